This is an optimization exercise on Yosys and OpenROAD, whose aim is small area, a short achievable clock period and few clock cycles, not a production implementation.
Where RTL was checked, it was by simulation tests only, not by an equivalence proof against the original.
Runs are listed by start time; runs that overlapped did not see each other's results, and the first one shown may already differ from the original design.
The series may have gaps, and a smaller design here may also do less where the tests do not look.
Only the layout flow was run in runs 6, 7, 9, 11 to 14, 16, 19, 27 and 29; the RTL was not checked for function there.
Power figures rest on the tool's default switching activity, not on a simulated workload.

==> design/flow/config.mk <==
export PLATFORM = sky130hd
export DESIGN_NAME = sme
export DESIGN_NICKNAME = sme
export VERILOG_FILES = /design/flow/design.v
export SDC_FILE = /design/flow/constraint.sdc
export NUM_CORES = 4
export LEC_CHECK = 0
export CAP_MARGIN = 20
export CORE_MARGIN = 2
export CORE_UTILIZATION = 40
export SLEW_MARGIN = 20
==> design/flow/constraint.sdc <==
create_clock -name core_clock -period 10.0 [get_ports {clk}]
set_input_delay 2.0000 -clock core_clock [delete_from_list [all_inputs] [get_ports {clk}]]
set_output_delay 2.0000 -clock core_clock [all_outputs]
set_load 0.01 [all_outputs]
==> design/flow/design.v <==
package sme_pkg;
    typedef logic [7:0] char_t;
    localparam char_t char_any   = 8'h2E;  
    localparam char_t char_head  = 8'h5E;  
    localparam char_t char_tail  = 8'h24;  
    localparam char_t char_space = 8'h20;
    typedef enum logic [1:0] {
        st_idle = 2'd0,
        st_scan = 2'd1,
        st_done = 2'd2
    } engine_state_t;
endpackage
module sme #(
    parameter int max_string_len  = 32,
    parameter int max_pattern_len = 8
) (
    input  logic                                 clk,
    input  logic                                 reset,
    input  sme_pkg::char_t                       chardata,
    input  logic                                 isstring,
    input  logic                                 ispattern,
    output logic                                 valid,
    output logic                                 match,
    output logic [$clog2(max_string_len)-1:0]    match_index
);
    localparam int N     = max_string_len;
    localparam int P     = max_pattern_len;
    localparam int idx_w = $clog2(N);
    localparam int len_w = $clog2(N + 1);
    localparam int cnt_w = $clog2(P + 1);
    sme_pkg::char_t   mem [N];
    logic [len_w-1:0] str_len;
    logic             isstring_d;
    logic [N:0]   at_len;    
    logic [N-1:0] in_str;    
    logic [N-1:0] is_sp;     
    logic [N-1:0] eq;        
    logic [N-1:0] we;
    always_comb begin
        for (int j = 0; j <= N; j++) at_len[j] = (str_len == len_w'(j));
        for (int j = 0; j < N; j++) begin
            in_str[j] = (str_len > len_w'(j));
            is_sp[j]  = (mem[j] == sme_pkg::char_space);
            eq[j]     = (mem[j] == chardata);
            we[j]     = isstring && (isstring_d ? at_len[j] : (j == 0));
        end
    end
    always_ff @(posedge clk or posedge reset) begin
        if (reset) begin
            isstring_d <= 1'b0;
            str_len    <= '0;
        end else begin
            isstring_d <= isstring;
            if (isstring) begin
                if (!isstring_d) str_len <= len_w'(1);
                else if (str_len != len_w'(N)) str_len <= str_len + 1'b1;
            end
        end
    end
    always_ff @(posedge clk) begin
        for (int j = 0; j < N; j++) begin
            if (we[j]) mem[j] <= chardata;
        end
    end
    logic [N:0]       e_vec;
    logic [cnt_w-1:0] raw_cnt;    
    logic [cnt_w-1:0] core_cnt;   
    logic             last_tail;  
    logic             tail_found;
    logic [idx_w-1:0] tail_idx;
    logic p_first, p_keep, c_dot, c_head, c_tail;
    logic [N:0] e_next, head_init, tail_mask, tail_vec;
    assign p_first = ispattern && (raw_cnt == '0);
    assign p_keep  = ispattern && (raw_cnt != cnt_w'(P));
    assign c_dot   = (chardata == sme_pkg::char_any);
    assign c_head  = (chardata == sme_pkg::char_head);
    assign c_tail  = (chardata == sme_pkg::char_tail);
    always_comb begin
        head_init[0] = 1'b1;
        e_next[0]    = 1'b0;
        for (int j = 1; j <= N; j++) begin
            head_init[j] = in_str[j-1] && is_sp[j-1];
            e_next[j]    = e_vec[j-1] && in_str[j-1] && (c_dot || eq[j-1]);
        end
        for (int j = 0; j < N; j++) tail_mask[j] = at_len[j] || (in_str[j] && is_sp[j]);
        tail_mask[N] = at_len[N];
        tail_vec = e_vec & tail_mask;
    end
    function automatic logic [len_w-1:0] first_set(input logic [N:0] v);
        first_set = '0;
        for (int j = N; j >= 0; j--) begin
            if (v[j]) first_set = len_w'(j);
        end
    endfunction
    logic [len_w-1:0] tail_pos, core_pos;
    assign tail_pos = first_set(tail_vec);
    assign core_pos = first_set(e_vec);
    always_ff @(posedge clk or posedge reset) begin
        if (reset) begin
            raw_cnt <= '0;
        end else if (!ispattern) begin
            raw_cnt <= '0;
        end else if (p_keep) begin
            raw_cnt <= raw_cnt + 1'b1;
        end
    end
    always_ff @(posedge clk) begin
        if (!ispattern) begin
            e_vec    <= '1;
            core_cnt <= '0;
        end else if (p_keep) begin
            if (p_first && c_head) begin
                e_vec <= head_init;
            end else begin
                e_vec    <= e_next;
                core_cnt <= core_cnt + 1'b1;
            end
            last_tail  <= c_tail;
            tail_found <= |tail_vec;
            tail_idx   <= (|tail_vec) ? idx_w'(tail_pos - len_w'(core_cnt)) : '0;
        end
    end
    always_ff @(posedge clk or posedge reset) begin
        if (reset) begin
            valid       <= 1'b0;
            match       <= 1'b0;
            match_index <= '0;
        end else begin
            valid <= !ispattern && (raw_cnt != '0);
            if (last_tail) begin
                match       <= tail_found;
                match_index <= tail_idx;
            end else begin
                match       <= |e_vec;
                match_index <= (|e_vec) ? idx_w'(core_pos - len_w'(core_cnt)) : '0;
            end
        end
    end
endmodule
==> design/flow/run.sh <==
#!/bin/bash
# synth_recipe.tcl (not shown) runs the flow's synth.tcl, then flattens the netlist and writes it again
# the make line also repeats each setting of config.mk as NAME=value (left out here)
make -C /OpenROAD-flow-scripts/flow DESIGN_CONFIG=/design/flow/config.mk WORK_HOME=/design/flow/orfs CLKGATE_MAP_FILE= SYNTH_SCRIPT=/design/flow/synth_recipe.tcl finish
==> Implementation_results.wiki, run 1 <==
{| class="wikitable"
! Metric !! Value
|-
| Final setup slack of the worst path || ~5 ns
|-
| Setup TNS || 0 ns
|-
| Number of setup buffers added after CTS || 0
|-
| Die Y || about 210 um
|-
| Number of buffers on the longest clock path || 3
|-
| Hold Violations, Final || 0
|-
| Count of cell types in the netlist || 86
|-
| Clock transition at path regs || 0.06 ns
|-
| Hold crit path type || flop to flop
|-
| Final RePlAce weighted congestion || 0.970
|-
| Net total in the final layout || 1439
|-
| Number of max-capacitance violations reported || 0
|-
| Sum of routed wire segments on met1 || 19300 um
|-
| Run status || complete, no violations
|-
| Total half-perimeter wirelength after legalization and detailed placement || between 20000 and 30000 um
|-
| Worst-path maximum fanout || 17
|-
| Synthesized instance count || about 1400
|-
| Count of flip-flops with a built-in enable after synthesis || between 200 and 300
|-
| Horizontal die dimension || roughly 210 um
|-
| Min Clock Period, post-route || around 4.9 ns
|-
| Clock buffers created by TritonCTS || 36
|-
| Count of boundary I/O pins || 19
|-
| Simple-gate share of the synthesized area || between 15 and 20%
|-
| Critical path start-end classification || flop to flop
|-
| Syn nets || 1440
|-
| Area of the core || ~0.041 sq mm
|-
| Yosys warnings || 2
|-
| Fin Clk Skew || 0.0282 ns
|-
| Share of synthesized area occupied by flip-flops and latches || 55.5%
|-
| Peak Freq || roughly 200 MHz
|-
| Via count of the first global-routing pass || between 10000 and 15000
|-
| Least-Margin Pin Slew || roughly 1.2 ns
|-
| Met3 wire length || ~2600 um
|-
| Gr usage total || about a fifth
|-
| Pre-Repair DR Iteration Count || 5
|-
| Post-synthesis area per instance || 11.6 sq um
|-
| Number of setup violations in the final report || 0
|-
| Maximum resistive drop on vdd || a little over 0.09 mV
|-
| DR DRC count || 0
|-
| Library cell with the largest summed area after synthesis || edfxtp_1
|-
| H-Tree Level Count || 2
|-
| Number of hold-repair buffers added at the cts stage || 0
|-
| Share of the synthesized area in compound gates (AO/OA/AOI/OAI) || about a tenth
|-
| PwrDens || between 150 and 200 mW/mm^2
|-
| Seq cells post-synth || 318
|-
| Pins over their slew limit || 0
|-
| DRT Wirelength || 44400 um
|-
| Floorplan die area || 0.0426 sq mm
|-
| Top post-synthesis cells by area || edfxtp_1, xnor2_1, dfxtp_1, xor2_1, nand4_1
|-
| Slew Limit Headroom || 21.2%
|-
| Portion of synthesized cell area occupied by the leading cell type || between 40% and 50%
|-
| Arrival time reported for the critical path endpoint || 5.16 ns
|-
| TritonCTS clock tree || built
|-
| Drt wl/cell || roughly 23 um
|-
| Worst slack, placed || approximately 5.2 ns
|-
| Proportion of register bits with asynchronous set or reset after synthesis || 5.66%
|-
| Vias per cell || slightly below 6
|-
| Global-route wire length before repair || 68900 um
|-
| Signed area change from the synthesized netlist to the final layout || 11.5%
|-
| Post-placement cell area || 0.0170 sq mm
|-
| Top sig layer || met4
|-
| Routed Antenna Nets || 0
|-
| Unrepaired setup endpoints after global routing || false
|-
| Share of the clock period used by the worst path after layout || 49.0%
|-
| Adder-Cell Fraction of Synth Area || ~1.4%
|-
| Kind of end point of the critical path || flop
|-
| Combined flip-flop and latch cell area || approximately 0.0091 sq mm
|-
| Most common cell after layout, fill and taps aside || edfxtp_1
|-
| Inserted Diodes || 0
|-
| Effective utilization at floorplan || approximately two fifths
|-
| Syn Std Cell Area || 0.0164 sq mm
|-
| Final global-route overflow total || 0
|-
| Initial detailed-routing violation count || 1194
|-
| Prevailing post-synth register cell || edfxtp_1
|-
| Most frequent cells in the layout || edfxtp_1, xnor2_1, nand2_1
|-
| Fraction of final layout cells sized beyond drive strength 1 || approximately 7.8%
|-
| Area of the multi-input gates || 0.00687 sq mm
|-
| Post-CTS sizing || 0
|-
| Worst EP required || 10.26 ns
|-
| Xor and xnor area share after synthesis || roughly 14%
|-
| Worst-skew pair later-pin latency || about 0.54 ns
|-
| Setup crit start kind || flop
|-
| Number of port buffers || 18
|-
| Largest family of logic cells by synthesized area || simple AND/OR/NAND/NOR gates
|-
| Pin count of the biggest net entering global routing || 48
|-
| Number of clock sinks || roughly 320
|-
| Mux cell area share after synthesis || 0%
|-
| Vias || about 11000
|-
| Post-Layout Inst Area || 0.0183 sq mm
|-
| Met2 wire length || 21200 um
|-
| Static leakage || ~0.0058 uW
|-
| Number of antenna violations at the first check in global routing || 0
|-
| Filler cell count in the final layout || approximately 3700
|-
| Clock tree root driver cell || clkbuf_16
|-
| Rows || 74
|}
[power breakdown]
| group | leakage, uW | switching [uW] | internal [uW] | total [uW] |
|---|---|---|---|---|
| registers | 0.00292 | 42.3 | 1480 | 1520 |
| logic | 0.00233 | 223 | 132 | 355 |
| clock network | 0.000601 | 516 | 839 | 1350 |
| total | 0.00585 | 781 | 2450 | 3230 |
[metrics by stage]
step | utilization [%] | hold slack, ns | power, uW | cells
final | 44.9 | 0.447 | 3230 | 1970
after global routing | 44.9 | 0.480 | 3350 | 1970
after CTS | 44.9 | 0.447 | 3260 | 1970
after detailed placement | 41.9 | 0.444 | 1900 | 1904
after global placement | 41.9 | 0.444 | 1890 | 1904
after floorplan | - | 0.428 | 1770 | 1411
[worst max-delay path, cell delays in order (launching register included)]
cell and delay, ns:
dfrtp_1 0.74, inv_1 0.16, ha_1 0.51, nand2b_1 0.35, a2111oi_0 0.73, o21ai_1 0.26
o2111ai_1 0.25, nor4_1 0.09, a31oi_1 0.25, ha_1 0.20, inv_1 0.06, fa_1 0.39
a21o_1 0.18, a21o_1 0.20, o2111ai_1 0.12, o311ai_2 0.13
[flip-flops by register name, summed over array words and instances, names as in the netlist]
signal       count
core_cnt         4
e_vec           33
isstring_d       1
last_tail        1
match            1
match_index      5
mem            256
raw_cnt          4
str_len          6
tail_found       1
tail_idx         5
valid            1
[synthesized netlist by cell type, types with 28 or more instances]
cell type / number
edfxtp_1: 263
nor2_1: 79
xnor2_1: 199
nand3_1: 43
nand4_1: 77
nand2_1: 82
nor4_1: 42
clkbuf_1: 49
o21ai_0: 54
xor2_1: 67
dfxtp_1: 37
inv_1: 28
a21oi_1: 43
[metal layers]
metal  up-vias  track usage (%)
met5         -                0
met4         0             6.84
li1       5306                -
met3        75             3.25
met2       399             35.5
met1      5641             28.6
[cells by family (layout without fill, tap and decap cells)]
logic type	count (synthesis)	in the layout
AND/OR/NAND/NOR	472	472
flip-flops	318	318
XOR/XNOR	266	266
adder cells (fa/ha/maj)	17	17
buffers and inverters	105	132
AO/OA/AOI/OAI	233	233
[area by class of cell]
| class | instances | area share [%] |
|---|---|---|
| flip-flops and latches | 318 | 49.8 |
| multi-input cells | 988 | 37.6 |
| clock buffers | 49 | 5.53 |
| well taps | 532 | 3.64 |
| repair buffers | 37 | 1.66 |
| clock inverters | 17 | 1.18 |
| inverters | 29 | 0.596 |
[worst paths after layout]
| path | startpoint | endpoint | slack (ns) | depth (start not counted) |
|---|---|---|---|---|
| worst min-delay path | tail_idx[0]$_SDFFCE_PN0P_ | match_index[0]$_DFF_PP0_ | 0.45 | 2 |
| min in group asynchronous | reset | str_len[1]$_DFFE_PP0P_ | 1.92 | 2 |
| worst min register to register | tail_idx[0]$_SDFFCE_PN0P_ | match_index[0]$_DFF_PP0_ | 0.45 | 2 |
| max in group asynchronous | reset | valid$_DFF_PP0_ | 7.55 | 2 |
| worst max-delay path | str_len[0]$_DFFE_PP0P_ | tail_idx[4]$_SDFFCE_PN0P_ | 5.10 | 15 |
| worst max register to register | str_len[0]$_DFFE_PP0P_ | tail_idx[4]$_SDFFCE_PN0P_ | 5.10 | 15 |
Testbench counts, summed over its fixed seeds: cycles 8,566.
==> run 2: changes to the inputs <==
--- a/design/flow/config.mk
+++ b/design/flow/config.mk
@@ -5,7 +5,9 @@
 export SDC_FILE = /design/flow/constraint.sdc
 export NUM_CORES = 4
 export LEC_CHECK = 0
+export ABC_CLOCK_PERIOD_IN_PS = 2000
 export CAP_MARGIN = 20
 export CORE_MARGIN = 2
 export CORE_UTILIZATION = 40
+export SETUP_SLACK_MARGIN = 5
 export SLEW_MARGIN = 20
==> run 2 against run 1 <==
  * Still clean
  * Clock power is essentially flat
  * Sequential cell count is the same
  * Critical path depth up 1
  * Setup slack improved by 0.20 ns
  * Critical path type unchanged
==> Implementation_results.wiki, run 2 <==
{| class="wikitable"
! Metric !! Value
|-
| Effective utilization at floorplan || 40.3% (unchanged)
|-
| Pins over their slew limit || 0 (unchanged)
|-
| Clock buffers created by TritonCTS || 36 (unchanged)
|-
| Vias || 11400 (about the same)
|-
| Kind of end point of the critical path || flop (unchanged)
|-
| Simple-gate share of the synthesized area || 16.6% (unchanged)
|-
| Library cell with the largest summed area after synthesis || edfxtp_1 (unchanged)
|-
| Fin Clk Skew || 0.0285 ns (was 0.0282 ns)
|-
| Number of antenna violations at the first check in global routing || 0 (unchanged)
|-
| Combined flip-flop and latch cell area || 0.00909 sq mm (about the same)
|-
| Setup TNS || 0 ns (unchanged)
|-
| Hold crit path type || flop to flop (unchanged)
|-
| Most frequent cells in the layout || edfxtp_1, xnor2_1, nand2_1 (unchanged)
|-
| Adder-Cell Fraction of Synth Area || 1.39% (unchanged)
|-
| Hold Violations, Final || 0 (unchanged)
|-
| Share of the synthesized area in compound gates (AO/OA/AOI/OAI) || 9.59% (unchanged)
|-
| Slew Limit Headroom || 20.4% (was 21.2%)
|-
| Final global-route overflow total || 0 (unchanged)
|-
| Signed area change from the synthesized netlist to the final layout || 11.5% (about the same)
|-
| Count of flip-flops with a built-in enable after synthesis || 263 (unchanged)
|-
| Number of clock sinks || 318 (unchanged)
|-
| Filler cell count in the final layout || 3647 (was 3650)
|-
| Routed Antenna Nets || 0 (unchanged)
|-
| Number of setup violations in the final report || 0 (unchanged)
|-
| Net total in the final layout || 1439 (unchanged)
|-
| Count of cell types in the netlist || 86 (unchanged)
|-
| Via count of the first global-routing pass || 11400 (unchanged)
|-
| Number of setup buffers added after CTS || 0 (unchanged)
|-
| Hold Path Origin || tail_idx[0]$_SDFFCE_PN0P_ (unchanged)
|-
| Clock tree root driver cell || clkbuf_16 (unchanged)
|-
| Proportion of register bits with asynchronous set or reset after synthesis || 5.66% (unchanged)
|-
| Share of the clock period used by the worst path after layout || 47.0% (was 49.0%)
|-
| Fraction of final layout cells sized beyond drive strength 1 || 7.93% (was 7.79%)
|-
| Worst path slowest cell || ha_1 (was dfrtp_1)
|-
| Syn Std Cell Area || 0.0164 sq mm (unchanged)
|-
| Synthesized instance count || 1411 (unchanged)
|-
| Global-route wire length before repair || 68900 um (unchanged)
|-
| Critical Path Source || str_len[1]$_DFFE_PP0P_ (was str_len[0]$_DFFE_PP0P_)
|-
| Peak Freq || 213 MHz (was 204 MHz)
|-
| Floorplan die area || 0.0426 sq mm (unchanged)
|-
| Registers with the most flip-flops || mem: 256 flops, e_vec: 33 flops, str_len: 6 flops (unchanged)
|-
| Unrepaired setup endpoints after global routing || false (unchanged)
|-
| Top reg by flops || mem (unchanged)
|-
| Area of the multi-input gates || 0.00688 sq mm (was 0.00687 sq mm)
|-
| Drt wl/cell || 22.5 um (about the same)
|-
| Worst-skew pair later-pin latency || 0.54 ns (about the same)
|-
| Pre-Repair DR Iteration Count || 6 (was 5)
|-
| Yosys warnings || 2 (unchanged)
|-
| Horizontal die dimension || 206 um (unchanged)
|-
| Leading cell types by count after synthesis || edfxtp_1, xnor2_1, nand2_1, nor2_1, nand4_1 (unchanged)
|-
| Xor and xnor area share after synthesis || 14.2% (unchanged)
|-
| Seq cells post-synth || 318 (unchanged)
|-
| Worst-path maximum fanout || 17 (unchanged)
|-
| Total half-perimeter wirelength after legalization and detailed placement || 29800 um (unchanged)
|-
| Static leakage || 0.00584 uW (was 0.00585 uW)
|-
| Number of max-capacitance violations reported || 0 (unchanged)
|-
| Initial detailed-routing violation count || 1191 (was 1194)
|-
| Gr usage total || 21.3% (unchanged)
|-
| Count of buffer and inverter cells on the critical path || 2 (unchanged)
|-
| Count of boundary I/O pins || 19 (unchanged)
|-
| Arrival time reported for the critical path endpoint || 4.96 ns (was 5.16 ns)
|-
| Setup crit start kind || flop (unchanged)
|-
| Cell family contributing the most delay on the critical path || compound AO/OA/AOI/OAI gates (unchanged)
|-
| Run status || complete, no violations (unchanged)
|-
| Most common cell after layout, fill and taps aside || edfxtp_1 (unchanged)
|-
| DRT Wirelength || 44400 um (about the same)
|-
| Largest family of logic cells by synthesized area || simple AND/OR/NAND/NOR gates (unchanged)
|-
| Min Clock Period, post-route || 4.70 ns (was 4.90 ns)
|-
| Chain of cells forming the critical path || inv_1, ha_1, and2b_1, o21ai_1, a32o_1, a2111oi_0, o31a_1, nor4_1, a31oi_1, ha_1, inv_1, fa_1, a21o_1, a21o_1, o2111ai_1, o311ai_2 (was inv_1, ha_1, nand2b_1, a2111oi_0, o21ai_1, o2111ai_1, nor4_1, a31oi_1, ha_1, inv_1, fa_1, a21o_1, a21o_1, o2111ai_1, o311ai_2)
|-
| Worst EP required || 10.26 ns (about the same)
|-
| Rows || 74 (unchanged)
|-
| Syn nets || 1440 (unchanged)
|-
| Critical path start-end classification || flop to flop (unchanged)
|-
| H-Tree Level Count || 2 (unchanged)
|-
| DR DRC count || 0 (unchanged)
|-
| Count leader, synth || edfxtp_1 (unchanged)
|-
| Maximum resistive drop on vdd || 0.0907 mV (was 0.0905 mV)
|-
| Number of port buffers || 18 (unchanged)
|-
| R2r startpoint || str_len[1]$_DFFE_PP0P_ (was str_len[0]$_DFFE_PP0P_)
|-
| Stage delay of the slowest cell on the critical path || 0.67 ns (was 0.74 ns)
|-
| Mux cell area share after synthesis || 0% (unchanged)
|-
| Clock transition at path regs || 0.06 ns (about the same)
|-
| Number of buffers on the longest clock path || 3 (unchanged)
|-
| Least-Margin Pin Slew || 1.19 ns (was 1.18 ns)
|-
| Share of synthesized area occupied by flip-flops and latches || 55.5% (unchanged)
|-
| Die Y || 206 um (unchanged)
|-
| Final instance count without filler cells || 1970 (unchanged)
|-
| Vias per cell || 5.80 (about the same)
|-
| PwrDens || 177 mW/mm^2 (about the same)
|-
| Final RePlAce weighted congestion || 0.970 (unchanged)
|-
| Portion of synthesized cell area occupied by the leading cell type || 48.2% (unchanged)
|-
| Placed Cells incl. Taps || 1904 (unchanged)
|-
| Pin count of the biggest net entering global routing || 48 (unchanged)
|-
| Area of the core || 0.0406 sq mm (unchanged)
|-
| TritonCTS clock tree || built (unchanged)
|-
| Top post-synthesis cells by area || edfxtp_1, xnor2_1, dfxtp_1, xor2_1, nand4_1 (unchanged)
|-
| Prevailing post-synth register cell || edfxtp_1 (unchanged)
|-
| Inserted Diodes || 0 (unchanged)
|-
| Post-synthesis area per instance || 11.6 sq um (unchanged)
|-
| Number of flip-flops in the largest register || 256 (unchanged)
|}
[run 2: worst register-to-register path, stage by stage (launching register included)]
cell and delay (ns):
dfrtp_2 0.53, inv_1 0.16, ha_1 0.67, and2b_1 0.35
o21ai_1 0.22, a32o_1 0.29, a2111oi_0 0.38, o31a_1 0.22
nor4_1 0.06, a31oi_1 0.26, ha_1 0.20, inv_1 0.06
fa_1 0.39, a21o_1 0.18, a21o_1 0.20, o2111ai_1 0.12
o311ai_2 0.13
[run 2: cell families (layout without fill, tap and decap cells)]
family | Yosys count | in the layout
adder cells (fa/ha/maj) | 17 | 17
flip-flops | 318 | 318
AND/OR/NAND/NOR | 472 | 472
buffers and inverters | 105 | 132
AO/OA/AOI/OAI | 233 | 233
XOR/XNOR | 266 | 266
[run 2: metal layers]
metal	track usage (%)	routed length (um)	part of all wire [%]	vias up
li1	-	-	-	5301
met2	35.5	21300	48	365
met3	3.25	2510	5.7	82
met4	6.84	1250	2.8	0
met1	28.6	19300	44	5680
met5	0	0	0	-
[run 2: report_power, final]
part	switching, uW	internal, uW	total [uW]
Combinational	223	132	355
Clock	518	839	1360
Sequential	42.1	1480	1520
Total	783	2450	3230
[run 2: cell type report]
class	count	area share, %
Sequential cell	318	49.8
Clock buffer	49	5.53
Tap cell	532	3.64
Clock inverter	17	1.18
Timing Repair Buffer	37	1.66
Multi-Input combinational cell	988	37.6
Inverter	29	0.596
[run 2: through the flow]
stage	power, uW	instance area, sq um	util (%)	hold WS, ns	worst slack [ns]
after global routing	3360	18300	44.9	0.480	5.03
after detailed placement	1900	17000	41.9	0.444	5.15
final	3230	18300	44.9	0.447	5.30
after CTS	3260	18300	44.9	0.447	5.19
after floorplan	1770	16400	-	0.428	6.16
after global placement	1890	17000	41.9	0.444	5.20
[run 2: worst paths after layout]
| check | slack, ns | cells after the start | endpoint |
|---|---|---|---|
| worst max-delay path | 5.30 | 16 | tail_idx[4]$_SDFFCE_PN0P_ |
| worst min-delay path | 0.45 | 2 | match_index[0]$_DFF_PP0_ |
| worst max register to register | 5.30 | 16 | tail_idx[4]$_SDFFCE_PN0P_ |
| worst min register to register | 0.45 | 2 | match_index[0]$_DFF_PP0_ |
| max in group asynchronous | 7.53 | 2 | str_len[0]$_DFFE_PP0P_ |
| min in group asynchronous | 1.92 | 2 | isstring_d$_DFF_PP0_ |
[run 2: timing repair]
action | CTS | global route
endpoints found under the hold margin | 0 | 0
gates resized for setup | 0 | 3
setup endpoints to repair | 0 | 1
hold buffers | 0 | 0
==> run 3: changes to the inputs <==
--- a/design/flow/config.mk
+++ b/design/flow/config.mk
@@ -5,7 +5,6 @@
 export SDC_FILE = /design/flow/constraint.sdc
 export NUM_CORES = 4
 export LEC_CHECK = 0
-export ABC_CLOCK_PERIOD_IN_PS = 2000
 export CAP_MARGIN = 20
 export CORE_MARGIN = 2
 export CORE_UTILIZATION = 40
==> run 3 against run 2 <==
  * Still clean on timing, DRC and antenna
  * Combinational power is essentially flat
  * Via count unchanged
  * Die area stayed put
  * Global-route usage did not move
  * Critical path type unchanged
==> Implementation_results.wiki, run 3 <==
{| class="wikitable"
! Metric !! Value
|-
| Run status || complete, no violations (unchanged)
|-
| Portion of synthesized cell area occupied by the leading cell type || 48.2% (unchanged)
|-
| Net total in the final layout || 1439 (unchanged)
|-
| Vias per cell || 5.80 (unchanged)
|-
| Die Y || 206 um (unchanged)
|-
| Unrepaired setup endpoints after global routing || false (unchanged)
|-
| Clock tree root driver cell || clkbuf_16 (unchanged)
|-
| Worst-path maximum fanout || 17 (unchanged)
|-
| Critical path start-end classification || flop to flop (unchanged)
|-
| Hold crit path type || flop to flop (unchanged)
|-
| Top reg by flops || mem (unchanged)
|-
| Number of buffers on the longest clock path || 3 (unchanged)
|-
| Effective utilization at floorplan || 40.3% (unchanged)
|-
| Rows || 74 (unchanged)
|-
| Number of setup buffers added after CTS || 0 (unchanged)
|-
| Fin Clk Skew || 0.0285 ns (unchanged)
|-
| Worst path slowest cell || ha_1 (unchanged)
|-
| Pins over their slew limit || 0 (unchanged)
|-
| Gr usage total || 21.3% (unchanged)
|-
| Final setup slack of the worst path || 5.30 ns (unchanged)
|-
| Fraction of final layout cells sized beyond drive strength 1 || 7.93% (unchanged)
|-
| Number of clock sinks || 318 (unchanged)
|-
| Min Clock Period, post-route || 4.70 ns (unchanged)
|-
| Leading cell types by count after synthesis || edfxtp_1, xnor2_1, nand2_1, nor2_1, nand4_1 (unchanged)
|-
| Share of synthesized area occupied by flip-flops and latches || 55.5% (unchanged)
|-
| Cell count of the worst reg-to-reg path || 16 (unchanged)
|-
| Arrival time reported for the critical path endpoint || 4.96 ns (about the same)
|-
| Number of flip-flops in the largest register || 256 (unchanged)
|-
| Count of flip-flops with a built-in enable after synthesis || 263 (unchanged)
|-
| Post-synthesis area per instance || 11.6 sq um (unchanged)
|-
| Hold Path Origin || tail_idx[0]$_SDFFCE_PN0P_ (unchanged)
|-
| Worst-skew pair later-pin latency || 0.54 ns (about the same)
|-
| Kind of end point of the critical path || flop (unchanged)
|-
| Total half-perimeter wirelength after legalization and detailed placement || 29800 um (unchanged)
|-
| Hold path endpoint || match_index[0]$_DFF_PP0_ (unchanged)
|-
| Register-to-register setup slack || 5.30 ns (about the same)
|-
| Placed Cells incl. Taps || 1904 (unchanged)
|-
| Signed area change from the synthesized netlist to the final layout || 11.5% (unchanged)
|-
| Number of antenna violations at the first check in global routing || 0 (unchanged)
|-
| DRT Wirelength || 44400 um (unchanged)
|-
| Routed Antenna Nets || 0 (unchanged)
|-
| Maximum resistive drop on vdd || 0.0907 mV (unchanged)
|-
| Top post-synthesis cells by area || edfxtp_1, xnor2_1, dfxtp_1, xor2_1, nand4_1 (unchanged)
|-
| Hold Violations, Final || 0 (unchanged)
|-
| R2r startpoint || str_len[1]$_DFFE_PP0P_ (unchanged)
|-
| Count of buffer and inverter cells on the critical path || 2 (unchanged)
|-
| TritonCTS clock tree || built (unchanged)
|-
| Most common cell after layout, fill and taps aside || edfxtp_1 (unchanged)
|-
| Cell family contributing the most delay on the critical path || compound AO/OA/AOI/OAI gates (unchanged)
|-
| Pre-Repair DR Iteration Count || 6 (unchanged)
|-
| H-Tree Level Count || 2 (unchanged)
|-
| Yosys warnings || 2 (unchanged)
|-
| Drt wl/cell || 22.5 um (unchanged)
|-
| Proportion of register bits with asynchronous set or reset after synthesis || 5.66% (unchanged)
|-
| Post-placement cell area || 0.0170 sq mm (unchanged)
|-
| Least-Margin Pin Slew || 1.19 ns (unchanged)
|-
| Slew Limit Headroom || 20.4% (unchanged)
|-
| Filler cell count in the final layout || 3647 (unchanged)
|-
| Library cell with the largest summed area after synthesis || edfxtp_1 (unchanged)
|-
| Critical Path Source || str_len[1]$_DFFE_PP0P_ (unchanged)
|-
| Chain of cells forming the critical path || inv_1, ha_1, and2b_1, o21ai_1, a32o_1, a2111oi_0, o31a_1, nor4_1, a31oi_1, ha_1, inv_1, fa_1, a21o_1, a21o_1, o2111ai_1, o311ai_2 (unchanged)
|-
| Worst slack, placed || 5.15 ns (unchanged)
|-
| Most frequent cells in the layout || edfxtp_1, xnor2_1, nand2_1 (unchanged)
|-
| Static leakage || 0.00584 uW (unchanged)
|-
| Synthesized instance count || 1411 (unchanged)
|-
| Stage delay of the slowest cell on the critical path || 0.67 ns (about the same)
|-
| Pin count of the biggest net entering global routing || 48 (unchanged)
|-
| Final global-route overflow total || 0 (unchanged)
|-
| Setup crit start kind || flop (unchanged)
|-
| Number of setup violations in the final report || 0 (unchanged)
|-
| PwrDens || 177 mW/mm^2 (unchanged)
|-
| Count of boundary I/O pins || 19 (unchanged)
|-
| Share of the clock period used by the worst path after layout || 47.0% (unchanged)
|-
| Number of port buffers || 18 (unchanged)
|-
| Floorplan die area || 0.0426 sq mm (unchanged)
|-
| Area of the core || 0.0406 sq mm (unchanged)
|-
| Syn Std Cell Area || 0.0164 sq mm (unchanged)
|-
| Final instance count without filler cells || 1970 (unchanged)
|-
| Setup TNS || 0 ns (unchanged)
|-
| Number of max-capacitance violations reported || 0 (unchanged)
|-
| DR DRC count || 0 (unchanged)
|-
| Seq cells post-synth || 318 (unchanged)
|-
| Inserted Diodes || 0 (unchanged)
|-
| Peak Freq || 213 MHz (unchanged)
|-
| Core Util, Final || 44.9% (unchanged)
|-
| Worst EP required || 10.26 ns (about the same)
|-
| Syn nets || 1440 (unchanged)
|-
| Prevailing post-synth register cell || edfxtp_1 (unchanged)
|-
| Clock buffers created by TritonCTS || 36 (unchanged)
|-
| Initial detailed-routing violation count || 1191 (unchanged)
|-
| Registers with the most flip-flops || mem: 256 flops, e_vec: 33 flops, str_len: 6 flops (unchanged)
|-
| Horizontal die dimension || 206 um (unchanged)
|-
| FF-to-FF End || tail_idx[4]$_SDFFCE_PN0P_ (unchanged)
|-
| Final RePlAce weighted congestion || 0.970 (unchanged)
|-
| Global-route wire length before repair || 68900 um (unchanged)
|-
| Post-Layout Inst Area || 0.0183 sq mm (unchanged)
|-
| Via count of the first global-routing pass || 11400 (unchanged)
|-
| Count of cell types in the netlist || 86 (unchanged)
|-
| Clock transition at path regs || 0.06 ns (about the same)
|-
| Count leader, synth || edfxtp_1 (unchanged)
|-
| Count of cells along the worst hold path || 2 (unchanged)
|-
| Vias || 11400 (unchanged)
|}
-- run 3: cells by family after synthesis --
group / Yosys count / share of synthesized area, %
AOI/OAI and AO/OA: 233 / 9.59
xor gates and xnor gates: 266 / 14.2
DFF: 318 / 55.5
buffers and inverters: 105 / 2.73
adders and majority gates: 17 / 1.39
and+or+nand+nor: 472 / 16.6
-- run 3: what timing repair did --
action	in CTS	in global routing
hold buffers	0	0
resized for setup	0	3
setup endpoints to repair	0	1
-- run 3: through the flow --
stage,hold WS (ns),total power (uW)
2_1_floorplan,0.428,1770
3_3_place_gp,0.444,1890
3_5_place_dp,0.444,1900
4_1_cts,0.447,3260
5_1_grt,0.480,3360
6_report,0.447,3230
-- run 3: per-layer routing --
| metal | GRT usage, % | part of all wire [%] |
|---|---|---|
| met1 | 28.6 | 44 |
| met2 | 35.5 | 48 |
| met3 | 3.25 | 5.7 |
| met4 | 6.84 | 2.8 |
| met5 | 0 | 0 |
-- run 3: where the power goes --
part | internal, uW | switching (uW)
clock | 839 | 518
combinational | 132 | 223
sequential | 1480 | 42.1
-- run 3: area by class of cell --
| type | instances | area [sq um] | area share (%) |
|---|---|---|---|
| Tap cell | 532 | 666 | 3.64 |
| Multi-Input combinational cell | 988 | 6880 | 37.6 |
| Sequential cell | 318 | 9090 | 49.8 |
| Clock buffer | 49 | 1010 | 5.53 |
| Timing Repair Buffer | 37 | 303 | 1.66 |
| Inverter | 29 | 109 | 0.596 |
| Clock inverter | 17 | 215 | 1.18 |
-- run 3: worst register-to-register path: cells and delay by family, from the launching register on --
family | cells | cell delay (ns)
AOI/OAI and AO/OA | 9 | 2.00
DFF | 1 | 0.53
and+or+nand+nor | 2 | 0.41
adders and majority gates | 3 | 1.26
buffers and inverters | 2 | 0.22
-- run 3: worst max-delay path by stage --
stage	cells past startpoint	slack, ns	endpoint
after floorplan	16	6.16	tail_idx[4]$_SDFFCE_PN0P_
after global placement	8	5.20	e_vec[20]$_SDFFE_PN1P_
after detailed placement	8	5.15	e_vec[9]$_SDFFE_PN1P_
after CTS	15	5.19	tail_idx[4]$_SDFFCE_PN0P_
after global routing	16	5.03	tail_idx[4]$_SDFFCE_PN0P_
final	16	5.30	tail_idx[4]$_SDFFCE_PN0P_
==> run 4: changes to the inputs <==
==> design/flow/flow/run.sh (new file) <==
#!/bin/bash
# Standard ORFS layout, with repair_timing aiming for extra setup slack.
set -euo pipefail
bash standard.sh SETUP_SLACK_MARGIN=6 finish > standard_flow.log 2>&1
==> design/flow/standard.sh (new file) <==
#!/bin/bash
# synth_recipe.tcl (not shown) runs the flow's synth.tcl, then flattens the netlist and writes it again
# the make line also repeats each setting of config.mk as NAME=value (left out here)
make -C /OpenROAD-flow-scripts/flow DESIGN_CONFIG=/design/flow/config.mk WORK_HOME=/design/flow/orfs CLKGATE_MAP_FILE= SYNTH_SCRIPT=/design/flow/synth_recipe.tcl "${@:-finish}"
--- a/design/flow/config.mk
+++ b/design/flow/config.mk
@@ -8,5 +8,4 @@
 export CAP_MARGIN = 20
 export CORE_MARGIN = 2
 export CORE_UTILIZATION = 40
-export SETUP_SLACK_MARGIN = 5
 export SLEW_MARGIN = 20
removed: design/flow/run.sh
==> run 4 against run 3 <==
  * Still clean
  * Clock-buffer cell count unchanged
  * Clock power is essentially flat
  * Routed wire length rose by 0.97%
  * Largest power group unchanged
  * Highest routed layer unchanged
==> Implementation_results.wiki, run 4 <==
{| class="wikitable"
! Metric !! Value
|-
| Run status || complete, no violations (unchanged)
|-
| Pins over their slew limit || 0 (unchanged)
|-
| Clock tree root driver cell || clkbuf_16 (unchanged)
|-
| Pre-Repair DR Iteration Count || 5 (was 6)
|-
| Worst EP required || 10.23 ns (was 10.26 ns)
|-
| Share of power burned in the clock network || 41.5% (was 42.0%)
|-
| Portion of synthesized cell area occupied by the leading cell type || 48.2% (unchanged)
|-
| Hold crit path type || flop to flop (unchanged)
|-
| Inserted Diodes || 0 (unchanged)
|-
| Kind of end point of the critical path || flop (unchanged)
|-
| Sequential Power Share || 46.4% (was 47.0%)
|-
| Syn nets || 1440 (unchanged)
|-
| Chain of cells forming the critical path || clkdlybuf4s50_1, and2_1, nand2_1, nor4_1, buf_4 (was inv_1, ha_1, and2b_1, o21ai_1, a32o_1, a2111oi_0, o31a_1, nor4_1, a31oi_1, ha_1, inv_1, fa_1, a21o_1, a21o_1, o2111ai_1, o311ai_2)
|-
| Register-to-register setup slack || 5.96 ns (was 5.30 ns)
|-
| Setup crit start kind || primary input (was flop)
|-
| Min Clock Period, post-route || 4.05 ns (was 4.70 ns)
|-
| Number of setup violations in the final report || 0 (unchanged)
|-
| Count leader, synth || edfxtp_1 (unchanged)
|-
| Unrepaired setup endpoints after global routing || true (was false)
|-
| Core Util, Final || 45.5% (was 44.9%)
|-
| Seq cells post-synth || 318 (unchanged)
|-
| Count of boundary I/O pins || 19 (unchanged)
|-
| Least-Margin Pin Slew || 0.856 ns (was 1.19 ns)
|-
| Post-synthesis area per instance || 11.6 sq um (unchanged)
|-
| Signed area change from the synthesized netlist to the final layout || 12.8% (was 11.5%)
|-
| Top post-synthesis cells by area || edfxtp_1, xnor2_1, dfxtp_1, xor2_1, nand4_1 (unchanged)
|-
| Count of flip-flops with a built-in enable after synthesis || 263 (unchanged)
|-
| Most frequent cells in the layout || edfxtp_1, xnor2_1, nand2_1 (unchanged)
|-
| Number of port buffers || 18 (unchanged)
|-
| Yosys warnings || 2 (unchanged)
|-
| Worst-path maximum fanout || 8 (was 17)
|-
| Clock transition at path regs || 0.05 ns (was 0.06 ns)
|-
| Prevailing post-synth register cell || edfxtp_1 (unchanged)
|-
| Die Y || 206 um (unchanged)
|-
| Clock buffers created by TritonCTS || 36 (unchanged)
|-
| Via count of the first global-routing pass || 11400 (about the same)
|-
| Worst path slowest cell || clkdlybuf4s50_1 (was ha_1)
|-
| Switching part of the total power || 24.3% (about the same)
|-
| Library cell with the largest summed area after synthesis || edfxtp_1 (unchanged)
|-
| Drt wl/cell || 22.6 um (was 22.5 um)
|-
| Internal Pwr Total || 2470 uW (was 2450 uW)
|-
| Placed Cells incl. Taps || 1904 (unchanged)
|-
| Slew Limit Headroom || 42.9% (was 20.4%)
|-
| Number of clock sinks || 318 (unchanged)
|-
| Area of the core || 0.0406 sq mm (unchanged)
|-
| Arrival time reported for the critical path endpoint || 4.27 ns (was 4.96 ns)
|-
| Peak Freq || 247 MHz (was 213 MHz)
|-
| Static leakage || 0.00591 uW (was 0.00584 uW)
|-
| Worst Hold Margin || 0.448 ns (was 0.447 ns)
|-
| Sw Pwr || 792 uW (was 783 uW)
|-
| Routed Antenna Nets || 0 (unchanged)
|-
| PwrDens || 177 mW/mm^2 (about the same)
|-
| Fraction of final layout cells sized beyond drive strength 1 || 10.2% (was 7.93%)
|-
| Syn Std Cell Area || 0.0164 sq mm (unchanged)
|-
| Rows || 74 (unchanged)
|-
| Top reg by flops || mem (unchanged)
|-
| Floorplan die area || 0.0426 sq mm (unchanged)
|-
| DRT Wirelength || 44800 um (was 44400 um)
|-
| Vias || 11600 (was 11400)
|-
| Number of antenna violations at the first check in global routing || 0 (unchanged)
|-
| Final global-route overflow total || 0 (unchanged)
|-
| Pin count of the biggest net entering global routing || 48 (unchanged)
|-
| Initial detailed-routing violation count || 1212 (was 1191)
|-
| Synthesized instance count || 1411 (unchanged)
|-
| Leading cell types by count after synthesis || edfxtp_1, xnor2_1, nand2_1, nor2_1, nand4_1 (unchanged)
|-
| Number of max-capacitance violations reported || 0 (unchanged)
|-
| Number of buffers on the longest clock path || 3 (unchanged)
|-
| Critical path start-end classification || primary input to flop (was flop to flop)
|-
| Setup TNS || 0 ns (unchanged)
|-
| Worst-skew pair later-pin latency || 0.54 ns (about the same)
|-
| Number of hold-repair buffers added at the cts stage || 0 (unchanged)
|-
| Maximum resistive drop on vdd || 0.0905 mV (was 0.0907 mV)
|-
| TritonCTS clock tree || built (unchanged)
|-
| Most common cell after layout, fill and taps aside || edfxtp_1 (unchanged)
|-
| Fin Clk Skew || 0.0298 ns (was 0.0285 ns)
|-
| Registers with the most flip-flops || mem: 256 flops, e_vec: 33 flops, str_len: 6 flops (unchanged)
|-
| Count of cell types in the netlist || 86 (unchanged)
|-
| Number of flip-flops in the largest register || 256 (unchanged)
|-
| Proportion of register bits with asynchronous set or reset after synthesis || 5.66% (unchanged)
|-
| Final RePlAce weighted congestion || 0.970 (unchanged)
|-
| Stage delay of the slowest cell on the critical path || 0.58 ns (was 0.67 ns)
|-
| Vias per cell || 5.85 (was 5.80)
|-
| Final instance count without filler cells || 1981 (was 1970)
|-
| H-Tree Level Count || 2 (unchanged)
|-
| Portion of total power attributed to combinational logic || 12.1% (was 11.0%)
|-
| Net total in the final layout || 1450 (was 1439)
|-
| Horizontal die dimension || 206 um (unchanged)
|-
| Share of synthesized area occupied by flip-flops and latches || 55.5% (unchanged)
|-
| Gr usage total || 21.4% (was 21.3%)
|-
| Effective utilization at floorplan || 40.3% (unchanged)
|-
| DR DRC count || 0 (unchanged)
|-
| Global-route wire length before repair || 69200 um (was 68900 um)
|-
| Total half-perimeter wirelength after legalization and detailed placement || 29800 um (unchanged)
|-
| Hold Violations, Final || 0 (unchanged)
|-
| Share of the clock period used by the worst path after layout || 40.5% (was 47.0%)
|}
==> run 4: changes by cell type in the layout (fill, tap and decap cells not counted), moves of 3 or more <==
cell      previous run  this run
nor2_1              78        73
a211oi_1            12         9
buf_4               27        36
a211oi_2             0         3
ha_1                15        12
nor2_2               2         5
==> run 4: routing by layer <==
metal  wire length [um]  global-route usage [%]  vias to the layer above
met2              21500                    35.7                      398
met4               1230                    6.84                        0
li1                   -                       -                     5328
met3               2470                    3.44                       75
met5                  0                       0                        -
met1              19600                    28.5                     5794
==> run 4: cell type report <==
cell class | count | area (sq um)
Fill cell | 3613 | 22200
Sequential cell | 318 | 9090
Multi-Input combinational cell | 988 | 6990
Clock buffer | 49 | 1010
Tap cell | 532 | 666
Timing Repair Buffer | 48 | 397
Clock inverter | 17 | 215
Inverter | 29 | 109
==> run 4: path summary, 6_finish.rpt <==
check                                          start  cells past startpoint                        end
setup / recovery                            isstring                      5        mem[8][1]$_DFFE_PP_
hold / removal             tail_idx[0]$_SDFFCE_PN0P_                      2   match_index[0]$_DFF_PP0_
setup reg to reg                 mem[6][0]$_DFFE_PP_                     14  tail_idx[4]$_SDFFCE_PN0P_
hold reg to reg            tail_idx[0]$_SDFFCE_PN0P_                      2   match_index[0]$_DFF_PP0_
max in group asynchronous                      reset                      2     str_len[0]$_DFFE_PP0P_
min in group asynchronous                      reset                      2     str_len[1]$_DFFE_PP0P_
==> run 4: repair_timing <==
item,CTS,global route
setup endpoints to repair,51,53
pin swaps,1,3
gates resized for setup,15,20
setup buffers,5,6
cloned,0,0
==> run 4: power by group through the flow <==
| stage | clock [uW] | sequential [uW] | combinational, uW |
|---|---|---|---|
| after floorplan | 0 | 1530 | 245 |
| after global placement | 0 | 1540 | 349 |
| after detailed placement | 0 | 1540 | 354 |
| after CTS | 1390 | 1510 | 377 |
| after global routing | 1440 | 1520 | 428 |
| final | 1350 | 1510 | 394 |
==> run 4: stage by stage <==
stage,total power [uW],instance area [sq um],setup slack [ns]
floorplan,1770,16400,6.16
global placement,1890,17000,5.20
finish,3260,18500,5.95
global route,3390,18500,5.79
CTS,3270,18400,5.87
detailed placement,1900,17000,5.15
==> run 4: cells by family (layout without fill, tap and decap cells) <==
logic type      after synthesis  count (layout)  synth area share (%)
buf+inv                     105             143                  2.73
fa+ha+maj                    17              17                  1.39
flops                       318             318                  55.5
compound gates              233             233                  9.59
simple gates                472             472                  16.6
xor+xnor                    266             266                  14.2
==> run 4: critical path: cells and delay by family <==
| family | cells | cell delay, ns |
|---|---|---|
| simple gates | 3 | 1.41 |
| buf+inv | 2 | 0.85 |
==> run 5: changes to the inputs <==
==> design/flow/flow/run.sh (replaced) <==
#!/bin/bash
# Standard ORFS layout, with repair_timing aiming for extra setup slack.
set -euo pipefail
bash standard.sh SETUP_SLACK_MARGIN=7 finish > standard_flow.log 2>&1
==> run 5 against run 4 <==
  * Still clean
  * Design area increased by 14%
  * Global-route usage increased by 3.0 points
  * Routed wire length increased by 18%
  * Maximum frequency is 5.9% higher
  * Final cell count up 5.4%
  * Clock-buffer cell count decreased by 7
  * Synthesized cell count did not move
  * Sequential cell count unchanged
  * Register-to-register slack improved by 0.22 ns
  * Critical path type is now flop to flop
  * Largest cell class unchanged
  * Largest power group unchanged
==> Implementation_results.wiki, run 5 <==
{| class="wikitable"
! Metric !! Value
|-
| Run status || complete, no violations (unchanged)
|-
| Floorplan die area || 0.0426 sq mm (unchanged)
|-
| PwrDens || 165 mW/mm^2 (was 177 mW/mm^2)
|-
| Worst-path maximum fanout || 7 (was 8)
|-
| Post-Layout Inst Area || 0.0211 sq mm (was 0.0185 sq mm)
|-
| Final RePlAce weighted congestion || 0.968 (was 0.970)
|-
| Number of antenna violations at the first check in global routing || 0 (unchanged)
|-
| Worst EP required || 10.28 ns (was 10.23 ns)
|-
| Proportion of register bits with asynchronous set or reset after synthesis || 5.66% (unchanged)
|-
| Count leader, synth || edfxtp_1 (unchanged)
|-
| Count of boundary I/O pins || 19 (unchanged)
|-
| Effective utilization at floorplan || 40.3% (unchanged)
|-
| TritonCTS clock tree || built (unchanged)
|-
| Post-placement cell area || 0.0173 sq mm (was 0.0170 sq mm)
|-
| Pre-Repair DR Iteration Count || 6 (was 5)
|-
| Number of hold-repair buffers added at the cts stage || 0 (unchanged)
|-
| Vias per cell || 6.02 (was 5.85)
|-
| Count of flip-flops with a built-in enable after synthesis || 263 (unchanged)
|-
| Rows || 74 (unchanged)
|-
| Inserted Diodes || 0 (unchanged)
|-
| Pins over their slew limit || 0 (unchanged)
|-
| Drt wl/cell || 25.3 um (was 22.6 um)
|-
| Least-Margin Pin Slew || 0.877 ns (was 0.856 ns)
|-
| Critical path start-end classification || flop to flop (was primary input to flop)
|-
| Slew Limit Headroom || 41.3% (was 42.9%)
|-
| Total half-perimeter wirelength after legalization and detailed placement || 29100 um (was 29800 um)
|-
| Min Clock Period, post-route || 3.82 ns (was 4.05 ns)
|-
| Top reg by flops || mem (unchanged)
|-
| Worst slack, placed || 5.00 ns (was 5.15 ns)
|-
| Filler cell count in the final layout || 3389 (was 3613)
|-
| Gr usage total || 24.4% (was 21.4%)
|-
| Synthesized instance count || 1411 (unchanged)
|-
| Final setup slack of the worst path || 6.18 ns (was 5.95 ns)
|-
| Leading cell types by count after synthesis || edfxtp_1, xnor2_1, nand2_1, nor2_1, nand4_1 (unchanged)
|-
| Number of flip-flops in the largest register || 256 (unchanged)
|-
| Registers with the most flip-flops || mem: 256 flops, e_vec: 33 flops, str_len: 6 flops (unchanged)
|-
| Hold Violations, Final || 0 (unchanged)
|-
| Count of cell types in the netlist || 86 (unchanged)
|-
| Fraction of final layout cells sized beyond drive strength 1 || 25.6% (was 10.2%)
|-
| Hold crit path type || flop to flop (unchanged)
|-
| Clock buffers created by TritonCTS || 35 (was 36)
|-
| Worst-skew pair later-pin latency || 0.55 ns (was 0.54 ns)
|-
| H-Tree Level Count || 2 (unchanged)
|-
| Peak Freq || 262 MHz (was 247 MHz)
|-
| DRT Wirelength || 52800 um (was 44800 um)
|-
| Final global-route overflow total || 0 (unchanged)
|-
| Routed Antenna Nets || 0 (unchanged)
|-
| Seq cells post-synth || 318 (unchanged)
|-
| Number of max-capacitance violations reported || 0 (unchanged)
|-
| DR DRC count || 0 (unchanged)
|-
| Most frequent cells in the layout || edfxtp_1, xnor2_1, nand4_1 (was edfxtp_1, xnor2_1, nand2_1)
|-
| Vias || 12600 (was 11600)
|-
| Share of the clock period used by the worst path after layout || 38.2% (was 40.5%)
|-
| Post-synthesis area per instance || 11.6 sq um (unchanged)
|-
| Pin count of the biggest net entering global routing || 47 (was 48)
|-
| Library cell with the largest summed area after synthesis || edfxtp_1 (unchanged)
|-
| Number of setup violations in the final report || 0 (unchanged)
|-
| Clock transition at path regs || 0.07 ns (was 0.05 ns)
|-
| Most common cell after layout, fill and taps aside || edfxtp_1 (unchanged)
|-
| Top post-synthesis cells by area || edfxtp_1, xnor2_1, dfxtp_1, xor2_1, nand4_1 (unchanged)
|-
| Syn Std Cell Area || 0.0164 sq mm (unchanged)
|-
| Horizontal die dimension || 206 um (unchanged)
|-
| Signed area change from the synthesized netlist to the final layout || 29.0% (was 12.8%)
|-
| Die Y || 206 um (unchanged)
|-
| Net total in the final layout || 1560 (was 1450)
|-
| Setup crit start kind || flop (was primary input)
|-
| Initial detailed-routing violation count || 1255 (was 1212)
|-
| Yosys warnings || 2 (unchanged)
|-
| Prevailing post-synth register cell || edfxtp_1 (unchanged)
|-
| Portion of synthesized cell area occupied by the leading cell type || 48.2% (unchanged)
|-
| Number of buffers on the longest clock path || 3 (unchanged)
|-
| Syn nets || 1440 (unchanged)
|-
| Area of the core || 0.0406 sq mm (unchanged)
|-
| Setup TNS || 0 ns (unchanged)
|-
| Share of synthesized area occupied by flip-flops and latches || 55.5% (unchanged)
|-
| Number of port buffers || 18 (unchanged)
|-
| Maximum resistive drop on vdd || 0.0881 mV (was 0.0905 mV)
|-
| Power consumption || 3490 uW (was 3260 uW)
|-
| Static leakage || 0.00704 uW (was 0.00591 uW)
|-
| Fin Clk Skew || 0.0207 ns (was 0.0298 ns)
|-
| Unrepaired setup endpoints after global routing || true (unchanged)
|-
| Via count of the first global-routing pass || 12400 (was 11400)
|-
| Arrival time reported for the critical path endpoint || 4.10 ns (was 4.27 ns)
|-
| Clock tree root driver cell || clkbuf_16 (unchanged)
|-
| Number of clock sinks || 318 (unchanged)
|-
| Kind of end point of the critical path || flop (unchanged)
|-
| Global-route wire length before repair || 76800 um (was 69200 um)
|-
| Register-to-register setup slack || 6.18 ns (was 5.96 ns)
|}
==> run 5: final timing paths <==
path,startpoint,end,cells past startpoint
min in group asynchronous,reset,str_len[1]$_DFFE_PP0P_,2
worst max register to register,str_len[0]$_DFFE_PP0P_,tail_idx[4]$_SDFFCE_PN0P_,16
worst min-delay path,tail_idx[4]$_SDFFCE_PN0P_,match_index[4]$_DFF_PP0_,2
worst max-delay path,str_len[0]$_DFFE_PP0P_,tail_idx[4]$_SDFFCE_PN0P_,16
max in group asynchronous,reset,str_len[0]$_DFFE_PP0P_,2
worst min register to register,tail_idx[4]$_SDFFCE_PN0P_,match_index[4]$_DFF_PP0_,2
==> run 5: layer usage <==
| metal | part of all wire, % | track usage, % | vias up |
|---|---|---|---|
| met5 | 0 | 0 | - |
| met4 | 5.0 | 11.5 | 0 |
| met3 | 8.9 | 4.78 | 166 |
| met2 | 46 | 38.3 | 638 |
| met1 | 40 | 32.5 | 6207 |
| li1 | - | - | 5553 |
==> run 5: cell type report <==
cell class / count / area (sq um) / share of cell area [%]
clock inverter: 19 / 262 / 1.24
timing repair buffer: 158 / 2210 / 10.5
inverter: 29 / 120 / 0.568
tap: 532 / 666 / 3.15
sequential: 318 / 9110 / 43.1
clock buffer: 42 / 985 / 4.66
multi-input combinational: 989 / 7790 / 36.8
==> run 5: cells by family after synthesis <==
| family | after synthesis | share of synthesized area [%] |
|---|---|---|
| AOI/OAI and AO/OA | 233 | 9.59 |
| xor gates and xnor gates | 266 | 14.2 |
| adders and majority gates | 17 | 1.39 |
| buffers and inverters | 105 | 2.73 |
| DFF | 318 | 55.5 |
| and+or+nand+nor | 472 | 16.6 |
==> run 5: worst max-delay path: stages (launching register included) <==
cell and delay, ns:
dfrtp_4 0.54, inv_4 0.09, ha_4 0.18, buf_12 0.15, buf_4 0.14, nand3b_1 0.10, a211oi_1 0.08, o21ai_1 0.28
nand4_1 0.28, o2111ai_1 0.31, a21oi_2 0.08, o311a_1 0.31, ha_1 0.33, a21o_1 0.19, a21o_1 0.20, o2111ai_2 0.11
o311ai_2 0.16
==> run 5: power by group <==
group	switching (uW)	total, uW	internal (uW)
clock network	532	1390	858
registers	37.6	1510	1480
logic	321	590	269
==> run 5: timing repair <==
action,4_1_cts,5_1_grt
setup buffers,83,23
cloned,13,4
gates resized for setup,220,99
endpoints found under the setup margin,315,186
pin swaps,39,44
==> run 5: stage by stage <==
stage	std cells	utilization, %	hold WS [ns]
after CTS	2060	50.4	0.459
final	2087	52.0	0.459
after global placement	1903	42.6	0.441
after global routing	2087	52.0	0.478
after floorplan	1411	-	0.428
after detailed placement	1903	42.6	0.442
==> run 6: changes to the inputs <==
--- a/design/flow/design.v
+++ b/design/flow/design.v
@@ -65,36 +65,37 @@
     logic [N:0]       e_vec;
     logic [cnt_w-1:0] raw_cnt;    
     logic [cnt_w-1:0] core_cnt;   
+    logic             head_pend;
     logic             last_tail;  
     logic             tail_found;
-    logic [idx_w-1:0] tail_idx;
+    logic [idx_w-1:0] tail_pos;   
     logic p_first, p_keep, c_dot, c_head, c_tail;
-    logic [N:0] e_next, head_init, tail_mask, tail_vec;
+    logic [N:0] cur, step_ok, e_next, head_ok, tail_mask, tail_vec;
     assign p_first = ispattern && (raw_cnt == '0);
     assign p_keep  = ispattern && (raw_cnt != cnt_w'(P));
     assign c_dot   = (chardata == sme_pkg::char_any);
     assign c_head  = (chardata == sme_pkg::char_head);
     assign c_tail  = (chardata == sme_pkg::char_tail);
     always_comb begin
-        head_init[0] = 1'b1;
-        e_next[0]    = 1'b0;
-        for (int j = 1; j <= N; j++) begin
-            head_init[j] = in_str[j-1] && is_sp[j-1];
-            e_next[j]    = e_vec[j-1] && in_str[j-1] && (c_dot || eq[j-1]);
+        head_ok[0] = 1'b1;
+        for (int j = 1; j <= N; j++) head_ok[j] = in_str[j-1] && is_sp[j-1];
+        cur = e_vec & (head_pend ? head_ok : '1);
+        for (int j = 0; j < N; j++) begin
+            step_ok[j]   = cur[j] && in_str[j];
+            tail_mask[j] = at_len[j] || (in_str[j] && is_sp[j]);
         end
-        for (int j = 0; j < N; j++) tail_mask[j] = at_len[j] || (in_str[j] && is_sp[j]);
+        step_ok[N]   = 1'b0;
         tail_mask[N] = at_len[N];
-        tail_vec = e_vec & tail_mask;
+        e_next[0] = 1'b0;
+        for (int j = 1; j <= N; j++) e_next[j] = step_ok[j-1] && (c_dot || eq[j-1]);
+        tail_vec = cur & tail_mask;
     end
-    function automatic logic [len_w-1:0] first_set(input logic [N:0] v);
+    function automatic logic [idx_w-1:0] first_set(input logic [N+1:0] v);
         first_set = '0;
-        for (int j = N; j >= 0; j--) begin
-            if (v[j]) first_set = len_w'(j);
+        for (int j = N + 1; j >= 0; j--) begin
+            if (v[j]) first_set = idx_w'(j);
         end
     endfunction
-    logic [len_w-1:0] tail_pos, core_pos;
-    assign tail_pos = first_set(tail_vec);
-    assign core_pos = first_set(e_vec);
     always_ff @(posedge clk or posedge reset) begin
         if (reset) begin
             raw_cnt <= '0;
@@ -106,34 +107,35 @@
     end
     always_ff @(posedge clk) begin
         if (!ispattern) begin
-            e_vec    <= '1;
-            core_cnt <= '0;
+            e_vec     <= '1;
+            core_cnt  <= '0;
+            head_pend <= 1'b0;
         end else if (p_keep) begin
             if (p_first && c_head) begin
-                e_vec <= head_init;
+                head_pend <= 1'b1;
             end else begin
-                e_vec    <= e_next;
-                core_cnt <= core_cnt + 1'b1;
+                e_vec     <= e_next;
+                core_cnt  <= core_cnt + 1'b1;
+                head_pend <= 1'b0;
             end
             last_tail  <= c_tail;
             tail_found <= |tail_vec;
-            tail_idx   <= (|tail_vec) ? idx_w'(tail_pos - len_w'(core_cnt)) : '0;
+            tail_pos   <= first_set({tail_vec, 1'b0});
         end
     end
+    logic             res_found;
+    logic [idx_w-1:0] res_pos;
+    assign res_found = last_tail ? tail_found : |cur;
+    assign res_pos   = last_tail ? tail_pos : first_set({1'b0, cur});
     always_ff @(posedge clk or posedge reset) begin
         if (reset) begin
             valid       <= 1'b0;
             match       <= 1'b0;
             match_index <= '0;
         end else begin
-            valid <= !ispattern && (raw_cnt != '0);
-            if (last_tail) begin
-                match       <= tail_found;
-                match_index <= tail_idx;
-            end else begin
-                match       <= |e_vec;
-                match_index <= (|e_vec) ? idx_w'(core_pos - len_w'(core_cnt)) : '0;
-            end
+            valid       <= !ispattern && (raw_cnt != '0);
+            match       <= res_found;
+            match_index <= res_found ? res_pos - idx_w'(core_cnt) : '0;
         end
     end
 endmodule
==> design/flow/flow/run.sh (replaced) <==
#!/bin/bash
# Standard ORFS layout, with repair_timing aiming for extra setup slack.
set -euo pipefail
bash standard.sh SETUP_SLACK_MARGIN=6 ABC_AREA=1 finish > standard_flow.log 2>&1
==> run 6 against run 5 <==
  * Still clean on timing, DRC and antenna
  * Synthesized area fell by 1.1%
  * Design area fell by 12%
  * Final cell count rose by 7.7%
  * Die area fell by 1.1%
  * Register-to-register slack got worse by 0.45 ns
  * Routed wire length fell by 16%
  * Setup slack got worse by 0.45 ns
  * Critical path depth rose by 21
  * Synthesized cell count rose by 18%
  * Non-clock buffer count fell by 102
  * Sequential power barely moved
  * Largest cell class unchanged
==> Implementation_results.wiki, run 6 <==
{| class="wikitable"
! Metric !! Value
|-
| Kind of end point of the critical path || flop (unchanged)
|-
| DRT Wirelength || 44400 um (was 52800 um)
|-
| Worst EP required || 10.44 ns (was 10.28 ns)
|-
| Maximum resistive drop on vdd || 0.134 mV (was 0.0881 mV)
|-
| Number of buffers on the longest clock path || 3 (unchanged)
|-
| Min Clock Period, post-route || 4.27 ns (was 3.82 ns)
|-
| Die Y || 205 um (was 206 um)
|-
| Initial detailed-routing violation count || 997 (was 1255)
|-
| Global-route wire length before repair || 68000 um (was 76800 um)
|-
| Top sig layer || met4 (unchanged)
|-
| Gr usage total || 21.0% (was 24.4%)
|-
| Static leakage || 0.00684 uW (was 0.00704 uW)
|-
| Slew Limit Headroom || 31.5% (was 41.3%)
|-
| Drt wl/cell || 19.8 um (was 25.3 um)
|-
| Number of antenna violations at the first check in global routing || 0 (unchanged)
|-
| Core Util, Final || 46.6% (was 52.0%)
|-
| Arrival time reported for the critical path endpoint || 4.71 ns (was 4.10 ns)
|-
| Proportion of register bits with asynchronous set or reset after synthesis || 5.64% (was 5.66%)
|-
| Number of hold-repair buffers added at the cts stage || 0 (unchanged)
|-
| Vias || 12400 (was 12600)
|-
| Number of clock sinks || 319 (was 318)
|-
| Clock transition at path regs || 0.06 ns (was 0.07 ns)
|-
| Clock tree root driver cell || clkbuf_16 (unchanged)
|-
| Simple-gate share of the synthesized area || 22.6% (was 16.6%)
|-
| Horizontal die dimension || 205 um (was 206 um)
|-
| Worst-skew pair later-pin latency || 0.52 ns (was 0.55 ns)
|-
| Filler cell count in the final layout || 3697 (was 3389)
|-
| Worst-path maximum fanout || 7 (unchanged)
|-
| Most common cell after layout, fill and taps aside || nand2_1 (was edfxtp_1)
|-
| Sum of routed wire segments on met1 || 19900 um (was 21300 um)
|-
| Mux cell area share after synthesis || 0% (unchanged)
|-
| Stage delay of the slowest cell on the critical path || 0.49 ns (was 0.54 ns)
|-
| Top reg by flops || mem (unchanged)
|-
| Fraction of final layout cells sized beyond drive strength 1 || 14.0% (was 25.6%)
|-
| Yosys warnings || 2 (unchanged)
|-
| Share of the clock period used by the worst path after layout || 42.7% (was 38.2%)
|-
| Total half-perimeter wirelength after legalization and detailed placement || 29600 um (was 29100 um)
|-
| Unrepaired setup endpoints after global routing || true (unchanged)
|-
| Fin Clk Skew || 0.0154 ns (was 0.0207 ns)
|-
| H-Tree Level Count || 2 (unchanged)
|-
| Portion of synthesized cell area occupied by the leading cell type || 48.7% (was 48.2%)
|-
| Rows || 73 (was 74)
|-
| Final instance count without filler cells || 2247 (was 2087)
|-
| Setup TNS || 0 ns (unchanged)
|-
| Placed Cells incl. Taps || 2163 (was 1903)
|-
| Inserted Diodes || 0 (unchanged)
|-
| Synthesized instance count || 1662 (was 1411)
|-
| Peak Freq || 234 MHz (was 262 MHz)
|-
| Leading cell types by count after synthesis || nand2_1, edfxtp_1, xnor2_1, nor2_1, inv_1 (was edfxtp_1, xnor2_1, nand2_1, nor2_1, nand4_1)
|-
| Net total in the final layout || 1721 (was 1560)
|-
| Worst path slowest cell || dfrtp_2 (was dfrtp_4)
|-
| Most prevalent standard cell on the critical path || nand2_1 (was a21o_1)
|-
| Number of port buffers || 18 (unchanged)
|-
| Signed area change from the synthesized netlist to the final layout || 14.5% (was 29.0%)
|-
| Prevailing post-synth register cell || edfxtp_1 (unchanged)
|-
| Count of boundary I/O pins || 19 (unchanged)
|-
| Pre-Repair DR Iteration Count || 6 (unchanged)
|-
| Most frequent cells in the layout || nand2_1, edfxtp_1, xnor2_1 (was edfxtp_1, xnor2_1, nand4_1)
|-
| Vias per cell || 5.52 (was 6.02)
|-
| Count leader, synth || nand2_1 (was edfxtp_1)
|-
| Setup crit start kind || flop (unchanged)
|-
| Critical path start-end classification || flop to flop (unchanged)
|-
| Final RePlAce weighted congestion || 0.996 (was 0.968)
|-
| Post-synthesis area per instance || 9.75 sq um (was 11.6 sq um)
|-
| Met2 wire length || 20500 um (was 24200 um)
|-
| PwrDens || 168 mW/mm^2 (was 165 mW/mm^2)
|-
| Registers with the most flip-flops || mem: 256 flops, e_vec: 33 flops, str_len: 6 flops (unchanged)
|-
| Share of synthesized area occupied by flip-flops and latches || 56.2% (was 55.5%)
|-
| Final global-route overflow total || 0 (unchanged)
|-
| Adder-Cell Fraction of Synth Area || 0.973% (was 1.39%)
|-
| Run status || complete, no violations (unchanged)
|-
| Xor and xnor area share after synthesis || 8.86% (was 14.2%)
|-
| Routed Antenna Nets || 0 (unchanged)
|-
| Number of flip-flops in the largest register || 256 (unchanged)
|-
| Effective utilization at floorplan || 40.7% (was 40.3%)
|-
| DR DRC count || 0 (unchanged)
|-
| Pin count of the biggest net entering global routing || 63 (was 47)
|-
| Clock buffers created by TritonCTS || 36 (was 35)
|-
| Count of flip-flops with a built-in enable after synthesis || 263 (unchanged)
|-
| Library cell with the largest summed area after synthesis || edfxtp_1 (unchanged)
|-
| Syn nets || 1686 (was 1440)
|-
| Least-Margin Pin Slew || 1.01 ns (was 0.877 ns)
|-
| Share of the synthesized area in compound gates (AO/OA/AOI/OAI) || 7.05% (was 9.59%)
|-
| Syn Std Cell Area || 0.0162 sq mm (was 0.0164 sq mm)
|-
| Top post-synthesis cells by area || edfxtp_1, nand2_1, xnor2_1, dfxtp_1, nand3_1 (was edfxtp_1, xnor2_1, dfxtp_1, xor2_1, nand4_1)
|-
| Hold crit path type || flop to flop (unchanged)
|-
| Count of cell types in the netlist || 45 (was 86)
|-
| Hold Violations, Final || 0 (unchanged)
|-
| Seq cells post-synth || 319 (was 318)
|-
| Number of setup violations in the final report || 0 (unchanged)
|-
| Pins over their slew limit || 0 (unchanged)
|-
| Floorplan die area || 0.0421 sq mm (was 0.0426 sq mm)
|-
| Largest family of logic cells by synthesized area || simple AND/OR/NAND/NOR gates (unchanged)
|-
| Worst Hold Margin || 0.499 ns (was 0.459 ns)
|-
| Via count of the first global-routing pass || 12100 (was 12400)
|-
| Number of max-capacitance violations reported || 0 (unchanged)
|-
| TritonCTS clock tree || built (unchanged)
|-
| Power consumption || 3120 uW (was 3490 uW)
|-
| Area of the core || 0.0398 sq mm (was 0.0406 sq mm)
|-
| Met3 wire length || 2640 um (was 4700 um)
|}
## run 6: changes by cell type after synthesis, moves of 34 or more
cell	change
nor2_1	+40
inv_1	+83
nand2_1	+285
xor2_1	-34
nand3_1	+55
or2_2	+60
xnor2_1	-68
## run 6: worst paths after layout
kind	slack (ns)	from	depth (start not counted)	end
hold reg to reg	0.50	core_cnt[2]$_SDFFE_PN0P_	2	core_cnt[2]$_SDFFE_PN0P_
hold / removal	0.50	core_cnt[2]$_SDFFE_PN0P_	2	core_cnt[2]$_SDFFE_PN0P_
min in group asynchronous	1.94	reset	2	match_index[0]$_DFF_PP0_
setup / recovery	5.73	str_len[5]$_DFFE_PP0P_	37	match_index[4]$_DFF_PP0_
setup reg to reg	5.73	str_len[5]$_DFFE_PP0P_	37	match_index[4]$_DFF_PP0_
max in group asynchronous	7.52	reset	2	str_len[0]$_DFFE_PP0P_
## run 6: stage by stage
| stage | area, sq um | worst slack [ns] |
|---|---|---|
| 6_report | 18600 | 5.73 |
| 5_1_grt | 18600 | 5.39 |
| 4_1_cts | 18300 | 5.71 |
| 2_1_floorplan | 16200 | 6.09 |
| 3_5_place_dp | 16900 | 4.81 |
| 3_3_place_gp | 16900 | 4.83 |
## run 6: cells by family after synthesis
kind of cell | count (synthesis)
fa+ha+maj | 12
flops | 319
buf+inv | 184
simple gates | 802
compound gates | 181
xor+xnor | 164
## run 6: area by class of cell
cell class	instances	area, sq um	area share, %
clock buffer	56	1050	5.65
clock inverter	7	109	0.587
inverter	125	507	2.73
multi-input combinational	1159	6660	35.9
sequential	319	9120	49.1
tap	525	657	3.54
timing repair buffer	56	465	2.51
## run 6: power breakdown
part           total [uW]  switching [uW]  internal [uW]
clock network        1300             501            796
registers            1500            23.2           1470
logic                 328             219            109
## run 6: per-layer routing
metal | global-route usage (%) | vias up
met2 | 34.4 | 430
met3 | 2.99 | 91
met4 | 7.17 | 0
met5 | 0 | -
li1 | - | 5866
met1 | 28.7 | 6021
## run 6: what timing repair did
item / in CTS / in global routing
setup buffers: 15 / 6
pin swaps: 2 / 11
endpoints found under the hold margin: 0 / 0
gates resized for setup: 37 / 58
setup endpoints to repair: 69 / 92
## run 6: critical path, delay by kind of cell, from the launching register on
kind / cells / cell delay, ns
AND/OR/NAND/NOR: 30 / 2.45
AO/OA/AOI/OAI: 3 / 0.47
adder cells (fa/ha/maj): 2 / 0.58
flip-flops: 1 / 0.49
buffers and inverters: 2 / 0.21
==> run 7: changes to the inputs <==
==> design/flow/flow/run.sh (replaced) <==
#!/bin/bash
# Standard ORFS layout, with repair_timing aiming for extra setup slack.
set -euo pipefail
bash standard.sh SETUP_SLACK_MARGIN=6  finish > standard_flow.log 2>&1
==> run 7 against run 6 <==
  * Still clean on timing, DRC and antenna
  * Clock power up 6%
  * First-iteration DRC count up 7.7%
  * Via count shrank 6.3%
  * Sequential share of layout area decreased by 0.23 points
  * Critical path type unchanged
  * Highest routed layer unchanged
==> Implementation_results.wiki, run 7 <==
{| class="wikitable"
! Metric !! Value
|-
| Unrepaired setup endpoints after global routing || true (unchanged)
|-
| Rows || 73 (unchanged)
|-
| Number of setup violations in the final report || 0 (unchanged)
|-
| Initial detailed-routing violation count || 1074 (was 997)
|-
| Combined flip-flop and latch cell area || 0.00911 sq mm (was 0.00912 sq mm)
|-
| Number of flip-flops in the largest register || 256 (unchanged)
|-
| Placed Cells incl. Taps || 1909 (was 2163)
|-
| Die Y || 206 um (was 205 um)
|-
| Share of power burned in the clock network || 42.3% (was 41.6%)
|-
| Area of the multi-input gates || 0.00698 sq mm (was 0.00666 sq mm)
|-
| Post-Layout Inst Area || 0.0186 sq mm (about the same)
|-
| Vias || 11600 (was 12400)
|-
| PwrDens || 175 mW/mm^2 (was 168 mW/mm^2)
|-
| Gr usage total || 21.5% (was 21.0%)
|-
| Worst-path maximum fanout || 32 (was 7)
|-
| Most common cell after layout, fill and taps aside || edfxtp_1 (was nand2_1)
|-
| Syn Std Cell Area || 0.0163 sq mm (was 0.0162 sq mm)
|-
| DR DRC count || 0 (unchanged)
|-
| Drt wl/cell || 22.7 um (was 19.8 um)
|-
| Prevailing post-synth register cell || edfxtp_1 (unchanged)
|-
| Simple-gate share of the synthesized area || 16.0% (was 22.6%)
|-
| Count of flip-flops with a built-in enable after synthesis || 263 (unchanged)
|-
| Signed area change from the synthesized netlist to the final layout || 14.3% (was 14.5%)
|-
| Routed Antenna Nets || 0 (unchanged)
|-
| Pin count of the biggest net entering global routing || 46 (was 63)
|-
| Share of the synthesized area in compound gates (AO/OA/AOI/OAI) || 10.5% (was 7.05%)
|-
| Number of buffers on the longest clock path || 3 (unchanged)
|-
| Final RePlAce weighted congestion || 0.907 (was 0.996)
|-
| Post-placement cell area || 0.0170 sq mm (was 0.0169 sq mm)
|-
| Number of clock sinks || 319 (unchanged)
|-
| Clock tree root driver cell || clkbuf_16 (unchanged)
|-
| Top reg by flops || mem (unchanged)
|-
| Fraction of final layout cells sized beyond drive strength 1 || 10.8% (was 14.0%)
|-
| Count of boundary I/O pins || 19 (unchanged)
|-
| Static leakage || 0.00596 uW (was 0.00684 uW)
|-
| Registers with the most flip-flops || mem: 256 flops, e_vec: 33 flops, str_len: 6 flops (unchanged)
|-
| Portion of total power attributed to combinational logic || 11.8% (was 10.5%)
|-
| Count of cell types in the netlist || 82 (was 45)
|-
| Number of antenna violations at the first check in global routing || 3 (was 0)
|-
| Yosys warnings || 2 (unchanged)
|-
| Syn nets || 1445 (was 1686)
|-
| Adder-Cell Fraction of Synth Area || 0.966% (was 0.973%)
|-
| Synthesized instance count || 1421 (was 1662)
|-
| Library cell with the largest summed area after synthesis || edfxtp_1 (unchanged)
|-
| H-Tree Level Count || 2 (unchanged)
|-
| Most frequent cells in the layout || edfxtp_1, xnor2_1, nand2_1 (was nand2_1, edfxtp_1, xnor2_1)
|-
| Global-route wire length before repair || 69100 um (was 68000 um)
|-
| Pins over their slew limit || 0 (unchanged)
|-
| Worst EP required || 10.45 ns (was 10.44 ns)
|-
| Floorplan die area || 0.0424 sq mm (was 0.0421 sq mm)
|-
| Maximum resistive drop on vdd || 0.0960 mV (was 0.134 mV)
|-
| Least-Margin Pin Slew || 0.906 ns (was 1.01 ns)
|-
| Horizontal die dimension || 206 um (was 205 um)
|-
| Mux cell area share after synthesis || 0% (unchanged)
|-
| Post-synthesis area per instance || 11.5 sq um (was 9.75 sq um)
|-
| Area of the core || 0.0400 sq mm (was 0.0398 sq mm)
|-
| Count leader, synth || edfxtp_1 (was nand2_1)
|-
| Filler cell count in the final layout || 3603 (was 3697)
|-
| Setup TNS || 0 ns (unchanged)
|-
| Effective utilization at floorplan || 40.8% (was 40.7%)
|-
| Final global-route overflow total || 0 (unchanged)
|-
| Hold Violations, Final || 0 (unchanged)
|-
| Seq cells post-synth || 319 (unchanged)
|-
| Arrival time reported for the critical path endpoint || 4.43 ns (was 4.71 ns)
|-
| DRT Wirelength || 45300 um (was 44400 um)
|-
| Clock transition at path regs || 0.06 ns (about the same)
|-
| Setup crit start kind || flop (unchanged)
|-
| Number of hold-repair buffers added at the cts stage || 0 (unchanged)
|-
| Min Clock Period, post-route || 3.98 ns (was 4.27 ns)
|-
| Portion of synthesized cell area occupied by the leading cell type || 48.4% (was 48.7%)
|-
| Leading cell types by count after synthesis || edfxtp_1, xnor2_1, nand2_1, o21ai_0, nor2_1 (was nand2_1, edfxtp_1, xnor2_1, nor2_1, inv_1)
|-
| Largest family of logic cells by synthesized area || simple AND/OR/NAND/NOR gates (unchanged)
|-
| Xor and xnor area share after synthesis || 14.2% (was 8.86%)
|-
| Final instance count without filler cells || 1996 (was 2247)
|-
| TritonCTS clock tree || built (unchanged)
|-
| Worst-skew pair later-pin latency || 0.53 ns (was 0.52 ns)
|-
| Internal Pwr Total || 2480 uW (was 2380 uW)
|-
| Sequential Power Share || 45.9% (was 47.9%)
|-
| Share of synthesized area occupied by flip-flops and latches || 55.8% (was 56.2%)
|-
| Kind of end point of the critical path || flop (unchanged)
|-
| Peak Freq || 251 MHz (was 234 MHz)
|-
| Net total in the final layout || 1467 (was 1721)
|-
| Switching part of the total power || 24.1% (was 23.8%)
|-
| Via count of the first global-routing pass || 11400 (was 12100)
|-
| Clock buffers created by TritonCTS || 36 (unchanged)
|-
| Fin Clk Skew || 0.0181 ns (was 0.0154 ns)
|-
| Worst Hold Margin || 0.468 ns (was 0.499 ns)
|-
| Slew Limit Headroom || 38.7% (was 31.5%)
|-
| Critical path start-end classification || flop to flop (unchanged)
|-
| Run status || complete, no violations (unchanged)
|-
| Number of max-capacitance violations reported || 0 (unchanged)
|-
| Top post-synthesis cells by area || edfxtp_1, xnor2_1, dfxtp_1, xor2_1, dfrtp_1 (was edfxtp_1, nand2_1, xnor2_1, dfxtp_1, nand3_1)
|-
| Vias per cell || 5.83 (was 5.52)
|-
| Share of the clock period used by the worst path after layout || 39.8% (was 42.7%)
|-
| Sw Pwr || 788 uW (was 743 uW)
|-
| Total half-perimeter wirelength after legalization and detailed placement || 29100 um (was 29600 um)
|-
| Hold crit path type || flop to flop (unchanged)
|-
| Number of port buffers || 18 (unchanged)
|-
| Proportion of register bits with asynchronous set or reset after synthesis || 5.64% (unchanged)
|-
| Pre-Repair DR Iteration Count || 5 (was 6)
|}
[run 7: changes by cell type in the layout (fill, tap and decap cells not counted), moves of 25 or more]
| cell | delta |
|---|---|
| nand2_1 | -250 |
| inv_1 | -76 |
| xnor2_1 | +75 |
| nand3_1 | -55 |
| or2_2 | -54 |
| nor2_1 | -33 |
| nor4b_1 | +30 |
| xor2_1 | +25 |
[run 7: repair_timing]
item / 4_1_cts / 5_1_grt
endpoints found under the setup margin: 10 / 21
setup buffers: 17 / 3
pin swaps: 7 / 6
resized for setup: 29 / 29
gates cloned: 1 / 0
[run 7: power groups by stage]
stage	clock network (uW)	registers (uW)	logic [uW]
after global placement	0	1530	330
after floorplan	0	1520	221
after detailed placement	0	1530	334
final	1380	1500	386
after global routing	1460	1500	417
after CTS	1410	1500	374
[run 7: per-stage QoR]
stage	total power, uW	utilization [%]	setup slack (ns)
floorplan	1740	-	6.00
global placement	1860	42.5	5.05
detailed placement	1860	42.5	4.99
CTS	3280	46.2	5.97
global route	3380	46.6	5.89
finish	3260	46.6	6.02
[run 7: worst paths after layout]
| kind | start | to | slack [ns] | cells after the start |
|---|---|---|---|---|
| hold reg to reg | e_vec[11]$_SDFFE_PN1P_ | e_vec[11]$_SDFFE_PN1P_ | 0.47 | 2 |
| setup reg to reg | str_len[5]$_DFFE_PP0P_ | match_index[4]$_DFF_PP0_ | 6.02 | 14 |
| setup / recovery | str_len[5]$_DFFE_PP0P_ | match_index[4]$_DFF_PP0_ | 6.02 | 14 |
| min in group asynchronous | reset | match$_DFF_PP0_ | 1.91 | 2 |
| hold / removal | e_vec[11]$_SDFFE_PN1P_ | e_vec[11]$_SDFFE_PN1P_ | 0.47 | 2 |
| max in group asynchronous | reset | str_len[0]$_DFFE_PP0P_ | 7.53 | 2 |
[run 7: layout make-up]
cell class / instances / area share (%)
sequential: 319 / 48.9
multi-input combinational: 1000 / 37.4
clock buffer: 44 / 5.27
tap: 525 / 3.52
timing repair buffer: 57 / 2.83
clock inverter: 20 / 1.42
inverter: 29 / 0.604
antenna: 2 / 0.0269
[run 7: critical path, stage by stage, from the launching register on]
cell	delay (ns)
dfrtp_1	0.35
buf_4	0.25
a21o_2	0.33
o211ai_1	0.30
a21oi_1	0.22
nor2_1	0.21
o311ai_0	0.17
a41o_1	0.29
a211oi_1	0.42
o21ai_1	0.22
fa_1	0.47
a21o_1	0.20
a21o_1	0.18
and3_1	0.14
nor3_1	0.13
[run 7: cell families after synthesis]
logic type	count (synthesis)
buffers and inverters	103
AND/OR/NAND/NOR	470
XOR/XNOR	264
adder cells (fa/ha/maj)	12
flip-flops	319
AO/OA/AOI/OAI	253
[run 7: routing by layer]
layer	global-route usage, %	vias to the layer above	wire length (um)
li1	-	5384	-
met1	29.2	5744	19900
met2	34.9	419	21200
met3	3.60	85	2940
met4	7.27	0	1180
met5	0	-	0
==> run 8: changes to the inputs <==
--- a/design/flow/design.v
+++ b/design/flow/design.v
@@ -35,6 +35,7 @@
     logic [N-1:0] in_str;    
     logic [N-1:0] is_sp;     
     logic [N-1:0] eq;        
+    logic [N-1:0] we_sel;    
     logic [N-1:0] we;
     always_comb begin
         for (int j = 0; j <= N; j++) at_len[j] = (str_len == len_w'(j));
@@ -42,7 +43,8 @@
             in_str[j] = (str_len > len_w'(j));
             is_sp[j]  = (mem[j] == sme_pkg::char_space);
             eq[j]     = (mem[j] == chardata);
-            we[j]     = isstring && (isstring_d ? at_len[j] : (j == 0));
+            we_sel[j] = isstring_d ? at_len[j] : (j == 0);
+            we[j]     = isstring && we_sel[j];
         end
     end
     always_ff @(posedge clk or posedge reset) begin
@@ -105,19 +107,17 @@
             raw_cnt <= raw_cnt + 1'b1;
         end
     end
+    logic head_first;
+    assign head_first = p_first && c_head;
     always_ff @(posedge clk) begin
         if (!ispattern) begin
             e_vec     <= '1;
             core_cnt  <= '0;
             head_pend <= 1'b0;
         end else if (p_keep) begin
-            if (p_first && c_head) begin
-                head_pend <= 1'b1;
-            end else begin
-                e_vec     <= e_next;
-                core_cnt  <= core_cnt + 1'b1;
-                head_pend <= 1'b0;
-            end
+            e_vec      <= e_next | {(N+1){head_first}};
+            core_cnt   <= core_cnt + cnt_w'(!head_first);
+            head_pend  <= head_first;
             last_tail  <= c_tail;
             tail_found <= |tail_vec;
             tail_pos   <= first_set({tail_vec, 1'b0});
@@ -125,8 +125,8 @@
     end
     logic             res_found;
     logic [idx_w-1:0] res_pos;
-    assign res_found = last_tail ? tail_found : |cur;
-    assign res_pos   = last_tail ? tail_pos : first_set({1'b0, cur});
+    assign res_found = last_tail ? tail_found : (head_pend || (|e_vec));
+    assign res_pos   = last_tail ? tail_pos : (head_pend ? '0 : first_set({1'b0, e_vec}));
     always_ff @(posedge clk or posedge reset) begin
         if (reset) begin
             valid       <= 1'b0;
==> design/flow/flow/run.sh (replaced) <==
#!/bin/bash
# Standard ORFS layout, with repair_timing aiming for extra setup slack.
set -euo pipefail
bash standard.sh SETUP_SLACK_MARGIN=6.5 finish > standard_flow.log 2>&1
==> run 8 against run 7 <==
  * Total power fell by 1.3%
  * Worst hold slack improved by 0.030 ns
  * Largest power group unchanged
  * Final cell count rose by 0.10%
  * Core utilization rose by 1.0 points
  * Still clean
  * Synthesized cell count fell by 0.63%
  * Clock-buffer cell count fell by 3
  * Sequential share of layout area fell by 1.0 points
  * Largest cell class unchanged
  * Routed wire length rose by 1.5%
  * Register-to-register slack improved by 0.52 ns
==> Implementation_results.wiki, run 8 <==
{| class="wikitable"
! Metric !! Value
|-
| Run status || complete, no violations (unchanged)
|-
| Switching part of the total power || 23.3% (was 24.1%)
|-
| PwrDens || 169 mW/mm^2 (was 175 mW/mm^2)
|-
| Worst-skew pair later-pin latency || 0.54 ns (was 0.53 ns)
|-
| Number of hold-repair buffers added at the cts stage || 0 (unchanged)
|-
| Pin count of the biggest net entering global routing || 49 (was 46)
|-
| Share of the clock period used by the worst path after layout || 34.7% (was 39.8%)
|-
| Unrepaired setup endpoints after global routing || true (unchanged)
|-
| Registers with the most flip-flops || mem: 256 flops, e_vec: 33 flops, str_len: 6 flops (unchanged)
|-
| Count of cell types in the netlist || 87 (was 82)
|-
| DR DRC count || 0 (unchanged)
|-
| Worst EP required || 10.26 ns (was 10.45 ns)
|-
| Vias || 11600 (about the same)
|-
| Number of antenna violations at the first check in global routing || 0 (was 3)
|-
| Area of the core || 0.0400 sq mm (unchanged)
|-
| Library cell with the largest summed area after synthesis || edfxtp_1 (unchanged)
|-
| Number of clock sinks || 319 (unchanged)
|-
| Via count of the first global-routing pass || 11300 (was 11400)
|-
| Sw Pwr || 750 uW (was 788 uW)
|-
| Worst-path maximum fanout || 26 (was 32)
|-
| H-Tree Level Count || 2 (unchanged)
|-
| Clock buffers created by TritonCTS || 36 (unchanged)
|-
| Net total in the final layout || 1475 (was 1467)
|-
| Arrival time reported for the critical path endpoint || 3.73 ns (was 4.43 ns)
|-
| Drt wl/cell || 23.0 um (was 22.7 um)
|-
| Count of boundary I/O pins || 19 (unchanged)
|-
| Final global-route overflow total || 0 (unchanged)
|-
| Number of port buffers || 18 (unchanged)
|-
| Top post-synthesis cells by area || edfxtp_1, xor2_1, dfxtp_1, nor4_1, xnor2_1 (was edfxtp_1, xnor2_1, dfxtp_1, xor2_1, dfrtp_1)
|-
| Routed Antenna Nets || 0 (unchanged)
|-
| Slew Limit Headroom || 40.7% (was 38.7%)
|-
| Number of buffers on the longest clock path || 3 (unchanged)
|-
| Power consumption || 3220 uW (was 3260 uW)
|-
| Prevailing post-synth register cell || edfxtp_1 (unchanged)
|-
| Min Clock Period, post-route || 3.47 ns (was 3.98 ns)
|-
| Setup TNS || 0 ns (unchanged)
|-
| Die Y || 206 um (about the same)
|-
| Clock transition at path regs || 0.06 ns (about the same)
|-
| Syn Std Cell Area || 0.0163 sq mm (about the same)
|-
| Synthesized instance count || 1412 (was 1421)
|-
| Total half-perimeter wirelength after legalization and detailed placement || 29300 um (was 29100 um)
|-
| Proportion of register bits with asynchronous set or reset after synthesis || 5.64% (unchanged)
|-
| Global-route wire length before repair || 68400 um (was 69100 um)
|-
| Number of setup violations in the final report || 0 (unchanged)
|-
| Kind of end point of the critical path || flop (unchanged)
|-
| Pre-Repair DR Iteration Count || 7 (was 5)
|-
| Inserted Diodes || 0 (was 2)
|-
| Maximum resistive drop on vdd || 0.0932 mV (was 0.0960 mV)
|-
| Floorplan die area || 0.0424 sq mm (about the same)
|-
| Signed area change from the synthesized netlist to the final layout || 16.8% (was 14.3%)
|-
| Hold Violations, Final || 0 (unchanged)
|-
| Effective utilization at floorplan || 40.7% (was 40.8%)
|-
| Internal Pwr Total || 2470 uW (was 2480 uW)
|-
| DRT Wirelength || 46000 um (was 45300 um)
|-
| Core Util, Final || 47.6% (was 46.6%)
|-
| Initial detailed-routing violation count || 1347 (was 1074)
|-
| Top reg by flops || mem (unchanged)
|-
| Horizontal die dimension || 206 um (about the same)
|-
| Leading cell types by count after synthesis || edfxtp_1, xor2_1, nor2_1, nand2_1, nor4_1 (was edfxtp_1, xnor2_1, nand2_1, o21ai_0, nor2_1)
|-
| Sequential Power Share || 46.5% (was 45.9%)
|-
| Critical path start-end classification || flop to flop (unchanged)
|-
| Yosys warnings || 2 (unchanged)
|-
| Number of max-capacitance violations reported || 0 (unchanged)
|-
| Share of power burned in the clock network || 43.9% (was 42.3%)
|-
| Least-Margin Pin Slew || 0.886 ns (was 0.906 ns)
|-
| Setup crit start kind || flop (unchanged)
|-
| Most common cell after layout, fill and taps aside || edfxtp_1 (unchanged)
|-
| Count leader, synth || edfxtp_1 (unchanged)
|-
| Gr usage total || 21.4% (was 21.5%)
|-
| TritonCTS clock tree || built (unchanged)
|-
| Peak Freq || 288 MHz (was 251 MHz)
|-
| Rows || 73 (unchanged)
|-
| Portion of synthesized cell area occupied by the leading cell type || 48.4% (about the same)
|-
| Share of synthesized area occupied by flip-flops and latches || 55.9% (was 55.8%)
|-
| Portion of total power attributed to combinational logic || 9.5% (was 11.8%)
|-
| Most frequent cells in the layout || edfxtp_1, xor2_1, nand2_1 (was edfxtp_1, xnor2_1, nand2_1)
|-
| Vias per cell || 5.82 (was 5.83)
|-
| Hold crit path type || flop to flop (unchanged)
|-
| Pins over their slew limit || 0 (unchanged)
|-
| Syn nets || 1438 (was 1445)
|-
| Number of flip-flops in the largest register || 256 (unchanged)
|-
| Final RePlAce weighted congestion || 0.979 (was 0.907)
|-
| Clock tree root driver cell || clkbuf_16 (unchanged)
|-
| Fin Clk Skew || 0.0142 ns (was 0.0181 ns)
|-
| Seq cells post-synth || 319 (unchanged)
|-
| Fraction of final layout cells sized beyond drive strength 1 || 12.8% (was 10.8%)
|-
| Count of flip-flops with a built-in enable after synthesis || 263 (unchanged)
|-
| Post-synthesis area per instance || 11.5 sq um (about the same)
|-
| Static leakage || 0.00646 uW (was 0.00596 uW)
|}
run 8: per-layer routing:
layer	up-vias	global-route usage, %	part of all wire (%)
li1	5348	-	-
met1	5745	29.4	44
met2	440	33.8	46
met3	102	3.25	6.2
met4	0	9.18	4.0
met5	-	0	0
run 8: cell type report:
type / instances / area [sq um]
Sequential cell: 319 / 9110
Timing Repair Buffer: 71 / 842
Fill cell: 3579 / 21000
Inverter: 36 / 135
Multi-Input combinational cell: 985 / 7030
Clock buffer: 41 / 951
Tap cell: 525 / 657
Clock inverter: 21 / 313
run 8: critical path: stages, from the launching register on:
cell and delay (ns):
dfrtp_1 0.53, buf_4 0.32, nor2_1 0.65, o21ai_1 0.33, and3_1 0.29, o21ai_1 0.24, and2_1 0.22, nand3_1 0.12
a211oi_1 0.33, o41ai_2 0.15
run 8: worst paths after layout:
| check | from | endpoint | slack (ns) | depth (start not counted) |
|---|---|---|---|---|
| max | str_len[5]$_DFFE_PP0P_ | tail_pos[1]$_SDFFCE_PP0P_ | 6.53 | 9 |
| min | core_cnt[0]$_SDFFE_PN0P_ | core_cnt[0]$_SDFFE_PN0P_ | 0.50 | 2 |
| max reg2reg | str_len[5]$_DFFE_PP0P_ | tail_pos[1]$_SDFFCE_PP0P_ | 6.53 | 9 |
| min reg2reg | core_cnt[0]$_SDFFE_PN0P_ | core_cnt[0]$_SDFFE_PN0P_ | 0.50 | 2 |
| max in group asynchronous | reset | str_len[1]$_DFFE_PP0P_ | 7.48 | 2 |
| min in group asynchronous | reset | isstring_d$_DFF_PP0_ | 1.93 | 2 |
run 8: through the flow:
step	std cells	setup WS (ns)	instance area, sq um	hold slack, ns
global route	1998	6.46	19000	0.508
global placement	1901	5.38	17000	0.484
floorplan	1412	6.45	16400	0.463
finish	1998	6.53	19000	0.497
detailed placement	1901	5.32	17000	0.491
CTS	1974	6.32	18700	0.501
run 8: timing repair:
| item | CTS | global route |
|---|---|---|
| setup buffers | 9 | 21 |
| pin swaps | 2 | 7 |
| cloned | 2 | 3 |
| resized for setup | 91 | 32 |
| endpoints found under the hold margin | 0 | 0 |
| setup endpoints to repair | 295 | 58 |
run 8: power groups by stage:
stage	registers [uW]	logic, uW	clock network, uW
detailed placement	1520	276	0
global route	1500	331	1490
CTS	1500	293	1440
finish	1500	307	1420
global placement	1520	272	0
floorplan	1520	184	0
run 8: cell families (layout without fill, tap and decap cells):
kind of cell | after synthesis | in the layout | synth area share, %
adders and majority gates | 14 | 14 | 1.12
DFF | 319 | 319 | 55.9
and+or+nand+nor | 455 | 455 | 15.4
AOI/OAI and AO/OA | 253 | 253 | 10.6
xor gates and xnor gates | 263 | 263 | 14.1
buffers and inverters | 108 | 169 | 2.83
Testbench counts for the RTL of run 8, summed over its fixed seeds: cycles 8,566.
==> run 9: changes to the inputs <==
--- a/design/flow/design.v
+++ b/design/flow/design.v
@@ -98,6 +98,7 @@
             if (v[j]) first_set = idx_w'(j);
         end
     endfunction
+    logic over;   
     always_ff @(posedge clk or posedge reset) begin
         if (reset) begin
             raw_cnt <= '0;
@@ -114,14 +115,16 @@
             e_vec     <= '1;
             core_cnt  <= '0;
             head_pend <= 1'b0;
-        end else if (p_keep) begin
-            e_vec      <= e_next | {(N+1){head_first}};
-            core_cnt   <= core_cnt + cnt_w'(!head_first);
-            head_pend  <= head_first;
-            last_tail  <= c_tail;
-            tail_found <= |tail_vec;
-            tail_pos   <= first_set({tail_vec, 1'b0});
+            over      <= 1'b0;
+        end else begin
+            e_vec     <= e_next | {(N+1){head_first}};
+            core_cnt  <= core_cnt + cnt_w'(!head_first);
+            head_pend <= head_first;
+            over      <= !p_keep;
         end
+        last_tail  <= c_tail;
+        tail_found <= |tail_vec;
+        tail_pos   <= first_set({tail_vec, 1'b0});
     end
     logic             res_found;
     logic [idx_w-1:0] res_pos;
@@ -133,9 +136,11 @@
             match       <= 1'b0;
             match_index <= '0;
         end else begin
-            valid       <= !ispattern && (raw_cnt != '0);
-            match       <= res_found;
-            match_index <= res_found ? res_pos - idx_w'(core_cnt) : '0;
+            valid <= !ispattern && (raw_cnt != '0);
+            if (!over) begin
+                match       <= res_found;
+                match_index <= res_found ? res_pos - idx_w'(core_cnt) : '0;
+            end
         end
     end
 endmodule
--- a/design/flow/config.mk
+++ b/design/flow/config.mk
@@ -8,4 +8,5 @@
 export CAP_MARGIN = 20
 export CORE_MARGIN = 2
 export CORE_UTILIZATION = 40
+export CTS_BUF_LIST = sky130_fd_sc_hd__clkbuf_4 sky130_fd_sc_hd__clkbuf_8
 export SLEW_MARGIN = 20
==> run 9 against run 8 <==
  * Clock-buffer cell count rose by 33
  * Routed wire length shrank 7.3%
  * Final cell count down 1.9%
  * Largest cell class unchanged
  * Non-clock buffer count shrank 34
  * Highest routed layer unchanged
==> Implementation_results.wiki, run 9 <==
{| class="wikitable"
! Metric !! Value
|-
| Count of flip-flops with a built-in enable after synthesis || 256 (was 263)
|-
| Share of power burned in the clock network || 38.2% (was 43.9%)
|-
| Effective utilization at floorplan || 40.6% (was 40.7%)
|-
| Prevailing post-synth register cell || edfxtp_1 (unchanged)
|-
| Setup TNS || 0 ns (unchanged)
|-
| Worst path slowest cell || clkdlybuf4s50_1 (was nor2_1)
|-
| Rows || 73 (unchanged)
|-
| H-Tree Level Count || 2 (unchanged)
|-
| Count leader, synth || edfxtp_1 (unchanged)
|-
| Yosys warnings || 2 (unchanged)
|-
| Pre-Repair DR Iteration Count || 5 (was 7)
|-
| Sequential Power Share || 49.8% (was 46.5%)
|-
| Least-Margin Pin Slew || 0.820 ns (was 0.886 ns)
|-
| Run status || complete, no violations (unchanged)
|-
| Fraction of final layout cells sized beyond drive strength 1 || 12.5% (was 12.8%)
|-
| Clock tree root driver cell || clkbuf_8 (was clkbuf_16)
|-
| Unrepaired setup endpoints after global routing || true (unchanged)
|-
| Die Y || 205 um (was 206 um)
|-
| Initial detailed-routing violation count || 963 (was 1347)
|-
| Portion of synthesized cell area occupied by the leading cell type || 47.7% (was 48.4%)
|-
| Leading cell types by count after synthesis || edfxtp_1, xor2_1, xnor2_1, nor2_1, nand2_1 (was edfxtp_1, xor2_1, nor2_1, nand2_1, nor4_1)
|-
| Pin count of the biggest net entering global routing || 50 (was 49)
|-
| Post-synthesis area per instance || 11.7 sq um (was 11.5 sq um)
|-
| Number of hold-repair buffers added at the cts stage || 0 (unchanged)
|-
| Final global-route overflow total || 0 (unchanged)
|-
| Top reg by flops || mem (unchanged)
|-
| Portion of total power attributed to combinational logic || 12.0% (was 9.5%)
|-
| Number of clock sinks || 320 (was 319)
|-
| Final RePlAce weighted congestion || 0.973 (was 0.979)
|-
| Library cell with the largest summed area after synthesis || edfxtp_1 (unchanged)
|-
| TritonCTS clock tree || built (unchanged)
|-
| Mux cell area share after synthesis || 0.0621% (was 0%)
|-
| PwrDens || 167 mW/mm^2 (was 169 mW/mm^2)
|-
| Simple-gate share of the synthesized area || 14.5% (was 15.4%)
|-
| Net total in the final layout || 1424 (was 1475)
|-
| Chain of cells forming the critical path || clkdlybuf4s50_1, and2_2, nand2_1, nor2_4 (was buf_4, nor2_1, o21ai_1, and3_1, o21ai_1, and2_1, nand3_1, a211oi_1, o41ai_2)
|-
| Vias || 11200 (was 11600)
|-
| Gr usage total || 20.5% (was 21.4%)
|-
| Kind of end point of the critical path || flop (unchanged)
|-
| Area of the multi-input gates || 0.00682 sq mm (was 0.00703 sq mm)
|-
| Number of antenna violations at the first check in global routing || 0 (unchanged)
|-
| Filler cell count in the final layout || 3676 (was 3579)
|-
| Number of flip-flops in the largest register || 256 (unchanged)
|-
| Share of the clock period used by the worst path after layout || 34.6% (was 34.7%)
|-
| Vias per cell || 5.69 (was 5.82)
|-
| Setup crit start kind || primary input (was flop)
|-
| Largest family of logic cells by synthesized area || simple AND/OR/NAND/NOR gates (unchanged)
|-
| Syn Std Cell Area || 0.0161 sq mm (was 0.0163 sq mm)
|-
| Worst-path maximum fanout || 11 (was 26)
|-
| Most common cell after layout, fill and taps aside || edfxtp_1 (unchanged)
|-
| Static leakage || 0.00590 uW (was 0.00646 uW)
|-
| Sw Pwr || 790 uW (was 750 uW)
|-
| Maximum resistive drop on vdd || 0.0898 mV (was 0.0932 mV)
|-
| Number of setup violations in the final report || 0 (unchanged)
|-
| Pins over their slew limit || 0 (unchanged)
|-
| Floorplan die area || 0.0419 sq mm (was 0.0424 sq mm)
|-
| Synthesized instance count || 1373 (was 1412)
|-
| Clock transition at path regs || 0.06 ns (about the same)
|-
| Critical path start-end classification || primary input to flop (was flop to flop)
|-
| Arrival time reported for the critical path endpoint || 3.77 ns (was 3.73 ns)
|-
| Combined flip-flop and latch cell area || 0.00906 sq mm (was 0.00911 sq mm)
|-
| Seq cells post-synth || 320 (was 319)
|-
| Count of cell types in the netlist || 91 (was 87)
|-
| DRT Wirelength || 42600 um (was 46000 um)
|-
| Slew Limit Headroom || 44.8% (was 40.7%)
|-
| Routed Antenna Nets || 0 (unchanged)
|-
| Syn nets || 1400 (was 1438)
|-
| Xor and xnor area share after synthesis || 14.3% (was 14.1%)
|-
| Drt wl/cell || 21.7 um (was 23.0 um)
|-
| Worst-skew pair later-pin latency || 0.65 ns (was 0.54 ns)
|-
| Most frequent cells in the layout || edfxtp_1, xor2_1, xnor2_1 (was edfxtp_1, xor2_1, nand2_1)
|-
| Adder-Cell Fraction of Synth Area || 1.21% (was 1.12%)
|-
| Peak Freq || 289 MHz (was 288 MHz)
|-
| Number of port buffers || 18 (unchanged)
|-
| Fin Clk Skew || 0.0271 ns (was 0.0142 ns)
|-
| Signed area change from the synthesized netlist to the final layout || 12.1% (was 16.8%)
|-
| Share of synthesized area occupied by flip-flops and latches || 56.2% (was 55.9%)
|-
| Inserted Diodes || 0 (unchanged)
|-
| Internal Pwr Total || 2220 uW (was 2470 uW)
|-
| Hold crit path type || flop to flop (unchanged)
|-
| DR DRC count || 0 (unchanged)
|-
| Hold Violations, Final || 0 (unchanged)
|-
| Top post-synthesis cells by area || edfxtp_1, xor2_1, xnor2_1, dfxtp_1, nor4_1 (was edfxtp_1, xor2_1, dfxtp_1, nor4_1, xnor2_1)
|-
| Worst Hold Margin || 0.477 ns (was 0.497 ns)
|-
| Stage delay of the slowest cell on the critical path || 0.69 ns (was 0.65 ns)
|-
| Via count of the first global-routing pass || 11300 (about the same)
|-
| Switching part of the total power || 26.2% (was 23.3%)
|-
| Horizontal die dimension || 205 um (was 206 um)
|-
| Worst EP required || 10.31 ns (was 10.26 ns)
|-
| Count of boundary I/O pins || 19 (unchanged)
|-
| Min Clock Period, post-route || 3.46 ns (was 3.47 ns)
|-
| Area of the core || 0.0397 sq mm (was 0.0400 sq mm)
|-
| Total half-perimeter wirelength after legalization and detailed placement || 27800 um (was 29300 um)
|-
| Number of buffers on the longest clock path || 3 (unchanged)
|-
| Number of max-capacitance violations reported || 0 (unchanged)
|-
| Global-route wire length before repair || 65300 um (was 68400 um)
|-
| Registers with the most flip-flops || mem: 256 flops, e_vec: 33 flops, str_len: 6 flops (unchanged)
|-
| Proportion of register bits with asynchronous set or reset after synthesis || 5.63% (was 5.64%)
|-
| Clock buffers created by TritonCTS || 53 (was 36)
|-
| Share of the synthesized area in compound gates (AO/OA/AOI/OAI) || 10.7% (was 10.6%)
|}
## run 9: cell types whose count changed after synthesis, moves of 9 or more
cell,delta
xnor2_1,+63
xor2_1,-63
o22a_1,-12
nand4_1,+11
nor4_1,-11
nor2_1,-10
nand2_1,-9
o21ai_0,+9
## run 9: cell type report
class	count	area share [%]
Tap cell	525	3.64
Multi-Input combinational cell	951	37.8
Sequential cell	320	50.2
Clock buffer	74	5.02
Timing Repair Buffer	37	1.86
Inverter	34	0.707
Clock inverter	20	0.831
## run 9: stage by stage
stage	setup WS, ns	util (%)	total power [uW]	instances	area [sq um]
floorplan	6.36	-	1760	1373	16200
global placement	5.43	42.1	1870	1863	16700
detailed placement	5.36	42.1	1870	1863	16700
CTS	6.29	45.1	3030	1957	17900
global route	6.48	45.5	3140	1961	18100
finish	6.54	45.5	3010	1961	18100
## run 9: power by group through the flow
| stage | registers (uW) | logic [uW] | clock network, uW |
|---|---|---|---|
| 6_report | 1500 | 362 | 1150 |
| 5_1_grt | 1500 | 393 | 1240 |
| 4_1_cts | 1500 | 353 | 1180 |
| 3_5_place_dp | 1530 | 349 | 0 |
| 3_3_place_gp | 1520 | 347 | 0 |
| 2_1_floorplan | 1520 | 236 | 0 |
## run 9: final timing paths
| check | from | end | slack [ns] | depth (start not counted) |
|---|---|---|---|---|
| hold reg to reg | match_index[0]$_DFFE_PP0N_ | match_index[0]$_DFFE_PP0N_ | 0.48 | 2 |
| setup / recovery | isstring | mem[10][4]$_DFFE_PP_ | 6.54 | 4 |
| hold / removal | match_index[0]$_DFFE_PP0N_ | match_index[0]$_DFFE_PP0N_ | 0.48 | 2 |
| min in group asynchronous | reset | isstring_d$_DFF_PP0_ | 1.78 | 2 |
| setup reg to reg | str_len[0]$_DFFE_PP0P_ | tail_pos[0]$_SDFF_PP1_ | 6.59 | 10 |
| max in group asynchronous | reset | str_len[0]$_DFFE_PP0P_ | 7.68 | 2 |
## run 9: routing by layer
| layer | vias up | routed length, um | share of wire [%] | global-route usage (%) |
|---|---|---|---|---|
| li1 | 5166 | - | - | - |
| met1 | 5503 | 19400 | 45 | 28.1 |
| met2 | 395 | 19300 | 45 | 32.1 |
| met4 | 0 | 1310 | 3.1 | 8.67 |
| met5 | - | 0 | 0 | 0 |
| met3 | 95 | 2660 | 6.2 | 3.47 |
## run 9: logic make-up (layout without fill, tap and decap cells)
| family | Yosys count | in the layout |
|---|---|---|
| AOI/OAI and AO/OA | 253 | 253 |
| adders and majority gates | 15 | 15 |
| and+or+nand+nor | 418 | 419 |
| DFF | 320 | 320 |
| muxes | 1 | 1 |
| buffers and inverters | 103 | 165 |
| xor gates and xnor gates | 263 | 263 |
## run 9: what timing repair did
action,CTS,global route
gates cloned,0,1
setup buffers,0,3
gates resized for setup,38,30
endpoints found under the setup margin,253,245
pin swaps,0,2
## run 9: worst max-delay path: cells and delay by family
kind	cells	cell delay (ns)
buf+inv	1	0.69
simple gates	3	1.08
==> run 10: changes to the inputs <==
--- a/design/flow/design.v
+++ b/design/flow/design.v
@@ -98,7 +98,6 @@
             if (v[j]) first_set = idx_w'(j);
         end
     endfunction
-    logic over;   
     always_ff @(posedge clk or posedge reset) begin
         if (reset) begin
             raw_cnt <= '0;
@@ -115,16 +114,14 @@
             e_vec     <= '1;
             core_cnt  <= '0;
             head_pend <= 1'b0;
-            over      <= 1'b0;
-        end else begin
-            e_vec     <= e_next | {(N+1){head_first}};
-            core_cnt  <= core_cnt + cnt_w'(!head_first);
-            head_pend <= head_first;
-            over      <= !p_keep;
+        end else if (p_keep) begin
+            e_vec      <= e_next | {(N+1){head_first}};
+            core_cnt   <= core_cnt + cnt_w'(!head_first);
+            head_pend  <= head_first;
+            last_tail  <= c_tail;
+            tail_found <= |tail_vec;
+            tail_pos   <= first_set({tail_vec, 1'b0});
         end
-        last_tail  <= c_tail;
-        tail_found <= |tail_vec;
-        tail_pos   <= first_set({tail_vec, 1'b0});
     end
     logic             res_found;
     logic [idx_w-1:0] res_pos;
@@ -136,11 +133,9 @@
             match       <= 1'b0;
             match_index <= '0;
         end else begin
-            valid <= !ispattern && (raw_cnt != '0);
-            if (!over) begin
-                match       <= res_found;
-                match_index <= res_found ? res_pos - idx_w'(core_cnt) : '0;
-            end
+            valid       <= !ispattern && (raw_cnt != '0);
+            match       <= res_found;
+            match_index <= res_found ? res_pos - idx_w'(core_cnt) : '0;
         end
     end
 endmodule
==> design/flow/flow/run.sh (replaced) <==
#!/bin/bash
# Standard ORFS layout, with repair_timing aiming for extra setup slack.
set -euo pipefail
bash standard.sh SETUP_SLACK_MARGIN=7 finish > standard_flow.log 2>&1
--- a/design/flow/config.mk
+++ b/design/flow/config.mk
@@ -7,6 +7,5 @@
 export LEC_CHECK = 0
 export CAP_MARGIN = 20
 export CORE_MARGIN = 2
-export CORE_UTILIZATION = 40
-export CTS_BUF_LIST = sky130_fd_sc_hd__clkbuf_4 sky130_fd_sc_hd__clkbuf_8
+export CORE_UTILIZATION = 55
 export SLEW_MARGIN = 20
==> run 10 against run 9 <==
  * Largest power group unchanged
  * Global-route usage grew 12 points
  * Sequential cell count shrank 1
  * Critical endpoint is now e_vec[24]$_SDFFE_PN1P_
  * Worst hold slack gained 0.020 ns
  * Non-clock buffer count grew 78
  * Clock-buffer cell count shrank 27
  * Setup slack gained 0.30 ns
  * Via count grew 12%
==> Implementation_results.wiki, run 10 <==
{| class="wikitable"
! Metric !! Value
|-
| Run status || complete, no violations (unchanged)
|-
| Switching part of the total power || 25.0% (was 26.2%)
|-
| Least-Margin Pin Slew || 0.891 ns (was 0.820 ns)
|-
| Pins over their slew limit || 0 (unchanged)
|-
| Net total in the final layout || 1522 (was 1424)
|-
| Number of buffers on the longest clock path || 3 (unchanged)
|-
| Worst Hold Margin || 0.497 ns (was 0.477 ns)
|-
| Number of port buffers || 18 (unchanged)
|-
| Pre-Repair DR Iteration Count || 6 (was 5)
|-
| Kind of end point of the critical path || flop (unchanged)
|-
| Count of boundary I/O pins || 19 (unchanged)
|-
| Cell family contributing the most delay on the critical path || simple AND/OR/NAND/NOR gates (unchanged)
|-
| FF-to-FF End || tail_pos[1]$_SDFFCE_PP0P_ (was tail_pos[0]$_SDFF_PP1_)
|-
| Slew Limit Headroom || 39.8% (was 44.8%)
|-
| Rows || 63 (was 73)
|-
| Number of setup violations in the final report || 0 (unchanged)
|-
| Count of cell types in the netlist || 87 (was 91)
|-
| Die Y || 176 um (was 205 um)
|-
| DR DRC count || 0 (unchanged)
|-
| Register-to-register setup slack || 6.92 ns (was 6.59 ns)
|-
| Setup TNS || 0 ns (unchanged)
|-
| Final RePlAce weighted congestion || 0.966 (was 0.973)
|-
| Peak Freq || 317 MHz (was 289 MHz)
|-
| H-Tree Level Count || 2 (unchanged)
|-
| Leading cell types by count after synthesis || edfxtp_1, xor2_1, nor2_1, nand2_1, nor4_1 (was edfxtp_1, xor2_1, xnor2_1, nor2_1, nand2_1)
|-
| Count of cells along the worst hold path || 2 (unchanged)
|-
| Min Clock Period, post-route || 3.16 ns (was 3.46 ns)
|-
| Sw Pwr || 791 uW (was 790 uW)
|-
| Clock transition at path regs || 0.06 ns (about the same)
|-
| Fraction of final layout cells sized beyond drive strength 1 || 21.2% (was 12.5%)
|-
| Effective utilization at floorplan || 55.4% (was 40.6%)
|-
| Most common cell after layout, fill and taps aside || edfxtp_1 (unchanged)
|-
| Hold Violations, Final || 0 (unchanged)
|-
| Number of hold-repair buffers added at the cts stage || 0 (unchanged)
|-
| Maximum resistive drop on vdd || 0.148 mV (was 0.0898 mV)
|-
| Vias || 12500 (was 11200)
|-
| Initial detailed-routing violation count || 1262 (was 963)
|-
| Unrepaired setup endpoints after global routing || true (unchanged)
|-
| Hold crit path type || flop to flop (unchanged)
|-
| Post-synthesis area per instance || 11.5 sq um (was 11.7 sq um)
|-
| PwrDens || 157 mW/mm^2 (was 167 mW/mm^2)
|-
| Prevailing post-synth register cell || edfxtp_1 (unchanged)
|-
| Syn nets || 1438 (was 1400)
|-
| Static leakage || 0.00695 uW (was 0.00590 uW)
|-
| Pin count of the biggest net entering global routing || 38 (was 50)
|-
| Top post-synthesis cells by area || edfxtp_1, xor2_1, dfxtp_1, nor4_1, xnor2_1 (was edfxtp_1, xor2_1, xnor2_1, dfxtp_1, nor4_1)
|-
| Gr usage total || 32.9% (was 20.5%)
|-
| Count of buffer and inverter cells on the critical path || 4 (was 1)
|-
| Share of the clock period used by the worst path after layout || 31.6% (was 34.6%)
|-
| Inserted Diodes || 0 (unchanged)
|-
| Number of clock sinks || 319 (was 320)
|-
| Worst-skew pair later-pin latency || 0.54 ns (was 0.65 ns)
|-
| Global-route wire length before repair || 75000 um (was 65300 um)
|-
| Share of synthesized area occupied by flip-flops and latches || 55.9% (was 56.2%)
|-
| Vias per cell || 6.52 (was 5.69)
|-
| Worst-path maximum fanout || 6 (was 11)
|-
| Cell count of the worst reg-to-reg path || 10 (unchanged)
|-
| Fin Clk Skew || 0.0275 ns (was 0.0271 ns)
|-
| Drt wl/cell || 27.8 um (was 21.7 um)
|-
| Worst path slowest cell || or4b_4 (was clkdlybuf4s50_1)
|-
| Hold Path Origin || core_cnt[0]$_SDFFE_PN0P_ (was match_index[0]$_DFFE_PP0N_)
|-
| Count leader, synth || edfxtp_1 (unchanged)
|-
| Critical path start-end classification || primary input to flop (unchanged)
|-
| Number of antenna violations at the first check in global routing || 0 (unchanged)
|-
| Signed area change from the synthesized netlist to the final layout || 23.6% (was 12.1%)
|-
| Critical path depth in cells || 9 (was 4)
|-
| Floorplan die area || 0.0310 sq mm (was 0.0419 sq mm)
|-
| Portion of synthesized cell area occupied by the leading cell type || 48.4% (was 47.7%)
|-
| Number of flip-flops in the largest register || 256 (unchanged)
|-
| Hold path endpoint || core_cnt[0]$_SDFFE_PN0P_ (was match_index[0]$_DFFE_PP0N_)
|-
| Library cell with the largest summed area after synthesis || edfxtp_1 (unchanged)
|-
| Registers with the most flip-flops || mem: 256 flops, e_vec: 33 flops, str_len: 6 flops (unchanged)
|-
| Seq cells post-synth || 319 (was 320)
|-
| Area of the core || 0.0294 sq mm (was 0.0397 sq mm)
|-
| Syn Std Cell Area || 0.0163 sq mm (was 0.0161 sq mm)
|-
| Top reg by flops || mem (unchanged)
|-
| Total half-perimeter wirelength after legalization and detailed placement || 29700 um (was 27800 um)
|-
| Synthesized instance count || 1412 (was 1373)
|-
| Horizontal die dimension || 176 um (was 205 um)
|-
| Internal Pwr Total || 2380 uW (was 2220 uW)
|-
| Final global-route overflow total || 0 (unchanged)
|-
| Number of max-capacitance violations reported || 0 (unchanged)
|-
| TritonCTS clock tree || built (unchanged)
|-
| Sequential Power Share || 47.2% (was 49.8%)
|-
| Count of flip-flops with a built-in enable after synthesis || 263 (was 256)
|-
| Via count of the first global-routing pass || 11700 (was 11300)
|-
| Clock buffers created by TritonCTS || 36 (was 53)
|-
| Yosys warnings || 2 (unchanged)
|-
| Routed Antenna Nets || 0 (unchanged)
|-
| Chain of cells forming the critical path || buf_16, or4b_4, buf_6, nor2_4, buf_12, buf_8, a21oi_2, nor3_1, o22a_1 (was clkdlybuf4s50_1, and2_2, nand2_1, nor2_4)
|-
| Worst EP required || 10.46 ns (was 10.31 ns)
|-
| Setup crit start kind || primary input (unchanged)
|-
| Most frequent cells in the layout || edfxtp_1, xor2_1, nand2_1 (was edfxtp_1, xor2_1, xnor2_1)
|-
| Share of power burned in the clock network || 40.3% (was 38.2%)
|-
| Stage delay of the slowest cell on the critical path || 0.57 ns (was 0.69 ns)
|-
| Clock tree root driver cell || clkbuf_16 (was clkbuf_8)
|-
| DRT Wirelength || 53100 um (was 42600 um)
|-
| Proportion of register bits with asynchronous set or reset after synthesis || 5.64% (was 5.63%)
|-
| R2r startpoint || str_len[1]$_DFFE_PP0P_ (was str_len[0]$_DFFE_PP0P_)
|-
| Portion of total power attributed to combinational logic || 12.6% (was 12.0%)
|-
| Arrival time reported for the critical path endpoint || 3.62 ns (was 3.77 ns)
|}
[run 10: cell count changes after synthesis, sizes merged, moves of 7 or more]
cell / change
dfxtp: -8
edfxtp: +7
nand2: +10
nand4: -10
nor2: +9
nor3: +7
nor4: +11
o22a: +12
o31ai: -9
o41ai: +7
xnor2: -63
xor2: +63
[run 10: layout make-up]
| cell class | instances | area, sq um |
|---|---|---|
| clock buffers | 47 | 983 |
| clock inverters | 18 | 153 |
| fillers | 2137 | 9260 |
| inverters | 36 | 140 |
| multi-input cells | 988 | 7540 |
| flip-flops and latches | 319 | 9120 |
| well taps | 390 | 488 |
| repair buffers | 115 | 1710 |
[run 10: kinds of logic after synthesis]
| group | count (synthesis) | share of synthesized area [%] |
|---|---|---|
| xor+xnor | 263 | 14.1 |
| compound gates | 253 | 10.6 |
| flops | 319 | 55.9 |
| fa+ha+maj | 14 | 1.12 |
| simple gates | 455 | 15.4 |
| buf+inv | 108 | 2.83 |
[run 10: tightest hold or removal path: stages (launching register included)]
cell and delay [ns]:
dfxtp_1 0.33, nand2_1 0.06, a21boi_1 0.06
[run 10: power by group through the flow]
stage,Combinational (uW),Clock (uW),Sequential (uW)
2_1_floorplan,197,0,1520
3_3_place_gp,285,0,1520
3_5_place_dp,287,0,1520
4_1_cts,356,1280,1490
5_1_grt,418,1340,1500
6_report,398,1280,1490
[run 10: worst max path at each step]
stage | start | to | slack, ns
detailed placement | ispattern | e_vec[20]$_SDFFE_PN1P_ | 5.29
global placement | ispattern | e_vec[20]$_SDFFE_PN1P_ | 5.30
floorplan | chardata[6] | e_vec[26]$_SDFFE_PN1P_ | 6.51
global route | chardata[7] | e_vec[24]$_SDFFE_PN1P_ | 6.86
finish | chardata[7] | e_vec[24]$_SDFFE_PN1P_ | 6.84
CTS | chardata[4] | e_vec[2]$_SDFFE_PN1P_ | 6.92
[run 10: stage by stage]
step / total power [uW] / instance area [sq um] / cells / utilization, % / worst slack (ns)
floorplan: 1710 / 16700 / 1412 / - / 6.51
global placement: 1810 / 17000 / 1763 / 57.9 / 5.30
detailed placement: 1810 / 17000 / 1763 / 57.9 / 5.29
CTS: 3130 / 19400 / 1878 / 66.0 / 6.92
global route: 3260 / 20100 / 1913 / 68.5 / 6.86
finish: 3170 / 20100 / 1913 / 68.5 / 6.84
[run 10: per-layer routing]
layer	routed length (um)	global-route usage [%]	share of wire [%]
met1	22200	45.9	42
met2	24000	52.0	45
met3	4720	5.56	8.9
met4	2260	12.5	4.3
met5	0	0	0
[run 10: what timing repair did]
action | CTS | global route
resized for setup | 166 | 79
setup buffers | 36 | 30
pin swaps | 24 | 61
cloned | 14 | 5
endpoints found under the setup margin | 319 | 50
Testbench counts for the RTL of run 10, summed over its fixed seeds: cycles 8,566.
==> run 11: changes to the inputs <==
--- a/design/flow/design.v
+++ b/design/flow/design.v
@@ -98,6 +98,7 @@
             if (v[j]) first_set = idx_w'(j);
         end
     endfunction
+    logic over;   
     always_ff @(posedge clk or posedge reset) begin
         if (reset) begin
             raw_cnt <= '0;
@@ -114,14 +115,16 @@
             e_vec     <= '1;
             core_cnt  <= '0;
             head_pend <= 1'b0;
-        end else if (p_keep) begin
-            e_vec      <= e_next | {(N+1){head_first}};
-            core_cnt   <= core_cnt + cnt_w'(!head_first);
-            head_pend  <= head_first;
-            last_tail  <= c_tail;
-            tail_found <= |tail_vec;
-            tail_pos   <= first_set({tail_vec, 1'b0});
+            over      <= 1'b0;
+        end else begin
+            e_vec     <= e_next | {(N+1){head_first}};
+            core_cnt  <= core_cnt + cnt_w'(!head_first);
+            head_pend <= head_first;
+            over      <= !p_keep;
         end
+        last_tail  <= c_tail;
+        tail_found <= |tail_vec;
+        tail_pos   <= first_set({tail_vec, 1'b0});
     end
     logic             res_found;
     logic [idx_w-1:0] res_pos;
@@ -133,9 +136,11 @@
             match       <= 1'b0;
             match_index <= '0;
         end else begin
-            valid       <= !ispattern && (raw_cnt != '0);
-            match       <= res_found;
-            match_index <= res_found ? res_pos - idx_w'(core_cnt) : '0;
+            valid <= !ispattern && (raw_cnt != '0);
+            if (!over) begin
+                match       <= res_found;
+                match_index <= res_found ? res_pos - idx_w'(core_cnt) : '0;
+            end
         end
     end
 endmodule
--- a/design/flow/config.mk
+++ b/design/flow/config.mk
@@ -8,4 +8,5 @@
 export CAP_MARGIN = 20
 export CORE_MARGIN = 2
 export CORE_UTILIZATION = 55
+export CTS_BUF_LIST = sky130_fd_sc_hd__clkbuf_2 sky130_fd_sc_hd__clkbuf_4
 export SLEW_MARGIN = 20
==> run 11 against run 10 <==
  * Still clean
  * Final cell count fell by 0.16%
  * Maximum frequency fell by 2.0%
  * Clock-buffer cell count rose by 83
  * Sequential cell count rose by 1
  * Critical path depth fell by 8
  * Setup slack got worse by 0.066 ns
==> Implementation_results.wiki, run 11 <==
{| class="wikitable"
! Metric !! Value
|-
| Run status || complete, no violations (unchanged)
|-
| Library cell with the largest summed area after synthesis || edfxtp_1 (unchanged)
|-
| Synthesized instance count || 1373 (was 1412)
|-
| Kind of end point of the critical path || output port (was flop)
|-
| Syn nets || 1400 (was 1438)
|-
| Peak Freq || 310 MHz (was 317 MHz)
|-
| DRT Wirelength || 43400 um (was 53100 um)
|-
| Gr usage total || 28.8% (was 32.9%)
|-
| Worst Hold Margin || 0.480 ns (was 0.497 ns)
|-
| R2r startpoint || e_vec[31]$_SDFF_PN1_ (was str_len[1]$_DFFE_PP0P_)
|-
| PwrDens || 165 mW/mm^2 (was 157 mW/mm^2)
|-
| Portion of synthesized cell area occupied by the leading cell type || 47.7% (was 48.4%)
|-
| Leading cell types by count after synthesis || edfxtp_1, xor2_1, xnor2_1, nor2_1, nand2_1 (was edfxtp_1, xor2_1, nor2_1, nand2_1, nor4_1)
|-
| Rows || 62 (was 63)
|-
| Vias per cell || 6.08 (was 6.52)
|-
| Die Y || 175 um (was 176 um)
|-
| Count of cell types in the netlist || 91 (was 87)
|-
| Pre-Repair DR Iteration Count || 5 (was 6)
|-
| Slew Limit Headroom || 35.3% (was 39.8%)
|-
| Top reg by flops || mem (unchanged)
|-
| Clock tree root driver cell || clkbuf_4 (was clkbuf_16)
|-
| Signed area change from the synthesized netlist to the final layout || 16.1% (was 23.6%)
|-
| Setup TNS || 0 ns (unchanged)
|-
| Pins over their slew limit || 0 (unchanged)
|-
| Worst-path maximum fanout || 2 (was 6)
|-
| Number of antenna violations at the first check in global routing || 1 (was 0)
|-
| Setup crit start kind || flop (was primary input)
|-
| Pin count of the biggest net entering global routing || 41 (was 38)
|-
| Hold crit path type || flop to flop (unchanged)
|-
| Prevailing post-synth register cell || edfxtp_1 (unchanged)
|-
| Number of max-capacitance violations reported || 0 (unchanged)
|-
| Syn Std Cell Area || 0.0161 sq mm (was 0.0163 sq mm)
|-
| Cell family contributing the most delay on the critical path || flip-flops (was simple AND/OR/NAND/NOR gates)
|-
| Routed Antenna Nets || 0 (unchanged)
|-
| Arrival time reported for the critical path endpoint || 1.22 ns (was 3.62 ns)
|-
| Most common cell after layout, fill and taps aside || edfxtp_1 (unchanged)
|-
| Horizontal die dimension || 175 um (was 176 um)
|-
| Vias || 11600 (was 12500)
|-
| Stage delay of the slowest cell on the critical path || 0.37 ns (was 0.57 ns)
|-
| Final RePlAce weighted congestion || 0.948 (was 0.966)
|-
| Fraction of final layout cells sized beyond drive strength 1 || 21.3% (was 21.2%)
|-
| Number of clock sinks || 320 (was 319)
|-
| Maximum resistive drop on vdd || 0.110 mV (was 0.148 mV)
|-
| Initial detailed-routing violation count || 951 (was 1262)
|-
| Yosys warnings || 2 (unchanged)
|-
| Post-synthesis area per instance || 11.7 sq um (was 11.5 sq um)
|-
| Proportion of register bits with asynchronous set or reset after synthesis || 5.63% (was 5.64%)
|-
| Share of synthesized area occupied by flip-flops and latches || 56.2% (was 55.9%)
|-
| Clock buffers created by TritonCTS || 84 (was 36)
|-
| Hold Violations, Final || 0 (unchanged)
|-
| Count leader, synth || edfxtp_1 (unchanged)
|-
| Top post-synthesis cells by area || edfxtp_1, xor2_1, xnor2_1, dfxtp_1, nor4_1 (was edfxtp_1, xor2_1, dfxtp_1, nor4_1, xnor2_1)
|-
| Critical Path Source || match_index[0]$_DFFE_PP0N_ (was chardata[7])
|-
| Unrepaired setup endpoints after global routing || true (unchanged)
|-
| Hold Path Origin || e_vec[0]$_SDFF_PN1_ (was core_cnt[0]$_SDFFE_PN0P_)
|-
| Area of the core || 0.0288 sq mm (was 0.0294 sq mm)
|-
| DR DRC count || 0 (unchanged)
|-
| Count of buffer and inverter cells on the critical path || 1 (was 4)
|-
| Number of port buffers || 18 (unchanged)
|-
| Most frequent cells in the layout || edfxtp_1, xor2_1, clkbuf_4 (was edfxtp_1, xor2_1, nand2_1)
|-
| Chain of cells forming the critical path || buf_2 (was buf_16, or4b_4, buf_6, nor2_4, buf_12, buf_8, a21oi_2, nor3_1, o22a_1)
|-
| Global-route wire length before repair || 67400 um (was 75000 um)
|-
| Final global-route overflow total || 0 (unchanged)
|-
| Seq cells post-synth || 320 (was 319)
|-
| Worst path slowest cell || dfrtp_1 (was or4b_4)
|-
| Net total in the final layout || 1486 (was 1522)
|-
| Count of flip-flops with a built-in enable after synthesis || 256 (was 263)
|-
| Min Clock Period, post-route || 3.22 ns (was 3.16 ns)
|-
| Floorplan die area || 0.0307 sq mm (was 0.0310 sq mm)
|-
| Worst slack, placed || 5.59 ns (was 5.29 ns)
|-
| Clock transition at path regs || 0.07 ns (was 0.06 ns)
|-
| Count of boundary I/O pins || 19 (unchanged)
|-
| Worst EP required || 8.00 ns (was 10.46 ns)
|-
| Share of the clock period used by the worst path after layout || 32.2% (was 31.6%)
|-
| Number of setup violations in the final report || 0 (unchanged)
|-
| H-Tree Level Count || 3 (was 2)
|-
| Fin Clk Skew || 0.0513 ns (was 0.0275 ns)
|-
| Static leakage || 0.00623 uW (was 0.00695 uW)
|-
| Registers with the most flip-flops || mem: 256 flops, e_vec: 33 flops, str_len: 6 flops (unchanged)
|-
| Worst-skew pair later-pin latency || 0.73 ns (was 0.54 ns)
|-
| Total half-perimeter wirelength after legalization and detailed placement || 27900 um (was 29700 um)
|-
| Number of buffers on the longest clock path || 3 (unchanged)
|-
| Least-Margin Pin Slew || 0.969 ns (was 0.891 ns)
|-
| Number of flip-flops in the largest register || 256 (unchanged)
|-
| Critical path start-end classification || flop to output port (was primary input to flop)
|-
| Via count of the first global-routing pass || 11800 (was 11700)
|-
| Final setup slack of the worst path || 6.78 ns (was 6.84 ns)
|-
| TritonCTS clock tree || built (unchanged)
|-
| Drt wl/cell || 22.7 um (was 27.8 um)
|-
| Effective utilization at floorplan || 56.0% (was 55.4%)
|}
-- run 11: changes by cell type in the layout (fill, tap and decap cells not counted), sizes merged, moves of 8 or more --
cell,delta
clkbuf,+80
xnor2,+63
xor2,-63
buf,-33
bufbuf,-13
nand2,-12
o22a,-12
nor4,-11
nand4,+10
nor2,-9
o31ai,+9
dfxtp,+8
-- run 11: final cells by class --
type	count	area, sq um
antenna	2	5.00
clock buffer	130	976
clock inverter	21	153
fill	2238	10100
inverter	34	136
multi-input combinational	951	7180
sequential	320	9070
tap	384	480
timing repair buffer	68	708
-- run 11: layer usage --
layer	share of wire (%)	track usage [%]	vias to the layer above
met5	0	0	-
met4	3.5	12.0	0
met3	6.4	5.13	121
met2	47	45.9	473
met1	43	39.0	5671
li1	-	-	5356
-- run 11: worst paths after layout --
kind / to / slack, ns / cells past startpoint
worst min-delay path: e_vec[1]$_SDFF_PN1_ / 0.48 / 2
min in group asynchronous: raw_cnt[0]$_DFFE_PP0P_ / 1.74 / 2
worst min register to register: e_vec[1]$_SDFF_PN1_ / 0.48 / 2
worst max register to register: match_index[4]$_DFFE_PP0N_ / 7.05 / 15
worst max-delay path: match_index[0] / 6.78 / 1
max in group asynchronous: str_len[0]$_DFFE_PP0P_ / 7.64 / 2
-- run 11: repair_timing --
item                       in CTS  in global routing
resized for setup              98                 41
setup buffers                  22                 14
pin swaps                      19                  9
hold buffers                    0                  0
gates cloned                    1                  0
setup endpoints to repair     311                 46
-- run 11: cells by family after synthesis --
| kind of cell | synth area share (%) |
|---|---|
| compound gates | 10.7 |
| xor+xnor | 14.3 |
| fa+ha+maj | 1.21 |
| buf+inv | 3.01 |
| flops | 56.2 |
| mux | 0.0621 |
| simple gates | 14.5 |
-- run 11: report_power, final --
part	internal, uW	switching, uW
Clock	645	533
Combinational	149	272
Sequential	1470	25.2
Total	2270	830
-- run 11: metrics by stage --
step	util (%)	std cells	power, uW	area (sq um)
3_5_place_dp	58.6	1720	1890	16900
5_1_grt	65.0	1910	3230	18700
6_report	65.0	1910	3100	18700
3_3_place_gp	58.6	1720	1890	16900
4_1_cts	64.2	1894	3100	18500
2_1_floorplan	-	1373	1780	16600
==> run 12: changes to the inputs <==
--- a/design/flow/config.mk
+++ b/design/flow/config.mk
@@ -8,5 +8,5 @@
 export CAP_MARGIN = 20
 export CORE_MARGIN = 2
 export CORE_UTILIZATION = 55
-export CTS_BUF_LIST = sky130_fd_sc_hd__clkbuf_2 sky130_fd_sc_hd__clkbuf_4
+export CTS_BUF_LIST = sky130_fd_sc_hd__clkbuf_4 sky130_fd_sc_hd__clkbuf_8
 export SLEW_MARGIN = 20
==> run 12 against run 11 <==
  * Still clean
  * Clock power is essentially flat
  * Non-clock buffer count increased by 65
  * Worst hold slack improved by 0.0038 ns
  * Design area up 4.1%
  * Critical path depth is the same
  * Sequential share of layout area shrank 1.9 points
  * Clock-buffer cell count decreased by 53
  * Setup slack better by 0.13 ns
  * Synthesized area unchanged
  * Critical path type unchanged
  * Critical endpoint is now match_index[1]
  * Largest cell class unchanged
==> Implementation_results.wiki, run 12 <==
{| class="wikitable"
! Metric !! Value
|-
| Run status || complete, no violations (unchanged)
|-
| TritonCTS clock tree || built (unchanged)
|-
| Arrival time reported for the critical path endpoint || 1.09 ns (was 1.22 ns)
|-
| Via count of the first global-routing pass || 11500 (was 11800)
|-
| Fraction of final layout cells sized beyond drive strength 1 || 23.0% (was 21.3%)
|-
| Floorplan die area || 0.0307 sq mm (unchanged)
|-
| Internal Pwr Total || 2310 uW (was 2270 uW)
|-
| Global-route wire length before repair || 66500 um (was 67400 um)
|-
| Switching part of the total power || 26.6% (was 26.8%)
|-
| Number of buffers on the longest clock path || 3 (unchanged)
|-
| Final RePlAce weighted congestion || 0.948 (unchanged)
|-
| Total half-perimeter wirelength after legalization and detailed placement || 27900 um (unchanged)
|-
| Routed Antenna Nets || 0 (unchanged)
|-
| Area of the core || 0.0288 sq mm (unchanged)
|-
| Worst-path maximum fanout || 2 (unchanged)
|-
| Stage delay of the slowest cell on the critical path || 0.38 ns (was 0.37 ns)
|-
| Net total in the final layout || 1521 (was 1486)
|-
| Gr usage total || 28.4% (was 28.8%)
|-
| Registers with the most flip-flops || mem: 256 flops, e_vec: 33 flops, str_len: 6 flops (unchanged)
|-
| Setup TNS || 0 ns (unchanged)
|-
| Signed area change from the synthesized netlist to the final layout || 20.8% (was 16.1%)
|-
| Static leakage || 0.00657 uW (was 0.00623 uW)
|-
| Pins over their slew limit || 0 (unchanged)
|-
| Maximum resistive drop on vdd || 0.165 mV (was 0.110 mV)
|-
| Fin Clk Skew || 0.0249 ns (was 0.0513 ns)
|-
| Effective utilization at floorplan || 56.0% (unchanged)
|-
| Number of clock sinks || 320 (unchanged)
|-
| Leading cell types by count after synthesis || edfxtp_1, xor2_1, xnor2_1, nor2_1, nand2_1 (unchanged)
|-
| Drt wl/cell || 24.5 um (was 22.7 um)
|-
| Xor and xnor area share after synthesis || 14.3% (unchanged)
|-
| Most common cell after layout, fill and taps aside || edfxtp_1 (unchanged)
|-
| Sw Pwr || 836 uW (was 830 uW)
|-
| Portion of total power attributed to combinational logic || 14.7% (was 13.6%)
|-
| Vias || 11900 (was 11600)
|-
| Top reg by flops || mem (unchanged)
|-
| Number of antenna violations at the first check in global routing || 0 (was 1)
|-
| Top post-synthesis cells by area || edfxtp_1, xor2_1, xnor2_1, dfxtp_1, nor4_1 (unchanged)
|-
| Share of the synthesized area in compound gates (AO/OA/AOI/OAI) || 10.7% (unchanged)
|-
| Seq cells post-synth || 320 (unchanged)
|-
| Clock transition at path regs || 0.06 ns (was 0.07 ns)
|-
| Worst-skew pair later-pin latency || 0.59 ns (was 0.73 ns)
|-
| Worst path slowest cell || dfrtp_1 (unchanged)
|-
| Count of buffer and inverter cells on the critical path || 1 (unchanged)
|-
| Sum of routed wire segments on met1 || 19900 um (was 18800 um)
|-
| Number of hold-repair buffers added at the cts stage || 0 (unchanged)
|-
| Number of flip-flops in the largest register || 256 (unchanged)
|-
| Top sig layer || met4 (unchanged)
|-
| Synthesized instance count || 1373 (unchanged)
|-
| Inserted Diodes || 0 (was 2)
|-
| Adder-Cell Fraction of Synth Area || 1.21% (unchanged)
|-
| Sequential Power Share || 47.8% (was 48.4%)
|-
| Horizontal die dimension || 175 um (unchanged)
|-
| Share of power burned in the clock network || 37.5% (was 38.0%)
|-
| Yosys warnings || 2 (unchanged)
|-
| Library cell with the largest summed area after synthesis || edfxtp_1 (unchanged)
|-
| Die Y || 175 um (unchanged)
|-
| Count of flip-flops with a built-in enable after synthesis || 256 (unchanged)
|-
| Least-Margin Pin Slew || 0.796 ns (was 0.969 ns)
|-
| Met2 wire length || 21700 um (was 20300 um)
|-
| DRT Wirelength || 47000 um (was 43400 um)
|-
| Hold Violations, Final || 0 (unchanged)
|-
| Simple-gate share of the synthesized area || 14.5% (unchanged)
|-
| Share of the clock period used by the worst path after layout || 30.9% (was 32.2%)
|-
| Number of port buffers || 18 (unchanged)
|-
| Syn nets || 1400 (unchanged)
|-
| Count of cell types in the netlist || 91 (unchanged)
|-
| Share of synthesized area occupied by flip-flops and latches || 56.2% (unchanged)
|-
| Kind of end point of the critical path || output port (unchanged)
|-
| Slew Limit Headroom || 46.9% (was 35.3%)
|-
| H-Tree Level Count || 2 (was 3)
|-
| Initial detailed-routing violation count || 1154 (was 951)
|-
| Vias per cell || 6.18 (was 6.08)
|-
| Setup crit start kind || flop (unchanged)
|-
| Rows || 62 (unchanged)
|-
| Worst EP required || 8.00 ns (about the same)
|-
| PwrDens || 162 mW/mm^2 (was 165 mW/mm^2)
|-
| Pre-Repair DR Iteration Count || 7 (was 5)
|-
| Chain of cells forming the critical path || buf_2 (unchanged)
|-
| Count of boundary I/O pins || 19 (unchanged)
|-
| Number of max-capacitance violations reported || 0 (unchanged)
|-
| Post-synthesis area per instance || 11.7 sq um (unchanged)
|-
| Portion of synthesized cell area occupied by the leading cell type || 47.7% (unchanged)
|-
| Proportion of register bits with asynchronous set or reset after synthesis || 5.63% (unchanged)
|-
| Most frequent cells in the layout || edfxtp_1, xor2_1, xnor2_1 (was edfxtp_1, xor2_1, clkbuf_4)
|-
| Min Clock Period, post-route || 3.09 ns (was 3.22 ns)
|-
| Number of setup violations in the final report || 0 (unchanged)
|-
| Clock tree root driver cell || clkbuf_8 (was clkbuf_4)
|-
| DR DRC count || 0 (unchanged)
|-
| Mux cell area share after synthesis || 0.0621% (unchanged)
|-
| Critical path start-end classification || flop to output port (unchanged)
|-
| Hold crit path type || flop to flop (unchanged)
|-
| Pin count of the biggest net entering global routing || 41 (unchanged)
|-
| Syn Std Cell Area || 0.0161 sq mm (unchanged)
|-
| Power consumption || 3140 uW (was 3100 uW)
|-
| Count leader, synth || edfxtp_1 (unchanged)
|-
| Cell family contributing the most delay on the critical path || flip-flops (unchanged)
|-
| Prevailing post-synth register cell || edfxtp_1 (unchanged)
|-
| Clock buffers created by TritonCTS || 54 (was 84)
|-
| Largest family of logic cells by synthesized area || simple AND/OR/NAND/NOR gates (unchanged)
|-
| Unrepaired setup endpoints after global routing || true (unchanged)
|-
| Peak Freq || 324 MHz (was 310 MHz)
|-
| Met3 wire length || 3770 um (was 2790 um)
|-
| Final global-route overflow total || 0 (unchanged)
|}
## run 12: cell families (layout without fill, tap and decap cells)
| group | Yosys count | after routing |
|---|---|---|
| AOI/OAI and AO/OA | 253 | 253 |
| xor gates and xnor gates | 263 | 263 |
| adders and majority gates | 15 | 15 |
| buffers and inverters | 103 | 267 |
| DFF | 320 | 320 |
| muxes | 1 | 1 |
| and+or+nand+nor | 418 | 419 |
## run 12: path summary, 6_finish.rpt
check	startpoint	endpoint	slack, ns	cells after the start
worst min-delay path	match_index[0]$_DFFE_PP0N_	match_index[0]$_DFFE_PP0N_	0.48	2
worst max-delay path	match_index[1]$_DFFE_PP0N_	match_index[1]	6.91	1
worst max register to register	str_len[4]$_DFFE_PP0P_	tail_pos[0]$_SDFF_PP1_	6.97	9
min in group asynchronous	reset	str_len[1]$_DFFE_PP0P_	1.87	2
max in group asynchronous	reset	str_len[0]$_DFFE_PP0P_	7.54	2
worst min register to register	match_index[0]$_DFFE_PP0N_	match_index[0]$_DFFE_PP0N_	0.48	2
## run 12: timing repair
item                                    CTS  global route
resized for setup                       119            49
endpoints found under the setup margin  310           221
gates cloned                              1             8
pin swaps                                21            18
setup buffers                            19            74
hold endpoints to repair                  0             0
## run 12: layer usage
layer / track usage [%] / vias to the layer above
met1: 39.0 / 5866
met2: 45.5 / 505
met5: 0 / -
met3: 4.63 / 122
li1: - / 5376
met4: 10.5 / 0
## run 12: cell type report
type,count,area [sq um]
flip-flops and latches,320,9070
multi-input cells,951,7210
well taps,384,480
clock buffers,77,935
clock inverters,23,164
inverters,34,133
fillers,2127,9310
repair buffers,133,1470
## run 12: power groups by stage
| stage | combinational, uW | sequential [uW] | clock, uW |
|---|---|---|---|
| 4_1_cts | 391 | 1500 | 1200 |
| 3_3_place_gp | 353 | 1530 | 0 |
| 3_5_place_dp | 354 | 1530 | 0 |
| 2_1_floorplan | 258 | 1520 | 0 |
| 5_1_grt | 488 | 1510 | 1260 |
| 6_report | 462 | 1500 | 1180 |
## run 12: through the flow
step	std cells	setup slack, ns	util (%)	hold slack, ns	instance area (sq um)
global route	1922	6.86	67.6	0.521	19500
finish	1922	6.91	67.6	0.484	19500
floorplan	1373	6.60	-	0.452	16600
CTS	1840	6.88	64.2	0.484	18500
detailed placement	1720	5.59	58.6	0.467	16900
global placement	1720	5.67	58.6	0.464	16900
==> run 13: changes to the inputs <==
--- a/design/flow/design.v
+++ b/design/flow/design.v
@@ -99,10 +99,8 @@
         end
     endfunction
     logic over;   
-    always_ff @(posedge clk or posedge reset) begin
-        if (reset) begin
-            raw_cnt <= '0;
-        end else if (!ispattern) begin
+    always_ff @(posedge clk) begin
+        if (!ispattern) begin
             raw_cnt <= '0;
         end else if (p_keep) begin
             raw_cnt <= raw_cnt + 1'b1;
@@ -132,15 +130,15 @@
     assign res_pos   = last_tail ? tail_pos : (head_pend ? '0 : first_set({1'b0, e_vec}));
     always_ff @(posedge clk or posedge reset) begin
         if (reset) begin
-            valid       <= 1'b0;
-            match       <= 1'b0;
-            match_index <= '0;
+            valid <= 1'b0;
         end else begin
             valid <= !ispattern && (raw_cnt != '0);
-            if (!over) begin
-                match       <= res_found;
-                match_index <= res_found ? res_pos - idx_w'(core_cnt) : '0;
-            end
+        end
+    end
+    always_ff @(posedge clk) begin
+        if (!over) begin
+            match       <= res_found;
+            match_index <= res_found ? res_pos - idx_w'(core_cnt) : '0;
         end
     end
 endmodule
--- a/design/flow/config.mk
+++ b/design/flow/config.mk
@@ -9,4 +9,6 @@
 export CORE_MARGIN = 2
 export CORE_UTILIZATION = 55
 export CTS_BUF_LIST = sky130_fd_sc_hd__clkbuf_4 sky130_fd_sc_hd__clkbuf_8
+export CTS_CLUSTER_DIAMETER = 60
+export CTS_CLUSTER_SIZE = 16
 export SLEW_MARGIN = 20
==> run 13 against run 12 <==
  * Final cell count fell by 5.2%
  * First-iteration DRC count fell by 4.0%
  * Sequential share of layout area grew 1.8 points
  * Setup slack worse by 0.044 ns
  * Combinational power shrank about 10%
  * Maximum frequency is 1.4% lower
  * Sequential cell count stayed put
  * Synthesized cell count down 0.58%
  * Largest cell class unchanged
==> Implementation_results.wiki, run 13 <==
{| class="wikitable"
! Metric !! Value
|-
| Run status || complete, no violations (unchanged)
|-
| Vias || 11400 (was 11900)
|-
| Total half-perimeter wirelength after legalization and detailed placement || 28400 um (was 27900 um)
|-
| Rows || 62 (unchanged)
|-
| Via count of the first global-routing pass || 11200 (was 11500)
|-
| Least-Margin Pin Slew || 0.907 ns (was 0.796 ns)
|-
| Static leakage || 0.00606 uW (was 0.00657 uW)
|-
| Net total in the final layout || 1442 (was 1521)
|-
| Syn Std Cell Area || 0.0161 sq mm (about the same)
|-
| Final setup slack of the worst path || 6.87 ns (was 6.91 ns)
|-
| Leading cell types by count after synthesis || edfxtp_1, xor2_1, xnor2_1, nor2_1, nand2_1 (unchanged)
|-
| Hold Violations, Final || 0 (unchanged)
|-
| Power consumption || 2800 uW (was 3140 uW)
|-
| Most frequent cells in the layout || edfxtp_1, xor2_1, xnor2_1 (unchanged)
|-
| Hold crit path type || flop to flop (unchanged)
|-
| Routed Antenna Nets || 0 (unchanged)
|-
| Worst EP required || 8.00 ns (about the same)
|-
| Count of buffer and inverter cells on the critical path || 1 (unchanged)
|-
| Count leader, synth || edfxtp_1 (unchanged)
|-
| Worst-skew pair later-pin latency || 0.62 ns (was 0.59 ns)
|-
| Number of clock sinks || 320 (unchanged)
|-
| Arrival time reported for the critical path endpoint || 1.13 ns (was 1.09 ns)
|-
| Slew Limit Headroom || 39.4% (was 46.9%)
|-
| Number of hold-repair buffers added at the cts stage || 0 (unchanged)
|-
| Fin Clk Skew || 0.0245 ns (was 0.0249 ns)
|-
| Stage delay of the slowest cell on the critical path || 0.37 ns (was 0.38 ns)
|-
| Count of cell types in the netlist || 96 (was 91)
|-
| Die Y || 175 um (about the same)
|-
| Gr usage total || 28.6% (was 28.4%)
|-
| Effective utilization at floorplan || 56.1% (was 56.0%)
|-
| Most common cell after layout, fill and taps aside || edfxtp_1 (unchanged)
|-
| Pre-Repair DR Iteration Count || 5 (was 7)
|-
| Setup crit start kind || flop (unchanged)
|-
| Final global-route overflow total || 0 (unchanged)
|-
| DRT Wirelength || 45400 um (was 47000 um)
|-
| Cell family contributing the most delay on the critical path || flip-flops (unchanged)
|-
| Setup TNS || 0 ns (unchanged)
|-
| Count of boundary I/O pins || 19 (unchanged)
|-
| Post-placement cell area || 0.0169 sq mm (about the same)
|-
| Inserted Diodes || 0 (unchanged)
|-
| Horizontal die dimension || 175 um (about the same)
|-
| Area of the core || 0.0288 sq mm (unchanged)
|-
| Syn nets || 1391 (was 1400)
|-
| Share of the clock period used by the worst path after layout || 31.3% (was 30.9%)
|-
| Number of antenna violations at the first check in global routing || 0 (unchanged)
|-
| Vias per cell || 6.25 (was 6.18)
|-
| TritonCTS clock tree || built (unchanged)
|-
| H-Tree Level Count || 1 (was 2)
|-
| Number of flip-flops in the largest register || 256 (unchanged)
|-
| Worst path slowest cell || edfxtp_1 (was dfrtp_1)
|-
| Portion of synthesized cell area occupied by the leading cell type || 48.7% (was 47.7%)
|-
| Pin count of the biggest net entering global routing || 49 (was 41)
|-
| Final RePlAce weighted congestion || 0.969 (was 0.948)
|-
| Drt wl/cell || 24.9 um (was 24.5 um)
|-
| Maximum resistive drop on vdd || 0.192 mV (was 0.165 mV)
|-
| Fraction of final layout cells sized beyond drive strength 1 || 19.3% (was 23.0%)
|-
| Clock transition at path regs || 0.10 ns (was 0.06 ns)
|-
| Share of synthesized area occupied by flip-flops and latches || 56.2% (about the same)
|-
| Worst slack, placed || 5.68 ns (was 5.59 ns)
|-
| Unrepaired setup endpoints after global routing || true (unchanged)
|-
| Critical path start-end classification || flop to output port (unchanged)
|-
| Number of buffers on the longest clock path || 3 (unchanged)
|-
| PwrDens || 149 mW/mm^2 (was 162 mW/mm^2)
|-
| Floorplan die area || 0.0307 sq mm (about the same)
|-
| Signed area change from the synthesized netlist to the final layout || 16.4% (was 20.8%)
|-
| Seq cells post-synth || 320 (unchanged)
|-
| Min Clock Period, post-route || 3.13 ns (was 3.09 ns)
|-
| Library cell with the largest summed area after synthesis || edfxtp_1 (unchanged)
|-
| Chain of cells forming the critical path || buf_2 (unchanged)
|-
| Post-Layout Inst Area || 0.0188 sq mm (was 0.0195 sq mm)
|-
| Global-route wire length before repair || 67100 um (was 66500 um)
|-
| Number of setup violations in the final report || 0 (unchanged)
|-
| Initial detailed-routing violation count || 1108 (was 1154)
|-
| Kind of end point of the critical path || output port (unchanged)
|-
| Yosys warnings || 2 (unchanged)
|-
| Worst-path maximum fanout || 1 (was 2)
|-
| Peak Freq || 319 MHz (was 324 MHz)
|-
| Prevailing post-synth register cell || edfxtp_1 (unchanged)
|-
| Top reg by flops || mem (unchanged)
|-
| Post-synthesis area per instance || 11.8 sq um (was 11.7 sq um)
|-
| Proportion of register bits with asynchronous set or reset after synthesis || 2.50% (was 5.63%)
|-
| Top post-synthesis cells by area || edfxtp_1, xor2_1, xnor2_1, dfxtp_1, nor4_1 (unchanged)
|-
| Clock tree root driver cell || clkbuf_8 (unchanged)
|-
| Number of max-capacitance violations reported || 0 (unchanged)
|-
| Count of flip-flops with a built-in enable after synthesis || 262 (was 256)
|-
| Clock buffers created by TritonCTS || 29 (was 54)
|-
| Synthesized instance count || 1365 (was 1373)
|-
| Number of port buffers || 18 (unchanged)
|-
| DR DRC count || 0 (unchanged)
|-
| Registers with the most flip-flops || mem: 256 flops, e_vec: 33 flops, str_len: 6 flops (unchanged)
|-
| Pins over their slew limit || 0 (unchanged)
|}
## run 13: cell count changes after synthesis, sizes merged, moves of 11 or more
cell / previous run / this run
buf: 35 / 49
nor2: 93 / 108
o211ai: 14 / 25
o21ai: 60 / 44
## run 13: power breakdown
group          switching, uW  total, uW  internal, uW
clock network            477        876           399
logic                    257        415           158
registers               31.3       1500          1470
total                    766       2800          2030
## run 13: what timing repair did
action | in CTS | in global routing
cloned | 4 | 4
gates resized for setup | 108 | 60
setup endpoints to repair | 311 | 43
pin swaps | 24 | 13
setup buffers | 19 | 33
## run 13: worst paths after layout
kind | to | from | cells past startpoint | slack, ns
setup / recovery | match_index[4] | match_index[4]$_SDFFCE_PN0N_ | 1 | 6.87
hold / removal | e_vec[11]$_SDFF_PN1_ | e_vec[10]$_SDFF_PN1_ | 2 | 0.55
setup reg to reg | match_index[4]$_SDFFCE_PN0N_ | e_vec[8]$_SDFF_PN1_ | 13 | 6.91
hold reg to reg | e_vec[11]$_SDFF_PN1_ | e_vec[10]$_SDFF_PN1_ | 2 | 0.55
max in group asynchronous | str_len[0]$_DFFE_PP0P_ | reset | 2 | 7.99
min in group asynchronous | isstring_d$_DFF_PP0_ | reset | 2 | 1.67
## run 13: cell type report
class                           count  area, sq um
Clock buffer                       37          465
Clock inverter                     17          206
Fill cell                        2207        10000
Inverter                           37          149
Multi-Input combinational cell    936         7230
Sequential cell                   320         9090
Tap cell                          384          480
Timing Repair Buffer               92         1160
## run 13: through the flow
step | hold slack (ns) | utilization (%) | std cells
5_1_grt | 0.581 | 65.2 | 1823
3_5_place_dp | 0.520 | 58.6 | 1709
6_report | 0.550 | 65.2 | 1823
4_1_cts | 0.534 | 63.0 | 1786
2_1_floorplan | 0.474 | - | 1365
3_3_place_gp | 0.522 | 58.6 | 1709
## run 13: worst min-delay path, stage by stage (launching register included)
cell and delay, ns:
dfxtp_1 0.36, o21ai_0 0.08, o21ai_1 0.07
## run 13: cell families (layout without fill, tap and decap cells)
| kind of cell | after synthesis | in the layout | synth area share (%) |
|---|---|---|---|
| xor gates and xnor gates | 263 | 263 | 14.3 |
| buffers and inverters | 110 | 183 | 3.27 |
| DFF | 320 | 320 | 56.2 |
| adders and majority gates | 14 | 14 | 1.13 |
| muxes | 2 | 2 | 0.132 |
| and+or+nand+nor | 425 | 426 | 14.7 |
| AOI/OAI and AO/OA | 231 | 231 | 10.3 |
## run 13: routing by layer
| metal | vias to the layer above | routed length, um | global-route usage (%) | share of wire (%) |
|---|---|---|---|---|
| met2 | 408 | 21600 | 46.9 | 47 |
| met4 | 0 | 1350 | 9.44 | 3.0 |
| li1 | 5200 | - | - | - |
| met5 | - | 0 | 0 | 0 |
| met1 | 5702 | 19700 | 40.0 | 43 |
| met3 | 78 | 2810 | 3.53 | 6.2 |
==> run 14: changes to the inputs <==
--- a/design/flow/config.mk
+++ b/design/flow/config.mk
@@ -8,7 +8,7 @@
 export CAP_MARGIN = 20
 export CORE_MARGIN = 2
 export CORE_UTILIZATION = 55
-export CTS_BUF_LIST = sky130_fd_sc_hd__clkbuf_4 sky130_fd_sc_hd__clkbuf_8
+export CTS_BUF_LIST = sky130_fd_sc_hd__clkbuf_8 sky130_fd_sc_hd__clkbuf_16
 export CTS_CLUSTER_DIAMETER = 60
-export CTS_CLUSTER_SIZE = 16
+export CTS_CLUSTER_SIZE = 20
 export SLEW_MARGIN = 20
==> run 14 against run 13 <==
  * Core utilization rose by 2.2 points
  * Maximum frequency rose by 1.8%
  * Synthesized cell count did not move
  * Sequential power barely moved
  * Clock skew fell by 0.014 ns
  * Non-clock buffer count rose by 8
  * Global-route usage rose by 1.1 points
  * Final cell count rose by 0.44%
  * Critical path depth did not move
  * Clock power rose by 39%
  * Critical endpoint unchanged
==> Implementation_results.wiki, run 14 <==
{| class="wikitable"
! Metric !! Value
|-
| Run status || complete, no violations (unchanged)
|-
| Post-synthesis area per instance || 11.8 sq um (unchanged)
|-
| Worst slack, placed || 5.68 ns (unchanged)
|-
| Hold crit path type || flop to flop (unchanged)
|-
| Post-Layout Inst Area || 0.0194 sq mm (was 0.0188 sq mm)
|-
| Worst-path maximum fanout || 1 (unchanged)
|-
| Cell family contributing the most delay on the critical path || flip-flops (unchanged)
|-
| Number of port buffers || 18 (unchanged)
|-
| Inserted Diodes || 0 (unchanged)
|-
| Portion of total power attributed to combinational logic || 13.8% (was 14.8%)
|-
| Leading cell types by count after synthesis || edfxtp_1, xor2_1, xnor2_1, nor2_1, nand2_1 (unchanged)
|-
| Count of boundary I/O pins || 19 (unchanged)
|-
| Share of power burned in the clock network || 38.6% (was 31.3%)
|-
| Horizontal die dimension || 175 um (unchanged)
|-
| Worst Hold Margin || 0.544 ns (was 0.550 ns)
|-
| Die Y || 175 um (unchanged)
|-
| Unrepaired setup endpoints after global routing || true (unchanged)
|-
| Chain of cells forming the critical path || buf_2 (unchanged)
|-
| TritonCTS clock tree || built (unchanged)
|-
| Worst path slowest cell || edfxtp_1 (unchanged)
|-
| Fin Clk Skew || 0.0105 ns (was 0.0245 ns)
|-
| Pin count of the biggest net entering global routing || 42 (was 49)
|-
| Signed area change from the synthesized netlist to the final layout || 20.4% (was 16.4%)
|-
| Syn Std Cell Area || 0.0161 sq mm (unchanged)
|-
| Final setup slack of the worst path || 6.92 ns (was 6.87 ns)
|-
| Global-route wire length before repair || 69200 um (was 67100 um)
|-
| Vias || 11700 (was 11400)
|-
| Fraction of final layout cells sized beyond drive strength 1 || 19.9% (was 19.3%)
|-
| Final global-route overflow total || 0 (unchanged)
|-
| Least-Margin Pin Slew || 0.870 ns (was 0.907 ns)
|-
| Number of max-capacitance violations reported || 0 (unchanged)
|-
| Count of flip-flops with a built-in enable after synthesis || 262 (unchanged)
|-
| Area of the core || 0.0288 sq mm (unchanged)
|-
| Most common cell after layout, fill and taps aside || edfxtp_1 (unchanged)
|-
| Effective utilization at floorplan || 56.1% (unchanged)
|-
| Most frequent cells in the layout || edfxtp_1, xor2_1, xnor2_1 (unchanged)
|-
| Hold Violations, Final || 0 (unchanged)
|-
| Maximum resistive drop on vdd || 0.152 mV (was 0.192 mV)
|-
| Pre-Repair DR Iteration Count || 7 (was 5)
|-
| Slew Limit Headroom || 41.9% (was 39.4%)
|-
| Number of hold-repair buffers added at the cts stage || 0 (unchanged)
|-
| Critical path start-end classification || flop to output port (unchanged)
|-
| Drt wl/cell || 26.2 um (was 24.9 um)
|-
| Proportion of register bits with asynchronous set or reset after synthesis || 2.50% (unchanged)
|-
| Kind of end point of the critical path || output port (unchanged)
|-
| Total half-perimeter wirelength after legalization and detailed placement || 28400 um (unchanged)
|-
| Registers with the most flip-flops || mem: 256 flops, e_vec: 33 flops, str_len: 6 flops (unchanged)
|-
| Min Clock Period, post-route || 3.08 ns (was 3.13 ns)
|-
| Share of synthesized area occupied by flip-flops and latches || 56.2% (unchanged)
|-
| Post-placement cell area || 0.0169 sq mm (unchanged)
|-
| Sw Pwr || 870 uW (was 766 uW)
|-
| Portion of synthesized cell area occupied by the leading cell type || 48.7% (unchanged)
|-
| Arrival time reported for the critical path endpoint || 1.08 ns (was 1.13 ns)
|-
| Yosys warnings || 2 (unchanged)
|-
| Initial detailed-routing violation count || 1159 (was 1108)
|-
| Count of cell types in the netlist || 96 (unchanged)
|-
| Final RePlAce weighted congestion || 0.969 (unchanged)
|-
| Setup TNS || 0 ns (unchanged)
|-
| Count leader, synth || edfxtp_1 (unchanged)
|-
| Number of clock sinks || 320 (unchanged)
|-
| Net total in the final layout || 1450 (was 1442)
|-
| Static leakage || 0.00637 uW (was 0.00606 uW)
|-
| Switching part of the total power || 27.5% (was 27.4%)
|-
| Number of flip-flops in the largest register || 256 (unchanged)
|-
| Stage delay of the slowest cell on the critical path || 0.36 ns (was 0.37 ns)
|-
| Floorplan die area || 0.0307 sq mm (unchanged)
|-
| Filler cell count in the final layout || 2120 (was 2207)
|-
| Prevailing post-synth register cell || edfxtp_1 (unchanged)
|-
| Top reg by flops || mem (unchanged)
|-
| Number of setup violations in the final report || 0 (unchanged)
|-
| DRT Wirelength || 48000 um (was 45400 um)
|-
| Sequential Power Share || 47.7% (was 53.8%)
|-
| Internal Pwr Total || 2290 uW (was 2030 uW)
|-
| PwrDens || 163 mW/mm^2 (was 149 mW/mm^2)
|-
| Synthesized instance count || 1365 (unchanged)
|-
| Routed Antenna Nets || 0 (unchanged)
|-
| Clock buffers created by TritonCTS || 29 (unchanged)
|-
| H-Tree Level Count || 1 (unchanged)
|-
| Pins over their slew limit || 0 (unchanged)
|-
| Share of the clock period used by the worst path after layout || 30.8% (was 31.3%)
|-
| Number of antenna violations at the first check in global routing || 0 (unchanged)
|-
| Setup crit start kind || flop (unchanged)
|-
| Top post-synthesis cells by area || edfxtp_1, xor2_1, xnor2_1, dfxtp_1, nor4_1 (unchanged)
|-
| Via count of the first global-routing pass || 11300 (was 11200)
|-
| Worst-skew pair later-pin latency || 0.57 ns (was 0.62 ns)
|-
| Count of buffer and inverter cells on the critical path || 1 (unchanged)
|-
| Clock transition at path regs || 0.08 ns (was 0.10 ns)
|-
| DR DRC count || 0 (unchanged)
|-
| Number of buffers on the longest clock path || 3 (unchanged)
|-
| Clock tree root driver cell || clkbuf_16 (was clkbuf_8)
|-
| Worst EP required || 8.00 ns (about the same)
|-
| Syn nets || 1391 (unchanged)
|-
| Vias per cell || 6.37 (was 6.25)
|-
| Rows || 62 (unchanged)
|-
| Library cell with the largest summed area after synthesis || edfxtp_1 (unchanged)
|-
| Seq cells post-synth || 320 (unchanged)
|-
| Peak Freq || 325 MHz (was 319 MHz)
|-
| Gr usage total || 29.8% (was 28.6%)
|}
[run 14: changes by cell type in the layout (fill, tap and decap cells not counted), sizes merged]
| cell | before | now |
|---|---|---|
| inv | 40 | 48 |
| clkinvlp | 5 | 4 |
| clkinv | 6 | 7 |
| buf | 82 | 84 |
| bufbuf | 3 | 5 |
| clkbuf | 41 | 37 |
[run 14: final cells by class]
class / count / area, sq um / area share [%]
Sequential cell: 320 / 9080 / 46.8
Multi-Input combinational cell: 936 / 7240 / 37.3
Timing Repair Buffer: 100 / 1410 / 7.23
Clock buffer: 29 / 726 / 3.74
Tap cell: 384 / 480 / 2.47
Clock inverter: 25 / 343 / 1.76
Inverter: 37 / 145 / 0.747
[run 14: worst paths after layout]
path / startpoint / end / slack, ns / cells after the start
worst min register to register: e_vec[23]$_SDFF_PN1_ / e_vec[24]$_SDFF_PN1_ / 0.54 / 2
worst max register to register: e_vec[30]$_SDFF_PN1_ / match_index[4]$_SDFFCE_PN0N_ / 6.95 / 16
max in group asynchronous: reset / str_len[0]$_DFFE_PP0P_ / 7.96 / 2
worst max-delay path: match_index[4]$_SDFFCE_PN0N_ / match_index[4] / 6.92 / 1
worst min-delay path: e_vec[23]$_SDFF_PN1_ / e_vec[24]$_SDFF_PN1_ / 0.54 / 2
min in group asynchronous: reset / str_len[0]$_DFFE_PP0P_ / 1.72 / 2
[run 14: cells by family (layout without fill, tap and decap cells)]
group,Yosys count,count (layout),synth area share (%)
and+or+nand+nor,425,426,14.7
buffers and inverters,110,191,3.27
adders and majority gates,14,14,1.13
xor gates and xnor gates,263,263,14.3
DFF,320,320,56.2
muxes,2,2,0.132
AOI/OAI and AO/OA,231,231,10.3
[run 14: metal layers]
layer	track usage [%]	vias to the layer above	share of wire, %
met3	3.90	121	7.1
met1	41.4	5790	42
met2	48.7	517	47
met5	0	-	0
li1	-	5230	-
met4	9.83	0	3.8
[run 14: what timing repair did]
item	CTS	global route
setup endpoints to repair	311	50
cloned	6	8
gates resized for setup	121	56
endpoints found under the hold margin	0	0
pin swaps	25	13
setup buffers	24	30
[run 14: metrics by stage]
step | power (uW) | cells | util (%)
floorplan | 1780 | 1365 | -
global placement | 1880 | 1709 | 58.6
detailed placement | 1880 | 1709 | 58.6
CTS | 3130 | 1793 | 65.0
global route | 3250 | 1831 | 67.5
finish | 3160 | 1831 | 67.5
[run 14: power groups by stage]
| stage | clock network, uW | registers [uW] | logic [uW] |
|---|---|---|---|
| after global routing | 1290 | 1510 | 459 |
| after floorplan | 0 | 1520 | 257 |
| after global placement | 0 | 1540 | 340 |
| final | 1220 | 1510 | 435 |
| after detailed placement | 0 | 1540 | 343 |
| after CTS | 1230 | 1500 | 394 |
==> run 15: changes to the inputs <==
--- a/design/flow/design.v
+++ b/design/flow/design.v
@@ -31,21 +31,22 @@
     sme_pkg::char_t   mem [N];
     logic [len_w-1:0] str_len;
     logic             isstring_d;
+    logic             s_first;   
     logic [N:0]   at_len;    
     logic [N-1:0] in_str;    
     logic [N-1:0] is_sp;     
     logic [N-1:0] eq;        
-    logic [N-1:0] we_sel;    
     logic [N-1:0] we;
+    assign s_first = isstring && !isstring_d;
     always_comb begin
         for (int j = 0; j <= N; j++) at_len[j] = (str_len == len_w'(j));
         for (int j = 0; j < N; j++) begin
             in_str[j] = (str_len > len_w'(j));
             is_sp[j]  = (mem[j] == sme_pkg::char_space);
             eq[j]     = (mem[j] == chardata);
-            we_sel[j] = isstring_d ? at_len[j] : (j == 0);
-            we[j]     = isstring && we_sel[j];
+            we[j]     = at_len[j];
         end
+        we[0] = at_len[0] || s_first;
     end
     always_ff @(posedge clk or posedge reset) begin
         if (reset) begin
@@ -71,17 +72,21 @@
     logic             last_tail;  
     logic             tail_found;
     logic [idx_w-1:0] tail_pos;   
-    logic p_first, p_keep, c_dot, c_head, c_tail;
-    logic [N:0] cur, step_ok, e_next, head_ok, tail_mask, tail_vec;
-    assign p_first = ispattern && (raw_cnt == '0);
-    assign p_keep  = ispattern && (raw_cnt != cnt_w'(P));
-    assign c_dot   = (chardata == sme_pkg::char_any);
-    assign c_head  = (chardata == sme_pkg::char_head);
-    assign c_tail  = (chardata == sme_pkg::char_tail);
+    logic             over;       
+    logic r_first, c_dot, c_head, c_tail, head_first;
+    logic [N:0] pre, cur, step_ok, e_next, head_ok, tail_mask, tail_vec;
+    logic [cnt_w-1:0] core_pre;
+    assign r_first    = (raw_cnt == '0);
+    assign c_dot      = (chardata == sme_pkg::char_any);
+    assign c_head     = (chardata == sme_pkg::char_head);
+    assign c_tail     = (chardata == sme_pkg::char_tail);
+    assign head_first = r_first && c_head;
+    assign core_pre   = r_first ? '0 : core_cnt;
     always_comb begin
+        pre = e_vec | {(N+1){r_first}};
         head_ok[0] = 1'b1;
         for (int j = 1; j <= N; j++) head_ok[j] = in_str[j-1] && is_sp[j-1];
-        cur = e_vec & (head_pend ? head_ok : '1);
+        cur = pre & ((head_pend && !r_first) ? head_ok : '1);
         for (int j = 0; j < N; j++) begin
             step_ok[j]   = cur[j] && in_str[j];
             tail_mask[j] = at_len[j] || (in_str[j] && is_sp[j]);
@@ -98,28 +103,18 @@
             if (v[j]) first_set = idx_w'(j);
         end
     endfunction
-    logic over;   
     always_ff @(posedge clk) begin
         if (!ispattern) begin
             raw_cnt <= '0;
-        end else if (p_keep) begin
+        end else if (raw_cnt != cnt_w'(P)) begin
             raw_cnt <= raw_cnt + 1'b1;
         end
+        over <= ispattern && (raw_cnt == cnt_w'(P));
     end
-    logic head_first;
-    assign head_first = p_first && c_head;
     always_ff @(posedge clk) begin
-        if (!ispattern) begin
-            e_vec     <= '1;
-            core_cnt  <= '0;
-            head_pend <= 1'b0;
-            over      <= 1'b0;
-        end else begin
-            e_vec     <= e_next | {(N+1){head_first}};
-            core_cnt  <= core_cnt + cnt_w'(!head_first);
-            head_pend <= head_first;
-            over      <= !p_keep;
-        end
+        e_vec      <= e_next | {(N+1){head_first}};
+        core_cnt   <= core_pre + cnt_w'(!head_first);
+        head_pend  <= head_first;
         last_tail  <= c_tail;
         tail_found <= |tail_vec;
         tail_pos   <= first_set({tail_vec, 1'b0});
--- a/design/flow/config.mk
+++ b/design/flow/config.mk
@@ -8,7 +8,7 @@
 export CAP_MARGIN = 20
 export CORE_MARGIN = 2
 export CORE_UTILIZATION = 55
-export CTS_BUF_LIST = sky130_fd_sc_hd__clkbuf_8 sky130_fd_sc_hd__clkbuf_16
+export CTS_BUF_LIST = sky130_fd_sc_hd__clkbuf_4 sky130_fd_sc_hd__clkbuf_8
 export CTS_CLUSTER_DIAMETER = 60
-export CTS_CLUSTER_SIZE = 20
+export CTS_CLUSTER_SIZE = 16
 export SLEW_MARGIN = 20
==> run 15 against run 14 <==
  * Still clean on timing, DRC and antenna
  * Via count shrank 3.3%
  * Synthesized area decreased by 0.28%
  * Total power is 13% lower
  * Register-to-register slack lost 0.14 ns
  * Core utilization is 3.8 points lower
  * Setup slack got worse by 0.11 ns
  * Critical path depth up 14
  * Final cell count shrank 0.16%
  * Maximum frequency is 3.6% lower
  * Die area is 0.27% lower
  * Sequential power hardly changed
  * Combinational power shrank 9.2%
  * Highest routed layer unchanged
==> Implementation_results.wiki, run 15 <==
{| class="wikitable"
! Metric !! Value
|-
| Total half-perimeter wirelength after legalization and detailed placement || 27500 um (was 28400 um)
|-
| Number of clock sinks || 319 (was 320)
|-
| R2r startpoint || e_vec[31]$_DFF_P_ (was e_vec[30]$_SDFF_PN1_)
|-
| Signed area change from the synthesized netlist to the final layout || 14.0% (was 20.4%)
|-
| Yosys warnings || 2 (unchanged)
|-
| Count of boundary I/O pins || 19 (unchanged)
|-
| Share of the clock period used by the worst path after layout || 31.9% (was 30.8%)
|-
| Gr usage total || 27.6% (was 29.8%)
|-
| Static leakage || 0.00625 uW (was 0.00637 uW)
|-
| PwrDens || 149 mW/mm^2 (was 163 mW/mm^2)
|-
| Worst EP required || 10.36 ns (was 8.00 ns)
|-
| Count of cell types in the netlist || 88 (was 96)
|-
| Top post-synthesis cells by area || edfxtp_1, xnor2_1, xor2_1, dfxtp_1, nor4_1 (was edfxtp_1, xor2_1, xnor2_1, dfxtp_1, nor4_1)
|-
| Number of hold-repair buffers added at the cts stage || 0 (unchanged)
|-
| Pin count of the biggest net entering global routing || 45 (was 42)
|-
| Fraction of final layout cells sized beyond drive strength 1 || 15.9% (was 19.9%)
|-
| Hold crit path type || flop to flop (unchanged)
|-
| Met2 track utilization from global routing || 43.3% (was 48.7%)
|-
| Vias || 11300 (was 11700)
|-
| Arrival time reported for the critical path endpoint || 3.55 ns (was 1.08 ns)
|-
| Number of flip-flops in the largest register || 256 (unchanged)
|-
| Syn nets || 1397 (was 1391)
|-
| Fraction of met1 tracks used by global routing || 40.0% (was 41.4%)
|-
| Register-to-register setup slack || 6.81 ns (was 6.95 ns)
|-
| Power consumption || 2730 uW (was 3160 uW)
|-
| FF-to-FF End || match_index[3]$_SDFFCE_PN0N_ (was match_index[4]$_SDFFCE_PN0N_)
|-
| Vias per cell || 6.17 (was 6.37)
|-
| Sw Pwr || 752 uW (was 870 uW)
|-
| Final RePlAce weighted congestion || 0.916 (was 0.969)
|-
| Grt met3 use || 3.59% (was 3.90%)
|-
| Kind of end point of the critical path || flop (was output port)
|-
| Share of synthesized area occupied by flip-flops and latches || 56.2% (about the same)
|-
| Cell count of the worst reg-to-reg path || 15 (was 16)
|-
| Number of setup violations in the final report || 0 (unchanged)
|-
| Maximum resistive drop on vdd || 0.129 mV (was 0.152 mV)
|-
| Setup TNS || 0 ns (unchanged)
|-
| Syn Std Cell Area || 0.0161 sq mm (about the same)
|-
| Leading cell types by count after synthesis || edfxtp_1, xnor2_1, xor2_1, nor2_1, nand2_1 (was edfxtp_1, xor2_1, xnor2_1, nor2_1, nand2_1)
|-
| Library cell with the largest summed area after synthesis || edfxtp_1 (unchanged)
|-
| Run status || complete, no violations (unchanged)
|-
| Synthesized instance count || 1371 (was 1365)
|-
| Final global-route overflow total || 0 (unchanged)
|-
| Worst-skew pair later-pin latency || 0.63 ns (was 0.57 ns)
|-
| Global-route wire length before repair || 64700 um (was 69200 um)
|-
| Portion of total power attributed to combinational logic || 14.5% (was 13.8%)
|-
| Post-Layout Inst Area || 0.0183 sq mm (was 0.0194 sq mm)
|-
| Count of flip-flops with a built-in enable after synthesis || 262 (unchanged)
|-
| Share of power burned in the clock network || 30.7% (was 38.6%)
|-
| Hold Violations, Final || 0 (unchanged)
|-
| Most common cell after layout, fill and taps aside || edfxtp_1 (unchanged)
|-
| Post-synthesis area per instance || 11.7 sq um (was 11.8 sq um)
|-
| Number of max-capacitance violations reported || 0 (unchanged)
|-
| Hold path endpoint || raw_cnt[1]$_SDFFE_PN0P_ (was e_vec[24]$_SDFF_PN1_)
|-
| Filler cell count in the final layout || 2235 (was 2120)
|-
| Most Used Layer, Global Route || met2 (unchanged)
|-
| Routed Antenna Nets || 0 (unchanged)
|-
| Effective utilization at floorplan || 55.9% (was 56.1%)
|-
| H-Tree Level Count || 1 (unchanged)
|-
| Clock buffers created by TritonCTS || 31 (was 29)
|-
| Critical path start-end classification || flop to flop (was flop to output port)
|-
| Count leader, synth || edfxtp_1 (unchanged)
|-
| DR DRC count || 0 (unchanged)
|-
| Drt wl/cell || 24.2 um (was 26.2 um)
|-
| Clock tree root driver cell || clkbuf_8 (was clkbuf_16)
|-
| Worst-path maximum fanout || 3 (was 1)
|-
| Pins over their slew limit || 0 (unchanged)
|-
| Number of port buffers || 18 (unchanged)
|-
| Post-placement cell area || 0.0166 sq mm (was 0.0169 sq mm)
|-
| Clock transition at path regs || 0.09 ns (was 0.08 ns)
|-
| Sequential Power Share || 54.8% (was 47.7%)
|-
| Initial detailed-routing violation count || 1111 (was 1159)
|-
| Die Y || 175 um (about the same)
|-
| DRT Wirelength || 44200 um (was 48000 um)
|-
| Hold Path Origin || raw_cnt[1]$_SDFFE_PN0P_ (was e_vec[23]$_SDFF_PN1_)
|-
| Number of buffers on the longest clock path || 3 (unchanged)
|-
| Unrepaired setup endpoints after global routing || true (unchanged)
|-
| TritonCTS clock tree || built (unchanged)
|-
| Seq cells post-synth || 319 (was 320)
|-
| Pre-Repair DR Iteration Count || 5 (was 7)
|-
| Via count of the first global-routing pass || 10800 (was 11300)
|-
| Number of antenna violations at the first check in global routing || 0 (unchanged)
|-
| Net total in the final layout || 1446 (was 1450)
|-
| Proportion of register bits with asynchronous set or reset after synthesis || 2.51% (was 2.50%)
|-
| Horizontal die dimension || 175 um (about the same)
|-
| Rows || 62 (unchanged)
|-
| Top reg by flops || mem (unchanged)
|-
| Count of cells along the worst hold path || 2 (unchanged)
|-
| Fin Clk Skew || 0.0377 ns (was 0.0105 ns)
|-
| Area of the core || 0.0288 sq mm (unchanged)
|-
| Inserted Diodes || 0 (unchanged)
|-
| Most frequent cells in the layout || edfxtp_1, xnor2_1, xor2_1 (was edfxtp_1, xor2_1, xnor2_1)
|-
| Registers with the most flip-flops || mem: 256 flops, e_vec: 33 flops, str_len: 6 flops (unchanged)
|-
| Prevailing post-synth register cell || edfxtp_1 (unchanged)
|-
| Portion of synthesized cell area occupied by the leading cell type || 48.9% (was 48.7%)
|-
| Setup crit start kind || flop (unchanged)
|-
| Internal Pwr Total || 1980 uW (was 2290 uW)
|-
| Switching part of the total power || 27.5% (about the same)
|-
| Floorplan die area || 0.0306 sq mm (was 0.0307 sq mm)
|-
| Peak Freq || 313 MHz (was 325 MHz)
|-
| Min Clock Period, post-route || 3.19 ns (was 3.08 ns)
|-
| Least-Margin Pin Slew || 0.996 ns (was 0.870 ns)
|-
| Slew Limit Headroom || 32.7% (was 41.9%)
|}
## run 15: changes by cell type after synthesis, sizes merged, moves of 10 or more
| cell | previous run | this run |
|---|---|---|
| a221oi | 11 | 1 |
| a21oi | 46 | 61 |
| o22ai | 11 | 23 |
| o211ai | 25 | 13 |
| xnor2 | 131 | 149 |
| a21boi | 1 | 12 |
| o21ai | 44 | 58 |
| xor2 | 132 | 114 |
| nor2 | 108 | 84 |
## run 15: logic make-up (layout without fill, tap and decap cells)
logic type,count (synthesis),after routing,share of synthesized area (%)
DFF,319,319,56.2
muxes,2,2,0.124
and+or+nand+nor,412,414,14.5
buffers and inverters,105,176,3.05
AOI/OAI and AO/OA,256,256,10.7
adders and majority gates,14,14,1.14
xor gates and xnor gates,263,263,14.3
## run 15: per-layer routing
metal | vias to the layer above | wire (um) | part of all wire (%)
met5 | - | 0 | 0
met3 | 79 | 2940 | 6.7
li1 | 5196 | - | -
met2 | 441 | 20500 | 46
met1 | 5558 | 19600 | 44
met4 | 0 | 1170 | 2.6
## run 15: timing repair
item                       4_1_cts  5_1_grt
pin swaps                       17       24
setup buffers                   18       26
setup endpoints to repair       62       46
cloned                           2        6
gates resized for setup        113       58
## run 15: cell type report
cell class              count  area (sq um)  area share [%]
flip-flops and latches    319          9050            49.4
well taps                 384           480            2.62
inverters                  34           139           0.757
multi-input cells         949          6920            37.7
clock buffers              38           485            2.65
repair buffers             85          1100            5.99
clock inverters            19           170           0.928
## run 15: worst max path at each step
stage / from / endpoint / slack (ns) / cells after the start
6_report: e_vec[31]$_DFF_P_ / match_index[3]$_SDFFCE_PN0N_ / 6.81 / 15
5_1_grt: e_vec[31]$_DFF_P_ / match_index[3]$_SDFFCE_PN0N_ / 6.72 / 15
4_1_cts: match_index[0]$_SDFFCE_PN0N_ / match_index[0] / 6.82 / 1
3_5_place_dp: chardata[0] / core_cnt[3]$_DFF_P_ / 5.64 / 11
3_3_place_gp: chardata[0] / core_cnt[3]$_DFF_P_ / 5.65 / 11
2_1_floorplan: chardata[7] / e_vec[3]$_DFF_P_ / 6.59 / 7
## run 15: metrics by stage
stage / hold WS [ns] / util [%] / instances / setup WS [ns]
2_1_floorplan: 0.471 / - / 1371 / 6.59
3_3_place_gp: 0.491 / 57.5 / 1719 / 5.65
3_5_place_dp: 0.505 / 57.6 / 1719 / 5.64
4_1_cts: 0.517 / 61.7 / 1796 / 6.82
5_1_grt: 0.565 / 63.7 / 1828 / 6.72
6_report: 0.518 / 63.7 / 1828 / 6.81
## run 15: power groups by stage
stage / logic, uW / clock network [uW] / registers, uW
floorplan: 234 / 0 / 1530
global placement: 330 / 0 / 1530
detailed placement: 333 / 0 / 1530
CTS: 359 / 853 / 1500
global route: 425 / 905 / 1500
finish: 395 / 840 / 1500
## run 15: critical path, stage by stage (launching register included)
cell and delay (ns):
dfxtp_4 0.37, buf_6 0.10, nor2_4 0.03, o31ai_4 0.29, a211oi_2 0.12, o31ai_2 0.29
a211oi_2 0.13, o31ai_2 0.31, a211oi_2 0.13, o31ai_2 0.19, buf_4 0.18, ha_4 0.19
a21o_1 0.18, a21oi_2 0.15, xor2_1 0.20, nor2_2 0.07
Testbench counts for the RTL of run 15, summed over its fixed seeds: cycles 8,566.
==> run 16: changes to the inputs <==
--- a/design/flow/design.v
+++ b/design/flow/design.v
@@ -68,7 +68,6 @@
     logic [N:0]       e_vec;
     logic [cnt_w-1:0] raw_cnt;    
     logic [cnt_w-1:0] core_cnt;   
-    logic             head_pend;
     logic             last_tail;  
     logic             tail_found;
     logic [idx_w-1:0] tail_pos;   
@@ -86,7 +85,7 @@
         pre = e_vec | {(N+1){r_first}};
         head_ok[0] = 1'b1;
         for (int j = 1; j <= N; j++) head_ok[j] = in_str[j-1] && is_sp[j-1];
-        cur = pre & ((head_pend && !r_first) ? head_ok : '1);
+        cur = pre;
         for (int j = 0; j < N; j++) begin
             step_ok[j]   = cur[j] && in_str[j];
             tail_mask[j] = at_len[j] || (in_str[j] && is_sp[j]);
@@ -97,11 +96,24 @@
         for (int j = 1; j <= N; j++) e_next[j] = step_ok[j-1] && (c_dot || eq[j-1]);
         tail_vec = cur & tail_mask;
     end
-    function automatic logic [idx_w-1:0] first_set(input logic [N+1:0] v);
-        first_set = '0;
-        for (int j = N + 1; j >= 0; j--) begin
-            if (v[j]) first_set = idx_w'(j);
+    function automatic logic [idx_w-1:0] first_set(input logic [35:0] v);
+        logic [8:0] any;
+        logic [1:0] low [9];
+        logic [8:0] pick;
+        logic [8:0] seen;
+        logic [5:0] pos;
+        for (int g = 0; g < 9; g++) begin
+            any[g] = |v[4*g +: 4];
+            low[g] = v[4*g] ? 2'd0 : v[4*g+1] ? 2'd1 : v[4*g+2] ? 2'd2 : 2'd3;
         end
+        seen[0] = 1'b0;
+        for (int g = 1; g < 9; g++) seen[g] = seen[g-1] | any[g-1];
+        pick = any & ~seen;
+        pos = '0;
+        for (int g = 0; g < 9; g++) begin
+            pos = pos | ({6{pick[g]}} & {4'(g), low[g]});
+        end
+        first_set = pos[idx_w-1:0];
     endfunction
     always_ff @(posedge clk) begin
         if (!ispattern) begin
@@ -112,17 +124,16 @@
         over <= ispattern && (raw_cnt == cnt_w'(P));
     end
     always_ff @(posedge clk) begin
-        e_vec      <= e_next | {(N+1){head_first}};
+        e_vec      <= head_first ? head_ok : e_next;
         core_cnt   <= core_pre + cnt_w'(!head_first);
-        head_pend  <= head_first;
         last_tail  <= c_tail;
         tail_found <= |tail_vec;
-        tail_pos   <= first_set({tail_vec, 1'b0});
+        tail_pos   <= first_set({2'b00, tail_vec, 1'b0});
     end
     logic             res_found;
     logic [idx_w-1:0] res_pos;
-    assign res_found = last_tail ? tail_found : (head_pend || (|e_vec));
-    assign res_pos   = last_tail ? tail_pos : (head_pend ? '0 : first_set({1'b0, e_vec}));
+    assign res_found = last_tail ? tail_found : (|e_vec);
+    assign res_pos   = last_tail ? tail_pos : first_set({3'b000, e_vec});
     always_ff @(posedge clk or posedge reset) begin
         if (reset) begin
             valid <= 1'b0;
==> run 16 against run 15 <==
  * Total power is 4.7% higher
  * Clock skew down 0.0066 ns
  * Sequential share of layout area decreased by 1.2 points
  * Largest cell class unchanged
  * Clock-buffer cell count up 1
==> Implementation_results.wiki, run 16 <==
{| class="wikitable"
! Metric !! Value
|-
| Maximum resistive drop on vdd || 0.150 mV (was 0.129 mV)
|-
| Area of the core || 0.0279 sq mm (was 0.0288 sq mm)
|-
| Synthesized instance count || 1332 (was 1371)
|-
| Routed Antenna Nets || 0 (unchanged)
|-
| PwrDens || 152 mW/mm^2 (was 149 mW/mm^2)
|-
| Effective utilization at floorplan || 56.1% (was 55.9%)
|-
| Number of hold-repair buffers added at the cts stage || 0 (unchanged)
|-
| Fin Clk Skew || 0.0311 ns (was 0.0377 ns)
|-
| Clock tree root driver cell || clkbuf_8 (unchanged)
|-
| Portion of synthesized cell area occupied by the leading cell type || 50.2% (was 48.9%)
|-
| DRT Wirelength || 46700 um (was 44200 um)
|-
| Post-synthesis area per instance || 11.8 sq um (was 11.7 sq um)
|-
| Filler cell count in the final layout || 2095 (was 2235)
|-
| Clock buffers created by TritonCTS || 28 (was 31)
|-
| Chain of cells forming the critical path || or4_4, nor4bb_4, buf_4, nor4b_1, nor4_1, nand3_1, o21ai_2, ha_2, fa_2, inv_1, a21o_1, a21oi_1, xor2_1, nor2_1 (was buf_6, nor2_4, o31ai_4, a211oi_2, o31ai_2, a211oi_2, o31ai_2, a211oi_2, o31ai_2, buf_4, ha_4, a21o_1, a21oi_2, xor2_1, nor2_2)
|-
| Most frequent cells in the layout || edfxtp_1, xor2_1, nor2_1 (was edfxtp_1, xnor2_1, xor2_1)
|-
| Stage delay of the slowest cell on the critical path || 0.53 ns (was 0.37 ns)
|-
| Unrepaired setup endpoints after global routing || true (unchanged)
|-
| Core Util, Final || 67.5% (was 63.7%)
|-
| Number of flip-flops in the largest register || 256 (unchanged)
|-
| Area of the multi-input gates || 0.00679 sq mm (was 0.00692 sq mm)
|-
| Final instance count without filler cells || 1819 (was 1828)
|-
| Final RePlAce weighted congestion || 0.952 (was 0.916)
|-
| FF-to-FF End || match_index[4]$_SDFFCE_PN0N_ (was match_index[3]$_SDFFCE_PN0N_)
|-
| Count of flip-flops with a built-in enable after synthesis || 262 (unchanged)
|-
| Library cell with the largest summed area after synthesis || edfxtp_1 (unchanged)
|-
| Number of antenna violations at the first check in global routing || 0 (unchanged)
|-
| Min Clock Period, post-route || 3.32 ns (was 3.19 ns)
|-
| Count leader, synth || edfxtp_1 (unchanged)
|-
| Vias || 11400 (was 11300)
|-
| Total half-perimeter wirelength after legalization and detailed placement || 26800 um (was 27500 um)
|-
| Pin count of the biggest net entering global routing || 46 (was 45)
|-
| Horizontal die dimension || 173 um (was 175 um)
|-
| R2r startpoint || e_vec[10]$_DFF_P_ (was e_vec[31]$_DFF_P_)
|-
| Post-placement cell area || 0.0162 sq mm (was 0.0166 sq mm)
|-
| Top reg by flops || mem (unchanged)
|-
| Vias per cell || 6.28 (was 6.17)
|-
| Share of the clock period used by the worst path after layout || 33.2% (was 31.9%)
|-
| Critical path destination || match_index[4]$_SDFFCE_PN0N_ (was match_index[3]$_SDFFCE_PN0N_)
|-
| Most common cell after layout, fill and taps aside || edfxtp_1 (unchanged)
|-
| Count of buffer and inverter cells on the critical path || 2 (unchanged)
|-
| Worst-skew pair later-pin latency || 0.63 ns (about the same)
|-
| Final global-route overflow total || 0 (unchanged)
|-
| Initial detailed-routing violation count || 1098 (was 1111)
|-
| Hold crit path type || flop to flop (unchanged)
|-
| Number of buffers on the longest clock path || 3 (unchanged)
|-
| Signed area change from the synthesized netlist to the final layout || 20.3% (was 14.0%)
|-
| Top post-synthesis cells by area || edfxtp_1, xor2_1, dfxtp_1, xnor2_1, nor4_1 (was edfxtp_1, xnor2_1, xor2_1, dfxtp_1, nor4_1)
|-
| Cell count of the worst reg-to-reg path || 14 (was 15)
|-
| Critical path start-end classification || flop to flop (unchanged)
|-
| TritonCTS clock tree || built (unchanged)
|-
| Placed Cells incl. Taps || 1676 (was 1719)
|-
| Setup crit start kind || flop (unchanged)
|-
| Syn Std Cell Area || 0.0157 sq mm (was 0.0161 sq mm)
|-
| Hold Violations, Final || 0 (unchanged)
|-
| Pins over their slew limit || 0 (unchanged)
|-
| Yosys warnings || 4 (was 2)
|-
| Proportion of register bits with asynchronous set or reset after synthesis || 2.51% (unchanged)
|-
| Leading cell types by count after synthesis || edfxtp_1, xor2_1, nor2_1, nor4_1, a21oi_1 (was edfxtp_1, xnor2_1, xor2_1, nor2_1, nand2_1)
|-
| Prevailing post-synth register cell || edfxtp_1 (unchanged)
|-
| Worst-path maximum fanout || 5 (was 3)
|-
| Global-route wire length before repair || 68700 um (was 64700 um)
|-
| DR DRC count || 0 (unchanged)
|-
| Slew Limit Headroom || 37.7% (was 32.7%)
|-
| Cell family contributing the most delay on the critical path || simple AND/OR/NAND/NOR gates (was compound AO/OA/AOI/OAI gates)
|-
| Count of cell types in the netlist || 74 (was 88)
|-
| Rows || 61 (was 62)
|-
| Share of synthesized area occupied by flip-flops and latches || 57.7% (was 56.2%)
|-
| Syn nets || 1356 (was 1397)
|-
| Number of setup violations in the final report || 0 (unchanged)
|-
| Static leakage || 0.00652 uW (was 0.00625 uW)
|-
| Critical Path Source || e_vec[10]$_DFF_P_ (was e_vec[31]$_DFF_P_)
|-
| Kind of end point of the critical path || flop (unchanged)
|-
| Die Y || 173 um (was 175 um)
|-
| Fraction of final layout cells sized beyond drive strength 1 || 19.1% (was 15.9%)
|-
| Drt wl/cell || 25.7 um (was 24.2 um)
|-
| Arrival time reported for the critical path endpoint || 3.69 ns (was 3.55 ns)
|-
| Via count of the first global-routing pass || 11000 (was 10800)
|-
| Number of clock sinks || 319 (unchanged)
|-
| Worst EP required || 10.37 ns (was 10.36 ns)
|-
| Inserted Diodes || 0 (unchanged)
|-
| Seq cells post-synth || 319 (unchanged)
|-
| Least-Margin Pin Slew || 0.921 ns (was 0.996 ns)
|-
| Post-Layout Inst Area || 0.0188 sq mm (was 0.0183 sq mm)
|-
| Number of max-capacitance violations reported || 0 (unchanged)
|-
| Setup TNS || 0 ns (unchanged)
|-
| Net total in the final layout || 1443 (was 1446)
|-
| Clock transition at path regs || 0.11 ns (was 0.09 ns)
|-
| Pre-Repair DR Iteration Count || 5 (unchanged)
|-
| Count of boundary I/O pins || 19 (unchanged)
|-
| H-Tree Level Count || 1 (unchanged)
|-
| Registers with the most flip-flops || mem: 256 flops, e_vec: 33 flops, str_len: 6 flops (unchanged)
|-
| Floorplan die area || 0.0299 sq mm (was 0.0306 sq mm)
|-
| Run status || complete, no violations (unchanged)
|-
| Number of port buffers || 18 (unchanged)
|-
| Gr usage total || 30.2% (was 27.6%)
|-
| Peak Freq || 301 MHz (was 313 MHz)
|-
| Register-to-register setup slack || 6.68 ns (was 6.81 ns)
|-
| Combined flip-flop and latch cell area || 0.00907 sq mm (was 0.00905 sq mm)
|-
| Critical path depth in cells || 14 (was 15)
|-
| Worst Hold Margin || 0.507 ns (was 0.518 ns)
|-
| Worst path slowest cell || or4_4 (was dfxtp_4)
|}
-- run 16: cell types whose count changed after synthesis, moves of 27 or more --
cell and change:
a21oi_1 +27, nand2_1 -37, nor4_1 +30, o21ai_0 -37
xnor2_1 -81, xor2_1 +81
-- run 16: how the worst min path moves through the flow --
stage                                        from                       to  slack, ns  cells after the start
after global placement        core_cnt[2]$_DFF_P_      core_cnt[2]$_DFF_P_       0.48                      2
final                     raw_cnt[1]$_SDFFE_PN0P_  raw_cnt[1]$_SDFFE_PN0P_       0.51                      2
after detailed placement      core_cnt[2]$_DFF_P_      core_cnt[2]$_DFF_P_       0.50                      2
after CTS                 raw_cnt[1]$_SDFFE_PN0P_  raw_cnt[1]$_SDFFE_PN0P_       0.51                      2
after floorplan               core_cnt[2]$_DFF_P_      core_cnt[2]$_DFF_P_       0.46                      2
after global routing      raw_cnt[1]$_SDFFE_PN0P_  raw_cnt[1]$_SDFFE_PN0P_       0.53                      2
-- run 16: cell type report --
type | count | area share, %
clock inverters | 13 | 1.49
clock buffers | 39 | 2.52
multi-input cells | 913 | 36.0
well taps | 378 | 2.51
repair buffers | 121 | 8.64
inverters | 36 | 0.717
flip-flops and latches | 319 | 48.1
-- run 16: per-layer routing --
layer | up-vias | share of wire [%] | GRT usage, % | wire (um)
met5 | - | 0 | 0 | 0
met4 | 0 | 2.6 | 7.49 | 1190
met3 | 93 | 8.6 | 5.28 | 4040
met2 | 535 | 46 | 47.9 | 21400
met1 | 5648 | 43 | 43.7 | 20100
li1 | 5140 | - | - | -
-- run 16: worst reg2reg max path, cell delays in order (launching register included) --
cell and delay [ns]:
dfxtp_4 0.38, or4_4 0.53, nor4bb_4 0.42, buf_4 0.18, nor4b_1 0.25, nor4_1 0.11, nand3_1 0.11, o21ai_2 0.10
ha_2 0.21, fa_2 0.35, inv_1 0.06, a21o_1 0.10, a21oi_1 0.07, xor2_1 0.13, nor2_1 0.06
-- run 16: what timing repair did --
action,4_1_cts,5_1_grt
setup endpoints to repair,60,53
setup buffers,51,27
pin swaps,32,39
cloned,10,3
resized for setup,149,62
-- run 16: kinds of logic (layout without fill, tap and decap cells) --
family | Yosys count | count (layout) | share of synthesized area (%)
flops | 319 | 319 | 57.7
xor+xnor | 263 | 263 | 14.7
fa+ha+maj | 12 | 12 | 1.01
mux | 4 | 4 | 0.271
buf+inv | 101 | 209 | 2.48
simple gates | 436 | 437 | 15.9
compound gates | 197 | 197 | 7.94
-- run 16: where the power goes --
part / internal, uW / switching [uW]
Sequential: 1480 / 24.8
Clock: 501 / 471
Combinational: 156 / 233
-- run 16: through the flow --
| step | setup slack [ns] | total power [uW] |
|---|---|---|
| after global placement | 5.31 | 1820 |
| after CTS | 6.70 | 2840 |
| final | 6.68 | 2860 |
| after global routing | 6.51 | 2950 |
| after floorplan | 6.30 | 1720 |
| after detailed placement | 5.15 | 1820 |
==> run 17: changes to the inputs <==
==> design/flow/design.v: back to that of run 15 <==
==> design/flow/flow/run.sh (replaced) <==
#!/bin/bash
# Standard ORFS layout, with repair_timing aiming for extra setup slack.
set -euo pipefail
bash standard.sh SETUP_SLACK_MARGIN=6.7 finish > standard_flow.log 2>&1
==> run 17 against run 16 <==
  * Clock power is about 10% lower
  * Clock-buffer cell count is 2 higher
  * Register-to-register slack better by 0.12 ns
  * Sequential share of layout area is 3.4 points higher
  * Final cell count is 2.0% lower
  * Critical path depth is 13 lower
  * Setup slack better by 0.069 ns
  * Core utilization is 6.4 points lower
  * Still clean on timing, DRC and antenna
  * Critical endpoint is now match_index[4]
==> Implementation_results.wiki, run 17 <==
{| class="wikitable"
! Metric !! Value
|-
| Run status || complete, no violations (unchanged)
|-
| Yosys warnings || 2 (was 4)
|-
| Stage delay of the slowest cell on the critical path || 0.36 ns (was 0.53 ns)
|-
| Slew Limit Headroom || 40.9% (was 37.7%)
|-
| PwrDens || 155 mW/mm^2 (was 152 mW/mm^2)
|-
| Top reg by flops || mem (unchanged)
|-
| Worst slack, placed || 5.49 ns (was 5.15 ns)
|-
| Library cell with the largest summed area after synthesis || edfxtp_1 (unchanged)
|-
| Signed area change from the synthesized netlist to the final layout || 9.27% (was 20.3%)
|-
| Vias || 11000 (was 11400)
|-
| Static leakage || 0.00587 uW (was 0.00652 uW)
|-
| Number of buffers on the longest clock path || 3 (unchanged)
|-
| Post-synthesis area per instance || 11.7 sq um (was 11.8 sq um)
|-
| Least-Margin Pin Slew || 0.883 ns (was 0.921 ns)
|-
| Global-route wire length before repair || 64300 um (was 68700 um)
|-
| Portion of synthesized cell area occupied by the leading cell type || 48.9% (was 50.2%)
|-
| TritonCTS clock tree || built (unchanged)
|-
| Routed Antenna Nets || 0 (unchanged)
|-
| Clock tree root driver cell || clkbuf_8 (unchanged)
|-
| Power consumption || 2720 uW (was 2860 uW)
|-
| Die Y || 175 um (was 173 um)
|-
| Hold Violations, Final || 0 (unchanged)
|-
| Rows || 62 (was 61)
|-
| Seq cells post-synth || 319 (unchanged)
|-
| Number of max-capacitance violations reported || 0 (unchanged)
|-
| Cell family contributing the most delay on the critical path || flip-flops (was simple AND/OR/NAND/NOR gates)
|-
| Number of setup violations in the final report || 0 (unchanged)
|-
| Number of antenna violations at the first check in global routing || 0 (unchanged)
|-
| Unrepaired setup endpoints after global routing || true (unchanged)
|-
| Total half-perimeter wirelength after legalization and detailed placement || 27300 um (was 26800 um)
|-
| Proportion of register bits with asynchronous set or reset after synthesis || 2.51% (unchanged)
|-
| Final setup slack of the worst path || 6.75 ns (was 6.68 ns)
|-
| Final RePlAce weighted congestion || 0.918 (was 0.952)
|-
| Count of cell types in the netlist || 88 (was 74)
|-
| Area of the core || 0.0288 sq mm (was 0.0279 sq mm)
|-
| Most frequent cells in the layout || edfxtp_1, xnor2_1, xor2_1 (was edfxtp_1, xor2_1, nor2_1)
|-
| Pins over their slew limit || 0 (unchanged)
|-
| Worst-path maximum fanout || 1 (was 5)
|-
| Share of synthesized area occupied by flip-flops and latches || 56.2% (was 57.7%)
|-
| Chain of cells forming the critical path || dlygate4sd2_1 (was or4_4, nor4bb_4, buf_4, nor4b_1, nor4_1, nand3_1, o21ai_2, ha_2, fa_2, inv_1, a21o_1, a21oi_1, xor2_1, nor2_1)
|-
| Final global-route overflow total || 0 (unchanged)
|-
| Count leader, synth || edfxtp_1 (unchanged)
|-
| Number of flip-flops in the largest register || 256 (unchanged)
|-
| Via count of the first global-routing pass || 10900 (was 11000)
|-
| Worst Hold Margin || 0.520 ns (was 0.507 ns)
|-
| Setup crit start kind || flop (unchanged)
|-
| Gr usage total || 27.3% (was 30.2%)
|-
| Critical path start-end classification || flop to output port (was flop to flop)
|-
| Share of the clock period used by the worst path after layout || 32.5% (was 33.2%)
|-
| Fin Clk Skew || 0.0273 ns (was 0.0311 ns)
|-
| Pin count of the biggest net entering global routing || 47 (was 46)
|-
| Worst-skew pair later-pin latency || 0.62 ns (was 0.63 ns)
|-
| Clock transition at path regs || 0.09 ns (was 0.11 ns)
|-
| Setup TNS || 0 ns (unchanged)
|-
| Fraction of final layout cells sized beyond drive strength 1 || 11.2% (was 19.1%)
|-
| H-Tree Level Count || 1 (unchanged)
|-
| Area of the multi-input gates || 0.00679 sq mm (about the same)
|-
| Syn Std Cell Area || 0.0161 sq mm (was 0.0157 sq mm)
|-
| Hold crit path type || flop to flop (unchanged)
|-
| Core Util, Final || 61.1% (was 67.5%)
|-
| Arrival time reported for the critical path endpoint || 1.25 ns (was 3.69 ns)
|-
| Top post-synthesis cells by area || edfxtp_1, xnor2_1, xor2_1, dfxtp_1, nor4_1 (was edfxtp_1, xor2_1, dfxtp_1, xnor2_1, nor4_1)
|-
| Horizontal die dimension || 175 um (was 173 um)
|-
| Drt wl/cell || 23.3 um (was 25.7 um)
|-
| DR DRC count || 0 (unchanged)
|-
| Worst EP required || 8.00 ns (was 10.37 ns)
|-
| Syn nets || 1397 (was 1356)
|-
| Peak Freq || 307 MHz (was 301 MHz)
|-
| Filler cell count in the final layout || 2341 (was 2095)
|-
| Inserted Diodes || 0 (unchanged)
|-
| Prevailing post-synth register cell || edfxtp_1 (unchanged)
|-
| Maximum resistive drop on vdd || 0.123 mV (was 0.150 mV)
|-
| Number of port buffers || 18 (unchanged)
|-
| Initial detailed-routing violation count || 937 (was 1098)
|-
| Number of hold-repair buffers added at the cts stage || 0 (unchanged)
|-
| Floorplan die area || 0.0306 sq mm (was 0.0299 sq mm)
|-
| Number of clock sinks || 319 (unchanged)
|-
| Count of boundary I/O pins || 19 (unchanged)
|-
| Clock buffers created by TritonCTS || 30 (was 28)
|-
| Kind of end point of the critical path || output port (was flop)
|-
| DRT Wirelength || 41500 um (was 46700 um)
|-
| Vias per cell || 6.18 (was 6.28)
|-
| Pre-Repair DR Iteration Count || 5 (unchanged)
|-
| Leading cell types by count after synthesis || edfxtp_1, xnor2_1, xor2_1, nor2_1, nand2_1 (was edfxtp_1, xor2_1, nor2_1, nor4_1, a21oi_1)
|-
| Synthesized instance count || 1371 (was 1332)
|-
| Net total in the final layout || 1401 (was 1443)
|-
| Count of buffer and inverter cells on the critical path || 1 (was 2)
|-
| Registers with the most flip-flops || mem: 256 flops, e_vec: 33 flops, str_len: 6 flops (unchanged)
|-
| Combined flip-flop and latch cell area || 0.00905 sq mm (was 0.00907 sq mm)
|-
| Worst path slowest cell || edfxtp_1 (was or4_4)
|-
| Effective utilization at floorplan || 55.9% (was 56.1%)
|-
| Min Clock Period, post-route || 3.25 ns (was 3.32 ns)
|-
| Count of flip-flops with a built-in enable after synthesis || 262 (unchanged)
|-
| Most common cell after layout, fill and taps aside || edfxtp_1 (unchanged)
|}
## run 17: changes by cell type after synthesis, moves of 18 or more
cell      before  now
clkbuf_1      46   27
o21ai_0       17   54
nor2_1       104   83
nand4_1       20   43
xnor2_1       68  149
buf_2          2   20
nand2_1       34   71
xor2_1       195  114
nand3_1       42   19
nor4_1        92   62
a21oi_1       85   58
## run 17: logic make-up after synthesis
kind of cell	share of synthesized area, %
mux	0.124
fa+ha+maj	1.14
simple gates	14.5
compound gates	10.7
buf+inv	3.05
flops	56.2
xor+xnor	14.3
## run 17: power breakdown
part / switching, uW / leakage, uW / internal [uW]
Sequential: 20.6 / 0.00289 / 1480
Combinational: 223 / 0.00264 / 127
Clock: 487 / 0.000343 / 388
## run 17: path summary, 6_finish.rpt
check / from / endpoint / slack (ns) / depth (start not counted)
min in group asynchronous: reset / str_len[2]$_DFFE_PP0P_ / 1.68 / 2
hold reg to reg: core_cnt[2]$_DFF_P_ / core_cnt[2]$_DFF_P_ / 0.52 / 2
setup / recovery: match_index[4]$_SDFFCE_PN0N_ / match_index[4] / 6.75 / 1
hold / removal: core_cnt[2]$_DFF_P_ / core_cnt[2]$_DFF_P_ / 0.52 / 2
setup reg to reg: str_len[0]$_DFFE_PP0P_ / tail_pos[3]$_SDFF_PP0_ / 6.80 / 11
max in group asynchronous: reset / str_len[1]$_DFFE_PP0P_ / 8.02 / 2
## run 17: per-stage QoR
stage / instance area, sq um / instances
after floorplan: 16300 / 1371
after global placement: 16600 / 1722
after detailed placement: 16600 / 1722
after CTS: 17500 / 1783
after global routing: 17600 / 1783
final: 17600 / 1783
## run 17: area by class of cell
type	count	share of cell area, %
Inverter	34	0.768
Tap cell	384	2.73
Sequential cell	319	51.5
Clock buffer	41	3.00
Clock inverter	15	0.911
Multi-Input combinational cell	948	38.6
Timing Repair Buffer	42	2.52
## run 17: layer usage
metal  vias to the layer above  share of wire [%]  GRT usage (%)
met5                         -                  0              0
met4                         0                3.6           10.2
met3                        84                6.8           4.66
met2                       380                 45           43.1
met1                      5460                 44           38.0
li1                       5096                  -              -
## run 17: worst min-delay path, cell delays in order, from the launching register on
cell,delay (ns)
dfxtp_1,0.34
nand2_1,0.08
xnor2_1,0.06
## run 17: repair_timing
item	4_1_cts	5_1_grt
gates cloned	1	0
resized for setup	47	32
pin swaps	9	12
setup buffers	4	0
setup endpoints to repair	61	30
hold endpoints to repair	0	0
Testbench counts for the RTL of run 17, summed over its fixed seeds: cycles 8,566.
==> run 18: changes to the inputs <==
==> design/flow/flow/run.sh (replaced) <==
#!/bin/bash
# Standard ORFS layout, with repair_timing aiming for extra setup slack.
set -euo pipefail
bash standard.sh SETUP_SLACK_MARGIN=7 finish > standard_flow.log 2>&1
--- a/design/flow/config.mk
+++ b/design/flow/config.mk
@@ -7,7 +7,7 @@
 export LEC_CHECK = 0
 export CAP_MARGIN = 20
 export CORE_MARGIN = 2
-export CORE_UTILIZATION = 55
+export CORE_UTILIZATION = 65
 export CTS_BUF_LIST = sky130_fd_sc_hd__clkbuf_4 sky130_fd_sc_hd__clkbuf_8
 export CTS_CLUSTER_DIAMETER = 60
 export CTS_CLUSTER_SIZE = 16
==> run 18 against run 17 <==
  * Clock skew is 0.0050 ns higher
  * Maximum frequency is 4.5% higher
  * Die area down 15%
  * Register-to-register slack better by 0.11 ns
  * Clock-buffer cell count stayed put
  * Global-route usage rose by 4.4 points
  * Sequential cell count stayed put
  * Critical path type unchanged
  * Critical endpoint is now match_index[0]
  * Largest power group unchanged
  * Highest routed layer unchanged
==> Implementation_results.wiki, run 18 <==
{| class="wikitable"
! Metric !! Value
|-
| Via count of the first global-routing pass || 11300 (was 10900)
|-
| Hold crit path type || flop to flop (unchanged)
|-
| Count of cell types in the netlist || 88 (unchanged)
|-
| Total half-perimeter wirelength after legalization and detailed placement || 26100 um (was 27300 um)
|-
| Count of flip-flops with a built-in enable after synthesis || 262 (unchanged)
|-
| Clock buffers created by TritonCTS || 28 (was 30)
|-
| Register-to-register setup slack || 6.91 ns (was 6.80 ns)
|-
| Synthesized instance count || 1371 (unchanged)
|-
| Count of boundary I/O pins || 19 (unchanged)
|-
| H-Tree Level Count || 1 (unchanged)
|-
| Stage delay of the slowest cell on the critical path || 0.37 ns (was 0.36 ns)
|-
| Rows || 57 (was 62)
|-
| Kind of end point of the critical path || output port (unchanged)
|-
| Count leader, synth || edfxtp_1 (unchanged)
|-
| Chain of cells forming the critical path || buf_2 (was dlygate4sd2_1)
|-
| Number of port buffers || 18 (unchanged)
|-
| Fin Clk Skew || 0.0323 ns (was 0.0273 ns)
|-
| DRT Wirelength || 44800 um (was 41500 um)
|-
| Initial detailed-routing violation count || 1636 (was 937)
|-
| Critical path destination || match_index[0] (was match_index[4])
|-
| Hold Path Origin || raw_cnt[1]$_SDFFE_PN0P_ (was core_cnt[2]$_DFF_P_)
|-
| Hold Violations, Final || 0 (unchanged)
|-
| Global-route wire length before repair || 63200 um (was 64300 um)
|-
| Syn Std Cell Area || 0.0161 sq mm (unchanged)
|-
| TritonCTS clock tree || built (unchanged)
|-
| Share of the clock period used by the worst path after layout || 31.1% (was 32.5%)
|-
| Run status || complete, no violations (unchanged)
|-
| Number of hold-repair buffers added at the cts stage || 0 (unchanged)
|-
| Library cell with the largest summed area after synthesis || edfxtp_1 (unchanged)
|-
| Static leakage || 0.00638 uW (was 0.00587 uW)
|-
| Registers with the most flip-flops || mem: 256 flops, e_vec: 33 flops, str_len: 6 flops (unchanged)
|-
| Gr usage total || 31.7% (was 27.3%)
|-
| FF-to-FF End || match_index[4]$_SDFFCE_PN0N_ (was tail_pos[3]$_SDFF_PP0_)
|-
| Number of buffers on the longest clock path || 3 (unchanged)
|-
| Prevailing post-synth register cell || edfxtp_1 (unchanged)
|-
| Clock tree root driver cell || clkbuf_8 (unchanged)
|-
| Top post-synthesis cells by area || edfxtp_1, xnor2_1, xor2_1, dfxtp_1, nor4_1 (unchanged)
|-
| Seq cells post-synth || 319 (unchanged)
|-
| Proportion of register bits with asynchronous set or reset after synthesis || 2.51% (unchanged)
|-
| Slew Limit Headroom || 38.7% (was 40.9%)
|-
| Arrival time reported for the critical path endpoint || 1.11 ns (was 1.25 ns)
|-
| Signed area change from the synthesized netlist to the final layout || 15.1% (was 9.27%)
|-
| Yosys warnings || 2 (unchanged)
|-
| Peak Freq || 321 MHz (was 307 MHz)
|-
| Worst EP required || 8.00 ns (about the same)
|-
| PwrDens || 150 mW/mm^2 (was 155 mW/mm^2)
|-
| Number of flip-flops in the largest register || 256 (unchanged)
|-
| Most common cell after layout, fill and taps aside || edfxtp_1 (unchanged)
|-
| Most frequent cells in the layout || edfxtp_1, xnor2_1, xor2_1 (unchanged)
|-
| Die Y || 161 um (was 175 um)
|-
| Cell family contributing the most delay on the critical path || flip-flops (unchanged)
|-
| Worst Hold Margin || 0.511 ns (was 0.520 ns)
|-
| Pin count of the biggest net entering global routing || 47 (unchanged)
|-
| Portion of synthesized cell area occupied by the leading cell type || 48.9% (unchanged)
|-
| Worst-skew pair later-pin latency || 0.61 ns (was 0.62 ns)
|-
| Worst-path maximum fanout || 1 (unchanged)
|-
| Floorplan die area || 0.0260 sq mm (was 0.0306 sq mm)
|-
| Clock transition at path regs || 0.10 ns (was 0.09 ns)
|-
| Setup crit start kind || flop (unchanged)
|-
| Number of setup violations in the final report || 0 (unchanged)
|-
| Number of clock sinks || 319 (unchanged)
|-
| Worst path slowest cell || edfxtp_1 (unchanged)
|-
| Share of synthesized area occupied by flip-flops and latches || 56.2% (unchanged)
|-
| Effective utilization at floorplan || 66.2% (was 55.9%)
|-
| Post-synthesis area per instance || 11.7 sq um (unchanged)
|-
| Unrepaired setup endpoints after global routing || true (unchanged)
|-
| DR DRC count || 0 (unchanged)
|-
| Final global-route overflow total || 0 (unchanged)
|-
| Leading cell types by count after synthesis || edfxtp_1, xnor2_1, xor2_1, nor2_1, nand2_1 (unchanged)
|-
| Vias per cell || 6.62 (was 6.18)
|-
| R2r startpoint || e_vec[31]$_DFF_P_ (was str_len[0]$_DFFE_PP0P_)
|-
| Routed Antenna Nets || 0 (unchanged)
|-
| Count of buffer and inverter cells on the critical path || 1 (unchanged)
|-
| Final RePlAce weighted congestion || 0.972 (was 0.918)
|-
| Least-Margin Pin Slew || 0.917 ns (was 0.883 ns)
|-
| Cell count of the worst reg-to-reg path || 15 (was 11)
|-
| Setup TNS || 0 ns (unchanged)
|-
| Net total in the final layout || 1456 (was 1401)
|-
| Number of antenna violations at the first check in global routing || 0 (unchanged)
|-
| Critical path start-end classification || flop to output port (unchanged)
|-
| Pins over their slew limit || 0 (unchanged)
|-
| Critical Path Source || match_index[0]$_SDFFCE_PN0N_ (was match_index[4]$_SDFFCE_PN0N_)
|-
| Top reg by flops || mem (unchanged)
|-
| Syn nets || 1397 (unchanged)
|-
| Horizontal die dimension || 161 um (was 175 um)
|-
| Core Util, Final || 76.1% (was 61.1%)
|-
| Fraction of final layout cells sized beyond drive strength 1 || 17.1% (was 11.2%)
|-
| Number of max-capacitance violations reported || 0 (unchanged)
|-
| Area of the core || 0.0243 sq mm (was 0.0288 sq mm)
|-
| Min Clock Period, post-route || 3.11 ns (was 3.25 ns)
|-
| Drt wl/cell || 25.2 um (was 23.3 um)
|-
| Maximum resistive drop on vdd || 0.163 mV (was 0.123 mV)
|-
| Inserted Diodes || 0 (unchanged)
|-
| Vias || 11800 (was 11000)
|-
| Critical path depth in cells || 1 (unchanged)
|-
| Pre-Repair DR Iteration Count || 5 (unchanged)
|}
run 18: cell count changes in the layout (fill, tap and decap cells not counted), moves of 7 or more:
cell,delta
buf_4,+37
buf_16,+11
clkbuf_16,+9
buf_2,+7
run 18: worst min path at each step:
stage	cells after the start	end
3_3_place_gp	2	raw_cnt[1]$_SDFFE_PN0P_
5_1_grt	2	core_cnt[2]$_DFF_P_
6_report	2	raw_cnt[1]$_SDFFE_PN0P_
4_1_cts	2	raw_cnt[1]$_SDFFE_PN0P_
3_5_place_dp	2	raw_cnt[1]$_SDFFE_PN0P_
2_1_floorplan	2	raw_cnt[1]$_SDFFE_PN0P_
run 18: cell families (layout without fill, tap and decap cells):
logic type	Yosys count	count (layout)	share of synthesized area (%)
AND/OR/NAND/NOR	412	413	14.5
XOR/XNOR	263	263	14.3
multiplexers	2	2	0.124
flip-flops	319	319	56.2
adder cells (fa/ha/maj)	14	14	1.14
AO/OA/AOI/OAI	256	256	10.7
buffers and inverters	105	185	3.05
run 18: what timing repair did:
item,in CTS,in global routing
gates cloned,3,9
gates resized for setup,127,55
pin swaps,19,25
setup buffers,11,43
setup endpoints to repair,62,45
run 18: layout make-up:
class	count	area, sq um
Sequential cell	319	9060
Multi-Input combinational cell	948	6950
Fill cell	1556	5800
Timing Repair Buffer	99	1290
Clock buffer	41	495
Tap cell	324	405
Clock inverter	11	174
Inverter	34	138
run 18: through the flow:
stage	total power (uW)	setup WS, ns	std cells	cell area [sq um]
2_1_floorplan	1760	6.59	1371	16300
3_3_place_gp	1850	5.78	1658	16500
6_report	2780	6.89	1776	18500
3_5_place_dp	1850	5.62	1658	16500
4_1_cts	2730	6.87	1724	17700
5_1_grt	2850	6.79	1776	18500
run 18: per-layer routing:
layer  GRT usage, %  routed length [um]  vias to the layer above
li1               -                   -                     5213
met5              0                   0                        -
met2           50.2               20400                      688
met4           10.1                1550                        0
met3           6.39                4640                      131
met1           44.4               18300                     5729
run 18: tightest hold or removal path, delay by kind of cell, from the launching register on:
kind / cells / cell delay, ns
AO/OA/AOI/OAI: 1 / 0.06
AND/OR/NAND/NOR: 1 / 0.06
flip-flops: 1 / 0.34
run 18: power breakdown:
part / total, uW / internal, uW / switching, uW
registers: 1510 / 1480 / 28.8
logic: 395 / 162 / 233
clock network: 877 / 411 / 466
==> run 19: changes to the inputs <==
--- a/design/flow/design.v
+++ b/design/flow/design.v
@@ -97,11 +97,24 @@
         for (int j = 1; j <= N; j++) e_next[j] = step_ok[j-1] && (c_dot || eq[j-1]);
         tail_vec = cur & tail_mask;
     end
-    function automatic logic [idx_w-1:0] first_set(input logic [N+1:0] v);
-        first_set = '0;
-        for (int j = N + 1; j >= 0; j--) begin
-            if (v[j]) first_set = idx_w'(j);
+    function automatic logic [idx_w-1:0] first_set(input logic [35:0] v);
+        logic [8:0] any;
+        logic [1:0] low [9];
+        logic [8:0] pick;
+        logic [8:0] seen;
+        logic [5:0] pos;
+        for (int g = 0; g < 9; g++) begin
+            any[g] = |v[4*g +: 4];
+            low[g] = v[4*g] ? 2'd0 : v[4*g+1] ? 2'd1 : v[4*g+2] ? 2'd2 : 2'd3;
         end
+        seen[0] = 1'b0;
+        for (int g = 1; g < 9; g++) seen[g] = seen[g-1] | any[g-1];
+        pick = any & ~seen;
+        pos = '0;
+        for (int g = 0; g < 9; g++) begin
+            pos = pos | ({6{pick[g]}} & {4'(g), low[g]});
+        end
+        first_set = pos[idx_w-1:0];
     endfunction
     always_ff @(posedge clk) begin
         if (!ispattern) begin
@@ -117,12 +130,12 @@
         head_pend  <= head_first;
         last_tail  <= c_tail;
         tail_found <= |tail_vec;
-        tail_pos   <= first_set({tail_vec, 1'b0});
+        tail_pos   <= first_set({2'b00, tail_vec, 1'b0});
     end
     logic             res_found;
     logic [idx_w-1:0] res_pos;
     assign res_found = last_tail ? tail_found : (head_pend || (|e_vec));
-    assign res_pos   = last_tail ? tail_pos : (head_pend ? '0 : first_set({1'b0, e_vec}));
+    assign res_pos   = last_tail ? tail_pos : (head_pend ? '0 : first_set({3'b000, e_vec}));
     always_ff @(posedge clk or posedge reset) begin
         if (reset) begin
             valid <= 1'b0;
--- a/design/flow/config.mk
+++ b/design/flow/config.mk
@@ -7,7 +7,7 @@
 export LEC_CHECK = 0
 export CAP_MARGIN = 20
 export CORE_MARGIN = 2
-export CORE_UTILIZATION = 65
+export CORE_UTILIZATION = 55
 export CTS_BUF_LIST = sky130_fd_sc_hd__clkbuf_4 sky130_fd_sc_hd__clkbuf_8
 export CTS_CLUSTER_DIAMETER = 60
 export CTS_CLUSTER_SIZE = 16
==> run 19 against run 18 <==
  * Synthesized area decreased by 0.74%
  * Final cell count increased by 5.0%
  * Clock power decreased by 6.3%
  * Sequential power about the same
  * Synthesized cell count increased by 0.36%
  * Clock skew increased by 0.00059 ns
  * Combinational power increased by 49%
  * Routed wire length increased by 7.1%
  * Setup slack got worse by 0.042 ns
  * Worst hold slack got worse by 0.017 ns
  * Non-clock buffer count increased by 27
  * Global-route usage decreased by 0.64 points
  * Critical path type is now flop to flop
  * Highest routed layer unchanged
==> Implementation_results.wiki, run 19 <==
{| class="wikitable"
! Metric !! Value
|-
| Run status || complete, no violations (unchanged)
|-
| Fin Clk Skew || 0.0329 ns (was 0.0323 ns)
|-
| Effective utilization at floorplan || 55.8% (was 66.2%)
|-
| Registers with the most flip-flops || mem: 256 flops, e_vec: 33 flops, str_len: 6 flops (unchanged)
|-
| Drt wl/cell || 25.7 um (was 25.2 um)
|-
| Net total in the final layout || 1487 (was 1456)
|-
| Final RePlAce weighted congestion || 0.971 (was 0.972)
|-
| Number of port buffers || 18 (unchanged)
|-
| Unrepaired setup endpoints after global routing || true (unchanged)
|-
| Min Clock Period, post-route || 3.15 ns (was 3.11 ns)
|-
| Core Util, Final || 66.5% (was 76.1%)
|-
| Filler cell count in the final layout || 2162 (was 1556)
|-
| Setup TNS || 0 ns (unchanged)
|-
| Most frequent cells in the layout || edfxtp_1, xnor2_1, nor2_1 (was edfxtp_1, xnor2_1, xor2_1)
|-
| Final global-route overflow total || 0 (unchanged)
|-
| Clock transition at path regs || 0.10 ns (about the same)
|-
| Via count of the first global-routing pass || 11600 (was 11300)
|-
| Inserted Diodes || 0 (unchanged)
|-
| Fraction of final layout cells sized beyond drive strength 1 || 19.3% (was 17.1%)
|-
| Setup crit start kind || flop (unchanged)
|-
| Count of boundary I/O pins || 19 (unchanged)
|-
| Count of cell types in the netlist || 80 (was 88)
|-
| Count leader, synth || edfxtp_1 (unchanged)
|-
| Post-synthesis area per instance || 11.6 sq um (was 11.7 sq um)
|-
| Least-Margin Pin Slew || 0.851 ns (was 0.917 ns)
|-
| Leading cell types by count after synthesis || edfxtp_1, xnor2_1, nor2_1, xor2_1, o21ai_0 (was edfxtp_1, xnor2_1, xor2_1, nor2_1, nand2_1)
|-
| Worst-path maximum fanout || 4 (was 1)
|-
| Critical path start-end classification || flop to flop (was flop to output port)
|-
| Number of flip-flops in the largest register || 256 (unchanged)
|-
| Total half-perimeter wirelength after legalization and detailed placement || 27200 um (was 26100 um)
|-
| Vias || 11700 (was 11800)
|-
| Syn Std Cell Area || 0.0160 sq mm (was 0.0161 sq mm)
|-
| Signed area change from the synthesized netlist to the final layout || 19.1% (was 15.1%)
|-
| Count of flip-flops with a built-in enable after synthesis || 262 (unchanged)
|-
| Vias per cell || 6.28 (was 6.62)
|-
| Share of the clock period used by the worst path after layout || 31.5% (was 31.1%)
|-
| Count of buffer and inverter cells on the critical path || 2 (was 1)
|-
| DRT Wirelength || 48000 um (was 44800 um)
|-
| Global-route wire length before repair || 70900 um (was 63200 um)
|-
| Maximum resistive drop on vdd || 0.112 mV (was 0.163 mV)
|-
| Cell family contributing the most delay on the critical path || simple AND/OR/NAND/NOR gates (was flip-flops)
|-
| Number of setup violations in the final report || 0 (unchanged)
|-
| Hold Violations, Final || 0 (unchanged)
|-
| Prevailing post-synth register cell || edfxtp_1 (unchanged)
|-
| Worst-skew pair later-pin latency || 0.63 ns (was 0.61 ns)
|-
| Die Y || 174 um (was 161 um)
|-
| Yosys warnings || 4 (was 2)
|-
| Number of clock sinks || 319 (unchanged)
|-
| Pre-Repair DR Iteration Count || 6 (was 5)
|-
| Number of antenna violations at the first check in global routing || 0 (unchanged)
|-
| Stage delay of the slowest cell on the critical path || 0.39 ns (was 0.37 ns)
|-
| Top post-synthesis cells by area || edfxtp_1, xnor2_1, dfxtp_1, xor2_1, nor4_1 (was edfxtp_1, xnor2_1, xor2_1, dfxtp_1, nor4_1)
|-
| Floorplan die area || 0.0304 sq mm (was 0.0260 sq mm)
|-
| Chain of cells forming the critical path || nor4_4, buf_4, nand4b_1, buf_4, nor3_2, nor3_2, o31ai_4, a21oi_2, o311ai_2, a22o_1, ha_1, a21o_1, a21oi_2, xor2_1, nor2_1 (was buf_2)
|-
| PwrDens || 154 mW/mm^2 (was 150 mW/mm^2)
|-
| Arrival time reported for the critical path endpoint || 3.51 ns (was 1.11 ns)
|-
| Proportion of register bits with asynchronous set or reset after synthesis || 2.51% (unchanged)
|-
| Number of max-capacitance violations reported || 0 (unchanged)
|-
| Pins over their slew limit || 0 (unchanged)
|-
| Slew Limit Headroom || 43.1% (was 38.7%)
|-
| Initial detailed-routing violation count || 1060 (was 1636)
|-
| DR DRC count || 0 (unchanged)
|-
| Clock tree root driver cell || clkbuf_8 (unchanged)
|-
| Horizontal die dimension || 174 um (was 161 um)
|-
| Top reg by flops || mem (unchanged)
|-
| Share of synthesized area occupied by flip-flops and latches || 56.6% (was 56.2%)
|-
| Most common cell after layout, fill and taps aside || edfxtp_1 (unchanged)
|-
| Seq cells post-synth || 319 (unchanged)
|-
| Static leakage || 0.00644 uW (was 0.00638 uW)
|-
| Worst path slowest cell || nor4_4 (was edfxtp_1)
|-
| Worst Hold Margin || 0.494 ns (was 0.511 ns)
|-
| Library cell with the largest summed area after synthesis || edfxtp_1 (unchanged)
|-
| TritonCTS clock tree || built (unchanged)
|-
| Pin count of the biggest net entering global routing || 47 (unchanged)
|-
| Routed Antenna Nets || 0 (unchanged)
|-
| Synthesized instance count || 1376 (was 1371)
|-
| Portion of synthesized cell area occupied by the leading cell type || 49.2% (was 48.9%)
|-
| Peak Freq || 317 MHz (was 321 MHz)
|-
| Syn nets || 1401 (was 1397)
|-
| Gr usage total || 31.0% (was 31.7%)
|-
| Worst EP required || 10.36 ns (was 8.00 ns)
|-
| H-Tree Level Count || 1 (unchanged)
|-
| Rows || 62 (was 57)
|-
| Hold crit path type || flop to flop (unchanged)
|-
| Number of buffers on the longest clock path || 3 (unchanged)
|-
| Area of the core || 0.0286 sq mm (was 0.0243 sq mm)
|-
| Number of hold-repair buffers added at the cts stage || 0 (unchanged)
|-
| Kind of end point of the critical path || flop (was output port)
|-
| Clock buffers created by TritonCTS || 29 (was 28)
|}
## run 19: changes by cell type in the layout (fill, tap and decap cells not counted), moves of 11 or more
cell / before / now
xnor2_1: 149 / 180
xor2_1: 113 / 82
o21ai_0: 45 / 62
buf_4: 53 / 69
o22ai_1: 18 / 2
nor2_1: 73 / 87
dfxtp_1: 47 / 35
nand3_1: 17 / 29
dfxtp_2: 0 / 11
nand2_1: 71 / 60
nand4_1: 43 / 54
## run 19: power by group
group	internal, uW	switching (uW)	total [uW]
Clock	353	468	822
Combinational	245	342	588
Sequential	1490	28.4	1520
Total	2090	839	2930
## run 19: cells by family after synthesis
group	count (synthesis)	synth area share, %
DFF	319	56.6
and+or+nand+nor	427	15.1
buffers and inverters	114	2.85
adders and majority gates	13	1.07
AOI/OAI and AO/OA	240	9.96
xor gates and xnor gates	263	14.4
## run 19: tightest hold or removal path: stages (launching register included)
cell	delay, ns
dfxtp_2	0.34
nand2_1	0.05
a21boi_0	0.07
## run 19: cell type report
type | count | area [sq um] | area share, %
clock inverter | 17 | 186 | 0.980
multi-input combinational | 944 | 7030 | 36.9
sequential | 319 | 9080 | 47.7
tap | 384 | 480 | 2.52
clock buffer | 32 | 428 | 2.25
timing repair buffer | 126 | 1650 | 8.68
inverter | 42 | 176 | 0.927
## run 19: per-stage QoR
stage,cell area [sq um],total power [uW],worst slack [ns],std cells
after global placement,16500,1960,5.66,1727
after global routing,19000,3030,6.75,1864
after CTS,18600,2890,6.84,1841
final,19000,2930,6.85,1864
after floorplan,16000,1830,6.58,1376
after detailed placement,16500,1970,5.64,1727
## run 19: worst paths after layout
path	start	end	slack (ns)	cells after the start
min in group asynchronous	reset	valid$_DFF_PP0_	1.67	2
max in group asynchronous	reset	str_len[5]$_DFFE_PP0P_	8.00	2
min	raw_cnt[1]$_SDFFE_PN0P_	raw_cnt[1]$_SDFFE_PN0P_	0.49	2
max	e_vec[6]$_DFF_P_	match_index[3]$_SDFFCE_PN0N_	6.85	15
min reg2reg	raw_cnt[1]$_SDFFE_PN0P_	raw_cnt[1]$_SDFFE_PN0P_	0.49	2
max reg2reg	e_vec[6]$_DFF_P_	match_index[3]$_SDFFCE_PN0N_	6.85	15
## run 19: timing repair
action,CTS,global route
endpoints found under the setup margin,61,57
resized for setup,197,44
pin swaps,43,29
setup buffers,51,20
cloned,14,3
## run 19: routing by layer
| layer | vias up | routed length [um] | track usage (%) |
|---|---|---|---|
| li1 | 5300 | - | - |
| met1 | 5710 | 20200 | 42.9 |
| met2 | 545 | 22100 | 49.4 |
| met3 | 159 | 3500 | 4.31 |
| met4 | 0 | 2250 | 12.9 |
| met5 | - | 0 | 0 |
==> run 20: changes to the inputs <==
--- a/design/flow/design.v
+++ b/design/flow/design.v
@@ -97,24 +97,11 @@
         for (int j = 1; j <= N; j++) e_next[j] = step_ok[j-1] && (c_dot || eq[j-1]);
         tail_vec = cur & tail_mask;
     end
-    function automatic logic [idx_w-1:0] first_set(input logic [35:0] v);
-        logic [8:0] any;
-        logic [1:0] low [9];
-        logic [8:0] pick;
-        logic [8:0] seen;
-        logic [5:0] pos;
-        for (int g = 0; g < 9; g++) begin
-            any[g] = |v[4*g +: 4];
-            low[g] = v[4*g] ? 2'd0 : v[4*g+1] ? 2'd1 : v[4*g+2] ? 2'd2 : 2'd3;
+    function automatic logic [idx_w-1:0] first_set(input logic [N+1:0] v);
+        first_set = '0;
+        for (int j = N + 1; j >= 0; j--) begin
+            if (v[j]) first_set = idx_w'(j);
         end
-        seen[0] = 1'b0;
-        for (int g = 1; g < 9; g++) seen[g] = seen[g-1] | any[g-1];
-        pick = any & ~seen;
-        pos = '0;
-        for (int g = 0; g < 9; g++) begin
-            pos = pos | ({6{pick[g]}} & {4'(g), low[g]});
-        end
-        first_set = pos[idx_w-1:0];
     endfunction
     always_ff @(posedge clk) begin
         if (!ispattern) begin
@@ -130,12 +117,12 @@
         head_pend  <= head_first;
         last_tail  <= c_tail;
         tail_found <= |tail_vec;
-        tail_pos   <= first_set({2'b00, tail_vec, 1'b0});
+        tail_pos   <= first_set({tail_vec, 1'b0});
     end
     logic             res_found;
     logic [idx_w-1:0] res_pos;
     assign res_found = last_tail ? tail_found : (head_pend || (|e_vec));
-    assign res_pos   = last_tail ? tail_pos : (head_pend ? '0 : first_set({3'b000, e_vec}));
+    assign res_pos   = last_tail ? tail_pos : (head_pend ? '0 : first_set({1'b0, e_vec}));
     always_ff @(posedge clk or posedge reset) begin
         if (reset) begin
             valid <= 1'b0;
==> design/flow/flow/run.sh (replaced) <==
#!/bin/bash
# Standard ORFS layout, with repair_timing aiming for extra setup slack.
set -euo pipefail
bash standard.sh SETUP_SLACK_MARGIN=6.5 finish > standard_flow.log 2>&1
==> run 20 against run 19 <==
  * Clock-buffer cell count rose by 5
  * Clock skew shrank 0.0075 ns
  * Via count decreased by 6.1%
  * First-iteration DRC count is 0.57% higher
  * Setup slack got worse by 0.27 ns
  * Routed wire length decreased by 12%
  * Final cell count down 4.8%
  * Total power fell by 6.4%
  * Highest routed layer unchanged
==> Implementation_results.wiki, run 20 <==
{| class="wikitable"
! Metric !! Value
|-
| Slew Limit Headroom || 30.9% (was 43.1%)
|-
| Share of power burned in the clock network || 32.7% (was 28.1%)
|-
| Number of max-capacitance violations reported || 0 (unchanged)
|-
| Seq cells post-synth || 319 (unchanged)
|-
| Internal Pwr Total || 2020 uW (was 2090 uW)
|-
| Most prevalent standard cell on the critical path || o21ai_0
|-
| Most common cell after layout, fill and taps aside || edfxtp_1 (unchanged)
|-
| H-Tree Level Count || 1 (unchanged)
|-
| Number of clock sinks || 319 (unchanged)
|-
| Gr usage total || 27.9% (was 31.0%)
|-
| Hold crit path type || flop to flop (unchanged)
|-
| Arrival time reported for the critical path endpoint || 3.93 ns (was 3.51 ns)
|-
| Count of cells along the worst hold path || 2 (unchanged)
|-
| Setup TNS || 0 ns (unchanged)
|-
| Drt wl/cell || 23.9 um (was 25.7 um)
|-
| TritonCTS clock tree || built (unchanged)
|-
| Count of flip-flops with a built-in enable after synthesis || 262 (unchanged)
|-
| Via count of the first global-routing pass || 10800 (was 11600)
|-
| Library cell with the largest summed area after synthesis || edfxtp_1 (unchanged)
|-
| Final global-route overflow total || 0 (unchanged)
|-
| Static leakage || 0.00591 uW (was 0.00644 uW)
|-
| Share of the clock period used by the worst path after layout || 34.3% (was 31.5%)
|-
| Yosys warnings || 2 (was 4)
|-
| Register-to-register setup slack || 6.57 ns (was 6.85 ns)
|-
| Peak Freq || 292 MHz (was 317 MHz)
|-
| Area of the core || 0.0288 sq mm (was 0.0286 sq mm)
|-
| Unrepaired setup endpoints after global routing || true (unchanged)
|-
| Total half-perimeter wirelength after legalization and detailed placement || 28200 um (was 27200 um)
|-
| Worst-path maximum fanout || 13 (was 4)
|-
| Switching part of the total power || 26.3% (was 28.7%)
|-
| R2r startpoint || str_len[0]$_DFFE_PP0P_ (was e_vec[6]$_DFF_P_)
|-
| Top reg by flops || mem (unchanged)
|-
| Worst EP required || 10.51 ns (was 10.36 ns)
|-
| Global-route wire length before repair || 65300 um (was 70900 um)
|-
| Leading cell types by count after synthesis || edfxtp_1, xnor2_1, xor2_1, nor2_1, nand2_1 (was edfxtp_1, xnor2_1, nor2_1, xor2_1, o21ai_0)
|-
| Signed area change from the synthesized netlist to the final layout || 8.02% (was 19.1%)
|-
| Proportion of register bits with asynchronous set or reset after synthesis || 2.51% (unchanged)
|-
| Hold path endpoint || core_cnt[2]$_DFF_P_ (was raw_cnt[1]$_SDFFE_PN0P_)
|-
| Portion of synthesized cell area occupied by the leading cell type || 48.9% (was 49.2%)
|-
| Sw Pwr || 722 uW (was 839 uW)
|-
| Kind of end point of the critical path || flop (unchanged)
|-
| Most frequent cells in the layout || edfxtp_1, xnor2_1, xor2_1 (was edfxtp_1, xnor2_1, nor2_1)
|-
| Number of flip-flops in the largest register || 256 (unchanged)
|-
| PwrDens || 158 mW/mm^2 (was 154 mW/mm^2)
|-
| Worst path slowest cell || dfrtp_2 (was nor4_4)
|-
| Count leader, synth || edfxtp_1 (unchanged)
|-
| Cell count of the worst reg-to-reg path || 10 (was 15)
|-
| Rows || 62 (unchanged)
|-
| Setup crit start kind || flop (unchanged)
|-
| Vias per cell || 6.20 (was 6.28)
|-
| Initial detailed-routing violation count || 1066 (was 1060)
|-
| Sequential Power Share || 54.8% (was 51.8%)
|-
| Pin count of the biggest net entering global routing || 45 (was 47)
|-
| Number of buffers on the longest clock path || 3 (unchanged)
|-
| Worst-skew pair later-pin latency || 0.61 ns (was 0.63 ns)
|-
| Syn Std Cell Area || 0.0161 sq mm (was 0.0160 sq mm)
|-
| FF-to-FF End || tail_pos[4]$_SDFF_PP0_ (was match_index[3]$_SDFFCE_PN0N_)
|-
| Count of cell types in the netlist || 88 (was 80)
|-
| DRT Wirelength || 42300 um (was 48000 um)
|-
| Maximum resistive drop on vdd || 0.115 mV (was 0.112 mV)
|-
| Hold Path Origin || core_cnt[2]$_DFF_P_ (was raw_cnt[1]$_SDFFE_PN0P_)
|-
| Number of port buffers || 18 (unchanged)
|-
| Fin Clk Skew || 0.0254 ns (was 0.0329 ns)
|-
| Routed Antenna Nets || 0 (unchanged)
|-
| Share of synthesized area occupied by flip-flops and latches || 56.2% (was 56.6%)
|-
| Post-placement cell area || 0.0165 sq mm (about the same)
|-
| Fraction of final layout cells sized beyond drive strength 1 || 9.63% (was 19.3%)
|-
| Least-Margin Pin Slew || 1.03 ns (was 0.851 ns)
|-
| Final RePlAce weighted congestion || 0.952 (was 0.971)
|-
| Post-Layout Inst Area || 0.0174 sq mm (was 0.0190 sq mm)
|-
| Number of setup violations in the final report || 0 (unchanged)
|-
| Critical path start-end classification || flop to flop (unchanged)
|-
| Portion of total power attributed to combinational logic || 12.5% (was 20.1%)
|-
| Inserted Diodes || 0 (unchanged)
|-
| DR DRC count || 0 (unchanged)
|-
| Syn nets || 1397 (was 1401)
|-
| Registers with the most flip-flops || mem: 256 flops, e_vec: 33 flops, str_len: 6 flops (unchanged)
|-
| Prevailing post-synth register cell || edfxtp_1 (unchanged)
|-
| Count of boundary I/O pins || 19 (unchanged)
|-
| Hold Violations, Final || 0 (unchanged)
|-
| Net total in the final layout || 1395 (was 1487)
|-
| Clock transition at path regs || 0.10 ns (about the same)
|-
| Pre-Repair DR Iteration Count || 7 (was 6)
|-
| Stage delay of the slowest cell on the critical path || 0.59 ns (was 0.39 ns)
|-
| Number of hold-repair buffers added at the cts stage || 0 (unchanged)
|-
| Die Y || 175 um (was 174 um)
|-
| Top post-synthesis cells by area || edfxtp_1, xnor2_1, xor2_1, dfxtp_1, nor4_1 (was edfxtp_1, xnor2_1, dfxtp_1, xor2_1, nor4_1)
|-
| Run status || complete, no violations (unchanged)
|-
| Clock buffers created by TritonCTS || 29 (unchanged)
|-
| Min Clock Period, post-route || 3.43 ns (was 3.15 ns)
|-
| Effective utilization at floorplan || 55.9% (was 55.8%)
|-
| Horizontal die dimension || 175 um (was 174 um)
|-
| Clock tree root driver cell || clkbuf_8 (unchanged)
|-
| Filler cell count in the final layout || 2282 (was 2162)
|-
| Floorplan die area || 0.0306 sq mm (was 0.0304 sq mm)
|-
| Chain of cells forming the critical path || inv_2, ha_2, nand2b_1, a21oi_2, o21ai_0, a21oi_1, o21ai_0, nor3_1, nor2b_1, nor3b_1 (was nor4_4, buf_4, nand4b_1, buf_4, nor3_2, nor3_2, o31ai_4, a21oi_2, o311ai_2, a22o_1, ha_1, a21o_1, a21oi_2, xor2_1, nor2_1)
|-
| Synthesized instance count || 1371 (was 1376)
|-
| Pins over their slew limit || 0 (unchanged)
|-
| Post-synthesis area per instance || 11.7 sq um (was 11.6 sq um)
|-
| Vias || 11000 (was 11700)
|-
| Number of antenna violations at the first check in global routing || 0 (unchanged)
|}
[run 20: changes by cell type in the layout (fill, tap and decap cells not counted), sizes merged, moves of 9 or more]
cell / before / now
nand3: 30 / 19
buf: 109 / 28
a221oi: 11 / 1
xor2: 82 / 114
nor2: 96 / 84
o21a: 0 / 9
a21oi: 49 / 61
o21ai: 77 / 58
bufbuf: 11 / 0
nand4: 54 / 43
o22ai: 3 / 23
xnor2: 181 / 149
[run 20: area by class of cell]
cell class / count / area [sq um] / area share (%)
Tap cell: 384 / 480 / 2.76
Clock inverter: 16 / 238 / 1.37
Sequential cell: 319 / 9050 / 52.1
Inverter: 34 / 128 / 0.734
Clock buffer: 37 / 459 / 2.64
Timing Repair Buffer: 38 / 354 / 2.04
Multi-Input combinational cell: 947 / 6670 / 38.4
[run 20: worst max path at each step]
| stage | startpoint | to | slack (ns) | depth (start not counted) |
|---|---|---|---|---|
| 6_report | str_len[0]$_DFFE_PP0P_ | tail_pos[4]$_SDFF_PP0_ | 6.57 | 10 |
| 5_1_grt | e_vec[26]$_DFF_P_ | match_index[4]$_SDFFCE_PN0N_ | 6.46 | 13 |
| 4_1_cts | match_index[3]$_SDFFCE_PN0N_ | match_index[3] | 6.50 | 1 |
| 3_5_place_dp | chardata[2] | e_vec[10]$_DFF_P_ | 5.41 | 8 |
| 3_3_place_gp | chardata[5] | e_vec[10]$_DFF_P_ | 5.44 | 7 |
| 2_1_floorplan | chardata[5] | core_cnt[2]$_DFF_P_ | 6.52 | 8 |
[run 20: per-stage QoR]
step | setup slack [ns] | instances | hold slack [ns] | util, % | power (uW)
finish | 6.57 | 1775 | 0.496 | 60.4 | 2740
global route | 6.46 | 1775 | 0.538 | 60.4 | 2840
CTS | 6.50 | 1775 | 0.499 | 60.1 | 2750
detailed placement | 5.41 | 1719 | 0.485 | 57.4 | 1870
global placement | 5.44 | 1719 | 0.473 | 57.4 | 1870
floorplan | 6.52 | 1371 | 0.464 | - | 1750
[run 20: power by group through the flow]
stage | clock network [uW] | registers (uW) | logic [uW]
2_1_floorplan | 0 | 1530 | 226
3_3_place_gp | 0 | 1530 | 333
3_5_place_dp | 0 | 1530 | 335
4_1_cts | 910 | 1500 | 339
5_1_grt | 964 | 1510 | 372
6_report | 895 | 1500 | 343
[run 20: metal layers]
metal	track usage [%]	vias to the layer above	wire (um)
li1	-	5087	-
met1	39.1	5405	18500
met2	45.4	411	19700
met3	3.94	101	2710
met4	8.44	0	1430
met5	0	-	0
[run 20: kinds of logic after synthesis]
logic type      synth area share [%]
xor+xnor                        14.3
mux                            0.124
flops                           56.2
buf+inv                         3.05
fa+ha+maj                       1.14
compound gates                  10.7
simple gates                    14.5
[run 20: repair_timing]
item / CTS / global route
pin swaps: 2 / 8
resized for setup: 16 / 30
setup buffers: 3 / 0
endpoints found under the setup margin: 31 / 24
[run 20: critical path: cells and delay by family (launching register included)]
family / cells / cell delay, ns
adder cells (fa/ha/maj): 1 / 0.43
buffers and inverters: 1 / 0.25
AO/OA/AOI/OAI: 4 / 0.91
flip-flops: 1 / 0.59
AND/OR/NAND/NOR: 4 / 1.14
Testbench counts for the RTL of run 20, summed over its fixed seeds: cycles 8,566.
==> run 21: changes to the inputs <==
==> design/flow/flow/run.sh (replaced) <==
#!/bin/bash
# Standard ORFS layout, with repair_timing aiming for extra setup slack.
set -euo pipefail
bash standard.sh SETUP_SLACK_MARGIN=6.3 finish > standard_flow.log 2>&1
==> run 21 against run 20 <==
  * Clock skew decreased by 0.00053 ns
  * Routed wire length decreased by 3.3%
  * Combinational power decreased by 4%
  * Setup slack got worse by 0.23 ns
  * Critical path type is now primary input to flop
  * Still clean
  * Maximum frequency decreased by 6.3%
  * Clock power decreased by 11%
  * Via count decreased by 0.68%
  * Sequential power about the same
  * Core utilization decreased by 0.85 points
  * Sequential cell count unchanged
  * Highest routed layer unchanged
  * Total power decreased by 4.0%
==> Implementation_results.wiki, run 21 <==
{| class="wikitable"
! Metric !! Value
|-
| Hold crit path type || flop to flop (unchanged)
|-
| Gr usage total || 26.8% (was 27.9%)
|-
| Via count of the first global-routing pass || 10500 (was 10800)
|-
| Rows || 62 (unchanged)
|-
| Number of antenna violations at the first check in global routing || 0 (unchanged)
|-
| Sum of routed wire segments on met1 || 18500 um (about the same)
|-
| Count of flip-flops with a built-in enable after synthesis || 262 (unchanged)
|-
| Final RePlAce weighted congestion || 0.981 (was 0.952)
|-
| Min Clock Period, post-route || 3.66 ns (was 3.43 ns)
|-
| Clock transition at path regs || 0.09 ns (was 0.10 ns)
|-
| Worst-skew pair later-pin latency || 0.59 ns (was 0.61 ns)
|-
| Yosys warnings || 2 (unchanged)
|-
| Kind of end point of the critical path || flop (unchanged)
|-
| TritonCTS clock tree || built (unchanged)
|-
| Met2 wire length || 18700 um (was 19700 um)
|-
| Arrival time reported for the critical path endpoint || 4.17 ns (was 3.93 ns)
|-
| Number of buffers on the longest clock path || 3 (unchanged)
|-
| Register-to-register setup slack || 6.45 ns (was 6.57 ns)
|-
| Die Y || 175 um (unchanged)
|-
| Worst path slowest cell || or4b_2 (was dfrtp_2)
|-
| Total half-perimeter wirelength after legalization and detailed placement || 27400 um (was 28200 um)
|-
| H-Tree Level Count || 1 (unchanged)
|-
| DR DRC count || 0 (unchanged)
|-
| Prevailing post-synth register cell || edfxtp_1 (unchanged)
|-
| DRT Wirelength || 41000 um (was 42300 um)
|-
| Count leader, synth || edfxtp_1 (unchanged)
|-
| Routed Antenna Nets || 0 (unchanged)
|-
| FF-to-FF End || tail_found$_DFF_P_ (was tail_pos[4]$_SDFF_PP0_)
|-
| Most frequent cells in the layout || edfxtp_1, xnor2_1, xor2_1 (unchanged)
|-
| Hold Path Origin || core_cnt[2]$_DFF_P_ (unchanged)
|-
| PwrDens || 153 mW/mm^2 (was 158 mW/mm^2)
|-
| Fin Clk Skew || 0.0249 ns (was 0.0254 ns)
|-
| Effective utilization at floorplan || 55.9% (unchanged)
|-
| R2r startpoint || str_len[1]$_DFFE_PP0P_ (was str_len[0]$_DFFE_PP0P_)
|-
| Most common cell after layout, fill and taps aside || edfxtp_1 (unchanged)
|-
| Hold Violations, Final || 0 (unchanged)
|-
| Setup crit start kind || primary input (was flop)
|-
| Worst-path maximum fanout || 35 (was 13)
|-
| Met3 wire length || 2570 um (was 2710 um)
|-
| Peak Freq || 274 MHz (was 292 MHz)
|-
| Run status || complete, no violations (unchanged)
|-
| Area of the core || 0.0288 sq mm (unchanged)
|-
| Seq cells post-synth || 319 (unchanged)
|-
| Unrepaired setup endpoints after global routing || false (was true)
|-
| Number of flip-flops in the largest register || 256 (unchanged)
|-
| Share of the clock period used by the worst path after layout || 36.6% (was 34.3%)
|-
| Final global-route overflow total || 0 (unchanged)
|-
| Inserted Diodes || 0 (unchanged)
|-
| Count of boundary I/O pins || 19 (unchanged)
|-
| Pin count of the biggest net entering global routing || 47 (was 45)
|-
| Portion of synthesized cell area occupied by the leading cell type || 48.9% (unchanged)
|-
| Stage delay of the slowest cell on the critical path || 0.82 ns (was 0.59 ns)
|-
| Number of clock sinks || 319 (unchanged)
|-
| Critical Path Source || chardata[4] (was str_len[0]$_DFFE_PP0P_)
|-
| Chain of cells forming the critical path || buf_4, or4b_2, nor2_2, buf_4, a21oi_1, a221o_1, o21ai_0 (was inv_2, ha_2, nand2b_1, a21oi_2, o21ai_0, a21oi_1, o21ai_0, nor3_1, nor2b_1, nor3b_1)
|-
| Pre-Repair DR Iteration Count || 5 (was 7)
|-
| Initial detailed-routing violation count || 891 (was 1066)
|-
| Vias per cell || 6.18 (was 6.20)
|-
| Clock buffers created by TritonCTS || 27 (was 29)
|-
| Share of synthesized area occupied by flip-flops and latches || 56.2% (unchanged)
|-
| Fraction of final layout cells sized beyond drive strength 1 || 8.09% (was 9.63%)
|-
| Least-Margin Pin Slew || 0.903 ns (was 1.03 ns)
|-
| Vias || 10900 (was 11000)
|-
| Clock tree root driver cell || clkbuf_8 (unchanged)
|-
| Horizontal die dimension || 175 um (unchanged)
|-
| Synthesized instance count || 1371 (unchanged)
|-
| Net total in the final layout || 1391 (was 1395)
|-
| Proportion of register bits with asynchronous set or reset after synthesis || 2.51% (unchanged)
|-
| Drt wl/cell || 23.2 um (was 23.9 um)
|-
| Maximum resistive drop on vdd || 0.133 mV (was 0.115 mV)
|-
| Global-route wire length before repair || 63300 um (was 65300 um)
|-
| Floorplan die area || 0.0306 sq mm (unchanged)
|-
| Number of port buffers || 18 (unchanged)
|-
| Power consumption || 2630 uW (was 2740 uW)
|-
| Cell count of the worst reg-to-reg path || 11 (was 10)
|-
| Slew Limit Headroom || 39.5% (was 30.9%)
|-
| Leading cell types by count after synthesis || edfxtp_1, xnor2_1, xor2_1, nor2_1, nand2_1 (unchanged)
|-
| Number of max-capacitance violations reported || 0 (unchanged)
|-
| Registers with the most flip-flops || mem: 256 flops, e_vec: 33 flops, str_len: 6 flops (unchanged)
|-
| Most prevalent standard cell on the critical path || buf_4 (was o21ai_0)
|-
| Syn Std Cell Area || 0.0161 sq mm (unchanged)
|-
| Number of setup violations in the final report || 0 (unchanged)
|-
| Static leakage || 0.00572 uW (was 0.00591 uW)
|-
| Worst EP required || 10.51 ns (about the same)
|-
| Top post-synthesis cells by area || edfxtp_1, xnor2_1, xor2_1, dfxtp_1, nor4_1 (unchanged)
|-
| Top reg by flops || mem (unchanged)
|-
| Critical path start-end classification || primary input to flop (was flop to flop)
|-
| Count of cell types in the netlist || 88 (unchanged)
|-
| Library cell with the largest summed area after synthesis || edfxtp_1 (unchanged)
|-
| Post-synthesis area per instance || 11.7 sq um (unchanged)
|-
| Count of cells along the worst hold path || 2 (unchanged)
|-
| Setup TNS || 0 ns (unchanged)
|-
| Syn nets || 1397 (unchanged)
|-
| Top sig layer || met4 (unchanged)
|-
| Pins over their slew limit || 0 (unchanged)
|-
| Hold path endpoint || core_cnt[2]$_DFF_P_ (unchanged)
|-
| Signed area change from the synthesized netlist to the final layout || 6.49% (was 8.02%)
|}
run 21: per-layer routing:
layer	global-route usage, %	vias up
met3	3.02	78
met1	38.8	5358
li1	-	5064
met2	43.7	429
met4	6.49	0
met5	0	-
run 21: power by group:
part / internal (uW) / leakage, uW / switching [uW] / total [uW]
combinational: 118 / 0.00254 / 212 / 330
sequential: 1480 / 0.00289 / 23.1 / 1500
clock: 351 / 0.000292 / 448 / 799
total: 1950 / 0.00572 / 683 / 2630
run 21: cells by family (layout without fill, tap and decap cells):
family / Yosys count / after routing / synth area share, %
and+or+nand+nor: 412 / 412 / 14.5
DFF: 319 / 319 / 56.2
xor gates and xnor gates: 263 / 263 / 14.3
AOI/OAI and AO/OA: 256 / 256 / 10.7
buffers and inverters: 105 / 119 / 3.05
adders and majority gates: 14 / 14 / 1.14
muxes: 2 / 2 / 0.124
run 21: worst max path at each step:
| stage | end | slack (ns) | depth (start not counted) |
|---|---|---|---|
| floorplan | e_vec[11]$_DFF_P_ | 6.31 | 7 |
| global placement | e_vec[28]$_DFF_P_ | 5.71 | 8 |
| detailed placement | e_vec[28]$_DFF_P_ | 5.58 | 8 |
| CTS | tail_found$_DFF_P_ | 6.27 | 10 |
| global route | e_vec[9]$_DFF_P_ | 6.30 | 7 |
| finish | e_vec[28]$_DFF_P_ | 6.34 | 7 |
run 21: critical path: cells and delay by family:
family / cells / cell delay, ns
AOI/OAI and AO/OA: 3 / 0.49
buffers and inverters: 2 / 0.68
and+or+nand+nor: 2 / 0.93
run 21: final cells by class:
class                      count  area, sq um
fill                        2366        11600
sequential                   319         9050
multi-input combinational    947         6590
tap                          384          480
clock buffer                  37          447
timing repair buffer          36          307
clock inverter                12          136
inverter                      34          128
run 21: repair_timing:
action,in CTS,in global routing
setup buffers,0,0
endpoints found under the setup margin,14,16
gates resized for setup,4,9
hold buffers,0,0
run 21: through the flow:
step                utilization (%)  hold slack, ns  setup slack [ns]  instances  instance area [sq um]
finish                         59.6           0.506              6.34       1769                  17100
global placement               57.4           0.489              5.71       1720                  16500
CTS                            59.4           0.506              6.27       1769                  17100
detailed placement             57.4           0.492              5.58       1720                  16500
floorplan                         -           0.464              6.31       1371                  16100
global route                   59.6           0.543              6.30       1769                  17100
==> run 22: changes to the inputs <==
==> design/flow/flow/run.sh (replaced) <==
#!/bin/bash
# Standard ORFS layout, with repair_timing aiming for extra setup slack.
set -euo pipefail
bash standard.sh SETUP_SLACK_MARGIN=7 finish > standard_flow.log 2>&1
--- a/design/flow/config.mk
+++ b/design/flow/config.mk
@@ -5,6 +5,7 @@
 export SDC_FILE = /design/flow/constraint.sdc
 export NUM_CORES = 4
 export LEC_CHECK = 0
+export ABC_AREA = 1
 export CAP_MARGIN = 20
 export CORE_MARGIN = 2
 export CORE_UTILIZATION = 55
==> run 22 against run 21 <==
  * Highest routed layer unchanged
  * Clock power grew 8.6%
  * Critical path depth is 18 higher
  * Non-clock buffer count is 67 higher
  * Synthesized cell count is 16% higher
  * Core utilization is 6.0 points higher
  * Still clean
  * First-iteration DRC count rose by 38%
==> Implementation_results.wiki, run 22 <==
{| class="wikitable"
! Metric !! Value
|-
| Drt wl/cell || 23.2 um (about the same)
|-
| Synthesized instance count || 1596 (was 1371)
|-
| FF-to-FF End || match_index[4]$_SDFFCE_PN0N_ (was tail_found$_DFF_P_)
|-
| Clock buffers created by TritonCTS || 31 (was 27)
|-
| Post-synthesis area per instance || 10.0 sq um (was 11.7 sq um)
|-
| Registers with the most flip-flops || mem: 256 flops, e_vec: 33 flops, str_len: 6 flops (unchanged)
|-
| Area of the core || 0.0287 sq mm (was 0.0288 sq mm)
|-
| Count of boundary I/O pins || 19 (unchanged)
|-
| Peak Freq || 287 MHz (was 274 MHz)
|-
| PwrDens || 151 mW/mm^2 (was 153 mW/mm^2)
|-
| Vias per cell || 5.97 (was 6.18)
|-
| Worst EP required || 10.48 ns (was 10.51 ns)
|-
| Number of buffers on the longest clock path || 3 (unchanged)
|-
| Top reg by flops || mem (unchanged)
|-
| Effective utilization at floorplan || 55.7% (was 55.9%)
|-
| Filler cell count in the final layout || 2317 (was 2366)
|-
| Min Clock Period, post-route || 3.49 ns (was 3.66 ns)
|-
| Floorplan die area || 0.0305 sq mm (was 0.0306 sq mm)
|-
| Routed Antenna Nets || 0 (unchanged)
|-
| Number of clock sinks || 319 (unchanged)
|-
| Worst Hold Margin || 0.488 ns (was 0.506 ns)
|-
| Number of max-capacitance violations reported || 0 (unchanged)
|-
| Leading cell types by count after synthesis || nand2_1, edfxtp_1, nor2_1, inv_1, xnor2_1 (was edfxtp_1, xnor2_1, xor2_1, nor2_1, nand2_1)
|-
| Pin count of the biggest net entering global routing || 54 (was 47)
|-
| Clock transition at path regs || 0.10 ns (was 0.09 ns)
|-
| Cell count of the worst reg-to-reg path || 25 (was 11)
|-
| Maximum resistive drop on vdd || 0.167 mV (was 0.133 mV)
|-
| Static leakage || 0.00706 uW (was 0.00572 uW)
|-
| Fin Clk Skew || 0.0231 ns (was 0.0249 ns)
|-
| Combined flip-flop and latch cell area || 0.00906 sq mm (was 0.00905 sq mm)
|-
| Register-to-register setup slack || 6.51 ns (was 6.45 ns)
|-
| Die Y || 175 um (about the same)
|-
| Arrival time reported for the critical path endpoint || 3.97 ns (was 4.17 ns)
|-
| Count leader, synth || nand2_1 (was edfxtp_1)
|-
| Setup crit start kind || flop (was primary input)
|-
| DRT Wirelength || 48400 um (was 41000 um)
|-
| Number of antenna violations at the first check in global routing || 0 (unchanged)
|-
| Worst-skew pair later-pin latency || 0.64 ns (was 0.59 ns)
|-
| Run status || complete, no violations (unchanged)
|-
| Final RePlAce weighted congestion || 0.991 (was 0.981)
|-
| Library cell with the largest summed area after synthesis || edfxtp_1 (unchanged)
|-
| Total half-perimeter wirelength after legalization and detailed placement || 28300 um (was 27400 um)
|-
| Fraction of final layout cells sized beyond drive strength 1 || 19.7% (was 8.09%)
|-
| Least-Margin Pin Slew || 0.998 ns (was 0.903 ns)
|-
| Share of the clock period used by the worst path after layout || 34.9% (was 36.6%)
|-
| Critical Path Source || e_vec[29]$_DFF_P_ (was chardata[4])
|-
| Syn nets || 1622 (was 1397)
|-
| Hold crit path type || flop to flop (unchanged)
|-
| Most common cell after layout, fill and taps aside || nand2_1 (was edfxtp_1)
|-
| Count of cells along the worst hold path || 2 (unchanged)
|-
| Syn Std Cell Area || 0.0160 sq mm (was 0.0161 sq mm)
|-
| Top post-synthesis cells by area || edfxtp_1, xnor2_1, nand2_1, dfxtp_1, nor2_1 (was edfxtp_1, xnor2_1, xor2_1, dfxtp_1, nor4_1)
|-
| Gr usage total || 30.1% (was 26.8%)
|-
| Yosys warnings || 2 (unchanged)
|-
| Prevailing post-synth register cell || edfxtp_1 (unchanged)
|-
| Pins over their slew limit || 0 (unchanged)
|-
| Horizontal die dimension || 175 um (about the same)
|-
| Worst path slowest cell || fa_2 (was or4b_2)
|-
| Pre-Repair DR Iteration Count || 6 (was 5)
|-
| Core Util, Final || 65.5% (was 59.6%)
|-
| Critical path start-end classification || flop to flop (was primary input to flop)
|-
| Net total in the final layout || 1704 (was 1391)
|-
| R2r startpoint || e_vec[29]$_DFF_P_ (was str_len[1]$_DFFE_PP0P_)
|-
| Count of flip-flops with a built-in enable after synthesis || 262 (unchanged)
|-
| Rows || 62 (unchanged)
|-
| Portion of synthesized cell area occupied by the leading cell type || 49.2% (was 48.9%)
|-
| Seq cells post-synth || 319 (unchanged)
|-
| Slew Limit Headroom || 33.1% (was 39.5%)
|-
| DR DRC count || 0 (unchanged)
|-
| Global-route wire length before repair || 69400 um (was 63300 um)
|-
| Worst-path maximum fanout || 3 (was 35)
|-
| Most frequent cells in the layout || nand2_1, edfxtp_1, nor2_1 (was edfxtp_1, xnor2_1, xor2_1)
|-
| Stage delay of the slowest cell on the critical path || 0.38 ns (was 0.82 ns)
|-
| Clock tree root driver cell || clkbuf_8 (unchanged)
|-
| Initial detailed-routing violation count || 1230 (was 891)
|-
| Unrepaired setup endpoints after global routing || true (was false)
|-
| Proportion of register bits with asynchronous set or reset after synthesis || 2.51% (unchanged)
|-
| Via count of the first global-routing pass || 11900 (was 10500)
|-
| Critical path destination || match_index[4]$_SDFFCE_PN0N_ (was e_vec[28]$_DFF_P_)
|-
| Final global-route overflow total || 0 (unchanged)
|-
| Hold Violations, Final || 0 (unchanged)
|-
| Vias || 12400 (was 10900)
|-
| TritonCTS clock tree || built (unchanged)
|-
| Number of flip-flops in the largest register || 256 (unchanged)
|-
| Share of synthesized area occupied by flip-flops and latches || 56.6% (was 56.2%)
|-
| Number of port buffers || 18 (unchanged)
|-
| H-Tree Level Count || 1 (unchanged)
|-
| Kind of end point of the critical path || flop (unchanged)
|-
| Count of cell types in the netlist || 54 (was 88)
|-
| Number of hold-repair buffers added at the cts stage || 0 (unchanged)
|-
| Signed area change from the synthesized netlist to the final layout || 17.5% (was 6.49%)
|-
| Setup TNS || 0 ns (unchanged)
|-
| Number of setup violations in the final report || 0 (unchanged)
|-
| Area of the multi-input gates || 0.00666 sq mm (was 0.00659 sq mm)
|}
run 22: cell types whose count changed after synthesis, moves of 19 or more:
cell / before / now
nand2_1: 71 / 265
inv_1: 34 / 128
nor2_1: 83 / 158
xor2_1: 114 / 56
nand3_1: 19 / 74
or2_2: 1 / 41
nor4b_1: 30 / 0
xnor2_1: 149 / 120
a21oi_1: 58 / 30
o21ai_0: 54 / 76
buf_2: 20 / 1
run 22: cells by family after synthesis:
group	synth area share, %
AO/OA/AOI/OAI	7.83
XOR/XNOR	9.63
adder cells (fa/ha/maj)	1.14
AND/OR/NAND/NOR	19.9
buffers and inverters	4.91
flip-flops	56.6
run 22: what timing repair did:
| item | CTS | global route |
|---|---|---|
| hold endpoints to repair | 0 | 0 |
| setup buffers | 22 | 38 |
| gates resized for setup | 135 | 86 |
| setup endpoints to repair | 87 | 49 |
| pin swaps | 9 | 37 |
| cloned | 7 | 6 |
run 22: how the worst min path moves through the flow:
stage / from / slack, ns / endpoint
4_1_cts: core_cnt[3]$_DFF_P_ / 0.49 / core_cnt[3]$_DFF_P_
3_3_place_gp: core_cnt[3]$_DFF_P_ / 0.49 / core_cnt[3]$_DFF_P_
5_1_grt: core_cnt[3]$_DFF_P_ / 0.53 / core_cnt[3]$_DFF_P_
2_1_floorplan: core_cnt[3]$_DFF_P_ / 0.45 / core_cnt[3]$_DFF_P_
3_5_place_dp: core_cnt[3]$_DFF_P_ / 0.48 / core_cnt[3]$_DFF_P_
6_report: core_cnt[3]$_DFF_P_ / 0.49 / core_cnt[3]$_DFF_P_
run 22: routing by layer:
| metal | GRT usage [%] | wire length (um) |
|---|---|---|
| met4 | 11.2 | 1990 |
| met5 | 0 | 0 |
| met2 | 48.9 | 22500 |
| met1 | 40.5 | 19900 |
| met3 | 5.53 | 3940 |
run 22: worst max-delay path, delay by kind of cell, from the launching register on:
family | cells | cell delay (ns)
simple gates | 2 | 0.17
compound gates | 19 | 2.15
fa+ha+maj | 2 | 0.59
flops | 1 | 0.34
buf+inv | 2 | 0.10
run 22: power breakdown:
part           switching, uW  internal, uW  leakage [uW]
combinational            279           174       0.00384
sequential              30.5          1490       0.00288
clock                    513           355      0.000331
run 22: layout make-up:
type                    instances  area share [%]
diodes                          1          0.0133
clock buffers                  35            2.43
clock inverters                20            1.06
inverters                     145            3.21
multi-input cells            1078            35.4
flip-flops and latches        319            48.2
well taps                     384            2.55
repair buffers                103            7.15
run 22: stage by stage:
step	setup slack, ns	instance area (sq um)	instances	power, uW
finish	6.51	18800	2085	2840
global route	6.23	18800	2084	2930
CTS	6.41	18000	2040	2770
detailed placement	5.44	16600	1956	1880
global placement	5.46	16600	1956	1870
floorplan	6.64	16300	1596	1770
==> run 23: changes to the inputs <==
==> design/flow/flow/run.sh (replaced) <==
#!/bin/bash
# Standard ORFS layout, with repair_timing aiming for extra setup slack.
set -euo pipefail
bash standard.sh SETUP_SLACK_MARGIN=6.7 finish > standard_flow.log 2>&1
--- a/design/flow/config.mk
+++ b/design/flow/config.mk
@@ -5,10 +5,9 @@
 export SDC_FILE = /design/flow/constraint.sdc
 export NUM_CORES = 4
 export LEC_CHECK = 0
-export ABC_AREA = 1
 export CAP_MARGIN = 20
 export CORE_MARGIN = 2
-export CORE_UTILIZATION = 55
+export CORE_UTILIZATION = 65
 export CTS_BUF_LIST = sky130_fd_sc_hd__clkbuf_4 sky130_fd_sc_hd__clkbuf_8
 export CTS_CLUSTER_DIAMETER = 60
 export CTS_CLUSTER_SIZE = 16
==> run 23 against run 22 <==
  * Design area fell by 6.4%
  * Critical path depth is 17 lower
  * Die area fell by 15%
  * Sequential power hardly changed
  * Final cell count is 17% lower
  * Synthesized cell count down 14%
  * First-iteration DRC count up 9.7%
  * Combinational power down 22%
  * Setup slack improved by 0.20 ns
  * Register-to-register slack improved by 0.29 ns
  * Total power is 5.9% lower
  * Synthesized area is 0.59% higher
  * Largest cell class unchanged
  * Largest power group unchanged
==> Implementation_results.wiki, run 23 <==
{| class="wikitable"
! Metric !! Value
|-
| Run status || complete, no violations (unchanged)
|-
| Hold Path Origin || raw_cnt[1]$_SDFFE_PN0P_ (was core_cnt[3]$_DFF_P_)
|-
| Seq cells post-synth || 319 (unchanged)
|-
| Routed Antenna Nets || 0 (unchanged)
|-
| Unrepaired setup endpoints after global routing || true (unchanged)
|-
| Count of cell types in the netlist || 88 (was 54)
|-
| Global-route wire length before repair || 61700 um (was 69400 um)
|-
| Worst-path maximum fanout || 34 (was 3)
|-
| Share of synthesized area occupied by flip-flops and latches || 56.2% (was 56.6%)
|-
| Clock transition at path regs || 0.10 ns (about the same)
|-
| Hold path endpoint || raw_cnt[1]$_SDFFE_PN0P_ (was core_cnt[3]$_DFF_P_)
|-
| Worst-skew pair later-pin latency || 0.62 ns (was 0.64 ns)
|-
| Initial detailed-routing violation count || 1349 (was 1230)
|-
| Count of flip-flops with a built-in enable after synthesis || 262 (unchanged)
|-
| Pre-Repair DR Iteration Count || 5 (was 6)
|-
| Stage delay of the slowest cell on the critical path || 0.40 ns (was 0.38 ns)
|-
| Inserted Diodes || 0 (was 1)
|-
| Rows || 57 (was 62)
|-
| FF-to-FF End || match_index[3]$_SDFFCE_PN0N_ (was match_index[4]$_SDFFCE_PN0N_)
|-
| Number of max-capacitance violations reported || 0 (unchanged)
|-
| Setup crit start kind || primary input (was flop)
|-
| Setup TNS || 0 ns (unchanged)
|-
| Total half-perimeter wirelength after legalization and detailed placement || 25900 um (was 28300 um)
|-
| Simple-gate share of the synthesized area || 14.5% (was 19.9%)
|-
| Top reg by flops || mem (unchanged)
|-
| DR DRC count || 0 (unchanged)
|-
| Net total in the final layout || 1408 (was 1704)
|-
| Top post-synthesis cells by area || edfxtp_1, xnor2_1, xor2_1, dfxtp_1, nor4_1 (was edfxtp_1, xnor2_1, nand2_1, dfxtp_1, nor2_1)
|-
| TritonCTS clock tree || built (unchanged)
|-
| Prevailing post-synth register cell || edfxtp_1 (unchanged)
|-
| Number of flip-flops in the largest register || 256 (unchanged)
|-
| Registers with the most flip-flops || mem: 256 flops, e_vec: 33 flops, str_len: 6 flops (unchanged)
|-
| Portion of synthesized cell area occupied by the leading cell type || 48.9% (was 49.2%)
|-
| Proportion of register bits with asynchronous set or reset after synthesis || 2.51% (unchanged)
|-
| Worst slack, placed || 5.09 ns (was 5.44 ns)
|-
| Most frequent cells in the layout || edfxtp_1, xnor2_1, xor2_1 (was nand2_1, edfxtp_1, nor2_1)
|-
| Drt wl/cell || 23.2 um (about the same)
|-
| Number of clock sinks || 319 (unchanged)
|-
| Die Y || 161 um (was 175 um)
|-
| Most common cell after layout, fill and taps aside || edfxtp_1 (was nand2_1)
|-
| Yosys warnings || 2 (unchanged)
|-
| Fraction of final layout cells sized beyond drive strength 1 || 11.5% (was 19.7%)
|-
| Largest family of logic cells by synthesized area || simple AND/OR/NAND/NOR gates (unchanged)
|-
| Number of hold-repair buffers added at the cts stage || 0 (unchanged)
|-
| Hold Violations, Final || 0 (unchanged)
|-
| Critical path start-end classification || primary input to flop (was flop to flop)
|-
| Grt met3 use || 5.16% (was 5.53%)
|-
| Final RePlAce weighted congestion || 0.974 (was 0.991)
|-
| Synthesized instance count || 1371 (was 1596)
|-
| Clock tree root driver cell || clkbuf_8 (unchanged)
|-
| Count leader, synth || edfxtp_1 (was nand2_1)
|-
| R2r startpoint || e_vec[30]$_DFF_P_ (was e_vec[29]$_DFF_P_)
|-
| DRT Wirelength || 40100 um (was 48400 um)
|-
| Worst path slowest cell || nor4bb_4 (was fa_2)
|-
| Vias per cell || 6.43 (was 5.97)
|-
| Worst Hold Margin || 0.506 ns (was 0.488 ns)
|-
| Kind of end point of the critical path || flop (unchanged)
|-
| Syn nets || 1397 (was 1622)
|-
| Number of buffers on the longest clock path || 3 (unchanged)
|-
| Mux cell area share after synthesis || 0.124% (was 0%)
|-
| Fraction of met1 tracks used by global routing || 44.4% (was 40.5%)
|-
| Cell count of the worst reg-to-reg path || 13 (was 25)
|-
| Library cell with the largest summed area after synthesis || edfxtp_1 (unchanged)
|-
| Count of boundary I/O pins || 19 (unchanged)
|-
| Floorplan die area || 0.0260 sq mm (was 0.0305 sq mm)
|-
| Final global-route overflow total || 0 (unchanged)
|-
| Peak Freq || 304 MHz (was 287 MHz)
|-
| Via count of the first global-routing pass || 10800 (was 11900)
|-
| Horizontal die dimension || 161 um (was 175 um)
|-
| Static leakage || 0.00595 uW (was 0.00706 uW)
|-
| PwrDens || 152 mW/mm^2 (was 151 mW/mm^2)
|-
| Share of the clock period used by the worst path after layout || 32.9% (was 34.9%)
|-
| Clock buffers created by TritonCTS || 28 (was 31)
|-
| Worst EP required || 10.48 ns (about the same)
|-
| Final setup slack of the worst path || 6.71 ns (was 6.51 ns)
|-
| Least-Margin Pin Slew || 0.875 ns (was 0.998 ns)
|-
| Effective utilization at floorplan || 66.2% (was 55.7%)
|-
| Leading cell types by count after synthesis || edfxtp_1, xnor2_1, xor2_1, nor2_1, nand2_1 (was nand2_1, edfxtp_1, nor2_1, inv_1, xnor2_1)
|-
| Arrival time reported for the critical path endpoint || 3.77 ns (was 3.97 ns)
|-
| Number of antenna violations at the first check in global routing || 0 (unchanged)
|-
| Xor and xnor area share after synthesis || 14.3% (was 9.63%)
|-
| Adder-Cell Fraction of Synth Area || 1.14% (about the same)
|-
| Gr usage total || 30.8% (was 30.1%)
|-
| Signed area change from the synthesized netlist to the final layout || 9.34% (was 17.5%)
|-
| Number of port buffers || 18 (unchanged)
|-
| Pin count of the biggest net entering global routing || 47 (was 54)
|-
| Share of the synthesized area in compound gates (AO/OA/AOI/OAI) || 10.7% (was 7.83%)
|-
| Pins over their slew limit || 0 (unchanged)
|-
| Most Used Layer, Global Route || met2 (unchanged)
|-
| Fin Clk Skew || 0.0499 ns (was 0.0231 ns)
|-
| Met2 track utilization from global routing || 48.6% (was 48.9%)
|-
| Chain of cells forming the critical path || buf_6, buf_12, nor4bb_4, nand2_4, buf_4, ha_4, ha_2, xnor2_1
|-
| Slew Limit Headroom || 41.5% (was 33.1%)
|-
| Maximum resistive drop on vdd || 0.178 mV (was 0.167 mV)
|-
| Hold crit path type || flop to flop (unchanged)
|-
| Register-to-register setup slack || 6.80 ns (was 6.51 ns)
|-
| Vias || 11100 (was 12400)
|-
| Area of the core || 0.0243 sq mm (was 0.0287 sq mm)
|-
| Number of setup violations in the final report || 0 (unchanged)
|-
| Syn Std Cell Area || 0.0161 sq mm (was 0.0160 sq mm)
|-
| Min Clock Period, post-route || 3.29 ns (was 3.49 ns)
|-
| Post-synthesis area per instance || 11.7 sq um (was 10.0 sq um)
|-
| H-Tree Level Count || 1 (unchanged)
|-
| Count of cells along the worst hold path || 2 (unchanged)
|}
run 23: metrics by stage:
stage	power, uW	util [%]	area [sq um]	cells
final	2670	72.4	17600	1728
after global routing	2760	72.4	17600	1728
after CTS	2650	71.2	17300	1720
after global placement	1850	67.9	16500	1661
after detailed placement	1860	67.9	16500	1661
after floorplan	1760	-	16300	1371
run 23: logic make-up after synthesis:
family	after synthesis
buffers and inverters	105
adder cells (fa/ha/maj)	14
XOR/XNOR	263
AO/OA/AOI/OAI	256
multiplexers	2
flip-flops	319
AND/OR/NAND/NOR	412
run 23: worst max path at each step:
stage                            from                           end  slack, ns  cells after the start
floorplan                 chardata[7]              e_vec[3]$_DFF_P_       6.59                      7
global route        e_vec[31]$_DFF_P_  match_index[4]$_SDFFCE_PN0N_       6.65                     15
global placement          chardata[4]           core_cnt[2]$_DFF_P_       5.14                      8
CTS                       chardata[4]           core_cnt[2]$_DFF_P_       6.68                      8
finish                    chardata[7]           core_cnt[2]$_DFF_P_       6.71                      8
detailed placement        chardata[4]           core_cnt[2]$_DFF_P_       5.09                      8
run 23: routing by layer:
layer / vias to the layer above / wire (um) / part of all wire [%]
met5: - / 0 / 0
met4: 0 / 1080 / 2.7
met3: 86 / 3500 / 8.7
met2: 521 / 18100 / 45
met1: 5392 / 17400 / 43
li1: 5117 / - / -
run 23: cell type report:
cell class / instances / area [sq um]
well taps: 324 / 405
flip-flops and latches: 319 / 9050
fillers: 1707 / 6720
multi-input cells: 949 / 6790
clock inverters: 11 / 130
clock buffers: 41 / 495
repair buffers: 50 / 584
inverters: 34 / 139
run 23: power breakdown:
group          total [uW]  internal [uW]  switching [uW]
registers            1500           1480            21.0
logic                 355            133             222
clock network         817            360             457
total                2670           1970             700
run 23: critical path: cells and delay by family:
| kind | cells | cell delay (ns) |
|---|---|---|
| fa+ha+maj | 2 | 0.33 |
| simple gates | 2 | 0.60 |
| xor+xnor | 1 | 0.11 |
| buf+inv | 3 | 0.67 |
run 23: what timing repair did:
action | CTS | global route
gates cloned | 2 | 1
pin swaps | 3 | 9
resized for setup | 40 | 53
endpoints found under the setup margin | 60 | 25
setup buffers | 5 | 7
==> run 24: changes to the inputs <==
==> design/flow/flow/run.sh (replaced) <==
#!/bin/bash
# Standard ORFS layout, with repair_timing aiming for extra setup slack.
set -euo pipefail
bash standard.sh SETUP_SLACK_MARGIN=6.85 finish > standard_flow.log 2>&1
--- a/design/flow/config.mk
+++ b/design/flow/config.mk
@@ -7,7 +7,7 @@
 export LEC_CHECK = 0
 export CAP_MARGIN = 20
 export CORE_MARGIN = 2
-export CORE_UTILIZATION = 65
+export CORE_UTILIZATION = 55
 export CTS_BUF_LIST = sky130_fd_sc_hd__clkbuf_4 sky130_fd_sc_hd__clkbuf_8
 export CTS_CLUSTER_DIAMETER = 60
 export CTS_CLUSTER_SIZE = 16
==> run 24 against run 23 <==
  * Combinational power up 3%
  * Setup slack better by 0.16 ns
  * Via count up 1.1%
  * Still clean on timing, DRC and antenna
  * Core utilization down 9.4 points
  * Die area up 18%
  * Clock skew down 0.024 ns
  * Sequential share of layout area down 1.4 points
  * Largest cell class unchanged
  * Clock power up 12%
  * Final cell count up 4.6%
==> Implementation_results.wiki, run 24 <==
{| class="wikitable"
! Metric !! Value
|-
| Unrepaired setup endpoints after global routing || true (unchanged)
|-
| Placed Cells incl. Taps || 1720 (was 1661)
|-
| Leading cell types by count after synthesis || edfxtp_1, xnor2_1, xor2_1, nor2_1, nand2_1 (unchanged)
|-
| TritonCTS clock tree || built (unchanged)
|-
| Share of the clock period used by the worst path after layout || 31.3% (was 32.9%)
|-
| Effective utilization at floorplan || 55.9% (was 66.2%)
|-
| Yosys warnings || 2 (unchanged)
|-
| PwrDens || 154 mW/mm^2 (was 152 mW/mm^2)
|-
| Net total in the final layout || 1424 (was 1408)
|-
| Global-route wire length before repair || 65500 um (was 61700 um)
|-
| Setup crit start kind || flop (was primary input)
|-
| Chain of cells forming the critical path || buf_2 (was buf_6, buf_12, nor4bb_4, nand2_4, buf_4, ha_4, ha_2, xnor2_1)
|-
| DR DRC count || 0 (unchanged)
|-
| Share of synthesized area occupied by flip-flops and latches || 56.2% (unchanged)
|-
| Total half-perimeter wirelength after legalization and detailed placement || 27800 um (was 25900 um)
|-
| Number of max-capacitance violations reported || 0 (unchanged)
|-
| Most frequent cells in the layout || edfxtp_1, xnor2_1, xor2_1 (unchanged)
|-
| Synthesized instance count || 1371 (unchanged)
|-
| Top reg by flops || mem (unchanged)
|-
| Clock transition at path regs || 0.09 ns (was 0.10 ns)
|-
| H-Tree Level Count || 1 (unchanged)
|-
| Floorplan die area || 0.0306 sq mm (was 0.0260 sq mm)
|-
| Registers with the most flip-flops || mem: 256 flops, e_vec: 33 flops, str_len: 6 flops (unchanged)
|-
| Gr usage total || 27.8% (was 30.8%)
|-
| Critical path start-end classification || flop to output port (was primary input to flop)
|-
| Most common cell after layout, fill and taps aside || edfxtp_1 (unchanged)
|-
| Count of cell types in the netlist || 88 (unchanged)
|-
| Final instance count without filler cells || 1807 (was 1728)
|-
| Routed Antenna Nets || 0 (unchanged)
|-
| Slew Limit Headroom || 40.5% (was 41.5%)
|-
| Number of buffers on the longest clock path || 3 (unchanged)
|-
| Number of flip-flops in the largest register || 256 (unchanged)
|-
| Inserted Diodes || 0 (unchanged)
|-
| Via count of the first global-routing pass || 11100 (was 10800)
|-
| Library cell with the largest summed area after synthesis || edfxtp_1 (unchanged)
|-
| Hold crit path type || flop to flop (unchanged)
|-
| Seq cells post-synth || 319 (unchanged)
|-
| Static leakage || 0.00612 uW (was 0.00595 uW)
|-
| Number of setup violations in the final report || 0 (unchanged)
|-
| Vias || 11200 (was 11100)
|-
| Kind of end point of the critical path || output port (was flop)
|-
| Signed area change from the synthesized netlist to the final layout || 12.6% (was 9.34%)
|-
| Prevailing post-synth register cell || edfxtp_1 (unchanged)
|-
| Stage delay of the slowest cell on the critical path || 0.36 ns (was 0.40 ns)
|-
| Horizontal die dimension || 175 um (was 161 um)
|-
| Portion of synthesized cell area occupied by the leading cell type || 48.9% (unchanged)
|-
| Count of buffer and inverter cells on the critical path || 1 (was 3)
|-
| Maximum resistive drop on vdd || 0.124 mV (was 0.178 mV)
|-
| Die Y || 175 um (was 161 um)
|-
| Count leader, synth || edfxtp_1 (unchanged)
|-
| Pins over their slew limit || 0 (unchanged)
|-
| Area of the core || 0.0288 sq mm (was 0.0243 sq mm)
|-
| Min Clock Period, post-route || 3.13 ns (was 3.29 ns)
|-
| Number of port buffers || 18 (unchanged)
|-
| Arrival time reported for the critical path endpoint || 1.13 ns (was 3.77 ns)
|-
| Count of boundary I/O pins || 19 (unchanged)
|-
| Worst-path maximum fanout || 1 (was 34)
|-
| Vias per cell || 6.22 (was 6.43)
|-
| Rows || 62 (was 57)
|-
| Worst slack, placed || 5.32 ns (was 5.09 ns)
|-
| Proportion of register bits with asynchronous set or reset after synthesis || 2.51% (unchanged)
|-
| Worst-skew pair later-pin latency || 0.63 ns (was 0.62 ns)
|-
| Worst EP required || 8.00 ns (was 10.48 ns)
|-
| Pre-Repair DR Iteration Count || 5 (unchanged)
|-
| Final global-route overflow total || 0 (unchanged)
|-
| Fin Clk Skew || 0.0261 ns (was 0.0499 ns)
|-
| Clock buffers created by TritonCTS || 31 (was 28)
|-
| Number of hold-repair buffers added at the cts stage || 0 (unchanged)
|-
| Final setup slack of the worst path || 6.87 ns (was 6.71 ns)
|-
| Fraction of final layout cells sized beyond drive strength 1 || 14.1% (was 11.5%)
|-
| Peak Freq || 320 MHz (was 304 MHz)
|-
| Clock tree root driver cell || clkbuf_8 (unchanged)
|-
| Initial detailed-routing violation count || 1106 (was 1349)
|-
| Worst path slowest cell || edfxtp_1 (was nor4bb_4)
|-
| Run status || complete, no violations (unchanged)
|-
| Least-Margin Pin Slew || 0.880 ns (was 0.875 ns)
|-
| Hold Violations, Final || 0 (unchanged)
|-
| Number of antenna violations at the first check in global routing || 0 (unchanged)
|-
| Syn nets || 1397 (unchanged)
|-
| Pin count of the biggest net entering global routing || 47 (unchanged)
|-
| Post-synthesis area per instance || 11.7 sq um (unchanged)
|-
| Final RePlAce weighted congestion || 0.949 (was 0.974)
|-
| Number of clock sinks || 319 (unchanged)
|-
| Cell family contributing the most delay on the critical path || flip-flops (was buffers and inverters)
|-
| Top post-synthesis cells by area || edfxtp_1, xnor2_1, xor2_1, dfxtp_1, nor4_1 (unchanged)
|-
| Syn Std Cell Area || 0.0161 sq mm (unchanged)
|-
| Worst Hold Margin || 0.506 ns (about the same)
|-
| Count of flip-flops with a built-in enable after synthesis || 262 (unchanged)
|-
| DRT Wirelength || 43100 um (was 40100 um)
|-
| Setup TNS || 0 ns (unchanged)
|-
| Drt wl/cell || 23.8 um (was 23.2 um)
|}
-- run 24: layout make-up --
class                      instances  area, sq um
inverter                          34          131
timing repair buffer              64          883
multi-input combinational        948         6830
clock buffer                      37          478
clock inverter                    21          248
tap                              384          480
sequential                       319         9060
fill                            2311        10700
-- run 24: report_power, final --
part	switching, uW	internal [uW]
Sequential	30.0	1480
Clock	501	417
Combinational	221	146
-- run 24: repair_timing --
action,4_1_cts,5_1_grt
setup buffers,8,14
setup endpoints to repair,53,23
pin swaps,4,13
cloned,3,4
endpoints found under the hold margin,0,0
gates resized for setup,90,54
-- run 24: per-layer routing --
metal	GRT usage, %	vias to the layer above	share of wire [%]
li1	-	5161	-
met1	39.7	5558	45
met2	44.1	433	46
met3	5.07	81	7.0
met4	7.26	0	2.3
met5	0	-	0
-- run 24: cell families (layout without fill, tap and decap cells) --
kind of cell | count (synthesis) | count (layout) | share of synthesized area [%]
simple gates | 412 | 413 | 14.5
buf+inv | 105 | 156 | 3.05
compound gates | 256 | 256 | 10.7
flops | 319 | 319 | 56.2
xor+xnor | 263 | 263 | 14.3
fa+ha+maj | 14 | 14 | 1.14
mux | 2 | 2 | 0.124
-- run 24: final timing paths --
path	cells past startpoint	end	startpoint	slack, ns
hold reg to reg	2	raw_cnt[1]$_SDFFE_PN0P_	raw_cnt[1]$_SDFFE_PN0P_	0.51
setup / recovery	1	match_index[1]	match_index[1]$_SDFFCE_PN0N_	6.87
max in group asynchronous	2	str_len[2]$_DFFE_PP0P_	reset	7.93
hold / removal	2	raw_cnt[1]$_SDFFE_PN0P_	raw_cnt[1]$_SDFFE_PN0P_	0.51
setup reg to reg	14	match_index[4]$_SDFFCE_PN0N_	e_vec[28]$_DFF_P_	6.91
min in group asynchronous	2	str_len[1]$_DFFE_PP0P_	reset	1.70
-- run 24: through the flow --
stage          total power [uW]  instance area, sq um  util (%)
2_1_floorplan              1760                 16300         -
3_3_place_gp               1850                 16600      57.6
3_5_place_dp               1860                 16600      57.6
4_1_cts                    2780                 17700      61.5
5_1_grt                    2890                 18100      63.0
6_report                   2790                 18100      63.0
==> run 25: changes to the inputs <==
==> design/flow/config.mk (replaced) <==
export PLATFORM = sky130hd
export DESIGN_NAME = sme
export DESIGN_NICKNAME = sme
export VERILOG_FILES = /design/flow/design.v
export SDC_FILE = /design/flow/constraint.sdc
export NUM_CORES = 4
export LEC_CHECK = 0
export CAP_MARGIN = 20
export CORE_MARGIN = 2
export CORE_UTILIZATION = 55
export CTS_BUF_LIST = sky130_fd_sc_hd__clkbuf_4
export CTS_CLUSTER_DIAMETER = 40
export CTS_CLUSTER_SIZE = 8
export SLEW_MARGIN = 20
==> run 25 against run 24 <==
  * Final cell count rose by 2.0%
  * Design area is 0.58% lower
  * Worst hold slack got worse by 0.0036 ns
  * Register-to-register slack hardly changed
  * Largest cell class unchanged
  * Critical path depth is the same
  * Still clean
  * Global-route usage fell by 0.16 points
  * Largest power group unchanged
  * Total power increased by 1.8%
  * Combinational power shrank 2%
  * Clock skew up 0.010 ns
  * Die area unchanged
  * Sequential share of layout area rose by 0.26 points
==> Implementation_results.wiki, run 25 <==
{| class="wikitable"
! Metric !! Value
|-
| Post-synthesis area per instance || 11.7 sq um (unchanged)
|-
| DRT Wirelength || 42600 um (was 43100 um)
|-
| Prevailing post-synth register cell || edfxtp_1 (unchanged)
|-
| Number of buffers on the longest clock path || 3 (unchanged)
|-
| Global-route wire length before repair || 65300 um (was 65500 um)
|-
| Hold Violations, Final || 0 (unchanged)
|-
| Vias || 11200 (about the same)
|-
| Seq cells post-synth || 319 (unchanged)
|-
| Largest family of logic cells by synthesized area || simple AND/OR/NAND/NOR gates (unchanged)
|-
| Slew Limit Headroom || 39.2% (was 40.5%)
|-
| Syn Std Cell Area || 0.0161 sq mm (unchanged)
|-
| Worst-path maximum fanout || 1 (unchanged)
|-
| Via count of the first global-routing pass || 11200 (was 11100)
|-
| Stage delay of the slowest cell on the critical path || 0.36 ns (about the same)
|-
| Adder-Cell Fraction of Synth Area || 1.14% (unchanged)
|-
| Worst-skew pair later-pin latency || 0.71 ns (was 0.63 ns)
|-
| Peak Freq || 312 MHz (was 320 MHz)
|-
| Proportion of register bits with asynchronous set or reset after synthesis || 2.51% (unchanged)
|-
| Share of synthesized area occupied by flip-flops and latches || 56.2% (unchanged)
|-
| Number of port buffers || 18 (unchanged)
|-
| Share of the clock period used by the worst path after layout || 32.0% (was 31.3%)
|-
| Count of buffer and inverter cells on the critical path || 1 (unchanged)
|-
| Count leader, synth || edfxtp_1 (unchanged)
|-
| Setup TNS || 0 ns (unchanged)
|-
| Floorplan die area || 0.0306 sq mm (unchanged)
|-
| Area of the core || 0.0288 sq mm (unchanged)
|-
| TritonCTS clock tree || built (unchanged)
|-
| Hold crit path type || flop to flop (unchanged)
|-
| H-Tree Level Count || 2 (was 1)
|-
| Filler cell count in the final layout || 2345 (was 2311)
|-
| Count of flip-flops with a built-in enable after synthesis || 262 (unchanged)
|-
| Mux cell area share after synthesis || 0.124% (unchanged)
|-
| Run status || complete, no violations (unchanged)
|-
| Unrepaired setup endpoints after global routing || true (unchanged)
|-
| Rows || 62 (unchanged)
|-
| Horizontal die dimension || 175 um (unchanged)
|-
| Net total in the final layout || 1439 (was 1424)
|-
| Kind of end point of the critical path || output port (unchanged)
|-
| Least-Margin Pin Slew || 0.900 ns (was 0.880 ns)
|-
| Simple-gate share of the synthesized area || 14.5% (unchanged)
|-
| Initial detailed-routing violation count || 1004 (was 1106)
|-
| Min Clock Period, post-route || 3.20 ns (was 3.13 ns)
|-
| Post-Layout Inst Area || 0.0180 sq mm (was 0.0181 sq mm)
|-
| Area of the multi-input gates || 0.00680 sq mm (was 0.00683 sq mm)
|-
| Count of cell types in the netlist || 88 (unchanged)
|-
| Synthesized instance count || 1371 (unchanged)
|-
| Yosys warnings || 2 (unchanged)
|-
| Most common cell after layout, fill and taps aside || edfxtp_1 (unchanged)
|-
| Clock transition at path regs || 0.09 ns (about the same)
|-
| Vias per cell || 6.08 (was 6.22)
|-
| Pin count of the biggest net entering global routing || 47 (unchanged)
|-
| Critical path start-end classification || flop to output port (unchanged)
|-
| Final global-route overflow total || 0 (unchanged)
|-
| Final RePlAce weighted congestion || 0.949 (unchanged)
|-
| Count of boundary I/O pins || 19 (unchanged)
|-
| Combined flip-flop and latch cell area || 0.00906 sq mm (about the same)
|-
| Share of the synthesized area in compound gates (AO/OA/AOI/OAI) || 10.7% (unchanged)
|-
| Chain of cells forming the critical path || buf_2 (unchanged)
|-
| Clock tree root driver cell || clkbuf_4 (was clkbuf_8)
|-
| Xor and xnor area share after synthesis || 14.3% (unchanged)
|-
| Static leakage || 0.00614 uW (was 0.00612 uW)
|-
| Number of hold-repair buffers added at the cts stage || 0 (unchanged)
|-
| PwrDens || 158 mW/mm^2 (was 154 mW/mm^2)
|-
| Post-placement cell area || 0.0166 sq mm (unchanged)
|-
| Clock buffers created by TritonCTS || 52 (was 31)
|-
| Die Y || 175 um (unchanged)
|-
| Syn nets || 1397 (unchanged)
|-
| Worst path slowest cell || edfxtp_1 (unchanged)
|-
| Number of setup violations in the final report || 0 (unchanged)
|-
| Portion of synthesized cell area occupied by the leading cell type || 48.9% (unchanged)
|-
| Registers with the most flip-flops || mem: 256 flops, e_vec: 33 flops, str_len: 6 flops (unchanged)
|-
| Top post-synthesis cells by area || edfxtp_1, xnor2_1, xor2_1, dfxtp_1, nor4_1 (unchanged)
|-
| Number of flip-flops in the largest register || 256 (unchanged)
|-
| Worst Hold Margin || 0.502 ns (was 0.506 ns)
|-
| Most frequent cells in the layout || edfxtp_1, xnor2_1, xor2_1 (unchanged)
|-
| Core Util, Final || 62.6% (was 63.0%)
|-
| Effective utilization at floorplan || 55.9% (unchanged)
|-
| Power consumption || 2840 uW (was 2790 uW)
|-
| Routed Antenna Nets || 0 (unchanged)
|-
| Library cell with the largest summed area after synthesis || edfxtp_1 (unchanged)
|-
| Pre-Repair DR Iteration Count || 6 (was 5)
|-
| Gr usage total || 27.6% (was 27.8%)
|-
| Cell family contributing the most delay on the critical path || flip-flops (unchanged)
|-
| Number of max-capacitance violations reported || 0 (unchanged)
|-
| Top reg by flops || mem (unchanged)
|-
| Arrival time reported for the critical path endpoint || 1.20 ns (was 1.13 ns)
|-
| Leading cell types by count after synthesis || edfxtp_1, xnor2_1, xor2_1, nor2_1, nand2_1 (unchanged)
|-
| Number of antenna violations at the first check in global routing || 1 (was 0)
|-
| Worst EP required || 8.00 ns (about the same)
|-
| Setup crit start kind || flop (unchanged)
|-
| Fraction of final layout cells sized beyond drive strength 1 || 15.2% (was 14.1%)
|-
| Total half-perimeter wirelength after legalization and detailed placement || 27800 um (unchanged)
|-
| Signed area change from the synthesized netlist to the final layout || 11.9% (was 12.6%)
|-
| Fin Clk Skew || 0.0360 ns (was 0.0261 ns)
|-
| DR DRC count || 0 (unchanged)
|-
| Number of clock sinks || 319 (unchanged)
|-
| Maximum resistive drop on vdd || 0.122 mV (was 0.124 mV)
|-
| Pins over their slew limit || 0 (unchanged)
|-
| Drt wl/cell || 23.1 um (was 23.8 um)
|}
-- run 25: cell counts after synthesis --
Identical to the previous run, type by type.
-- run 25: metrics by stage --
stage	worst slack (ns)	cells
global route	6.72	1843
floorplan	6.59	1371
detailed placement	5.32	1720
global placement	5.49	1720
finish	6.80	1843
CTS	6.74	1825
-- run 25: cells by family after synthesis --
group                    after synthesis
adder cells (fa/ha/maj)               14
XOR/XNOR                             263
buffers and inverters                105
flip-flops                           319
multiplexers                           2
AND/OR/NAND/NOR                      412
AO/OA/AOI/OAI                        256
-- run 25: final timing paths --
kind                                              start                      endpoint  slack (ns)  cells past startpoint
max                        match_index[1]$_SDFFCE_PN0N_                match_index[1]        6.80                      1
min                             raw_cnt[1]$_SDFFE_PN0P_       raw_cnt[1]$_SDFFE_PN0P_        0.50                      2
max reg2reg                           e_vec[28]$_DFF_P_  match_index[4]$_SDFFCE_PN0N_        6.90                     14
min reg2reg                     raw_cnt[1]$_SDFFE_PN0P_       raw_cnt[1]$_SDFFE_PN0P_        0.50                      2
max in group asynchronous                         reset        str_len[0]$_DFFE_PP0P_        8.01                      2
min in group asynchronous                         reset               valid$_DFF_PP0_        1.64                      2
-- run 25: final cells by class --
cell class | count | area share [%]
multi-input combinational | 948 | 37.7
inverter | 34 | 0.729
timing repair buffer | 58 | 4.03
clock inverter | 18 | 1.18
sequential | 319 | 50.3
antenna | 2 | 0.0278
tap | 384 | 2.67
clock buffer | 80 | 3.33
-- run 25: what timing repair did --
item / CTS / global route
gates cloned: 1 / 3
setup buffers: 6 / 13
pin swaps: 4 / 11
setup endpoints to repair: 53 / 25
resized for setup: 82 / 42
-- run 25: layer usage --
metal / vias up / part of all wire (%) / global-route usage (%)
li1: 5206 / - / -
met1: 5507 / 45 / 39.6
met2: 414 / 45 / 43.0
met3: 85 / 7.2 / 5.29
met4: 0 / 2.5 / 8.16
met5: - / 0 / 0
-- run 25: worst min-delay path, cell delays in order (launching register included) --
cell and delay [ns]:
dfxtp_1 0.33, nand2_1 0.06, a21boi_0 0.06
-- run 25: power breakdown --
group / total, uW / switching, uW / internal (uW)
Combinational: 358 / 219 / 138
Sequential: 1500 / 27.2 / 1480
Clock: 979 / 480 / 498
==> run 26: changes to the inputs <==
==> design/flow/config.mk (replaced) <==
export PLATFORM = sky130hd
export DESIGN_NAME = sme
export DESIGN_NICKNAME = sme
export VERILOG_FILES = /design/flow/design.v
export SDC_FILE = /design/flow/constraint.sdc
export NUM_CORES = 4
export LEC_CHECK = 0
export ABC_CLOCK_PERIOD_IN_PS = 2500
export CAP_MARGIN = 20
export CORE_MARGIN = 2
export CORE_UTILIZATION = 55
export CTS_BUF_LIST = sky130_fd_sc_hd__clkbuf_4 sky130_fd_sc_hd__clkbuf_8
export CTS_CLUSTER_DIAMETER = 60
export CTS_CLUSTER_SIZE = 16
export SLEW_MARGIN = 20
==> run 26 against run 25 <==
  * Via count up 0.19%
  * Synthesized cell count unchanged
  * Routed wire length up 1.1%
  * Clock-buffer cell count down 43
  * Critical path type unchanged
  * Total power down 1.8%
  * Still clean on timing, DRC and antenna
  * Sequential cell count unchanged
  * Critical path depth unchanged
  * Maximum frequency up 2.5%
  * Largest cell class unchanged
  * Register-to-register slack about the same
==> Implementation_results.wiki, run 26 <==
{| class="wikitable"
! Metric !! Value
|-
| Portion of total power attributed to combinational logic || 13.1% (was 12.6%)
|-
| Least-Margin Pin Slew || 0.880 ns (was 0.900 ns)
|-
| Library cell with the largest summed area after synthesis || edfxtp_1 (unchanged)
|-
| Number of antenna violations at the first check in global routing || 0 (was 1)
|-
| Post-Layout Inst Area || 0.0181 sq mm (was 0.0180 sq mm)
|-
| Kind of end point of the critical path || output port (unchanged)
|-
| Effective utilization at floorplan || 55.9% (unchanged)
|-
| Maximum resistive drop on vdd || 0.124 mV (was 0.122 mV)
|-
| Min Clock Period, post-route || 3.13 ns (was 3.20 ns)
|-
| Stage delay of the slowest cell on the critical path || 0.36 ns (about the same)
|-
| Proportion of register bits with asynchronous set or reset after synthesis || 2.51% (unchanged)
|-
| Hold Path Origin || raw_cnt[1]$_SDFFE_PN0P_ (unchanged)
|-
| Post-synthesis area per instance || 11.7 sq um (unchanged)
|-
| Mux cell area share after synthesis || 0.124% (unchanged)
|-
| Arrival time reported for the critical path endpoint || 1.13 ns (was 1.20 ns)
|-
| Fraction of final layout cells sized beyond drive strength 1 || 14.1% (was 15.2%)
|-
| TritonCTS clock tree || built (unchanged)
|-
| Core Util, Final || 63.0% (was 62.6%)
|-
| Share of the clock period used by the worst path after layout || 31.3% (was 32.0%)
|-
| Worst path slowest cell || edfxtp_1 (unchanged)
|-
| Seq cells post-synth || 319 (unchanged)
|-
| Unrepaired setup endpoints after global routing || true (unchanged)
|-
| Routed Antenna Nets || 0 (unchanged)
|-
| Hold path endpoint || raw_cnt[1]$_SDFFE_PN0P_ (unchanged)
|-
| Number of flip-flops in the largest register || 256 (unchanged)
|-
| Chain of cells forming the critical path || buf_2 (unchanged)
|-
| Prevailing post-synth register cell || edfxtp_1 (unchanged)
|-
| Critical path depth in cells || 1 (unchanged)
|-
| FF-to-FF End || match_index[4]$_SDFFCE_PN0N_ (unchanged)
|-
| Worst-path maximum fanout || 1 (unchanged)
|-
| Pre-Repair DR Iteration Count || 5 (was 6)
|-
| Largest family of logic cells by synthesized area || simple AND/OR/NAND/NOR gates (unchanged)
|-
| Critical path start-end classification || flop to output port (unchanged)
|-
| Count of cells along the worst hold path || 2 (unchanged)
|-
| Rows || 62 (unchanged)
|-
| Number of max-capacitance violations reported || 0 (unchanged)
|-
| Initial detailed-routing violation count || 1106 (was 1004)
|-
| Xor and xnor area share after synthesis || 14.3% (unchanged)
|-
| DR DRC count || 0 (unchanged)
|-
| Count of cell types in the netlist || 88 (unchanged)
|-
| Floorplan die area || 0.0306 sq mm (unchanged)
|-
| Count of boundary I/O pins || 19 (unchanged)
|-
| Most frequent cells in the layout || edfxtp_1, xnor2_1, xor2_1 (unchanged)
|-
| Syn Std Cell Area || 0.0161 sq mm (unchanged)
|-
| Signed area change from the synthesized netlist to the final layout || 12.6% (was 11.9%)
|-
| Power consumption || 2790 uW (was 2840 uW)
|-
| Count of flip-flops with a built-in enable after synthesis || 262 (unchanged)
|-
| Global-route wire length before repair || 65500 um (was 65300 um)
|-
| Fin Clk Skew || 0.0261 ns (was 0.0360 ns)
|-
| Portion of synthesized cell area occupied by the leading cell type || 48.9% (unchanged)
|-
| Hold Violations, Final || 0 (unchanged)
|-
| Hold crit path type || flop to flop (unchanged)
|-
| Via count of the first global-routing pass || 11100 (was 11200)
|-
| Share of power burned in the clock network || 32.9% (was 34.5%)
|-
| DRT Wirelength || 43100 um (was 42600 um)
|-
| Number of port buffers || 18 (unchanged)
|-
| Synthesized instance count || 1371 (unchanged)
|-
| Pins over their slew limit || 0 (unchanged)
|-
| Final RePlAce weighted congestion || 0.949 (unchanged)
|-
| Post-placement cell area || 0.0166 sq mm (unchanged)
|-
| Worst-skew pair later-pin latency || 0.63 ns (was 0.71 ns)
|-
| Inserted Diodes || 0 (was 2)
|-
| Leading cell types by count after synthesis || edfxtp_1, xnor2_1, xor2_1, nor2_1, nand2_1 (unchanged)
|-
| Peak Freq || 320 MHz (was 312 MHz)
|-
| R2r startpoint || e_vec[28]$_DFF_P_ (unchanged)
|-
| Count of buffer and inverter cells on the critical path || 1 (unchanged)
|-
| Register-to-register setup slack || 6.91 ns (was 6.90 ns)
|-
| Cell count of the worst reg-to-reg path || 14 (unchanged)
|-
| Static leakage || 0.00612 uW (was 0.00614 uW)
|-
| Clock buffers created by TritonCTS || 31 (was 52)
|-
| Final global-route overflow total || 0 (unchanged)
|-
| Clock transition at path regs || 0.09 ns (about the same)
|-
| Top post-synthesis cells by area || edfxtp_1, xnor2_1, xor2_1, dfxtp_1, nor4_1 (unchanged)
|-
| Vias || 11200 (about the same)
|-
| Vias per cell || 6.22 (was 6.08)
|-
| Simple-gate share of the synthesized area || 14.5% (unchanged)
|-
| Switching part of the total power || 26.9% (was 25.6%)
|-
| Most common cell after layout, fill and taps aside || edfxtp_1 (unchanged)
|-
| H-Tree Level Count || 1 (was 2)
|-
| Die Y || 175 um (unchanged)
|-
| Number of setup violations in the final report || 0 (unchanged)
|-
| Internal Pwr Total || 2040 uW (was 2110 uW)
|-
| Run status || complete, no violations (unchanged)
|-
| Share of the synthesized area in compound gates (AO/OA/AOI/OAI) || 10.7% (unchanged)
|-
| Top reg by flops || mem (unchanged)
|-
| Worst EP required || 8.00 ns (about the same)
|-
| Adder-Cell Fraction of Synth Area || 1.14% (unchanged)
|-
| Cell family contributing the most delay on the critical path || flip-flops (unchanged)
|-
| Slew Limit Headroom || 40.5% (was 39.2%)
|-
| Total half-perimeter wirelength after legalization and detailed placement || 27800 um (unchanged)
|-
| Drt wl/cell || 23.8 um (was 23.1 um)
|-
| Number of buffers on the longest clock path || 3 (unchanged)
|-
| Gr usage total || 27.8% (was 27.6%)
|-
| Pin count of the biggest net entering global routing || 47 (unchanged)
|-
| Net total in the final layout || 1424 (was 1439)
|-
| Number of clock sinks || 319 (unchanged)
|-
| PwrDens || 154 mW/mm^2 (was 158 mW/mm^2)
|-
| Area of the core || 0.0288 sq mm (unchanged)
|-
| Setup TNS || 0 ns (unchanged)
|-
| Setup crit start kind || flop (unchanged)
|-
| Clock tree root driver cell || clkbuf_8 (was clkbuf_4)
|-
| Horizontal die dimension || 175 um (unchanged)
|-
| Count leader, synth || edfxtp_1 (unchanged)
|-
| Share of synthesized area occupied by flip-flops and latches || 56.2% (unchanged)
|-
| Syn nets || 1397 (unchanged)
|-
| Registers with the most flip-flops || mem: 256 flops, e_vec: 33 flops, str_len: 6 flops (unchanged)
|-
| Yosys warnings || 2 (unchanged)
|-
| Sw Pwr || 751 uW (was 727 uW)
|-
| Number of hold-repair buffers added at the cts stage || 0 (unchanged)
|-
| Sequential Power Share || 54.0% (was 53.0%)
|}
==> run 26: cell counts after synthesis <==
Identical to the previous run, type by type.
==> run 26: how the worst max path moves through the flow <==
stage	startpoint	endpoint	slack, ns
4_1_cts	match_index[1]$_SDFFCE_PN0N_	match_index[1]	6.84
5_1_grt	e_vec[31]$_DFF_P_	match_index[4]$_SDFFCE_PN0N_	6.76
3_3_place_gp	chardata[4]	e_vec[28]$_DFF_P_	5.49
6_report	match_index[1]$_SDFFCE_PN0N_	match_index[1]	6.87
3_5_place_dp	chardata[4]	e_vec[28]$_DFF_P_	5.32
2_1_floorplan	chardata[7]	e_vec[3]$_DFF_P_	6.59
==> run 26: metrics by stage <==
stage | instances | hold slack, ns | setup WS (ns)
after global routing | 1807 | 0.571 | 6.76
after global placement | 1720 | 0.496 | 5.49
after CTS | 1789 | 0.511 | 6.84
final | 1807 | 0.506 | 6.87
after floorplan | 1371 | 0.471 | 6.59
after detailed placement | 1720 | 0.499 | 5.32
==> run 26: area by class of cell <==
| type | count | area [sq um] |
|---|---|---|
| Clock buffer | 37 | 478 |
| Clock inverter | 21 | 248 |
| Fill cell | 2311 | 10700 |
| Inverter | 34 | 131 |
| Multi-Input combinational cell | 948 | 6830 |
| Sequential cell | 319 | 9060 |
| Tap cell | 384 | 480 |
| Timing Repair Buffer | 64 | 883 |
==> run 26: power by group through the flow <==
stage                     registers (uW)  clock network (uW)  logic, uW
after floorplan                     1530                   0        232
after global placement              1530                   0        318
after detailed placement            1540                   0        322
after CTS                           1510                 935        338
after global routing                1510                 981        396
final                               1510                 918        366
==> run 26: what timing repair did <==
action                                  CTS  global route
pin swaps                                 4            13
endpoints found under the setup margin   53            23
cloned                                    3             4
setup buffers                             8            14
gates resized for setup                  90            54
==> run 26: cells by family (layout without fill, tap and decap cells) <==
group / count (synthesis) / in the layout
AO/OA/AOI/OAI: 256 / 256
XOR/XNOR: 263 / 263
adder cells (fa/ha/maj): 14 / 14
buffers and inverters: 105 / 156
flip-flops: 319 / 319
multiplexers: 2 / 2
AND/OR/NAND/NOR: 412 / 413
==> run 26: metal layers <==
| metal | wire length, um | vias to the layer above | GRT usage (%) |
|---|---|---|---|
| li1 | - | 5161 | - |
| met5 | 0 | - | 0 |
| met3 | 3000 | 81 | 5.07 |
| met2 | 19700 | 433 | 44.1 |
| met4 | 984 | 0 | 7.26 |
| met1 | 19400 | 5558 | 39.7 |
==> run 27: changes to the inputs <==
--- a/design/flow/design.v
+++ b/design/flow/design.v
@@ -67,7 +67,7 @@
     end
     logic [N:0]       e_vec;
     logic [cnt_w-1:0] raw_cnt;    
-    logic [cnt_w-1:0] core_cnt;   
+    logic             had_head;   
     logic             head_pend;
     logic             last_tail;  
     logic             tail_found;
@@ -75,13 +75,13 @@
     logic             over;       
     logic r_first, c_dot, c_head, c_tail, head_first;
     logic [N:0] pre, cur, step_ok, e_next, head_ok, tail_mask, tail_vec;
-    logic [cnt_w-1:0] core_pre;
+    logic [cnt_w-1:0] core_cnt;   
     assign r_first    = (raw_cnt == '0);
     assign c_dot      = (chardata == sme_pkg::char_any);
     assign c_head     = (chardata == sme_pkg::char_head);
     assign c_tail     = (chardata == sme_pkg::char_tail);
     assign head_first = r_first && c_head;
-    assign core_pre   = r_first ? '0 : core_cnt;
+    assign core_cnt   = raw_cnt - cnt_w'(had_head);
     always_comb begin
         pre = e_vec | {(N+1){r_first}};
         head_ok[0] = 1'b1;
@@ -113,7 +113,7 @@
     end
     always_ff @(posedge clk) begin
         e_vec      <= e_next | {(N+1){head_first}};
-        core_cnt   <= core_pre + cnt_w'(!head_first);
+        had_head   <= r_first ? head_first : had_head;
         head_pend  <= head_first;
         last_tail  <= c_tail;
         tail_found <= |tail_vec;
--- a/design/flow/config.mk
+++ b/design/flow/config.mk
@@ -5,7 +5,6 @@
 export SDC_FILE = /design/flow/constraint.sdc
 export NUM_CORES = 4
 export LEC_CHECK = 0
-export ABC_CLOCK_PERIOD_IN_PS = 2500
 export CAP_MARGIN = 20
 export CORE_MARGIN = 2
 export CORE_UTILIZATION = 55
==> run 27 against run 26 <==
  * Still clean on timing, DRC and antenna
  * Critical path depth rose by 9
  * Clock-buffer cell count did not move
  * Design area fell by 3.5%
  * Global-route usage rose by 0.49 points
  * Largest cell class unchanged
  * Largest power group unchanged
==> Implementation_results.wiki, run 27 <==
{| class="wikitable"
! Metric !! Value
|-
| Run status || complete, no violations (unchanged)
|-
| Floorplan die area || 0.0300 sq mm (was 0.0306 sq mm)
|-
| Syn Std Cell Area || 0.0157 sq mm (was 0.0161 sq mm)
|-
| DRT Wirelength || 43400 um (was 43100 um)
|-
| Effective utilization at floorplan || 56.2% (was 55.9%)
|-
| Area of the core || 0.0280 sq mm (was 0.0288 sq mm)
|-
| Seq cells post-synth || 316 (was 319)
|-
| Top reg by flops || mem (unchanged)
|-
| Worst-path maximum fanout || 8 (was 1)
|-
| Area of the multi-input gates || 0.00666 sq mm (was 0.00683 sq mm)
|-
| Count of boundary I/O pins || 19 (unchanged)
|-
| Most prevalent standard cell on the critical path || nand2_1
|-
| Gr usage total || 28.3% (was 27.8%)
|-
| Worst path slowest cell || or4b_1 (was edfxtp_1)
|-
| Via count of the first global-routing pass || 10700 (was 11100)
|-
| Drt wl/cell || 24.3 um (was 23.8 um)
|-
| Filler cell count in the final layout || 2320 (was 2311)
|-
| Yosys warnings || 2 (unchanged)
|-
| Critical path start-end classification || flop to flop (was flop to output port)
|-
| Worst-skew pair later-pin latency || 0.62 ns (was 0.63 ns)
|-
| Share of synthesized area occupied by flip-flops and latches || 57.2% (was 56.2%)
|-
| Horizontal die dimension || 173 um (was 175 um)
|-
| Count of cell types in the netlist || 77 (was 88)
|-
| Stage delay of the slowest cell on the critical path || 0.52 ns (was 0.36 ns)
|-
| Final global-route overflow total || 0 (unchanged)
|-
| H-Tree Level Count || 1 (unchanged)
|-
| Worst Hold Margin || 0.546 ns (was 0.506 ns)
|-
| Clock tree root driver cell || clkbuf_8 (unchanged)
|-
| Final instance count without filler cells || 1783 (was 1807)
|-
| Chain of cells forming the critical path || inv_1, ha_1, nand2_4, nand2_1, o22ai_1, nor2_1, or4_4, nor2_4, nand2_1, or4b_1 (was buf_2)
|-
| Number of flip-flops in the largest register || 256 (unchanged)
|-
| Routed Antenna Nets || 0 (unchanged)
|-
| Number of port buffers || 18 (unchanged)
|-
| Count of buffer and inverter cells on the critical path || 1 (unchanged)
|-
| Number of setup violations in the final report || 0 (unchanged)
|-
| Number of antenna violations at the first check in global routing || 1 (was 0)
|-
| Rows || 61 (was 62)
|-
| Cell family contributing the most delay on the critical path || simple AND/OR/NAND/NOR gates (was flip-flops)
|-
| Library cell with the largest summed area after synthesis || edfxtp_1 (unchanged)
|-
| Setup TNS || 0 ns (unchanged)
|-
| Registers with the most flip-flops || mem: 256 flops, e_vec: 33 flops, str_len: 6 flops (unchanged)
|-
| Worst EP required || 10.49 ns (was 8.00 ns)
|-
| Peak Freq || 305 MHz (was 320 MHz)
|-
| Syn nets || 1386 (was 1397)
|-
| Slew Limit Headroom || 41.9% (was 40.5%)
|-
| Post-Layout Inst Area || 0.0175 sq mm (was 0.0181 sq mm)
|-
| Vias per cell || 6.19 (was 6.22)
|-
| Least-Margin Pin Slew || 0.869 ns (was 0.880 ns)
|-
| Kind of end point of the critical path || flop (was output port)
|-
| Die Y || 173 um (was 175 um)
|-
| Top post-synthesis cells by area || edfxtp_1, xor2_1, xnor2_1, dfxtp_1, nor4_1 (was edfxtp_1, xnor2_1, xor2_1, dfxtp_1, nor4_1)
|-
| Fin Clk Skew || 0.0443 ns (was 0.0261 ns)
|-
| Fraction of final layout cells sized beyond drive strength 1 || 14.7% (was 14.1%)
|-
| Final RePlAce weighted congestion || 1.07 (was 0.949)
|-
| Static leakage || 0.00592 uW (was 0.00612 uW)
|-
| Total half-perimeter wirelength after legalization and detailed placement || 28900 um (was 27800 um)
|-
| Placed Cells incl. Taps || 1708 (was 1720)
|-
| PwrDens || 152 mW/mm^2 (was 154 mW/mm^2)
|-
| Leading cell types by count after synthesis || edfxtp_1, xor2_1, xnor2_1, nand2_1, nor2_1 (was edfxtp_1, xnor2_1, xor2_1, nor2_1, nand2_1)
|-
| Count of flip-flops with a built-in enable after synthesis || 263 (was 262)
|-
| Number of clock sinks || 316 (was 319)
|-
| Post-synthesis area per instance || 11.6 sq um (was 11.7 sq um)
|-
| Number of buffers on the longest clock path || 3 (unchanged)
|-
| Setup crit start kind || flop (unchanged)
|-
| Arrival time reported for the critical path endpoint || 3.77 ns (was 1.13 ns)
|-
| Post-placement cell area || 0.0162 sq mm (was 0.0166 sq mm)
|-
| Number of hold-repair buffers added at the cts stage || 0 (unchanged)
|-
| Clock buffers created by TritonCTS || 29 (was 31)
|-
| Prevailing post-synth register cell || edfxtp_1 (unchanged)
|-
| Synthesized instance count || 1360 (was 1371)
|-
| Maximum resistive drop on vdd || 0.146 mV (was 0.124 mV)
|-
| Hold Violations, Final || 0 (unchanged)
|-
| Number of max-capacitance violations reported || 0 (unchanged)
|-
| Unrepaired setup endpoints after global routing || true (unchanged)
|-
| Share of the clock period used by the worst path after layout || 32.8% (was 31.3%)
|-
| Portion of synthesized cell area occupied by the leading cell type || 50.2% (was 48.9%)
|-
| Count leader, synth || edfxtp_1 (unchanged)
|-
| Most common cell after layout, fill and taps aside || edfxtp_1 (unchanged)
|-
| Hold crit path type || flop to flop (unchanged)
|-
| Vias || 11000 (was 11200)
|-
| Combined flip-flop and latch cell area || 0.00901 sq mm (was 0.00906 sq mm)
|-
| Clock transition at path regs || 0.09 ns (about the same)
|-
| Proportion of register bits with asynchronous set or reset after synthesis || 2.53% (was 2.51%)
|-
| Net total in the final layout || 1410 (was 1424)
|-
| TritonCTS clock tree || built (unchanged)
|-
| Pre-Repair DR Iteration Count || 5 (unchanged)
|-
| Min Clock Period, post-route || 3.28 ns (was 3.13 ns)
|-
| Most frequent cells in the layout || edfxtp_1, xor2_1, xnor2_1 (was edfxtp_1, xnor2_1, xor2_1)
|-
| Pins over their slew limit || 0 (unchanged)
|-
| Global-route wire length before repair || 64900 um (was 65500 um)
|-
| DR DRC count || 0 (unchanged)
|-
| Initial detailed-routing violation count || 917 (was 1106)
|-
| Signed area change from the synthesized netlist to the final layout || 11.1% (was 12.6%)
|-
| Pin count of the biggest net entering global routing || 54 (was 47)
|-
| Register-to-register setup slack || 6.72 ns (was 6.91 ns)
|}
## run 27: cell count changes after synthesis, sizes merged, moves of 9 or more
| cell | delta |
|---|---|
| a21oi | +17 |
| o22ai | -16 |
| nand2 | +33 |
| xor2 | +24 |
| buf | -15 |
| a21boi | -9 |
| o21ai | +10 |
| xnor2 | -25 |
| nor2 | +10 |
| o221ai | -9 |
## run 27: per-stage QoR
stage	setup WS (ns)	util [%]	power, uW
2_1_floorplan	6.57	-	1710
3_3_place_gp	5.88	57.8	1810
3_5_place_dp	5.90	57.8	1810
4_1_cts	6.77	61.4	2640
5_1_grt	6.75	62.4	2740
6_report	6.72	62.4	2650
## run 27: final timing paths
check / endpoint / cells past startpoint / startpoint
max in group asynchronous: str_len[4]$_DFFE_PP0P_ / 2 / reset
worst min register to register: raw_cnt[1]$_SDFFE_PN0P_ / 2 / raw_cnt[1]$_SDFFE_PN0P_
worst max-delay path: tail_found$_DFF_P_ / 10 / raw_cnt[0]$_SDFFE_PN0P_
worst max register to register: tail_found$_DFF_P_ / 10 / raw_cnt[0]$_SDFFE_PN0P_
worst min-delay path: raw_cnt[1]$_SDFFE_PN0P_ / 2 / raw_cnt[1]$_SDFFE_PN0P_
min in group asynchronous: isstring_d$_DFF_PP0_ / 2 / reset
## run 27: layout make-up
class	instances	share of cell area [%]
Antenna cell	1	0.0143
Clock buffer	37	2.77
Clock inverter	14	0.802
Inverter	32	0.745
Multi-Input combinational cell	949	38.1
Sequential cell	316	51.6
Tap cell	378	2.71
Timing Repair Buffer	56	3.26
## run 27: what timing repair did
item                                    CTS  global route
gates cloned                              0             1
gates resized for setup                 102            49
pin swaps                                25            17
setup buffers                            18             4
endpoints found under the setup margin   51            42
## run 27: logic make-up (layout without fill, tap and decap cells)
group | after synthesis | count (layout) | synth area share (%)
compound gates | 229 | 229 | 9.02
xor+xnor | 262 | 262 | 14.6
fa+ha+maj | 14 | 14 | 1.16
buf+inv | 95 | 139 | 2.72
flops | 316 | 316 | 57.2
mux | 2 | 2 | 0.127
other cells | 0 | 1 | 0
simple gates | 442 | 442 | 15.2
## run 27: worst min-delay path: stages, from the launching register on
cell,delay [ns]
dfxtp_1,0.37
nand2_1,0.07
a21boi_0,0.06
## run 27: power breakdown
| group | internal [uW] | switching (uW) |
|---|---|---|
| Sequential | 1460 | 23.5 |
| Clock | 359 | 468 |
| Combinational | 122 | 216 |
| Total | 1940 | 708 |
## run 27: layer usage
metal  share of wire (%)  vias to the layer above  wire [um]  global-route usage [%]
met1                  44                     5427      19000                    40.2
li1                    -                     5028          -                       -
met2                  45                      474      19400                    43.5
met3                 7.3                      108       3150                    4.79
met4                 4.0                        2       1760                    11.3
met5                0.12                        -         53                       0
==> run 28: changes to the inputs <==
--- a/design/flow/design.v
+++ b/design/flow/design.v
@@ -67,7 +67,7 @@
     end
     logic [N:0]       e_vec;
     logic [cnt_w-1:0] raw_cnt;    
-    logic             had_head;   
+    logic [cnt_w-1:0] core_cnt;   
     logic             head_pend;
     logic             last_tail;  
     logic             tail_found;
@@ -75,13 +75,13 @@
     logic             over;       
     logic r_first, c_dot, c_head, c_tail, head_first;
     logic [N:0] pre, cur, step_ok, e_next, head_ok, tail_mask, tail_vec;
-    logic [cnt_w-1:0] core_cnt;   
+    logic [cnt_w-1:0] core_pre;
     assign r_first    = (raw_cnt == '0);
     assign c_dot      = (chardata == sme_pkg::char_any);
     assign c_head     = (chardata == sme_pkg::char_head);
     assign c_tail     = (chardata == sme_pkg::char_tail);
     assign head_first = r_first && c_head;
-    assign core_cnt   = raw_cnt - cnt_w'(had_head);
+    assign core_pre   = r_first ? '0 : core_cnt;
     always_comb begin
         pre = e_vec | {(N+1){r_first}};
         head_ok[0] = 1'b1;
@@ -113,7 +113,7 @@
     end
     always_ff @(posedge clk) begin
         e_vec      <= e_next | {(N+1){head_first}};
-        had_head   <= r_first ? head_first : had_head;
+        core_cnt   <= core_pre + cnt_w'(!head_first);
         head_pend  <= head_first;
         last_tail  <= c_tail;
         tail_found <= |tail_vec;
--- a/design/flow/config.mk
+++ b/design/flow/config.mk
@@ -11,4 +11,5 @@
 export CTS_BUF_LIST = sky130_fd_sc_hd__clkbuf_4 sky130_fd_sc_hd__clkbuf_8
 export CTS_CLUSTER_DIAMETER = 60
 export CTS_CLUSTER_SIZE = 16
+export GPL_TIMING_DRIVEN = 0
 export SLEW_MARGIN = 20
==> run 28 against run 27 <==
  * Clock skew is 0.024 ns lower
  * Synthesized cell count grew 0.81%
  * Global-route usage up 6.4 points
  * Clock power rose by 7.1%
  * Non-clock buffer count rose by 111
  * Combinational power up 31%
  * Via count up 11%
  * Core utilization rose by 5.5 points
  * Die area rose by 2.2%
  * Routed wire length up 24%
  * First-iteration DRC count is 46% higher
  * Critical path type unchanged
  * Highest routed layer is now met4
==> Implementation_results.wiki, run 28 <==
{| class="wikitable"
! Metric !! Value
|-
| Run status || complete, no violations (unchanged)
|-
| FF-to-FF End || match_index[4]$_SDFFCE_PN0N_ (was tail_found$_DFF_P_)
|-
| Number of antenna violations at the first check in global routing || 1 (unchanged)
|-
| Largest family of logic cells by synthesized area || simple AND/OR/NAND/NOR gates (unchanged)
|-
| Stage delay of the slowest cell on the critical path || 0.36 ns (was 0.52 ns)
|-
| Register-to-register setup slack || 6.68 ns (was 6.72 ns)
|-
| Post-synthesis area per instance || 11.7 sq um (was 11.6 sq um)
|-
| Most frequent cells in the layout || edfxtp_1, xnor2_1, xor2_1 (was edfxtp_1, xor2_1, xnor2_1)
|-
| Number of flip-flops in the largest register || 256 (unchanged)
|-
| Critical Path Source || e_vec[31]$_DFF_P_ (was raw_cnt[0]$_SDFFE_PN0P_)
|-
| Maximum resistive drop on vdd || 0.134 mV (was 0.146 mV)
|-
| Vias || 12300 (was 11000)
|-
| Prevailing post-synth register cell || edfxtp_1 (unchanged)
|-
| Share of synthesized area occupied by flip-flops and latches || 56.2% (was 57.2%)
|-
| PwrDens || 145 mW/mm^2 (was 152 mW/mm^2)
|-
| DR DRC count || 0 (unchanged)
|-
| Filler cell count in the final layout || 2127 (was 2320)
|-
| Min Clock Period, post-route || 3.32 ns (was 3.28 ns)
|-
| Worst path slowest cell || fa_2 (was or4b_1)
|-
| Global-route wire length before repair || 77400 um (was 64900 um)
|-
| Xor and xnor area share after synthesis || 14.3% (was 14.6%)
|-
| Hold Violations, Final || 0 (unchanged)
|-
| Share of the synthesized area in compound gates (AO/OA/AOI/OAI) || 10.7% (was 9.02%)
|-
| Top post-synthesis cells by area || edfxtp_1, xnor2_1, xor2_1, dfxtp_1, nor4_1 (was edfxtp_1, xor2_1, xnor2_1, dfxtp_1, nor4_1)
|-
| Number of clock sinks || 319 (was 316)
|-
| Critical path start-end classification || flop to flop (unchanged)
|-
| Number of max-capacitance violations reported || 0 (unchanged)
|-
| Least-Margin Pin Slew || 1.08 ns (was 0.869 ns)
|-
| Count of boundary I/O pins || 19 (unchanged)
|-
| Hold crit path type || flop to flop (unchanged)
|-
| Worst-path maximum fanout || 5 (was 8)
|-
| Hold Path Origin || raw_cnt[1]$_SDFFE_PN0P_ (unchanged)
|-
| Setup crit start kind || flop (unchanged)
|-
| Total half-perimeter wirelength after legalization and detailed placement || 35900 um (was 28900 um)
|-
| Chain of cells forming the critical path || nor2b_1, o21bai_1, a21oi_2, o21ai_2, a21oi_2, o31ai_2, a221oi_2, o311ai_2, ha_2, inv_1, fa_2, a21o_1, a21oi_2, xor2_1, nor2_1 (was inv_1, ha_1, nand2_4, nand2_1, o22ai_1, nor2_1, or4_4, nor2_4, nand2_1, or4b_1)
|-
| Horizontal die dimension || 175 um (was 173 um)
|-
| Clock buffers created by TritonCTS || 30 (was 29)
|-
| Leading cell types by count after synthesis || edfxtp_1, xnor2_1, xor2_1, nor2_1, nand2_1 (was edfxtp_1, xor2_1, xnor2_1, nand2_1, nor2_1)
|-
| Top reg by flops || mem (unchanged)
|-
| Sw Pwr || 784 uW (was 708 uW)
|-
| Cell count of the worst reg-to-reg path || 15 (was 10)
|-
| Number of hold-repair buffers added at the cts stage || 0 (unchanged)
|-
| Final RePlAce weighted congestion || 1.01 (was 1.07)
|-
| Final global-route overflow total || 0 (unchanged)
|-
| Pre-Repair DR Iteration Count || 5 (unchanged)
|-
| Area of the multi-input gates || 0.00728 sq mm (was 0.00666 sq mm)
|-
| Most prevalent standard cell on the critical path || a21oi_2 (was nand2_1)
|-
| H-Tree Level Count || 1 (unchanged)
|-
| Routed Antenna Nets || 0 (unchanged)
|-
| Most common cell after layout, fill and taps aside || edfxtp_1 (unchanged)
|-
| Library cell with the largest summed area after synthesis || edfxtp_1 (unchanged)
|-
| Setup TNS || 0 ns (unchanged)
|-
| Count of flip-flops with a built-in enable after synthesis || 262 (was 263)
|-
| Yosys warnings || 2 (unchanged)
|-
| Switching part of the total power || 27.7% (was 26.7%)
|-
| Static leakage || 0.00681 uW (was 0.00592 uW)
|-
| Registers with the most flip-flops || mem: 256 flops, e_vec: 33 flops, str_len: 6 flops (unchanged)
|-
| Count leader, synth || edfxtp_1 (unchanged)
|-
| Die Y || 175 um (was 173 um)
|-
| Initial detailed-routing violation count || 1339 (was 917)
|-
| DRT Wirelength || 53900 um (was 43400 um)
|-
| Signed area change from the synthesized netlist to the final layout || 21.4% (was 11.1%)
|-
| Pins over their slew limit || 0 (unchanged)
|-
| Syn Std Cell Area || 0.0161 sq mm (was 0.0157 sq mm)
|-
| Number of buffers on the longest clock path || 3 (unchanged)
|-
| Portion of total power attributed to combinational logic || 15.6% (was 12.8%)
|-
| Hold path endpoint || raw_cnt[1]$_SDFFE_PN0P_ (unchanged)
|-
| Proportion of register bits with asynchronous set or reset after synthesis || 2.51% (was 2.53%)
|-
| TritonCTS clock tree || built (unchanged)
|-
| Clock tree root driver cell || clkbuf_8 (unchanged)
|-
| Vias per cell || 6.44 (was 6.19)
|-
| Post-Layout Inst Area || 0.0195 sq mm (was 0.0175 sq mm)
|-
| Gr usage total || 34.7% (was 28.3%)
|-
| Drt wl/cell || 28.3 um (was 24.3 um)
|-
| Via count of the first global-routing pass || 11800 (was 10700)
|-
| Worst EP required || 10.37 ns (was 10.49 ns)
|-
| Effective utilization at floorplan || 55.9% (was 56.2%)
|-
| Clock transition at path regs || 0.09 ns (about the same)
|-
| Kind of end point of the critical path || flop (unchanged)
|-
| Share of the clock period used by the worst path after layout || 33.2% (was 32.8%)
|-
| Mux cell area share after synthesis || 0.124% (was 0.127%)
|-
| Fraction of final layout cells sized beyond drive strength 1 || 23.4% (was 14.7%)
|-
| Unrepaired setup endpoints after global routing || true (unchanged)
|-
| Fin Clk Skew || 0.0207 ns (was 0.0443 ns)
|-
| Rows || 62 (was 61)
|-
| R2r startpoint || e_vec[31]$_DFF_P_ (was raw_cnt[0]$_SDFFE_PN0P_)
|-
| Count of cells along the worst hold path || 2 (unchanged)
|-
| Area of the core || 0.0288 sq mm (was 0.0280 sq mm)
|-
| Pin count of the biggest net entering global routing || 25 (was 54)
|-
| Number of port buffers || 18 (unchanged)
|-
| Share of power burned in the clock network || 31.3% (was 31.2%)
|-
| Arrival time reported for the critical path endpoint || 3.69 ns (was 3.77 ns)
|-
| Simple-gate share of the synthesized area || 14.5% (was 15.2%)
|-
| Portion of synthesized cell area occupied by the leading cell type || 48.9% (was 50.2%)
|-
| Net total in the final layout || 1525 (was 1410)
|-
| Post-placement cell area || 0.0171 sq mm (was 0.0162 sq mm)
|-
| Number of setup violations in the final report || 0 (unchanged)
|-
| Peak Freq || 301 MHz (was 305 MHz)
|-
| Floorplan die area || 0.0306 sq mm (was 0.0300 sq mm)
|-
| Slew Limit Headroom || 27.4% (was 41.9%)
|-
| Combined flip-flop and latch cell area || 0.00905 sq mm (was 0.00901 sq mm)
|-
| Syn nets || 1397 (was 1386)
|-
| Internal Pwr Total || 2050 uW (was 1940 uW)
|-
| Synthesized instance count || 1371 (was 1360)
|-
| Worst-skew pair later-pin latency || 0.64 ns (was 0.62 ns)
|-
| Count of cell types in the netlist || 88 (was 77)
|-
| Seq cells post-synth || 319 (was 316)
|-
| Adder-Cell Fraction of Synth Area || 1.14% (was 1.16%)
|-
| Sequential Power Share || 53.1% (was 56.0%)
|}
## run 28: stage by stage
step | hold slack, ns | setup slack [ns] | total power, uW | std cells | util, %
2_1_floorplan | 0.471 | 6.59 | 1760 | 1371 | -
3_3_place_gp | 0.488 | 3.92 | 1880 | 1773 | 58.9
3_5_place_dp | 0.502 | 5.27 | 1900 | 1781 | 59.5
4_1_cts | 0.513 | 6.74 | 2800 | 1884 | 65.8
5_1_grt | 0.558 | 6.60 | 2910 | 1903 | 67.9
6_report | 0.509 | 6.68 | 2830 | 1904 | 67.9
## run 28: logic make-up (layout without fill, tap and decap cells)
logic type / after synthesis / count (layout)
XOR/XNOR: 263 / 263
buffers and inverters: 105 / 253
adder cells (fa/ha/maj): 14 / 14
AND/OR/NAND/NOR: 412 / 412
flip-flops: 319 / 319
multiplexers: 2 / 2
AO/OA/AOI/OAI: 256 / 256
other: 0 / 1
## run 28: power groups by stage
| stage | clock (uW) | sequential, uW | combinational [uW] |
|---|---|---|---|
| finish | 886 | 1500 | 442 |
| global route | 935 | 1510 | 466 |
| detailed placement | 0 | 1530 | 364 |
| CTS | 888 | 1500 | 406 |
| floorplan | 0 | 1530 | 232 |
| global placement | 0 | 1530 | 353 |
## run 28: worst max-delay path by stage
stage                                         endpoint  cells past startpoint
after floorplan                       e_vec[3]$_DFF_P_                      7
after global placement               e_vec[27]$_DFF_P_                      7
after detailed placement             e_vec[22]$_DFF_P_                      9
after CTS                 match_index[4]$_SDFFCE_PN0N_                     15
after global routing      match_index[4]$_SDFFCE_PN0N_                     15
final                     match_index[4]$_SDFFCE_PN0N_                     15
## run 28: cell type report
class | count | share of cell area, %
diodes | 1 | 0.0128
plain buffers | 71 | 4.00
clock buffers | 34 | 2.30
clock inverters | 18 | 1.15
inverters | 34 | 0.704
multi-input cells | 947 | 37.2
flip-flops and latches | 319 | 46.3
well taps | 384 | 2.46
repair buffers | 96 | 5.84
## run 28: routing by layer
metal  global-route usage (%)  part of all wire (%)  routed length (um)
met5                        0                     0                   0
met4                     15.1                   5.4                2890
met3                     6.01                   8.9                4800
met2                     55.5                    46               24600
met1                     46.9                    40               21700
## run 28: critical path: cells and delay by family, from the launching register on
kind,cells,cell delay [ns]
adder cells (fa/ha/maj),2,0.58
AND/OR/NAND/NOR,2,0.18
buffers and inverters,1,0.06
AO/OA/AOI/OAI,9,1.74
flip-flops,1,0.35
XOR/XNOR,1,0.16
## run 28: what timing repair did
item,CTS,global route
setup buffers,47,18
pin swaps,23,42
endpoints found under the hold margin,0,0
setup endpoints to repair,79,55
cloned,4,1
resized for setup,199,107
Testbench counts for the RTL of run 28, summed over its fixed seeds: cycles 8,566.
==> run 29: changes to the inputs <==
--- a/design/flow/design.v
+++ b/design/flow/design.v
@@ -67,7 +67,7 @@
     end
     logic [N:0]       e_vec;
     logic [cnt_w-1:0] raw_cnt;    
-    logic [cnt_w-1:0] core_cnt;   
+    logic             had_head;   
     logic             head_pend;
     logic             last_tail;  
     logic             tail_found;
@@ -75,13 +75,13 @@
     logic             over;       
     logic r_first, c_dot, c_head, c_tail, head_first;
     logic [N:0] pre, cur, step_ok, e_next, head_ok, tail_mask, tail_vec;
-    logic [cnt_w-1:0] core_pre;
+    logic [cnt_w-1:0] core_cnt;   
     assign r_first    = (raw_cnt == '0);
     assign c_dot      = (chardata == sme_pkg::char_any);
     assign c_head     = (chardata == sme_pkg::char_head);
     assign c_tail     = (chardata == sme_pkg::char_tail);
     assign head_first = r_first && c_head;
-    assign core_pre   = r_first ? '0 : core_cnt;
+    assign core_cnt   = raw_cnt - cnt_w'(had_head);
     always_comb begin
         pre = e_vec | {(N+1){r_first}};
         head_ok[0] = 1'b1;
@@ -113,7 +113,7 @@
     end
     always_ff @(posedge clk) begin
         e_vec      <= e_next | {(N+1){head_first}};
-        core_cnt   <= core_pre + cnt_w'(!head_first);
+        had_head   <= r_first ? head_first : had_head;
         head_pend  <= head_first;
         last_tail  <= c_tail;
         tail_found <= |tail_vec;
==> design/flow/flow/run.sh (replaced) <==
#!/bin/bash
# Standard ORFS layout, with repair_timing aiming for extra setup slack.
set -euo pipefail
bash standard.sh SETUP_SLACK_MARGIN=7 finish > standard_flow.log 2>&1
--- a/design/flow/config.mk
+++ b/design/flow/config.mk
@@ -11,5 +11,4 @@
 export CTS_BUF_LIST = sky130_fd_sc_hd__clkbuf_4 sky130_fd_sc_hd__clkbuf_8
 export CTS_CLUSTER_DIAMETER = 60
 export CTS_CLUSTER_SIZE = 16
-export GPL_TIMING_DRIVEN = 0
 export SLEW_MARGIN = 20
==> run 29 against run 28 <==
  * Non-clock buffer count down 69
  * Clock power up 11%
  * Total power up 0.79%
  * Highest routed layer is now met5
==> Implementation_results.wiki, run 29 <==
{| class="wikitable"
! Metric !! Value
|-
| Maximum resistive drop on vdd || 0.122 mV (was 0.134 mV)
|-
| Initial detailed-routing violation count || 1014 (was 1339)
|-
| Fraction of final layout cells sized beyond drive strength 1 || 19.1% (was 23.4%)
|-
| Via count of the first global-routing pass || 11000 (was 11800)
|-
| Unrepaired setup endpoints after global routing || true (unchanged)
|-
| Share of the clock period used by the worst path after layout || 31.9% (was 33.2%)
|-
| Slew Limit Headroom || 43.4% (was 27.4%)
|-
| Clock buffers created by TritonCTS || 31 (was 30)
|-
| Placed Cells incl. Taps || 1707 (was 1781)
|-
| Clock transition at path regs || 0.09 ns (about the same)
|-
| Pre-Repair DR Iteration Count || 5 (unchanged)
|-
| DRT Wirelength || 45100 um (was 53900 um)
|-
| Yosys warnings || 2 (unchanged)
|-
| Floorplan die area || 0.0300 sq mm (was 0.0306 sq mm)
|-
| Prevailing post-synth register cell || edfxtp_1 (unchanged)
|-
| Final RePlAce weighted congestion || 0.961 (was 1.01)
|-
| Number of flip-flops in the largest register || 256 (unchanged)
|-
| Share of synthesized area occupied by flip-flops and latches || 57.2% (was 56.2%)
|-
| Inserted Diodes || 0 (was 1)
|-
| Worst-path maximum fanout || 4 (was 5)
|-
| Effective utilization at floorplan || 56.2% (was 55.9%)
|-
| Rows || 61 (was 62)
|-
| Die Y || 173 um (was 175 um)
|-
| Gr usage total || 29.0% (was 34.7%)
|-
| Total half-perimeter wirelength after legalization and detailed placement || 27400 um (was 35900 um)
|-
| Run status || complete, no violations (unchanged)
|-
| Least-Margin Pin Slew || 0.846 ns (was 1.08 ns)
|-
| Number of clock sinks || 316 (was 319)
|-
| Fin Clk Skew || 0.0151 ns (was 0.0207 ns)
|-
| Count of boundary I/O pins || 19 (unchanged)
|-
| Number of port buffers || 18 (unchanged)
|-
| Number of hold-repair buffers added at the cts stage || 0 (unchanged)
|-
| Registers with the most flip-flops || mem: 256 flops, e_vec: 33 flops, str_len: 6 flops (unchanged)
|-
| Post-placement cell area || 0.0162 sq mm (was 0.0171 sq mm)
|-
| Area of the core || 0.0280 sq mm (was 0.0288 sq mm)
|-
| Adder-Cell Fraction of Synth Area || 1.16% (was 1.14%)
|-
| Power consumption || 2850 uW (was 2830 uW)
|-
| Syn Std Cell Area || 0.0157 sq mm (was 0.0161 sq mm)
|-
| Global-route wire length before repair || 66500 um (was 77400 um)
|-
| Count of flip-flops with a built-in enable after synthesis || 263 (was 262)
|-
| Count of cell types in the netlist || 77 (was 88)
|-
| Kind of end point of the critical path || flop (unchanged)
|-
| Post-Layout Inst Area || 0.0184 sq mm (was 0.0195 sq mm)
|-
| Pins over their slew limit || 0 (unchanged)
|-
| Clock tree root driver cell || clkbuf_8 (unchanged)
|-
| Number of buffers on the longest clock path || 3 (unchanged)
|-
| Leading cell types by count after synthesis || edfxtp_1, xor2_1, xnor2_1, nand2_1, nor2_1 (was edfxtp_1, xnor2_1, xor2_1, nor2_1, nand2_1)
|-
| Synthesized instance count || 1360 (was 1371)
|-
| Most frequent cells in the layout || edfxtp_1, xor2_1, xnor2_1 (was edfxtp_1, xnor2_1, xor2_1)
|-
| Setup TNS || 0 ns (unchanged)
|-
| Setup crit start kind || flop (unchanged)
|-
| PwrDens || 155 mW/mm^2 (was 145 mW/mm^2)
|-
| Min Clock Period, post-route || 3.19 ns (was 3.32 ns)
|-
| Arrival time reported for the critical path endpoint || 3.53 ns (was 3.69 ns)
|-
| Largest family of logic cells by synthesized area || simple AND/OR/NAND/NOR gates (unchanged)
|-
| Hold crit path type || flop to flop (unchanged)
|-
| Count leader, synth || edfxtp_1 (unchanged)
|-
| Simple-gate share of the synthesized area || 15.2% (was 14.5%)
|-
| Share of the synthesized area in compound gates (AO/OA/AOI/OAI) || 9.02% (was 10.7%)
|-
| Number of max-capacitance violations reported || 0 (unchanged)
|-
| Number of antenna violations at the first check in global routing || 1 (unchanged)
|-
| Portion of synthesized cell area occupied by the leading cell type || 50.2% (was 48.9%)
|-
| Signed area change from the synthesized netlist to the final layout || 17.2% (was 21.4%)
|-
| Final global-route overflow total || 0 (unchanged)
|-
| Critical path start-end classification || flop to flop (unchanged)
|-
| Xor and xnor area share after synthesis || 14.6% (was 14.3%)
|-
| Post-synthesis area per instance || 11.6 sq um (was 11.7 sq um)
|-
| Top post-synthesis cells by area || edfxtp_1, xor2_1, xnor2_1, dfxtp_1, nor4_1 (was edfxtp_1, xnor2_1, xor2_1, dfxtp_1, nor4_1)
|-
| Static leakage || 0.00637 uW (was 0.00681 uW)
|-
| Routed Antenna Nets || 0 (unchanged)
|-
| Vias || 11300 (was 12300)
|-
| Number of setup violations in the final report || 0 (unchanged)
|-
| Worst-skew pair later-pin latency || 0.61 ns (was 0.64 ns)
|-
| Seq cells post-synth || 316 (was 319)
|-
| Pin count of the biggest net entering global routing || 46 (was 25)
|-
| Vias per cell || 6.16 (was 6.44)
|-
| Peak Freq || 313 MHz (was 301 MHz)
|-
| Proportion of register bits with asynchronous set or reset after synthesis || 2.53% (was 2.51%)
|-
| Worst EP required || 10.34 ns (was 10.37 ns)
|-
| Top reg by flops || mem (unchanged)
|-
| Drt wl/cell || 24.6 um (was 28.3 um)
|-
| DR DRC count || 0 (unchanged)
|-
| Net total in the final layout || 1455 (was 1525)
|-
| Library cell with the largest summed area after synthesis || edfxtp_1 (unchanged)
|-
| Horizontal die dimension || 173 um (was 175 um)
|-
| Syn nets || 1386 (was 1397)
|-
| Final instance count without filler cells || 1830 (was 1904)
|-
| Most common cell after layout, fill and taps aside || edfxtp_1 (unchanged)
|-
| Mux cell area share after synthesis || 0.127% (was 0.124%)
|-
| H-Tree Level Count || 1 (unchanged)
|-
| Hold Violations, Final || 0 (unchanged)
|-
| TritonCTS clock tree || built (unchanged)
|}
run 29: cell types whose count changed after synthesis, moves of 11 or more:
| cell | previous run | this run |
|---|---|---|
| nand2_1 | 71 | 101 |
| xor2_1 | 114 | 138 |
| a21oi_1 | 58 | 74 |
| xnor2_1 | 149 | 124 |
| buf_2 | 20 | 9 |
| o21ai_1 | 2 | 13 |
| o22ai_1 | 22 | 7 |
run 29: cell families after synthesis:
logic type	Yosys count
compound gates	229
simple gates	442
mux	2
fa+ha+maj	14
buf+inv	95
xor+xnor	262
flops	316
run 29: cell type report:
type | count | area [sq um]
Fill cell | 2190 | 9570
Inverter | 32 | 136
Timing Repair Buffer | 98 | 1240
Sequential cell | 316 | 9020
Clock buffer | 35 | 463
Multi-Input combinational cell | 950 | 6810
Tap cell | 378 | 473
Clock inverter | 21 | 310
run 29: stage by stage:
| step | worst slack (ns) | utilization [%] | hold WS (ns) |
|---|---|---|---|
| after floorplan | 6.57 | - | 0.483 |
| after global placement | 5.47 | 57.8 | 0.517 |
| after detailed placement | 5.38 | 57.8 | 0.517 |
| after CTS | 6.76 | 63.9 | 0.533 |
| after global routing | 6.69 | 65.8 | 0.561 |
| final | 6.81 | 65.8 | 0.532 |
run 29: repair_timing:
item	4_1_cts	5_1_grt
setup buffers	33	25
endpoints found under the setup margin	60	48
gates cloned	6	3
pin swaps	33	39
gates resized for setup	154	69
run 29: per-layer routing:
layer / wire length [um] / share of wire (%) / up-vias / global-route usage [%]
li1: - / - / 5135 / -
met1: 19700 / 44 / 5592 / 40.9
met2: 20800 / 46 / 433 / 46.6
met3: 2860 / 6.3 / 102 / 3.87
met4: 1660 / 3.7 / 2 / 9.89
met5: 19 / 0.042 / - / 0.160
run 29: path summary, 6_finish.rpt:
check	from	endpoint	slack [ns]	cells after the start
setup / recovery	e_vec[27]$_DFF_P_	match_index[4]$_SDFFCE_PN0N_	6.81	16
min in group asynchronous	reset	valid$_DFF_PP0_	1.67	2
hold / removal	raw_cnt[1]$_SDFFE_PN0P_	raw_cnt[1]$_SDFFE_PN0P_	0.53	2
hold reg to reg	raw_cnt[1]$_SDFFE_PN0P_	raw_cnt[1]$_SDFFE_PN0P_	0.53	2
max in group asynchronous	reset	str_len[3]$_DFFE_PP0P_	7.98	2
setup reg to reg	e_vec[27]$_DFF_P_	match_index[4]$_SDFFCE_PN0N_	6.81	16
run 29: report_power, final:
part	switching, uW	internal [uW]	leakage (uW)
combinational	229	156	0.00312
clock	495	487	0.000395
sequential	23.5	1460	0.00286
run 29: critical path, cell delays in order, from the launching register on:
cell      delay [ns]
dfxtp_1         0.37
nor2_1          0.20
o31ai_4         0.10
a211oi_2        0.28
o31ai_2         0.10
a211oi_2        0.26
nor3_2          0.08
nor3_2          0.16
o31ai_1         0.09
nand2_1         0.12
a21oi_4         0.09
buf_4           0.17
fa_2            0.38
a21o_1          0.17
a21oi_2         0.14
xnor2_1         0.15
nor2_1          0.06
==> run 30: changes to the inputs <==
--- a/design/flow/design.v
+++ b/design/flow/design.v
@@ -83,7 +83,7 @@
     assign head_first = r_first && c_head;
     assign core_cnt   = raw_cnt - cnt_w'(had_head);
     always_comb begin
-        pre = e_vec | {(N+1){r_first}};
+        pre = e_vec | {(N+1){r_first || head_pend}};
         head_ok[0] = 1'b1;
         for (int j = 1; j <= N; j++) head_ok[j] = in_str[j-1] && is_sp[j-1];
         cur = pre & ((head_pend && !r_first) ? head_ok : '1);
@@ -112,7 +112,7 @@
         over <= ispattern && (raw_cnt == cnt_w'(P));
     end
     always_ff @(posedge clk) begin
-        e_vec      <= e_next | {(N+1){head_first}};
+        e_vec      <= e_next;
         had_head   <= r_first ? head_first : had_head;
         head_pend  <= head_first;
         last_tail  <= c_tail;
==> design/flow/flow/run.sh (replaced) <==
#!/bin/bash
# Standard ORFS layout, with repair_timing aiming for extra setup slack.
set -euo pipefail
bash standard.sh SETUP_SLACK_MARGIN=6.85 finish > standard_flow.log 2>&1
==> run 30 against run 29 <==
  * Critical path type unchanged
  * Critical endpoint unchanged
  * Core utilization fell by 4.5 points
  * Clock skew is 0.027 ns higher
  * Total power decreased by 4.2%
  * Still clean on timing, DRC and antenna
  * Design area is 4.7% lower
  * Sequential share of layout area rose by 2.4 points
  * Sequential cell count unchanged
  * Routed wire length down 4.6%
  * Worst hold slack lost 0.012 ns
==> Implementation_results.wiki, run 30 <==
{| class="wikitable"
! Metric !! Value
|-
| Die Y || 174 um (was 173 um)
|-
| Number of clock sinks || 316 (unchanged)
|-
| Critical Path Source || e_vec[21]$_DFF_P_ (was e_vec[27]$_DFF_P_)
|-
| Switching part of the total power || 26.4% (was 26.2%)
|-
| Share of synthesized area occupied by flip-flops and latches || 56.3% (was 57.2%)
|-
| Cell count of the worst reg-to-reg path || 14 (was 16)
|-
| Share of the synthesized area in compound gates (AO/OA/AOI/OAI) || 10.2% (was 9.02%)
|-
| Most common cell after layout, fill and taps aside || edfxtp_1 (unchanged)
|-
| Registers with the most flip-flops || mem: 256 flops, e_vec: 32 flops, str_len: 6 flops (was mem: 256 flops, e_vec: 33 flops, str_len: 6 flops)
|-
| Least-Margin Pin Slew || 1.02 ns (was 0.846 ns)
|-
| Number of max-capacitance violations reported || 0 (unchanged)
|-
| Internal Pwr Total || 2010 uW (was 2110 uW)
|-
| Total half-perimeter wirelength after legalization and detailed placement || 27200 um (was 27400 um)
|-
| Routed Antenna Nets || 0 (unchanged)
|-
| Arrival time reported for the critical path endpoint || 3.47 ns (was 3.53 ns)
|-
| Unrepaired setup endpoints after global routing || true (unchanged)
|-
| Seq cells post-synth || 316 (unchanged)
|-
| Clock tree root driver cell || clkbuf_8 (unchanged)
|-
| Global-route wire length before repair || 64200 um (was 66500 um)
|-
| DRT Wirelength || 43000 um (was 45100 um)
|-
| DR DRC count || 0 (unchanged)
|-
| H-Tree Level Count || 1 (unchanged)
|-
| Number of buffers on the longest clock path || 3 (unchanged)
|-
| Portion of synthesized cell area occupied by the leading cell type || 49.4% (was 50.2%)
|-
| Top post-synthesis cells by area || edfxtp_1, xor2_1, xnor2_1, dfxtp_1, nor4_1 (unchanged)
|-
| Library cell with the largest summed area after synthesis || edfxtp_1 (unchanged)
|-
| Pins over their slew limit || 0 (unchanged)
|-
| Horizontal die dimension || 174 um (was 173 um)
|-
| Setup crit start kind || flop (unchanged)
|-
| Count of flip-flops with a built-in enable after synthesis || 263 (unchanged)
|-
| Floorplan die area || 0.0304 sq mm (was 0.0300 sq mm)
|-
| Xor and xnor area share after synthesis || 14.4% (was 14.6%)
|-
| Prevailing post-synth register cell || edfxtp_1 (unchanged)
|-
| Chain of cells forming the critical path || inv_1, a2111oi_0, o21ai_0, a31oi_2, o31ai_1, a21oi_1, o31ai_2, ha_2, inv_2, fa_2, a21o_1, a21oi_2, xor2_1, nor2_1 (was nor2_1, o31ai_4, a211oi_2, o31ai_2, a211oi_2, nor3_2, nor3_2, o31ai_1, nand2_1, a21oi_4, buf_4, fa_2, a21o_1, a21oi_2, xnor2_1, nor2_1)
|-
| Gr usage total || 27.6% (was 29.0%)
|-
| Share of the clock period used by the worst path after layout || 31.3% (was 31.9%)
|-
| Register-to-register setup slack || 6.87 ns (was 6.81 ns)
|-
| PwrDens || 155 mW/mm^2 (about the same)
|-
| Critical path start-end classification || flop to flop (unchanged)
|-
| Critical path destination || match_index[4]$_SDFFCE_PN0N_ (unchanged)
|-
| Cell family contributing the most delay on the critical path || compound AO/OA/AOI/OAI gates (unchanged)
|-
| Largest family of logic cells by synthesized area || simple AND/OR/NAND/NOR gates (unchanged)
|-
| Final global-route overflow total || 0 (unchanged)
|-
| Maximum resistive drop on vdd || 0.120 mV (was 0.122 mV)
|-
| Run status || complete, no violations (unchanged)
|-
| Hold Violations, Final || 0 (unchanged)
|-
| TritonCTS clock tree || built (unchanged)
|-
| Worst-skew pair later-pin latency || 0.63 ns (was 0.61 ns)
|-
| Count of cell types in the netlist || 95 (was 77)
|-
| Filler cell count in the final layout || 2281 (was 2190)
|-
| R2r startpoint || e_vec[21]$_DFF_P_ (was e_vec[27]$_DFF_P_)
|-
| Hold crit path type || flop to flop (unchanged)
|-
| Slew Limit Headroom || 30.8% (was 43.4%)
|-
| Kind of end point of the critical path || flop (unchanged)
|-
| FF-to-FF End || match_index[4]$_SDFFCE_PN0N_ (unchanged)
|-
| Worst path slowest cell || a2111oi_0 (was fa_2)
|-
| Number of port buffers || 18 (unchanged)
|-
| Share of power burned in the clock network || 33.8% (was 34.4%)
|-
| Syn Std Cell Area || 0.0160 sq mm (was 0.0157 sq mm)
|-
| Worst-path maximum fanout || 5 (was 4)
|-
| Worst Hold Margin || 0.520 ns (was 0.532 ns)
|-
| Final instance count without filler cells || 1760 (was 1830)
|-
| Adder-Cell Fraction of Synth Area || 1.14% (was 1.16%)
|-
| Most frequent cells in the layout || edfxtp_1, xor2_1, xnor2_1 (unchanged)
|-
| Via count of the first global-routing pass || 10500 (was 11000)
|-
| Setup TNS || 0 ns (unchanged)
|-
| Initial detailed-routing violation count || 1023 (was 1014)
|-
| Sw Pwr || 720 uW (was 747 uW)
|-
| Fraction of final layout cells sized beyond drive strength 1 || 12.6% (was 19.1%)
|-
| Area of the core || 0.0286 sq mm (was 0.0280 sq mm)
|-
| Yosys warnings || 2 (unchanged)
|-
| Post-Layout Inst Area || 0.0176 sq mm (was 0.0184 sq mm)
|-
| Static leakage || 0.00589 uW (was 0.00637 uW)
|-
| Count of boundary I/O pins || 19 (unchanged)
|-
| Final RePlAce weighted congestion || 0.900 (was 0.961)
|-
| Synthesized instance count || 1336 (was 1360)
|-
| Clock buffers created by TritonCTS || 30 (was 31)
|-
| Proportion of register bits with asynchronous set or reset after synthesis || 2.53% (unchanged)
|-
| Number of setup violations in the final report || 0 (unchanged)
|-
| Top reg by flops || mem (unchanged)
|-
| Fin Clk Skew || 0.0418 ns (was 0.0151 ns)
|-
| Leading cell types by count after synthesis || edfxtp_1, xor2_1, xnor2_1, nand2_1, nor4_1 (was edfxtp_1, xor2_1, xnor2_1, nand2_1, nor2_1)
|-
| Sequential Power Share || 54.0% (was 52.1%)
|-
| Number of flip-flops in the largest register || 256 (unchanged)
|-
| Syn nets || 1362 (was 1386)
|-
| Min Clock Period, post-route || 3.13 ns (was 3.19 ns)
|-
| Vias || 11000 (was 11300)
|-
| Portion of total power attributed to combinational logic || 12.2% (was 13.5%)
|-
| Post-placement cell area || 0.0164 sq mm (was 0.0162 sq mm)
|-
| Mux cell area share after synthesis || 0.133% (was 0.127%)
|-
| Critical path depth in cells || 14 (was 16)
|-
| Count of buffer and inverter cells on the critical path || 2 (was 1)
|-
| Placed Cells incl. Taps || 1693 (was 1707)
|-
| Inserted Diodes || 0 (unchanged)
|-
| Simple-gate share of the synthesized area || 14.8% (was 15.2%)
|-
| Worst EP required || 10.34 ns (about the same)
|-
| Peak Freq || 319 MHz (was 313 MHz)
|-
| Number of antenna violations at the first check in global routing || 0 (was 1)
|-
| Vias per cell || 6.27 (was 6.16)
|-
| Net total in the final layout || 1378 (was 1455)
|-
| Number of hold-repair buffers added at the cts stage || 0 (unchanged)
|-
| Signed area change from the synthesized netlist to the final layout || 10.0% (was 17.2%)
|-
| Count leader, synth || edfxtp_1 (unchanged)
|-
| Pin count of the biggest net entering global routing || 59 (was 46)
|-
| Power consumption || 2730 uW (was 2850 uW)
|-
| Clock transition at path regs || 0.10 ns (was 0.09 ns)
|-
| Stage delay of the slowest cell on the critical path || 0.55 ns (was 0.38 ns)
|-
| Post-synthesis area per instance || 12.0 sq um (was 11.6 sq um)
|-
| Drt wl/cell || 24.4 um (was 24.6 um)
|-
| Pre-Repair DR Iteration Count || 7 (was 5)
|-
| Effective utilization at floorplan || 55.8% (was 56.2%)
|-
| Rows || 62 (was 61)
|}
-- run 30: cell types whose count changed after synthesis, sizes merged, moves of 10 or more --
cell / before / now
o21ai: 68 / 43
nor2: 94 / 65
a211oi: 5 / 15
nand2: 104 / 82
clkbuf: 34 / 45
nor3: 16 / 30
a21oi: 78 / 58
-- run 30: metal layers --
layer  track usage (%)  part of all wire, %
met5                 0                    0
met4              8.89                  3.2
met3              3.04                  7.0
met2              41.2                   44
met1              42.2                   46
-- run 30: how the worst min path moves through the flow --
| stage | from | endpoint | slack (ns) | depth (start not counted) |
|---|---|---|---|---|
| 2_1_floorplan | raw_cnt[1]$_SDFFE_PN0P_ | raw_cnt[1]$_SDFFE_PN0P_ | 0.48 | 2 |
| 3_3_place_gp | raw_cnt[1]$_SDFFE_PN0P_ | raw_cnt[1]$_SDFFE_PN0P_ | 0.52 | 2 |
| 3_5_place_dp | raw_cnt[1]$_SDFFE_PN0P_ | raw_cnt[1]$_SDFFE_PN0P_ | 0.52 | 2 |
| 4_1_cts | e_vec[2]$_DFF_P_ | e_vec[3]$_DFF_P_ | 0.52 | 2 |
| 5_1_grt | raw_cnt[1]$_SDFFE_PN0P_ | raw_cnt[1]$_SDFFE_PN0P_ | 0.57 | 2 |
| 6_report | e_vec[2]$_DFF_P_ | e_vec[3]$_DFF_P_ | 0.52 | 2 |
-- run 30: final cells by class --
type                    count  area (sq um)  share of cell area, %
clock buffers              37           472                   2.68
clock inverters            19           253                   1.44
inverters                  32           130                  0.741
multi-input cells         918          6650                   37.8
flip-flops and latches    316          9000                   51.2
well taps                 384           480                   2.73
repair buffers             54           586                   3.33
-- run 30: logic make-up (layout without fill, tap and decap cells) --
family,after synthesis,in the layout
AO/OA/AOI/OAI,226,226
XOR/XNOR,262,262
adder cells (fa/ha/maj),14,14
buffers and inverters,102,142
flip-flops,316,316
multiplexers,2,2
AND/OR/NAND/NOR,414,414
-- run 30: worst min-delay path, cell delays in order, from the launching register on --
cell	delay (ns)
dfxtp_1	0.34
nand2_1	0.09
a31oi_1	0.08
-- run 30: power groups by stage --
stage               sequential (uW)  clock, uW  combinational (uW)
finish                         1480        923                 334
global route                   1480        991                 358
CTS                            1480        939                 310
detailed placement             1510          0                 299
global placement               1510          0                 297
floorplan                      1500          0                 209
-- run 30: per-stage QoR --
stage	setup WS [ns]	utilization, %
floorplan	6.85	-
global placement	5.99	57.4
detailed placement	5.96	57.4
CTS	6.79	60.4
global route	6.68	61.4
finish	6.87	61.4
-- run 30: timing repair --
| action | 4_1_cts | 5_1_grt |
|---|---|---|
| gates resized for setup | 66 | 40 |
| setup buffers | 5 | 4 |
| endpoints found under the setup margin | 37 | 31 |
| pin swaps | 6 | 7 |
| gates cloned | 0 | 2 |
Testbench counts for the RTL of run 30, summed over its fixed seeds: cycles 8,566.
==> run 31: changes to the inputs <==
==> design/flow/flow/run.sh (replaced) <==
#!/bin/bash
# Standard ORFS layout, with repair_timing aiming for extra setup slack.
set -euo pipefail
bash standard.sh SETUP_SLACK_MARGIN=7 finish > standard_flow.log 2>&1
==> run 31 against run 30 <==
  * Combinational power decreased by 2%
  * Sequential power about the same
  * Global-route usage down 0.60 points
  * Clock power is 3.3% higher
  * Highest routed layer unchanged
==> Implementation_results.wiki, run 31 <==
{| class="wikitable"
! Metric !! Value
|-
| Hold crit path type || flop to flop (unchanged)
|-
| Routed Antenna Nets || 0 (unchanged)
|-
| Most prevalent standard cell on the critical path || buf_6
|-
| Count of boundary I/O pins || 19 (unchanged)
|-
| Top reg by flops || mem (unchanged)
|-
| Clock transition at path regs || 0.10 ns (about the same)
|-
| Final global-route overflow total || 0 (unchanged)
|-
| Critical path depth in cells || 16 (was 14)
|-
| Library cell with the largest summed area after synthesis || edfxtp_1 (unchanged)
|-
| Run status || complete, no violations (unchanged)
|-
| Post-synthesis area per instance || 12.0 sq um (unchanged)
|-
| Most frequent cells in the layout || edfxtp_1, xor2_1, xnor2_1 (unchanged)
|-
| PwrDens || 155 mW/mm^2 (about the same)
|-
| Gr usage total || 27.0% (was 27.6%)
|-
| Vias per cell || 6.25 (was 6.27)
|-
| Yosys warnings || 2 (unchanged)
|-
| Number of antenna violations at the first check in global routing || 0 (unchanged)
|-
| Worst Hold Margin || 0.528 ns (was 0.520 ns)
|-
| Syn nets || 1362 (unchanged)
|-
| Pre-Repair DR Iteration Count || 5 (was 7)
|-
| Worst-path maximum fanout || 3 (was 5)
|-
| Maximum resistive drop on vdd || 0.139 mV (was 0.120 mV)
|-
| Vias || 11000 (about the same)
|-
| Peak Freq || 313 MHz (was 319 MHz)
|-
| Top post-synthesis cells by area || edfxtp_1, xor2_1, xnor2_1, dfxtp_1, nor4_1 (unchanged)
|-
| Worst-skew pair later-pin latency || 0.64 ns (was 0.63 ns)
|-
| Number of port buffers || 18 (unchanged)
|-
| Proportion of register bits with asynchronous set or reset after synthesis || 2.53% (unchanged)
|-
| Registers with the most flip-flops || mem: 256 flops, e_vec: 32 flops, str_len: 6 flops (unchanged)
|-
| Area of the core || 0.0286 sq mm (unchanged)
|-
| Cell count of the worst reg-to-reg path || 16 (was 14)
|-
| Signed area change from the synthesized netlist to the final layout || 11.5% (was 10.0%)
|-
| Leading cell types by count after synthesis || edfxtp_1, xor2_1, xnor2_1, nand2_1, nor4_1 (unchanged)
|-
| Count of buffer and inverter cells on the critical path || 4 (was 2)
|-
| Final instance count without filler cells || 1764 (was 1760)
|-
| Simple-gate share of the synthesized area || 14.8% (unchanged)
|-
| Global-route wire length before repair || 63000 um (was 64200 um)
|-
| Cell family contributing the most delay on the critical path || simple AND/OR/NAND/NOR gates (was compound AO/OA/AOI/OAI gates)
|-
| Chain of cells forming the critical path || buf_6, buf_6, buf_6, buf_4, nor4_2, nor2b_1, nor2_1, o21ai_0, nand2_1, nand2_1, a32o_1, ha_1, a21o_1, a21oi_2, xor2_1, nor2_1 (was inv_1, a2111oi_0, o21ai_0, a31oi_2, o31ai_1, a21oi_1, o31ai_2, ha_2, inv_2, fa_2, a21o_1, a21oi_2, xor2_1, nor2_1)
|-
| Number of hold-repair buffers added at the cts stage || 0 (unchanged)
|-
| Floorplan die area || 0.0304 sq mm (unchanged)
|-
| Drt wl/cell || 25.0 um (was 24.4 um)
|-
| Rows || 62 (unchanged)
|-
| Slew Limit Headroom || 37.4% (was 30.8%)
|-
| Kind of end point of the critical path || flop (unchanged)
|-
| Count of cell types in the netlist || 95 (unchanged)
|-
| Setup TNS || 0 ns (unchanged)
|-
| Final RePlAce weighted congestion || 0.888 (was 0.900)
|-
| Worst EP required || 10.34 ns (about the same)
|-
| Least-Margin Pin Slew || 0.926 ns (was 1.02 ns)
|-
| Setup crit start kind || flop (unchanged)
|-
| TritonCTS clock tree || built (unchanged)
|-
| Number of buffers on the longest clock path || 3 (unchanged)
|-
| Core Util, Final || 62.2% (was 61.4%)
|-
| Arrival time reported for the critical path endpoint || 3.53 ns (was 3.47 ns)
|-
| Clock tree root driver cell || clkbuf_8 (unchanged)
|-
| Count of cells along the worst hold path || 2 (unchanged)
|-
| Stage delay of the slowest cell on the critical path || 0.36 ns (was 0.55 ns)
|-
| Share of the clock period used by the worst path after layout || 31.9% (was 31.3%)
|-
| Unrepaired setup endpoints after global routing || true (unchanged)
|-
| Placed Cells incl. Taps || 1692 (was 1693)
|-
| Static leakage || 0.00599 uW (was 0.00589 uW)
|-
| Effective utilization at floorplan || 55.8% (unchanged)
|-
| Fin Clk Skew || 0.0400 ns (was 0.0418 ns)
|-
| Inserted Diodes || 0 (unchanged)
|-
| Pins over their slew limit || 0 (unchanged)
|-
| Number of max-capacitance violations reported || 0 (unchanged)
|-
| Via count of the first global-routing pass || 10500 (about the same)
|-
| Adder-Cell Fraction of Synth Area || 1.14% (unchanged)
|-
| Seq cells post-synth || 316 (unchanged)
|-
| Xor and xnor area share after synthesis || 14.4% (unchanged)
|-
| DRT Wirelength || 44200 um (was 43000 um)
|-
| Hold Violations, Final || 0 (unchanged)
|-
| Number of clock sinks || 316 (unchanged)
|-
| Synthesized instance count || 1336 (unchanged)
|-
| Number of flip-flops in the largest register || 256 (unchanged)
|-
| Fraction of final layout cells sized beyond drive strength 1 || 14.6% (was 12.6%)
|-
| Die Y || 174 um (unchanged)
|-
| Largest family of logic cells by synthesized area || simple AND/OR/NAND/NOR gates (unchanged)
|-
| Clock buffers created by TritonCTS || 30 (unchanged)
|-
| H-Tree Level Count || 1 (unchanged)
|-
| Min Clock Period, post-route || 3.19 ns (was 3.13 ns)
|-
| Number of setup violations in the final report || 0 (unchanged)
|-
| Total half-perimeter wirelength after legalization and detailed placement || 27600 um (was 27200 um)
|-
| Count of flip-flops with a built-in enable after synthesis || 263 (unchanged)
|-
| Net total in the final layout || 1383 (was 1378)
|-
| Worst path slowest cell || dfxtp_2 (was a2111oi_0)
|-
| Initial detailed-routing violation count || 1065 (was 1023)
|-
| Critical path start-end classification || flop to flop (unchanged)
|-
| Most common cell after layout, fill and taps aside || edfxtp_1 (unchanged)
|-
| Count leader, synth || edfxtp_1 (unchanged)
|-
| Mux cell area share after synthesis || 0.133% (unchanged)
|-
| Power consumption || 2760 uW (was 2730 uW)
|-
| Portion of synthesized cell area occupied by the leading cell type || 49.4% (unchanged)
|-
| Syn Std Cell Area || 0.0160 sq mm (unchanged)
|-
| Pin count of the biggest net entering global routing || 67 (was 59)
|-
| Share of synthesized area occupied by flip-flops and latches || 56.3% (unchanged)
|-
| Share of the synthesized area in compound gates (AO/OA/AOI/OAI) || 10.2% (unchanged)
|-
| Prevailing post-synth register cell || edfxtp_1 (unchanged)
|-
| DR DRC count || 0 (unchanged)
|-
| Horizontal die dimension || 174 um (unchanged)
|}
## run 31: kinds of logic after synthesis
logic type | after synthesis
AO/OA/AOI/OAI | 226
XOR/XNOR | 262
adder cells (fa/ha/maj) | 14
buffers and inverters | 102
flip-flops | 316
multiplexers | 2
AND/OR/NAND/NOR | 414
## run 31: timing repair
item                       in CTS  in global routing
gates cloned                    0                  6
pin swaps                      18                 10
resized for setup              92                 45
setup endpoints to repair      57                 32
setup buffers                   9                  2
## run 31: layer usage
layer | share of wire, % | wire, um | GRT usage (%)
met4 | 3.3 | 1470 | 7.21
met5 | 0 | 0 | 0
met1 | 45 | 19800 | 40.2
met2 | 45 | 20000 | 41.7
met3 | 6.7 | 2940 | 3.52
## run 31: final cells by class
type / instances / area [sq um]
fillers: 2286 / 10800
flip-flops and latches: 316 / 9010
multi-input cells: 918 / 6740
repair buffers: 59 / 717
well taps: 384 / 480
clock buffers: 33 / 435
clock inverters: 22 / 312
inverters: 32 / 126
## run 31: tightest hold or removal path, stage by stage, from the launching register on
cell	delay (ns)
dfxtp_1	0.36
nand2_1	0.06
a21boi_0	0.07
## run 31: path summary, 6_finish.rpt
check,slack [ns],to,start
worst max-delay path,6.81,match_index[4]$_SDFFCE_PN0N_,e_vec[31]$_DFF_P_
worst min-delay path,0.53,raw_cnt[1]$_SDFFE_PN0P_,raw_cnt[1]$_SDFFE_PN0P_
worst max register to register,6.81,match_index[4]$_SDFFCE_PN0N_,e_vec[31]$_DFF_P_
worst min register to register,0.53,raw_cnt[1]$_SDFFE_PN0P_,raw_cnt[1]$_SDFFE_PN0P_
max in group asynchronous,8.04,str_len[5]$_DFFE_PP0P_,reset
min in group asynchronous,1.64,str_len[4]$_DFFE_PP0P_,reset
## run 31: report_power, final
part / internal [uW] / switching (uW)
registers: 1460 / 18.5
clock network: 467 / 486
logic: 119 / 209
total: 2040 / 714
## run 31: through the flow
step           instance area [sq um]  worst slack [ns]
2_1_floorplan                  16300              6.87
3_3_place_gp                   16500              5.90
3_5_place_dp                   16500              5.78
4_1_cts                        17500              6.73
5_1_grt                        17800              6.69
6_report                       17800              6.81
==> run 32: changes to the inputs <==
==> design/flow/flow/run.sh (replaced) <==
#!/bin/bash
# Standard ORFS layout, with repair_timing aiming for extra setup slack.
set -euo pipefail
bash standard.sh SETUP_SLACK_MARGIN=6.7 finish > standard_flow.log 2>&1
==> run 32 against run 31 <==
  * Highest routed layer unchanged
  * Total power fell by 2.2%
  * Die area unchanged
  * Sequential share of layout area grew 1.3 points
  * Sequential power is essentially flat
  * Largest power group unchanged
  * Still clean
  * Via count fell by 1.9%
  * Routed wire length decreased by 7.4%
  * Maximum frequency fell by 2.0%
==> Implementation_results.wiki, run 32 <==
{| class="wikitable"
! Metric !! Value
|-
| Run status || complete, no violations (unchanged)
|-
| Portion of synthesized cell area occupied by the leading cell type || 49.4% (unchanged)
|-
| Global-route wire length before repair || 64000 um (was 63000 um)
|-
| Seq cells post-synth || 316 (unchanged)
|-
| Number of setup violations in the final report || 0 (unchanged)
|-
| Hold Path Origin || raw_cnt[1]$_SDFFE_PN0P_ (unchanged)
|-
| Floorplan die area || 0.0304 sq mm (unchanged)
|-
| Xor and xnor area share after synthesis || 14.4% (unchanged)
|-
| Count of buffer and inverter cells on the critical path || 1 (was 4)
|-
| Syn Std Cell Area || 0.0160 sq mm (unchanged)
|-
| Final instance count without filler cells || 1746 (was 1764)
|-
| Net total in the final layout || 1364 (was 1383)
|-
| Die Y || 174 um (unchanged)
|-
| Prevailing post-synth register cell || edfxtp_1 (unchanged)
|-
| Hold crit path type || flop to flop (unchanged)
|-
| Arrival time reported for the critical path endpoint || 1.26 ns (was 3.53 ns)
|-
| Slew Limit Headroom || 40.1% (was 37.4%)
|-
| Top reg by flops || mem (unchanged)
|-
| Unrepaired setup endpoints after global routing || true (unchanged)
|-
| Number of buffers on the longest clock path || 3 (unchanged)
|-
| Vias per cell || 6.19 (was 6.25)
|-
| Critical Path Source || match_index[4]$_SDFFCE_PN0N_ (was e_vec[31]$_DFF_P_)
|-
| Number of hold-repair buffers added at the cts stage || 0 (unchanged)
|-
| Count of flip-flops with a built-in enable after synthesis || 263 (unchanged)
|-
| Registers with the most flip-flops || mem: 256 flops, e_vec: 32 flops, str_len: 6 flops (unchanged)
|-
| DRT Wirelength || 40900 um (was 44200 um)
|-
| Share of synthesized area occupied by flip-flops and latches || 56.3% (unchanged)
|-
| Vias || 10800 (was 11000)
|-
| Number of setup buffers added after CTS || 0 (was 9)
|-
| Syn nets || 1362 (unchanged)
|-
| Number of clock sinks || 316 (unchanged)
|-
| Critical path start-end classification || flop to output port (was flop to flop)
|-
| Drt wl/cell || 23.4 um (was 25.0 um)
|-
| Signed area change from the synthesized netlist to the final layout || 8.65% (was 11.5%)
|-
| Most frequent cells in the layout || edfxtp_1, xor2_1, xnor2_1 (unchanged)
|-
| Share of the clock period used by the worst path after layout || 32.6% (was 31.9%)
|-
| Setup TNS || 0 ns (unchanged)
|-
| TritonCTS clock tree || built (unchanged)
|-
| Final global-route overflow total || 0 (unchanged)
|-
| Synthesized instance count || 1336 (unchanged)
|-
| Fin Clk Skew || 0.0186 ns (was 0.0400 ns)
|-
| Largest family of logic cells by synthesized area || simple AND/OR/NAND/NOR gates (unchanged)
|-
| Total half-perimeter wirelength after legalization and detailed placement || 27800 um (was 27600 um)
|-
| Static leakage || 0.00579 uW (was 0.00599 uW)
|-
| Most common cell after layout, fill and taps aside || edfxtp_1 (unchanged)
|-
| Mux cell area share after synthesis || 0.133% (unchanged)
|-
| Least-Margin Pin Slew || 0.895 ns (was 0.926 ns)
|-
| Kind of end point of the critical path || output port (was flop)
|-
| Chain of cells forming the critical path || dlygate4sd2_1 (was buf_6, buf_6, buf_6, buf_4, nor4_2, nor2b_1, nor2_1, o21ai_0, nand2_1, nand2_1, a32o_1, ha_1, a21o_1, a21oi_2, xor2_1, nor2_1)
|-
| Leading cell types by count after synthesis || edfxtp_1, xor2_1, xnor2_1, nand2_1, nor4_1 (unchanged)
|-
| Adder-Cell Fraction of Synth Area || 1.14% (unchanged)
|-
| Pin count of the biggest net entering global routing || 43 (was 67)
|-
| Number of port buffers || 18 (unchanged)
|-
| H-Tree Level Count || 1 (unchanged)
|-
| Clock tree root driver cell || clkbuf_8 (unchanged)
|-
| Clock buffers created by TritonCTS || 31 (was 30)
|-
| Post-synthesis area per instance || 12.0 sq um (unchanged)
|-
| Number of antenna violations at the first check in global routing || 0 (unchanged)
|-
| Gr usage total || 27.4% (was 27.0%)
|-
| Library cell with the largest summed area after synthesis || edfxtp_1 (unchanged)
|-
| Cell family contributing the most delay on the critical path || flip-flops (was simple AND/OR/NAND/NOR gates)
|-
| Fraction of final layout cells sized beyond drive strength 1 || 10.7% (was 14.6%)
|-
| Simple-gate share of the synthesized area || 14.8% (unchanged)
|-
| Clock transition at path regs || 0.09 ns (was 0.10 ns)
|-
| Filler cell count in the final layout || 2323 (was 2286)
|-
| Area of the core || 0.0286 sq mm (unchanged)
|-
| Proportion of register bits with asynchronous set or reset after synthesis || 2.53% (unchanged)
|-
| Yosys warnings || 2 (unchanged)
|-
| Placed Cells incl. Taps || 1689 (was 1692)
|-
| Number of max-capacitance violations reported || 0 (unchanged)
|-
| Worst EP required || 8.00 ns (was 10.34 ns)
|-
| Final RePlAce weighted congestion || 0.954 (was 0.888)
|-
| Number of flip-flops in the largest register || 256 (unchanged)
|-
| Routed Antenna Nets || 0 (unchanged)
|-
| Maximum resistive drop on vdd || 0.128 mV (was 0.139 mV)
|-
| Count of boundary I/O pins || 19 (unchanged)
|-
| Worst-path maximum fanout || 1 (was 3)
|-
| Count leader, synth || edfxtp_1 (unchanged)
|-
| PwrDens || 155 mW/mm^2 (about the same)
|-
| DR DRC count || 0 (unchanged)
|-
| Min Clock Period, post-route || 3.26 ns (was 3.19 ns)
|-
| Count of cell types in the netlist || 95 (unchanged)
|-
| Setup crit start kind || flop (unchanged)
|-
| Pre-Repair DR Iteration Count || 6 (was 5)
|-
| R2r startpoint || str_len[0]$_DFFE_PP0P_ (was e_vec[31]$_DFF_P_)
|-
| Worst-skew pair later-pin latency || 0.63 ns (was 0.64 ns)
|-
| Via count of the first global-routing pass || 10800 (was 10500)
|-
| Top post-synthesis cells by area || edfxtp_1, xor2_1, xnor2_1, dfxtp_1, nor4_1 (unchanged)
|-
| Effective utilization at floorplan || 55.8% (unchanged)
|-
| Peak Freq || 307 MHz (was 313 MHz)
|-
| Pins over their slew limit || 0 (unchanged)
|-
| Initial detailed-routing violation count || 1002 (was 1065)
|-
| Share of the synthesized area in compound gates (AO/OA/AOI/OAI) || 10.2% (unchanged)
|-
| Worst path slowest cell || edfxtp_1 (was dfxtp_2)
|-
| Stage delay of the slowest cell on the critical path || 0.36 ns (about the same)
|-
| Inserted Diodes || 0 (unchanged)
|-
| Hold Violations, Final || 0 (unchanged)
|-
| Horizontal die dimension || 174 um (unchanged)
|-
| Rows || 62 (unchanged)
|}
-- run 32: cell counts after synthesis --
Identical to the previous run, type by type.
-- run 32: repair_timing --
action                     4_1_cts  5_1_grt
gates resized for setup         29       44
setup endpoints to repair       18       35
pin swaps                        0        4
-- run 32: worst paths after layout --
path                                      endpoint  slack [ns]  cells past startpoint
setup / recovery                    match_index[4]        6.74                      1
hold / removal             raw_cnt[1]$_SDFFE_PN0P_        0.53                      2
setup reg to reg            tail_pos[2]$_SDFF_PP0_        6.81                     11
hold reg to reg            raw_cnt[1]$_SDFFE_PN0P_        0.53                      2
max in group asynchronous   str_len[1]$_DFFE_PP0P_        8.08                      2
min in group asynchronous          valid$_DFF_PP0_        1.62                      2
-- run 32: power breakdown --
group	leakage, uW	switching (uW)	internal (uW)
clock	0.000360	497	419
combinational	0.00257	193	105
sequential	0.00286	24.5	1460
total	0.00579	714	1980
-- run 32: kinds of logic after synthesis --
family	after synthesis
fa+ha+maj	14
compound gates	226
flops	316
simple gates	414
buf+inv	102
xor+xnor	262
mux	2
-- run 32: layout make-up --
cell class              count  area, sq um  share of cell area [%]
flip-flops and latches    316         9000                    51.9
repair buffers             39          393                    2.26
well taps                 384          480                    2.77
clock buffers              37          478                    2.75
multi-input cells         918         6630                    38.2
clock inverters            20          248                    1.43
inverters                  32          123                   0.707
-- run 32: per-layer routing --
metal	vias up	track usage (%)	routed length [um]
li1	5006	-	-
met1	5322	40.6	19000
met3	88	3.19	2340
met5	-	0	0
met4	0	7.88	1290
met2	391	42.7	18200
-- run 32: per-stage QoR --
stage | worst slack (ns) | cell area [sq um] | hold slack (ns) | utilization (%) | total power, uW
after floorplan | 6.68 | 16000 | 0.483 | - | 1710
after global placement | 5.82 | 16400 | 0.519 | 57.3 | 1790
after detailed placement | 5.89 | 16400 | 0.522 | 57.4 | 1800
after CTS | 6.70 | 17200 | 0.535 | 60.1 | 2710
after global routing | 6.57 | 17400 | 0.586 | 60.6 | 2800
final | 6.74 | 17400 | 0.529 | 60.6 | 2700
==> run 33: changes to the inputs <==
==> design/flow/flow/run.sh (replaced) <==
#!/bin/bash
# Standard ORFS layout, with repair_timing aiming for extra setup slack.
set -euo pipefail
bash standard.sh SETUP_SLACK_MARGIN=6.55 finish > standard_flow.log 2>&1
==> run 33 against run 32 <==
  * Still clean
  * Global-route usage about the same
  * Clock-buffer cell count increased by 3
  * Sequential cell count unchanged
  * Synthesized cell count unchanged
  * Clock power decreased by 6.8%
  * Combinational power decreased by 1%
  * First-iteration DRC count decreased by 7.9%
  * Register-to-register slack got worse by 0.17 ns
  * Non-clock buffer count increased by 2
  * Design area decreased by 0.93%
  * Largest power group unchanged
  * Highest routed layer unchanged
==> Implementation_results.wiki, run 33 <==
{| class="wikitable"
! Metric !! Value
|-
| Run status || complete, no violations (unchanged)
|-
| Number of max-capacitance violations reported || 0 (unchanged)
|-
| Count of boundary I/O pins || 19 (unchanged)
|-
| Final setup slack of the worst path || 6.64 ns (was 6.74 ns)
|-
| Leading cell types by count after synthesis || edfxtp_1, xor2_1, xnor2_1, nand2_1, nor4_1 (unchanged)
|-
| Rows || 62 (unchanged)
|-
| Seq cells post-synth || 316 (unchanged)
|-
| Pre-Repair DR Iteration Count || 5 (was 6)
|-
| Count of cells along the worst hold path || 2 (unchanged)
|-
| Syn nets || 1362 (unchanged)
|-
| Area of the core || 0.0286 sq mm (unchanged)
|-
| Floorplan die area || 0.0304 sq mm (unchanged)
|-
| Initial detailed-routing violation count || 923 (was 1002)
|-
| Sw Pwr || 714 uW (about the same)
|-
| Total half-perimeter wirelength after legalization and detailed placement || 27700 um (was 27800 um)
|-
| H-Tree Level Count || 1 (unchanged)
|-
| Most frequent cells in the layout || edfxtp_1, xor2_1, xnor2_1 (unchanged)
|-
| Most Used Layer, Global Route || met2 (unchanged)
|-
| Clock tree root driver cell || clkbuf_8 (unchanged)
|-
| Peak Freq || 297 MHz (was 307 MHz)
|-
| Syn Std Cell Area || 0.0160 sq mm (unchanged)
|-
| Sequential Power Share || 56.3% (was 55.0%)
|-
| Static leakage || 0.00574 uW (was 0.00579 uW)
|-
| Library cell with the largest summed area after synthesis || edfxtp_1 (unchanged)
|-
| Arrival time reported for the critical path endpoint || 3.70 ns (was 1.26 ns)
|-
| Setup TNS || 0 ns (unchanged)
|-
| Worst slack, placed || 5.46 ns (was 5.89 ns)
|-
| Least-Margin Pin Slew || 1.11 ns (was 0.895 ns)
|-
| Post-placement cell area || 0.0164 sq mm (unchanged)
|-
| Setup crit start kind || flop (unchanged)
|-
| Inserted Diodes || 0 (unchanged)
|-
| Fraction of final layout cells sized beyond drive strength 1 || 10.0% (was 10.7%)
|-
| Final global-route overflow total || 0 (unchanged)
|-
| Post-synthesis area per instance || 12.0 sq um (unchanged)
|-
| Global-route wire length before repair || 64300 um (was 64000 um)
|-
| Die Y || 174 um (unchanged)
|-
| Clock buffers created by TritonCTS || 31 (unchanged)
|-
| TritonCTS clock tree || built (unchanged)
|-
| Vias || 10900 (was 10800)
|-
| Number of port buffers || 18 (unchanged)
|-
| Final RePlAce weighted congestion || 0.965 (was 0.954)
|-
| Fraction of met1 tracks used by global routing || 39.5% (was 40.6%)
|-
| Proportion of register bits with asynchronous set or reset after synthesis || 2.53% (unchanged)
|-
| Register-to-register setup slack || 6.64 ns (was 6.81 ns)
|-
| Met2 track utilization from global routing || 43.7% (was 42.7%)
|-
| Number of buffers on the longest clock path || 3 (unchanged)
|-
| Slew Limit Headroom || 25.5% (was 40.1%)
|-
| Share of synthesized area occupied by flip-flops and latches || 56.3% (unchanged)
|-
| Via count of the first global-routing pass || 10700 (was 10800)
|-
| R2r startpoint || e_vec[31]$_DFF_P_ (was str_len[0]$_DFFE_PP0P_)
|-
| Share of the clock period used by the worst path after layout || 33.6% (was 32.6%)
|-
| Worst EP required || 10.34 ns (was 8.00 ns)
|-
| Fin Clk Skew || 0.0294 ns (was 0.0186 ns)
|-
| Critical Path Source || e_vec[31]$_DFF_P_ (was match_index[4]$_SDFFCE_PN0N_)
|-
| Registers with the most flip-flops || mem: 256 flops, e_vec: 32 flops, str_len: 6 flops (unchanged)
|-
| Top reg by flops || mem (unchanged)
|-
| Hold crit path type || flop to flop (unchanged)
|-
| DRT Wirelength || 41400 um (was 40900 um)
|-
| Worst-path maximum fanout || 4 (was 1)
|-
| Internal Pwr Total || 1910 uW (was 1980 uW)
|-
| Number of setup violations in the final report || 0 (unchanged)
|-
| Count leader, synth || edfxtp_1 (unchanged)
|-
| Count of cell types in the netlist || 95 (unchanged)
|-
| Clock transition at path regs || 0.10 ns (was 0.09 ns)
|-
| Signed area change from the synthesized netlist to the final layout || 7.64% (was 8.65%)
|-
| Cell count of the worst reg-to-reg path || 15 (was 11)
|-
| Number of antenna violations at the first check in global routing || 0 (unchanged)
|-
| Yosys warnings || 2 (unchanged)
|-
| Kind of end point of the critical path || flop (was output port)
|-
| Count of flip-flops with a built-in enable after synthesis || 263 (unchanged)
|-
| Critical path destination || match_index[4]$_SDFFCE_PN0N_ (was match_index[4])
|-
| Min Clock Period, post-route || 3.36 ns (was 3.26 ns)
|-
| Maximum resistive drop on vdd || 0.124 mV (was 0.128 mV)
|-
| Portion of total power attributed to combinational logic || 11.2% (was 11.1%)
|-
| Portion of synthesized cell area occupied by the leading cell type || 49.4% (unchanged)
|-
| Gr usage total || 27.4% (about the same)
|-
| Vias per cell || 6.22 (was 6.19)
|-
| Post-Layout Inst Area || 0.0172 sq mm (was 0.0174 sq mm)
|-
| Share of power burned in the clock network || 32.5% (was 34.0%)
|-
| Switching part of the total power || 27.2% (was 26.5%)
|-
| Pins over their slew limit || 0 (unchanged)
|-
| DR DRC count || 0 (unchanged)
|-
| Horizontal die dimension || 174 um (unchanged)
|-
| FF-to-FF End || match_index[4]$_SDFFCE_PN0N_ (was tail_pos[2]$_SDFF_PP0_)
|-
| Worst-skew pair later-pin latency || 0.62 ns (was 0.63 ns)
|-
| Number of clock sinks || 316 (unchanged)
|-
| Drt wl/cell || 23.7 um (was 23.4 um)
|-
| Hold Violations, Final || 0 (unchanged)
|-
| Top post-synthesis cells by area || edfxtp_1, xor2_1, xnor2_1, dfxtp_1, nor4_1 (unchanged)
|-
| Routed Antenna Nets || 0 (unchanged)
|-
| Critical path start-end classification || flop to flop (was flop to output port)
|-
| Effective utilization at floorplan || 55.8% (unchanged)
|-
| Pin count of the biggest net entering global routing || 45 (was 43)
|-
| Number of hold-repair buffers added at the cts stage || 0 (unchanged)
|-
| Most common cell after layout, fill and taps aside || edfxtp_1 (unchanged)
|-
| Net total in the final layout || 1366 (was 1364)
|-
| PwrDens || 153 mW/mm^2 (was 155 mW/mm^2)
|-
| Synthesized instance count || 1336 (unchanged)
|-
| Number of flip-flops in the largest register || 256 (unchanged)
|-
| Unrepaired setup endpoints after global routing || true (unchanged)
|-
| Prevailing post-synth register cell || edfxtp_1 (unchanged)
|-
| Grt met3 use || 3.81% (was 3.19%)
|}
run 33: cell counts after synthesis:
No cell type changed its count.
run 33: worst max-delay path: stages (launching register included):
cell	delay, ns
dfxtp_1	0.38
nor2b_1	0.15
o21bai_1	0.17
a21oi_1	0.09
o211ai_1	0.25
a31oi_1	0.16
o31ai_2	0.28
a21oi_1	0.13
o31ai_2	0.29
ha_1	0.20
inv_1	0.06
fa_1	0.40
a21o_1	0.18
a21oi_1	0.16
xor2_1	0.16
nor2_1	0.05
run 33: repair_timing:
action,in CTS,in global routing
resized for setup,18,18
setup buffers,0,0
setup endpoints to repair,33,24
run 33: cells by family after synthesis:
| kind of cell | after synthesis | synth area share (%) |
|---|---|---|
| compound gates | 226 | 10.2 |
| xor+xnor | 262 | 14.4 |
| fa+ha+maj | 14 | 1.14 |
| buf+inv | 102 | 3.02 |
| flops | 316 | 56.3 |
| mux | 2 | 0.133 |
| simple gates | 414 | 14.8 |
run 33: area by class of cell:
cell class / instances / area (sq um)
clock buffers: 40 / 500
clock inverters: 17 / 175
fillers: 2318 / 11400
inverters: 32 / 124
multi-input cells: 918 / 6550
flip-flops and latches: 316 / 9000
well taps: 384 / 480
repair buffers: 41 / 363
run 33: worst min-delay path by stage:
stage,start,endpoint
2_1_floorplan,raw_cnt[1]$_SDFFE_PN0P_,raw_cnt[1]$_SDFFE_PN0P_
3_3_place_gp,raw_cnt[1]$_SDFFE_PN0P_,raw_cnt[1]$_SDFFE_PN0P_
3_5_place_dp,e_vec[2]$_DFF_P_,e_vec[3]$_DFF_P_
4_1_cts,e_vec[2]$_DFF_P_,e_vec[3]$_DFF_P_
5_1_grt,e_vec[2]$_DFF_P_,e_vec[3]$_DFF_P_
6_report,raw_cnt[1]$_SDFFE_PN0P_,raw_cnt[1]$_SDFFE_PN0P_
run 33: metal layers:
metal,wire [um],share of wire (%),vias to the layer above
met2,19200,46,398
met1,18500,45,5382
met5,0,0,-
met3,2620,6.3,81
met4,1090,2.6,0
li1,-,-,5012
run 33: power by group through the flow:
stage / clock (uW) / sequential [uW] / combinational [uW]
after floorplan: 0 / 1500 / 203
after global placement: 0 / 1510 / 283
after detailed placement: 0 / 1510 / 286
after CTS: 869 / 1480 / 288
after global routing: 919 / 1480 / 321
final: 854 / 1480 / 294
run 33: stage by stage:
step	hold WS [ns]	utilization, %	instances	power, uW
CTS	0.536	59.8	1748	2640
global placement	0.518	57.4	1690	1790
global route	0.561	60.1	1748	2720
finish	0.535	60.1	1748	2630
floorplan	0.483	-	1336	1710
detailed placement	0.522	57.4	1691	1800
==> run 34: changes to the inputs <==
==> design/flow/flow/run.sh (replaced) <==
#!/bin/bash
# Standard ORFS layout, with repair_timing aiming for extra setup slack.
set -euo pipefail
bash standard.sh SETUP_SLACK_MARGIN=6.7 finish > standard_flow.log 2>&1
--- a/design/flow/config.mk
+++ b/design/flow/config.mk
@@ -7,7 +7,7 @@
 export LEC_CHECK = 0
 export CAP_MARGIN = 20
 export CORE_MARGIN = 2
-export CORE_UTILIZATION = 55
+export CORE_UTILIZATION = 48
 export CTS_BUF_LIST = sky130_fd_sc_hd__clkbuf_4 sky130_fd_sc_hd__clkbuf_8
 export CTS_CLUSTER_DIAMETER = 60
 export CTS_CLUSTER_SIZE = 16
==> run 34 against run 33 <==
  * Clock power down 8.3%
  * Design area is 0.52% higher
  * Critical path type is now flop to output port
  * Clock-buffer cell count fell by 8
  * Largest cell class unchanged
  * Highest routed layer unchanged
  * Sequential power hardly changed
  * Die area up 14%
  * Sequential share of layout area shrank 0.23 points
  * Still clean
  * Non-clock buffer count did not move
  * First-iteration DRC count fell by 1.4%
  * Setup slack improved by 0.11 ns
  * Critical path depth shrank 14
  * Largest power group unchanged
  * Core utilization down 7.1 points
==> Implementation_results.wiki, run 34 <==
{| class="wikitable"
! Metric !! Value
|-
| Run status || complete, no violations (unchanged)
|-
| Fraction of final layout cells sized beyond drive strength 1 || 10.2% (was 10.0%)
|-
| Critical path depth in cells || 1 (was 15)
|-
| Register-to-register setup slack || 6.83 ns (was 6.64 ns)
|-
| Sequential Power Share || 57.8% (was 56.3%)
|-
| Hold Path Origin || raw_cnt[1]$_SDFFE_PN0P_ (unchanged)
|-
| Arrival time reported for the critical path endpoint || 1.25 ns (was 3.70 ns)
|-
| Chain of cells forming the critical path || dlygate4sd2_1 (was nor2b_1, o21bai_1, a21oi_1, o211ai_1, a31oi_1, o31ai_2, a21oi_1, o31ai_2, ha_1, inv_1, fa_1, a21o_1, a21oi_1, xor2_1, nor2_1)
|-
| Setup TNS || 0 ns (unchanged)
|-
| Clock transition at path regs || 0.10 ns (about the same)
|-
| Maximum resistive drop on vdd || 0.112 mV (was 0.124 mV)
|-
| Met3 wire length || 2610 um (was 2620 um)
|-
| Initial detailed-routing violation count || 910 (was 923)
|-
| Peak Freq || 308 MHz (was 297 MHz)
|-
| Most common cell after layout, fill and taps aside || edfxtp_1 (unchanged)
|-
| Syn Std Cell Area || 0.0160 sq mm (unchanged)
|-
| Number of antenna violations at the first check in global routing || 1 (was 0)
|-
| Drt wl/cell || 23.0 um (was 23.7 um)
|-
| R2r startpoint || str_len[4]$_DFFE_PP0P_ (was e_vec[31]$_DFF_P_)
|-
| Top reg by flops || mem (unchanged)
|-
| Prevailing post-synth register cell || edfxtp_1 (unchanged)
|-
| Worst-skew pair later-pin latency || 0.60 ns (was 0.62 ns)
|-
| Pins over their slew limit || 0 (unchanged)
|-
| H-Tree Level Count || 1 (unchanged)
|-
| Combined flip-flop and latch cell area || 0.00901 sq mm (was 0.00900 sq mm)
|-
| Worst path slowest cell || edfxtp_1 (was fa_1)
|-
| Cell count of the worst reg-to-reg path || 9 (was 15)
|-
| Adder-Cell Fraction of Synth Area || 1.14% (unchanged)
|-
| Number of port buffers || 18 (unchanged)
|-
| Portion of synthesized cell area occupied by the leading cell type || 49.4% (unchanged)
|-
| Die Y || 186 um (was 174 um)
|-
| Count leader, synth || edfxtp_1 (unchanged)
|-
| Share of the synthesized area in compound gates (AO/OA/AOI/OAI) || 10.2% (unchanged)
|-
| Yosys warnings || 2 (unchanged)
|-
| Met2 wire length || 18600 um (was 19200 um)
|-
| Proportion of register bits with asynchronous set or reset after synthesis || 2.53% (unchanged)
|-
| Critical path start-end classification || flop to output port (was flop to flop)
|-
| Area of the multi-input gates || 0.00664 sq mm (was 0.00655 sq mm)
|-
| Share of the clock period used by the worst path after layout || 32.5% (was 33.6%)
|-
| Library cell with the largest summed area after synthesis || edfxtp_1 (unchanged)
|-
| DR DRC count || 0 (unchanged)
|-
| Count of buffer and inverter cells on the critical path || 1 (unchanged)
|-
| Top sig layer || met4 (unchanged)
|-
| FF-to-FF End || tail_pos[2]$_SDFF_PP0_ (was match_index[4]$_SDFFCE_PN0N_)
|-
| Top post-synthesis cells by area || edfxtp_1, xor2_1, xnor2_1, dfxtp_1, nor4_1 (unchanged)
|-
| Count of cell types in the netlist || 95 (unchanged)
|-
| Mux cell area share after synthesis || 0.133% (unchanged)
|-
| Final setup slack of the worst path || 6.75 ns (was 6.64 ns)
|-
| Simple-gate share of the synthesized area || 14.8% (unchanged)
|-
| Sw Pwr || 667 uW (was 714 uW)
|-
| Setup crit start kind || flop (unchanged)
|-
| Rows || 66 (was 62)
|-
| Largest family of logic cells by synthesized area || simple AND/OR/NAND/NOR gates (unchanged)
|-
| Registers with the most flip-flops || mem: 256 flops, e_vec: 32 flops, str_len: 6 flops (unchanged)
|-
| Portion of total power attributed to combinational logic || 11.6% (was 11.2%)
|-
| Core Util, Final || 53.0% (was 60.1%)
|-
| Internal Pwr Total || 1900 uW (was 1910 uW)
|-
| Vias || 10800 (was 10900)
|-
| Count of flip-flops with a built-in enable after synthesis || 263 (unchanged)
|-
| Static leakage || 0.00571 uW (was 0.00574 uW)
|-
| Number of buffers on the longest clock path || 3 (unchanged)
|-
| Number of clock sinks || 316 (unchanged)
|-
| TritonCTS clock tree || built (unchanged)
|-
| Inserted Diodes || 0 (unchanged)
|-
| Most frequent cells in the layout || edfxtp_1, xor2_1, xnor2_1 (unchanged)
|-
| Switching part of the total power || 26.0% (was 27.2%)
|-
| Critical Path Source || match_index[2]$_SDFFCE_PN0N_ (was e_vec[31]$_DFF_P_)
|-
| Power consumption || 2560 uW (was 2630 uW)
|-
| Routed Antenna Nets || 0 (unchanged)
|-
| DRT Wirelength || 41300 um (was 41400 um)
|-
| Total half-perimeter wirelength after legalization and detailed placement || 28000 um (was 27700 um)
|-
| Via count of the first global-routing pass || 10600 (was 10700)
|-
| Hold Violations, Final || 0 (unchanged)
|-
| Clock buffers created by TritonCTS || 27 (was 31)
|-
| Syn nets || 1362 (unchanged)
|-
| Post-synthesis area per instance || 12.0 sq um (unchanged)
|-
| Fin Clk Skew || 0.0209 ns (was 0.0294 ns)
|-
| Stage delay of the slowest cell on the critical path || 0.37 ns (was 0.40 ns)
|-
| Unrepaired setup endpoints after global routing || true (unchanged)
|-
| Share of synthesized area occupied by flip-flops and latches || 56.3% (unchanged)
|-
| Slew Limit Headroom || 44.3% (was 25.5%)
|-
| Worst-path maximum fanout || 1 (was 4)
|-
| Worst EP required || 8.00 ns (was 10.34 ns)
|-
| Pre-Repair DR Iteration Count || 6 (was 5)
|-
| Hold crit path type || flop to flop (unchanged)
|-
| Global-route wire length before repair || 63600 um (was 64300 um)
|-
| PwrDens || 148 mW/mm^2 (was 153 mW/mm^2)
|-
| Count of cells along the worst hold path || 2 (unchanged)
|-
| Effective utilization at floorplan || 49.0% (was 55.8%)
|-
| Least-Margin Pin Slew || 0.836 ns (was 1.11 ns)
|-
| Horizontal die dimension || 186 um (was 174 um)
|-
| Final RePlAce weighted congestion || 0.965 (about the same)
|-
| Number of flip-flops in the largest register || 256 (unchanged)
|-
| Vias per cell || 6.01 (was 6.22)
|-
| Clock tree root driver cell || clkbuf_8 (unchanged)
|-
| Xor and xnor area share after synthesis || 14.4% (unchanged)
|-
| Share of power burned in the clock network || 30.6% (was 32.5%)
|-
| Number of hold-repair buffers added at the cts stage || 0 (unchanged)
|-
| Seq cells post-synth || 316 (unchanged)
|-
| Critical path destination || match_index[2] (was match_index[4]$_SDFFCE_PN0N_)
|-
| Count of boundary I/O pins || 19 (unchanged)
|-
| Signed area change from the synthesized netlist to the final layout || 8.19% (was 7.64%)
|-
| Cell family contributing the most delay on the critical path || flip-flops (was compound AO/OA/AOI/OAI gates)
|-
| Leading cell types by count after synthesis || edfxtp_1, xor2_1, xnor2_1, nand2_1, nor4_1 (unchanged)
|-
| Number of setup violations in the final report || 0 (unchanged)
|-
| Sum of routed wire segments on met1 || 18900 um (was 18500 um)
|-
| Kind of end point of the critical path || output port (was flop)
|-
| Gr usage total || 23.5% (was 27.4%)
|-
| Worst slack, placed || 5.90 ns (was 5.46 ns)
|-
| Post-Layout Inst Area || 0.0173 sq mm (was 0.0172 sq mm)
|-
| Pin count of the biggest net entering global routing || 64 (was 45)
|-
| Filler cell count in the final layout || 2836 (was 2318)
|-
| Floorplan die area || 0.0347 sq mm (was 0.0304 sq mm)
|-
| Net total in the final layout || 1362 (was 1366)
|-
| Min Clock Period, post-route || 3.25 ns (was 3.36 ns)
|-
| Number of max-capacitance violations reported || 0 (unchanged)
|-
| Synthesized instance count || 1336 (unchanged)
|-
| Area of the core || 0.0326 sq mm (was 0.0286 sq mm)
|-
| Final global-route overflow total || 0 (unchanged)
|-
| Post-placement cell area || 0.0165 sq mm (was 0.0164 sq mm)
|}
[run 34: cell types whose count changed in the layout (fill, tap and decap cells not counted), moves of 3 or more]
cell / delta
clkinv_8: -4
buf_8: +4
clkbuf_8: -5
buf_6: -3
clkinvlp_4: -3
clkbuf_4: -3
[run 34: metrics by stage]
step                      std cells  hold slack [ns]
after floorplan                1336            0.483
after global placement         1748            0.518
after detailed placement       1748            0.531
after CTS                      1792            0.537
after global routing           1793            0.591
final                          1793            0.553
[run 34: area by class of cell]
class / count / area share (%)
Sequential cell: 316 / 52.1
Clock inverter: 12 / 0.804
Timing Repair Buffer: 41 / 2.37
Clock buffer: 32 / 2.37
Inverter: 32 / 0.695
Multi-Input combinational cell: 918 / 38.4
Tap cell: 442 / 3.20
[run 34: how the worst min path moves through the flow]
stage	endpoint	slack, ns
after floorplan	raw_cnt[1]$_SDFFE_PN0P_	0.48
after global placement	raw_cnt[1]$_SDFFE_PN0P_	0.52
after detailed placement	e_vec[3]$_DFF_P_	0.53
after CTS	e_vec[3]$_DFF_P_	0.54
after global routing	e_vec[3]$_DFF_P_	0.59
final	raw_cnt[1]$_SDFFE_PN0P_	0.55
[run 34: routing by layer]
layer	global-route usage, %	vias to the layer above
met3	2.84	85
met5	0	-
li1	-	4988
met1	34.0	5324
met2	37.7	387
met4	6.49	0
[run 34: power groups by stage]
stage | clock network [uW] | registers (uW) | logic [uW]
4_1_cts | 801 | 1480 | 287
2_1_floorplan | 0 | 1500 | 204
3_3_place_gp | 0 | 1510 | 282
5_1_grt | 846 | 1490 | 325
6_report | 783 | 1480 | 298
3_5_place_dp | 0 | 1510 | 284
[run 34: timing repair]
action	4_1_cts	5_1_grt
endpoints found under the setup margin	25	24
gates resized for setup	28	45
setup buffers	0	1
pin swaps	0	9
[run 34: worst reg2reg max path, stage by stage, from the launching register on]
cell      delay [ns]
dfrtp_1         0.48
buf_4           0.30
and3_1          0.31
o211ai_1        0.35
a21oi_1         0.21
o22ai_1         0.53
nand4_4         0.17
a311oi_2        0.30
o311ai_1        0.13
a41o_1          0.28
[run 34: cells by family (layout without fill, tap and decap cells)]
family	count (synthesis)	in the layout
muxes	2	2
AOI/OAI and AO/OA	226	226
xor gates and xnor gates	262	262
DFF	316	316
and+or+nand+nor	414	414
buffers and inverters	102	117
adders and majority gates	14	14
==> run 35: changes to the inputs <==
==> design/flow/flow/run.sh (replaced) <==
#!/bin/bash
# Standard ORFS layout, with repair_timing aiming for extra setup slack.
set -euo pipefail
bash standard.sh SETUP_SLACK_MARGIN=6.85 finish > standard_flow.log 2>&1
==> run 35 against run 34 <==
  * Sequential cell count unchanged
  * Synthesized area unchanged
  * Maximum frequency is 3.9% higher
  * Die area unchanged
  * Clock-buffer cell count increased by 5
  * Core utilization grew 1.1 points
  * Via count grew 1.5%
  * Synthesized cell count unchanged
  * Still clean on timing, DRC and antenna
  * Total power up 5.1%
  * Global-route usage grew 0.65 points
  * First-iteration DRC count grew 3.6%
  * Largest cell class unchanged
  * Sequential power about the same
==> Implementation_results.wiki, run 35 <==
{| class="wikitable"
! Metric !! Value
|-
| Seq cells post-synth || 316 (unchanged)
|-
| Number of antenna violations at the first check in global routing || 0 (was 1)
|-
| Number of port buffers || 18 (unchanged)
|-
| Count of buffer and inverter cells on the critical path || 1 (unchanged)
|-
| Synthesized instance count || 1336 (unchanged)
|-
| Cell family contributing the most delay on the critical path || flip-flops (unchanged)
|-
| Hold crit path type || flop to flop (unchanged)
|-
| Signed area change from the synthesized netlist to the final layout || 10.5% (was 8.19%)
|-
| Horizontal die dimension || 186 um (unchanged)
|-
| Share of synthesized area occupied by flip-flops and latches || 56.3% (unchanged)
|-
| Slew Limit Headroom || 40.0% (was 44.3%)
|-
| Count of flip-flops with a built-in enable after synthesis || 263 (unchanged)
|-
| Global-route wire length before repair || 64700 um (was 63600 um)
|-
| Worst EP required || 8.00 ns (about the same)
|-
| Gr usage total || 24.2% (was 23.5%)
|-
| Floorplan die area || 0.0347 sq mm (unchanged)
|-
| Share of the clock period used by the worst path after layout || 31.3% (was 32.5%)
|-
| Clock buffers created by TritonCTS || 29 (was 27)
|-
| Proportion of register bits with asynchronous set or reset after synthesis || 2.53% (unchanged)
|-
| Initial detailed-routing violation count || 943 (was 910)
|-
| Yosys warnings || 2 (unchanged)
|-
| Hold Path Origin || raw_cnt[1]$_SDFFE_PN0P_ (unchanged)
|-
| Portion of synthesized cell area occupied by the leading cell type || 49.4% (unchanged)
|-
| Library cell with the largest summed area after synthesis || edfxtp_1 (unchanged)
|-
| Setup TNS || 0 ns (unchanged)
|-
| Setup crit start kind || flop (unchanged)
|-
| H-Tree Level Count || 1 (unchanged)
|-
| Count of cells along the worst hold path || 2 (unchanged)
|-
| Fraction of final layout cells sized beyond drive strength 1 || 12.8% (was 10.2%)
|-
| DR DRC count || 0 (unchanged)
|-
| Number of setup violations in the final report || 0 (unchanged)
|-
| Chain of cells forming the critical path || buf_2 (was dlygate4sd2_1)
|-
| Worst-path maximum fanout || 1 (unchanged)
|-
| Post-synthesis area per instance || 12.0 sq um (unchanged)
|-
| PwrDens || 153 mW/mm^2 (was 148 mW/mm^2)
|-
| Most frequent cells in the layout || edfxtp_1, xor2_1, xnor2_1 (unchanged)
|-
| Syn nets || 1362 (unchanged)
|-
| Vias || 10900 (was 10800)
|-
| Top post-synthesis cells by area || edfxtp_1, xor2_1, xnor2_1, dfxtp_1, nor4_1 (unchanged)
|-
| Worst-skew pair later-pin latency || 0.64 ns (was 0.60 ns)
|-
| Top reg by flops || mem (unchanged)
|-
| R2r startpoint || str_len[1]$_DFFE_PP0P_ (was str_len[4]$_DFFE_PP0P_)
|-
| Area of the multi-input gates || 0.00668 sq mm (was 0.00664 sq mm)
|-
| Number of flip-flops in the largest register || 256 (unchanged)
|-
| Combined flip-flop and latch cell area || 0.00900 sq mm (was 0.00901 sq mm)
|-
| Pin count of the biggest net entering global routing || 58 (was 64)
|-
| Hold path endpoint || raw_cnt[1]$_SDFFE_PN0P_ (unchanged)
|-
| Filler cell count in the final layout || 2761 (was 2836)
|-
| Vias per cell || 6.01 (about the same)
|-
| Syn Std Cell Area || 0.0160 sq mm (unchanged)
|-
| Cell count of the worst reg-to-reg path || 11 (was 9)
|-
| Prevailing post-synth register cell || edfxtp_1 (unchanged)
|-
| Via count of the first global-routing pass || 10500 (was 10600)
|-
| Worst path slowest cell || edfxtp_1 (unchanged)
|-
| Least-Margin Pin Slew || 0.891 ns (was 0.836 ns)
|-
| Arrival time reported for the critical path endpoint || 1.13 ns (was 1.25 ns)
|-
| Die Y || 186 um (unchanged)
|-
| Min Clock Period, post-route || 3.13 ns (was 3.25 ns)
|-
| Total half-perimeter wirelength after legalization and detailed placement || 27900 um (was 28000 um)
|-
| Final RePlAce weighted congestion || 0.974 (was 0.965)
|-
| Rows || 66 (unchanged)
|-
| Unrepaired setup endpoints after global routing || true (unchanged)
|-
| Pre-Repair DR Iteration Count || 5 (was 6)
|-
| Hold Violations, Final || 0 (unchanged)
|-
| Registers with the most flip-flops || mem: 256 flops, e_vec: 32 flops, str_len: 6 flops (unchanged)
|-
| Static leakage || 0.00589 uW (was 0.00571 uW)
|-
| Count of boundary I/O pins || 19 (unchanged)
|-
| Most common cell after layout, fill and taps aside || edfxtp_1 (unchanged)
|-
| Final global-route overflow total || 0 (unchanged)
|-
| Number of hold-repair buffers added at the cts stage || 0 (unchanged)
|-
| Net total in the final layout || 1381 (was 1362)
|-
| Fin Clk Skew || 0.0308 ns (was 0.0209 ns)
|-
| Drt wl/cell || 23.4 um (was 23.0 um)
|-
| Stage delay of the slowest cell on the critical path || 0.36 ns (was 0.37 ns)
|-
| Routed Antenna Nets || 0 (unchanged)
|-
| DRT Wirelength || 42700 um (was 41300 um)
|-
| Effective utilization at floorplan || 49.0% (unchanged)
|-
| Number of buffers on the longest clock path || 3 (unchanged)
|-
| Number of max-capacitance violations reported || 0 (unchanged)
|-
| Register-to-register setup slack || 6.88 ns (was 6.83 ns)
|-
| Clock tree root driver cell || clkbuf_8 (unchanged)
|-
| Leading cell types by count after synthesis || edfxtp_1, xor2_1, xnor2_1, nand2_1, nor4_1 (unchanged)
|-
| Pins over their slew limit || 0 (unchanged)
|-
| Clock transition at path regs || 0.09 ns (was 0.10 ns)
|-
| TritonCTS clock tree || built (unchanged)
|-
| Area of the core || 0.0326 sq mm (unchanged)
|-
| Run status || complete, no violations (unchanged)
|-
| FF-to-FF End || tail_pos[2]$_SDFF_PP0_ (unchanged)
|-
| Maximum resistive drop on vdd || 0.144 mV (was 0.112 mV)
|-
| Critical path start-end classification || flop to output port (unchanged)
|-
| Count leader, synth || edfxtp_1 (unchanged)
|-
| Number of clock sinks || 316 (unchanged)
|-
| Inserted Diodes || 0 (unchanged)
|-
| Kind of end point of the critical path || output port (unchanged)
|-
| Peak Freq || 320 MHz (was 308 MHz)
|-
| Power consumption || 2690 uW (was 2560 uW)
|-
| Count of cell types in the netlist || 95 (unchanged)
|}
[run 35: cell counts after synthesis]
Identical to the previous run, type by type.
[run 35: area by class of cell]
type,instances,share of cell area [%]
clock inverters,17,1.22
inverters,32,0.738
repair buffers,58,3.34
flip-flops and latches,316,51.0
well taps,442,3.13
multi-input cells,918,37.9
clock buffers,37,2.67
[run 35: how the worst max path moves through the flow]
stage / slack, ns / startpoint / cells after the start / end
3_3_place_gp: 5.41 / chardata[3] / 6 / e_vec[26]$_DFF_P_
5_1_grt: 6.72 / e_vec[31]$_DFF_P_ / 15 / match_index[4]$_SDFFCE_PN0N_
2_1_floorplan: 6.85 / chardata[6] / 6 / e_vec[28]$_DFF_P_
3_5_place_dp: 5.31 / chardata[3] / 6 / e_vec[26]$_DFF_P_
6_report: 6.87 / match_index[3]$_SDFFCE_PN0N_ / 1 / match_index[3]
4_1_cts: 6.82 / e_vec[31]$_DFF_P_ / 15 / match_index[4]$_SDFFCE_PN0N_
[run 35: logic make-up after synthesis]
| kind of cell | count (synthesis) | synth area share (%) |
|---|---|---|
| and+or+nand+nor | 414 | 14.8 |
| DFF | 316 | 56.3 |
| xor gates and xnor gates | 262 | 14.4 |
| AOI/OAI and AO/OA | 226 | 10.2 |
| buffers and inverters | 102 | 3.02 |
| adders and majority gates | 14 | 1.14 |
| muxes | 2 | 0.133 |
[run 35: through the flow]
stage | utilization (%) | hold WS [ns] | cell area [sq um] | setup slack [ns] | std cells
finish | 54.1 | 0.547 | 17600 | 6.87 | 1820
global route | 54.1 | 0.582 | 17600 | 6.72 | 1820
CTS | 53.2 | 0.551 | 17400 | 6.82 | 1807
detailed placement | 50.6 | 0.540 | 16500 | 5.31 | 1748
global placement | 50.6 | 0.516 | 16500 | 5.41 | 1748
floorplan | - | 0.483 | 16100 | 6.85 | 1336
[run 35: repair_timing]
action | 4_1_cts | 5_1_grt
resized for setup | 68 | 47
pin swaps | 7 | 14
setup endpoints to repair | 56 | 34
setup buffers | 5 | 12
hold endpoints to repair | 0 | 0
[run 35: layer usage]
metal	global-route usage, %	wire length [um]
met1	35.5	19900
met3	4.04	2630
met2	36.4	18700
met5	0	0
met4	8.28	1380
[run 35: where the power goes]
group | switching (uW) | total, uW | leakage [uW] | internal [uW]
clock network | 479 | 883 | 0.000340 | 404
logic | 213 | 334 | 0.00268 | 121
registers | 17.6 | 1480 | 0.00287 | 1460
total | 709 | 2690 | 0.00589 | 1980

-- afterwards: timing with drivers on the ports --
Ports are ideal in the flow. The routed layouts listed here were re-timed in OpenROAD. Step 1 (the two cells are an assumption about what drives the block):
set clk [get_ports {clk}]
set_driving_cell -lib_cell sky130_fd_sc_hd__clkbuf_16 $clk
set_driving_cell -lib_cell sky130_fd_sc_hd__buf_2 [delete_from_list [all_inputs] $clk]
Step 2 moves the port delays by t, midway between the first and last clock arrival at a register: inputs arrive t later, outputs are due t later. That takes back most of the time a late clock gives input paths. Slacks: ideal / step 1 / step 2; pairs: ideal / step 1.
| run | shift t [ns] | setup slack, ns | slew at the worst register clock pin (ns) |
|---|---|---|---|
| run 1 | 0.577 | 5.101 / 5.101 / 5.011 | 0.06 / 0.06 |
| run 2 | 0.577 | 5.300 / 5.300 / 5.017 | 0.06 / 0.06 |
| run 3 | 0.577 | 5.300 / 5.300 / 5.017 | 0.06 / 0.06 |
| run 4 | 0.575 | 5.954 / 5.964 / 5.391 | 0.06 / 0.06 |
| run 5 | 0.597 | 6.179 / 6.179 / 6.014 | 0.07 / 0.07 |
| run 6 | 0.567 | 5.728 / 5.728 / 5.505 | 0.06 / 0.06 |
| run 7 | 0.573 | 6.016 / 6.016 / 5.568 | 0.06 / 0.06 |
| run 8 | 0.588 | 6.533 / 6.494 / 5.906 | 0.06 / 0.06 |
| run 9 | 0.689 | 6.542 / 6.538 / 5.850 | 0.07 / 0.07 |
| run 10 | 0.575 | 6.842 / 6.747 / 6.172 | 0.06 / 0.06 |
| run 11 | 0.749 | 6.776 / 6.731 / 6.261 | 0.07 / 0.07 |
| run 12 | 0.629 | 6.909 / 6.828 / 6.199 | 0.07 / 0.07 |
| run 13 | 0.657 | 6.866 / 6.819 / 6.279 | 0.10 / 0.10 |
| run 14 | 0.623 | 6.920 / 6.865 / 6.252 | 0.08 / 0.08 |
| run 15 | 0.661 | 6.805 / 6.798 / 6.296 | 0.10 / 0.10 |
| run 16 | 0.665 | 6.677 / 6.677 / 6.093 | 0.11 / 0.11 |
| run 17 | 0.653 | 6.746 / 6.700 / 6.132 | 0.10 / 0.10 |
| run 18 | 0.645 | 6.888 / 6.839 / 6.244 | 0.11 / 0.11 |
| run 19 | 0.663 | 6.846 / 6.821 / 6.188 | 0.10 / 0.10 |
| run 20 | 0.648 | 6.574 / 6.574 / 6.010 | 0.10 / 0.10 |
| run 21 | 0.623 | 6.345 / 6.371 / 5.747 | 0.10 / 0.10 |
| run 22 | 0.675 | 6.513 / 6.513 / 6.233 | 0.11 / 0.11 |
| run 23 | 0.638 | 6.709 / 6.700 / 6.062 | 0.10 / 0.10 |
| run 24 | 0.669 | 6.873 / 6.823 / 6.258 | 0.10 / 0.10 |
| run 25 | 0.739 | 6.796 / 6.750 / 6.185 | 0.10 / 0.10 |
| run 26 | 0.669 | 6.873 / 6.823 / 6.258 | 0.10 / 0.10 |
| run 27 | 0.647 | 6.717 / 6.717 / 6.267 | 0.11 / 0.11 |
| run 28 | 0.680 | 6.682 / 6.682 / 6.029 | 0.10 / 0.10 |
| run 29 | 0.649 | 6.807 / 6.807 / 6.226 | 0.10 / 0.10 |
| run 30 | 0.657 | 6.866 / 6.835 / 6.354 | 0.10 / 0.10 |
| run 31 | 0.668 | 6.809 / 6.809 / 6.405 | 0.10 / 0.10 |
| run 32 | 0.666 | 6.745 / 6.696 / 6.165 | 0.10 / 0.10 |
| run 33 | 0.653 | 6.636 / 6.636 / 6.029 | 0.11 / 0.11 |
| run 34 | 0.641 | 6.749 / 6.700 / 6.200 | 0.11 / 0.11 |
| run 35 | 0.680 | 6.870 / 6.817 / 6.284 | 0.10 / 0.10 |
After both steps every run listed still meets setup and hold. The setup slack of run 12, which loses most, moves by -0.081 ns with the drivers and by -0.710 ns with both steps.
